Background: an optimization exercise with open tools, aiming at a short achievable clock period and few clock cycles. Do not read the settings as production practice. Where RTL was checked, it was by simulation tests only, not by an equivalence proof against the original. Order is by start time. A run may have started before the one above it ended, and the first run may already hold edits. Some runs may be left out. An edit can pass the tests and still lose a function that they never use. Function not checked in runs 2, 3, 7, 8, 15 and 19: the RTL went through the layout flow alone. In runs 3 and 8 to 22 the design's own scripts or RTL, not TritonCTS, make the clock network. No driver is modelled on the clock port, so clock power and skew are understated where the tree is cut down; a real chip needs a root buffer or a tree. Power is estimated from default activity; no workload was simulated.

[constraint.sdc]
create_clock -name core_clock -period 10.0 [get_ports {clock}]
set_input_delay 2.0000 -clock core_clock [delete_from_list [all_inputs] [get_ports {clock}]]
set_output_delay 2.0000 -clock core_clock [all_outputs]
set_load 0.01 [all_outputs]
[config.mk]
export PLATFORM = sky130hd
export DESIGN_NAME = processor
export DESIGN_NICKNAME = processor
export VERILOG_FILES = /design/flow/design.v
export SDC_FILE = /design/flow/constraint.sdc
export NUM_CORES = 8
export LEC_CHECK = 0
export CAP_MARGIN = 20
export CORE_MARGIN = 2
export CORE_UTILIZATION = 40
export SLEW_MARGIN = 20
[design.v]
`default_nettype none
package cpu_pkg;
    typedef logic [31:0] word_t;      
    typedef logic [31:0] addr_t;      
    typedef logic [4:0]  reg_idx_t;   
    typedef enum logic [2:0] {
        ALU_ADD,   
        ALU_SUB,   
        ALU_AND,
        ALU_OR,
        ALU_SLT,   
        ALU_ORU    
    } alu_op_t;
    typedef enum logic [1:0] {PC_SEQ, PC_BRANCH, PC_JUMP} pc_src_t;
    typedef enum logic [1:0] {FWD_REG, FWD_MEM, FWD_WB} fwd_sel_t;
    localparam logic [5:0] OP_RTYPE = 6'h00;
    localparam logic [5:0] OP_J     = 6'h02;
    localparam logic [5:0] OP_BEQ   = 6'h04;
    localparam logic [5:0] OP_BNE   = 6'h05;
    localparam logic [5:0] OP_ADDIU = 6'h09;
    localparam logic [5:0] OP_ORI   = 6'h0d;
    localparam logic [5:0] OP_LW    = 6'h23;
    localparam logic [5:0] OP_SW    = 6'h2b;
    localparam logic [5:0] FN_ADDU = 6'h21;
    localparam logic [5:0] FN_SUBU = 6'h23;
    localparam logic [5:0] FN_AND  = 6'h24;
    localparam logic [5:0] FN_OR   = 6'h25;
    localparam logic [5:0] FN_SLT  = 6'h2a;
    localparam addr_t    RESET_PC = 32'h0000_0000;   
    localparam addr_t    PC_STEP  = 32'd4;
    localparam reg_idx_t REG_ZERO = 5'd0;
    function automatic logic [31:0] fwd_mux(input logic [1:0] sel, input logic [31:0] reg_val,
                                            input logic [31:0] mem_val, input logic [31:0] wb_val);
        case (sel)
            FWD_MEM: fwd_mux = mem_val;   
            FWD_WB:  fwd_mux = wb_val;    
            default: fwd_mux = reg_val;
        endcase
    endfunction
endpackage
`default_nettype wire
`default_nettype none
import cpu_pkg::*;
module fetch_stage (
    input  logic    clock,
    input  logic    rst_n,
    input  logic    stall,
    input  cpu_pkg::pc_src_t pc_src,
    input  cpu_pkg::addr_t   branch_target,
    input  cpu_pkg::addr_t   jump_target,
    output cpu_pkg::addr_t   fetch_address,
    input  cpu_pkg::word_t   instruction,
    output cpu_pkg::word_t   id_instruction,
    output cpu_pkg::addr_t   id_pc_plus4
);
    cpu_pkg::addr_t pc;         
    cpu_pkg::addr_t pc_plus4;   
    cpu_pkg::addr_t next_pc;    
    assign fetch_address = pc;
    assign pc_plus4      = pc + PC_STEP;
    always_comb begin
        case (pc_src)
            PC_BRANCH: next_pc = branch_target;   
            PC_JUMP:   next_pc = jump_target;     
            default:   next_pc = pc_plus4;
        endcase
    end
    always_ff @(posedge clock or negedge rst_n) begin
        if (!rst_n) begin
            pc             <= RESET_PC;
            id_instruction <= '0;   
            id_pc_plus4    <= '0;
        end else if (!stall) begin
            pc             <= next_pc;
            id_instruction <= instruction;   
            id_pc_plus4    <= pc_plus4;
        end
    end
endmodule
`default_nettype wire
`default_nettype none
import cpu_pkg::*;
module control_unit (
    input  cpu_pkg::word_t   instruction,
    input  logic    operands_equal,
    output cpu_pkg::pc_src_t pc_src,
    output cpu_pkg::alu_op_t alu_op,
    output logic    alu_src,
    output logic    reg_dst,
    output logic    sign_extend,
    output logic    mem_read,
    output logic    mem_write,
    output logic    mem_to_reg,
    output logic    reg_write,
    output logic    uses_rs,
    output logic    uses_rt,
    output logic    is_branch
);
    logic [5:0] opcode;
    logic [5:0] funct;
    assign opcode = instruction[31:26];
    assign funct  = instruction[5:0];
    always_comb begin
        pc_src      = PC_SEQ;   
        alu_op      = ALU_ADD;
        alu_src     = 1'b0;
        reg_dst     = 1'b0;
        sign_extend = 1'b0;
        mem_read    = 1'b0;
        mem_write   = 1'b0;
        mem_to_reg  = 1'b0;
        reg_write   = 1'b0;
        uses_rs     = 1'b0;
        uses_rt     = 1'b0;
        is_branch   = 1'b0;
        case (opcode)
            OP_RTYPE: begin
                reg_dst = 1'b1;   
                uses_rs = 1'b1;
                uses_rt = 1'b1;
                reg_write = 1'b1;
                case (funct)
                    FN_ADDU: alu_op = ALU_ADD;
                    FN_SUBU: alu_op = ALU_SUB;
                    FN_AND:  alu_op = ALU_AND;
                    FN_OR:   alu_op = ALU_OR;
                    FN_SLT:  alu_op = ALU_SLT;
                    default: begin
                        reg_write = 1'b0;   
                        uses_rs   = 1'b0;
                        uses_rt   = 1'b0;
                    end
                endcase
            end
            OP_ADDIU, OP_LW, OP_SW: begin
                alu_src     = 1'b1;   
                sign_extend = 1'b1;
                uses_rs     = 1'b1;
                mem_read    = (opcode == OP_LW);
                mem_to_reg  = (opcode == OP_LW);
                mem_write   = (opcode == OP_SW);
                uses_rt     = (opcode == OP_SW);   
                reg_write   = (opcode != OP_SW);
            end
            OP_ORI: begin
                alu_op    = ALU_ORU;   
                alu_src   = 1'b1;
                uses_rs   = 1'b1;
                reg_write = 1'b1;
            end
            OP_BEQ, OP_BNE: begin
                is_branch = 1'b1;
                uses_rs   = 1'b1;
                uses_rt   = 1'b1;
                if (operands_equal == (opcode == OP_BEQ)) pc_src = PC_BRANCH;
            end
            OP_J:    pc_src = PC_JUMP;
            default: ;   
        endcase
    end
endmodule
`default_nettype wire
`default_nettype none
import cpu_pkg::*;
module register_file (
    input  logic     clock,
    input  logic     rst_n,
    input  cpu_pkg::reg_idx_t read_rs,
    input  cpu_pkg::reg_idx_t read_rt,
    output cpu_pkg::word_t    rs_data,
    output cpu_pkg::word_t    rt_data,
    input  cpu_pkg::reg_idx_t write_idx,
    input  cpu_pkg::word_t    write_data,
    input  logic     write_en
);
    cpu_pkg::word_t regs [1:31];   
    function automatic cpu_pkg::word_t read_port(input cpu_pkg::reg_idx_t idx);
        if (idx == REG_ZERO) read_port = '0;
        else if (write_en && write_idx == idx) read_port = write_data;
        else read_port = regs[idx];
    endfunction
    always_comb begin
        rs_data = read_port(read_rs);
        rt_data = read_port(read_rt);
    end
    always_ff @(posedge clock or negedge rst_n) begin
        if (!rst_n) begin
            for (int i = 1; i < 32; i++) begin
                regs[i] <= '0;
            end
        end else if (write_en && write_idx != REG_ZERO) begin
            regs[write_idx] <= write_data;   
        end
    end
endmodule
`default_nettype wire
`default_nettype none
import cpu_pkg::*;
module hazard_unit (
    input  cpu_pkg::reg_idx_t id_rs,
    input  cpu_pkg::reg_idx_t id_rt,
    input  logic     id_uses_rs,
    input  logic     id_uses_rt,
    input  logic     id_is_branch,
    input  cpu_pkg::reg_idx_t ex_rs,
    input  cpu_pkg::reg_idx_t ex_rt,
    input  cpu_pkg::reg_idx_t ex_dst,
    input  logic     ex_reg_write,
    input  logic     ex_mem_read,
    input  cpu_pkg::reg_idx_t mem_dst,
    input  logic     mem_reg_write,
    input  logic     mem_mem_read,
    input  cpu_pkg::reg_idx_t wb_dst,
    input  logic     wb_reg_write,
    output cpu_pkg::fwd_sel_t id_fwd_rs,
    output cpu_pkg::fwd_sel_t id_fwd_rt,
    output cpu_pkg::fwd_sel_t ex_fwd_rs,
    output cpu_pkg::fwd_sel_t ex_fwd_rt,
    output logic     stall
);
    logic mem_ok;   
    logic wb_ok;    
    logic ex_hit;   
    logic mem_hit;  
    assign mem_ok = mem_reg_write && !mem_mem_read && (mem_dst != REG_ZERO);
    assign wb_ok  = wb_reg_write && (wb_dst != REG_ZERO);
    assign id_fwd_rs = (mem_ok && mem_dst == id_rs) ? FWD_MEM :
                       (wb_ok && wb_dst == id_rs)   ? FWD_WB  : FWD_REG;
    assign id_fwd_rt = (mem_ok && mem_dst == id_rt) ? FWD_MEM :
                       (wb_ok && wb_dst == id_rt)   ? FWD_WB  : FWD_REG;
    assign ex_fwd_rs = (mem_ok && mem_dst == ex_rs) ? FWD_MEM :
                       (wb_ok && wb_dst == ex_rs)   ? FWD_WB  : FWD_REG;
    assign ex_fwd_rt = (mem_ok && mem_dst == ex_rt) ? FWD_MEM :
                       (wb_ok && wb_dst == ex_rt)   ? FWD_WB  : FWD_REG;
    assign ex_hit  = (ex_dst != REG_ZERO) &&
                     ((id_uses_rs && ex_dst == id_rs) || (id_uses_rt && ex_dst == id_rt));
    assign mem_hit = (mem_dst != REG_ZERO) &&
                     ((id_uses_rs && mem_dst == id_rs) || (id_uses_rt && mem_dst == id_rt));
    assign stall = (ex_mem_read && ex_hit)                      
                 | (id_is_branch && ex_reg_write && ex_hit)     
                 | (id_is_branch && mem_mem_read && mem_hit);   
endmodule
`default_nettype wire
`default_nettype none
import cpu_pkg::*;
module decode_stage (
    input  logic     clock,
    input  logic     rst_n,
    input  logic     stall,
    input  cpu_pkg::word_t    id_instruction,
    input  cpu_pkg::addr_t    id_pc_plus4,
    input  cpu_pkg::alu_op_t  alu_op,
    input  logic     alu_src,
    input  logic     reg_dst,
    input  logic     sign_extend,
    input  logic     mem_read,
    input  logic     mem_write,
    input  logic     mem_to_reg,
    input  logic     reg_write,
    input  cpu_pkg::word_t    rs_data,
    input  cpu_pkg::word_t    rt_data,
    input  cpu_pkg::fwd_sel_t id_fwd_rs,
    input  cpu_pkg::fwd_sel_t id_fwd_rt,
    input  cpu_pkg::word_t    mem_alu_result,
    input  cpu_pkg::word_t    wb_value,
    output logic     operands_equal,
    output cpu_pkg::addr_t    branch_target,
    output cpu_pkg::addr_t    jump_target,
    output cpu_pkg::reg_idx_t ex_rs,
    output cpu_pkg::reg_idx_t ex_rt,
    output cpu_pkg::reg_idx_t ex_dst,
    output cpu_pkg::word_t    ex_rs_data,
    output cpu_pkg::word_t    ex_rt_data,
    output cpu_pkg::word_t    ex_imm,
    output cpu_pkg::alu_op_t  ex_alu_op,
    output logic     ex_alu_src,
    output logic     ex_mem_read,
    output logic     ex_mem_write,
    output logic     ex_mem_to_reg,
    output logic     ex_reg_write
);
    cpu_pkg::word_t      rs_val;   
    cpu_pkg::word_t      rt_val;
    logic [15:0] imm16;
    cpu_pkg::word_t      imm_ext;
    assign rs_val = cpu_pkg::fwd_mux(id_fwd_rs, rs_data, mem_alu_result, wb_value);
    assign rt_val = cpu_pkg::fwd_mux(id_fwd_rt, rt_data, mem_alu_result, wb_value);
    assign operands_equal = (rs_val == rt_val);   
    assign imm16   = id_instruction[15:0];
    assign imm_ext = sign_extend ? {{16{imm16[15]}}, imm16} : {16'h0000, imm16};
    assign branch_target = id_pc_plus4 + {{14{imm16[15]}}, imm16, 2'b00};
    assign jump_target   = {id_pc_plus4[31:28], id_instruction[25:0], 2'b00};
    always_ff @(posedge clock or negedge rst_n) begin
        if (!rst_n) begin
            ex_alu_op     <= ALU_ADD;
            ex_alu_src    <= 1'b0;
            ex_mem_read   <= 1'b0;
            ex_mem_write  <= 1'b0;
            ex_mem_to_reg <= 1'b0;
            ex_reg_write  <= 1'b0;
        end else begin
            ex_alu_op     <= alu_op;
            ex_alu_src    <= alu_src;
            ex_mem_read   <= mem_read & ~stall;   
            ex_mem_write  <= mem_write & ~stall;
            ex_mem_to_reg <= mem_to_reg;
            ex_reg_write  <= reg_write & ~stall;
        end
    end
    always_ff @(posedge clock) begin
        ex_rs      <= id_instruction[25:21];
        ex_rt      <= id_instruction[20:16];
        ex_dst     <= reg_dst ? id_instruction[15:11] : id_instruction[20:16];   
        ex_rs_data <= rs_val;
        ex_rt_data <= rt_val;
        ex_imm     <= imm_ext;
    end
endmodule
`default_nettype wire
`default_nettype none
import cpu_pkg::*;
module execute_stage (
    input  logic     clock,
    input  logic     rst_n,
    input  cpu_pkg::reg_idx_t ex_dst,
    input  cpu_pkg::word_t    ex_rs_data,
    input  cpu_pkg::word_t    ex_rt_data,
    input  cpu_pkg::word_t    ex_imm,
    input  cpu_pkg::alu_op_t  ex_alu_op,
    input  logic     ex_alu_src,
    input  logic     ex_mem_read,
    input  logic     ex_mem_write,
    input  logic     ex_mem_to_reg,
    input  logic     ex_reg_write,
    input  cpu_pkg::fwd_sel_t ex_fwd_rs,
    input  cpu_pkg::fwd_sel_t ex_fwd_rt,
    input  cpu_pkg::word_t    wb_value,
    output cpu_pkg::word_t    mem_alu_result,
    output cpu_pkg::word_t    mem_store_data,
    output cpu_pkg::reg_idx_t mem_dst,
    output logic     mem_mem_read,
    output logic     mem_mem_write,
    output logic     mem_mem_to_reg,
    output logic     mem_reg_write
);
    cpu_pkg::word_t op_a;         
    cpu_pkg::word_t rt_val;       
    cpu_pkg::word_t op_b;         
    cpu_pkg::word_t alu_result;
    assign op_a   = cpu_pkg::fwd_mux(ex_fwd_rs, ex_rs_data, mem_alu_result, wb_value);
    assign rt_val = cpu_pkg::fwd_mux(ex_fwd_rt, ex_rt_data, mem_alu_result, wb_value);
    assign op_b   = ex_alu_src ? ex_imm : rt_val;
    always_comb begin
        case (ex_alu_op)
            ALU_SUB: alu_result = op_a - op_b;
            ALU_AND: alu_result = op_a & op_b;
            ALU_OR:  alu_result = op_a | op_b;
            ALU_SLT: alu_result = {31'd0, $signed(op_a) < $signed(op_b)};
            ALU_ORU: alu_result = op_a | {16'h0000, op_b[15:0]};
            default: alu_result = op_a + op_b;   
        endcase
    end
    always_ff @(posedge clock or negedge rst_n) begin
        if (!rst_n) begin
            mem_mem_read   <= 1'b0;
            mem_mem_write  <= 1'b0;
            mem_mem_to_reg <= 1'b0;
            mem_reg_write  <= 1'b0;
        end else begin
            mem_mem_read   <= ex_mem_read;
            mem_mem_write  <= ex_mem_write;
            mem_mem_to_reg <= ex_mem_to_reg;
            mem_reg_write  <= ex_reg_write;
        end
    end
    always_ff @(posedge clock) begin
        mem_alu_result <= alu_result;
        mem_store_data <= rt_val;
        mem_dst        <= ex_dst;
    end
endmodule
`default_nettype wire
`default_nettype none
import cpu_pkg::*;
module memory_writeback (
    input  logic     clock,
    input  logic     rst_n,
    input  cpu_pkg::word_t    mem_alu_result,
    input  cpu_pkg::word_t    mem_store_data,
    input  cpu_pkg::reg_idx_t mem_dst,
    input  logic     mem_mem_read,
    input  logic     mem_mem_write,
    input  logic     mem_mem_to_reg,
    input  logic     mem_reg_write,
    output cpu_pkg::addr_t    memory_address,
    output logic     memory_read,
    output logic     memory_write,
    output cpu_pkg::word_t    memory_write_data,
    input  cpu_pkg::word_t    memory_read_data,
    output cpu_pkg::reg_idx_t wb_dst,
    output cpu_pkg::word_t    wb_value,
    output logic     wb_reg_write
);
    logic  wb_mem_to_reg;
    cpu_pkg::word_t wb_alu_result;
    cpu_pkg::word_t wb_load_data;
    assign memory_address    = mem_alu_result;
    assign memory_read       = mem_mem_read;
    assign memory_write      = mem_mem_write;
    assign memory_write_data = mem_store_data;
    always_ff @(posedge clock or negedge rst_n) begin
        if (!rst_n) begin
            wb_reg_write  <= 1'b0;
            wb_mem_to_reg <= 1'b0;
        end else begin
            wb_reg_write  <= mem_reg_write;
            wb_mem_to_reg <= mem_mem_to_reg;
        end
    end
    always_ff @(posedge clock) begin
        wb_dst        <= mem_dst;
        wb_alu_result <= mem_alu_result;
        wb_load_data  <= memory_read_data;   
    end
    assign wb_value = wb_mem_to_reg ? wb_load_data : wb_alu_result;
endmodule
`default_nettype wire
`default_nettype none
import cpu_pkg::*;
module processor (
    input  logic  clock,
    input  logic  rst_n,
    output cpu_pkg::addr_t fetch_address,
    input  cpu_pkg::word_t instruction,
    output cpu_pkg::addr_t memory_address,
    output logic  memory_read,
    output logic  memory_write,
    output cpu_pkg::word_t memory_write_data,
    input  cpu_pkg::word_t memory_read_data
);
    cpu_pkg::word_t    id_instruction;
    cpu_pkg::addr_t    id_pc_plus4;
    cpu_pkg::addr_t    branch_target;
    cpu_pkg::addr_t    jump_target;
    cpu_pkg::pc_src_t  pc_src;
    logic     stall;
    cpu_pkg::alu_op_t  alu_op;
    logic     alu_src, reg_dst, sign_extend, mem_read, mem_write, mem_to_reg;
    logic     reg_write, uses_rs, uses_rt, is_branch, operands_equal;
    cpu_pkg::word_t    rs_data, rt_data;
    cpu_pkg::fwd_sel_t id_fwd_rs, id_fwd_rt, ex_fwd_rs, ex_fwd_rt;
    cpu_pkg::reg_idx_t ex_rs, ex_rt, ex_dst;
    cpu_pkg::word_t    ex_rs_data, ex_rt_data, ex_imm;
    cpu_pkg::alu_op_t  ex_alu_op;
    logic     ex_alu_src, ex_mem_read, ex_mem_write, ex_mem_to_reg, ex_reg_write;
    cpu_pkg::word_t    mem_alu_result, mem_store_data;
    cpu_pkg::reg_idx_t mem_dst, wb_dst;
    logic     mem_mem_read, mem_mem_write, mem_mem_to_reg, mem_reg_write;
    cpu_pkg::word_t    wb_value;
    logic     wb_reg_write;
    fetch_stage fetch_stage_inst (.*);
    control_unit control_unit_inst (.*, .instruction(id_instruction));
    register_file register_file_inst (
        .*,
        .read_rs    (id_instruction[25:21]),
        .read_rt    (id_instruction[20:16]),
        .write_idx  (wb_dst),
        .write_data (wb_value),
        .write_en   (wb_reg_write)
    );
    hazard_unit hazard_unit_inst (
        .*,
        .id_rs        (id_instruction[25:21]),
        .id_rt        (id_instruction[20:16]),
        .id_uses_rs   (uses_rs),
        .id_uses_rt   (uses_rt),
        .id_is_branch (is_branch)
    );
    decode_stage decode_stage_inst (.*);
    execute_stage execute_stage_inst (.*);
    memory_writeback memory_writeback_inst (.*);
endmodule
`default_nettype wire
[run.sh]
#!/bin/bash
# synth_recipe.tcl (not shown) runs the flow's synth.tcl, then flattens the netlist and writes it again
# the make line also repeats each setting of config.mk as NAME=value (left out here)
make -C /OpenROAD-flow-scripts/flow DESIGN_CONFIG=/design/flow/config.mk WORK_HOME=/design/flow/orfs CLKGATE_MAP_FILE= SYNTH_SCRIPT=/design/flow/synth_recipe.tcl finish
==> results of run 1 <==
-- how the worst max path moves through the flow --
stage,cells past startpoint,to,slack [ns]
6_report,18,fetch_stage_inst.pc[22],1.25
5_1_grt,18,fetch_stage_inst.pc[22],1.15
4_1_cts,18,fetch_stage_inst.pc[22],1.70
3_5_place_dp,18,fetch_stage_inst.pc[19],1.70
3_3_place_gp,18,fetch_stage_inst.pc[11],1.58
2_1_floorplan,21,execute_stage_inst.mem_alu_result[31],4.17
-- worst max-delay path, stage by stage, from the launching register on --
cell,delay (ns)
dfrtp_2,0.96
nand2b_1,0.83
nor2_4,0.30
buf_4,0.42
a2111oi_2,0.44
nand3_1,0.11
nor4_1,0.92
o21ai_0,0.34
xor2_1,0.28
or4_1,0.54
nor4_1,0.74
buf_4,0.23
a311oi_1,0.11
or2_1,0.32
ha_1,0.31
inv_1,0.49
nand2_1,0.67
a221oi_1,0.43
a221oi_1,0.09
-- routing by layer --
metal / routed length, microns / track usage [%] / vias up
li1: - / - / 28323
met1: 143000 / 53.9 / 34290
met3: 54900 / 18.3 / 1935
met2: 155000 / 59.9 / 5894
met4: 31100 / 26.3 / 28
met5: 567 / 0.417 / -
-- cells in the final DEF (no fill, tap or decap), types with 25 or more instances in the layout --
cell	count
nand3_1	195
a31oi_1	36
o221ai_1	34
o21ai_0	714
a221oi_1	80
nand2b_1	31
a22o_1	27
o22ai_1	30
nand2_1	731
a22oi_1	600
clkbuf_16	156
xor2_1	67
and3_1	361
a21oi_1	775
a2111oi_0	103
clkbuf_8	29
dfxtp_1	234
mux2_2	49
mux2i_4	32
nor4_1	43
clkdlybuf4s50_1	162
xnor2_1	72
nand4_1	122
dfrtp_1	1093
inv_1	159
nor2_4	62
nor3_1	52
a21o_1	42
nand3b_1	25
ha_1	128
mux2i_1	27
buf_4	234
nor2_1	773
-- power by group --
part	switching, mW	internal [mW]
Clock	2.46	3.40
Combinational	1.64	0.858
Sequential	0.588	5.79
-- stage by stage --
| stage | hold slack [ns] | cell area, sq um |
|---|---|---|
| after global routing | 0.363 | 79000 |
| final | 0.350 | 79100 |
| after global placement | 0.336 | 73700 |
| after detailed placement | 0.339 | 73700 |
| after floorplan | 0.326 | 69000 |
| after CTS | 0.352 | 78900 |
-- synth_stat cells (all sizes together), types with 35 or more instances --
cell	number
dfxtp	234
and3	363
a22oi	600
a31oi	36
clkbuf	504
nor2	849
ha	128
inv	159
xor2	67
mux2	49
a2111oi	106
nand3	197
nor4	69
nand4	124
buf	186
dfrtp	1102
nand2	741
nor3	62
o221ai	35
o21ai	716
a21o	42
mux2i	59
xnor2	72
a221oi	80
a21oi	776
-- area by class of cell --
type                            count  area (sq um)  share of cell area, %
Multi-Input combinational cell   5662         34500                   43.6
Inverter                          161           604                  0.764
Timing Repair Buffer              407          3580                   4.53
Tap cell                         2310          2890                   3.66
Clock inverter                     66           761                  0.962
Antenna cell                       21          52.6                 0.0665
Clock buffer                      208          4390                   5.55
Sequential cell                  1336         32300                   40.8
-- cell families (layout without fill, tap and decap cells) --
kind of cell / count (synthesis) / after routing / synth area share, %
AOI/OAI and AO/OA: 2694 / 2694 / 24.7
and+or+nand+nor: 2589 / 2589 / 17.6
DFF: 1336 / 1336 / 46.8
buffers and inverters: 851 / 842 / 5.02
xor gates and xnor gates: 139 / 139 / 1.77
adders and majority gates: 132 / 132 / 2.42
muxes: 108 / 108 / 1.66
other: 0 / 21 / 0
==> flow_summary.json, run 1 <==
{
  "synth-edff-count": 0,
  "start_util_pct": 40.2,
  "ant_nets": 0,
  "cts_tree": "done",
  "synth_area_sq_um": 69000,
  "slew_headroom_pct": 11.2,
  "io_buffers": 163,
  "synth_ff_type": "dfrtp_1",
  "routed_wl_microns": 384000,
  "drt_pass1_iterations": 14,
  "via_per_inst": 6.93,
  "finalPower_mw": 14.7,
  "setup_tns_ns": 0,
  "drc": 0,
  "die_h_microns": 419,
  "detailroute.via_count": 70470,
  "first_iter_violations": 13753,
  "ys_async_sr_fraction_pct": 82.5,
  "worst_ep_arrival_time_ns": 9.40,
  "r2r_start": "fetch_stage_inst.id_instruction[20]",
  "clock-sinks": 1336,
  "finalSetupViolations": 0,
  "clk_pin_slew_ns": 0.06,
  "antenna_found_initial": 28,
  "dp_hpwl_microns": 254000,
  "hold_viol": 0,
  "synth.area.top_cells": "dfrtp_1, dfxtp_1, a22oi_1, a21oi_1, o21ai_0",
  "cts_buffer_depth": 3,
  "htreeDepth": 4,
  "clk-insertion-delay-late_ns": 0.83,
  "skew_ns": 0.0411,
  "wl_per_cell_microns": 37.8,
  "worstHoldEndpoint": "execute_stage_inst.mem_mem_to_reg",
  "ctsRootBufferMaster": "clkbuf_16",
  "path_max_fanout": 43,
  "drv_slew": 0,
  "row_count": 152,
  "r2r_slack_ns": 1.25,
  "core_sq_um": 171000,
  "rr_worst_depth": 18,
  "critPathLaunchType": "flop",
  "pre_cts_ws_ns": 1.70,
  "crit_required_ns": 10.65,
  "cap_violations": 0,
  "worstHoldPathType": "reg -> reg",
  "period_needed_ns": 8.75,
  "ir_drop_mv": 0.174,
  "grt_first_pass_wirelength_microns": 525000,
  "synth_top_area_share_pct": 40.0,
  "hold_path_depth": 0,
  "fmax_ghz": 0.114,
  "avgSynthCellArea_sq_um": 8.78,
  "cts_setup_buffers": 0,
  "postCtsHoldBufs": 0,
  "area_growth_pct": 14.6,
  "p_leak_nw": 34.8,
  "tightest_slew_ns": 1.33,
  "setup_slack_ns": 1.25,
  "final_core_util_pct": 46.1,
  "die_area_sq_um": 176000,
  "fin_crit_sh_pct": 87.5,
  "ys_seq_elements": 1336,
  "netlist_instances": 7849,
  "yosysUniqueCellTypes": 99,
  "largest-register": "register_file_inst.regs",
  "post_cts_resized": 0,
  "fill_cells": 16434,
  "largest_reg_flops": 992,
  "nets": 7918,
  "die_width_microns": 419,
  "overflow": 0,
  "grt_max_degree": 167,
  "yosysWarnings": 7,
  "finalWeightedCongestion": 1.08,
  "crit_start": "fetch_stage_inst.id_instruction[20]",
  "status": "no timing/DRC/antenna violations",
  "grt_usage_pct": 42.7,
  "grt_pass1_vias": 64670,
  "drive_above_1_share_pct": 9.95,
  "ios": 164,
  "worstHoldStart": "decode_stage_inst.ex_mem_to_reg",
  "power.density_nw_per_um2": 186,
  "r2r_end": "fetch_stage_inst.pc[22]",
  "dp.cells": 9873,
  "seq_area_frac_synth_pct": 46.8,
  "grt_setup_unrepaired": "no",
  "cts_buffers": 153,
  "final_cells": 10171,
  "end_kind": "flop",
  "criticalPathCategory": "reg -> reg",
  "synth_area_leader_cell": "dfrtp_1"
}
Testbench counts, summed over its fixed seeds: cycles 39,379.
==> run 2, diff against run 1 <==
==> design.v (replaced) <==
`default_nettype none
package cpu_pkg;
    typedef logic [31:0] word_t;      
    typedef logic [31:0] addr_t;      
    typedef logic [4:0]  reg_idx_t;   
    localparam logic [5:0] OP_RTYPE = 6'h00;
    localparam logic [5:0] OP_J     = 6'h02;
    localparam logic [5:0] OP_BEQ   = 6'h04;
    localparam logic [5:0] OP_BNE   = 6'h05;
    localparam logic [5:0] OP_ADDIU = 6'h09;
    localparam logic [5:0] OP_ORI   = 6'h0d;
    localparam logic [5:0] OP_LW    = 6'h23;
    localparam logic [5:0] OP_SW    = 6'h2b;
    localparam logic [5:0] FN_ADDU = 6'h21;
    localparam logic [5:0] FN_SUBU = 6'h23;
    localparam logic [5:0] FN_AND  = 6'h24;
    localparam logic [5:0] FN_OR   = 6'h25;
    localparam logic [5:0] FN_SLT  = 6'h2a;
    localparam logic [31:0] RESET_PC = 32'h0000_0000;   
endpackage
`default_nettype wire
`default_nettype none
import cpu_pkg::*;
module fetch_stage (
    input  cpu_pkg::word_t ins,
    input  cpu_pkg::addr_t pc,            
    input  cpu_pkg::addr_t pc_plus4,
    output logic [4:0]  rs,
    output logic [4:0]  rt,
    output logic [4:0]  dst,
    output logic        wr,               
    output logic        uses_rs,
    output logic        uses_rt_e,        
    output logic        lw,
    output logic        lw0,              
    output logic        sw,
    output logic        beq,
    output logic        bne,
    output logic        use_imm,
    output logic [31:0] imm,              
    output logic [31:0] sx,               
    output logic [4:0]  alu_op,           
    output logic        pred,             
    output logic        redirect,         
    output cpu_pkg::addr_t target         
);
    logic [5:0] op, fn;
    logic [4:0] rd;
    assign op = ins[31:26];
    assign fn = ins[5:0];
    assign rs = ins[25:21];
    assign rt = ins[20:16];
    assign rd = ins[15:11];
    logic is_r, r_add, r_sub, r_and, r_or, r_slt, r_ok;
    logic addiu, ori, j;
    assign is_r  = (op == OP_RTYPE);
    assign r_add = is_r && fn == FN_ADDU;
    assign r_sub = is_r && fn == FN_SUBU;
    assign r_and = is_r && fn == FN_AND;
    assign r_or  = is_r && fn == FN_OR;
    assign r_slt = is_r && fn == FN_SLT;
    assign r_ok  = r_add | r_sub | r_and | r_or | r_slt;
    assign addiu = (op == OP_ADDIU);
    assign ori   = (op == OP_ORI);
    assign lw    = (op == OP_LW);
    assign sw    = (op == OP_SW);
    assign beq   = (op == OP_BEQ);
    assign bne   = (op == OP_BNE);
    assign j     = (op == OP_J);
    assign lw0   = lw && rs == 5'd0;
    assign dst       = r_ok ? rd : rt;
    assign wr        = (r_ok | addiu | ori | lw) && dst != 5'd0;
    assign uses_rs   = r_ok | addiu | ori | lw | sw | beq | bne;
    assign uses_rt_e = r_ok | beq | bne;
    assign use_imm   = addiu | ori | lw | sw;
    assign sx        = {{16{ins[15]}}, ins[15:0]};
    assign imm       = ori ? {16'h0000, ins[15:0]} : sx;
    assign alu_op    = {r_slt, r_or | ori, r_and, r_sub, r_add | addiu | lw | sw};
    assign pred     = beq ? (rs == rt || ins[15]) : (rs != rt);
    assign redirect = j | ((beq | bne) & pred);
    logic [16:0] lo, lo_an, lo_bn, lo_g, lo_t, lo_p, lo_cn;
    logic [13:0] pc_hi, hi_inc, hi_dec, hi_c1, hi_c0, j_hi;
    genvar i;
    generate
        for (i = 0; i < 17; i++) begin : g_inv
            if (i < 16) begin : g_b
                c_inv u_a (.a(pc[i+2]), .y(lo_an[i]));
                c_inv u_b (.a(ins[i]), .y(lo_bn[i]));
            end else begin : g_top
                assign lo_an[i] = 1'b1;
                assign lo_bn[i] = 1'b1;
            end
        end
    endgenerate
    ks_add_n #(.W(17), .SUB(1'b0), .CIN(1'b1)) u_lo (
        .an(lo_an), .bn(lo_bn), .s(lo), .g0(lo_g), .t0(lo_t), .p0(lo_p), .cn(lo_cn));
    assign pc_hi  = pc[31:18];
    assign hi_inc = pc_hi + 14'd1;
    assign hi_dec = pc_hi - 14'd1;
    assign j_hi   = {pc_plus4[31:28], ins[25:16]};
    assign hi_c1  = j ? j_hi : ins[15] ? pc_hi : hi_inc;    
    assign hi_c0  = j ? j_hi : ins[15] ? hi_dec : pc_hi;
    generate
        for (i = 0; i < 14; i++) begin : g_hi
            c_mux2 u (.a(hi_c0[i]), .b(hi_c1[i]), .s(lo[16]), .y(target[i+18]));
        end
        for (i = 0; i < 16; i++) begin : g_lo
            c_mux2 u (.a(lo[i]), .b(ins[i]), .s(j), .y(target[i+2]));
        end
    endgenerate
    assign target[1:0] = pc[1:0];
endmodule
`default_nettype wire
`default_nettype none
module register_file (
    input  logic        clock,
    input  logic        rst_n,
    input  logic [31:0] rs_sel,
    input  logic        rs_byp,
    input  logic [31:0] rt_sel,
    input  logic        rt_byp,
    output logic [31:0] rs_data,
    output logic [31:0] rt_data,
    input  logic [4:0]  write_idx,
    input  logic [31:0] write_data,
    input  logic        write_en
);
    logic [31:0] regs [1:31];
    logic [31:1] valid;
    always_comb begin
        rs_data = rs_byp ? write_data : '0;
        rt_data = rt_byp ? write_data : '0;
        for (int i = 1; i < 32; i++) begin
            rs_data = rs_data | ({32{rs_sel[i] & valid[i]}} & regs[i]);
            rt_data = rt_data | ({32{rt_sel[i] & valid[i]}} & regs[i]);
        end
    end
    always_ff @(posedge clock or negedge rst_n) begin
        if (!rst_n) begin
            valid <= '0;
        end else begin
            for (int i = 1; i < 32; i++)
                if (write_en && write_idx == 5'(i)) valid[i] <= 1'b1;
        end
    end
    always_ff @(posedge clock) begin
        for (int i = 1; i < 32; i++)
            if (write_en && write_idx == 5'(i)) regs[i] <= write_data;
    end
endmodule
`default_nettype wire
`default_nettype none
module c_inv (input logic a, output logic y);
    assign y = ~a;
endmodule
module c_nand2 (input logic a, input logic b, output logic y);
    assign y = ~(a & b);
endmodule
module c_nor2 (input logic a, input logic b, output logic y);
    assign y = ~(a | b);
endmodule
module c_xor2 (input logic a, input logic b, output logic y);
    assign y = a ^ b;
endmodule
module c_xnor2 (input logic a, input logic b, output logic y);
    assign y = ~(a ^ b);
endmodule
module c_andn (input logic a, input logic b, output logic y);
    assign y = ~a & b;
endmodule
module c_orn (input logic a, input logic b, output logic y);
    assign y = ~a | b;
endmodule
module c_aoi21 (input logic a1, input logic a2, input logic b, output logic y);
    assign y = ~((a1 & a2) | b);
endmodule
module c_oai21 (input logic a1, input logic a2, input logic b, output logic y);
    assign y = ~((a1 | a2) & b);
endmodule
module c_aoi22 (input logic a1, input logic a2, input logic b1, input logic b2,
                output logic y);
    assign y = ~((a1 & a2) | (b1 & b2));
endmodule
module c_aoi222 (input logic a1, input logic a2, input logic b1, input logic b2,
                 input logic c1, input logic c2, output logic y);
    assign y = ~((a1 & a2) | (b1 & b2) | (c1 & c2));
endmodule
module c_nand3 (input logic a, input logic b, input logic c, output logic y);
    assign y = ~(a & b & c);
endmodule
module c_nand4 (input logic a, input logic b, input logic c, input logic d, output logic y);
    assign y = ~(a & b & c & d);
endmodule
module c_nor4 (input logic a, input logic b, input logic c, input logic d, output logic y);
    assign y = ~(a | b | c | d);
endmodule
module c_mux2 (input logic a, input logic b, input logic s, output logic y);
    assign y = s ? b : a;
endmodule
module ks_add_n #(
    parameter int W   = 32,
    parameter bit SUB = 1'b0,
    parameter bit CIN = SUB
) (
    input  logic [W-1:0] an,
    input  logic [W-1:0] bn,
    output logic [W-1:0] s,
    output logic [W-1:0] g0,    
    output logic [W-1:0] t0,    
    output logic [W-1:0] p0,    
    output logic [W-1:0] cn     
);
    localparam int L = $clog2(W);
    logic [L:0][W-1:0] gg;    
    logic [L:0][W-1:0] tt;
    genvar i, k;
    generate
        for (i = 0; i < W; i++) begin : g_pg
            if (!SUB) begin : g_add
                c_nor2  u_g (.a(an[i]), .b(bn[i]), .y(g0[i]));
                c_nand2 u_t (.a(an[i]), .b(bn[i]), .y(t0[i]));
                c_xor2  u_p (.a(an[i]), .b(bn[i]), .y(p0[i]));
            end else begin : g_sub
                c_andn  u_g (.a(an[i]), .b(bn[i]), .y(g0[i]));
                c_orn   u_t (.a(an[i]), .b(bn[i]), .y(t0[i]));
                c_xnor2 u_p (.a(an[i]), .b(bn[i]), .y(p0[i]));
            end
        end
        for (i = 0; i < W; i++) begin : g_l0
            if (i == 0 && CIN) begin : g_cin
                assign gg[0][i] = t0[i];
            end else begin : g_nocin
                assign gg[0][i] = g0[i];
            end
            assign tt[0][i] = t0[i];
        end
        for (k = 1; k <= L; k++) begin : g_lvl
            localparam int D = 1 << (k - 1);
            for (i = 0; i < W; i++) begin : g_bit
                if (i >= D) begin : g_node
                    if (k % 2 == 1) begin : g_odd    
                        c_aoi21 u_g (.a1(tt[k-1][i]), .a2(gg[k-1][i-D]), .b(gg[k-1][i]),
                                     .y(gg[k][i]));
                        if (i >= 2 * D) begin : g_t
                            c_nand2 u_t (.a(tt[k-1][i]), .b(tt[k-1][i-D]), .y(tt[k][i]));
                        end else begin : g_not
                            assign tt[k][i] = 1'b0;
                        end
                    end else begin : g_even           
                        c_oai21 u_g (.a1(tt[k-1][i]), .a2(gg[k-1][i-D]), .b(gg[k-1][i]),
                                     .y(gg[k][i]));
                        if (i >= 2 * D) begin : g_t
                            c_nor2 u_t (.a(tt[k-1][i]), .b(tt[k-1][i-D]), .y(tt[k][i]));
                        end else begin : g_not
                            assign tt[k][i] = 1'b0;
                        end
                    end
                end else begin : g_pass
                    c_inv u_g (.a(gg[k-1][i]), .y(gg[k][i]));
                    assign tt[k][i] = 1'b0;
                end
            end
        end
        if (CIN) begin : g_s0sub
            c_inv u_s0 (.a(p0[0]), .y(s[0]));
        end else begin : g_s0add
            assign s[0] = p0[0];
        end
        assign cn[0] = 1'b0;
        for (i = 1; i < W; i++) begin : g_sum
            if (L % 2 == 1) begin : g_odd
                assign cn[i] = gg[L][i-1];
                c_xnor2 u_s (.a(p0[i]), .b(gg[L][i-1]), .y(s[i]));
            end else begin : g_even
                c_inv u_c (.a(gg[L][i-1]), .y(cn[i]));
                c_xor2 u_s (.a(p0[i]), .b(gg[L][i-1]), .y(s[i]));
            end
        end
    endgenerate
endmodule
module execute_stage (
    input  logic [31:0] e_a,           
    input  logic [31:0] e_b,           
    input  logic [31:0] e_t,           
    input  logic [31:0] m_res,         
    input  logic [31:0] w_val,         
    input  logic [2:0]  fa,            
    input  logic [2:0]  fb,            
    input  logic [2:0]  ft,            
    input  logic [5:0]  op,            
    input  logic [31:0] load_data,     
    output logic [31:0] result,        
    output logic [31:0] sum,           
    output logic [31:0] rt_val         
);
    logic [31:0] an, bn, tn;
    logic [31:0] s_add, s_sub, g_add, t_add, p_add, g_sub, t_sub, p_sub, cn_add, cn_sub;
    genvar i;
    generate
        for (i = 0; i < 32; i++) begin : g_fwd
            c_aoi222 u_a (.a1(fa[0]), .a2(e_a[i]), .b1(fa[1]), .b2(m_res[i]),
                          .c1(fa[2]), .c2(w_val[i]), .y(an[i]));
            c_aoi222 u_b (.a1(fb[0]), .a2(e_b[i]), .b1(fb[1]), .b2(m_res[i]),
                          .c1(fb[2]), .c2(w_val[i]), .y(bn[i]));
            c_aoi222 u_t (.a1(ft[0]), .a2(e_t[i]), .b1(ft[1]), .b2(m_res[i]),
                          .c1(ft[2]), .c2(w_val[i]), .y(tn[i]));
            c_inv    u_ti (.a(tn[i]), .y(rt_val[i]));
        end
    endgenerate
    ks_add_n #(.W(32), .SUB(1'b0)) u_add (.an(an), .bn(bn), .s(s_add), .g0(g_add),
                                          .t0(t_add), .p0(p_add), .cn(cn_add));
    ks_add_n #(.W(32), .SUB(1'b1)) u_sub (.an(an), .bn(bn), .s(s_sub), .g0(g_sub),
                                          .t0(t_sub), .p0(p_sub), .cn(cn_sub));
    assign sum = s_add;
    logic a31, slt;
    c_inv  u_a31 (.a(an[31]), .y(a31));
    c_mux2 u_slt (.a(cn_sub[31]), .b(a31), .s(p_add[31]), .y(slt));
    generate
        for (i = 0; i < 32; i++) begin : g_res
            logic y1, y2, y3;
            c_aoi22 u_y1 (.a1(op[0]), .a2(s_add[i]), .b1(op[1]), .b2(s_sub[i]), .y(y1));
            c_aoi22 u_y2 (.a1(op[2]), .a2(g_add[i]), .b1(op[3]), .b2(t_add[i]), .y(y2));
            if (i == 0) begin : g_b0
                c_aoi22 u_y3 (.a1(op[4]), .a2(slt), .b1(op[5]), .b2(load_data[i]), .y(y3));
            end else begin : g_bn
                c_nand2 u_y3 (.a(op[5]), .b(load_data[i]), .y(y3));
            end
            c_nand3 u_r (.a(y1), .b(y2), .c(y3), .y(result[i]));
        end
    endgenerate
endmodule
module cmp_eq32 (
    input  logic [31:0] a,
    input  logic [31:0] b,
    output logic        eq,
    output logic        ne
);
    logic [31:0] x;
    logic [15:0] l1;
    logic [7:0]  l2;
    logic [3:0]  l3;
    logic [1:0]  l4;
    genvar i;
    generate
        for (i = 0; i < 32; i++) begin : g_x
            c_xnor2 u (.a(a[i]), .b(b[i]), .y(x[i]));           
        end
        for (i = 0; i < 16; i++) begin : g_l1
            c_nand2 u (.a(x[2*i]), .b(x[2*i+1]), .y(l1[i]));    
        end
        for (i = 0; i < 8; i++) begin : g_l2
            c_nor2 u (.a(l1[2*i]), .b(l1[2*i+1]), .y(l2[i]));   
        end
        for (i = 0; i < 4; i++) begin : g_l3
            c_nand2 u (.a(l2[2*i]), .b(l2[2*i+1]), .y(l3[i]));  
        end
        for (i = 0; i < 2; i++) begin : g_l4
            c_nor2 u (.a(l3[2*i]), .b(l3[2*i+1]), .y(l4[i]));   
        end
    endgenerate
    c_nand2 u_ne (.a(l4[0]), .b(l4[1]), .y(ne));
    c_inv   u_eq (.a(ne), .y(eq));
endmodule
module branch_check (
    input  logic [31:0] e_a,
    input  logic [31:0] e_b,
    input  logic [31:0] m_res,
    input  logic [31:0] w_val,
    input  logic [5:0]  sel_eq,
    input  logic [5:0]  sel_ne,
    input  logic        sel_same,
    output logic        mispredict
);
    logic [5:0] eq, ne;
    cmp_eq32 u_c0 (.a(e_a),   .b(e_b),   .eq(eq[0]), .ne(ne[0]));
    cmp_eq32 u_c1 (.a(e_a),   .b(m_res), .eq(eq[1]), .ne(ne[1]));
    cmp_eq32 u_c2 (.a(e_a),   .b(w_val), .eq(eq[2]), .ne(ne[2]));
    cmp_eq32 u_c3 (.a(m_res), .b(e_b),   .eq(eq[3]), .ne(ne[3]));
    cmp_eq32 u_c4 (.a(m_res), .b(w_val), .eq(eq[4]), .ne(ne[4]));
    cmp_eq32 u_c5 (.a(w_val), .b(e_b),   .eq(eq[5]), .ne(ne[5]));
    assign mispredict = sel_same | (|(sel_eq & eq)) | (|(sel_ne & ne));
endmodule
`default_nettype wire
`default_nettype none
import cpu_pkg::*;
module processor (
    input  logic  clock,
    input  logic  rst_n,
    output cpu_pkg::addr_t fetch_address,
    input  cpu_pkg::word_t instruction,
    output cpu_pkg::addr_t memory_address,
    output logic  memory_read,
    output logic  memory_write,
    output cpu_pkg::word_t memory_write_data,
    input  cpu_pkg::word_t memory_read_data
);
    logic [31:0] pc;                  
    logic        d_valid;
    logic [4:0]  d_rs, d_rt, d_dst;
    logic        d_wr, d_uses_rs, d_uses_rt_e, d_lw, d_lw0, d_sw, d_beq, d_bne, d_use_imm;
    logic [31:0] d_imm, d_sx;
    logic [4:0]  d_op;
    logic        d_pred, d_redirect;
    logic [31:0] d_tgt;
    logic [31:0] d_rs_sel, d_rt_sel;   
    logic        d_rs_byp, d_rt_byp;   
    logic        stall;                
    logic [31:0] e_a, e_b, e_t;
    logic [2:0]  e_fa, e_fb, e_ft;
    logic [5:0]  e_op;
    logic        e_wr, e_load, e_store, e_sd_ld;
    logic [5:0]  e_mis_eq, e_mis_ne;   
    logic        e_mis_same;
    logic [4:0]  e_dst;
    logic [31:0] e_alt;                
    logic [31:0] m_res, m_addr, m_wdata;
    logic        m_wr, m_load, m_rd, m_store;
    logic [4:0]  m_dst;
    logic [31:0] w_val;
    logic        w_wr;
    logic [4:0]  w_dst;
    logic [31:0] pc_plus4;
    assign pc_plus4      = pc + 32'd4;
    assign fetch_address = pc;
    logic [4:0]  f_rs, f_rt, f_dst, f_op;
    logic        f_wr, f_uses_rs, f_uses_rt_e, f_lw, f_lw0, f_sw, f_beq, f_bne, f_use_imm;
    logic [31:0] f_imm, f_sx, f_tgt;
    logic        f_pred, f_redirect;
    fetch_stage fetch_stage_inst (
        .ins       (instruction),
        .pc        (pc),
        .pc_plus4  (pc_plus4),
        .rs        (f_rs),
        .rt        (f_rt),
        .dst       (f_dst),
        .wr        (f_wr),
        .uses_rs   (f_uses_rs),
        .uses_rt_e (f_uses_rt_e),
        .lw        (f_lw),
        .lw0       (f_lw0),
        .sw        (f_sw),
        .beq       (f_beq),
        .bne       (f_bne),
        .use_imm   (f_use_imm),
        .imm       (f_imm),
        .sx        (f_sx),
        .alu_op    (f_op),
        .pred      (f_pred),
        .redirect  (f_redirect),
        .target    (f_tgt)
    );
    logic mispredict;
    logic early_go, d_load_m;
    assign early_go = d_valid && d_lw0 && !e_load && !e_store && !stall;
    assign d_load_m = d_valid && d_lw && !early_go;    
    logic stall_next;
    assign stall_next = !stall && !mispredict && d_load_m && d_wr &&
                        ((f_uses_rs && f_rs == d_dst) || (f_uses_rt_e && f_rt == d_dst));
    logic [4:0]  n_rs, n_rt;
    logic        n_rs_byp, n_rt_byp;
    logic [31:0] n_rs_sel, n_rt_sel;
    assign n_rs     = stall ? d_rs : f_rs;
    assign n_rt     = stall ? d_rt : f_rt;
    assign n_rs_byp = m_wr && m_dst == n_rs;
    assign n_rt_byp = m_wr && m_dst == n_rt;
    always_comb begin
        for (int i = 0; i < 32; i++) begin
            n_rs_sel[i] = (n_rs == 5'(i)) && !n_rs_byp;
            n_rt_sel[i] = (n_rt == 5'(i)) && !n_rt_byp;
        end
    end
    logic [31:0] rs_val, rt_val_d, w_val_in;
    register_file register_file_inst (
        .clock      (clock),
        .rst_n      (rst_n),
        .rs_sel     (d_rs_sel),
        .rs_byp     (d_rs_byp),
        .rt_sel     (d_rt_sel),
        .rt_byp     (d_rt_byp),
        .rs_data    (rs_val),
        .rt_data    (rt_val_d),
        .write_idx  (w_dst),
        .write_data (w_val),
        .write_en   (w_wr)
    );
    logic a_m, a_w, b_m, b_w;
    assign a_m = e_wr && e_dst == d_rs;
    assign a_w = !a_m && m_wr && m_dst == d_rs;
    assign b_m = e_wr && e_dst == d_rt;
    assign b_w = !b_m && m_wr && m_dst == d_rt;
    logic d_move;    
    assign d_move = d_valid && !stall;
    logic       a_r, b_r, mis_if_eq, mis_if_ne;
    logic [5:0] pair;
    assign a_r = !a_m && !a_w;
    assign b_r = !b_m && !b_w;
    assign pair = {a_w && b_r, (a_m && b_w) || (a_w && b_m), a_m && b_r,
                   a_r && b_w, a_r && b_m, a_r && b_r};
    assign mis_if_eq = d_move && (d_beq ? !d_pred : d_bne && d_pred);
    assign mis_if_ne = d_move && (d_beq ? d_pred : d_bne && !d_pred);
    logic [31:0] pc_next;
    always_comb begin
        if (mispredict)                  pc_next = e_alt;
        else if (stall)                  pc_next = pc;
        else if (d_valid && d_redirect)  pc_next = d_tgt;
        else                             pc_next = pc_plus4;
    end
    always_ff @(posedge clock or negedge rst_n) begin
        if (!rst_n) begin
            d_valid <= 1'b0;
            stall   <= 1'b0;
        end else begin
            stall <= stall_next;
            if (!stall) d_valid <= !mispredict;
        end
    end
    always_ff @(posedge clock) begin
        pc <= rst_n ? pc_next : RESET_PC;
    end
    always_ff @(posedge clock) begin
        if (!stall) begin
            d_rs        <= f_rs;
            d_rt        <= f_rt;
            d_dst       <= f_dst;
            d_wr        <= f_wr;
            d_uses_rs   <= f_uses_rs;
            d_uses_rt_e <= f_uses_rt_e;
            d_lw        <= f_lw;
            d_lw0       <= f_lw0;
            d_sw        <= f_sw;
            d_beq       <= f_beq;
            d_bne       <= f_bne;
            d_use_imm   <= f_use_imm;
            d_imm       <= f_imm;
            d_sx        <= f_sx;
            d_op        <= f_op;
            d_pred      <= f_pred;
            d_redirect  <= f_redirect;
            d_tgt       <= f_tgt;
        end
        d_rs_sel <= n_rs_sel;
        d_rt_sel <= n_rt_sel;
        d_rs_byp <= n_rs_byp;
        d_rt_byp <= n_rt_byp;
    end
    always_ff @(posedge clock or negedge rst_n) begin
        if (!rst_n) begin
            e_wr    <= 1'b0;
            e_load  <= 1'b0;
            e_store <= 1'b0;
        end else begin
            e_wr    <= d_move && d_wr;
            e_load  <= d_move && d_load_m;
            e_store <= d_move && d_sw;
        end
    end
    always_ff @(posedge clock) begin
        e_a      <= rs_val;
        e_b      <= d_use_imm ? d_imm : rt_val_d;
        e_t      <= rt_val_d;
        e_fa     <= {a_w, a_m, a_r};
        e_fb     <= d_use_imm ? 3'b001 : {b_w, b_m, b_r};
        e_ft     <= {b_w, b_m, b_r};
        e_op     <= early_go ? 6'b100000 : {1'b0, d_op};
        e_sd_ld  <= e_load && e_wr && e_dst == d_rt;
        e_mis_eq   <= {6{mis_if_eq}} & pair;
        e_mis_ne   <= {6{mis_if_ne}} & pair;
        e_mis_same <= mis_if_eq && ((a_m && b_m) || (a_w && b_w));
        e_dst    <= d_dst;
        e_alt    <= d_pred ? pc_plus4 : d_tgt;
    end
    logic [31:0] alu_result, alu_sum, rt_fwd;
    execute_stage execute_stage_inst (
        .e_a       (e_a),
        .e_b       (e_b),
        .e_t       (e_t),
        .m_res     (m_res),
        .w_val     (w_val),
        .fa        (e_fa),
        .fb        (e_fb),
        .ft        (e_ft),
        .op        (e_op),
        .load_data (memory_read_data),
        .result    (alu_result),
        .sum       (alu_sum),
        .rt_val    (rt_fwd)
    );
    branch_check branch_check_inst (
        .e_a        (e_a),
        .e_b        (e_b),
        .m_res      (m_res),
        .w_val      (w_val),
        .sel_eq     (e_mis_eq),
        .sel_ne     (e_mis_ne),
        .sel_same   (e_mis_same),
        .mispredict (mispredict)
    );
    always_ff @(posedge clock or negedge rst_n) begin
        if (!rst_n) begin
            m_wr    <= 1'b0;
            m_load  <= 1'b0;
            m_store <= 1'b0;
        end else begin
            m_wr    <= e_wr;
            m_load  <= e_load;
            m_store <= e_store;
        end
    end
    always_ff @(posedge clock) begin
        m_res   <= alu_result;
        m_addr  <= early_go ? d_sx : alu_sum;
        m_rd    <= early_go || e_load;
        m_wdata <= e_sd_ld ? memory_read_data : rt_fwd;
        m_dst   <= e_dst;
    end
    assign memory_address    = m_addr;
    assign memory_read       = m_rd;
    assign memory_write      = m_store;
    assign memory_write_data = m_wdata;
    assign w_val_in = m_load ? memory_read_data : m_res;
    always_ff @(posedge clock or negedge rst_n) begin
        if (!rst_n) begin
            w_wr <= 1'b0;
        end else begin
            w_wr <= m_wr;
        end
    end
    always_ff @(posedge clock) begin
        w_val <= w_val_in;
        w_dst <= m_dst;
    end
endmodule
`default_nettype wire
--- a/config.mk
+++ b/config.mk
@@ -8,4 +8,7 @@
 export CAP_MARGIN = 20
 export CORE_MARGIN = 2
-export CORE_UTILIZATION = 40
+export CORE_UTILIZATION = 50
+export SETUP_SLACK_MARGIN = 5
 export SLEW_MARGIN = 20
+export SYNTH_HIERARCHICAL = 1
+export SYNTH_MINIMUM_KEEP_SIZE = 0
==> flow_summary.json, run 2 <==
{
  "ios": 164,
  "drv_slew": 0,
  "clk_pin_slew_ns": 0.06,
  "hold_viol": 0,
  "tightest_slew_ns": 1.31,
  "nets": 6491,
  "path_delay_family": "flip-flops",
  "status": "no timing/DRC/antenna violations",
  "finalWeightedCongestion": 0.982,
  "combPwrFrac_pct": 9.3,
  "cts_setup_buffers": 0,
  "ctsRootBufferMaster": "clkbuf_16",
  "yosysWarnings": 9,
  "htreeDepth": 4,
  "p_int_mw": 11.1,
  "p_clk_share_pct": 42.5,
  "sw_frac_of_total_pct": 24.8,
  "p_leak_nw": 31.2,
  "row_count": 141,
  "start_util_pct": 50.3,
  "post_cts_resized": 0,
  "largest_reg_flops": 992,
  "switching_power_mw": 3.66,
  "cts_buffer_depth": 3,
  "die_area_sq_um": 152000,
  "critPathLaunchType": "flop",
  "skew_ns": 0.0304,
  "via_per_inst": 7.08,
  "drive_above_1_share_pct": 16.3,
  "grt_setup_unrepaired": "no",
  "wl_per_cell_microns": 36.8,
  "cpPeakStageDelay_ns": 0.84,
  "clk-insertion-delay-late_ns": 0.82,
  "grt_usage_pct": 40.2,
  "area_growth_pct": 11.9,
  "avgSynthCellArea_sq_um": 11.7,
  "drc": 0,
  "path_max_fanout": 16,
  "fin_crit_sh_pct": 43.2,
  "postCtsHoldBufs": 0,
  "worstHoldPathType": "reg -> reg",
  "drt_pass1_iterations": 9,
  "worst_ep_arrival_time_ns": 2.32,
  "finalSetupViolations": 0,
  "crit_required_ns": 8.00,
  "fmax_ghz": 0.232,
  "antenna_found_initial": 19,
  "finalPower_mw": 14.7,
  "cts_buffers": 166,
  "grt_pass1_vias": 56922,
  "power.density_nw_per_um2": 177,
  "first_iter_violations": 11805,
  "die_width_microns": 390,
  "die_h_microns": 390,
  "overflow": 0,
  "criticalPathCategory": "reg -> out",
  "dp.cells": 8181,
  "dp_hpwl_microns": 185000,
  "cts_tree": "done",
  "end_kind": "output port",
  "cp_slowest_cell": "dfxtp_1",
  "netlist_instances": 6388,
  "grt_first_pass_wirelength_microns": 430000,
  "routed_wl_microns": 314000,
  "layout_common_cells": "edfxtp_1, a22oi_1, nand2_1, and3_1, dfxtp_1",
  "core_sq_um": 148000,
  "setup_tns_ns": 0,
  "detailroute.via_count": 60341,
  "io_buffers": 163,
  "slew_headroom_pct": 12.4,
  "ir_drop_mv": 0.175,
  "layout_commonest_cell": "edfxtp_1",
  "largest-register": "register_file_inst.regs",
  "crit_chain": "clkdlybuf4s50_1",
  "ant_nets": 0,
  "final_cells": 8523,
  "grt_max_degree": 68,
  "synth_area_sq_um": 74400,
  "period_needed_ns": 4.32,
  "path_buf_inv": 1,
  "cap_violations": 0,
  "p_seq_share_pct": 48.2,
  "clock-sinks": 1554
}
-- run 2: power by group through the flow --
stage                     clock network (mW)  registers, mW  logic (mW)
after detailed placement                   0           7.23        1.31
final                                   6.27           7.10        1.37
after floorplan                            0           7.19       0.855
after CTS                               6.29           7.10        1.32
after global placement                     0           7.23        1.31
after global routing                    6.53           7.11        1.44
-- run 2: metrics by stage --
step / worst slack (ns) / util, % / hold WS [ns] / instance area [sq um]
floorplan: 5.44 / - / 0.329 / 74400
global placement: 5.18 / 52.6 / 0.360 / 77700
detailed placement: 5.17 / 52.6 / 0.378 / 77700
CTS: 5.67 / 56.3 / 0.386 / 83200
global route: 5.49 / 56.3 / 0.388 / 83200
finish: 5.68 / 56.3 / 0.388 / 83300
-- run 2: final cells by class --
class                      instances  area, sq um
fill                           12561        64500
sequential                      1554        42400
multi-input combinational       4119        28900
clock buffer                     236         4690
timing repair buffer             376         3220
tap                             1930         2410
clock inverter                    68          785
inverter                         205          774
antenna                           35         87.6
-- run 2: layer usage --
layer | vias to the layer above | track usage [%] | share of wire (%)
met3 | 1064 | 15.7 | 16
met5 | - | 0.989 | 0.046
met1 | 29383 | 55.0 | 38
met4 | 12 | 21.2 | 6.2
li1 | 24379 | - | -
met2 | 5503 | 54.7 | 40
-- run 2: worst paths after layout --
check	start	endpoint	slack, ns	cells past startpoint
max	pc[23]	fetch_address[23]	5.68	1
max in group asynchronous	rst_n	register_file_inst.valid[13]	7.61	2
max reg2reg	w_val[31]	pc[31]	5.70	17
min in group asynchronous	rst_n	register_file_inst.valid[19]	1.74	2
min	e_store	m_store	0.39	0
min reg2reg	e_store	m_store	0.39	0
==> run 3, diff against run 2 <==
==> design.v (replaced) <==
`default_nettype none
package cpu_pkg;
    typedef logic [31:0] word_t;      
    typedef logic [31:0] addr_t;      
    typedef logic [4:0]  reg_idx_t;   
    localparam logic [5:0] OP_RTYPE = 6'h00;
    localparam logic [5:0] OP_J     = 6'h02;
    localparam logic [5:0] OP_BEQ   = 6'h04;
    localparam logic [5:0] OP_BNE   = 6'h05;
    localparam logic [5:0] OP_ADDIU = 6'h09;
    localparam logic [5:0] OP_ORI   = 6'h0d;
    localparam logic [5:0] OP_LW    = 6'h23;
    localparam logic [5:0] OP_SW    = 6'h2b;
    localparam logic [5:0] FN_ADDU = 6'h21;
    localparam logic [5:0] FN_SUBU = 6'h23;
    localparam logic [5:0] FN_AND  = 6'h24;
    localparam logic [5:0] FN_OR   = 6'h25;
    localparam logic [5:0] FN_SLT  = 6'h2a;
    localparam logic [31:0] RESET_PC = 32'h0000_0000;   
endpackage
`default_nettype wire
`default_nettype none
import cpu_pkg::*;
module fetch_stage (
    input  cpu_pkg::word_t ins,
    input  cpu_pkg::addr_t pc,            
    input  cpu_pkg::addr_t pc_plus4,
    output logic [4:0]  rs,
    output logic [4:0]  rt,
    output logic [4:0]  dst,
    output logic        wr,               
    output logic        uses_rs,
    output logic        uses_rt_e,        
    output logic        lw,
    output logic        lw0,              
    output logic        sw,
    output logic        beq,
    output logic        bne,
    output logic        j,
    output logic        addiu,
    output logic        br_r0,            
    output logic        use_imm,
    output logic [31:0] imm,              
    output logic [31:0] sx,               
    output logic [4:0]  alu_op,           
    output logic        pred,             
    output logic        redirect,         
    output cpu_pkg::addr_t target         
);
    logic [5:0] op, fn;
    logic [4:0] rd;
    assign op = ins[31:26];
    assign fn = ins[5:0];
    assign rs = ins[25:21];
    assign rt = ins[20:16];
    assign rd = ins[15:11];
    logic is_r, r_add, r_sub, r_and, r_or, r_slt, r_ok;
    logic ori;
    assign is_r  = (op == OP_RTYPE);
    assign r_add = is_r && fn == FN_ADDU;
    assign r_sub = is_r && fn == FN_SUBU;
    assign r_and = is_r && fn == FN_AND;
    assign r_or  = is_r && fn == FN_OR;
    assign r_slt = is_r && fn == FN_SLT;
    assign r_ok  = r_add | r_sub | r_and | r_or | r_slt;
    assign addiu = (op == OP_ADDIU);
    assign ori   = (op == OP_ORI);
    assign lw    = (op == OP_LW);
    assign sw    = (op == OP_SW);
    assign beq   = (op == OP_BEQ);
    assign bne   = (op == OP_BNE);
    assign j     = (op == OP_J);
    assign lw0   = lw && rs == 5'd0;
    assign br_r0 = (beq | bne) && rt == 5'd0;
    assign dst       = r_ok ? rd : rt;
    assign wr        = (r_ok | addiu | ori | lw) && dst != 5'd0;
    assign uses_rs   = r_ok | addiu | ori | lw | sw | beq | bne;
    assign uses_rt_e = r_ok | beq | bne;
    assign use_imm   = addiu | ori | lw | sw;
    assign sx        = {{16{ins[15]}}, ins[15:0]};
    assign imm       = ori ? {16'h0000, ins[15:0]} : sx;
    assign alu_op    = {r_slt, r_or | ori, r_and, r_sub, r_add | addiu | lw | sw};
    assign pred     = beq ? (rs == rt || ins[15]) : (rs != rt);
    assign redirect = j | ((beq | bne) & pred);
    logic [16:0] lo, lo_p, lo_cn;
    logic [13:0] pc_hi, hi_inc, hi_dec, hi_c1, hi_c0, j_hi;
    ks_add #(.W(17), .SUB(1'b0), .CIN(1'b1)) u_lo (
        .x({1'b0, pc[17:2]}), .y({1'b0, ins[15:0]}), .s(lo), .p0(lo_p), .cn(lo_cn));
    assign pc_hi  = pc[31:18];
    assign hi_inc = pc_hi + 14'd1;
    assign hi_dec = pc_hi - 14'd1;
    assign j_hi   = {pc_plus4[31:28], ins[25:16]};
    assign hi_c1  = j ? j_hi : ins[15] ? pc_hi : hi_inc;    
    assign hi_c0  = j ? j_hi : ins[15] ? hi_dec : pc_hi;
    genvar i;
    generate
        for (i = 0; i < 14; i++) begin : g_hi
            logic n1, n0;
            c_nand2 u_1 (.a(lo[16]), .b(hi_c1[i]), .y(n1));
            c_nand2 u_0 (.a(lo_cn[16]), .b(hi_c0[i]), .y(n0));
            c_nand2 u_h (.a(n1), .b(n0), .y(target[i+18]));
        end
        for (i = 0; i < 16; i++) begin : g_lo
            c_mux2 u (.a(lo[i]), .b(ins[i]), .s(j), .y(target[i+2]));
        end
    endgenerate
    assign target[1:0] = pc[1:0];
endmodule
module predict_unit (
    input  logic [5:0] op,
    input  logic [4:0] rs,
    input  logic [4:0] rt,
    input  logic       imm_neg,
    input  logic [4:0] d_dst,       
    input  logic       d_addiu_ok,  
    output logic       pred_z1,
    output logic       pred_z0,
    output logic       redir_z1,
    output logic       redir_z0
);
    logic beq, bne, j, same, loop_hit;
    assign beq      = (op == OP_BEQ);
    assign bne      = (op == OP_BNE);
    assign j        = (op == OP_J);
    assign same     = (rs == rt);
    assign loop_hit = d_addiu_ok && rt == 5'd0 && rs == d_dst;
    assign pred_z1  = beq ? (loop_hit || same || imm_neg) : (!loop_hit && !same);
    assign pred_z0  = beq ? (!loop_hit && (same || imm_neg)) : (loop_hit || !same);
    assign redir_z1 = j || ((beq || bne) && pred_z1);
    assign redir_z0 = j || ((beq || bne) && pred_z0);
endmodule
`default_nettype wire
`default_nettype none
module register_file (
    input  logic        clock,
    input  logic        rst_n,
    input  logic [31:0] rs_sel,
    input  logic [31:0] rt_sel,
    output logic [31:0] rs_data,
    output logic [31:0] rt_data,
    output logic [31:1] valid_next,    
    input  logic [4:0]  write_idx,
    input  logic [31:0] write_data,
    input  logic        write_en
);
    logic [31:1][31:0] regs;
    logic [31:0][31:0] rd;       
    logic [31:1]       valid;
    logic [31:1]       we;
    always_comb begin
        for (int i = 1; i < 32; i++) we[i] = write_en && write_idx == 5'(i);
        valid_next = valid | we;
        rd[0] = write_data;
        for (int i = 1; i < 32; i++) rd[i] = regs[i];
    end
    always_ff @(posedge clock or negedge rst_n) begin
        if (!rst_n) valid <= '0;
        else        valid <= valid_next;
    end
    always_ff @(posedge clock) begin
        for (int i = 1; i < 32; i++)
            if (we[i]) regs[i] <= write_data;
    end
    genvar b, k;
    generate
        for (b = 0; b < 32; b++) begin : g_bit
            logic [15:0] s1, t1;
            logic [3:0]  s2, t2;
            logic [1:0]  s3, t3;
            for (k = 0; k < 16; k++) begin : g_l1
                c_aoi22 u_s (.a1(rs_sel[2*k]), .a2(rd[2*k][b]), .b1(rs_sel[2*k+1]),
                             .b2(rd[2*k+1][b]), .y(s1[k]));
                c_aoi22 u_t (.a1(rt_sel[2*k]), .a2(rd[2*k][b]), .b1(rt_sel[2*k+1]),
                             .b2(rd[2*k+1][b]), .y(t1[k]));
            end
            for (k = 0; k < 4; k++) begin : g_l2
                c_nand4 u_s (.a(s1[4*k]), .b(s1[4*k+1]), .c(s1[4*k+2]), .d(s1[4*k+3]), .y(s2[k]));
                c_nand4 u_t (.a(t1[4*k]), .b(t1[4*k+1]), .c(t1[4*k+2]), .d(t1[4*k+3]), .y(t2[k]));
            end
            for (k = 0; k < 2; k++) begin : g_l3
                c_nor2 u_s (.a(s2[2*k]), .b(s2[2*k+1]), .y(s3[k]));
                c_nor2 u_t (.a(t2[2*k]), .b(t2[2*k+1]), .y(t3[k]));
            end
            c_nand2 u_s (.a(s3[0]), .b(s3[1]), .y(rs_data[b]));
            c_nand2 u_t (.a(t3[0]), .b(t3[1]), .y(rt_data[b]));
        end
    endgenerate
endmodule
`default_nettype wire
`default_nettype none
module c_inv (input logic a, output logic y);
    assign y = ~a;
endmodule
module c_nand2 (input logic a, input logic b, output logic y);
    assign y = ~(a & b);
endmodule
module c_nor2 (input logic a, input logic b, output logic y);
    assign y = ~(a | b);
endmodule
module c_xor2 (input logic a, input logic b, output logic y);
    assign y = a ^ b;
endmodule
module c_xnor2 (input logic a, input logic b, output logic y);
    assign y = ~(a ^ b);
endmodule
module c_andn (input logic a, input logic b, output logic y);
    assign y = ~a & b;
endmodule
module c_orn (input logic a, input logic b, output logic y);
    assign y = ~a | b;
endmodule
module c_aoi21 (input logic a1, input logic a2, input logic b, output logic y);
    assign y = ~((a1 & a2) | b);
endmodule
module c_oai21 (input logic a1, input logic a2, input logic b, output logic y);
    assign y = ~((a1 | a2) & b);
endmodule
module c_aoi22 (input logic a1, input logic a2, input logic b1, input logic b2,
                output logic y);
    assign y = ~((a1 & a2) | (b1 & b2));
endmodule
module c_aoi222 (input logic a1, input logic a2, input logic b1, input logic b2,
                 input logic c1, input logic c2, output logic y);
    assign y = ~((a1 & a2) | (b1 & b2) | (c1 & c2));
endmodule
module c_nand3 (input logic a, input logic b, input logic c, output logic y);
    assign y = ~(a & b & c);
endmodule
module c_nand4 (input logic a, input logic b, input logic c, input logic d, output logic y);
    assign y = ~(a & b & c & d);
endmodule
module c_nor4 (input logic a, input logic b, input logic c, input logic d, output logic y);
    assign y = ~(a | b | c | d);
endmodule
module c_mux2 (input logic a, input logic b, input logic s, output logic y);
    assign y = s ? b : a;
endmodule
module ks_add #(
    parameter int W   = 32,
    parameter bit SUB = 1'b0,
    parameter bit CIN = SUB,
    parameter bit INV = 1'b0
) (
    input  logic [W-1:0] x,
    input  logic [W-1:0] y,
    output logic [W-1:0] s,
    output logic [W-1:0] p0,
    output logic [W-1:0] cn
);
    localparam int L = $clog2(W);
    logic [L:0][W-1:0] gg;
    logic [L:0][W-1:0] tt;
    logic [W-1:0]      g0, t0;
    genvar i, k;
    generate
        for (i = 0; i < W; i++) begin : g_pg
            if (INV && !SUB) begin : g_ia            
                c_nor2  u_g (.a(x[i]), .b(y[i]), .y(g0[i]));
                c_nand2 u_t (.a(x[i]), .b(y[i]), .y(t0[i]));
                c_xor2  u_p (.a(x[i]), .b(y[i]), .y(p0[i]));
            end else if (INV && SUB) begin : g_is    
                c_andn  u_g (.a(x[i]), .b(y[i]), .y(g0[i]));
                c_orn   u_t (.a(x[i]), .b(y[i]), .y(t0[i]));
                c_xnor2 u_p (.a(x[i]), .b(y[i]), .y(p0[i]));
            end else if (!SUB) begin : g_ta          
                c_nand2 u_g (.a(x[i]), .b(y[i]), .y(g0[i]));
                c_nor2  u_t (.a(x[i]), .b(y[i]), .y(t0[i]));
                c_xor2  u_p (.a(x[i]), .b(y[i]), .y(p0[i]));
            end else begin : g_ts                    
                c_orn   u_g (.a(x[i]), .b(y[i]), .y(g0[i]));
                c_andn  u_t (.a(x[i]), .b(y[i]), .y(t0[i]));
                c_xnor2 u_p (.a(x[i]), .b(y[i]), .y(p0[i]));
            end
        end
        for (i = 0; i < W; i++) begin : g_l0
            if (i == 0 && CIN) begin : g_cin
                assign gg[0][i] = t0[i];
            end else begin : g_nocin
                assign gg[0][i] = g0[i];
            end
            assign tt[0][i] = t0[i];
        end
        for (k = 1; k <= L; k++) begin : g_lvl
            localparam int  D      = 1 << (k - 1);
            localparam bit  IN_INV = (!INV) ^ ((k - 1) % 2 == 1);   
            for (i = 0; i < W; i++) begin : g_bit
                if (i >= D) begin : g_node
                    if (!IN_INV) begin : g_t2i      
                        c_aoi21 u_g (.a1(tt[k-1][i]), .a2(gg[k-1][i-D]), .b(gg[k-1][i]),
                                     .y(gg[k][i]));
                        if (i >= 2 * D) begin : g_t
                            c_nand2 u_t (.a(tt[k-1][i]), .b(tt[k-1][i-D]), .y(tt[k][i]));
                        end else begin : g_not
                            assign tt[k][i] = 1'b0;
                        end
                    end else begin : g_i2t           
                        c_oai21 u_g (.a1(tt[k-1][i]), .a2(gg[k-1][i-D]), .b(gg[k-1][i]),
                                     .y(gg[k][i]));
                        if (i >= 2 * D) begin : g_t
                            c_nor2 u_t (.a(tt[k-1][i]), .b(tt[k-1][i-D]), .y(tt[k][i]));
                        end else begin : g_not
                            assign tt[k][i] = 1'b0;
                        end
                    end
                end else begin : g_pass
                    c_inv u_g (.a(gg[k-1][i]), .y(gg[k][i]));
                    assign tt[k][i] = 1'b0;
                end
            end
        end
        localparam bit OUT_INV = (!INV) ^ (L % 2 == 1);
        if (CIN) begin : g_s0c
            c_inv u_s0 (.a(p0[0]), .y(s[0]));
        end else begin : g_s0
            assign s[0] = p0[0];
        end
        assign cn[0] = 1'b0;
        for (i = 1; i < W; i++) begin : g_sum
            if (OUT_INV) begin : g_inv
                assign cn[i] = gg[L][i-1];
                c_xnor2 u_s (.a(p0[i]), .b(gg[L][i-1]), .y(s[i]));
            end else begin : g_true
                c_inv u_c (.a(gg[L][i-1]), .y(cn[i]));
                c_xor2 u_s (.a(p0[i]), .b(gg[L][i-1]), .y(s[i]));
            end
        end
    endgenerate
endmodule
module execute_stage (
    input  logic [31:0] e_a,           
    input  logic [31:0] e_b,           
    input  logic [31:0] e_t,           
    input  logic [31:0] m_res,         
    input  logic [31:0] ld,            
    input  logic [31:0] w_val,         
    input  logic [2:0]  fa,            
    input  logic [2:0]  fb,            
    input  logic [3:0]  fx,            
    input  logic [3:0]  ft,            
    input  logic [4:0]  op_n,
    input  logic [6:0]  op_l,
    input  logic [1:0]  op_ll,
    input  logic        addr_l,        
    output logic [31:0] result,        
    output logic [31:0] addr,          
    output logic [31:0] rt_val         
);
    logic [31:0] a, b, x;
    logic [31:0] s_add, s_sub, s_la, s_ls, s_lr;
    logic [31:0] p_add, p_sub, p_la, p_ls, p_lr;
    logic [31:0] c_add, c_sub, c_la, c_ls, c_lr;
    genvar i;
    generate
        for (i = 0; i < 32; i++) begin : g_fwd
            logic a0, b0, x0, x1, t0, t1;
            c_aoi222 u_a (.a1(fa[0]), .a2(e_a[i]), .b1(fa[1]), .b2(m_res[i]), .c1(fa[2]),
                          .c2(w_val[i]), .y(a0));
            c_inv    u_ai (.a(a0), .y(a[i]));
            c_aoi222 u_b (.a1(fb[0]), .a2(e_b[i]), .b1(fb[1]), .b2(m_res[i]), .c1(fb[2]),
                          .c2(w_val[i]), .y(b0));
            c_inv    u_bi (.a(b0), .y(b[i]));
            c_aoi22  u_x0 (.a1(fx[0]), .a2(e_a[i]), .b1(fx[1]), .b2(e_b[i]), .y(x0));
            c_aoi22  u_x1 (.a1(fx[2]), .a2(m_res[i]), .b1(fx[3]), .b2(w_val[i]), .y(x1));
            c_nand2  u_x  (.a(x0), .b(x1), .y(x[i]));
            c_aoi22  u_t0 (.a1(ft[0]), .a2(e_t[i]), .b1(ft[3]), .b2(w_val[i]), .y(t0));
            c_aoi22  u_t1 (.a1(ft[1]), .a2(m_res[i]), .b1(ft[2]), .b2(ld[i]), .y(t1));
            c_nand2  u_t  (.a(t0), .b(t1), .y(rt_val[i]));
        end
    endgenerate
    ks_add #(.W(32), .SUB(1'b0)) u_add (.x(a),  .y(b),  .s(s_add), .p0(p_add), .cn(c_add));
    ks_add #(.W(32), .SUB(1'b1)) u_sub (.x(a),  .y(b),  .s(s_sub), .p0(p_sub), .cn(c_sub));
    ks_add #(.W(32), .SUB(1'b0)) u_la  (.x(ld), .y(x),  .s(s_la),  .p0(p_la),  .cn(c_la));
    ks_add #(.W(32), .SUB(1'b1)) u_ls  (.x(ld), .y(x),  .s(s_ls),  .p0(p_ls),  .cn(c_ls));
    ks_add #(.W(32), .SUB(1'b1)) u_lr  (.x(x),  .y(ld), .s(s_lr),  .p0(p_lr),  .cn(c_lr));
    logic slt_n, pl31n, en_la, en_lb, slt_l_early;
    c_mux2 u_slt  (.a(c_sub[31]), .b(a[31]),  .s(p_add[31]), .y(slt_n));
    c_inv  u_pl   (.a(p_la[31]), .y(pl31n));
    assign en_la = op_l[6] & pl31n;
    assign en_lb = op_l[5] & pl31n;
    assign slt_l_early = p_la[31] & ((op_l[6] & ld[31]) | (op_l[5] & x[31]));
    logic addr_ln;
    c_inv u_aln (.a(addr_l), .y(addr_ln));
    generate
        for (i = 0; i < 32; i++) begin : g_res
            logic y_l1, y_l2, y_n, y_e, m_l, m_n;
            c_aoi22 u_yl1 (.a1(op_l[0]), .a2(s_la[i]), .b1(op_l[1]), .b2(s_ls[i]), .y(y_l1));
            c_nand2 u_yl2 (.a(op_l[2]), .b(s_lr[i]), .y(y_l2));
            c_aoi22 u_yn  (.a1(op_n[0]), .a2(s_add[i]), .b1(op_n[1]), .b2(s_sub[i]), .y(y_n));
            if (i == 0) begin : g_b0
                logic y_s, y_ne;
                assign y_e = ~((op_n[2] & a[i] & b[i]) | (op_n[3] & (a[i] | b[i])) |
                               (op_l[3] & ld[i] & x[i]) | (op_l[4] & (ld[i] | x[i])) |
                               (op_ll[1] & ld[i]) | slt_l_early | (op_n[4] & slt_n));
                c_aoi22 u_ys (.a1(en_la), .a2(c_ls[31]), .b1(en_lb), .b2(c_lr[31]), .y(y_s));
                assign y_ne = y_n & y_e;
                c_nand4 u_r (.a(y_l1), .b(y_l2), .c(y_ne), .d(y_s), .y(result[i]));
            end else begin : g_bn
                assign y_e = ~((op_n[2] & a[i] & b[i]) | (op_n[3] & (a[i] | b[i])) |
                               (op_l[3] & ld[i] & x[i]) | (op_l[4] & (ld[i] | x[i])) |
                               (op_ll[1] & ld[i]) | (op_ll[0] & ld[i-1]));
                c_nand4 u_r (.a(y_l1), .b(y_l2), .c(y_n), .d(y_e), .y(result[i]));
            end
            c_nand2 u_ml (.a(addr_l), .b(s_la[i]), .y(m_l));
            c_nand2 u_mn (.a(addr_ln), .b(s_add[i]), .y(m_n));
            c_nand2 u_m  (.a(m_l), .b(m_n), .y(addr[i]));
        end
    endgenerate
endmodule
module sum_is_zero (
    input  logic [31:0] a,
    input  logic [31:0] b,
    output logic        z
);
    logic [31:0] x, o, e;
    logic [15:0] l1;
    logic [7:0]  l2;
    logic [3:0]  l3;
    logic [1:0]  l4;
    genvar i;
    generate
        for (i = 0; i < 32; i++) begin : g_e
            c_xor2 u_x (.a(a[i]), .b(b[i]), .y(x[i]));
            logic on;
            c_nor2 u_on (.a(a[i]), .b(b[i]), .y(on));
            c_inv  u_o  (.a(on), .y(o[i]));
            if (i == 0) begin : g_0
                assign e[i] = x[i];
            end else begin : g_i
                c_xor2 u_e (.a(x[i]), .b(o[i-1]), .y(e[i]));
            end
        end
        for (i = 0; i < 16; i++) begin : g_l1
            c_nor2 u (.a(e[2*i]), .b(e[2*i+1]), .y(l1[i]));
        end
        for (i = 0; i < 8; i++) begin : g_l2
            c_nand2 u (.a(l1[2*i]), .b(l1[2*i+1]), .y(l2[i]));
        end
        for (i = 0; i < 4; i++) begin : g_l3
            c_nor2 u (.a(l2[2*i]), .b(l2[2*i+1]), .y(l3[i]));
        end
        for (i = 0; i < 2; i++) begin : g_l4
            c_nand2 u (.a(l3[2*i]), .b(l3[2*i+1]), .y(l4[i]));
        end
    endgenerate
    c_nor2 u_z (.a(l4[0]), .b(l4[1]), .y(z));
endmodule
module cmp_half32 (
    input  logic [31:0] a,
    input  logic [31:0] b,
    output logic [1:0]  half
);
    logic [31:0] x;
    logic [15:0] l1;
    logic [7:0]  l2;
    logic [3:0]  l3;
    genvar i;
    generate
        for (i = 0; i < 32; i++) begin : g_x
            c_xnor2 u (.a(a[i]), .b(b[i]), .y(x[i]));
        end
        for (i = 0; i < 16; i++) begin : g_l1
            c_nand2 u (.a(x[2*i]), .b(x[2*i+1]), .y(l1[i]));
        end
        for (i = 0; i < 8; i++) begin : g_l2
            c_nor2 u (.a(l1[2*i]), .b(l1[2*i+1]), .y(l2[i]));
        end
        for (i = 0; i < 4; i++) begin : g_l3
            c_nand2 u (.a(l2[2*i]), .b(l2[2*i+1]), .y(l3[i]));
        end
        for (i = 0; i < 2; i++) begin : g_l4
            c_nor2 u (.a(l3[2*i]), .b(l3[2*i+1]), .y(half[i]));
        end
    endgenerate
endmodule
module cmp_eq32 (
    input  logic [31:0] a,
    input  logic [31:0] b,
    output logic        eq,
    output logic        ne
);
    logic [31:0] x;
    logic [15:0] l1;
    logic [7:0]  l2;
    logic [3:0]  l3;
    logic [1:0]  l4;
    genvar i;
    generate
        for (i = 0; i < 32; i++) begin : g_x
            c_xnor2 u (.a(a[i]), .b(b[i]), .y(x[i]));           
        end
        for (i = 0; i < 16; i++) begin : g_l1
            c_nand2 u (.a(x[2*i]), .b(x[2*i+1]), .y(l1[i]));    
        end
        for (i = 0; i < 8; i++) begin : g_l2
            c_nor2 u (.a(l1[2*i]), .b(l1[2*i+1]), .y(l2[i]));   
        end
        for (i = 0; i < 4; i++) begin : g_l3
            c_nand2 u (.a(l2[2*i]), .b(l2[2*i+1]), .y(l3[i]));  
        end
        for (i = 0; i < 2; i++) begin : g_l4
            c_nor2 u (.a(l3[2*i]), .b(l3[2*i+1]), .y(l4[i]));   
        end
    endgenerate
    c_nand2 u_ne (.a(l4[0]), .b(l4[1]), .y(ne));
    c_inv   u_eq (.a(ne), .y(eq));
endmodule
module branch_check (
    input  logic [31:0] e_a,
    input  logic [31:0] e_b,
    input  logic [31:0] m_res,
    input  logic [31:0] ld,
    input  logic [31:0] w_val,
    input  logic [5:0]  sel_eq,
    input  logic [5:0]  sel_ne,
    input  logic        sel_same,
    input  logic [2:0]  x_sel,
    input  logic        sel_l_eq,
    input  logic        sel_l_ne,
    output logic [3:0]  mis_if_leq,
    output logic [3:0]  mis_if_lne,
    output logic [7:0]  eq_l,
    output logic [7:0]  ne_l
);
    logic [5:0]  eq, ne;
    logic [31:0] x;
    logic [1:0]  half;
    cmp_eq32 u_c0 (.a(e_a),   .b(e_b),   .eq(eq[0]), .ne(ne[0]));
    cmp_eq32 u_c1 (.a(e_a),   .b(m_res), .eq(eq[1]), .ne(ne[1]));
    cmp_eq32 u_c2 (.a(e_a),   .b(w_val), .eq(eq[2]), .ne(ne[2]));
    cmp_eq32 u_c3 (.a(m_res), .b(e_b),   .eq(eq[3]), .ne(ne[3]));
    cmp_eq32 u_c4 (.a(m_res), .b(w_val), .eq(eq[4]), .ne(ne[4]));
    cmp_eq32 u_c5 (.a(w_val), .b(e_b),   .eq(eq[5]), .ne(ne[5]));
    logic keep_eq, keep_ne;    
    assign keep_eq = !(sel_same || sel_l_eq);
    assign keep_ne = !(sel_same || sel_l_ne);
    genvar i;
    generate
        for (i = 0; i < 4; i++) begin : g_early
            logic [5:0] t;
            logic       u0, u1, e_n;
            for (genvar k = 0; k < 6; k++) begin : g_t
                c_aoi22 u (.a1(sel_eq[k]), .a2(eq[k]), .b1(sel_ne[k]), .b2(ne[k]), .y(t[k]));
            end
            c_nand3 u_0 (.a(t[0]), .b(t[1]), .c(t[2]), .y(u0));
            c_nand3 u_1 (.a(t[3]), .b(t[4]), .c(t[5]), .y(u1));
            c_nor2  u_e (.a(u0), .b(u1), .y(e_n));      
            c_nand2 u_q (.a(e_n), .b(keep_eq), .y(mis_if_leq[i]));
            c_nand2 u_r (.a(e_n), .b(keep_ne), .y(mis_if_lne[i]));
        end
    endgenerate
    assign x = ({32{x_sel[0]}} & e_a) | ({32{x_sel[1]}} & e_b) | ({32{x_sel[2]}} & w_val);
    cmp_half32 u_cl (.a(ld), .b(x), .half(half));
    generate
        for (i = 0; i < 8; i++) begin : g_out
            logic eq_n;
            c_nand2 u_ne (.a(half[0]), .b(half[1]), .y(ne_l[i]));
            c_nand2 u_en (.a(half[0]), .b(half[1]), .y(eq_n));
            c_inv   u_eq (.a(eq_n), .y(eq_l[i]));
        end
    endgenerate
endmodule
`default_nettype wire
`default_nettype none
import cpu_pkg::*;
module processor (
    input  logic  clock,
    input  logic  rst_n,
    output cpu_pkg::addr_t fetch_address,
    input  cpu_pkg::word_t instruction,
    output cpu_pkg::addr_t memory_address,
    output logic  memory_read,
    output logic  memory_write,
    output cpu_pkg::word_t memory_write_data,
    input  cpu_pkg::word_t memory_read_data
);
    logic [31:0] pc;                  
    logic        d_valid;
    logic [4:0]  d_rs, d_rt, d_dst;
    logic        d_wr, d_lw, d_sw, d_beq, d_bne, d_use_imm, d_addiu;
    logic [31:0] d_imm;
    logic [4:0]  d_op;
    logic        d_pred, d_redirect;
    logic [31:0] d_tgt;
    logic [31:0] d_rs_sel, d_rt_sel;   
    logic [31:0] e_a, e_b, e_t;
    logic [2:0]  e_fa, e_fb;
    logic [3:0]  e_fx, e_ft;
    logic [4:0]  e_op_n;
    logic [6:0]  e_op_l;
    logic [1:0]  e_op_ll;
    logic        e_addr_l;
    logic        e_wr, e_load, e_store;
    logic [5:0]  e_mis_eq, e_mis_ne;   
    logic        e_mis_same, e_mis_l_eq, e_mis_l_ne;
    logic [2:0]  e_x_sel;
    logic [4:0]  e_dst;
    logic [31:0] e_alt;                
    logic [31:0] m_res, m_addr, m_wdata;
    logic        m_wr, m_load, m_rd, m_store;
    logic [4:0]  m_dst;
    logic [31:0] w_val;
    logic        w_wr;
    logic [4:0]  w_dst;
    logic [31:0] pc_plus4;
    assign pc_plus4      = pc + 32'd4;
    assign fetch_address = pc;
    logic [4:0]  f_rs, f_rt, f_dst, f_op;
    logic        f_wr, f_uses_rs, f_uses_rt_e, f_lw, f_lw0, f_sw, f_beq, f_bne, f_use_imm;
    logic        f_j, f_addiu, f_br_r0;
    logic [31:0] f_imm, f_sx, f_tgt;
    logic        f_pred_static, f_redirect_static, f_pred, f_redirect;
    fetch_stage fetch_stage_inst (
        .ins       (instruction),
        .pc        (pc),
        .pc_plus4  (pc_plus4),
        .rs        (f_rs),
        .rt        (f_rt),
        .dst       (f_dst),
        .wr        (f_wr),
        .uses_rs   (f_uses_rs),
        .uses_rt_e (f_uses_rt_e),
        .lw        (f_lw),
        .lw0       (f_lw0),
        .sw        (f_sw),
        .beq       (f_beq),
        .bne       (f_bne),
        .j         (f_j),
        .addiu     (f_addiu),
        .br_r0     (f_br_r0),
        .use_imm   (f_use_imm),
        .imm       (f_imm),
        .sx        (f_sx),
        .alu_op    (f_op),
        .pred      (f_pred_static),
        .redirect  (f_redirect_static),
        .target    (f_tgt)
    );
    logic        n_rs_byp, n_rt_byp;
    logic [31:0] n_rs_sel, n_rt_sel;
    logic [31:1] rf_valid_next;
    assign n_rs_byp = m_wr && m_dst == f_rs;
    assign n_rt_byp = m_wr && m_dst == f_rt;
    always_comb begin
        n_rs_sel[0] = n_rs_byp;
        n_rt_sel[0] = n_rt_byp;
        for (int i = 1; i < 32; i++) begin
            n_rs_sel[i] = (f_rs == 5'(i)) && !n_rs_byp && rf_valid_next[i];
            n_rt_sel[i] = (f_rt == 5'(i)) && !n_rt_byp && rf_valid_next[i];
        end
    end
    logic       mispredict;
    logic [3:0] mis_if_leq, mis_if_lne;
    logic [7:0] eq_l, ne_l;       
    logic [31:0] rs_val, rt_val_d;
    register_file register_file_inst (
        .clock      (clock),
        .rst_n      (rst_n),
        .rs_sel     (d_rs_sel),
        .rt_sel     (d_rt_sel),
        .rs_data    (rs_val),
        .rt_data    (rt_val_d),
        .valid_next (rf_valid_next),
        .write_idx  (w_dst),
        .write_data (w_val),
        .write_en   (w_wr)
    );
    logic e_hit_rs, e_hit_rt;
    logic a_r, a_m, a_l, a_w, b_r, b_m, b_l, b_w;
    assign e_hit_rs = e_wr && e_dst == d_rs;
    assign e_hit_rt = e_wr && e_dst == d_rt;
    assign a_m = e_hit_rs && !e_load;
    assign a_l = e_hit_rs && e_load;
    assign a_w = !e_hit_rs && m_wr && m_dst == d_rs;
    assign a_r = !e_hit_rs && !a_w;
    assign b_m = e_hit_rt && !e_load;
    assign b_l = e_hit_rt && e_load;
    assign b_w = !e_hit_rt && m_wr && m_dst == d_rt;
    assign b_r = !e_hit_rt && !b_w;
    logic bl, only_a, only_b, both_l, none_l;
    logic op_add, op_sub, op_and, op_or, op_slt;
    assign {op_slt, op_or, op_and, op_sub, op_add} = d_op;
    assign bl     = b_l && !d_use_imm;
    assign none_l = !a_l && !bl;
    assign only_a = a_l && !bl;
    assign only_b = !a_l && bl;
    assign both_l = a_l && bl;
    logic       mis_if_eq, mis_if_ne;
    logic [5:0] pair;
    logic [2:0] x_sel;
    assign pair  = {a_w && b_r,
                    (a_m && b_w) || (a_w && b_m),
                    a_m && b_r,
                    a_r && b_w,
                    a_r && b_m,
                    a_r && b_r};
    assign x_sel = {(a_l && b_w) || (a_w && b_l), a_l && b_r, a_r && b_l};
    assign mis_if_eq = d_valid && (d_beq ? !d_pred : d_bne && d_pred);
    assign mis_if_ne = d_valid && (d_beq ? d_pred : d_bne && !d_pred);
    logic ai_zero, pred_z1, pred_z0, redir_z1, redir_z0;
    sum_is_zero sum_is_zero_inst (.a(rs_val), .b(d_imm), .z(ai_zero));
    predict_unit predict_unit_inst (
        .op         (instruction[31:26]),
        .rs         (f_rs),
        .rt         (f_rt),
        .imm_neg    (instruction[15]),
        .d_dst      (d_dst),
        .d_addiu_ok (d_valid && d_addiu && d_wr && a_r),
        .pred_z1    (pred_z1),
        .pred_z0    (pred_z0),
        .redir_z1   (redir_z1),
        .redir_z0   (redir_z0)
    );
    logic ai_nz, pq1, pq0, rq1, rq0;
    c_inv   u_nz  (.a(ai_zero), .y(ai_nz));
    c_nand2 u_pq1 (.a(ai_zero), .b(pred_z1), .y(pq1));
    c_nand2 u_pq0 (.a(ai_nz), .b(pred_z0), .y(pq0));
    c_nand2 u_pr  (.a(pq1), .b(pq0), .y(f_pred));
    c_nand2 u_rq1 (.a(ai_zero), .b(redir_z1), .y(rq1));
    c_nand2 u_rq0 (.a(ai_nz), .b(redir_z0), .y(rq0));
    c_nand2 u_rr  (.a(rq1), .b(rq0), .y(f_redirect));
    logic [31:0] pc_seq, pc_alt;
    assign pc_seq = !rst_n ? RESET_PC : (d_valid && d_redirect) ? d_tgt : pc_plus4;
    assign pc_alt = !rst_n ? RESET_PC : e_alt;
    always_ff @(posedge clock or negedge rst_n) begin
        if (!rst_n) begin
            d_valid <= 1'b0;
        end else begin
            d_valid <= !mispredict;
        end
    end
    logic [31:0] pc_next;
    genvar gi;
    generate
        for (gi = 0; gi < 32; gi++) begin : g_pc
            logic p1, p0, n1, n0;
            c_mux2 u_p1 (.a(pc_seq[gi]), .b(pc_alt[gi]), .s(mis_if_leq[gi / 8]), .y(p1));
            c_mux2 u_p0 (.a(pc_seq[gi]), .b(pc_alt[gi]), .s(mis_if_lne[gi / 8]), .y(p0));
            c_nand2 u_1 (.a(eq_l[gi / 4]), .b(p1), .y(n1));
            c_nand2 u_0 (.a(ne_l[gi / 4]), .b(p0), .y(n0));
            c_nand2 u_p (.a(n1), .b(n0), .y(pc_next[gi]));
        end
    endgenerate
    always_ff @(posedge clock) begin
        pc <= pc_next;
    end
    always_ff @(posedge clock) begin
        d_rs       <= f_rs;
        d_rt       <= f_rt;
        d_dst      <= f_dst;
        d_wr       <= f_wr;
        d_lw       <= f_lw;
        d_sw       <= f_sw;
        d_beq      <= f_beq;
        d_bne      <= f_bne;
        d_addiu    <= f_addiu;
        d_use_imm  <= f_use_imm;
        d_imm      <= f_imm;
        d_op       <= f_op;
        d_pred     <= f_pred;
        d_redirect <= f_redirect;
        d_tgt      <= f_tgt;
        d_rs_sel   <= n_rs_sel;
        d_rt_sel   <= n_rt_sel;
    end
    always_ff @(posedge clock or negedge rst_n) begin
        if (!rst_n) begin
            e_wr    <= 1'b0;
            e_load  <= 1'b0;
            e_store <= 1'b0;
        end else begin
            e_wr    <= d_valid && d_wr;
            e_load  <= d_valid && d_lw;
            e_store <= d_valid && d_sw;
        end
    end
    always_ff @(posedge clock) begin
        e_a        <= rs_val;
        e_b        <= d_use_imm ? d_imm : rt_val_d;
        e_t        <= rt_val_d;
        e_fa       <= a_l ? 3'b000 : {a_w, a_m, a_r};
        e_fb       <= d_use_imm ? 3'b001 : b_l ? 3'b000 : {b_w, b_m, b_r};
        e_fx       <= only_a ? {!d_use_imm && b_w, !d_use_imm && b_m, d_use_imm || b_r, 1'b0}
                             : only_b ? {a_w, a_m, 1'b0, a_r} : 4'b0000;
        e_ft       <= {b_w, b_l, b_m, b_r};
        e_op_n     <= {5{none_l}} & d_op;
        e_op_l     <= {only_a && op_slt, only_b && op_slt, (only_a || only_b) && op_or,
                       (only_a || only_b) && op_and, only_b && op_sub, only_a && op_sub,
                       (only_a || only_b) && op_add};
        e_op_ll    <= {both_l && (op_and || op_or), both_l && op_add};
        e_addr_l   <= only_a;
        e_mis_eq   <= {6{mis_if_eq}} & pair;
        e_mis_ne   <= {6{mis_if_ne}} & pair;
        e_x_sel    <= x_sel;
        e_mis_l_eq <= mis_if_eq && (|x_sel);
        e_mis_l_ne <= mis_if_ne && (|x_sel);
        e_mis_same <= mis_if_eq && ((a_m && b_m) || (a_l && b_l) || (a_w && b_w));
        e_dst      <= d_dst;
        e_alt      <= d_pred ? pc_plus4 : d_tgt;
    end
    logic [31:0] alu_result, alu_addr, rt_fwd;
    execute_stage execute_stage_inst (
        .e_a    (e_a),
        .e_b    (e_b),
        .e_t    (e_t),
        .m_res  (m_res),
        .ld     (memory_read_data),
        .w_val  (w_val),
        .fa     (e_fa),
        .fb     (e_fb),
        .fx     (e_fx),
        .ft     (e_ft),
        .op_n   (e_op_n),
        .op_l   (e_op_l),
        .op_ll  (e_op_ll),
        .addr_l (e_addr_l),
        .result (alu_result),
        .addr   (alu_addr),
        .rt_val (rt_fwd)
    );
    branch_check branch_check_inst (
        .e_a        (e_a),
        .e_b        (e_b),
        .m_res      (m_res),
        .ld         (memory_read_data),
        .w_val      (w_val),
        .sel_eq     (e_mis_eq),
        .sel_ne     (e_mis_ne),
        .sel_same   (e_mis_same),
        .x_sel      (e_x_sel),
        .sel_l_eq   (e_mis_l_eq),
        .sel_l_ne   (e_mis_l_ne),
        .mis_if_leq (mis_if_leq),
        .mis_if_lne (mis_if_lne),
        .eq_l       (eq_l),
        .ne_l       (ne_l)
    );
    assign mispredict = eq_l[0] ? mis_if_leq[0] : mis_if_lne[0];
    always_ff @(posedge clock or negedge rst_n) begin
        if (!rst_n) begin
            m_wr    <= 1'b0;
            m_load  <= 1'b0;
            m_store <= 1'b0;
        end else begin
            m_wr    <= e_wr;
            m_load  <= e_load;
            m_store <= e_store;
        end
    end
    always_ff @(posedge clock) begin
        m_res   <= alu_result;
        m_addr  <= alu_addr;
        m_rd    <= e_load;
        m_wdata <= rt_fwd;
        m_dst   <= e_dst;
    end
    assign memory_address    = m_addr;
    assign memory_read       = m_rd;
    assign memory_write      = m_store;
    assign memory_write_data = m_wdata;
    always_ff @(posedge clock or negedge rst_n) begin
        if (!rst_n) begin
            w_wr <= 1'b0;
        end else begin
            w_wr <= m_wr;
        end
    end
    always_ff @(posedge clock) begin
        w_val <= m_load ? memory_read_data : m_res;
        w_dst <= m_dst;
    end
endmodule
`default_nettype wire
==> flow/run.sh (new file) <==
#!/bin/bash
# The standard ORFS layout (standard.sh), with these changes to how it works:
# - timing repair aims 7 ns below the 10 ns clock (SETUP_SLACK_MARGIN; the SDC
#   is unchanged, the margin only sets how far repair_timing goes);
# - the clock tree is built by flow/mycts.tcl (through the PRE_CTS_TCL hook):
#   four root buffers at the clock port, each driving leaf buffers over
#   balanced clusters of about 20 flip-flops, instead of TritonCTS's deeper tree.
set -uo pipefail
here=$(pwd)
export SETUP_SLACK_MARGIN=7.0
export PRE_CTS_TCL=$here/flow/pre_cts.tcl
export MYCTS_PER_LEAF=20
bash standard.sh > make_flow.log 2>&1
==> flow/mycts.tcl (new file) <==
# Two-level clock tree: leaf clkbuf_16s over grid clusters of flops,
# NROOT root clkbuf_16s each driving a group of leaves, fed by the clock port.
proc mycts_build { {per_leaf 30} {nroot 4} {bufname sky130_fd_sc_hd__clkbuf_16} } {
  set block [ord::get_db_block]
  set db [ord::get_db]
  set master [$db findMaster $bufname]
  set clk_bterm [$block findBTerm clock]
  set clk_net [$clk_bterm getNet]
  # sinks: all instance pins on the clock net
  set sinks {}
  foreach it [$clk_net getITerms] {
    set inst [$it getInst]
    set bb [$inst getBBox]
    set x [expr {([$bb xMin] + [$bb xMax]) / 2}]
    set y [expr {([$bb yMin] + [$bb yMax]) / 2}]
    lappend sinks [list $it $x $y]
  }
  set n [llength $sinks]
  set nleaf [expr {int(ceil(double($n) / $per_leaf))}]
  # grid: ncol columns, nrow rows, ncol*nrow >= nleaf
  set ncol [expr {int(round(sqrt($nleaf)))}]
  if {$ncol < 1} { set ncol 1 }
  set nrow [expr {int(ceil(double($nleaf) / $ncol))}]
  set sx [lsort -integer -index 1 $sinks]
  set clusters {}
  set percol [expr {double($n) / $ncol}]
  for {set c 0} {$c < $ncol} {incr c} {
    set lo [expr {int(round($c * $percol))}]
    set hi [expr {int(round(($c + 1) * $percol)) - 1}]
    set col [lsort -integer -index 2 [lrange $sx $lo $hi]]
    set m [llength $col]
    set perrow [expr {double($m) / $nrow}]
    for {set r 0} {$r < $nrow} {incr r} {
      set lo2 [expr {int(round($r * $perrow))}]
      set hi2 [expr {int(round(($r + 1) * $perrow)) - 1}]
      if {$hi2 >= $lo2} { lappend clusters [lrange $col $lo2 $hi2] }
    }
  }
  # refine with k-means (Lloyd), keeping the grid clusters as the start
  set cent {}
  foreach cl $clusters {
    set sxs 0; set sys 0
    foreach s $cl { set sxs [expr {$sxs + [lindex $s 1]}]; set sys [expr {$sys + [lindex $s 2]}] }
    lappend cent [list [expr {$sxs / [llength $cl]}] [expr {$sys / [llength $cl]}]]
  }
  set K [llength $cent]
  for {set iter 0} {$iter < $::mycts_iters} {incr iter} {
    set new [lrepeat $K {}]
    foreach s $sinks {
      set bx [lindex $s 1]; set by [lindex $s 2]
      set best 0; set bd 1e30
      for {set j 0} {$j < $K} {incr j} {
        set c [lindex $cent $j]
        set d [expr {abs($bx - [lindex $c 0]) + abs($by - [lindex $c 1])}]
        if {$d < $bd} { set bd $d; set best $j }
      }
      lset new $best [concat [lindex $new $best] [list $s]]
    }
    set cent {}
    set clusters {}
    foreach cl $new {
      if {[llength $cl] == 0} continue
      set sxs 0; set sys 0
      foreach s $cl { set sxs [expr {$sxs + [lindex $s 1]}]; set sys [expr {$sys + [lindex $s 2]}] }
      lappend cent [list [expr {$sxs / [llength $cl]}] [expr {$sys / [llength $cl]}]]
      lappend clusters $cl
    }
    set K [llength $cent]
  }
  # leaves
  set leaves {}
  set k 0
  foreach cl $clusters {
    set sxs 0; set sys 0
    foreach s $cl { set sxs [expr {$sxs + [lindex $s 1]}]; set sys [expr {$sys + [lindex $s 2]}] }
    set cx [expr {$sxs / [llength $cl]}]; set cy [expr {$sys / [llength $cl]}]
    set inst [odb::dbInst_create $block $master "clkleaf_$k"]
    $inst setLocation $cx $cy
    $inst setPlacementStatus PLACED
    $inst setSourceType TIMING
    set net [odb::dbNet_create $block "clknet_leaf_$k"]
    $net setSigType CLOCK
    [$inst findITerm X] connect $net
    foreach s $cl {
      set it [lindex $s 0]
      $it disconnect
      $it connect $net
    }
    lappend leaves [list $inst $cx $cy]
    incr k
  }
  # roots: split leaves into nroot groups (columns of leaves sorted by x, then y)
  set lx [lsort -integer -index 1 $leaves]
  set nl [llength $lx]
  set rc [expr {int(round(sqrt($nroot)))}]
  set rr [expr {$nroot / $rc}]
  set perc [expr {double($nl) / $rc}]
  set r 0
  for {set c 0} {$c < $rc} {incr c} {
    set lo [expr {int(round($c * $perc))}]
    set hi [expr {int(round(($c + 1) * $perc)) - 1}]
    set col [lsort -integer -index 2 [lrange $lx $lo $hi]]
    set m [llength $col]
    set perr [expr {double($m) / $rr}]
    for {set q 0} {$q < $rr} {incr q} {
      set lo2 [expr {int(round($q * $perr))}]
      set hi2 [expr {int(round(($q + 1) * $perr)) - 1}]
      set grp [lrange $col $lo2 $hi2]
      set sxs 0; set sys 0
      foreach l $grp { set sxs [expr {$sxs + [lindex $l 1]}]; set sys [expr {$sys + [lindex $l 2]}] }
      set cx [expr {$sxs / [llength $grp]}]; set cy [expr {$sys / [llength $grp]}]
      set inst [odb::dbInst_create $block $master "clkroot_$r"]
      $inst setLocation $cx $cy
      $inst setPlacementStatus PLACED
      $inst setSourceType TIMING
      set net [odb::dbNet_create $block "clknet_root_$r"]
      $net setSigType CLOCK
      [$inst findITerm X] connect $net
      foreach l $grp { [[lindex $l 0] findITerm A] connect $net }
      [$inst findITerm A] connect $clk_net
      incr r
    }
  }
  $clk_net setSigType CLOCK
  puts "mycts: $n sinks, [llength $leaves] leaves, $r roots"
}
==> flow/pre_cts.tcl (new file) <==
# PRE_CTS hook: build the clock tree here (mycts.tcl), then make the flow's
# own clock_tree_synthesis call a no-op. The rest of the CTS step (placement
# legalisation, timing repair) runs as usual.
source [file join [file dirname [info script]] mycts.tcl]
set ::mycts_iters 0
mycts_build $::env(MYCTS_PER_LEAF) 4
set_propagated_clock [all_clocks]
rename clock_tree_synthesis ""
proc clock_tree_synthesis {args} { puts "clock_tree_synthesis skipped: tree built by mycts" }
==> standard.sh (new file) <==
#!/bin/bash
# synth_recipe.tcl (not shown) runs the flow's synth.tcl, then flattens the netlist and writes it again
# the make line also repeats each setting of config.mk as NAME=value (left out here)
make -C /OpenROAD-flow-scripts/flow DESIGN_CONFIG=/design/flow/config.mk WORK_HOME=/design/flow/orfs CLKGATE_MAP_FILE= SYNTH_SCRIPT=/design/flow/synth_recipe.tcl "${@:-finish}"
--- a/config.mk
+++ b/config.mk
@@ -9,5 +9,4 @@
 export CORE_MARGIN = 2
 export CORE_UTILIZATION = 50
-export SETUP_SLACK_MARGIN = 5
 export SLEW_MARGIN = 20
 export SYNTH_HIERARCHICAL = 1
removed: run.sh
==> flow_summary.json, run 3 <==
{
  "cpPeakStageDelay_ns": 0.22,
  "postCtsHoldBufs": 0,
  "grt_setup_unrepaired": "yes",
  "via_per_inst": 6.67,
  "setup_tns_ns": 0,
  "critPathLaunchType": "primary input",
  "ios": 164,
  "crit_chain": "buf_8 -> buf_12 -> buf_6 -> nor2b_4 -> nor2_4 -> a21oi_2 -> buf_4 -> o21ai_4 -> a21oi_4 -> inv_2 -> xor2_2 -> a22oi_2 -> nand4_1",
  "tightest_slew_ns": 1.17,
  "status": "no timing/DRC/antenna violations",
  "nets": 8383,
  "ir_drop_mv": 0.206,
  "overflow": 0,
  "netlist_instances": 7726,
  "dp_hpwl_microns": 231000,
  "antenna_found_initial": 23,
  "synth_area_sq_um": 86800,
  "skew_ns": 0.0919,
  "grt_pass1_vias": 68139,
  "finalSetupViolations": 0,
  "hold_viol": 0,
  "ant_nets": 0,
  "layout_commonest_cell": "a22oi_2",
  "worst_ep_arrival_time_ns": 3.85,
  "grt_max_degree": 75,
  "final_core_util_pct": 59.6,
  "wl_per_cell_microns": 33.4,
  "row_count": 152,
  "routed_wl_microns": 356000,
  "end_kind": "flop",
  "fin_crit_sh_pct": 33.3,
  "avgSynthCellArea_sq_um": 11.2,
  "detailroute.via_count": 71052,
  "path_max_fanout": 5,
  "crit_required_ns": 10.52,
  "largest_reg_flops": 992,
  "worstHoldPathType": "reg -> reg",
  "grt_first_pass_wirelength_microns": 493000,
  "p_leak_nw": 36.3,
  "clk-insertion-delay-late_ns": 0.64,
  "core_sq_um": 172000,
  "grt_usage_pct": 38.7,
  "area_growth_pct": 18.2,
  "yosysWarnings": 8,
  "drc": 0,
  "slew_headroom_pct": 21.8,
  "cp_slowest_cell": "a21oi_4",
  "fmax_ghz": 0.300,
  "period_needed_ns": 3.33,
  "cap_violations": 0,
  "die_width_microns": 421,
  "fill_cells": 14284,
  "layout_common_cells": "a22oi_2, edfxtp_1, nand2_1, nor2_1, xnor2_1",
  "start_util_pct": 50.5,
  "first_iter_violations": 9273,
  "power.density_nw_per_um2": 121,
  "drive_above_1_share_pct": 43.6,
  "largest-register": "register_file_inst.regs",
  "finalWeightedCongestion": 1.07,
  "drt_pass1_iterations": 14,
  "io_buffers": 163,
  "die_h_microns": 421,
  "drv_slew": 0,
  "criticalPathCategory": "in -> reg",
  "die_area_sq_um": 177000,
  "clk_pin_slew_ns": 0.11
}
## run 3: worst paths after layout
path / startpoint / to / slack (ns) / cells after the start
worst max register to register: e_fa[0] / m_res[26] / 6.67 / 12
worst min register to register: d_dst[4] / e_dst[4] / 0.37 / 0
worst min-delay path: d_dst[4] / e_dst[4] / 0.37 / 0
min in group asynchronous: rst_n / e_load / 1.23 / 1
worst max-delay path: memory_read_data[3] / m_res[13] / 6.67 / 13
max in group asynchronous: rst_n / register_file_inst.valid[18] / 7.75 / 2
## run 3: layout make-up, clock buffers not listed
cell class / instances / area (sq um) / share of cell area [%]
multi-input cells: 5618 / 47700 / 46.5
well taps: 2310 / 2890 / 2.82
diodes: 35 / 87.6 / 0.0854
inverters: 426 / 1640 / 1.60
flip-flops and latches: 1539 / 41400 / 40.3
repair buffers: 640 / 6710 / 6.54
## run 3: critical path, delay by kind of cell
| family | cells | cell delay, ns |
|---|---|---|
| xor+xnor | 1 | 0.17 |
| buf+inv | 5 | 0.58 |
| simple gates | 3 | 0.37 |
| compound gates | 4 | 0.72 |
## run 3: power by group
group | leakage [nW] | switching, mW | internal (mW)
logic | 20.5 | 1.26 | 0.716
registers | 14.8 | 0.130 | 6.80
clock network | 1.05 | 2.04 | 1.49
total | 36.3 | 3.44 | 9.00
## run 3: repair_timing
| item | 4_1_cts | 5_1_grt |
|---|---|---|
| endpoints found under the hold margin | 0 | 0 |
| cloned | 7 | 1 |
| setup buffers | 218 | 73 |
| setup endpoints to repair | 334 | 292 |
| pin swaps | 297 | 235 |
| resized for setup | 1592 | 396 |
## run 3: metrics by stage
stage          power, mW  instance area, sq um  setup WS [ns]  std cells  hold slack, ns
5_1_grt             12.8                103000           6.66      10649           0.374
4_1_cts             12.3                100000           6.79      10544           0.367
3_3_place_gp        8.71                 93400           5.00      10234           0.346
6_report            12.4                103000           6.67      10653           0.367
3_5_place_dp        8.73                 93400           5.04      10234           0.340
2_1_floorplan       8.10                 88000           6.61       7727           0.330
## run 3: routing by layer
layer	part of all wire [%]	track usage, %	vias to the layer above
li1	-	-	30083
met5	0.10	0	-
met3	11	8.80	911
met2	45	60.4	4304
met1	38	50.3	35742
met4	6.1	19.7	12
==> run 4, diff against run 3 <==
--- a/design.v
+++ b/design.v
@@ -96,8 +96,5 @@
     generate
         for (i = 0; i < 14; i++) begin : g_hi
-            logic n1, n0;
-            c_nand2 u_1 (.a(lo[16]), .b(hi_c1[i]), .y(n1));
-            c_nand2 u_0 (.a(lo_cn[16]), .b(hi_c0[i]), .y(n0));
-            c_nand2 u_h (.a(n1), .b(n0), .y(target[i+18]));
+            c_mux2 u (.a(hi_c0[i]), .b(hi_c1[i]), .s(lo[16]), .y(target[i+18]));
         end
         for (i = 0; i < 16; i++) begin : g_lo
@@ -137,6 +134,6 @@
     input  logic [31:0] rs_sel,
     input  logic [31:0] rt_sel,
-    output logic [31:0] rs_data,
-    output logic [31:0] rt_data,
+    output logic [31:0] rs_data_n,
+    output logic [31:0] rt_data_n,
     output logic [31:1] valid_next,    
     input  logic [4:0]  write_idx,
@@ -167,5 +164,4 @@
             logic [15:0] s1, t1;
             logic [3:0]  s2, t2;
-            logic [1:0]  s3, t3;
             for (k = 0; k < 16; k++) begin : g_l1
                 c_aoi22 u_s (.a1(rs_sel[2*k]), .a2(rd[2*k][b]), .b1(rs_sel[2*k+1]),
@@ -178,10 +174,6 @@
                 c_nand4 u_t (.a(t1[4*k]), .b(t1[4*k+1]), .c(t1[4*k+2]), .d(t1[4*k+3]), .y(t2[k]));
             end
-            for (k = 0; k < 2; k++) begin : g_l3
-                c_nor2 u_s (.a(s2[2*k]), .b(s2[2*k+1]), .y(s3[k]));
-                c_nor2 u_t (.a(t2[2*k]), .b(t2[2*k+1]), .y(t3[k]));
-            end
-            c_nand2 u_s (.a(s3[0]), .b(s3[1]), .y(rs_data[b]));
-            c_nand2 u_t (.a(t3[0]), .b(t3[1]), .y(rt_data[b]));
+            c_nor4 u_s (.a(s2[0]), .b(s2[1]), .c(s2[2]), .d(s2[3]), .y(rs_data_n[b]));
+            c_nor4 u_t (.a(t2[0]), .b(t2[1]), .c(t2[2]), .d(t2[3]), .y(rt_data_n[b]));
         end
     endgenerate
@@ -248,5 +240,5 @@
     output logic [W-1:0] cn
 );
-    localparam int L = $clog2(W);
+    localparam int L = (W <= 2) ? 1 : (W <= 4) ? 2 : (W <= 8) ? 3 : (W <= 16) ? 4 : (W <= 32) ? 5 : 6;
     logic [L:0][W-1:0] gg;
     logic [L:0][W-1:0] tt;
@@ -334,79 +326,49 @@
     input  logic [31:0] ld,            
     input  logic [31:0] w_val,         
-    input  logic [2:0]  fa,            
-    input  logic [2:0]  fb,            
-    input  logic [3:0]  fx,            
+    input  logic [3:0]  fa,            
+    input  logic [3:0]  fb,            
     input  logic [3:0]  ft,            
-    input  logic [4:0]  op_n,
-    input  logic [6:0]  op_l,
-    input  logic [1:0]  op_ll,
-    input  logic        addr_l,        
+    input  logic [4:0]  op,            
     output logic [31:0] result,        
-    output logic [31:0] addr,          
+    output logic [31:0] sum,           
     output logic [31:0] rt_val         
 );
-    logic [31:0] a, b, x;
-    logic [31:0] s_add, s_sub, s_la, s_ls, s_lr;
-    logic [31:0] p_add, p_sub, p_la, p_ls, p_lr;
-    logic [31:0] c_add, c_sub, c_la, c_ls, c_lr;
+    logic [31:0] a, b, s_add, s_sub, p_add, p_sub, cn_add, cn_sub;
     genvar i;
     generate
         for (i = 0; i < 32; i++) begin : g_fwd
-            logic a0, b0, x0, x1, t0, t1;
-            c_aoi222 u_a (.a1(fa[0]), .a2(e_a[i]), .b1(fa[1]), .b2(m_res[i]), .c1(fa[2]),
-                          .c2(w_val[i]), .y(a0));
-            c_inv    u_ai (.a(a0), .y(a[i]));
-            c_aoi222 u_b (.a1(fb[0]), .a2(e_b[i]), .b1(fb[1]), .b2(m_res[i]), .c1(fb[2]),
-                          .c2(w_val[i]), .y(b0));
-            c_inv    u_bi (.a(b0), .y(b[i]));
-            c_aoi22  u_x0 (.a1(fx[0]), .a2(e_a[i]), .b1(fx[1]), .b2(e_b[i]), .y(x0));
-            c_aoi22  u_x1 (.a1(fx[2]), .a2(m_res[i]), .b1(fx[3]), .b2(w_val[i]), .y(x1));
-            c_nand2  u_x  (.a(x0), .b(x1), .y(x[i]));
-            c_aoi22  u_t0 (.a1(ft[0]), .a2(e_t[i]), .b1(ft[3]), .b2(w_val[i]), .y(t0));
-            c_aoi22  u_t1 (.a1(ft[1]), .a2(m_res[i]), .b1(ft[2]), .b2(ld[i]), .y(t1));
-            c_nand2  u_t  (.a(t0), .b(t1), .y(rt_val[i]));
-        end
-    endgenerate
-    ks_add #(.W(32), .SUB(1'b0)) u_add (.x(a),  .y(b),  .s(s_add), .p0(p_add), .cn(c_add));
-    ks_add #(.W(32), .SUB(1'b1)) u_sub (.x(a),  .y(b),  .s(s_sub), .p0(p_sub), .cn(c_sub));
-    ks_add #(.W(32), .SUB(1'b0)) u_la  (.x(ld), .y(x),  .s(s_la),  .p0(p_la),  .cn(c_la));
-    ks_add #(.W(32), .SUB(1'b1)) u_ls  (.x(ld), .y(x),  .s(s_ls),  .p0(p_ls),  .cn(c_ls));
-    ks_add #(.W(32), .SUB(1'b1)) u_lr  (.x(x),  .y(ld), .s(s_lr),  .p0(p_lr),  .cn(c_lr));
-    logic slt_n, pl31n, en_la, en_lb, slt_l_early;
-    c_mux2 u_slt  (.a(c_sub[31]), .b(a[31]),  .s(p_add[31]), .y(slt_n));
-    c_inv  u_pl   (.a(p_la[31]), .y(pl31n));
-    assign en_la = op_l[6] & pl31n;
-    assign en_lb = op_l[5] & pl31n;
-    assign slt_l_early = p_la[31] & ((op_l[6] & ld[31]) | (op_l[5] & x[31]));
-    logic addr_ln;
-    c_inv u_aln (.a(addr_l), .y(addr_ln));
+            logic a0, a1, b0, b1, t0, t1;
+            c_aoi22 u_a0 (.a1(fa[0]), .a2(e_a[i]), .b1(fa[3]), .b2(w_val[i]), .y(a0));
+            c_aoi22 u_a1 (.a1(fa[1]), .a2(m_res[i]), .b1(fa[2]), .b2(ld[i]), .y(a1));
+            c_nand2 u_a  (.a(a0), .b(a1), .y(a[i]));
+            c_aoi22 u_b0 (.a1(fb[0]), .a2(e_b[i]), .b1(fb[3]), .b2(w_val[i]), .y(b0));
+            c_aoi22 u_b1 (.a1(fb[1]), .a2(m_res[i]), .b1(fb[2]), .b2(ld[i]), .y(b1));
+            c_nand2 u_b  (.a(b0), .b(b1), .y(b[i]));
+            c_aoi22 u_t0 (.a1(ft[0]), .a2(e_t[i]), .b1(ft[3]), .b2(w_val[i]), .y(t0));
+            c_aoi22 u_t1 (.a1(ft[1]), .a2(m_res[i]), .b1(ft[2]), .b2(ld[i]), .y(t1));
+            c_nand2 u_t  (.a(t0), .b(t1), .y(rt_val[i]));
+        end
+    endgenerate
+    ks_add #(.W(32), .SUB(1'b0)) u_add (.x(a), .y(b), .s(s_add), .p0(p_add), .cn(cn_add));
+    ks_add #(.W(32), .SUB(1'b1)) u_sub (.x(a), .y(b), .s(s_sub), .p0(p_sub), .cn(cn_sub));
+    assign sum = s_add;
+    logic slt;
+    c_mux2 u_slt (.a(cn_sub[31]), .b(a[31]), .s(p_add[31]), .y(slt));
     generate
         for (i = 0; i < 32; i++) begin : g_res
-            logic y_l1, y_l2, y_n, y_e, m_l, m_n;
-            c_aoi22 u_yl1 (.a1(op_l[0]), .a2(s_la[i]), .b1(op_l[1]), .b2(s_ls[i]), .y(y_l1));
-            c_nand2 u_yl2 (.a(op_l[2]), .b(s_lr[i]), .y(y_l2));
-            c_aoi22 u_yn  (.a1(op_n[0]), .a2(s_add[i]), .b1(op_n[1]), .b2(s_sub[i]), .y(y_n));
+            logic y1, y2, y3;
+            c_aoi22 u_y1 (.a1(op[0]), .a2(s_add[i]), .b1(op[1]), .b2(s_sub[i]), .y(y1));
+            c_aoi22 u_y2 (.a1(op[2]), .a2(a[i] & b[i]), .b1(op[3]), .b2(a[i] | b[i]), .y(y2));
             if (i == 0) begin : g_b0
-                logic y_s, y_ne;
-                assign y_e = ~((op_n[2] & a[i] & b[i]) | (op_n[3] & (a[i] | b[i])) |
-                               (op_l[3] & ld[i] & x[i]) | (op_l[4] & (ld[i] | x[i])) |
-                               (op_ll[1] & ld[i]) | slt_l_early | (op_n[4] & slt_n));
-                c_aoi22 u_ys (.a1(en_la), .a2(c_ls[31]), .b1(en_lb), .b2(c_lr[31]), .y(y_s));
-                assign y_ne = y_n & y_e;
-                c_nand4 u_r (.a(y_l1), .b(y_l2), .c(y_ne), .d(y_s), .y(result[i]));
+                c_nand2 u_y3 (.a(op[4]), .b(slt), .y(y3));
             end else begin : g_bn
-                assign y_e = ~((op_n[2] & a[i] & b[i]) | (op_n[3] & (a[i] | b[i])) |
-                               (op_l[3] & ld[i] & x[i]) | (op_l[4] & (ld[i] | x[i])) |
-                               (op_ll[1] & ld[i]) | (op_ll[0] & ld[i-1]));
-                c_nand4 u_r (.a(y_l1), .b(y_l2), .c(y_n), .d(y_e), .y(result[i]));
+                assign y3 = 1'b1;
             end
-            c_nand2 u_ml (.a(addr_l), .b(s_la[i]), .y(m_l));
-            c_nand2 u_mn (.a(addr_ln), .b(s_add[i]), .y(m_n));
-            c_nand2 u_m  (.a(m_l), .b(m_n), .y(addr[i]));
+            c_nand3 u_r (.a(y1), .b(y2), .c(y3), .y(result[i]));
         end
     endgenerate
 endmodule
 module sum_is_zero (
-    input  logic [31:0] a,
+    input  logic [31:0] an,
     input  logic [31:0] b,
     output logic        z
@@ -420,8 +382,6 @@
     generate
         for (i = 0; i < 32; i++) begin : g_e
-            c_xor2 u_x (.a(a[i]), .b(b[i]), .y(x[i]));
-            logic on;
-            c_nor2 u_on (.a(a[i]), .b(b[i]), .y(on));
-            c_inv  u_o  (.a(on), .y(o[i]));
+            c_xnor2 u_x (.a(an[i]), .b(b[i]), .y(x[i]));    
+            c_orn   u_o (.a(an[i]), .b(b[i]), .y(o[i]));    
             if (i == 0) begin : g_0
                 assign e[i] = x[i];
@@ -445,32 +405,4 @@
     c_nor2 u_z (.a(l4[0]), .b(l4[1]), .y(z));
 endmodule
-module cmp_half32 (
-    input  logic [31:0] a,
-    input  logic [31:0] b,
-    output logic [1:0]  half
-);
-    logic [31:0] x;
-    logic [15:0] l1;
-    logic [7:0]  l2;
-    logic [3:0]  l3;
-    genvar i;
-    generate
-        for (i = 0; i < 32; i++) begin : g_x
-            c_xnor2 u (.a(a[i]), .b(b[i]), .y(x[i]));
-        end
-        for (i = 0; i < 16; i++) begin : g_l1
-            c_nand2 u (.a(x[2*i]), .b(x[2*i+1]), .y(l1[i]));
-        end
-        for (i = 0; i < 8; i++) begin : g_l2
-            c_nor2 u (.a(l1[2*i]), .b(l1[2*i+1]), .y(l2[i]));
-        end
-        for (i = 0; i < 4; i++) begin : g_l3
-            c_nand2 u (.a(l2[2*i]), .b(l2[2*i+1]), .y(l3[i]));
-        end
-        for (i = 0; i < 2; i++) begin : g_l4
-            c_nor2 u (.a(l3[2*i]), .b(l3[2*i+1]), .y(half[i]));
-        end
-    endgenerate
-endmodule
 module cmp_eq32 (
     input  logic [31:0] a,
@@ -517,12 +449,9 @@
     input  logic        sel_l_eq,
     input  logic        sel_l_ne,
-    output logic [3:0]  mis_if_leq,
-    output logic [3:0]  mis_if_lne,
-    output logic [7:0]  eq_l,
-    output logic [7:0]  ne_l
+    output logic [3:0]  mispredict
 );
     logic [5:0]  eq, ne;
     logic [31:0] x;
-    logic [1:0]  half;
+    logic        eq_l, ne_l, early, early_n, late_n;
     cmp_eq32 u_c0 (.a(e_a),   .b(e_b),   .eq(eq[0]), .ne(ne[0]));
     cmp_eq32 u_c1 (.a(e_a),   .b(m_res), .eq(eq[1]), .ne(ne[1]));
@@ -531,30 +460,13 @@
     cmp_eq32 u_c4 (.a(m_res), .b(w_val), .eq(eq[4]), .ne(ne[4]));
     cmp_eq32 u_c5 (.a(w_val), .b(e_b),   .eq(eq[5]), .ne(ne[5]));
-    logic keep_eq, keep_ne;    
-    assign keep_eq = !(sel_same || sel_l_eq);
-    assign keep_ne = !(sel_same || sel_l_ne);
-    genvar i;
-    generate
-        for (i = 0; i < 4; i++) begin : g_early
-            logic [5:0] t;
-            logic       u0, u1, e_n;
-            for (genvar k = 0; k < 6; k++) begin : g_t
-                c_aoi22 u (.a1(sel_eq[k]), .a2(eq[k]), .b1(sel_ne[k]), .b2(ne[k]), .y(t[k]));
-            end
-            c_nand3 u_0 (.a(t[0]), .b(t[1]), .c(t[2]), .y(u0));
-            c_nand3 u_1 (.a(t[3]), .b(t[4]), .c(t[5]), .y(u1));
-            c_nor2  u_e (.a(u0), .b(u1), .y(e_n));      
-            c_nand2 u_q (.a(e_n), .b(keep_eq), .y(mis_if_leq[i]));
-            c_nand2 u_r (.a(e_n), .b(keep_ne), .y(mis_if_lne[i]));
-        end
-    endgenerate
     assign x = ({32{x_sel[0]}} & e_a) | ({32{x_sel[1]}} & e_b) | ({32{x_sel[2]}} & w_val);
-    cmp_half32 u_cl (.a(ld), .b(x), .half(half));
+    cmp_eq32 u_cl (.a(ld), .b(x), .eq(eq_l), .ne(ne_l));
+    assign early = sel_same | (|(sel_eq & eq)) | (|(sel_ne & ne));
+    c_inv   u_en (.a(early), .y(early_n));
+    c_aoi22 u_ln (.a1(sel_l_eq), .a2(eq_l), .b1(sel_l_ne), .b2(ne_l), .y(late_n));
+    genvar i;
     generate
-        for (i = 0; i < 8; i++) begin : g_out
-            logic eq_n;
-            c_nand2 u_ne (.a(half[0]), .b(half[1]), .y(ne_l[i]));
-            c_nand2 u_en (.a(half[0]), .b(half[1]), .y(eq_n));
-            c_inv   u_eq (.a(eq_n), .y(eq_l[i]));
+        for (i = 0; i < 4; i++) begin : g_out
+            c_nand2 u (.a(early_n), .b(late_n), .y(mispredict[i]));
         end
     endgenerate
@@ -584,10 +496,6 @@
     logic [31:0] d_rs_sel, d_rt_sel;   
     logic [31:0] e_a, e_b, e_t;
-    logic [2:0]  e_fa, e_fb;
-    logic [3:0]  e_fx, e_ft;
-    logic [4:0]  e_op_n;
-    logic [6:0]  e_op_l;
-    logic [1:0]  e_op_ll;
-    logic        e_addr_l;
+    logic [3:0]  e_fa, e_fb, e_ft;
+    logic [4:0]  e_op;
     logic        e_wr, e_load, e_store;
     logic [5:0]  e_mis_eq, e_mis_ne;   
@@ -650,7 +558,6 @@
     end
     logic       mispredict;
-    logic [3:0] mis_if_leq, mis_if_lne;
-    logic [7:0] eq_l, ne_l;       
-    logic [31:0] rs_val, rt_val_d;
+    logic [3:0] mis_q;    
+    logic [31:0] rs_val_n, rt_val_n, rs_val, rt_val_d;
     register_file register_file_inst (
         .clock      (clock),
@@ -658,6 +565,6 @@
         .rs_sel     (d_rs_sel),
         .rt_sel     (d_rt_sel),
-        .rs_data    (rs_val),
-        .rt_data    (rt_val_d),
+        .rs_data_n  (rs_val_n),
+        .rt_data_n  (rt_val_n),
         .valid_next (rf_valid_next),
         .write_idx  (w_dst),
@@ -665,4 +572,6 @@
         .write_en   (w_wr)
     );
+    assign rs_val   = ~rs_val_n;
+    assign rt_val_d = ~rt_val_n;
     logic e_hit_rs, e_hit_rt;
     logic a_r, a_m, a_l, a_w, b_r, b_m, b_l, b_w;
@@ -677,12 +586,4 @@
     assign b_w = !e_hit_rt && m_wr && m_dst == d_rt;
     assign b_r = !e_hit_rt && !b_w;
-    logic bl, only_a, only_b, both_l, none_l;
-    logic op_add, op_sub, op_and, op_or, op_slt;
-    assign {op_slt, op_or, op_and, op_sub, op_add} = d_op;
-    assign bl     = b_l && !d_use_imm;
-    assign none_l = !a_l && !bl;
-    assign only_a = a_l && !bl;
-    assign only_b = !a_l && bl;
-    assign both_l = a_l && bl;
     logic       mis_if_eq, mis_if_ne;
     logic [5:0] pair;
@@ -698,5 +599,5 @@
     assign mis_if_ne = d_valid && (d_beq ? d_pred : d_bne && !d_pred);
     logic ai_zero, pred_z1, pred_z0, redir_z1, redir_z0;
-    sum_is_zero sum_is_zero_inst (.a(rs_val), .b(d_imm), .z(ai_zero));
+    sum_is_zero sum_is_zero_inst (.an(rs_val_n), .b(d_imm), .z(ai_zero));
     predict_unit predict_unit_inst (
         .op         (instruction[31:26]),
@@ -711,12 +612,6 @@
         .redir_z0   (redir_z0)
     );
-    logic ai_nz, pq1, pq0, rq1, rq0;
-    c_inv   u_nz  (.a(ai_zero), .y(ai_nz));
-    c_nand2 u_pq1 (.a(ai_zero), .b(pred_z1), .y(pq1));
-    c_nand2 u_pq0 (.a(ai_nz), .b(pred_z0), .y(pq0));
-    c_nand2 u_pr  (.a(pq1), .b(pq0), .y(f_pred));
-    c_nand2 u_rq1 (.a(ai_zero), .b(redir_z1), .y(rq1));
-    c_nand2 u_rq0 (.a(ai_nz), .b(redir_z0), .y(rq0));
-    c_nand2 u_rr  (.a(rq1), .b(rq0), .y(f_redirect));
+    c_mux2 u_pred  (.a(pred_z0), .b(pred_z1), .s(ai_zero), .y(f_pred));
+    c_mux2 u_redir (.a(redir_z0), .b(redir_z1), .s(ai_zero), .y(f_redirect));
     logic [31:0] pc_seq, pc_alt;
     assign pc_seq = !rst_n ? RESET_PC : (d_valid && d_redirect) ? d_tgt : pc_plus4;
@@ -733,10 +628,5 @@
     generate
         for (gi = 0; gi < 32; gi++) begin : g_pc
-            logic p1, p0, n1, n0;
-            c_mux2 u_p1 (.a(pc_seq[gi]), .b(pc_alt[gi]), .s(mis_if_leq[gi / 8]), .y(p1));
-            c_mux2 u_p0 (.a(pc_seq[gi]), .b(pc_alt[gi]), .s(mis_if_lne[gi / 8]), .y(p0));
-            c_nand2 u_1 (.a(eq_l[gi / 4]), .b(p1), .y(n1));
-            c_nand2 u_0 (.a(ne_l[gi / 4]), .b(p0), .y(n0));
-            c_nand2 u_p (.a(n1), .b(n0), .y(pc_next[gi]));
+            c_mux2 u (.a(pc_seq[gi]), .b(pc_alt[gi]), .s(mis_q[gi / 8]), .y(pc_next[gi]));
         end
     endgenerate
@@ -778,15 +668,8 @@
         e_b        <= d_use_imm ? d_imm : rt_val_d;
         e_t        <= rt_val_d;
-        e_fa       <= a_l ? 3'b000 : {a_w, a_m, a_r};
-        e_fb       <= d_use_imm ? 3'b001 : b_l ? 3'b000 : {b_w, b_m, b_r};
-        e_fx       <= only_a ? {!d_use_imm && b_w, !d_use_imm && b_m, d_use_imm || b_r, 1'b0}
-                             : only_b ? {a_w, a_m, 1'b0, a_r} : 4'b0000;
+        e_fa       <= {a_w, a_l, a_m, a_r};
+        e_fb       <= d_use_imm ? 4'b0001 : {b_w, b_l, b_m, b_r};
         e_ft       <= {b_w, b_l, b_m, b_r};
-        e_op_n     <= {5{none_l}} & d_op;
-        e_op_l     <= {only_a && op_slt, only_b && op_slt, (only_a || only_b) && op_or,
-                       (only_a || only_b) && op_and, only_b && op_sub, only_a && op_sub,
-                       (only_a || only_b) && op_add};
-        e_op_ll    <= {both_l && (op_and || op_or), both_l && op_add};
-        e_addr_l   <= only_a;
+        e_op       <= d_op;
         e_mis_eq   <= {6{mis_if_eq}} & pair;
         e_mis_ne   <= {6{mis_if_ne}} & pair;
@@ -798,5 +681,5 @@
         e_alt      <= d_pred ? pc_plus4 : d_tgt;
     end
-    logic [31:0] alu_result, alu_addr, rt_fwd;
+    logic [31:0] alu_result, alu_sum, rt_fwd;
     execute_stage execute_stage_inst (
         .e_a    (e_a),
@@ -808,12 +691,8 @@
         .fa     (e_fa),
         .fb     (e_fb),
-        .fx     (e_fx),
         .ft     (e_ft),
-        .op_n   (e_op_n),
-        .op_l   (e_op_l),
-        .op_ll  (e_op_ll),
-        .addr_l (e_addr_l),
+        .op     (e_op),
         .result (alu_result),
-        .addr   (alu_addr),
+        .sum    (alu_sum),
         .rt_val (rt_fwd)
     );
@@ -830,10 +709,7 @@
         .sel_l_eq   (e_mis_l_eq),
         .sel_l_ne   (e_mis_l_ne),
-        .mis_if_leq (mis_if_leq),
-        .mis_if_lne (mis_if_lne),
-        .eq_l       (eq_l),
-        .ne_l       (ne_l)
+        .mispredict (mis_q)
     );
-    assign mispredict = eq_l[0] ? mis_if_leq[0] : mis_if_lne[0];
+    assign mispredict = mis_q[0];
     always_ff @(posedge clock or negedge rst_n) begin
         if (!rst_n) begin
@@ -849,5 +725,5 @@
     always_ff @(posedge clock) begin
         m_res   <= alu_result;
-        m_addr  <= alu_addr;
+        m_addr  <= alu_sum;
         m_rd    <= e_load;
         m_wdata <= rt_fwd;
==> flow/run.sh (replaced) <==
#!/bin/bash
# The standard ORFS layout (standard.sh), with timing repair aiming 7 ns
# below the 10 ns clock (SETUP_SLACK_MARGIN; the SDC is unchanged, the margin
# only sets how far repair_timing goes).
set -uo pipefail
export SETUP_SLACK_MARGIN=7.0
bash standard.sh > make_flow.log 2>&1
removed: flow/mycts.tcl
removed: flow/pre_cts.tcl
==> flow_summary.json, run 4 <==
{
  "finalWeightedCongestion": 0.967,
  "overflow": 0,
  "crit_chain": "buf_6",
  "start_util_pct": 50.5,
  "hold_viol": 0,
  "rr_worst_depth": 13,
  "path_max_fanout": 4,
  "wl_per_cell_microns": 32.2,
  "via_per_inst": 6.47,
  "end_kind": "output port",
  "period_needed_ns": 3.31,
  "drv_slew": 0,
  "multi_input_area_sq_um": 38900,
  "cap_violations": 0,
  "cts_tree": "done",
  "drc": 0,
  "die_area_sq_um": 157000,
  "fill_cells": 11806,
  "avgSynthCellArea_sq_um": 12.9,
  "worstHoldPathType": "reg -> reg",
  "fmax_ghz": 0.302,
  "yosysWarnings": 8,
  "cp_num_cells": 1,
  "htreeDepth": 4,
  "clock-sinks": 1527,
  "die_width_microns": 396,
  "hold_path_depth": 0,
  "ctsRootBufferMaster": "clkbuf_16",
  "path_delay_family": "flip-flops",
  "power.density_nw_per_um2": 156,
  "p_leak_nw": 32.6,
  "detailroute.via_count": 57423,
  "seqCellArea_sq_um": 41100,
  "largest_reg_flops": 992,
  "fin_crit_sh_pct": 33.1,
  "dp_hpwl_microns": 178000,
  "grt_setup_unrepaired": "yes",
  "layout_common_cells": "a22oi_2, edfxtp_1, buf_4, nand2_1, dfxtp_1",
  "path_buf_inv": 1,
  "final_core_util_pct": 62.6,
  "grt_pass1_vias": 55684,
  "netlist_instances": 5975,
  "nets": 6770,
  "cpPeakStageDelay_ns": 0.39,
  "ant_nets": 0,
  "drive_above_1_share_pct": 48.1,
  "postCtsHoldBufs": 0,
  "clk-insertion-delay-late_ns": 0.81,
  "cts_buffers": 165,
  "ios": 164,
  "worst_ep_arrival_time_ns": 1.31,
  "grt_usage_pct": 35.3,
  "antenna_found_initial": 6,
  "clk_pin_slew_ns": 0.06,
  "drt_pass1_iterations": 8,
  "io_buffers": 163,
  "skew_ns": 0.0349,
  "synth_area_sq_um": 76900,
  "tightest_slew_ns": 1.11,
  "row_count": 143,
  "finalPower_mw": 14.9,
  "area_growth_pct": 24.0,
  "die_h_microns": 396,
  "finalSetupViolations": 0,
  "layout_commonest_cell": "a22oi_2",
  "grt_first_pass_wirelength_microns": 401000,
  "routed_wl_microns": 286000,
  "cts_buffer_depth": 3,
  "core_sq_um": 152000,
  "status": "no timing/DRC/antenna violations",
  "largest-register": "register_file_inst.regs",
  "first_iter_violations": 6401,
  "slew_headroom_pct": 25.0,
  "setup_tns_ns": 0,
  "placed_cell_area_sq_um": 82800,
  "ir_drop_mv": 0.180,
  "cp_slowest_cell": "dfxtp_4",
  "final_area_sq_um": 95400,
  "crit_required_ns": 8.00,
  "criticalPathCategory": "reg -> out",
  "grt_max_degree": 83,
  "critPathLaunchType": "flop"
}
run 4: worst paths after layout:
path                         startpoint                           end  slack (ns)
hold / removal                  d_op[0]                       e_op[0]        0.33
max in group asynchronous         rst_n  register_file_inst.valid[13]        7.97
setup / recovery                 pc[16]             fetch_address[16]        6.69
min in group asynchronous         rst_n                        m_load        1.06
setup reg to reg           d_rs_sel[20]                    d_redirect        6.79
hold reg to reg                 d_op[0]                       e_op[0]        0.33
run 4: timing repair:
action / CTS / global route
setup buffers: 236 / 87
pin swaps: 288 / 212
gates resized for setup: 1479 / 289
gates cloned: 12 / 3
endpoints found under the setup margin: 309 / 211
run 4: per-stage QoR:
| stage | setup slack (ns) | hold WS, ns | instances |
|---|---|---|---|
| floorplan | 6.45 | 0.310 | 6006 |
| global placement | 4.71 | 0.312 | 8226 |
| detailed placement | 4.73 | 0.313 | 8226 |
| CTS | 6.62 | 0.331 | 8781 |
| global route | 6.64 | 0.336 | 8874 |
| finish | 6.69 | 0.328 | 8876 |
run 4: power breakdown:
part	switching (mW)	total (mW)	internal [mW]
clock	2.61	6.11	3.50
combinational	1.10	1.85	0.747
sequential	0.126	6.96	6.83
total	3.83	14.9	11.1
run 4: metal layers:
| metal | part of all wire (%) | up-vias | track usage (%) |
|---|---|---|---|
| li1 | - | 24560 | - |
| met5 | 0 | - | 0 |
| met2 | 45 | 2889 | 54.6 |
| met4 | 4.8 | 0 | 15.0 |
| met1 | 41 | 29417 | 48.6 |
| met3 | 8.7 | 557 | 6.63 |
run 4: cell type report:
cell class / instances / area share, %
Clock inverter: 67 / 0.646
Sequential cell: 1527 / 43.1
Clock buffer: 240 / 5.04
Multi-Input combinational cell: 4125 / 40.8
Tap cell: 2030 / 2.66
Timing Repair Buffer: 653 / 6.83
Timing Repair inverter: 1 / 0.00919
Antenna cell: 5 / 0.0131
Inverter: 228 / 0.964
Testbench counts for the RTL of run 4, summed over its fixed seeds: cycles 34,950.
==> run 5, diff against run 4 <==
--- a/design.v
+++ b/design.v
@@ -96,5 +96,8 @@
     generate
         for (i = 0; i < 14; i++) begin : g_hi
-            c_mux2 u (.a(hi_c0[i]), .b(hi_c1[i]), .s(lo[16]), .y(target[i+18]));
+            logic n1, n0;
+            c_nand2 u_1 (.a(lo[16]), .b(hi_c1[i]), .y(n1));
+            c_nand2 u_0 (.a(lo_cn[16]), .b(hi_c0[i]), .y(n0));
+            c_nand2 u_h (.a(n1), .b(n0), .y(target[i+18]));
         end
         for (i = 0; i < 16; i++) begin : g_lo
@@ -134,6 +137,6 @@
     input  logic [31:0] rs_sel,
     input  logic [31:0] rt_sel,
-    output logic [31:0] rs_data_n,
-    output logic [31:0] rt_data_n,
+    output logic [31:0] rs_data,
+    output logic [31:0] rt_data,
     output logic [31:1] valid_next,    
     input  logic [4:0]  write_idx,
@@ -164,4 +167,5 @@
             logic [15:0] s1, t1;
             logic [3:0]  s2, t2;
+            logic [1:0]  s3, t3;
             for (k = 0; k < 16; k++) begin : g_l1
                 c_aoi22 u_s (.a1(rs_sel[2*k]), .a2(rd[2*k][b]), .b1(rs_sel[2*k+1]),
@@ -174,6 +178,10 @@
                 c_nand4 u_t (.a(t1[4*k]), .b(t1[4*k+1]), .c(t1[4*k+2]), .d(t1[4*k+3]), .y(t2[k]));
             end
-            c_nor4 u_s (.a(s2[0]), .b(s2[1]), .c(s2[2]), .d(s2[3]), .y(rs_data_n[b]));
-            c_nor4 u_t (.a(t2[0]), .b(t2[1]), .c(t2[2]), .d(t2[3]), .y(rt_data_n[b]));
+            for (k = 0; k < 2; k++) begin : g_l3
+                c_nor2 u_s (.a(s2[2*k]), .b(s2[2*k+1]), .y(s3[k]));
+                c_nor2 u_t (.a(t2[2*k]), .b(t2[2*k+1]), .y(t3[k]));
+            end
+            c_nand2 u_s (.a(s3[0]), .b(s3[1]), .y(rs_data[b]));
+            c_nand2 u_t (.a(t3[0]), .b(t3[1]), .y(rt_data[b]));
         end
     endgenerate
@@ -240,9 +248,6 @@
     output logic [W-1:0] cn
 );
-    localparam int L = (W <= 2) ? 1 : (W <= 4) ? 2 : (W <= 8) ? 3 : (W <= 16) ? 4 : (W <= 32) ? 5 : 6;
-    logic [L:0][W-1:0] gg;
-    logic [L:0][W-1:0] tt;
-    logic [W-1:0]      g0, t0;
-    genvar i, k;
+    logic [W-1:0] g0, t0;
+    genvar i;
     generate
         for (i = 0; i < W; i++) begin : g_pg
@@ -265,4 +270,23 @@
             end
         end
+    endgenerate
+    ks_core #(.W(W), .CIN(CIN), .G0INV(!INV)) u_core (.g0(g0), .t0(t0), .p0(p0), .s(s), .cn(cn));
+endmodule
+module ks_core #(
+    parameter int W     = 32,
+    parameter bit CIN   = 1'b0,
+    parameter bit G0INV = 1'b1
+) (
+    input  logic [W-1:0] g0,
+    input  logic [W-1:0] t0,
+    input  logic [W-1:0] p0,
+    output logic [W-1:0] s,
+    output logic [W-1:0] cn
+);
+    localparam int L = (W <= 2) ? 1 : (W <= 4) ? 2 : (W <= 8) ? 3 : (W <= 16) ? 4 : (W <= 32) ? 5 : 6;
+    logic [L:0][W-1:0] gg;
+    logic [L:0][W-1:0] tt;
+    genvar i, k;
+    generate
         for (i = 0; i < W; i++) begin : g_l0
             if (i == 0 && CIN) begin : g_cin
@@ -275,5 +299,5 @@
         for (k = 1; k <= L; k++) begin : g_lvl
             localparam int  D      = 1 << (k - 1);
-            localparam bit  IN_INV = (!INV) ^ ((k - 1) % 2 == 1);   
+            localparam bit  IN_INV = G0INV ^ ((k - 1) % 2 == 1);   
             for (i = 0; i < W; i++) begin : g_bit
                 if (i >= D) begin : g_node
@@ -301,5 +325,5 @@
             end
         end
-        localparam bit OUT_INV = (!INV) ^ (L % 2 == 1);
+        localparam bit OUT_INV = G0INV ^ (L % 2 == 1);
         if (CIN) begin : g_s0c
             c_inv u_s0 (.a(p0[0]), .y(s[0]));
@@ -324,51 +348,103 @@
     input  logic [31:0] e_t,           
     input  logic [31:0] m_res,         
+    input  logic [31:0] m_res2,        
     input  logic [31:0] ld,            
     input  logic [31:0] w_val,         
-    input  logic [3:0]  fa,            
-    input  logic [3:0]  fb,            
+    input  logic [2:0]  fa,            
+    input  logic [2:0]  fb,            
+    input  logic [3:0]  fx,            
     input  logic [3:0]  ft,            
-    input  logic [4:0]  op,            
+    input  logic [4:0]  op_n,
+    input  logic [6:0]  op_l,
+    input  logic [1:0]  op_ll,
+    input  logic        addr_l,        
     output logic [31:0] result,        
-    output logic [31:0] sum,           
+    output logic [31:0] result2,       
+    output logic [31:0] addr,          
     output logic [31:0] rt_val         
 );
-    logic [31:0] a, b, s_add, s_sub, p_add, p_sub, cn_add, cn_sub;
+    logic [31:0] a, b, x;
+    logic [31:0] s_add, s_sub, s_la, s_ls, s_lr;
+    logic [31:0] p_add, p_sub, p_la, p_ls, p_lr;
+    logic [31:0] c_add, c_sub, c_la, c_ls, c_lr;
     genvar i;
     generate
         for (i = 0; i < 32; i++) begin : g_fwd
-            logic a0, a1, b0, b1, t0, t1;
-            c_aoi22 u_a0 (.a1(fa[0]), .a2(e_a[i]), .b1(fa[3]), .b2(w_val[i]), .y(a0));
-            c_aoi22 u_a1 (.a1(fa[1]), .a2(m_res[i]), .b1(fa[2]), .b2(ld[i]), .y(a1));
-            c_nand2 u_a  (.a(a0), .b(a1), .y(a[i]));
-            c_aoi22 u_b0 (.a1(fb[0]), .a2(e_b[i]), .b1(fb[3]), .b2(w_val[i]), .y(b0));
-            c_aoi22 u_b1 (.a1(fb[1]), .a2(m_res[i]), .b1(fb[2]), .b2(ld[i]), .y(b1));
-            c_nand2 u_b  (.a(b0), .b(b1), .y(b[i]));
-            c_aoi22 u_t0 (.a1(ft[0]), .a2(e_t[i]), .b1(ft[3]), .b2(w_val[i]), .y(t0));
-            c_aoi22 u_t1 (.a1(ft[1]), .a2(m_res[i]), .b1(ft[2]), .b2(ld[i]), .y(t1));
-            c_nand2 u_t  (.a(t0), .b(t1), .y(rt_val[i]));
-        end
-    endgenerate
-    ks_add #(.W(32), .SUB(1'b0)) u_add (.x(a), .y(b), .s(s_add), .p0(p_add), .cn(cn_add));
-    ks_add #(.W(32), .SUB(1'b1)) u_sub (.x(a), .y(b), .s(s_sub), .p0(p_sub), .cn(cn_sub));
-    assign sum = s_add;
-    logic slt;
-    c_mux2 u_slt (.a(cn_sub[31]), .b(a[31]), .s(p_add[31]), .y(slt));
+            logic a0, a1, a2, b0, b1, b2, x0, x1, t0, t1;
+            c_nand2  u_a0 (.a(fa[0]), .b(e_a[i]), .y(a0));
+            c_nand2  u_a1 (.a(fa[1]), .b(m_res[i]), .y(a1));
+            c_nand2  u_a2 (.a(fa[2]), .b(w_val[i]), .y(a2));
+            c_nand3  u_a  (.a(a0), .b(a1), .c(a2), .y(a[i]));
+            c_nand2  u_b0 (.a(fb[0]), .b(e_b[i]), .y(b0));
+            c_nand2  u_b1 (.a(fb[1]), .b(m_res[i]), .y(b1));
+            c_nand2  u_b2 (.a(fb[2]), .b(w_val[i]), .y(b2));
+            c_nand3  u_b  (.a(b0), .b(b1), .c(b2), .y(b[i]));
+            c_aoi22  u_x0 (.a1(fx[0]), .a2(e_a[i]), .b1(fx[1]), .b2(e_b[i]), .y(x0));
+            c_aoi22  u_x1 (.a1(fx[2]), .a2(m_res[i]), .b1(fx[3]), .b2(w_val[i]), .y(x1));
+            c_nand2  u_x  (.a(x0), .b(x1), .y(x[i]));
+            c_aoi22  u_t0 (.a1(ft[0]), .a2(e_t[i]), .b1(ft[3]), .b2(w_val[i]), .y(t0));
+            c_aoi22  u_t1 (.a1(ft[1]), .a2(m_res2[i]), .b1(ft[2]), .b2(ld[i]), .y(t1));
+            c_nand2  u_t  (.a(t0), .b(t1), .y(rt_val[i]));
+        end
+    endgenerate
+    ks_add #(.W(32), .SUB(1'b0)) u_add (.x(a),  .y(b),  .s(s_add), .p0(p_add), .cn(c_add));
+    ks_add #(.W(32), .SUB(1'b1)) u_sub (.x(a),  .y(b),  .s(s_sub), .p0(p_sub), .cn(c_sub));
+    logic [31:0] l_nand, l_nor, l_orn, l_andn;
+    generate
+        for (i = 0; i < 32; i++) begin : g_lpg
+            c_nand2 u_a (.a(ld[i]), .b(x[i]), .y(l_nand[i]));
+            c_nor2  u_o (.a(ld[i]), .b(x[i]), .y(l_nor[i]));
+            c_orn   u_g (.a(ld[i]), .b(x[i]), .y(l_orn[i]));
+            c_andn  u_t (.a(ld[i]), .b(x[i]), .y(l_andn[i]));
+            c_xor2  u_p (.a(ld[i]), .b(x[i]), .y(p_la[i]));
+            c_inv   u_q (.a(p_la[i]), .y(p_ls[i]));
+        end
+    endgenerate
+    assign p_lr = p_ls;
+    ks_core #(.W(32), .CIN(1'b0), .G0INV(1'b1)) u_la (.g0(l_nand), .t0(l_nor), .p0(p_la),
+                                                      .s(s_la), .cn(c_la));
+    ks_core #(.W(32), .CIN(1'b1), .G0INV(1'b1)) u_ls (.g0(l_orn), .t0(l_andn), .p0(p_ls),
+                                                      .s(s_ls), .cn(c_ls));
+    ks_core #(.W(32), .CIN(1'b1), .G0INV(1'b0)) u_lr (.g0(l_andn), .t0(l_orn), .p0(p_lr),
+                                                      .s(s_lr), .cn(c_lr));
+    logic pl31n, en_la, en_lb, en_n, slt_l_early;
+    assign en_n  = op_n[4] & ~p_add[31];
+    c_inv  u_pl   (.a(p_la[31]), .y(pl31n));
+    assign en_la = op_l[6] & pl31n;
+    assign en_lb = op_l[5] & pl31n;
+    assign slt_l_early = p_la[31] & ((op_l[6] & ld[31]) | (op_l[5] & x[31]));
+    logic addr_ln;
+    c_inv u_aln (.a(addr_l), .y(addr_ln));
     generate
         for (i = 0; i < 32; i++) begin : g_res
-            logic y1, y2, y3;
-            c_aoi22 u_y1 (.a1(op[0]), .a2(s_add[i]), .b1(op[1]), .b2(s_sub[i]), .y(y1));
-            c_aoi22 u_y2 (.a1(op[2]), .a2(a[i] & b[i]), .b1(op[3]), .b2(a[i] | b[i]), .y(y2));
+            logic y_l1, y_l2, y_n, y_e, m_l, m_n;
+            c_aoi22 u_yl1 (.a1(op_l[0]), .a2(s_la[i]), .b1(op_l[1]), .b2(s_ls[i]), .y(y_l1));
+            c_nand2 u_yl2 (.a(op_l[2]), .b(s_lr[i]), .y(y_l2));
+            c_aoi22 u_yn  (.a1(op_n[0]), .a2(s_add[i]), .b1(op_n[1]), .b2(s_sub[i]), .y(y_n));
             if (i == 0) begin : g_b0
-                c_nand2 u_y3 (.a(op[4]), .b(slt), .y(y3));
+                logic y_s, y_sn, y_ne;
+                assign y_e = ~((op_n[2] & a[i] & b[i]) | (op_n[3] & (a[i] | b[i])) |
+                               (op_l[3] & ~l_nand[i]) | (op_l[4] & ~l_nor[i]) |
+                               slt_l_early | (op_n[4] & p_add[31] & a[31]));
+                c_aoi22 u_ys  (.a1(en_la), .a2(c_ls[31]), .b1(en_lb), .b2(c_lr[31]), .y(y_s));
+                c_nand2 u_ysn (.a(en_n), .b(c_sub[31]), .y(y_sn));
+                assign y_ne = y_n & y_e & y_sn;
+                c_nand4 u_r  (.a(y_l1), .b(y_l2), .c(y_ne), .d(y_s), .y(result[i]));
+                c_nand4 u_r2 (.a(y_l1), .b(y_l2), .c(y_ne), .d(y_s), .y(result2[i]));
             end else begin : g_bn
-                assign y3 = 1'b1;
+                assign y_e = ~((op_n[2] & a[i] & b[i]) | (op_n[3] & (a[i] | b[i])) |
+                               (op_l[3] & ~l_nand[i]) | (op_l[4] & ~l_nor[i]) |
+                               (op_ll[0] & ld[i-1]));
+                c_nand4 u_r  (.a(y_l1), .b(y_l2), .c(y_n), .d(y_e), .y(result[i]));
+                c_nand4 u_r2 (.a(y_l1), .b(y_l2), .c(y_n), .d(y_e), .y(result2[i]));
             end
-            c_nand3 u_r (.a(y1), .b(y2), .c(y3), .y(result[i]));
+            c_nand2 u_ml (.a(addr_l), .b(s_la[i]), .y(m_l));
+            c_nand2 u_mn (.a(addr_ln), .b(s_add[i]), .y(m_n));
+            c_nand2 u_m  (.a(m_l), .b(m_n), .y(addr[i]));
         end
     endgenerate
 endmodule
 module sum_is_zero (
-    input  logic [31:0] an,
+    input  logic [31:0] a,
     input  logic [31:0] b,
     output logic        z
@@ -382,6 +458,8 @@
     generate
         for (i = 0; i < 32; i++) begin : g_e
-            c_xnor2 u_x (.a(an[i]), .b(b[i]), .y(x[i]));    
-            c_orn   u_o (.a(an[i]), .b(b[i]), .y(o[i]));    
+            c_xor2 u_x (.a(a[i]), .b(b[i]), .y(x[i]));
+            logic on;
+            c_nor2 u_on (.a(a[i]), .b(b[i]), .y(on));
+            c_inv  u_o  (.a(on), .y(o[i]));
             if (i == 0) begin : g_0
                 assign e[i] = x[i];
@@ -405,4 +483,32 @@
     c_nor2 u_z (.a(l4[0]), .b(l4[1]), .y(z));
 endmodule
+module cmp_half32 (
+    input  logic [31:0] a,
+    input  logic [31:0] b,
+    output logic [3:0][1:0] half    
+);
+    logic [31:0] x;
+    logic [15:0] l1;
+    logic [7:0]  l2;
+    logic [3:0]  l3;
+    genvar i;
+    generate
+        for (i = 0; i < 32; i++) begin : g_x
+            c_xnor2 u (.a(a[i]), .b(b[i]), .y(x[i]));
+        end
+        for (i = 0; i < 16; i++) begin : g_l1
+            c_nand2 u (.a(x[2*i]), .b(x[2*i+1]), .y(l1[i]));
+        end
+        for (i = 0; i < 8; i++) begin : g_l2
+            c_nor2 u (.a(l1[2*i]), .b(l1[2*i+1]), .y(l2[i]));
+        end
+        for (i = 0; i < 4; i++) begin : g_l3
+            c_nand2 u (.a(l2[2*i]), .b(l2[2*i+1]), .y(l3[i]));
+        end
+        for (i = 0; i < 8; i++) begin : g_l4
+            c_nor2 u (.a(l3[2*(i%2)]), .b(l3[2*(i%2)+1]), .y(half[i/2][i%2]));
+        end
+    endgenerate
+endmodule
 module cmp_eq32 (
     input  logic [31:0] a,
@@ -449,9 +555,12 @@
     input  logic        sel_l_eq,
     input  logic        sel_l_ne,
-    output logic [3:0]  mispredict
+    output logic [3:0]  mis_if_leq,
+    output logic [3:0]  mis_if_lne,
+    output logic [7:0]  eq_l,
+    output logic [7:0]  ne_l
 );
     logic [5:0]  eq, ne;
     logic [31:0] x;
-    logic        eq_l, ne_l, early, early_n, late_n;
+    logic [3:0][1:0] half;
     cmp_eq32 u_c0 (.a(e_a),   .b(e_b),   .eq(eq[0]), .ne(ne[0]));
     cmp_eq32 u_c1 (.a(e_a),   .b(m_res), .eq(eq[1]), .ne(ne[1]));
@@ -460,13 +569,30 @@
     cmp_eq32 u_c4 (.a(m_res), .b(w_val), .eq(eq[4]), .ne(ne[4]));
     cmp_eq32 u_c5 (.a(w_val), .b(e_b),   .eq(eq[5]), .ne(ne[5]));
-    assign x = ({32{x_sel[0]}} & e_a) | ({32{x_sel[1]}} & e_b) | ({32{x_sel[2]}} & w_val);
-    cmp_eq32 u_cl (.a(ld), .b(x), .eq(eq_l), .ne(ne_l));
-    assign early = sel_same | (|(sel_eq & eq)) | (|(sel_ne & ne));
-    c_inv   u_en (.a(early), .y(early_n));
-    c_aoi22 u_ln (.a1(sel_l_eq), .a2(eq_l), .b1(sel_l_ne), .b2(ne_l), .y(late_n));
+    logic keep_eq, keep_ne;    
+    assign keep_eq = !(sel_same || sel_l_eq);
+    assign keep_ne = !(sel_same || sel_l_ne);
     genvar i;
     generate
-        for (i = 0; i < 4; i++) begin : g_out
-            c_nand2 u (.a(early_n), .b(late_n), .y(mispredict[i]));
+        for (i = 0; i < 4; i++) begin : g_early
+            logic [5:0] t;
+            logic       u0, u1, e_n;
+            for (genvar k = 0; k < 6; k++) begin : g_t
+                c_aoi22 u (.a1(sel_eq[k]), .a2(eq[k]), .b1(sel_ne[k]), .b2(ne[k]), .y(t[k]));
+            end
+            c_nand3 u_0 (.a(t[0]), .b(t[1]), .c(t[2]), .y(u0));
+            c_nand3 u_1 (.a(t[3]), .b(t[4]), .c(t[5]), .y(u1));
+            c_nor2  u_e (.a(u0), .b(u1), .y(e_n));      
+            c_nand2 u_q (.a(e_n), .b(keep_eq), .y(mis_if_leq[i]));
+            c_nand2 u_r (.a(e_n), .b(keep_ne), .y(mis_if_lne[i]));
+        end
+    endgenerate
+    assign x = ({32{x_sel[0]}} & e_a) | ({32{x_sel[1]}} & e_b) | ({32{x_sel[2]}} & w_val);
+    cmp_half32 u_cl (.a(ld), .b(x), .half(half));
+    generate
+        for (i = 0; i < 8; i++) begin : g_out
+            logic eq_n;
+            c_nand2 u_ne (.a(half[i/2][0]), .b(half[i/2][1]), .y(ne_l[i]));
+            c_nand2 u_en (.a(half[i/2][0]), .b(half[i/2][1]), .y(eq_n));
+            c_inv   u_eq (.a(eq_n), .y(eq_l[i]));
         end
     endgenerate
@@ -496,6 +622,10 @@
     logic [31:0] d_rs_sel, d_rt_sel;   
     logic [31:0] e_a, e_b, e_t;
-    logic [3:0]  e_fa, e_fb, e_ft;
-    logic [4:0]  e_op;
+    logic [2:0]  e_fa, e_fb;
+    logic [3:0]  e_fx, e_ft;
+    logic [4:0]  e_op_n;
+    logic [6:0]  e_op_l;
+    logic [1:0]  e_op_ll;
+    logic        e_addr_l;
     logic        e_wr, e_load, e_store;
     logic [5:0]  e_mis_eq, e_mis_ne;   
@@ -504,13 +634,15 @@
     logic [4:0]  e_dst;
     logic [31:0] e_alt;                
-    logic [31:0] m_res, m_addr, m_wdata;
+    logic [31:0] m_res, m_res2, m_addr, m_wdata;    
     logic        m_wr, m_load, m_rd, m_store;
     logic [4:0]  m_dst;
-    logic [31:0] w_val;
+    logic [31:0] w_val;                
+    logic [31:0] w_rf;                 
     logic        w_wr;
     logic [4:0]  w_dst;
     logic [31:0] pc_plus4;
     assign pc_plus4      = pc + 32'd4;
-    assign fetch_address = pc;
+    logic [31:0] pc_out;               
+    assign fetch_address = pc_out;
     logic [4:0]  f_rs, f_rt, f_dst, f_op;
     logic        f_wr, f_uses_rs, f_uses_rt_e, f_lw, f_lw0, f_sw, f_beq, f_bne, f_use_imm;
@@ -558,6 +690,7 @@
     end
     logic       mispredict;
-    logic [3:0] mis_q;    
-    logic [31:0] rs_val_n, rt_val_n, rs_val, rt_val_d;
+    logic [3:0] mis_if_leq, mis_if_lne;
+    logic [7:0] eq_l, ne_l;       
+    logic [31:0] rs_val, rt_val_d;
     register_file register_file_inst (
         .clock      (clock),
@@ -565,13 +698,11 @@
         .rs_sel     (d_rs_sel),
         .rt_sel     (d_rt_sel),
-        .rs_data_n  (rs_val_n),
-        .rt_data_n  (rt_val_n),
+        .rs_data    (rs_val),
+        .rt_data    (rt_val_d),
         .valid_next (rf_valid_next),
         .write_idx  (w_dst),
-        .write_data (w_val),
+        .write_data (~w_rf),
         .write_en   (w_wr)
     );
-    assign rs_val   = ~rs_val_n;
-    assign rt_val_d = ~rt_val_n;
     logic e_hit_rs, e_hit_rt;
     logic a_r, a_m, a_l, a_w, b_r, b_m, b_l, b_w;
@@ -586,4 +717,12 @@
     assign b_w = !e_hit_rt && m_wr && m_dst == d_rt;
     assign b_r = !e_hit_rt && !b_w;
+    logic bl, only_a, only_b, both_l, none_l;
+    logic op_add, op_sub, op_and, op_or, op_slt;
+    assign {op_slt, op_or, op_and, op_sub, op_add} = d_op;
+    assign bl     = b_l && !d_use_imm;
+    assign none_l = !a_l && !bl;
+    assign only_a = a_l && !bl;
+    assign only_b = !a_l && bl;
+    assign both_l = a_l && bl;
     logic       mis_if_eq, mis_if_ne;
     logic [5:0] pair;
@@ -599,5 +738,5 @@
     assign mis_if_ne = d_valid && (d_beq ? d_pred : d_bne && !d_pred);
     logic ai_zero, pred_z1, pred_z0, redir_z1, redir_z0;
-    sum_is_zero sum_is_zero_inst (.an(rs_val_n), .b(d_imm), .z(ai_zero));
+    sum_is_zero sum_is_zero_inst (.a(rs_val), .b(d_imm), .z(ai_zero));
     predict_unit predict_unit_inst (
         .op         (instruction[31:26]),
@@ -612,6 +751,12 @@
         .redir_z0   (redir_z0)
     );
-    c_mux2 u_pred  (.a(pred_z0), .b(pred_z1), .s(ai_zero), .y(f_pred));
-    c_mux2 u_redir (.a(redir_z0), .b(redir_z1), .s(ai_zero), .y(f_redirect));
+    logic ai_nz, pq1, pq0, rq1, rq0;
+    c_inv   u_nz  (.a(ai_zero), .y(ai_nz));
+    c_nand2 u_pq1 (.a(ai_zero), .b(pred_z1), .y(pq1));
+    c_nand2 u_pq0 (.a(ai_nz), .b(pred_z0), .y(pq0));
+    c_nand2 u_pr  (.a(pq1), .b(pq0), .y(f_pred));
+    c_nand2 u_rq1 (.a(ai_zero), .b(redir_z1), .y(rq1));
+    c_nand2 u_rq0 (.a(ai_nz), .b(redir_z0), .y(rq0));
+    c_nand2 u_rr  (.a(rq1), .b(rq0), .y(f_redirect));
     logic [31:0] pc_seq, pc_alt;
     assign pc_seq = !rst_n ? RESET_PC : (d_valid && d_redirect) ? d_tgt : pc_plus4;
@@ -624,13 +769,20 @@
         end
     end
-    logic [31:0] pc_next;
+    logic [31:0] pc_next, pc_out_next;
     genvar gi;
     generate
         for (gi = 0; gi < 32; gi++) begin : g_pc
-            c_mux2 u (.a(pc_seq[gi]), .b(pc_alt[gi]), .s(mis_q[gi / 8]), .y(pc_next[gi]));
+            logic p1, p0, n1, n0;
+            c_mux2 u_p1 (.a(pc_seq[gi]), .b(pc_alt[gi]), .s(mis_if_leq[gi / 8]), .y(p1));
+            c_mux2 u_p0 (.a(pc_seq[gi]), .b(pc_alt[gi]), .s(mis_if_lne[gi / 8]), .y(p0));
+            c_nand2 u_1 (.a(eq_l[gi / 4]), .b(p1), .y(n1));
+            c_nand2 u_0 (.a(ne_l[gi / 4]), .b(p0), .y(n0));
+            c_nand2 u_p (.a(n1), .b(n0), .y(pc_next[gi]));
+            c_nand2 u_o (.a(n1), .b(n0), .y(pc_out_next[gi]));
         end
     endgenerate
     always_ff @(posedge clock) begin
-        pc <= pc_next;
+        pc     <= pc_next;
+        pc_out <= pc_out_next;
     end
     always_ff @(posedge clock) begin
@@ -668,8 +820,16 @@
         e_b        <= d_use_imm ? d_imm : rt_val_d;
         e_t        <= rt_val_d;
-        e_fa       <= {a_w, a_l, a_m, a_r};
-        e_fb       <= d_use_imm ? 4'b0001 : {b_w, b_l, b_m, b_r};
+        e_fa       <= a_l ? 3'b000 : {a_w, a_m, a_r};
+        e_fb       <= d_use_imm ? 3'b001 : b_l ? 3'b000 : {b_w, b_m, b_r};
+        e_fx       <= only_a ? {!d_use_imm && b_w, !d_use_imm && b_m, d_use_imm || b_r, 1'b0}
+                             : only_b ? {a_w, a_m, 1'b0, a_r} : 4'b0000;
         e_ft       <= {b_w, b_l, b_m, b_r};
-        e_op       <= d_op;
+        e_op_n     <= {5{none_l}} & d_op;
+        e_op_l     <= {only_a && op_slt, only_b && op_slt,
+                       ((only_a || only_b) && op_or) || (both_l && (op_and || op_or)),
+                       (only_a || only_b) && op_and, only_b && op_sub, only_a && op_sub,
+                       (only_a || only_b) && op_add};
+        e_op_ll    <= {1'b0, both_l && op_add};    
+        e_addr_l   <= only_a;
         e_mis_eq   <= {6{mis_if_eq}} & pair;
         e_mis_ne   <= {6{mis_if_ne}} & pair;
@@ -681,5 +841,5 @@
         e_alt      <= d_pred ? pc_plus4 : d_tgt;
     end
-    logic [31:0] alu_result, alu_sum, rt_fwd;
+    logic [31:0] alu_result, alu_result2, alu_addr, rt_fwd;
     execute_stage execute_stage_inst (
         .e_a    (e_a),
@@ -691,8 +851,14 @@
         .fa     (e_fa),
         .fb     (e_fb),
+        .fx     (e_fx),
         .ft     (e_ft),
-        .op     (e_op),
+        .op_n   (e_op_n),
+        .op_l   (e_op_l),
+        .op_ll  (e_op_ll),
+        .addr_l (e_addr_l),
+        .m_res2  (m_res2),
         .result (alu_result),
-        .sum    (alu_sum),
+        .result2 (alu_result2),
+        .addr   (alu_addr),
         .rt_val (rt_fwd)
     );
@@ -700,5 +866,5 @@
         .e_a        (e_a),
         .e_b        (e_b),
-        .m_res      (m_res),
+        .m_res      (m_res2),
         .ld         (memory_read_data),
         .w_val      (w_val),
@@ -709,7 +875,10 @@
         .sel_l_eq   (e_mis_l_eq),
         .sel_l_ne   (e_mis_l_ne),
-        .mispredict (mis_q)
+        .mis_if_leq (mis_if_leq),
+        .mis_if_lne (mis_if_lne),
+        .eq_l       (eq_l),
+        .ne_l       (ne_l)
     );
-    assign mispredict = mis_q[0];
+    assign mispredict = eq_l[0] ? mis_if_leq[0] : mis_if_lne[0];
     always_ff @(posedge clock or negedge rst_n) begin
         if (!rst_n) begin
@@ -725,5 +894,6 @@
     always_ff @(posedge clock) begin
         m_res   <= alu_result;
-        m_addr  <= alu_sum;
+        m_res2  <= alu_result2;
+        m_addr  <= alu_addr;
         m_rd    <= e_load;
         m_wdata <= rt_fwd;
@@ -741,6 +911,14 @@
         end
     end
+    logic [31:0] w_val_in, w_rf_in;
+    generate
+        for (gi = 0; gi < 32; gi++) begin : g_wv
+            c_mux2 u_v (.a(m_res2[gi]), .b(memory_read_data[gi]), .s(m_load), .y(w_val_in[gi]));
+            c_inv  u_r (.a(w_val_in[gi]), .y(w_rf_in[gi]));
+        end
+    endgenerate
     always_ff @(posedge clock) begin
-        w_val <= m_load ? memory_read_data : m_res;
+        w_val <= w_val_in;
+        w_rf  <= w_rf_in;
         w_dst <= m_dst;
     end
==> flow_summary.json, run 5 <==
{
  "combPwrFrac_pct": 9.1,
  "die_h_microns": 424,
  "r2r_start": "e_fa[0]",
  "cap_violations": 0,
  "avgSynthCellArea_sq_um": 11.1,
  "drt_pass1_iterations": 10,
  "ant_nets": 0,
  "worst_ep_arrival_time_ns": 1.37,
  "io_buffers": 163,
  "grt_first_pass_wirelength_microns": 506000,
  "ios": 164,
  "htreeDepth": 4,
  "drv_slew": 0,
  "fmax_ghz": 0.297,
  "fin_crit_sh_pct": 33.7,
  "cts_buffers": 179,
  "cp_num_cells": 1,
  "first_iter_violations": 9470,
  "row_count": 154,
  "ctsRootBufferMaster": "clkbuf_16",
  "setup_tns_ns": 0,
  "hold_viol": 0,
  "grt_setup_unrepaired": "yes",
  "crit_start": "m_addr[31]",
  "dp.cells": 10483,
  "cpPeakStageDelay_ns": 0.41,
  "nets": 8569,
  "netlist_instances": 7947,
  "die_area_sq_um": 180000,
  "overflow": 0,
  "via_per_inst": 6.60,
  "critPathLaunchType": "flop",
  "clk-insertion-delay-late_ns": 0.87,
  "grt_usage_pct": 39.4,
  "tightest_slew_ns": 1.13,
  "path_max_fanout": 1,
  "grt_pass1_vias": 68977,
  "routed_wl_microns": 367000,
  "cts_tree": "done",
  "fill_cells": 14600,
  "final_cells": 10996,
  "rr_worst_depth": 13,
  "detailroute.via_count": 72551,
  "end_kind": "output port",
  "p_int_mw": 11.6,
  "yosysWarnings": 8,
  "skew_ns": 0.0438,
  "r2r_end": "m_res2[28]",
  "p_seq_share_pct": 47.0,
  "largest-register": "register_file_inst.regs",
  "die_width_microns": 424,
  "layout_commonest_cell": "a22oi_2",
  "finalWeightedCongestion": 1.05,
  "finalSetupViolations": 0,
  "worstHoldPathType": "reg -> reg",
  "path_delay_family": "flip-flops",
  "r2r_slack_ns": 6.89,
  "synth_area_sq_um": 88200,
  "drive_above_1_share_pct": 40.9,
  "grt_max_degree": 80,
  "core_sq_um": 176000,
  "period_needed_ns": 3.37,
  "slew_headroom_pct": 24.6,
  "endpoint": "memory_address[31]",
  "clk_pin_slew_ns": 0.06,
  "sw_frac_of_total_pct": 25.3,
  "crit_chain": "buf_6",
  "crit_required_ns": 8.00,
  "path_buf_inv": 1,
  "drc": 0,
  "ir_drop_mv": 0.201,
  "switching_power_mw": 3.92,
  "wl_per_cell_microns": 33.3,
  "cts_buffer_depth": 3,
  "antenna_found_initial": 17,
  "finalPower_mw": 15.5,
  "dp_hpwl_microns": 240000,
  "p_leak_nw": 37.1,
  "area_growth_pct": 20.6,
  "start_util_pct": 50.2,
  "power.density_nw_per_um2": 146,
  "p_clk_share_pct": 44.0,
  "layout_common_cells": "a22oi_2, nand2_1, edfxtp_1, nor2_1, dfxtp_1",
  "clock-sinks": 1634,
  "criticalPathCategory": "reg -> out",
  "cp_slowest_cell": "dfxtp_4",
  "largest_reg_flops": 992,
  "status": "no timing/DRC/antenna violations"
}
-- run 5: cell count changes in the layout (fill, tap and decap cells not counted), moves of 65 or more --
cell | before | now
nand2_1 | 357 | 1072
nor2_1 | 176 | 434
inv_1 | 196 | 379
a21oi_2 | 90 | 256
xor2_1 | 177 | 321
o21ai_1 | 53 | 188
buf_4 | 362 | 247
o21ai_2 | 54 | 130
dfxtp_1 | 326 | 397
nor2_2 | 61 | 126
-- run 5: how the worst min path moves through the flow --
stage / cells after the start / start / endpoint / slack [ns]
global placement: 0 / d_dst[2] / e_dst[2] / 0.35
finish: 0 / d_dst[4] / e_dst[4] / 0.36
CTS: 0 / d_dst[4] / e_dst[4] / 0.36
detailed placement: 0 / d_dst[4] / e_dst[4] / 0.36
floorplan: 0 / e_store / m_store / 0.33
global route: 0 / d_dst[4] / e_dst[4] / 0.37
-- run 5: area by class of cell --
cell class / instances / area, sq um / share of cell area, %
sequential: 1634 / 43200 / 40.6
timing repair buffer: 497 / 4920 / 4.62
timing repair inverter: 1 / 7.51 / 0.00706
clock inverter: 96 / 1070 / 1.01
inverter: 399 / 1510 / 1.42
antenna: 7 / 17.5 / 0.0165
tap: 2340 / 2930 / 2.75
clock buffer: 238 / 5000 / 4.70
multi-input combinational: 5784 / 47700 / 44.9
-- run 5: power groups by stage --
stage                     Sequential [mW]  Combinational (mW)  Clock [mW]
final                                7.28                1.41        6.82
after global routing                 7.29                1.47        7.14
after CTS                            7.28                1.29        6.87
after detailed placement             7.42                1.24           0
after global placement               7.42                1.23           0
after floorplan                      7.40               0.747           0
-- run 5: per-layer routing --
metal	vias up	part of all wire [%]	global-route usage [%]
met4	10	5.8	19.2
met5	-	0.020	0
met1	36429	40	53.1
met2	4481	43	57.6
met3	993	12	11.6
li1	30638	-	-
-- run 5: through the flow --
stage	utilization (%)	hold WS [ns]	worst slack (ns)	instance area [sq um]
6_report	60.5	0.363	6.63	106000
5_1_grt	60.5	0.374	6.60	106000
4_1_cts	58.9	0.364	6.59	103000
3_5_place_dp	53.9	0.355	5.11	94800
3_3_place_gp	53.9	0.353	5.11	94800
2_1_floorplan	-	0.331	6.61	89400
-- run 5: what timing repair did --
item                                    in CTS  in global routing
setup buffers                               79                 82
endpoints found under the setup margin     352                337
pin swaps                                   60                160
gates resized for setup                   1168                555
hold buffers                                 0                  0
gates cloned                                 7                  4
Testbench counts for the RTL of run 5, summed over its fixed seeds: cycles 34,950.
==> run 6, diff against run 5 <==
==> flow/run.sh (replaced) <==
#!/bin/bash
# The standard ORFS layout (standard.sh), with timing repair aiming 7 ns
# below the 10 ns clock (SETUP_SLACK_MARGIN; the SDC is unchanged, the margin
# only sets how far repair_timing goes), and clock tree sinks clustered in
# groups of at most 30 within 80 um.
set -uo pipefail
export SETUP_SLACK_MARGIN=7.0
export CTS_ARGS="-sink_clustering_enable -repair_clock_nets -sink_clustering_size 30 -sink_clustering_max_diameter 80"
bash standard.sh > make_flow.log 2>&1
==> flow_summary.json, run 6 <==
{
  "status": "no timing/DRC/antenna violations",
  "htreeDepth": 3,
  "fill_cells": 14798,
  "cp_slowest_cell": "dfxtp_4",
  "cts_buffers": 104,
  "path_delay_family": "flip-flops",
  "rr_worst_depth": 16,
  "grt_first_pass_wirelength_microns": 503000,
  "setup_tns_ns": 0,
  "ant_nets": 0,
  "largest-register": "register_file_inst.regs",
  "nets": 8503,
  "worstHoldPathType": "reg -> reg",
  "path_buf_inv": 1,
  "tightest_slew_ns": 1.12,
  "core_sq_um": 176000,
  "whs_ns": 0.369,
  "detailroute.via_count": 71834,
  "ctsRootBufferMaster": "clkbuf_16",
  "cpPeakStageDelay_ns": 0.41,
  "dp.cells": 10483,
  "drive_above_1_share_pct": 40.8,
  "row_count": 154,
  "power.density_nw_per_um2": 131,
  "grt_pass1_vias": 68076,
  "largest_reg_flops": 992,
  "grt_usage_pct": 39.1,
  "dp_hpwl_microns": 240000,
  "wl_met3_microns": 42600,
  "postCtsHoldBufs": 0,
  "die_h_microns": 424,
  "antenna_found_initial": 12,
  "avgSynthCellArea_sq_um": 11.1,
  "r2r_end": "d_redirect",
  "grt_max_degree": 80,
  "met1_length_microns": 145000,
  "crit_chain": "buf_6",
  "io_buffers": 163,
  "final_cells": 10869,
  "slew_headroom_pct": 25.6,
  "layout_common_cells": "a22oi_2, nand2_1, edfxtp_1, nor2_1, dfxtp_1",
  "ir_drop_mv": 0.148,
  "drt_pass1_iterations": 9,
  "first_iter_violations": 9336,
  "wl_per_cell_microns": 33.5,
  "finalWeightedCongestion": 1.05,
  "worstHoldStart": "d_dst[4]",
  "hold_viol": 0,
  "r2r_slack_ns": 6.78,
  "clk_pin_slew_ns": 0.09,
  "hold_path_depth": 0,
  "path_max_fanout": 1,
  "finalSetupViolations": 0,
  "cts_buffer_depth": 3,
  "grt_setup_unrepaired": "yes",
  "multi_input_area_sq_um": 47800,
  "cap_violations": 0,
  "critPathLaunchType": "flop",
  "layout_commonest_cell": "a22oi_2",
  "top_layer": "met5",
  "drc": 0,
  "die_width_microns": 424,
  "worst_ep_arrival_time_ns": 1.30,
  "cp_num_cells": 1,
  "start_util_pct": 50.2,
  "end_kind": "output port",
  "netlist_instances": 7947,
  "ios": 164,
  "synth_area_sq_um": 88200,
  "clock-sinks": 1634,
  "routed_wl_microns": 364000,
  "crit_required_ns": 8.00,
  "r2r_start": "d_rs_sel[8]",
  "yosysWarnings": 8,
  "cts_tree": "done",
  "via_per_inst": 6.61,
  "die_area_sq_um": 180000,
  "skew_ns": 0.0822,
  "seqCellArea_sq_um": 43200,
  "clk-insertion-delay-late_ns": 0.82,
  "overflow": 0,
  "wl_met2_microns": 155000,
  "area_growth_pct": 18.2,
  "worstHoldEndpoint": "e_dst[4]",
  "p_leak_nw": 36.0,
  "period_needed_ns": 3.30,
  "drv_slew": 0,
  "criticalPathCategory": "reg -> out",
  "fmax_ghz": 0.303,
  "fin_crit_sh_pct": 33.0
}
## run 6: cell types whose count changed in the layout (fill, tap and decap cells not counted), sizes merged, moves of 2 or more
cell and change:
clkinvlp -2, clkinv -29, bufinv -15, clkbuf -135, inv +39, buf +17
bufbuf -2, dlygate4sd2 +2
## run 6: report_power, final
part,internal [mW],switching (mW),total [mW]
sequential,7.16,0.106,7.27
combinational,0.462,0.945,1.41
clock,2.19,2.82,5.01
total,9.82,3.87,13.7
## run 6: final cells by class
type                    instances  area share, %
repair buffers                506           4.71
multi-input cells            5784           45.9
clock buffers                 108           2.56
repair inverters                1        0.00720
well taps                    2340           2.81
diodes                          8         0.0192
flip-flops and latches       1634           41.4
clock inverters                89           1.17
inverters                     399           1.45
## run 6: metrics by stage
stage | util (%) | total power [mW] | setup WS (ns) | instance area [sq um]
6_report | 59.3 | 13.7 | 6.70 | 104000
5_1_grt | 59.3 | 14.0 | 6.68 | 104000
4_1_cts | 58.0 | 13.6 | 6.66 | 102000
3_5_place_dp | 53.9 | 8.66 | 5.11 | 94800
3_3_place_gp | 53.9 | 8.65 | 5.11 | 94800
2_1_floorplan | - | 8.15 | 6.61 | 89400
## run 6: timing repair
| action | in CTS | in global routing |
|---|---|---|
| endpoints found under the setup margin | 358 | 339 |
| gates cloned | 5 | 3 |
| gates resized for setup | 1294 | 443 |
| setup buffers | 98 | 75 |
| pin swaps | 94 | 133 |
## run 6: worst max-delay path by stage
| stage | start | end | slack [ns] |
|---|---|---|---|
| finish | m_addr[31] | memory_address[31] | 6.70 |
| global route | m_store | memory_write | 6.68 |
| CTS | m_store | memory_write | 6.66 |
| detailed placement | memory_read_data[23] | pc_out[30] | 5.11 |
| global placement | memory_read_data[23] | pc_out[30] | 5.11 |
| floorplan | instruction[19] | d_redirect | 6.61 |
## run 6: per-layer routing
| layer | GRT usage (%) | vias to the layer above |
|---|---|---|
| met5 | 0.699 | - |
| li1 | - | 30458 |
| met1 | 53.1 | 35967 |
| met4 | 18.8 | 10 |
| met3 | 10.8 | 959 |
| met2 | 57.4 | 4440 |
==> run 7, diff against run 6 <==
--- a/design.v
+++ b/design.v
@@ -351,7 +351,12 @@
     input  logic [31:0] ld,            
     input  logic [31:0] w_val,         
-    input  logic [2:0]  fa,            
-    input  logic [2:0]  fb,            
-    input  logic [3:0]  fx,            
+    input  logic [31:0] m_n,           
+    input  logic [31:0] m_la,
+    input  logic [31:0] m_ls,
+    input  logic [31:0] m_lr,
+    input  logic        m_sltb,
+    input  logic [6:0]  fa,            
+    input  logic [6:0]  fb,            
+    input  logic [7:0]  fx,            
     input  logic [3:0]  ft,            
     input  logic [4:0]  op_n,
@@ -359,11 +364,15 @@
     input  logic [1:0]  op_ll,
     input  logic        addr_l,        
+    input  logic        sl_a,          
     output logic [31:0] result,        
-    output logic [31:0] result2,       
+    output logic [31:0] s_la,          
+    output logic [31:0] s_ls,          
+    output logic [31:0] s_lr,          
+    output logic        slt_l,         
     output logic [31:0] addr,          
     output logic [31:0] rt_val         
 );
     logic [31:0] a, b, x;
-    logic [31:0] s_add, s_sub, s_la, s_ls, s_lr;
+    logic [31:0] s_add, s_sub;
     logic [31:0] p_add, p_sub, p_la, p_ls, p_lr;
     logic [31:0] c_add, c_sub, c_la, c_ls, c_lr;
@@ -371,16 +380,26 @@
     generate
         for (i = 0; i < 32; i++) begin : g_fwd
-            logic a0, a1, a2, b0, b1, b2, x0, x1, t0, t1;
-            c_nand2  u_a0 (.a(fa[0]), .b(e_a[i]), .y(a0));
-            c_nand2  u_a1 (.a(fa[1]), .b(m_res[i]), .y(a1));
-            c_nand2  u_a2 (.a(fa[2]), .b(w_val[i]), .y(a2));
-            c_nand3  u_a  (.a(a0), .b(a1), .c(a2), .y(a[i]));
-            c_nand2  u_b0 (.a(fb[0]), .b(e_b[i]), .y(b0));
-            c_nand2  u_b1 (.a(fb[1]), .b(m_res[i]), .y(b1));
-            c_nand2  u_b2 (.a(fb[2]), .b(w_val[i]), .y(b2));
-            c_nand3  u_b  (.a(b0), .b(b1), .c(b2), .y(b[i]));
-            c_aoi22  u_x0 (.a1(fx[0]), .a2(e_a[i]), .b1(fx[1]), .b2(e_b[i]), .y(x0));
-            c_aoi22  u_x1 (.a1(fx[2]), .a2(m_res[i]), .b1(fx[3]), .b2(w_val[i]), .y(x1));
-            c_nand2  u_x  (.a(x0), .b(x1), .y(x[i]));
+            logic a0, a1, a2, a3, b0, b1, b2, b3, x0, x1, x2, x3, t0, t1;
+            c_aoi22 u_a0 (.a1(fa[0]), .a2(e_a[i]), .b1(fa[1]), .b2(m_n[i]), .y(a0));
+            c_aoi22 u_a1 (.a1(fa[2]), .a2(m_la[i]), .b1(fa[3]), .b2(m_ls[i]), .y(a1));
+            c_aoi22 u_a2 (.a1(fa[4]), .a2(m_lr[i]), .b1(fa[6]), .b2(w_val[i]), .y(a2));
+            c_aoi22 u_b0 (.a1(fb[0]), .a2(e_b[i]), .b1(fb[1]), .b2(m_n[i]), .y(b0));
+            c_aoi22 u_b1 (.a1(fb[2]), .a2(m_la[i]), .b1(fb[3]), .b2(m_ls[i]), .y(b1));
+            c_aoi22 u_b2 (.a1(fb[4]), .a2(m_lr[i]), .b1(fb[6]), .b2(w_val[i]), .y(b2));
+            c_aoi22 u_x0 (.a1(fx[0]), .a2(e_a[i]), .b1(fx[1]), .b2(e_b[i]), .y(x0));
+            c_aoi22 u_x1 (.a1(fx[2]), .a2(m_n[i]), .b1(fx[3]), .b2(m_la[i]), .y(x1));
+            c_aoi22 u_x2 (.a1(fx[4]), .a2(m_ls[i]), .b1(fx[5]), .b2(m_lr[i]), .y(x2));
+            if (i == 0) begin : g_m0
+                c_nand2 u_a3 (.a(fa[5]), .b(m_sltb), .y(a3));
+                c_nand2 u_b3 (.a(fb[5]), .b(m_sltb), .y(b3));
+                c_aoi22 u_x3 (.a1(fx[6]), .a2(m_sltb), .b1(fx[7]), .b2(w_val[i]), .y(x3));
+                c_nand4 u_a (.a(a0), .b(a1), .c(a2), .d(a3), .y(a[i]));
+                c_nand4 u_b (.a(b0), .b(b1), .c(b2), .d(b3), .y(b[i]));
+            end else begin : g_mn
+                c_nand2 u_x3 (.a(fx[7]), .b(w_val[i]), .y(x3));
+                c_nand3 u_a (.a(a0), .b(a1), .c(a2), .y(a[i]));
+                c_nand3 u_b (.a(b0), .b(b1), .c(b2), .y(b[i]));
+            end
+            c_nand4 u_x (.a(x0), .b(x1), .c(x2), .d(x3), .y(x[i]));
             c_aoi22  u_t0 (.a1(ft[0]), .a2(e_t[i]), .b1(ft[3]), .b2(w_val[i]), .y(t0));
             c_aoi22  u_t1 (.a1(ft[1]), .a2(m_res2[i]), .b1(ft[2]), .b2(ld[i]), .y(t1));
@@ -408,34 +427,25 @@
     ks_core #(.W(32), .CIN(1'b1), .G0INV(1'b0)) u_lr (.g0(l_andn), .t0(l_orn), .p0(p_lr),
                                                       .s(s_lr), .cn(c_lr));
-    logic pl31n, en_la, en_lb, en_n, slt_l_early;
+    logic en_n;
     assign en_n  = op_n[4] & ~p_add[31];
-    c_inv  u_pl   (.a(p_la[31]), .y(pl31n));
-    assign en_la = op_l[6] & pl31n;
-    assign en_lb = op_l[5] & pl31n;
-    assign slt_l_early = p_la[31] & ((op_l[6] & ld[31]) | (op_l[5] & x[31]));
+    assign slt_l = p_la[31] ? (sl_a ? ld[31] : x[31]) : (sl_a ? c_ls[31] : c_lr[31]);
     logic addr_ln;
     c_inv u_aln (.a(addr_l), .y(addr_ln));
     generate
         for (i = 0; i < 32; i++) begin : g_res
-            logic y_l1, y_l2, y_n, y_e, m_l, m_n;
-            c_aoi22 u_yl1 (.a1(op_l[0]), .a2(s_la[i]), .b1(op_l[1]), .b2(s_ls[i]), .y(y_l1));
-            c_nand2 u_yl2 (.a(op_l[2]), .b(s_lr[i]), .y(y_l2));
+            logic y_n, y_e, m_l, m_n;
             c_aoi22 u_yn  (.a1(op_n[0]), .a2(s_add[i]), .b1(op_n[1]), .b2(s_sub[i]), .y(y_n));
             if (i == 0) begin : g_b0
-                logic y_s, y_sn, y_ne;
+                logic y_sn;
                 assign y_e = ~((op_n[2] & a[i] & b[i]) | (op_n[3] & (a[i] | b[i])) |
                                (op_l[3] & ~l_nand[i]) | (op_l[4] & ~l_nor[i]) |
-                               slt_l_early | (op_n[4] & p_add[31] & a[31]));
-                c_aoi22 u_ys  (.a1(en_la), .a2(c_ls[31]), .b1(en_lb), .b2(c_lr[31]), .y(y_s));
+                               (op_n[4] & p_add[31] & a[31]));
                 c_nand2 u_ysn (.a(en_n), .b(c_sub[31]), .y(y_sn));
-                assign y_ne = y_n & y_e & y_sn;
-                c_nand4 u_r  (.a(y_l1), .b(y_l2), .c(y_ne), .d(y_s), .y(result[i]));
-                c_nand4 u_r2 (.a(y_l1), .b(y_l2), .c(y_ne), .d(y_s), .y(result2[i]));
+                c_nand3 u_r   (.a(y_n), .b(y_e), .c(y_sn), .y(result[i]));
             end else begin : g_bn
                 assign y_e = ~((op_n[2] & a[i] & b[i]) | (op_n[3] & (a[i] | b[i])) |
                                (op_l[3] & ~l_nand[i]) | (op_l[4] & ~l_nor[i]) |
                                (op_ll[0] & ld[i-1]));
-                c_nand4 u_r  (.a(y_l1), .b(y_l2), .c(y_n), .d(y_e), .y(result[i]));
-                c_nand4 u_r2 (.a(y_l1), .b(y_l2), .c(y_n), .d(y_e), .y(result2[i]));
+                c_nand2 u_r (.a(y_n), .b(y_e), .y(result[i]));
             end
             c_nand2 u_ml (.a(addr_l), .b(s_la[i]), .y(m_l));
@@ -445,4 +455,32 @@
     endgenerate
 endmodule
+module m_select (
+    input  logic [4:0]  kind,
+    input  logic [31:0] r_n,
+    input  logic [31:0] r_la,
+    input  logic [31:0] r_ls,
+    input  logic [31:0] r_lr,
+    input  logic        r_slt,
+    output logic [31:0] v,
+    output logic [31:0] v2
+);
+    genvar i;
+    generate
+        for (i = 0; i < 32; i++) begin : g_b
+            logic y0, y1;
+            c_aoi22 u_0 (.a1(kind[0]), .a2(r_n[i]), .b1(kind[1]), .b2(r_la[i]), .y(y0));
+            c_aoi22 u_1 (.a1(kind[2]), .a2(r_ls[i]), .b1(kind[3]), .b2(r_lr[i]), .y(y1));
+            if (i == 0) begin : g_0
+                logic y2;
+                c_nand2 u_2 (.a(kind[4]), .b(r_slt), .y(y2));
+                c_nand3 u_v  (.a(y0), .b(y1), .c(y2), .y(v[i]));
+                c_nand3 u_v2 (.a(y0), .b(y1), .c(y2), .y(v2[i]));
+            end else begin : g_n
+                c_nand2 u_v  (.a(y0), .b(y1), .y(v[i]));
+                c_nand2 u_v2 (.a(y0), .b(y1), .y(v2[i]));
+            end
+        end
+    endgenerate
+endmodule
 module sum_is_zero (
     input  logic [31:0] a,
@@ -622,10 +660,13 @@
     logic [31:0] d_rs_sel, d_rt_sel;   
     logic [31:0] e_a, e_b, e_t;
-    logic [2:0]  e_fa, e_fb;
-    logic [3:0]  e_fx, e_ft;
+    logic [6:0]  e_fa, e_fb;
+    logic [7:0]  e_fx;
+    logic [3:0]  e_ft;
     logic [4:0]  e_op_n;
     logic [6:0]  e_op_l;
     logic [1:0]  e_op_ll;
     logic        e_addr_l;
+    logic [4:0]  e_kind;               
+    logic        e_sl_a;
     logic        e_wr, e_load, e_store;
     logic [5:0]  e_mis_eq, e_mis_ne;   
@@ -634,5 +675,9 @@
     logic [4:0]  e_dst;
     logic [31:0] e_alt;                
-    logic [31:0] m_res, m_res2, m_addr, m_wdata;    
+    logic [31:0] m_n, m_la, m_ls, m_lr;             
+    logic        m_sltb;
+    logic [4:0]  m_kind;
+    logic [31:0] m_res, m_res2;                     
+    logic [31:0] m_addr, m_wdata;
     logic        m_wr, m_load, m_rd, m_store;
     logic [4:0]  m_dst;
@@ -725,4 +770,6 @@
     assign only_b = !a_l && bl;
     assign both_l = a_l && bl;
+    logic [4:0] kind_e;
+    assign kind_e = e_kind;
     logic       mis_if_eq, mis_if_ne;
     logic [5:0] pair;
@@ -820,8 +867,9 @@
         e_b        <= d_use_imm ? d_imm : rt_val_d;
         e_t        <= rt_val_d;
-        e_fa       <= a_l ? 3'b000 : {a_w, a_m, a_r};
-        e_fb       <= d_use_imm ? 3'b001 : b_l ? 3'b000 : {b_w, b_m, b_r};
-        e_fx       <= only_a ? {!d_use_imm && b_w, !d_use_imm && b_m, d_use_imm || b_r, 1'b0}
-                             : only_b ? {a_w, a_m, 1'b0, a_r} : 4'b0000;
+        e_fa       <= a_l ? 7'd0 : {a_w, {5{a_m}} & kind_e, a_r};
+        e_fb       <= d_use_imm ? 7'd1 : b_l ? 7'd0 : {b_w, {5{b_m}} & kind_e, b_r};
+        e_fx       <= only_a ? {!d_use_imm && b_w, {5{!d_use_imm && b_m}} & kind_e,
+                                d_use_imm || b_r, 1'b0}
+                             : only_b ? {a_w, {5{a_m}} & kind_e, 1'b0, a_r} : 8'd0;
         e_ft       <= {b_w, b_l, b_m, b_r};
         e_op_n     <= {5{none_l}} & d_op;
@@ -832,4 +880,8 @@
         e_op_ll    <= {1'b0, both_l && op_add};    
         e_addr_l   <= only_a;
+        e_kind     <= {(only_a || only_b) && op_slt, only_b && op_sub, only_a && op_sub,
+                       (only_a || only_b) && op_add,
+                       !((only_a || only_b) && (op_slt || op_sub || op_add))};
+        e_sl_a     <= only_a;
         e_mis_eq   <= {6{mis_if_eq}} & pair;
         e_mis_ne   <= {6{mis_if_ne}} & pair;
@@ -841,5 +893,16 @@
         e_alt      <= d_pred ? pc_plus4 : d_tgt;
     end
-    logic [31:0] alu_result, alu_result2, alu_addr, rt_fwd;
+    logic [31:0] alu_result, alu_la, alu_ls, alu_lr, alu_addr, rt_fwd;
+    logic        alu_slt_l;
+    m_select m_select_inst (
+        .kind  (m_kind),
+        .r_n   (m_n),
+        .r_la  (m_la),
+        .r_ls  (m_ls),
+        .r_lr  (m_lr),
+        .r_slt (m_sltb),
+        .v     (m_res),
+        .v2    (m_res2)
+    );
     execute_stage execute_stage_inst (
         .e_a    (e_a),
@@ -857,7 +920,16 @@
         .op_ll  (e_op_ll),
         .addr_l (e_addr_l),
-        .m_res2  (m_res2),
+        .m_res2 (m_res2),
+        .m_n    (m_n),
+        .m_la   (m_la),
+        .m_ls   (m_ls),
+        .m_lr   (m_lr),
+        .m_sltb (m_sltb),
+        .sl_a   (e_sl_a),
         .result (alu_result),
-        .result2 (alu_result2),
+        .s_la   (alu_la),
+        .s_ls   (alu_ls),
+        .s_lr   (alu_lr),
+        .slt_l  (alu_slt_l),
         .addr   (alu_addr),
         .rt_val (rt_fwd)
@@ -893,6 +965,10 @@
     end
     always_ff @(posedge clock) begin
-        m_res   <= alu_result;
-        m_res2  <= alu_result2;
+        m_n     <= alu_result;
+        m_la    <= alu_la;
+        m_ls    <= alu_ls;
+        m_lr    <= alu_lr;
+        m_sltb  <= alu_slt_l;
+        m_kind  <= e_kind;
         m_addr  <= alu_addr;
         m_rd    <= e_load;
==> flow_summary.json, run 7 <==
{
  "core_sq_um": 185000,
  "grt_pass1_vias": 71951,
  "nets": 8815,
  "cts_buffers": 106,
  "skew_ns": 0.0511,
  "cpPeakStageDelay_ns": 0.45,
  "worstHoldPathType": "reg -> reg",
  "period_needed_ns": 3.40,
  "cp_slowest_cell": "dfrtp_1",
  "path_max_fanout": 1,
  "p_clk_share_pct": 36.9,
  "yosysWarnings": 8,
  "fill_cells": 15220,
  "crit_chain": "buf_6",
  "drt_pass1_iterations": 9,
  "fmax_ghz": 0.295,
  "power.density_nw_per_um2": 132,
  "start_util_pct": 50.2,
  "die_h_microns": 435,
  "ir_drop_mv": 0.144,
  "ctsRootBufferMaster": "clkbuf_16",
  "largest_reg_flops": 992,
  "row_count": 158,
  "clk-insertion-delay-late_ns": 0.84,
  "path_delay_family": "flip-flops",
  "synth_area_sq_um": 92800,
  "htreeDepth": 3,
  "critPathLaunchType": "flop",
  "cts_buffer_depth": 3,
  "drv_slew": 0,
  "io_buffers": 163,
  "drive_above_1_share_pct": 43.8,
  "combPwrFrac_pct": 10.4,
  "avgSynthCellArea_sq_um": 11.4,
  "slew_headroom_pct": 11.6,
  "area_growth_pct": 19.0,
  "postCtsHoldBufs": 0,
  "dp_hpwl_microns": 261000,
  "end_kind": "output port",
  "antenna_found_initial": 28,
  "largest-register": "register_file_inst.regs",
  "hold_viol": 0,
  "criticalPathCategory": "reg -> out",
  "die_width_microns": 435,
  "ios": 164,
  "path_buf_inv": 1,
  "via_per_inst": 6.65,
  "grt_max_degree": 72,
  "grt_usage_pct": 39.7,
  "finalPower_mw": 14.6,
  "drc": 0,
  "grt_first_pass_wirelength_microns": 539000,
  "overflow": 0,
  "tightest_slew_ns": 1.32,
  "finalSetupViolations": 0,
  "switching_power_mw": 4.11,
  "clk_pin_slew_ns": 0.11,
  "layout_common_cells": "a22oi_2, edfxtp_1, nand2_1, dfxtp_1, nor2_1",
  "routed_wl_microns": 392000,
  "grt_setup_unrepaired": "yes",
  "wl_per_cell_microns": 34.6,
  "status": "no timing/DRC/antenna violations",
  "whs_ns": 0.368,
  "crit_required_ns": 8.00,
  "netlist_instances": 8135,
  "first_iter_violations": 10113,
  "p_leak_nw": 38.6,
  "finalWeightedCongestion": 1.04,
  "detailroute.via_count": 75387,
  "cts_tree": "done",
  "ant_nets": 0,
  "layout_commonest_cell": "a22oi_2",
  "p_seq_share_pct": 52.7,
  "clock-sinks": 1716,
  "cap_violations": 0,
  "fin_crit_sh_pct": 34.0,
  "p_int_mw": 10.5,
  "setup_tns_ns": 0,
  "worst_ep_arrival_time_ns": 1.40,
  "die_area_sq_um": 189000,
  "sw_frac_of_total_pct": 28.1
}
run 7: changes by cell type in the layout (fill, tap and decap cells not counted), sizes merged, moves of 21 or more:
cell    change
nand4      -28
o221a      -31
dfxtp      +82
inv        +21
buf       +101
clkbuf     +23
a222oi     +32
bufinv     +34
a22oi     +257
nand2     -189
run 7: metrics by stage:
step                setup WS, ns  std cells  utilization, %  cell area (sq um)
global route                6.57      11317            59.7             110000
detailed placement          5.06      10826            53.9              99500
finish                      6.60      11328            59.8             110000
floorplan                   6.61       8136               -              93900
CTS                         6.57      11187            58.1             107000
global placement            5.04      10826            53.9              99500
run 7: power groups by stage:
stage | sequential (mW) | combinational, mW | clock, mW
6_report | 7.71 | 1.52 | 5.39
5_1_grt | 7.72 | 1.60 | 5.67
4_1_cts | 7.70 | 1.39 | 5.42
3_5_place_dp | 7.86 | 1.32 | 0
3_3_place_gp | 7.85 | 1.31 | 0
2_1_floorplan | 7.83 | 0.785 | 0
run 7: routing by layer:
layer  share of wire, %  global-route usage (%)
met5              0.022                       0
met1                 40                    53.3
met4                6.2                    20.7
met3                 12                    11.4
met2                 42                    58.0
run 7: cell type report:
class / instances / area (sq um) / area share [%]
clock buffers: 120 / 2860 / 2.59
repair buffers: 623 / 6240 / 5.65
diodes: 14 / 35.0 / 0.0317
inverters: 460 / 2160 / 1.95
well taps: 2480 / 3100 / 2.81
multi-input cells: 5834 / 49900 / 45.2
flip-flops and latches: 1716 / 44800 / 40.6
clock inverters: 81 / 1310 / 1.18
run 7: worst reg2reg max path: cells and delay by family (launching register included):
kind                   cells  cell delay [ns]
multiplexers               1             0.38
AO/OA/AOI/OAI              2             0.37
buffers and inverters      3             0.47
XOR/XNOR                   1             0.15
flip-flops                 1             0.43
AND/OR/NAND/NOR           11             1.39
run 7: worst paths after layout:
check / endpoint / cells after the start / from / slack (ns)
worst min register to register: e_dst[3] / 0 / d_dst[3] / 0.37
worst max register to register: pc_out[15] / 18 / m_kind[0] / 6.71
max in group asynchronous: m_load / 2 / rst_n / 7.81
worst max-delay path: memory_write / 1 / m_store / 6.60
worst min-delay path: e_dst[3] / 0 / d_dst[3] / 0.37
min in group asynchronous: register_file_inst.valid[26] / 1 / rst_n / 1.13
run 7: repair_timing:
action	4_1_cts	5_1_grt
gates cloned	5	5
pin swaps	92	222
setup buffers	155	121
resized for setup	1245	496
endpoints found under the setup margin	466	393
==> run 8, diff against run 7 <==
==> flow/run.sh (replaced) <==
#!/bin/bash
# The standard ORFS layout (standard.sh), with these changes to how it works:
# - timing repair aims 7 ns below the 10 ns clock (SETUP_SLACK_MARGIN; the SDC
#   is unchanged, the margin only sets how far repair_timing goes);
# - the clock tree is built by flow/mycts.tcl (through the PRE_CTS_TCL hook):
#   four root buffers at the clock port, each driving leaf buffers over
#   balanced clusters of about 20 flip-flops, instead of TritonCTS's deeper tree.
set -uo pipefail
here=$(pwd)
export SETUP_SLACK_MARGIN=7.0
export PRE_CTS_TCL=$here/flow/pre_cts.tcl
export MYCTS_PER_LEAF=20
bash standard.sh > make_flow.log 2>&1
==> flow/mycts.tcl (new file) <==
set ::mycts_nmid 0
set ::mycts_iters 0
# Two-level clock tree: leaf clkbuf_16s over grid clusters of flops,
# NROOT root clkbuf_16s each driving a group of leaves, fed by the clock port.
proc mycts_build { {per_leaf 30} {nroot 4} {bufname sky130_fd_sc_hd__clkbuf_16} } {
  set block [ord::get_db_block]
  set db [ord::get_db]
  set master [$db findMaster $bufname]
  set clk_bterm [$block findBTerm clock]
  set clk_net [$clk_bterm getNet]
  # sinks: all instance pins on the clock net
  set sinks {}
  foreach it [$clk_net getITerms] {
    set inst [$it getInst]
    set bb [$inst getBBox]
    set x [expr {([$bb xMin] + [$bb xMax]) / 2}]
    set y [expr {([$bb yMin] + [$bb yMax]) / 2}]
    lappend sinks [list $it $x $y]
  }
  set n [llength $sinks]
  set nleaf [expr {int(ceil(double($n) / $per_leaf))}]
  # grid: ncol columns, nrow rows, ncol*nrow >= nleaf
  set ncol [expr {int(round(sqrt($nleaf)))}]
  if {$ncol < 1} { set ncol 1 }
  set nrow [expr {int(ceil(double($nleaf) / $ncol))}]
  set sx [lsort -integer -index 1 $sinks]
  set clusters {}
  set percol [expr {double($n) / $ncol}]
  for {set c 0} {$c < $ncol} {incr c} {
    set lo [expr {int(round($c * $percol))}]
    set hi [expr {int(round(($c + 1) * $percol)) - 1}]
    set col [lsort -integer -index 2 [lrange $sx $lo $hi]]
    set m [llength $col]
    set perrow [expr {double($m) / $nrow}]
    for {set r 0} {$r < $nrow} {incr r} {
      set lo2 [expr {int(round($r * $perrow))}]
      set hi2 [expr {int(round(($r + 1) * $perrow)) - 1}]
      if {$hi2 >= $lo2} { lappend clusters [lrange $col $lo2 $hi2] }
    }
  }
  # refine with k-means (Lloyd), keeping the grid clusters as the start
  set cent {}
  foreach cl $clusters {
    set sxs 0; set sys 0
    foreach s $cl { set sxs [expr {$sxs + [lindex $s 1]}]; set sys [expr {$sys + [lindex $s 2]}] }
    lappend cent [list [expr {$sxs / [llength $cl]}] [expr {$sys / [llength $cl]}]]
  }
  set K [llength $cent]
  for {set iter 0} {$iter < $::mycts_iters} {incr iter} {
    set new [lrepeat $K {}]
    foreach s $sinks {
      set bx [lindex $s 1]; set by [lindex $s 2]
      set best 0; set bd 1e30
      for {set j 0} {$j < $K} {incr j} {
        set c [lindex $cent $j]
        set d [expr {abs($bx - [lindex $c 0]) + abs($by - [lindex $c 1])}]
        if {$d < $bd} { set bd $d; set best $j }
      }
      lset new $best [concat [lindex $new $best] [list $s]]
    }
    set cent {}
    set clusters {}
    foreach cl $new {
      if {[llength $cl] == 0} continue
      set sxs 0; set sys 0
      foreach s $cl { set sxs [expr {$sxs + [lindex $s 1]}]; set sys [expr {$sys + [lindex $s 2]}] }
      lappend cent [list [expr {$sxs / [llength $cl]}] [expr {$sys / [llength $cl]}]]
      lappend clusters $cl
    }
    set K [llength $cent]
  }
  # leaves
  set leaves {}
  set k 0
  foreach cl $clusters {
    set sxs 0; set sys 0
    foreach s $cl { set sxs [expr {$sxs + [lindex $s 1]}]; set sys [expr {$sys + [lindex $s 2]}] }
    set cx [expr {$sxs / [llength $cl]}]; set cy [expr {$sys / [llength $cl]}]
    set inst [odb::dbInst_create $block $master "clkleaf_$k"]
    $inst setLocation $cx $cy
    $inst setPlacementStatus PLACED
    $inst setSourceType TIMING
    set net [odb::dbNet_create $block "clknet_leaf_$k"]
    $net setSigType CLOCK
    [$inst findITerm X] connect $net
    foreach s $cl {
      set it [lindex $s 0]
      $it disconnect
      $it connect $net
    }
    lappend leaves [list $inst $cx $cy]
    incr k
  }
  # optional middle level: NMID buffers, each driving a grid group of leaves
  if {$::mycts_nmid > 0} {
    set mids {}
    set lx [lsort -integer -index 1 $leaves]
    set nl [llength $lx]
    set mc [expr {int(round(sqrt($::mycts_nmid)))}]
    set mr [expr {$::mycts_nmid / $mc}]
    set perc [expr {double($nl) / $mc}]
    set mi 0
    for {set c 0} {$c < $mc} {incr c} {
      set lo [expr {int(round($c * $perc))}]
      set hi [expr {int(round(($c + 1) * $perc)) - 1}]
      set col [lsort -integer -index 2 [lrange $lx $lo $hi]]
      set m [llength $col]
      set perr [expr {double($m) / $mr}]
      for {set q 0} {$q < $mr} {incr q} {
        set lo2 [expr {int(round($q * $perr))}]
        set hi2 [expr {int(round(($q + 1) * $perr)) - 1}]
        set grp [lrange $col $lo2 $hi2]
        if {[llength $grp] == 0} continue
        set sxs 0; set sys 0
        foreach l $grp { set sxs [expr {$sxs + [lindex $l 1]}]; set sys [expr {$sys + [lindex $l 2]}] }
        set cx [expr {$sxs / [llength $grp]}]; set cy [expr {$sys / [llength $grp]}]
        set inst [odb::dbInst_create $block $master "clkmid_$mi"]
        $inst setLocation $cx $cy
        $inst setPlacementStatus PLACED
        $inst setSourceType TIMING
        set net [odb::dbNet_create $block "clknet_mid_$mi"]
        $net setSigType CLOCK
        [$inst findITerm X] connect $net
        foreach l $grp { [[lindex $l 0] findITerm A] connect $net }
        lappend mids [list $inst $cx $cy]
        incr mi
      }
    }
    set leaves $mids
  }
  # roots: split leaves into nroot groups (columns of leaves sorted by x, then y)
  set lx [lsort -integer -index 1 $leaves]
  set nl [llength $lx]
  set rc [expr {int(round(sqrt($nroot)))}]
  set rr [expr {$nroot / $rc}]
  set perc [expr {double($nl) / $rc}]
  set r 0
  for {set c 0} {$c < $rc} {incr c} {
    set lo [expr {int(round($c * $perc))}]
    set hi [expr {int(round(($c + 1) * $perc)) - 1}]
    set col [lsort -integer -index 2 [lrange $lx $lo $hi]]
    set m [llength $col]
    set perr [expr {double($m) / $rr}]
    for {set q 0} {$q < $rr} {incr q} {
      set lo2 [expr {int(round($q * $perr))}]
      set hi2 [expr {int(round(($q + 1) * $perr)) - 1}]
      set grp [lrange $col $lo2 $hi2]
      set sxs 0; set sys 0
      foreach l $grp { set sxs [expr {$sxs + [lindex $l 1]}]; set sys [expr {$sys + [lindex $l 2]}] }
      set cx [expr {$sxs / [llength $grp]}]; set cy [expr {$sys / [llength $grp]}]
      set inst [odb::dbInst_create $block $master "clkroot_$r"]
      $inst setLocation $cx $cy
      $inst setPlacementStatus PLACED
      $inst setSourceType TIMING
      set net [odb::dbNet_create $block "clknet_root_$r"]
      $net setSigType CLOCK
      [$inst findITerm X] connect $net
      foreach l $grp { [[lindex $l 0] findITerm A] connect $net }
      [$inst findITerm A] connect $clk_net
      incr r
    }
  }
  $clk_net setSigType CLOCK
  puts "mycts: $n sinks, [llength $leaves] leaves, $r roots"
}
==> flow/pre_cts.tcl (new file) <==
# PRE_CTS hook: build the clock tree here (mycts.tcl), then make the flow's
# own clock_tree_synthesis call a no-op. The rest of the CTS step (placement
# legalisation, timing repair) runs as usual.
source [file join [file dirname [info script]] mycts.tcl]
set ::mycts_iters 0
mycts_build $::env(MYCTS_PER_LEAF) 4
set_propagated_clock [all_clocks]
rename clock_tree_synthesis ""
proc clock_tree_synthesis {args} { puts "clock_tree_synthesis skipped: tree built by mycts" }
==> flow_summary.json, run 8 <==
{
  "core_sq_um": 185000,
  "criticalPathCategory": "reg -> reg",
  "fin_crit_sh_pct": 32.4,
  "clk_pin_slew_ns": 0.09,
  "layout_common_cells": "a22oi_2, edfxtp_1, nand2_1, dfxtp_1, nor2_1",
  "fill_cells": 15412,
  "routed_wl_microns": 393000,
  "pre_cts_ws_ns": 5.06,
  "r2r_start": "m_kind[2]",
  "grt_setup_unrepaired": "yes",
  "postCtsHoldBufs": 0,
  "grt_pass1_vias": 71831,
  "largest_reg_flops": 992,
  "largest-register": "register_file_inst.regs",
  "tightest_slew_ns": 1.13,
  "yosysWarnings": 8,
  "final_core_util_pct": 59.0,
  "drc": 0,
  "ios": 164,
  "endpoint": "pc_out[29]",
  "r2r_slack_ns": 6.76,
  "crit_required_ns": 10.48,
  "finalSetupViolations": 0,
  "die_width_microns": 435,
  "overflow": 0,
  "skew_ns": 0.0847,
  "drive_above_1_share_pct": 43.3,
  "grt_first_pass_wirelength_microns": 539000,
  "status": "no timing/DRC/antenna violations",
  "end_kind": "flop",
  "netlist_instances": 8135,
  "power.density_nw_per_um2": 120,
  "wl_per_cell_microns": 35.0,
  "critPathLaunchType": "flop",
  "fmax_ghz": 0.309,
  "cap_violations": 0,
  "r2r_end": "pc_out[29]",
  "grt_usage_pct": 39.4,
  "rr_worst_depth": 17,
  "clk-insertion-delay-late_ns": 0.66,
  "hold_viol": 0,
  "ir_drop_mv": 0.241,
  "synth_area_sq_um": 92800,
  "worst_ep_arrival_time_ns": 3.72,
  "avgSynthCellArea_sq_um": 11.4,
  "via_per_inst": 6.70,
  "dp_hpwl_microns": 261000,
  "layout_commonest_cell": "a22oi_2",
  "drt_pass1_iterations": 10,
  "nets": 8805,
  "die_area_sq_um": 189000,
  "area_growth_pct": 17.6,
  "grt_max_degree": 72,
  "finalWeightedCongestion": 1.04,
  "p_leak_nw": 37.7,
  "row_count": 158,
  "io_buffers": 163,
  "placed_cell_area_sq_um": 99500,
  "crit_start": "m_kind[2]",
  "setup_tns_ns": 0,
  "detailroute.via_count": 75196,
  "antenna_found_initial": 33,
  "start_util_pct": 50.2,
  "setup_slack_ns": 6.76,
  "final_area_sq_um": 109000,
  "period_needed_ns": 3.24,
  "worstHoldPathType": "reg -> reg",
  "slew_headroom_pct": 24.3,
  "path_max_fanout": 14,
  "die_h_microns": 435,
  "drv_slew": 0,
  "first_iter_violations": 9915,
  "ant_nets": 0
}
## run 8: how the worst min path moves through the flow
stage                  start       end  cells after the start
floorplan           m_dst[2]  w_dst[2]                      0
global placement     e_store   m_store                      0
detailed placement   e_store   m_store                      0
CTS                 d_dst[0]  e_dst[0]                      0
global route        d_dst[2]  e_dst[2]                      0
finish              d_dst[1]  e_dst[1]                      0
## run 8: final cells by class, clock buffers not listed
class,count,area [sq um],area share [%]
diodes,7,17.5,0.0161
inverters,460,2170,1.99
multi-input cells,5834,50400,46.2
flip-flops and latches,1716,44800,41.1
well taps,2480,3100,2.84
repair buffers,624,6230,5.71
repair inverters,1,8.76,0.00803
## run 8: metrics by stage
stage / power [mW] / std cells / hold WS, ns
2_1_floorplan: 8.61 / 8136 / 0.329
3_3_place_gp: 9.16 / 10826 / 0.343
3_5_place_dp: 9.17 / 10826 / 0.340
4_1_cts: 13.0 / 11060 / 0.363
5_1_grt: 13.5 / 11211 / 0.373
6_report: 13.1 / 11216 / 0.365
## run 8: critical path: stages, from the launching register on
cell	delay, ns
dfxtp_4	0.37
buf_12	0.18
buf_12	0.16
a22oi_2	0.21
nand2_2	0.14
xnor2_1	0.16
nand2_1	0.08
nor2_1	0.12
nand2_1	0.11
nor2_4	0.26
nand2_4	0.13
a22oi_2	0.15
nand3_2	0.11
nor2_4	0.22
nand2_4	0.17
mux2_4	0.38
nand2_1	0.09
nand2_1	0.06
## run 8: what timing repair did
action	in CTS	in global routing
resized for setup	1434	487
setup buffers	134	142
pin swaps	127	186
gates cloned	6	7
endpoints found under the setup margin	474	378
## run 8: routing by layer
metal | global-route usage, % | routed length (microns)
met1 | 53.7 | 156000
met2 | 58.0 | 166000
met3 | 10.5 | 46700
met4 | 19.2 | 24100
met5 | 0 | 126
## run 8: report_power, final
| part | leakage, nW | total [mW] | internal, mW | switching (mW) |
|---|---|---|---|---|
| Combinational | 22.3 | 1.52 | 0.546 | 0.975 |
| Sequential | 14.2 | 7.71 | 7.54 | 0.170 |
| Clock | 1.16 | 3.92 | 1.64 | 2.28 |
==> run 9, diff against run 8 <==
--- a/design.v
+++ b/design.v
@@ -455,6 +455,19 @@
     endgenerate
 endmodule
+module kind_logic (
+    input  logic       only_a,    
+    input  logic       only_b,    
+    input  logic       op_add,
+    input  logic       op_sub,
+    input  logic       op_slt,
+    output logic [4:0] kind
+);
+    logic one;
+    assign one  = only_a | only_b;
+    assign kind = {one & op_slt, only_b & op_sub, only_a & op_sub, one & op_add,
+                   !(one & (op_slt | op_sub | op_add))};
+endmodule
 module m_select (
-    input  logic [4:0]  kind,
+    input  logic [7:0][4:0] kind,    
     input  logic [31:0] r_n,
     input  logic [31:0] r_la,
@@ -469,9 +482,9 @@
         for (i = 0; i < 32; i++) begin : g_b
             logic y0, y1;
-            c_aoi22 u_0 (.a1(kind[0]), .a2(r_n[i]), .b1(kind[1]), .b2(r_la[i]), .y(y0));
-            c_aoi22 u_1 (.a1(kind[2]), .a2(r_ls[i]), .b1(kind[3]), .b2(r_lr[i]), .y(y1));
+            c_aoi22 u_0 (.a1(kind[i/4][0]), .a2(r_n[i]), .b1(kind[i/4][1]), .b2(r_la[i]), .y(y0));
+            c_aoi22 u_1 (.a1(kind[i/4][2]), .a2(r_ls[i]), .b1(kind[i/4][3]), .b2(r_lr[i]), .y(y1));
             if (i == 0) begin : g_0
                 logic y2;
-                c_nand2 u_2 (.a(kind[4]), .b(r_slt), .y(y2));
+                c_nand2 u_2 (.a(kind[0][4]), .b(r_slt), .y(y2));
                 c_nand3 u_v  (.a(y0), .b(y1), .c(y2), .y(v[i]));
                 c_nand3 u_v2 (.a(y0), .b(y1), .c(y2), .y(v2[i]));
@@ -593,6 +606,8 @@
     input  logic        sel_l_eq,
     input  logic        sel_l_ne,
-    output logic [3:0]  mis_if_leq,
-    output logic [3:0]  mis_if_lne,
+    output logic [7:0]  mis_if_leq,
+    output logic [7:0]  mis_if_lne,
+    output logic [7:0]  mis_if_leq_n,
+    output logic [7:0]  mis_if_lne_n,
     output logic [7:0]  eq_l,
     output logic [7:0]  ne_l
@@ -612,5 +627,5 @@
     genvar i;
     generate
-        for (i = 0; i < 4; i++) begin : g_early
+        for (i = 0; i < 8; i++) begin : g_early
             logic [5:0] t;
             logic       u0, u1, e_n;
@@ -623,4 +638,6 @@
             c_nand2 u_q (.a(e_n), .b(keep_eq), .y(mis_if_leq[i]));
             c_nand2 u_r (.a(e_n), .b(keep_ne), .y(mis_if_lne[i]));
+            c_inv   u_qn (.a(mis_if_leq[i]), .y(mis_if_leq_n[i]));
+            c_inv   u_rn (.a(mis_if_lne[i]), .y(mis_if_lne_n[i]));
         end
     endgenerate
@@ -667,5 +684,5 @@
     logic [1:0]  e_op_ll;
     logic        e_addr_l;
-    logic [4:0]  e_kind;               
+    logic [7:0][4:0] e_kind;           
     logic        e_sl_a;
     logic        e_wr, e_load, e_store;
@@ -677,5 +694,5 @@
     logic [31:0] m_n, m_la, m_ls, m_lr;             
     logic        m_sltb;
-    logic [4:0]  m_kind;
+    logic [7:0][4:0] m_kind;                        
     logic [31:0] m_res, m_res2;                     
     logic [31:0] m_addr, m_wdata;
@@ -735,5 +752,5 @@
     end
     logic       mispredict;
-    logic [3:0] mis_if_leq, mis_if_lne;
+    logic [7:0] mis_if_leq, mis_if_lne, mis_if_leq_n, mis_if_lne_n;
     logic [7:0] eq_l, ne_l;       
     logic [31:0] rs_val, rt_val_d;
@@ -771,5 +788,12 @@
     assign both_l = a_l && bl;
     logic [4:0] kind_e;
-    assign kind_e = e_kind;
+    assign kind_e = e_kind[0];
+    logic [7:0][4:0] kind_d;    
+    generate
+        for (genvar k = 0; k < 8; k++) begin : g_kind
+            kind_logic u (.only_a(only_a), .only_b(only_b), .op_add(op_add), .op_sub(op_sub),
+                          .op_slt(op_slt), .kind(kind_d[k]));
+        end
+    endgenerate
     logic       mis_if_eq, mis_if_ne;
     logic [5:0] pair;
@@ -821,6 +845,11 @@
         for (gi = 0; gi < 32; gi++) begin : g_pc
             logic p1, p0, n1, n0;
-            c_mux2 u_p1 (.a(pc_seq[gi]), .b(pc_alt[gi]), .s(mis_if_leq[gi / 8]), .y(p1));
-            c_mux2 u_p0 (.a(pc_seq[gi]), .b(pc_alt[gi]), .s(mis_if_lne[gi / 8]), .y(p0));
+            logic q1a, q1s, q0a, q0s;
+            c_nand2 u_q1a (.a(mis_if_leq[gi / 4]), .b(pc_alt[gi]), .y(q1a));
+            c_nand2 u_q1s (.a(mis_if_leq_n[gi / 4]), .b(pc_seq[gi]), .y(q1s));
+            c_nand2 u_p1  (.a(q1a), .b(q1s), .y(p1));
+            c_nand2 u_q0a (.a(mis_if_lne[gi / 4]), .b(pc_alt[gi]), .y(q0a));
+            c_nand2 u_q0s (.a(mis_if_lne_n[gi / 4]), .b(pc_seq[gi]), .y(q0s));
+            c_nand2 u_p0  (.a(q0a), .b(q0s), .y(p0));
             c_nand2 u_1 (.a(eq_l[gi / 4]), .b(p1), .y(n1));
             c_nand2 u_0 (.a(ne_l[gi / 4]), .b(p0), .y(n0));
@@ -880,7 +909,5 @@
         e_op_ll    <= {1'b0, both_l && op_add};    
         e_addr_l   <= only_a;
-        e_kind     <= {(only_a || only_b) && op_slt, only_b && op_sub, only_a && op_sub,
-                       (only_a || only_b) && op_add,
-                       !((only_a || only_b) && (op_slt || op_sub || op_add))};
+        e_kind     <= kind_d;
         e_sl_a     <= only_a;
         e_mis_eq   <= {6{mis_if_eq}} & pair;
@@ -949,4 +976,6 @@
         .mis_if_leq (mis_if_leq),
         .mis_if_lne (mis_if_lne),
+        .mis_if_leq_n (mis_if_leq_n),
+        .mis_if_lne_n (mis_if_lne_n),
         .eq_l       (eq_l),
         .ne_l       (ne_l)
--- a/flow/run.sh
+++ b/flow/run.sh
@@ -5,9 +5,9 @@
 # - the clock tree is built by flow/mycts.tcl (through the PRE_CTS_TCL hook):
 #   four root buffers at the clock port, each driving leaf buffers over
-#   balanced clusters of about 20 flip-flops, instead of TritonCTS's deeper tree.
+#   balanced clusters of about 18 flip-flops, instead of TritonCTS's deeper tree.
 set -uo pipefail
 here=$(pwd)
 export SETUP_SLACK_MARGIN=7.0
 export PRE_CTS_TCL=$here/flow/pre_cts.tcl
-export MYCTS_PER_LEAF=20
+export MYCTS_PER_LEAF=18
 bash standard.sh > make_flow.log 2>&1
==> flow_summary.json, run 9 <==
{
  "dp.cells": 11126,
  "clk_pin_slew_ns": 0.10,
  "grt_pass1_vias": 73673,
  "cap_violations": 0,
  "hold_path_depth": 0,
  "path_max_fanout": 5,
  "criticalPathCategory": "reg -> reg",
  "worstHoldPathType": "reg -> reg",
  "r2r_slack_ns": 6.74,
  "layout_common_cells": "a22oi_2, nand2_1, edfxtp_1, dfxtp_1, nor2_1",
  "r2r_end": "pc_out[10]",
  "overflow": 0,
  "drv_slew": 0,
  "met1_length_microns": 161000,
  "largest-register": "register_file_inst.regs",
  "rr_worst_depth": 23,
  "wl_met2_microns": 170000,
  "slew_headroom_pct": 24.5,
  "layout_commonest_cell": "a22oi_2",
  "detailroute.via_count": 76768,
  "grt_max_degree": 64,
  "worstHoldEndpoint": "m_kind[30]",
  "grt_first_pass_wirelength_microns": 550000,
  "worstHoldStart": "e_kind[30]",
  "drc": 0,
  "finalWeightedCongestion": 1.01,
  "synth_area_sq_um": 94500,
  "ant_nets": 0,
  "routed_wl_microns": 401000,
  "pre_cts_ws_ns": 5.09,
  "r2r_start": "m_kind[35]",
  "postCtsHoldBufs": 0,
  "period_needed_ns": 3.26,
  "die_area_sq_um": 192000,
  "tightest_slew_ns": 1.13,
  "drive_above_1_share_pct": 42.0,
  "fill_cells": 15748,
  "top_layer": "met5",
  "critPathLaunchType": "flop",
  "setup_slack_ns": 6.74,
  "area_growth_pct": 17.4,
  "first_iter_violations": 10027,
  "yosysWarnings": 8,
  "final_cells": 11511,
  "crit_required_ns": 10.56,
  "die_width_microns": 439,
  "ios": 164,
  "clk-insertion-delay-late_ns": 0.71,
  "status": "no timing/DRC/antenna violations",
  "end_kind": "flop",
  "via_per_inst": 6.67,
  "wl_met3_microns": 44900,
  "nets": 9082,
  "grt_usage_pct": 39.7,
  "worst_ep_arrival_time_ns": 3.82,
  "fmax_ghz": 0.307,
  "grt_setup_unrepaired": "yes",
  "avgSynthCellArea_sq_um": 11.2,
  "io_buffers": 163,
  "power.density_nw_per_um2": 125,
  "antenna_found_initial": 15,
  "hold_viol": 0,
  "row_count": 159,
  "wl_per_cell_microns": 34.8,
  "die_h_microns": 439,
  "setup_tns_ns": 0,
  "drt_pass1_iterations": 21,
  "netlist_instances": 8416,
  "core_sq_um": 188000,
  "finalSetupViolations": 0,
  "fin_crit_sh_pct": 32.6,
  "largest_registers": "register_file_inst.regs: 992 flops, e_kind: 33 flops, m_kind: 33 flops",
  "p_leak_nw": 38.6,
  "ir_drop_mv": 0.222,
  "start_util_pct": 50.3,
  "largest_reg_flops": 992,
  "skew_ns": 0.111,
  "dp_hpwl_microns": 270000
}
[run 9: layer usage]
layer,up-vias,track usage [%]
met5,-,0
met4,6,19.3
met3,1009,10.3
met2,4737,59.3
met1,38613,53.7
li1,32403,-
[run 9: layout make-up, clock buffers not listed]
| class | instances | area [sq um] | area share, % |
|---|---|---|---|
| Timing Repair inverter | 1 | 8.76 | 0.00790 |
| Inverter | 477 | 2270 | 2.05 |
| Sequential cell | 1772 | 46000 | 41.5 |
| Antenna cell | 10 | 25.0 | 0.0226 |
| Tap cell | 2495 | 3120 | 2.81 |
| Timing Repair Buffer | 617 | 6310 | 5.69 |
| Multi-Input combinational cell | 6035 | 50600 | 45.6 |
[run 9: what timing repair did]
| item | in CTS | in global routing |
|---|---|---|
| setup endpoints to repair | 471 | 421 |
| gates resized for setup | 1510 | 513 |
| pin swaps | 134 | 167 |
| setup buffers | 135 | 119 |
| gates cloned | 8 | 9 |
[run 9: how the worst max path moves through the flow]
stage | startpoint | endpoint | slack (ns)
6_report | m_kind[35] | pc_out[10] | 6.74
5_1_grt | m_kind[35] | pc_out[10] | 6.65
4_1_cts | m_addr[16] | memory_address[16] | 6.77
3_5_place_dp | memory_read_data[22] | d_valid | 5.09
3_3_place_gp | memory_read_data[22] | d_valid | 5.08
2_1_floorplan | instruction[19] | d_redirect | 6.61
[run 9: through the flow]
step | util [%] | hold slack, ns | power, mW | instance area (sq um)
after floorplan | - | 0.310 | 8.86 | 95400
after global placement | 53.8 | 0.311 | 9.44 | 101000
after detailed placement | 53.9 | 0.312 | 9.45 | 101000
after CTS | 57.3 | 0.321 | 13.7 | 108000
after global routing | 59.1 | 0.326 | 14.2 | 111000
final | 59.1 | 0.315 | 13.8 | 111000
[run 9: power by group]
| part | switching [mW] | internal (mW) | total (mW) |
|---|---|---|---|
| sequential | 0.172 | 7.76 | 7.93 |
| combinational | 1.08 | 0.645 | 1.72 |
| clock | 2.36 | 1.81 | 4.17 |
| total | 3.61 | 10.2 | 13.8 |
[run 9: critical path, stage by stage (launching register included)]
cell        delay, ns
dfxtp_4          0.39
a22oi_2          0.28
nand2_2          0.15
buf_6            0.16
xnor2_1          0.11
nand2_1          0.08
nor2_2           0.05
nand2_2          0.12
nor2_4           0.06
buf_12           0.14
nand2_8          0.09
clkinvlp_4       0.14
buf_6            0.15
buf_6            0.10
a22oi_2          0.18
nand3_2          0.13
nor2_4           0.15
buf_12           0.14
nand2_8          0.08
inv_8            0.11
nand2_2          0.05
nand2_1          0.08
nand2_1          0.08
nand2_1          0.07
Testbench counts for the RTL of run 9, summed over its fixed seeds: cycles 34,950.
==> run 10, diff against run 9 <==
==> flow/run.sh (replaced) <==
#!/bin/bash
# The standard ORFS layout (standard.sh), with these changes to how it works:
# - timing repair aims 6.8 ns below the 10 ns clock (SETUP_SLACK_MARGIN; the SDC
#   is unchanged, the margin only sets how far repair_timing goes);
# - the clock tree is built by flow/mycts.tcl (through the PRE_CTS_TCL hook):
#   four root buffers at the clock port, each driving four middle buffers,
#   each driving leaf buffers over balanced clusters of about 14 flip-flops,
#   instead of TritonCTS's tree.
set -uo pipefail
here=$(pwd)
export SETUP_SLACK_MARGIN=6.8
export PRE_CTS_TCL=$here/flow/pre_cts.tcl
export MYCTS_PER_LEAF=14
export MYCTS_NMID=16
bash standard.sh > make_flow.log 2>&1
--- a/flow/pre_cts.tcl
+++ b/flow/pre_cts.tcl
@@ -4,4 +4,5 @@
 source [file join [file dirname [info script]] mycts.tcl]
 set ::mycts_iters 0
+set ::mycts_nmid $::env(MYCTS_NMID)
 mycts_build $::env(MYCTS_PER_LEAF) 4
 set_propagated_clock [all_clocks]
==> flow_summary.json, run 10 <==
{
  "ant_nets": 0,
  "fmax_ghz": 0.304,
  "yosysWarnings": 8,
  "wl_per_cell_microns": 34.1,
  "grt_usage_pct": 38.8,
  "p_leak_nw": 37.2,
  "skew_ns": 0.108,
  "layout_common_cells": "a22oi_2, nand2_1, edfxtp_1, dfxtp_1, nor2_1",
  "hold_path_depth": 0,
  "tightest_slew_ns": 1.13,
  "io_buffers": 163,
  "top_layer": "met5",
  "start_util_pct": 50.3,
  "die_area_sq_um": 192000,
  "layout_commonest_cell": "a22oi_2",
  "slew_headroom_pct": 24.8,
  "power.density_nw_per_um2": 137,
  "first_iter_violations": 9359,
  "hold_viol": 0,
  "rr_worst_depth": 13,
  "criticalPathCategory": "reg -> reg",
  "area_growth_pct": 13.4,
  "status": "no timing/DRC/antenna violations",
  "overflow": 0,
  "worstHoldPathType": "reg -> reg",
  "ios": 164,
  "cpPeakStageDelay_ns": 0.37,
  "met1_length_microns": 158000,
  "path_max_fanout": 32,
  "cp_num_cells": 13,
  "final_cells": 11369,
  "cp_slowest_cell": "buf_8",
  "wl_met3_microns": 41900,
  "postCtsHoldBufs": 0,
  "dp.cells": 11134,
  "netlist_instances": 8416,
  "period_needed_ns": 3.29,
  "row_count": 159,
  "end_kind": "flop",
  "clk_pin_slew_ns": 0.07,
  "dp_hpwl_microns": 262000,
  "largest_reg_flops": 992,
  "largest-register": "register_file_inst.regs",
  "setup_tns_ns": 0,
  "fin_crit_sh_pct": 32.9,
  "via_per_inst": 6.66,
  "grt_first_pass_wirelength_microns": 540000,
  "worst_ep_arrival_time_ns": 3.82,
  "antenna_found_initial": 17,
  "die_width_microns": 439,
  "drive_above_1_share_pct": 36.2,
  "whs_ns": 0.257,
  "clk-insertion-delay-late_ns": 0.65,
  "drv_slew": 0,
  "finalSetupViolations": 0,
  "routed_wl_microns": 388000,
  "final_core_util_pct": 57.1,
  "grt_pass1_vias": 72884,
  "avgSynthCellArea_sq_um": 11.2,
  "drt_pass1_iterations": 19,
  "finalWeightedCongestion": 1.04,
  "synth_area_sq_um": 94500,
  "wl_met2_microns": 166000,
  "grt_max_degree": 64,
  "crit_chain": "buf_8 -> a22oi_2 -> nand4_1 -> buf_12 -> nand2_1 -> o21ai_1 -> inv_1 -> o21ai_2 -> inv_1 -> o21ai_2 -> xor2_1 -> a22oi_2 -> nand2_1",
  "nets": 8941,
  "grt_setup_unrepaired": "yes",
  "cap_violations": 0,
  "path_buf_inv": 4,
  "crit_required_ns": 10.52,
  "detailroute.via_count": 75726,
  "drc": 0,
  "path_delay_family": "compound AO/OA/AOI/OAI gates",
  "critPathLaunchType": "flop",
  "ir_drop_mv": 0.116,
  "die_h_microns": 439,
  "core_sq_um": 188000,
  "largest_registers": "register_file_inst.regs: 992 flops, e_kind: 33 flops, m_kind: 33 flops"
}
run 10: cell count changes in the layout (fill, tap and decap cells not counted), sizes merged:
| cell | previous run | this run |
|---|---|---|
| clkbuf | 126 | 165 |
| nand3 | 141 | 139 |
| dlygate4sd2 | 3 | 43 |
| diode | 10 | 9 |
| clkdlybuf4s50 | 0 | 1 |
| clkdlybuf4s18 | 0 | 1 |
| buf | 587 | 332 |
| dlymetal6s2s | 1 | 4 |
| clkdlybuf4s15 | 2 | 37 |
| bufbuf | 2 | 0 |
| inv | 440 | 439 |
run 10: worst paths after layout:
kind / from / endpoint / slack [ns]
worst max register to register: e_fb[3] / m_n[22] / 6.71
max in group asynchronous: rst_n / register_file_inst.valid[14] / 7.80
worst min register to register: e_kind[17] / m_kind[17] / 0.26
worst max-delay path: e_fb[3] / m_n[22] / 6.71
min in group asynchronous: rst_n / d_valid / 1.35
worst min-delay path: e_kind[17] / m_kind[17] / 0.26
run 10: stage by stage:
stage	power, mW	worst slack (ns)	cell area [sq um]
finish	14.7	6.71	107000
global placement	9.41	5.00	100000
global route	15.1	6.68	107000
CTS	14.6	6.78	106000
detailed placement	9.42	5.12	100000
floorplan	8.85	6.61	94700
run 10: metal layers:
layer | global-route usage (%) | vias up
li1 | - | 32083
met1 | 53.3 | 38080
met2 | 58.0 | 4574
met3 | 8.84 | 981
met4 | 18.8 | 8
met5 | 0 | -
run 10: what timing repair did:
item	4_1_cts	5_1_grt
setup buffers	38	34
pin swaps	47	61
hold endpoints to repair	0	0
setup endpoints to repair	439	248
gates cloned	0	2
resized for setup	914	326
run 10: final cells by class, clock buffers not listed:
type	count	area, sq um
well taps	2495	3120
fillers	16043	80600
flip-flops and latches	1772	45800
multi-input cells	6033	48200
diodes	9	22.5
repair buffers	431	3900
inverters	477	2240
run 10: report_power, final:
group | internal (mW) | leakage, nW | switching [mW] | total [mW]
clock network | 2.68 | 1.87 | 2.58 | 5.27
registers | 7.77 | 14.6 | 0.168 | 7.94
logic | 0.504 | 20.7 | 0.990 | 1.49
total | 11.0 | 37.2 | 3.74 | 14.7
==> run 11, diff against run 10 <==
--- a/flow/run.sh
+++ b/flow/run.sh
@@ -1,5 +1,5 @@
 #!/bin/bash
 # The standard ORFS layout (standard.sh), with these changes to how it works:
-# - timing repair aims 6.8 ns below the 10 ns clock (SETUP_SLACK_MARGIN; the SDC
+# - timing repair aims 7 ns below the 10 ns clock (SETUP_SLACK_MARGIN; the SDC
 #   is unchanged, the margin only sets how far repair_timing goes);
 # - the clock tree is built by flow/mycts.tcl (through the PRE_CTS_TCL hook):
@@ -9,5 +9,5 @@
 set -uo pipefail
 here=$(pwd)
-export SETUP_SLACK_MARGIN=6.8
+export SETUP_SLACK_MARGIN=${MARGIN:-7.0}
 export PRE_CTS_TCL=$here/flow/pre_cts.tcl
 export MYCTS_PER_LEAF=14
==> flow_summary.json, run 11 <==
{
  "status": "no timing/DRC/antenna violations",
  "io_buffers": 163,
  "power.density_nw_per_um2": 133,
  "routed_wl_microns": 402000,
  "start_util_pct": 50.3,
  "grt_first_pass_wirelength_microns": 551000,
  "dp_hpwl_microns": 270000,
  "p_int_mw": 11.1,
  "drive_above_1_share_pct": 42.6,
  "ant_nets": 0,
  "drv_slew": 0,
  "synth_area_sq_um": 94500,
  "rr_worst_depth": 6,
  "p_seq_share_pct": 53.3,
  "hold_path_depth": 0,
  "slew_headroom_pct": 23.8,
  "crit_required_ns": 10.45,
  "worstHoldPathType": "reg -> reg",
  "switching_power_mw": 3.83,
  "first_iter_violations": 8615,
  "grt_setup_unrepaired": "yes",
  "grt-busiest-layer": "met2",
  "ios": 164,
  "met3_usage_pct": 10.6,
  "r2r_start": "d_rt_sel[10]",
  "row_count": 159,
  "p_leak_nw": 39.2,
  "p_clk_share_pct": 35.4,
  "finalSetupViolations": 0,
  "finalWeightedCongestion": 1.01,
  "core_sq_um": 188000,
  "grt_usage_pct": 39.8,
  "grtUsageMet2_pct": 58.8,
  "detailroute.via_count": 77061,
  "wl_per_cell_microns": 34.8,
  "r2r_slack_ns": 6.81,
  "avgSynthCellArea_sq_um": 11.2,
  "nets": 9125,
  "worst_ep_arrival_time_ns": 3.65,
  "grt_pass1_vias": 74105,
  "critPathLaunchType": "flop",
  "cap_violations": 0,
  "crit_start": "d_rt_sel[10]",
  "placed_cell_area_sq_um": 101000,
  "yosysWarnings": 8,
  "sw_frac_of_total_pct": 25.7,
  "netlist_instances": 8416,
  "final_core_util_pct": 59.8,
  "skew_ns": 0.0836,
  "grtUsageMet1_pct": 53.6,
  "ir_drop_mv": 0.135,
  "area_growth_pct": 18.8,
  "largest_reg_flops": 992,
  "combPwrFrac_pct": 11.3,
  "die_width_microns": 439,
  "die_area_sq_um": 192000,
  "largest_registers": "register_file_inst.regs: 992 flops, e_kind: 33 flops, m_kind: 33 flops",
  "antenna_found_initial": 17,
  "postCtsHoldBufs": 0,
  "overflow": 0,
  "drc": 0,
  "fill_cells": 15510,
  "layout_commonest_cell": "a22oi_2",
  "final_area_sq_um": 112000,
  "fin_crit_sh_pct": 31.9,
  "grt_max_degree": 64,
  "clk_pin_slew_ns": 0.07,
  "layout_common_cells": "a22oi_2, nand2_1, edfxtp_1, dfxtp_1, nor2_1",
  "path_max_fanout": 19,
  "period_needed_ns": 3.19,
  "drt_pass1_iterations": 20,
  "criticalPathCategory": "reg -> reg",
  "r2r_end": "e_b[25]",
  "setup_tns_ns": 0,
  "die_h_microns": 439,
  "tightest_slew_ns": 1.14,
  "largest-register": "register_file_inst.regs",
  "worstHoldEndpoint": "m_kind[7]",
  "worstHoldStart": "e_kind[7]",
  "clk-insertion-delay-late_ns": 0.64,
  "fmax_ghz": 0.313,
  "end_kind": "flop",
  "finalPower_mw": 14.9,
  "hold_viol": 0,
  "via_per_inst": 6.67
}
run 11: critical path, cell delays in order, from the launching register on:
cell     delay, ns
dfxtp_2       0.65
buf_4         0.43
a22oi_2       0.22
nand4_1       0.19
nor2_1        0.84
nand2_1       0.35
mux2_2        0.36
run 11: stage by stage:
stage	cells	setup WS (ns)	hold WS (ns)
after floorplan	8417	6.61	0.310
after global routing	11547	6.77	0.305
after detailed placement	11126	5.09	0.312
final	11553	6.81	0.293
after CTS	11413	6.85	0.282
after global placement	11125	5.08	0.311
run 11: layer usage:
metal	share of wire (%)	vias up
met5	0.018	-
met4	6.3	10
met3	12	1050
met2	42	4777
met1	40	38741
li1	-	32483
run 11: worst max-delay path by stage:
| stage | to | slack (ns) | depth (start not counted) |
|---|---|---|---|
| after floorplan | d_redirect | 6.61 | 8 |
| after global placement | d_valid | 5.08 | 9 |
| after detailed placement | d_valid | 5.09 | 9 |
| after CTS | memory_address[16] | 6.85 | 1 |
| after global routing | pc_out[28] | 6.77 | 18 |
| final | e_b[25] | 6.81 | 6 |
run 11: area by class of cell, clock buffers not listed:
type	instances	area, sq um	share of cell area [%]
Multi-Input combinational cell	6033	50700	45.2
Timing Repair Buffer	613	6330	5.63
Tap cell	2495	3120	2.78
Antenna cell	9	22.5	0.0201
Timing Repair inverter	2	17.5	0.0156
Sequential cell	1772	46000	41.0
Inverter	477	2270	2.02
run 11: what timing repair did:
item	4_1_cts	5_1_grt
endpoints found under the setup margin	463	419
setup buffers	129	121
pin swaps	138	191
hold endpoints to repair	0	0
resized for setup	1558	532
cloned	6	10
run 11: power by group through the flow:
stage / clock [mW] / sequential [mW] / combinational, mW
final: 5.27 / 7.94 / 1.69
after global routing: 5.57 / 7.95 / 1.76
after global placement: 0 / 8.09 / 1.36
after detailed placement: 0 / 8.09 / 1.36
after floorplan: 0 / 8.05 / 0.811
after CTS: 5.32 / 7.93 / 1.52
==> run 12, diff against run 11 <==
--- a/flow/run.sh
+++ b/flow/run.sh
@@ -1,5 +1,5 @@
 #!/bin/bash
 # The standard ORFS layout (standard.sh), with these changes to how it works:
-# - timing repair aims 7 ns below the 10 ns clock (SETUP_SLACK_MARGIN; the SDC
+# - timing repair aims 7.3 ns below the 10 ns clock (SETUP_SLACK_MARGIN; the SDC
 #   is unchanged, the margin only sets how far repair_timing goes);
 # - the clock tree is built by flow/mycts.tcl (through the PRE_CTS_TCL hook):
@@ -9,5 +9,5 @@
 set -uo pipefail
 here=$(pwd)
-export SETUP_SLACK_MARGIN=${MARGIN:-7.0}
+export SETUP_SLACK_MARGIN=7.3
 export PRE_CTS_TCL=$here/flow/pre_cts.tcl
 export MYCTS_PER_LEAF=14
==> flow_summary.json, run 12 <==
{
  "finalSetupViolations": 0,
  "path_buf_inv": 4,
  "die_h_microns": 439,
  "worst_ep_arrival_time_ns": 3.60,
  "setup_tns_ns": 0,
  "io_buffers": 163,
  "criticalPathCategory": "reg -> reg",
  "area_growth_pct": 26.3,
  "die_width_microns": 439,
  "cap_violations": 0,
  "skew_ns": 0.0886,
  "clk-insertion-delay-late_ns": 0.64,
  "period_needed_ns": 3.17,
  "yosysWarnings": 8,
  "path_delay_family": "compound AO/OA/AOI/OAI gates",
  "timing.critical_path.mode_cell": "a22oi_2",
  "synth_area_sq_um": 94500,
  "grt_pass1_vias": 76349,
  "wl_per_cell_microns": 35.1,
  "cp_slowest_cell": "a22oi_2",
  "postCtsHoldBufs": 0,
  "nets": 9392,
  "netlist_instances": 8416,
  "critPathLaunchType": "flop",
  "p_clk_share_pct": 34.9,
  "ir_drop_mv": 0.126,
  "combPwrFrac_pct": 12.6,
  "clk_pin_slew_ns": 0.09,
  "grt_max_degree": 83,
  "drc": 0,
  "fmax_ghz": 0.315,
  "sw_frac_of_total_pct": 26.2,
  "overflow": 0,
  "row_count": 159,
  "dp_hpwl_microns": 263000,
  "grt_usage_pct": 41.3,
  "r2r_slack_ns": 6.83,
  "cpPeakStageDelay_ns": 0.48,
  "fill_cells": 14769,
  "p_int_mw": 11.2,
  "switching_power_mw": 3.96,
  "p_seq_share_pct": 52.5,
  "hold_viol": 0,
  "avgSynthCellArea_sq_um": 11.2,
  "largest-register": "register_file_inst.regs",
  "die_area_sq_um": 192000,
  "end_kind": "flop",
  "detailroute.via_count": 79187,
  "layout_common_cells": "a22oi_2, edfxtp_1, nand2_1, dfxtp_1, buf_4",
  "power.density_nw_per_um2": 127,
  "status": "no timing/DRC/antenna violations",
  "p_leak_nw": 42.1,
  "grt_first_pass_wirelength_microns": 568000,
  "tightest_slew_ns": 1.47,
  "drive_above_1_share_pct": 51.2,
  "whs_ns": 0.298,
  "largest_registers": "register_file_inst.regs: 992 flops, e_kind: 33 flops, m_kind: 33 flops",
  "slew_headroom_pct": 2.10,
  "drt_pass1_iterations": 19,
  "fin_crit_sh_pct": 31.7,
  "grt_setup_unrepaired": "yes",
  "routed_wl_microns": 415000,
  "worstHoldPathType": "reg -> reg",
  "path_max_fanout": 6,
  "layout_commonest_cell": "a22oi_2",
  "antenna_found_initial": 20,
  "via_per_inst": 6.70,
  "ant_nets": 0,
  "drv_slew": 0,
  "first_iter_violations": 9474,
  "crit_required_ns": 10.43,
  "start_util_pct": 50.3,
  "largest_reg_flops": 992,
  "crit_chain": "buf_6 -> buf_12 -> a22oi_2 -> nand3_4 -> nor2_4 -> buf_4 -> o21ai_2 -> a21oi_4 -> o21ai_4 -> a21oi_2 -> inv_2 -> xor2_4 -> a22oi_2 -> nand2_2",
  "finalWeightedCongestion": 1.02,
  "ios": 164,
  "core_sq_um": 188000
}
==> run 12: cell count changes in the layout (fill, tap and decap cells not counted), moves of 80 or more <==
cell and delta:
nand2_1 -203, buf_4 +125, nand2_2 +121, o21ai_1 -116
nor2_1 -115, inv_1 -100, nor2_4 +85, buf_6 +81
nand2_4 +80
==> run 12: layer usage <==
metal  part of all wire (%)  global-route usage, %
met1                     39                   55.3
met2                     42                   60.2
met3                     12                   11.3
met4                    7.0                   23.2
met5                  0.030                      0
==> run 12: area by class of cell, clock buffers not listed <==
| type | instances | area [sq um] | share of cell area (%) |
|---|---|---|---|
| Antenna cell | 12 | 30.0 | 0.0252 |
| Inverter | 477 | 2220 | 1.86 |
| Multi-Input combinational cell | 6034 | 54600 | 45.8 |
| Sequential cell | 1772 | 46000 | 38.6 |
| Tap cell | 2495 | 3120 | 2.62 |
| Timing Repair Buffer | 879 | 9430 | 7.90 |
| Timing Repair inverter | 2 | 32.5 | 0.0273 |
==> run 12: worst paths after layout <==
check | startpoint | to | depth (start not counted)
max in group asynchronous | rst_n | m_load | 2
min reg2reg | e_kind[22] | m_kind[22] | 0
max reg2reg | e_fb[4] | m_n[14] | 14
min | e_kind[22] | m_kind[22] | 0
min in group asynchronous | rst_n | d_valid | 2
max | e_fb[4] | m_n[14] | 14
==> run 12: power groups by stage <==
stage / Sequential, mW / Combinational [mW] / Clock (mW)
after global placement: 8.09 / 1.37 / 0
after floorplan: 8.05 / 0.832 / 0
final: 7.95 / 1.90 / 5.29
after detailed placement: 8.09 / 1.38 / 0
after CTS: 7.94 / 1.72 / 5.32
after global routing: 7.95 / 1.97 / 5.57
==> run 12: worst reg2reg max path: stages (launching register included) <==
cell and delay (ns):
dfxtp_4 0.42, buf_6 0.14, buf_12 0.14, a22oi_2 0.22, nand3_4 0.21, nor2_4 0.19
buf_4 0.13, o21ai_2 0.09, a21oi_4 0.19, o21ai_4 0.10, a21oi_2 0.19, inv_2 0.09
xor2_4 0.20, a22oi_2 0.48, nand2_2 0.21
==> run 12: repair_timing <==
item | in CTS | in global routing
setup buffers | 373 | 149
endpoints found under the setup margin | 576 | 489
cloned | 20 | 1
gates resized for setup | 2273 | 698
pin swaps | 460 | 382
==> run 12: through the flow <==
stage,util (%),power (mW),setup WS (ns),cell area [sq um],instances
floorplan,-,8.89,6.61,96400,8417
global placement,54.3,9.46,5.08,102000,11116
detailed placement,54.3,9.47,5.08,102000,11116
CTS,61.3,15.0,6.87,115000,11661
global route,63.5,15.5,6.81,119000,11812
finish,63.5,15.1,6.83,119000,11823
==> run 13, diff against run 12 <==
--- a/flow/run.sh
+++ b/flow/run.sh
@@ -1,5 +1,5 @@
 #!/bin/bash
 # The standard ORFS layout (standard.sh), with these changes to how it works:
-# - timing repair aims 7.3 ns below the 10 ns clock (SETUP_SLACK_MARGIN; the SDC
+# - timing repair aims 7.5 ns below the 10 ns clock (SETUP_SLACK_MARGIN; the SDC
 #   is unchanged, the margin only sets how far repair_timing goes);
 # - the clock tree is built by flow/mycts.tcl (through the PRE_CTS_TCL hook):
@@ -9,5 +9,5 @@
 set -uo pipefail
 here=$(pwd)
-export SETUP_SLACK_MARGIN=7.3
+export SETUP_SLACK_MARGIN=7.5
 export PRE_CTS_TCL=$here/flow/pre_cts.tcl
 export MYCTS_PER_LEAF=14
==> flow_summary.json, run 13 <==
{
  "path_buf_inv": 5,
  "largest_registers": "register_file_inst.regs: 992 flops, e_kind: 33 flops, m_kind: 33 flops",
  "finalSetupViolations": 0,
  "grt_pass1_vias": 76341,
  "ios": 164,
  "layout_commonest_cell": "a22oi_2",
  "slew_headroom_pct": 26.5,
  "drive_above_1_share_pct": 52.2,
  "finalWeightedCongestion": 0.986,
  "cp_slowest_cell": "a21oi_2",
  "path_delay_family": "compound AO/OA/AOI/OAI gates",
  "via_per_inst": 6.67,
  "wl_per_cell_microns": 34.6,
  "worst_ep_arrival_time_ns": 3.63,
  "end_kind": "flop",
  "cpPeakStageDelay_ns": 0.32,
  "clk-insertion-delay-late_ns": 0.65,
  "die_h_microns": 439,
  "nets": 9475,
  "hold_viol": 0,
  "dp_hpwl_microns": 259000,
  "routed_wl_microns": 412000,
  "grt_max_degree": 64,
  "detailroute.via_count": 79318,
  "largest_reg_flops": 992,
  "ir_drop_mv": 0.143,
  "p_leak_nw": 42.3,
  "synth_area_sq_um": 94500,
  "first_iter_violations": 9496,
  "worstHoldPathType": "reg -> reg",
  "drv_slew": 0,
  "skew_ns": 0.100,
  "io_buffers": 163,
  "drt_pass1_iterations": 19,
  "avgSynthCellArea_sq_um": 11.2,
  "ant_nets": 0,
  "status": "no timing/DRC/antenna violations",
  "postCtsHoldBufs": 0,
  "overflow": 0,
  "grt_first_pass_wirelength_microns": 562000,
  "setup_tns_ns": 0,
  "pre_cts_ws_ns": 5.21,
  "netlist_instances": 8416,
  "tightest_slew_ns": 1.10,
  "clk_pin_slew_ns": 0.07,
  "yosysWarnings": 8,
  "criticalPathCategory": "in -> reg",
  "crit_chain": "buf_6 -> buf_12 -> nor2b_4 -> buf_12 -> buf_6 -> buf_6 -> a21oi_4 -> o21ai_2 -> a21oi_2 -> o21ai_2 -> a21oi_2 -> xnor2_1",
  "largest-register": "register_file_inst.regs",
  "row_count": 159,
  "cap_violations": 0,
  "setup_slack_ns": 6.82,
  "core_sq_um": 188000,
  "die_area_sq_um": 192000,
  "fmax_ghz": 0.315,
  "final_core_util_pct": 63.8,
  "path_max_fanout": 6,
  "area_growth_pct": 26.9,
  "critPathLaunchType": "primary input",
  "layout_common_cells": "a22oi_2, edfxtp_1, nand2_1, buf_4, dfxtp_1",
  "timing.critical_path.mode_cell": "buf_6",
  "start_util_pct": 50.3,
  "fin_crit_sh_pct": 31.8,
  "antenna_found_initial": 19,
  "grt_setup_unrepaired": "yes",
  "grt_usage_pct": 40.8,
  "drc": 0,
  "power.density_nw_per_um2": 126,
  "period_needed_ns": 3.18,
  "crit_required_ns": 10.45,
  "die_width_microns": 439
}
## run 13: cell types whose count changed in the layout (fill, tap and decap cells not counted), sizes merged, moves of 2 or more
cell / before / now
buf: 872 / 956
diode: 12 / 6
bufbuf: 4 / 1
inv: 468 / 470
## run 13: layout make-up, clock buffers not listed
cell class / count / area, sq um
timing repair inverter: 3 / 45.0
antenna: 6 / 15.0
fill: 14823 / 67900
tap: 2495 / 3120
sequential: 1772 / 46000
timing repair buffer: 961 / 10000
inverter: 477 / 2200
multi-input combinational: 6034 / 54600
## run 13: power breakdown
group,switching (mW),internal (mW),leakage (nW)
sequential,0.180,7.77,14.7
clock,2.61,2.68,1.87
combinational,1.15,0.734,25.8
## run 13: worst reg2reg max path, stage by stage, from the launching register on
cell and delay (ns):
dfxtp_1 0.53, a22oi_2 0.10, nand2_2 0.16, xnor2_1 0.14, nand2_1 0.07, nor2_1 0.14
nand2_2 0.10, nor2_4 0.36, nand2_4 0.21, buf_6 0.17, a22oi_2 0.15, nand3_2 0.12
nor2_4 0.23, nand2_4 0.12, inv_6 0.11, nand2_2 0.06, nand2_2 0.09, nand2_2 0.05
nand2_1 0.06
## run 13: final timing paths
check                                    start          to  slack, ns  depth (start not counted)
setup / recovery           memory_read_data[3]    m_lr[30]       6.82                         12
hold / removal                      e_kind[11]  m_kind[11]       0.31                          0
setup reg to reg                      m_lr[31]      pc[30]       6.92                         18
hold reg to reg                     e_kind[11]  m_kind[11]       0.31                          0
max in group asynchronous                rst_n      m_load       8.01                          2
min in group asynchronous                rst_n     d_valid       1.36                          1
## run 13: routing by layer
metal  global-route usage (%)  up-vias  share of wire [%]
li1                         -    33179                  -
met1                     54.3    39820                 39
met2                     59.7     5031                 42
met3                     10.9     1276                 12
met4                     23.7       12                7.1
met5                        0        -              0.037
## run 13: metrics by stage
stage	hold slack [ns]	total power [mW]	cells	instance area, sq um
after floorplan	0.310	8.89	8417	96600
after global placement	0.310	9.45	11107	102000
after detailed placement	0.312	9.47	11107	102000
after CTS	0.314	15.0	11661	115000
after global routing	0.324	15.5	11897	120000
final	0.312	15.1	11900	120000
## run 13: what timing repair did
action | 4_1_cts | 5_1_grt
pin swaps | 454 | 423
setup endpoints to repair | 1303 | 456
setup buffers | 385 | 230
gates resized for setup | 2251 | 738
gates cloned | 17 | 3
==> run 14, diff against run 13 <==
--- a/design.v
+++ b/design.v
@@ -135,6 +135,6 @@
     input  logic        clock,
     input  logic        rst_n,
-    input  logic [31:0] rs_sel,
-    input  logic [31:0] rt_sel,
+    input  logic [3:0][31:0] rs_sel,    
+    input  logic [3:0][31:0] rt_sel,
     output logic [31:0] rs_data,
     output logic [31:0] rt_data,
@@ -169,7 +169,7 @@
             logic [1:0]  s3, t3;
             for (k = 0; k < 16; k++) begin : g_l1
-                c_aoi22 u_s (.a1(rs_sel[2*k]), .a2(rd[2*k][b]), .b1(rs_sel[2*k+1]),
+                c_aoi22 u_s (.a1(rs_sel[b/8][2*k]), .a2(rd[2*k][b]), .b1(rs_sel[b/8][2*k+1]),
                              .b2(rd[2*k+1][b]), .y(s1[k]));
-                c_aoi22 u_t (.a1(rt_sel[2*k]), .a2(rd[2*k][b]), .b1(rt_sel[2*k+1]),
+                c_aoi22 u_t (.a1(rt_sel[b/8][2*k]), .a2(rd[2*k][b]), .b1(rt_sel[b/8][2*k+1]),
                              .b2(rd[2*k+1][b]), .y(t1[k]));
             end
@@ -187,4 +187,18 @@
     endgenerate
 endmodule
+module read_select (
+    input  logic [4:0]  idx,
+    input  logic        m_wr,
+    input  logic [4:0]  m_dst,
+    input  logic [31:1] valid_next,
+    output logic [31:0] sel
+);
+    logic byp;
+    assign byp = m_wr && m_dst == idx;
+    always_comb begin
+        sel[0] = byp;
+        for (int i = 1; i < 32; i++) sel[i] = (idx == 5'(i)) && !byp && valid_next[i];
+    end
+endmodule
 `default_nettype wire
 `default_nettype none
@@ -675,5 +689,5 @@
     logic        d_pred, d_redirect;
     logic [31:0] d_tgt;
-    logic [31:0] d_rs_sel, d_rt_sel;   
+    logic [3:0][31:0] d_rs_sel, d_rt_sel;   
     logic [31:0] e_a, e_b, e_t;
     logic [6:0]  e_fa, e_fb;
@@ -738,17 +752,14 @@
         .target    (f_tgt)
     );
-    logic        n_rs_byp, n_rt_byp;
-    logic [31:0] n_rs_sel, n_rt_sel;
-    logic [31:1] rf_valid_next;
-    assign n_rs_byp = m_wr && m_dst == f_rs;
-    assign n_rt_byp = m_wr && m_dst == f_rt;
-    always_comb begin
-        n_rs_sel[0] = n_rs_byp;
-        n_rt_sel[0] = n_rt_byp;
-        for (int i = 1; i < 32; i++) begin
-            n_rs_sel[i] = (f_rs == 5'(i)) && !n_rs_byp && rf_valid_next[i];
-            n_rt_sel[i] = (f_rt == 5'(i)) && !n_rt_byp && rf_valid_next[i];
+    logic [3:0][31:0] n_rs_sel, n_rt_sel;
+    logic [31:1]      rf_valid_next;
+    generate
+        for (genvar k = 0; k < 4; k++) begin : g_rsel
+            read_select u_rs (.idx(f_rs), .m_wr(m_wr), .m_dst(m_dst), .valid_next(rf_valid_next),
+                              .sel(n_rs_sel[k]));
+            read_select u_rt (.idx(f_rt), .m_wr(m_wr), .m_dst(m_dst), .valid_next(rf_valid_next),
+                              .sel(n_rt_sel[k]));
         end
-    end
+    endgenerate
     logic       mispredict;
     logic [7:0] mis_if_leq, mis_if_lne, mis_if_leq_n, mis_if_lne_n;
--- a/flow/run.sh
+++ b/flow/run.sh
@@ -1,5 +1,5 @@
 #!/bin/bash
 # The standard ORFS layout (standard.sh), with these changes to how it works:
-# - timing repair aims 7.5 ns below the 10 ns clock (SETUP_SLACK_MARGIN; the SDC
+# - timing repair aims 7.3 ns below the 10 ns clock (SETUP_SLACK_MARGIN; the SDC
 #   is unchanged, the margin only sets how far repair_timing goes);
 # - the clock tree is built by flow/mycts.tcl (through the PRE_CTS_TCL hook):
@@ -9,5 +9,5 @@
 set -uo pipefail
 here=$(pwd)
-export SETUP_SLACK_MARGIN=7.5
+export SETUP_SLACK_MARGIN=7.3
 export PRE_CTS_TCL=$here/flow/pre_cts.tcl
 export MYCTS_PER_LEAF=14
==> flow_summary.json, run 14 <==
{
  "overflow": 0,
  "r2r_slack_ns": 6.90,
  "drive_above_1_share_pct": 50.0,
  "fill_cells": 15790,
  "core_sq_um": 204000,
  "start_util_pct": 50.2,
  "p_int_mw": 12.3,
  "grt_setup_unrepaired": "yes",
  "grt_usage_pct": 40.5,
  "clk_pin_slew_ns": 0.10,
  "status": "no timing/DRC/antenna violations",
  "hold_viol": 0,
  "worstHoldPathType": "reg -> reg",
  "cpPeakStageDelay_ns": 0.38,
  "drt_pass1_iterations": 9,
  "wl_per_cell_microns": 34.6,
  "crit_chain": "buf_6",
  "largest-register": "register_file_inst.regs",
  "worst_ep_arrival_time_ns": 1.19,
  "routed_wl_microns": 447000,
  "nets": 10282,
  "clk-insertion-delay-late_ns": 0.69,
  "cap_violations": 0,
  "postCtsHoldBufs": 0,
  "drv_slew": 0,
  "finalSetupViolations": 0,
  "multi_input_area_sq_um": 59300,
  "skew_ns": 0.107,
  "switching_power_mw": 4.51,
  "r2r_end": "m_sltb",
  "hold_path_depth": 0,
  "ir_drop_mv": 0.130,
  "seqCellArea_sq_um": 49800,
  "largest_registers": "register_file_inst.regs: 992 flops, d_rs_sel: 128 flops, d_rt_sel: 128 flops",
  "io_buffers": 163,
  "grt_max_degree": 62,
  "rr_worst_depth": 11,
  "finalWeightedCongestion": 1.02,
  "antenna_found_initial": 22,
  "area_growth_pct": 27.2,
  "largest_reg_flops": 992,
  "fmax_ghz": 0.313,
  "ant_nets": 0,
  "drc": 0,
  "layout_common_cells": "a22oi_2, edfxtp_1, nand2_1, dfxtp_1, buf_4",
  "slew_headroom_pct": 17.6,
  "layout_commonest_cell": "a22oi_2",
  "power.density_nw_per_um2": 129,
  "crit_required_ns": 8.00,
  "die_area_sq_um": 209000,
  "criticalPathCategory": "reg -> out",
  "die_width_microns": 457,
  "yosysWarnings": 9,
  "grt_pass1_vias": 83375,
  "synth_area_sq_um": 103000,
  "row_count": 166,
  "worstHoldStart": "e_kind[16]",
  "die_h_microns": 457,
  "grt_first_pass_wirelength_microns": 615000,
  "detailroute.via_count": 86217,
  "path_delay_family": "flip-flops",
  "fin_crit_sh_pct": 31.9,
  "period_needed_ns": 3.19,
  "via_per_inst": 6.68,
  "p_seq_share_pct": 51.7,
  "final_core_util_pct": 63.9,
  "path_buf_inv": 1,
  "sw_frac_of_total_pct": 26.8,
  "netlist_instances": 9280,
  "dp_hpwl_microns": 294000,
  "cp_slowest_cell": "dfxtp_4",
  "first_iter_violations": 10207,
  "combPwrFrac_pct": 13.9,
  "tightest_slew_ns": 1.24,
  "setup_tns_ns": 0,
  "ios": 164,
  "p_clk_share_pct": 34.3,
  "critPathLaunchType": "flop",
  "finalPower_mw": 16.9,
  "avgSynthCellArea_sq_um": 11.1,
  "worstHoldEndpoint": "m_kind[16]",
  "r2r_start": "e_fx[0]",
  "p_leak_nw": 45.6,
  "path_max_fanout": 1,
  "end_kind": "output port"
}
[run 14: changes by cell type in the layout (fill, tap and decap cells not counted), sizes merged, moves of 18 or more]
cell    delta
a21oi    +246
and2      +32
and3      -59
bufbuf    +18
clkbuf    +19
dfxtp    +192
nand3     +69
nand4    +107
nand4b    +64
nor2b     +19
nor3b     +26
xor2      +24
[run 14: metal layers]
layer	track usage, %	routed length [microns]	vias to the layer above	part of all wire [%]
met3	9.04	47400	1384	11
met1	53.2	173000	43186	39
met4	23.5	32900	16	7.4
met5	0	296	-	0.066
li1	-	-	36282	-
met2	61.5	193000	5349	43
[run 14: what timing repair did]
item,in CTS,in global routing
resized for setup,2227,748
pin swaps,456,440
gates cloned,71,10
setup endpoints to repair,948,825
setup buffers,392,222
[run 14: how the worst max path moves through the flow]
stage / startpoint / end / slack (ns) / cells past startpoint
final: m_addr[9] / memory_address[9] / 6.81 / 1
after CTS: m_addr[9] / memory_address[9] / 6.80 / 1
after global routing: memory_read_data[19] / m_sltb / 6.78 / 11
after global placement: memory_read_data[3] / m_sltb / 5.10 / 9
after detailed placement: memory_read_data[8] / m_sltb / 5.04 / 9
after floorplan: instruction[17] / d_redirect / 6.63 / 8
[run 14: through the flow]
| step | cells | setup WS, ns | hold slack, ns | instance area (sq um) |
|---|---|---|---|---|
| 5_1_grt | 12896 | 6.78 | 0.301 | 131000 |
| 3_3_place_gp | 12034 | 5.10 | 0.310 | 110000 |
| 6_report | 12913 | 6.81 | 0.278 | 131000 |
| 2_1_floorplan | 9281 | 6.63 | 0.310 | 105000 |
| 3_5_place_dp | 12034 | 5.04 | 0.312 | 110000 |
| 4_1_cts | 12661 | 6.80 | 0.282 | 125000 |
[run 14: layout make-up, clock buffers not listed]
cell class | instances | share of cell area (%)
tap | 2688 | 2.57
antenna | 19 | 0.0364
sequential | 1964 | 38.1
multi-input combinational | 6598 | 45.4
inverter | 476 | 1.65
timing repair buffer | 1002 | 9.07
timing repair inverter | 2 | 0.0125
[run 14: power by group through the flow]
stage / Clock, mW / Combinational, mW / Sequential, mW
after floorplan: 0 / 0.955 / 8.84
after global placement: 0 / 1.54 / 8.89
after detailed placement: 0 / 1.56 / 8.89
after CTS: 5.81 / 2.04 / 8.71
after global routing: 6.06 / 2.41 / 8.73
final: 5.78 / 2.35 / 8.72
Testbench counts for the RTL of run 14, summed over its fixed seeds: cycles 34,950.
==> run 15, diff against run 14 <==
--- a/design.v
+++ b/design.v
@@ -370,7 +370,7 @@
     input  logic [31:0] m_lr,
     input  logic        m_sltb,
-    input  logic [6:0]  fa,            
-    input  logic [6:0]  fb,            
-    input  logic [7:0]  fx,            
+    input  logic [3:0][6:0] fa_c,      
+    input  logic [3:0][6:0] fb_c,      
+    input  logic [3:0][7:0] fx_c,      
     input  logic [3:0]  ft,            
     input  logic [4:0]  op_n,
@@ -395,4 +395,9 @@
         for (i = 0; i < 32; i++) begin : g_fwd
             logic a0, a1, a2, a3, b0, b1, b2, b3, x0, x1, x2, x3, t0, t1;
+            logic [6:0] fa, fb;
+            logic [7:0] fx;
+            assign fa = fa_c[i/8];
+            assign fb = fb_c[i/8];
+            assign fx = fx_c[i/8];
             c_aoi22 u_a0 (.a1(fa[0]), .a2(e_a[i]), .b1(fa[1]), .b2(m_n[i]), .y(a0));
             c_aoi22 u_a1 (.a1(fa[2]), .a2(m_la[i]), .b1(fa[3]), .b2(m_ls[i]), .y(a1));
@@ -443,5 +448,10 @@
     logic en_n;
     assign en_n  = op_n[4] & ~p_add[31];
-    assign slt_l = p_la[31] ? (sl_a ? ld[31] : x[31]) : (sl_a ? c_ls[31] : c_lr[31]);
+    logic en_sa, en_sb, slt_e_n, slt_c_n;
+    assign en_sa   = ~p_la[31] & sl_a;
+    assign en_sb   = ~p_la[31] & ~sl_a;
+    assign slt_e_n = ~(p_la[31] & (sl_a ? ld[31] : x[31]));
+    c_aoi22 u_sltc (.a1(en_sa), .a2(c_ls[31]), .b1(en_sb), .b2(c_lr[31]), .y(slt_c_n));
+    c_nand2 u_slt  (.a(slt_c_n), .b(slt_e_n), .y(slt_l));
     logic addr_ln;
     c_inv u_aln (.a(addr_l), .y(addr_ln));
@@ -482,4 +492,20 @@
                    !(one & (op_slt | op_sub | op_add))};
 endmodule
+module fwd_select (
+    input  logic       a_r, a_m, a_l, a_w,    
+    input  logic       b_r, b_m, b_l, b_w,    
+    input  logic [4:0] kind,                  
+    input  logic       use_imm,
+    input  logic       only_a,                
+    input  logic       only_b,
+    output logic [6:0] fa,
+    output logic [6:0] fb,
+    output logic [7:0] fx
+);
+    assign fa = a_l ? 7'd0 : {a_w, {5{a_m}} & kind, a_r};
+    assign fb = use_imm ? 7'd1 : b_l ? 7'd0 : {b_w, {5{b_m}} & kind, b_r};
+    assign fx = only_a ? {!use_imm && b_w, {5{!use_imm && b_m}} & kind, use_imm || b_r, 1'b0}
+                       : only_b ? {a_w, {5{a_m}} & kind, 1'b0, a_r} : 8'd0;
+endmodule
 module m_select (
     input  logic [7:0][4:0] kind,    
@@ -691,6 +717,6 @@
     logic [3:0][31:0] d_rs_sel, d_rt_sel;   
     logic [31:0] e_a, e_b, e_t;
-    logic [6:0]  e_fa, e_fb;
-    logic [7:0]  e_fx;
+    logic [3:0][6:0] e_fa, e_fb;       
+    logic [3:0][7:0] e_fx;
     logic [3:0]  e_ft;
     logic [4:0]  e_op_n;
@@ -807,4 +833,14 @@
         end
     endgenerate
+    logic [3:0][6:0] fa_d, fb_d;
+    logic [3:0][7:0] fx_d;
+    generate
+        for (genvar k = 0; k < 4; k++) begin : g_fsel
+            fwd_select u (.a_r(a_r), .a_m(a_m), .a_l(a_l), .a_w(a_w), .b_r(b_r), .b_m(b_m),
+                          .b_l(b_l), .b_w(b_w), .kind(kind_e), .use_imm(d_use_imm),
+                          .only_a(only_a), .only_b(only_b), .fa(fa_d[k]), .fb(fb_d[k]),
+                          .fx(fx_d[k]));
+        end
+    endgenerate
     logic       mis_if_eq, mis_if_ne;
     logic [5:0] pair;
@@ -907,9 +943,7 @@
         e_b        <= d_use_imm ? d_imm : rt_val_d;
         e_t        <= rt_val_d;
-        e_fa       <= a_l ? 7'd0 : {a_w, {5{a_m}} & kind_e, a_r};
-        e_fb       <= d_use_imm ? 7'd1 : b_l ? 7'd0 : {b_w, {5{b_m}} & kind_e, b_r};
-        e_fx       <= only_a ? {!d_use_imm && b_w, {5{!d_use_imm && b_m}} & kind_e,
-                                d_use_imm || b_r, 1'b0}
-                             : only_b ? {a_w, {5{a_m}} & kind_e, 1'b0, a_r} : 8'd0;
+        e_fa       <= fa_d;
+        e_fb       <= fb_d;
+        e_fx       <= fx_d;
         e_ft       <= {b_w, b_l, b_m, b_r};
         e_op_n     <= {5{none_l}} & d_op;
@@ -950,7 +984,7 @@
         .ld     (memory_read_data),
         .w_val  (w_val),
-        .fa     (e_fa),
-        .fb     (e_fb),
-        .fx     (e_fx),
+        .fa_c   (e_fa),
+        .fb_c   (e_fb),
+        .fx_c   (e_fx),
         .ft     (e_ft),
         .op_n   (e_op_n),
==> flow_summary.json, run 15 <==
{
  "status": "no timing/DRC/antenna violations",
  "slew_headroom_pct": 8.71,
  "crit_start": "m_addr[18]",
  "core_sq_um": 208000,
  "worstHoldPathType": "reg -> reg",
  "period_needed_ns": 3.17,
  "die_area_sq_um": 213000,
  "endpoint": "memory_address[18]",
  "cp_slowest_cell": "dfxtp_2",
  "setup_tns_ns": 0,
  "drc": 0,
  "die_h_microns": 462,
  "drive_above_1_share_pct": 47.9,
  "detailroute.via_count": 86010,
  "ant_nets": 0,
  "grt_usage_pct": 40.1,
  "dp_hpwl_microns": 304000,
  "power.density_nw_per_um2": 133,
  "grt_max_degree": 77,
  "nets": 10229,
  "overflow": 0,
  "die_width_microns": 462,
  "fin_crit_sh_pct": 31.7,
  "tightest_slew_ns": 1.36,
  "ios": 164,
  "rr_worst_depth": 14,
  "netlist_instances": 9468,
  "cpPeakStageDelay_ns": 0.38,
  "r2r_start": "d_rs_sel[24]",
  "path_buf_inv": 1,
  "final_area_sq_um": 129000,
  "fill_cells": 16666,
  "finalWeightedCongestion": 1.01,
  "cap_violations": 0,
  "multi_input_area_sq_um": 59100,
  "layout_common_cells": "a22oi_2, edfxtp_1, nand2_1, dfxtp_1, a21oi_2",
  "grt_setup_unrepaired": "yes",
  "area_growth_pct": 23.6,
  "path_delay_family": "flip-flops",
  "r2r_end": "d_redirect",
  "layout_commonest_cell": "a22oi_2",
  "cp_num_cells": 1,
  "seqCellArea_sq_um": 51200,
  "drt_pass1_iterations": 14,
  "finalPower_mw": 17.3,
  "wl_per_cell_microns": 34.3,
  "via_per_inst": 6.64,
  "worstHoldStart": "e_kind[26]",
  "largest-register": "register_file_inst.regs",
  "criticalPathCategory": "reg -> out",
  "placed_cell_area_sq_um": 112000,
  "largest_reg_flops": 992,
  "critPathLaunchType": "flop",
  "yosysWarnings": 9,
  "end_kind": "output port",
  "largest_registers": "register_file_inst.regs: 992 flops, d_rs_sel: 128 flops, d_rt_sel: 128 flops",
  "finalSetupViolations": 0,
  "worst_ep_arrival_time_ns": 1.17,
  "crit_chain": "buf_6",
  "grt_pass1_vias": 83110,
  "avgSynthCellArea_sq_um": 11.1,
  "clk-insertion-delay-late_ns": 0.68,
  "r2r_slack_ns": 6.89,
  "synth_area_sq_um": 105000,
  "postCtsHoldBufs": 0,
  "antenna_found_initial": 16,
  "ir_drop_mv": 0.131,
  "fmax_ghz": 0.315,
  "p_leak_nw": 44.6,
  "clk_pin_slew_ns": 0.08,
  "row_count": 167,
  "crit_required_ns": 8.00,
  "routed_wl_microns": 444000,
  "io_buffers": 163,
  "drv_slew": 0,
  "path_max_fanout": 1,
  "hold_viol": 0,
  "grt_first_pass_wirelength_microns": 616000,
  "start_util_pct": 50.4,
  "skew_ns": 0.109,
  "first_iter_violations": 10695
}
==> run 15: how the worst min path moves through the flow <==
stage	end	slack, ns	cells past startpoint
2_1_floorplan	m_kind[10]	0.31	0
3_3_place_gp	m_kind[5]	0.31	0
3_5_place_dp	m_kind[10]	0.31	0
4_1_cts	m_kind[26]	0.28	0
5_1_grt	m_kind[26]	0.29	0
6_report	m_kind[26]	0.28	0
==> run 15: repair_timing <==
action | in CTS | in global routing
cloned | 63 | 3
endpoints found under the setup margin | 1321 | 774
pin swaps | 307 | 385
resized for setup | 2112 | 664
setup buffers | 298 | 107
==> run 15: power breakdown <==
group | switching [mW] | internal (mW) | total (mW)
Combinational | 1.40 | 0.828 | 2.23
Clock | 2.96 | 3.09 | 6.06
Sequential | 0.209 | 8.76 | 8.97
==> run 15: routing by layer <==
metal,global-route usage (%),share of wire [%],vias to the layer above
met4,24.5,7.5,8
met2,60.7,44,5117
met3,10.4,10,1354
met5,1.06,0.078,-
met1,51.3,39,43081
li1,-,-,36450
==> run 15: area by class of cell, clock buffers not listed <==
class / count / share of cell area, %
sequential: 2021 / 39.5
multi-input combinational: 6718 / 45.6
antenna: 15 / 0.0290
timing repair inverter: 2 / 0.0193
tap: 2788 / 2.70
timing repair buffer: 763 / 7.01
inverter: 478 / 1.67
==> run 15: metrics by stage <==
step                hold slack [ns]  instances  util [%]  setup WS (ns)
floorplan                     0.310       9469         -           6.63
global placement              0.310      12299      54.0           4.76
detailed placement            0.312      12299      54.0           4.77
CTS                           0.281      12836      60.5           6.83
global route                  0.294      12950      62.3           6.77
finish                        0.279      12961      62.3           6.83
==> run 16, diff against run 15 <==
==> design.v: back to that of run 14 <==
--- a/config.mk
+++ b/config.mk
@@ -8,5 +8,6 @@
 export CAP_MARGIN = 20
 export CORE_MARGIN = 2
-export CORE_UTILIZATION = 50
+export CORE_UTILIZATION = 60
+export PLACE_DENSITY = 0.7
 export SLEW_MARGIN = 20
 export SYNTH_HIERARCHICAL = 1
==> flow_summary.json, run 16 <==
{
  "row_count": 151,
  "grt_max_degree": 62,
  "ant_nets": 0,
  "finalSetupViolations": 0,
  "hold_viol": 0,
  "drt_pass1_iterations": 11,
  "die_h_microns": 418,
  "p_leak_nw": 44.8,
  "cap_violations": 0,
  "io_buffers": 163,
  "ios": 164,
  "pre_cts_ws_ns": 5.02,
  "avgSynthCellArea_sq_um": 11.1,
  "met1_length_microns": 154000,
  "r2r_slack_ns": 6.77,
  "wl_met3_microns": 61300,
  "finalWeightedCongestion": 1.03,
  "grt_first_pass_wirelength_microns": 591000,
  "final_cells": 12365,
  "end_kind": "flop",
  "drv_slew": 0,
  "die_area_sq_um": 174000,
  "grt_setup_unrepaired": "yes",
  "synth_area_sq_um": 103000,
  "worstHoldPathType": "reg -> reg",
  "finalPower_mw": 16.6,
  "layout_commonest_cell": "a22oi_2",
  "clk_pin_slew_ns": 0.08,
  "criticalPathCategory": "reg -> reg",
  "crit_required_ns": 10.48,
  "drive_above_1_share_pct": 48.9,
  "first_iter_violations": 13656,
  "start_util_pct": 60.5,
  "status": "no timing/DRC/antenna violations",
  "dp_hpwl_microns": 278000,
  "crit_chain": "nand4b_1 -> o21bai_2 -> nand3_1 -> a21oi_4",
  "tightest_slew_ns": 1.45,
  "setup_tns_ns": 0,
  "largest_registers": "register_file_inst.regs: 992 flops, d_rs_sel: 128 flops, d_rt_sel: 128 flops",
  "grt_usage_pct": 46.4,
  "fmax_ghz": 0.309,
  "layout_common_cells": "a22oi_2, edfxtp_1, nand2_1, dfxtp_1, buf_4",
  "clk-insertion-delay-late_ns": 0.68,
  "cp_slowest_cell": "o21bai_2",
  "netlist_instances": 9280,
  "skew_ns": 0.115,
  "power.density_nw_per_um2": 130,
  "top_layer": "met5",
  "slew_headroom_pct": 3.56,
  "routed_wl_microns": 429000,
  "drc": 0,
  "largest-register": "register_file_inst.regs",
  "critPathLaunchType": "flop",
  "wl_per_cell_microns": 34.7,
  "largest_reg_flops": 992,
  "detailroute.via_count": 88569,
  "overflow": 0,
  "area_growth_pct": 24.9,
  "die_width_microns": 418,
  "grt_pass1_vias": 83888,
  "via_per_inst": 7.16,
  "wl_met2_microns": 178000,
  "path_max_fanout": 9,
  "fin_crit_sh_pct": 32.3,
  "worst_ep_arrival_time_ns": 3.72,
  "ir_drop_mv": 0.156,
  "period_needed_ns": 3.23,
  "antenna_found_initial": 22,
  "cpPeakStageDelay_ns": 1.38,
  "setup_slack_ns": 6.77,
  "nets": 10211,
  "yosysWarnings": 9,
  "dp.cells": 11568,
  "core_sq_um": 170000
}
run 16: through the flow:
stage               hold WS, ns  cell area [sq um]  util [%]
finish                    0.238             128000      75.6
global route              0.261             128000      75.6
CTS                       0.252             124000      72.8
detailed placement        0.313             110000      64.6
global placement          0.311             110000      64.6
floorplan                 0.310             105000         -
run 16: path summary, 6_finish.rpt:
check / from / to / depth (start not counted)
min in group asynchronous: rst_n / m_store / 1
worst max-delay path: w_wr / d_rs_sel[113] / 4
worst min register to register: e_kind[18] / m_kind[18] / 0
worst min-delay path: e_kind[18] / m_kind[18] / 0
worst max register to register: w_wr / d_rs_sel[113] / 4
max in group asynchronous: rst_n / register_file_inst.valid[11] / 2
run 16: area by class of cell, clock buffers not listed:
cell class,instances,area [sq um]
inverter,476,2150
timing repair inverter,3,25.0
tap,2218,2780
timing repair buffer,929,10700
antenna,12,30.0
fill,10960,41400
multi-input combinational,6599,58700
sequential,1964,49700
run 16: worst max-delay path: cells and delay by family (launching register included):
family | cells | cell delay, ns
AOI/OAI and AO/OA | 2 | 1.60
DFF | 1 | 0.51
and+or+nand+nor | 2 | 0.98
run 16: repair_timing:
action,4_1_cts,5_1_grt
hold buffers,0,0
gates resized for setup,2153,649
setup buffers,353,195
setup endpoints to repair,900,716
pin swaps,393,364
gates cloned,68,5
run 16: layer usage:
| metal | track usage [%] | up-vias |
|---|---|---|
| li1 | - | 36108 |
| met1 | 60.2 | 43279 |
| met2 | 66.6 | 7216 |
| met3 | 15.6 | 1938 |
| met4 | 29.0 | 28 |
| met5 | 0.972 | - |
run 16: report_power, final:
part / internal, mW / total [mW] / leakage, nW / switching [mW]
sequential: 8.54 / 8.73 / 16.2 / 0.192
clock: 2.89 / 5.69 / 2.02 / 2.80
combinational: 0.827 / 2.23 / 26.6 / 1.40
total: 12.3 / 16.6 / 44.8 / 4.39
Testbench counts for the RTL of run 16, summed over its fixed seeds: cycles 34,950.
==> run 17, diff against run 16 <==
--- a/design.v
+++ b/design.v
@@ -206,4 +206,7 @@
     assign y = ~a;
 endmodule
+module c_buf (input logic a, output logic y);
+    assign y = a;
+endmodule
 module c_nand2 (input logic a, input logic b, output logic y);
     assign y = ~(a & b);
@@ -370,7 +373,7 @@
     input  logic [31:0] m_lr,
     input  logic        m_sltb,
-    input  logic [6:0]  fa,            
-    input  logic [6:0]  fb,            
-    input  logic [7:0]  fx,            
+    input  logic [3:0][6:0] fa_c,      
+    input  logic [3:0][6:0] fb_c,      
+    input  logic [3:0][7:0] fx_c,      
     input  logic [3:0]  ft,            
     input  logic [4:0]  op_n,
@@ -395,4 +398,9 @@
         for (i = 0; i < 32; i++) begin : g_fwd
             logic a0, a1, a2, a3, b0, b1, b2, b3, x0, x1, x2, x3, t0, t1;
+            logic [6:0] fa, fb;
+            logic [7:0] fx;
+            assign fa = fa_c[i/8];
+            assign fb = fb_c[i/8];
+            assign fx = fx_c[i/8];
             c_aoi22 u_a0 (.a1(fa[0]), .a2(e_a[i]), .b1(fa[1]), .b2(m_n[i]), .y(a0));
             c_aoi22 u_a1 (.a1(fa[2]), .a2(m_la[i]), .b1(fa[3]), .b2(m_ls[i]), .y(a1));
@@ -443,5 +451,10 @@
     logic en_n;
     assign en_n  = op_n[4] & ~p_add[31];
-    assign slt_l = p_la[31] ? (sl_a ? ld[31] : x[31]) : (sl_a ? c_ls[31] : c_lr[31]);
+    logic en_sa, en_sb, slt_e_n, slt_c_n;
+    assign en_sa   = ~p_la[31] & sl_a;
+    assign en_sb   = ~p_la[31] & ~sl_a;
+    assign slt_e_n = ~(p_la[31] & (sl_a ? ld[31] : x[31]));
+    c_aoi22 u_sltc (.a1(en_sa), .a2(c_ls[31]), .b1(en_sb), .b2(c_lr[31]), .y(slt_c_n));
+    c_nand2 u_slt  (.a(slt_c_n), .b(slt_e_n), .y(slt_l));
     logic addr_ln;
     c_inv u_aln (.a(addr_l), .y(addr_ln));
@@ -482,4 +495,20 @@
                    !(one & (op_slt | op_sub | op_add))};
 endmodule
+module fwd_select (
+    input  logic       a_r, a_m, a_l, a_w,    
+    input  logic       b_r, b_m, b_l, b_w,    
+    input  logic [4:0] kind,                  
+    input  logic       use_imm,
+    input  logic       only_a,                
+    input  logic       only_b,
+    output logic [6:0] fa,
+    output logic [6:0] fb,
+    output logic [7:0] fx
+);
+    assign fa = a_l ? 7'd0 : {a_w, {5{a_m}} & kind, a_r};
+    assign fb = use_imm ? 7'd1 : b_l ? 7'd0 : {b_w, {5{b_m}} & kind, b_r};
+    assign fx = only_a ? {!use_imm && b_w, {5{!use_imm && b_m}} & kind, use_imm || b_r, 1'b0}
+                       : only_b ? {a_w, {5{a_m}} & kind, 1'b0, a_r} : 8'd0;
+endmodule
 module m_select (
     input  logic [7:0][4:0] kind,    
@@ -691,6 +720,6 @@
     logic [3:0][31:0] d_rs_sel, d_rt_sel;   
     logic [31:0] e_a, e_b, e_t;
-    logic [6:0]  e_fa, e_fb;
-    logic [7:0]  e_fx;
+    logic [3:0][6:0] e_fa, e_fb;       
+    logic [3:0][7:0] e_fx;
     logic [3:0]  e_ft;
     logic [4:0]  e_op_n;
@@ -752,12 +781,17 @@
         .target    (f_tgt)
     );
+    logic [31:0]      n_rs_sel1, n_rt_sel1;
     logic [3:0][31:0] n_rs_sel, n_rt_sel;
     logic [31:1]      rf_valid_next;
+    read_select u_rs_sel (.idx(f_rs), .m_wr(m_wr), .m_dst(m_dst), .valid_next(rf_valid_next),
+                          .sel(n_rs_sel1));
+    read_select u_rt_sel (.idx(f_rt), .m_wr(m_wr), .m_dst(m_dst), .valid_next(rf_valid_next),
+                          .sel(n_rt_sel1));
     generate
         for (genvar k = 0; k < 4; k++) begin : g_rsel
-            read_select u_rs (.idx(f_rs), .m_wr(m_wr), .m_dst(m_dst), .valid_next(rf_valid_next),
-                              .sel(n_rs_sel[k]));
-            read_select u_rt (.idx(f_rt), .m_wr(m_wr), .m_dst(m_dst), .valid_next(rf_valid_next),
-                              .sel(n_rt_sel[k]));
+            for (genvar j = 0; j < 32; j++) begin : g_b
+                c_buf u_s (.a(n_rs_sel1[j]), .y(n_rs_sel[k][j]));
+                c_buf u_t (.a(n_rt_sel1[j]), .y(n_rt_sel[k][j]));
+            end
         end
     endgenerate
@@ -807,4 +841,14 @@
         end
     endgenerate
+    logic [3:0][6:0] fa_d, fb_d;
+    logic [3:0][7:0] fx_d;
+    generate
+        for (genvar k = 0; k < 4; k++) begin : g_fsel
+            fwd_select u (.a_r(a_r), .a_m(a_m), .a_l(a_l), .a_w(a_w), .b_r(b_r), .b_m(b_m),
+                          .b_l(b_l), .b_w(b_w), .kind(kind_e), .use_imm(d_use_imm),
+                          .only_a(only_a), .only_b(only_b), .fa(fa_d[k]), .fb(fb_d[k]),
+                          .fx(fx_d[k]));
+        end
+    endgenerate
     logic       mis_if_eq, mis_if_ne;
     logic [5:0] pair;
@@ -907,9 +951,7 @@
         e_b        <= d_use_imm ? d_imm : rt_val_d;
         e_t        <= rt_val_d;
-        e_fa       <= a_l ? 7'd0 : {a_w, {5{a_m}} & kind_e, a_r};
-        e_fb       <= d_use_imm ? 7'd1 : b_l ? 7'd0 : {b_w, {5{b_m}} & kind_e, b_r};
-        e_fx       <= only_a ? {!d_use_imm && b_w, {5{!d_use_imm && b_m}} & kind_e,
-                                d_use_imm || b_r, 1'b0}
-                             : only_b ? {a_w, {5{a_m}} & kind_e, 1'b0, a_r} : 8'd0;
+        e_fa       <= fa_d;
+        e_fb       <= fb_d;
+        e_fx       <= fx_d;
         e_ft       <= {b_w, b_l, b_m, b_r};
         e_op_n     <= {5{none_l}} & d_op;
@@ -950,7 +992,7 @@
         .ld     (memory_read_data),
         .w_val  (w_val),
-        .fa     (e_fa),
-        .fb     (e_fb),
-        .fx     (e_fx),
+        .fa_c   (e_fa),
+        .fb_c   (e_fb),
+        .fx_c   (e_fx),
         .ft     (e_ft),
         .op_n   (e_op_n),
--- a/config.mk
+++ b/config.mk
@@ -8,6 +8,5 @@
 export CAP_MARGIN = 20
 export CORE_MARGIN = 2
-export CORE_UTILIZATION = 60
-export PLACE_DENSITY = 0.7
+export CORE_UTILIZATION = 50
 export SLEW_MARGIN = 20
 export SYNTH_HIERARCHICAL = 1
==> flow_summary.json, run 17 <==
{
  "row_count": 166,
  "yosysWarnings": 9,
  "cpPeakStageDelay_ns": 0.41,
  "cap_violations": 0,
  "r2r_end": "d_redirect",
  "cp_slowest_cell": "dfxtp_4",
  "slew_headroom_pct": 18.0,
  "die_h_microns": 457,
  "nets": 9672,
  "placed_cell_area_sq_um": 108000,
  "die_width_microns": 457,
  "grt_usage_pct": 37.6,
  "drc": 0,
  "finalSetupViolations": 0,
  "crit_required_ns": 8.00,
  "die_area_sq_um": 209000,
  "fin_crit_sh_pct": 31.9,
  "critPathLaunchType": "flop",
  "grt_max_degree": 68,
  "whs_ns": 0.252,
  "rr_worst_depth": 15,
  "wl_per_cell_microns": 33.4,
  "via_per_inst": 6.51,
  "tightest_slew_ns": 1.23,
  "worstHoldEndpoint": "m_kind[15]",
  "avgSynthCellArea_sq_um": 11.3,
  "detailroute.via_count": 80041,
  "path_delay_family": "flip-flops",
  "grt_pass1_vias": 77007,
  "p_leak_nw": 42.9,
  "ant_nets": 0,
  "clk-insertion-delay-late_ns": 0.68,
  "r2r_start": "d_rs_sel[8]",
  "synth_area_sq_um": 103000,
  "end_kind": "output port",
  "worstHoldPathType": "reg -> reg",
  "grt_first_pass_wirelength_microns": 572000,
  "final_area_sq_um": 124000,
  "ios": 164,
  "drv_slew": 0,
  "final_core_util_pct": 60.6,
  "start_util_pct": 50.3,
  "netlist_instances": 9124,
  "antenna_found_initial": 28,
  "finalWeightedCongestion": 0.995,
  "layout_commonest_cell": "a22oi_2",
  "io_buffers": 163,
  "layout_common_cells": "a22oi_2, edfxtp_1, nand2_1, dfxtp_1, nor2_1",
  "setup_tns_ns": 0,
  "ir_drop_mv": 0.118,
  "clk_pin_slew_ns": 0.06,
  "skew_ns": 0.108,
  "fmax_ghz": 0.313,
  "finalPower_mw": 16.9,
  "worstHoldStart": "e_kind[15]",
  "largest_registers": "register_file_inst.regs: 992 flops, d_rs_sel: 128 flops, d_rt_sel: 128 flops",
  "status": "no timing/DRC/antenna violations",
  "postCtsHoldBufs": 0,
  "core_sq_um": 204000,
  "hold_viol": 0,
  "crit_chain": "buf_6",
  "overflow": 0,
  "dp_hpwl_microns": 294000,
  "worst_ep_arrival_time_ns": 1.19,
  "largest-register": "register_file_inst.regs",
  "drive_above_1_share_pct": 48.0,
  "criticalPathCategory": "reg -> out",
  "largest_reg_flops": 992,
  "drt_pass1_iterations": 9,
  "fill_cells": 16494,
  "hold_path_depth": 0,
  "period_needed_ns": 3.19,
  "pre_cts_ws_ns": 5.08,
  "grt_setup_unrepaired": "yes",
  "dp.cells": 11685,
  "area_growth_pct": 20.5,
  "first_iter_violations": 10349,
  "path_max_fanout": 1,
  "r2r_slack_ns": 6.95,
  "path_buf_inv": 1,
  "final_cells": 12298,
  "setup_slack_ns": 6.81,
  "power.density_nw_per_um2": 136,
  "routed_wl_microns": 411000
}
-- run 17: area by class of cell, clock buffers not listed --
cell class                      count  area, sq um  area share, %
Antenna cell                        9         22.5         0.0182
Inverter                          478         2270           1.83
Multi-Input combinational cell   6209        54800           44.3
Sequential cell                  2021        51200           41.3
Tap cell                         2688         3360           2.72
Timing Repair Buffer              714         7700           6.22
Timing Repair inverter              3         41.3         0.0334
-- run 17: worst max-delay path by stage --
| stage | start | endpoint | cells past startpoint |
|---|---|---|---|
| 2_1_floorplan | instruction[17] | d_redirect | 8 |
| 3_3_place_gp | memory_read_data[3] | m_addr[14] | 10 |
| 3_5_place_dp | memory_read_data[3] | m_addr[14] | 10 |
| 4_1_cts | m_wdata[15] | memory_write_data[15] | 1 |
| 5_1_grt | m_wdata[15] | memory_write_data[15] | 1 |
| 6_report | m_wdata[15] | memory_write_data[15] | 1 |
-- run 17: report_power, final --
part	internal (mW)	switching, mW
sequential	8.76	0.218
clock	3.09	2.92
combinational	0.735	1.15
-- run 17: metal layers --
layer | routed length, microns | vias up | GRT usage, %
met5 | 97 | - | 0
met1 | 174000 | 40165 | 53.8
li1 | - | 34228 | -
met3 | 39100 | 963 | 6.70
met4 | 24800 | 14 | 18.3
met2 | 173000 | 4671 | 54.9
-- run 17: what timing repair did --
item / 4_1_cts / 5_1_grt
setup endpoints to repair: 886 / 679
setup buffers: 247 / 154
cloned: 26 / 1
pin swaps: 364 / 421
resized for setup: 2179 / 693
Testbench counts for the RTL of run 17, summed over its fixed seeds: cycles 34,950.
==> run 18, diff against run 17 <==
==> flow/run.sh (replaced) <==
#!/bin/bash
# The standard ORFS layout (standard.sh), with these changes to how it works:
# - timing repair aims 7.3 ns below the 10 ns clock (SETUP_SLACK_MARGIN; the
#   SDC is unchanged, the margin only sets how far repair_timing goes);
# - before the clock tree is built, the flip-flops that drive the store data,
#   memory_read and memory_write outputs are moved next to their output buffers
#   (flow/pre_cts.tcl, through the PRE_CTS_TCL hook; placement is then legalised);
# - the clock tree is built by flow/mycts.tcl: four root buffers at the clock
#   port, each driving four middle buffers, each driving leaf buffers over
#   balanced clusters of about 14 flip-flops, instead of TritonCTS's tree.
set -uo pipefail
here=$(pwd)
export SETUP_SLACK_MARGIN=7.3
export PRE_CTS_TCL=$here/flow/pre_cts.tcl
export MYCTS_PER_LEAF=14
export MYCTS_NMID=16
export PULL_OUTPUT_FLOPS="m_wdata* m_rd* m_store*"
bash standard.sh > make_flow.log 2>&1
--- a/flow/mycts.tcl
+++ b/flow/mycts.tcl
@@ -164,2 +164,35 @@
   puts "mycts: $n sinks, [llength $leaves] leaves, $r roots"
 }
+
+# Move each flip-flop that drives an output port (through the port's buffer)
+# next to that buffer, for the flip-flops whose names match one of the
+# patterns; the caller legalises the placement afterwards.
+proc pull_output_flops { patterns } {
+  set block [ord::get_db_block]
+  set n 0
+  foreach bt [$block getBTerms] {
+    if {[$bt getIoType] != "OUTPUT"} continue
+    set net [$bt getNet]
+    if {$net == "NULL"} continue
+    set drv ""
+    foreach it [$net getITerms] { if {[$it isOutputSignal]} { set drv $it } }
+    if {$drv == ""} continue
+    set buf [$drv getInst]
+    set in_net ""
+    foreach it [$buf getITerms] { if {[$it isInputSignal]} { set in_net [$it getNet] } }
+    if {$in_net == "" || $in_net == "NULL"} continue
+    set ff ""
+    foreach it [$in_net getITerms] { if {[$it isOutputSignal]} { set ff [$it getInst] } }
+    if {$ff == ""} continue
+    if {![string match "sky130_fd_sc_hd__df*" [[$ff getMaster] getName]]} continue
+    set name [$ff getName]
+    set hit 0
+    foreach p $patterns { if {[string match $p $name]} { set hit 1 } }
+    if {!$hit} continue
+    set loc [$buf getLocation]
+    $ff setLocation [lindex $loc 0] [lindex $loc 1]
+    $ff setPlacementStatus PLACED
+    incr n
+  }
+  puts "pull_output_flops: moved $n flip-flops"
+}
==> flow/pre_cts.tcl (replaced) <==
# PRE_CTS hook: optionally move output flip-flops next to their output
# buffers, then build the clock tree here (mycts.tcl) and make the flow's own
# clock_tree_synthesis call a no-op. The rest of the CTS step (placement
# legalisation, timing repair) runs as usual.
source [file join [file dirname [info script]] mycts.tcl]
set ::mycts_iters 0
set ::mycts_nmid $::env(MYCTS_NMID)
if {[info exists ::env(PULL_OUTPUT_FLOPS)] && $::env(PULL_OUTPUT_FLOPS) != ""} {
  pull_output_flops $::env(PULL_OUTPUT_FLOPS)
  detailed_placement
}
mycts_build $::env(MYCTS_PER_LEAF) 4
set_propagated_clock [all_clocks]
rename clock_tree_synthesis ""
proc clock_tree_synthesis {args} { puts "clock_tree_synthesis skipped: tree built by mycts" }
==> flow_summary.json, run 18 <==
{
  "netlist_instances": 9124,
  "overflow": 0,
  "period_needed_ns": 3.16,
  "largest-register": "register_file_inst.regs",
  "largest_registers": "register_file_inst.regs: 992 flops, d_rs_sel: 128 flops, d_rt_sel: 128 flops",
  "grt_usage_pct": 37.7,
  "sw_frac_of_total_pct": 25.4,
  "fmax_ghz": 0.317,
  "criticalPathCategory": "reg -> out",
  "postCtsHoldBufs": 0,
  "end_kind": "output port",
  "ios": 164,
  "p_leak_nw": 43.0,
  "die_h_microns": 457,
  "wl_per_cell_microns": 33.5,
  "crit_required_ns": 8.00,
  "die_area_sq_um": 209000,
  "via_per_inst": 6.51,
  "detailroute.via_count": 80128,
  "dp_hpwl_microns": 294000,
  "drc": 0,
  "hold_viol": 0,
  "p_int_mw": 12.6,
  "status": "no timing/DRC/antenna violations",
  "fin_crit_sh_pct": 31.6,
  "drt_pass1_iterations": 10,
  "worst_ep_arrival_time_ns": 1.16,
  "drive_above_1_share_pct": 48.3,
  "core_sq_um": 204000,
  "wl_met3_microns": 39100,
  "crit_chain": "buf_6",
  "p_seq_share_pct": 53.0,
  "p_clk_share_pct": 35.5,
  "clk-insertion-delay-late_ns": 0.68,
  "critPathLaunchType": "flop",
  "combPwrFrac_pct": 11.5,
  "top_layer": "met5",
  "final_cells": 12306,
  "wl_met2_microns": 174000,
  "row_count": 166,
  "tightest_slew_ns": 1.25,
  "path_max_fanout": 1,
  "largest_reg_flops": 992,
  "switching_power_mw": 4.31,
  "seqCellArea_sq_um": 51100,
  "layout_common_cells": "a22oi_2, edfxtp_1, nand2_1, dfxtp_1, nor2_1",
  "die_width_microns": 457,
  "io_buffers": 163,
  "nets": 9681,
  "area_growth_pct": 20.7,
  "cap_violations": 0,
  "ant_nets": 0,
  "path_buf_inv": 1,
  "skew_ns": 0.112,
  "antenna_found_initial": 18,
  "dp.cells": 11685,
  "routed_wl_microns": 413000,
  "met1_length_microns": 175000,
  "grt_first_pass_wirelength_microns": 574000,
  "fill_cells": 16411,
  "avgSynthCellArea_sq_um": 11.3,
  "finalSetupViolations": 0,
  "slew_headroom_pct": 16.8,
  "clk_pin_slew_ns": 0.08,
  "grt_max_degree": 68,
  "finalWeightedCongestion": 0.995,
  "first_iter_violations": 10046,
  "yosysWarnings": 9,
  "power.density_nw_per_um2": 137,
  "worstHoldPathType": "reg -> reg",
  "drv_slew": 0,
  "cpPeakStageDelay_ns": 0.37,
  "layout_commonest_cell": "a22oi_2",
  "multi_input_area_sq_um": 55000,
  "synth_area_sq_um": 103000,
  "setup_tns_ns": 0,
  "start_util_pct": 50.3,
  "grt_setup_unrepaired": "yes",
  "ir_drop_mv": 0.131,
  "grt_pass1_vias": 77109,
  "cp_slowest_cell": "dfxtp_4",
  "path_delay_family": "flip-flops"
}
==> run 18: cell types whose count changed in the layout (fill, tap and decap cells not counted), sizes merged <==
cell | before | now
buf | 704 | 713
clkbuf | 178 | 179
diode | 9 | 8
inv | 467 | 466
==> run 18: path summary, 6_finish.rpt <==
check	depth (start not counted)	end	slack, ns	startpoint
hold / removal	0	m_kind[15]	0.26	e_kind[15]
max in group asynchronous	2	register_file_inst.valid[9]	8.10	rst_n
min in group asynchronous	1	d_valid	1.28	rst_n
setup reg to reg	15	d_redirect	6.92	d_rs_sel[8]
hold reg to reg	0	m_kind[15]	0.26	e_kind[15]
setup / recovery	1	memory_address[16]	6.84	m_addr[16]
==> run 18: worst reg2reg max path: stages, from the launching register on <==
cell     delay (ns)
dfxtp_1        0.57
a22oi_2        0.31
nand4_1        0.23
nor2_1         0.33
nand2_2        0.25
nor2_1         0.15
inv_1          0.06
xor2_1         0.15
nor2_1         0.13
nand2_1        0.07
nor2_2         0.23
nand2_1        0.17
nor2_4         0.16
inv_1          0.07
nand2_1        0.06
nand2_1        0.06
==> run 18: power groups by stage <==
| stage | registers, mW | clock network (mW) | logic [mW] |
|---|---|---|---|
| 5_1_grt | 8.98 | 6.34 | 2.03 |
| 3_3_place_gp | 9.15 | 0 | 1.38 |
| 4_1_cts | 8.98 | 6.07 | 1.74 |
| 6_report | 8.98 | 6.01 | 1.95 |
| 3_5_place_dp | 9.15 | 0 | 1.39 |
| 2_1_floorplan | 9.07 | 0 | 0.854 |
==> run 18: layout make-up, clock buffers not listed <==
type	count	share of cell area, %
Sequential cell	2021	41.2
Timing Repair inverter	2	0.0333
Timing Repair Buffer	724	6.33
Antenna cell	8	0.0161
Inverter	478	1.82
Multi-Input combinational cell	6209	44.3
Tap cell	2688	2.71
==> run 18: metrics by stage <==
stage               hold WS [ns]  total power, mW  instance area [sq um]  utilization [%]  setup slack (ns)
floorplan                  0.310             9.92                 105000                -              6.64
CTS                        0.259             16.8                 120000             58.6              6.82
global placement           0.310             10.5                 108000             52.8              5.09
detailed placement         0.312             10.5                 108000             52.8              5.08
finish                     0.260             16.9                 124000             60.7              6.84
global route               0.271             17.3                 124000             60.7              6.83
==> run 18: what timing repair did <==
action / CTS / global route
setup buffers: 236 / 173
pin swaps: 369 / 467
endpoints found under the setup margin: 890 / 686
gates resized for setup: 2127 / 772
cloned: 26 / 2
hold endpoints to repair: 0 / 0
==> run 18: layer usage <==
metal	GRT usage [%]	vias to the layer above
met1	53.8	40301
met3	6.87	987
met4	18.4	4
met2	55.0	4557
met5	0	-
li1	-	34279
==> run 19, diff against run 18 <==
--- a/design.v
+++ b/design.v
@@ -194,10 +194,26 @@
     output logic [31:0] sel
 );
-    logic byp;
-    assign byp = m_wr && m_dst == idx;
+    logic [3:0]  hi;
+    logic [7:0]  lo;
+    logic [31:1] en;
+    logic [4:0]  same;
+    logic        s01, s234;
     always_comb begin
-        sel[0] = byp;
-        for (int i = 1; i < 32; i++) sel[i] = (idx == 5'(i)) && !byp && valid_next[i];
+        for (int j = 0; j < 4; j++) hi[j] = (idx[4:3] == 2'(j));
+        for (int k = 0; k < 8; k++) lo[k] = (idx[2:0] == 3'(k));
+        for (int i = 1; i < 32; i++) en[i] = valid_next[i] && !(m_wr && m_dst == 5'(i));
     end
+    genvar i;
+    generate
+        for (i = 1; i < 32; i++) begin : g_sel
+            c_and3 u (.a(hi[i/8]), .b(lo[i%8]), .c(en[i]), .y(sel[i]));
+        end
+        for (i = 0; i < 5; i++) begin : g_same
+            c_xnor2 u (.a(idx[i]), .b(m_dst[i]), .y(same[i]));
+        end
+    endgenerate
+    c_nand2 u_s01  (.a(same[0]), .b(same[1]), .y(s01));
+    c_nand3 u_s234 (.a(same[2]), .b(same[3]), .c(same[4]), .y(s234));
+    assign sel[0] = m_wr & ~s01 & ~s234;
 endmodule
 `default_nettype wire
@@ -241,4 +257,7 @@
     assign y = ~((a1 & a2) | (b1 & b2) | (c1 & c2));
 endmodule
+module c_and3 (input logic a, input logic b, input logic c, output logic y);
+    assign y = a & b & c;
+endmodule
 module c_nand3 (input logic a, input logic b, input logic c, output logic y);
     assign y = ~(a & b & c);
--- a/flow/run.sh
+++ b/flow/run.sh
@@ -7,5 +7,5 @@
 #   (flow/pre_cts.tcl, through the PRE_CTS_TCL hook; placement is then legalised);
 # - the clock tree is built by flow/mycts.tcl: four root buffers at the clock
-#   port, each driving four middle buffers, each driving leaf buffers over
+#   port, each driving about five middle buffers, each driving leaf buffers over
 #   balanced clusters of about 14 flip-flops, instead of TritonCTS's tree.
 set -uo pipefail
@@ -14,5 +14,5 @@
 export PRE_CTS_TCL=$here/flow/pre_cts.tcl
 export MYCTS_PER_LEAF=14
-export MYCTS_NMID=16
+export MYCTS_NMID=24
 export PULL_OUTPUT_FLOPS="m_wdata* m_rd* m_store*"
 bash standard.sh > make_flow.log 2>&1
--- a/flow/mycts.tcl
+++ b/flow/mycts.tcl
@@ -39,35 +39,7 @@
     }
   }
-  # refine with k-means (Lloyd), keeping the grid clusters as the start
-  set cent {}
-  foreach cl $clusters {
-    set sxs 0; set sys 0
-    foreach s $cl { set sxs [expr {$sxs + [lindex $s 1]}]; set sys [expr {$sys + [lindex $s 2]}] }
-    lappend cent [list [expr {$sxs / [llength $cl]}] [expr {$sys / [llength $cl]}]]
-  }
-  set K [llength $cent]
-  for {set iter 0} {$iter < $::mycts_iters} {incr iter} {
-    set new [lrepeat $K {}]
-    foreach s $sinks {
-      set bx [lindex $s 1]; set by [lindex $s 2]
-      set best 0; set bd 1e30
-      for {set j 0} {$j < $K} {incr j} {
-        set c [lindex $cent $j]
-        set d [expr {abs($bx - [lindex $c 0]) + abs($by - [lindex $c 1])}]
-        if {$d < $bd} { set bd $d; set best $j }
-      }
-      lset new $best [concat [lindex $new $best] [list $s]]
-    }
-    set cent {}
-    set clusters {}
-    foreach cl $new {
-      if {[llength $cl] == 0} continue
-      set sxs 0; set sys 0
-      foreach s $cl { set sxs [expr {$sxs + [lindex $s 1]}]; set sys [expr {$sys + [lindex $s 2]}] }
-      lappend cent [list [expr {$sxs / [llength $cl]}] [expr {$sys / [llength $cl]}]]
-      lappend clusters $cl
-    }
-    set K [llength $cent]
-  }
+  # refine with capacitated k-means: clusters keep (about) the grid's sizes
+  # while becoming compact
+  if {$::mycts_iters > 0} { set clusters [cap_kmeans $clusters $::mycts_iters] }
   # leaves
   set leaves {}
@@ -165,4 +137,55 @@
 }
 
+# Capacitated k-means over items {obj x y}: each cluster holds at most
+# ceil(n / K) items; items are assigned in order of how much they lose by
+# missing their nearest centre.
+proc cap_kmeans { clusters iters } {
+  set items {}
+  foreach cl $clusters { foreach s $cl { lappend items $s } }
+  set n [llength $items]
+  set K [llength $clusters]
+  set cap [expr {int(ceil(double($n) / $K))}]
+  for {set it 0} {$it < $iters} {incr it} {
+    set cent {}
+    foreach cl $clusters {
+      set sx 0; set sy 0
+      foreach s $cl { set sx [expr {$sx + [lindex $s 1]}]; set sy [expr {$sy + [lindex $s 2]}] }
+      lappend cent [list [expr {$sx / [llength $cl]}] [expr {$sy / [llength $cl]}]]
+    }
+    set order {}
+    set idx 0
+    foreach s $items {
+      set x [lindex $s 1]; set y [lindex $s 2]
+      set ds {}
+      set j 0
+      foreach c $cent {
+        lappend ds [list [expr {abs($x - [lindex $c 0]) + abs($y - [lindex $c 1])}] $j]
+        incr j
+      }
+      set ds [lsort -real -index 0 $ds]
+      set regret [expr {[lindex $ds 1 0] - [lindex $ds 0 0]}]
+      lappend order [list $regret $idx $ds]
+      incr idx
+    }
+    set order [lsort -real -decreasing -index 0 $order]
+    set fill [lrepeat $K 0]
+    set new [lrepeat $K {}]
+    foreach o $order {
+      set s [lindex $items [lindex $o 1]]
+      foreach d [lindex $o 2] {
+        set j [lindex $d 1]
+        if {[lindex $fill $j] < $cap} {
+          lset fill $j [expr {[lindex $fill $j] + 1}]
+          lset new $j [concat [lindex $new $j] [list $s]]
+          break
+        }
+      }
+    }
+    set clusters {}
+    foreach cl $new { if {[llength $cl] > 0} { lappend clusters $cl } }
+  }
+  return $clusters
+}
+
 # Move each flip-flop that drives an output port (through the port's buffer)
 # next to that buffer, for the flip-flops whose names match one of the
==> flow_summary.json, run 19 <==
{
  "r2r_slack_ns": 6.89,
  "status": "no timing/DRC/antenna violations",
  "grt_first_pass_wirelength_microns": 573000,
  "overflow": 0,
  "drive_above_1_share_pct": 49.1,
  "power.density_nw_per_um2": 137,
  "criticalPathCategory": "reg -> out",
  "layout_common_cells": "a22oi_2, edfxtp_1, nand2_1, dfxtp_1, buf_4",
  "path_delay_family": "flip-flops",
  "fill_cells": 16406,
  "largest_reg_flops": 992,
  "start_util_pct": 50.3,
  "p_leak_nw": 43.4,
  "clk-insertion-delay-late_ns": 0.64,
  "grt_setup_unrepaired": "yes",
  "cp_slowest_cell": "dfxtp_4",
  "path_buf_inv": 1,
  "io_buffers": 163,
  "drv_slew": 0,
  "netlist_instances": 9146,
  "worst_ep_arrival_time_ns": 1.12,
  "antenna_found_initial": 29,
  "finalWeightedCongestion": 1.01,
  "grt_usage_pct": 37.7,
  "area_growth_pct": 21.1,
  "die_width_microns": 458,
  "largest_registers": "register_file_inst.regs: 992 flops, d_rs_sel: 128 flops, d_rt_sel: 128 flops",
  "setup_tns_ns": 0,
  "end_kind": "output port",
  "routed_wl_microns": 413000,
  "worstHoldPathType": "reg -> reg",
  "largest-register": "register_file_inst.regs",
  "row_count": 166,
  "ant_nets": 0,
  "via_per_inst": 6.47,
  "finalSetupViolations": 0,
  "die_h_microns": 458,
  "fmax_ghz": 0.320,
  "layout_commonest_cell": "a22oi_2",
  "path_max_fanout": 1,
  "die_area_sq_um": 210000,
  "slew_headroom_pct": 27.4,
  "synth_area_sq_um": 103000,
  "skew_ns": 0.0803,
  "detailroute.via_count": 80078,
  "grt_pass1_vias": 77368,
  "cap_violations": 0,
  "seqCellArea_sq_um": 51200,
  "period_needed_ns": 3.12,
  "hold_viol": 0,
  "critPathLaunchType": "flop",
  "crit_chain": "buf_6",
  "core_sq_um": 205000,
  "nets": 9738,
  "crit_required_ns": 8.00,
  "multi_input_area_sq_um": 55600,
  "tightest_slew_ns": 1.09,
  "fin_crit_sh_pct": 31.2,
  "ir_drop_mv": 0.104,
  "wl_per_cell_microns": 33.4,
  "clk_pin_slew_ns": 0.08,
  "drc": 0,
  "dp_hpwl_microns": 293000,
  "first_iter_violations": 8681,
  "cpPeakStageDelay_ns": 0.37,
  "grt_max_degree": 74,
  "ios": 164,
  "yosysWarnings": 9,
  "finalPower_mw": 17.1,
  "drt_pass1_iterations": 8,
  "avgSynthCellArea_sq_um": 11.3
}
run 19: metal layers:
layer	wire length (microns)	global-route usage [%]
met1	168000	50.3
met2	182000	57.5
met3	39600	9.30
met4	23800	17.6
met5	245	0
run 19: timing repair:
| item | in CTS | in global routing |
|---|---|---|
| hold buffers | 0 | 0 |
| pin swaps | 394 | 480 |
| setup buffers | 261 | 178 |
| gates cloned | 11 | 2 |
| endpoints found under the setup margin | 1045 | 641 |
| gates resized for setup | 2115 | 857 |
run 19: path summary, 6_finish.rpt:
check	cells past startpoint	endpoint	startpoint
max reg2reg	18	pc_out[18]	m_ls[26]
min reg2reg	0	m_kind[12]	e_kind[12]
max in group asynchronous	2	m_load	rst_n
max	1	memory_address[16]	m_addr[16]
min in group asynchronous	2	register_file_inst.valid[17]	rst_n
min	0	m_kind[12]	e_kind[12]
run 19: cell type report, clock buffers not listed:
class | instances | share of cell area, %
multi-input cells | 6235 | 44.6
flip-flops and latches | 2021 | 41.1
repair buffers | 734 | 6.14
well taps | 2688 | 2.70
inverters | 494 | 1.82
diodes | 20 | 0.0401
repair inverters | 3 | 0.0261
run 19: worst reg2reg max path: stages (launching register included):
cell	delay, ns
dfxtp_4	0.40
a22oi_2	0.18
nand2_2	0.15
xnor2_2	0.18
nand2_1	0.08
nor2_2	0.14
nand2_2	0.12
nor2_4	0.31
nand2_4	0.20
buf_6	0.16
a22oi_2	0.18
nand3_2	0.14
nor2_4	0.26
nand2_4	0.12
inv_4	0.11
nand2_1	0.06
nand2_1	0.09
nand2_1	0.07
nand2_1	0.06
run 19: report_power, final:
group	leakage [nW]	internal, mW	total, mW	switching, mW
logic	24.5	0.768	1.96	1.19
registers	16.7	8.76	8.97	0.204
clock network	2.22	3.17	6.13	2.96
total	43.4	12.7	17.1	4.35
run 19: per-stage QoR:
step | hold slack (ns) | setup slack, ns | cells | area [sq um] | utilization, %
floorplan | 0.310 | 6.61 | 9147 | 105000 | -
global placement | 0.311 | 5.00 | 11723 | 108000 | 53.0
detailed placement | 0.312 | 5.11 | 11723 | 108000 | 53.0
CTS | 0.314 | 6.86 | 12175 | 120000 | 58.6
global route | 0.332 | 6.87 | 12357 | 125000 | 60.9
finish | 0.303 | 6.88 | 12375 | 125000 | 60.9
==> run 20, diff against run 19 <==
--- a/design.v
+++ b/design.v
@@ -407,5 +407,7 @@
     output logic        slt_l,         
     output logic [31:0] addr,          
-    output logic [31:0] rt_val         
+    output logic [31:0] rt_val,        
+    output logic [31:0] op_a,          
+    output logic [31:0] op_b
 );
     logic [31:0] a, b, x;
@@ -448,4 +450,6 @@
         end
     endgenerate
+    assign op_a = a;
+    assign op_b = b;
     ks_add #(.W(32), .SUB(1'b0)) u_add (.x(a),  .y(b),  .s(s_add), .p0(p_add), .cn(c_add));
     ks_add #(.W(32), .SUB(1'b1)) u_sub (.x(a),  .y(b),  .s(s_sub), .p0(p_sub), .cn(c_sub));
@@ -657,11 +661,12 @@
 endmodule
 module branch_check (
+    input  logic [31:0] a,
+    input  logic [31:0] b,
     input  logic [31:0] e_a,
     input  logic [31:0] e_b,
-    input  logic [31:0] m_res,
     input  logic [31:0] ld,
     input  logic [31:0] w_val,
-    input  logic [5:0]  sel_eq,
-    input  logic [5:0]  sel_ne,
+    input  logic        sel_eq,
+    input  logic        sel_ne,
     input  logic        sel_same,
     input  logic [2:0]  x_sel,
@@ -675,14 +680,8 @@
     output logic [7:0]  ne_l
 );
-    logic [5:0]  eq, ne;
-    logic [31:0] x;
-    logic [3:0][1:0] half;
-    cmp_eq32 u_c0 (.a(e_a),   .b(e_b),   .eq(eq[0]), .ne(ne[0]));
-    cmp_eq32 u_c1 (.a(e_a),   .b(m_res), .eq(eq[1]), .ne(ne[1]));
-    cmp_eq32 u_c2 (.a(e_a),   .b(w_val), .eq(eq[2]), .ne(ne[2]));
-    cmp_eq32 u_c3 (.a(m_res), .b(e_b),   .eq(eq[3]), .ne(ne[3]));
-    cmp_eq32 u_c4 (.a(m_res), .b(w_val), .eq(eq[4]), .ne(ne[4]));
-    cmp_eq32 u_c5 (.a(w_val), .b(e_b),   .eq(eq[5]), .ne(ne[5]));
-    logic keep_eq, keep_ne;    
+    logic [3:0][1:0] h_ab, half;
+    logic [31:0]     x;
+    logic            keep_eq, keep_ne;    
+    cmp_half32 u_cab (.a(a), .b(b), .half(h_ab));
     assign keep_eq = !(sel_same || sel_l_eq);
     assign keep_ne = !(sel_same || sel_l_ne);
@@ -690,14 +689,11 @@
     generate
         for (i = 0; i < 8; i++) begin : g_early
-            logic [5:0] t;
-            logic       u0, u1, e_n;
-            for (genvar k = 0; k < 6; k++) begin : g_t
-                c_aoi22 u (.a1(sel_eq[k]), .a2(eq[k]), .b1(sel_ne[k]), .b2(ne[k]), .y(t[k]));
-            end
-            c_nand3 u_0 (.a(t[0]), .b(t[1]), .c(t[2]), .y(u0));
-            c_nand3 u_1 (.a(t[3]), .b(t[4]), .c(t[5]), .y(u1));
-            c_nor2  u_e (.a(u0), .b(u1), .y(e_n));      
-            c_nand2 u_q (.a(e_n), .b(keep_eq), .y(mis_if_leq[i]));
-            c_nand2 u_r (.a(e_n), .b(keep_ne), .y(mis_if_lne[i]));
+            logic eq_ab_n, eq_ab, ne_ab, t_n, e_n;
+            c_nand2 u_n  (.a(h_ab[i/2][0]), .b(h_ab[i/2][1]), .y(ne_ab));
+            c_nand2 u_n2 (.a(h_ab[i/2][0]), .b(h_ab[i/2][1]), .y(eq_ab_n));
+            c_inv   u_e  (.a(eq_ab_n), .y(eq_ab));
+            c_aoi22 u_t  (.a1(sel_eq), .a2(eq_ab), .b1(sel_ne), .b2(ne_ab), .y(e_n));   
+            c_nand2 u_q  (.a(e_n), .b(keep_eq), .y(mis_if_leq[i]));
+            c_nand2 u_r  (.a(e_n), .b(keep_ne), .y(mis_if_lne[i]));
             c_inv   u_qn (.a(mis_if_leq[i]), .y(mis_if_leq_n[i]));
             c_inv   u_rn (.a(mis_if_lne[i]), .y(mis_if_lne_n[i]));
@@ -749,5 +745,5 @@
     logic        e_sl_a;
     logic        e_wr, e_load, e_store;
-    logic [5:0]  e_mis_eq, e_mis_ne;   
+    logic        e_mis_eq, e_mis_ne;   
     logic        e_mis_same, e_mis_l_eq, e_mis_l_ne;
     logic [2:0]  e_x_sel;
@@ -871,12 +867,5 @@
     endgenerate
     logic       mis_if_eq, mis_if_ne;
-    logic [5:0] pair;
     logic [2:0] x_sel;
-    assign pair  = {a_w && b_r,
-                    (a_m && b_w) || (a_w && b_m),
-                    a_m && b_r,
-                    a_r && b_w,
-                    a_r && b_m,
-                    a_r && b_r};
     assign x_sel = {(a_l && b_w) || (a_w && b_l), a_l && b_r, a_r && b_l};
     assign mis_if_eq = d_valid && (d_beq ? !d_pred : d_bne && d_pred);
@@ -983,14 +972,14 @@
         e_kind     <= kind_d;
         e_sl_a     <= only_a;
-        e_mis_eq   <= {6{mis_if_eq}} & pair;
-        e_mis_ne   <= {6{mis_if_ne}} & pair;
+        e_mis_eq   <= mis_if_eq && !a_l && !b_l;
+        e_mis_ne   <= mis_if_ne && !a_l && !b_l;
         e_x_sel    <= x_sel;
         e_mis_l_eq <= mis_if_eq && (|x_sel);
         e_mis_l_ne <= mis_if_ne && (|x_sel);
-        e_mis_same <= mis_if_eq && ((a_m && b_m) || (a_l && b_l) || (a_w && b_w));
+        e_mis_same <= mis_if_eq && a_l && b_l;
         e_dst      <= d_dst;
         e_alt      <= d_pred ? pc_plus4 : d_tgt;
     end
-    logic [31:0] alu_result, alu_la, alu_ls, alu_lr, alu_addr, rt_fwd;
+    logic [31:0] alu_result, alu_la, alu_ls, alu_lr, alu_addr, rt_fwd, op_a, op_b;
     logic        alu_slt_l;
     m_select m_select_inst (
@@ -1032,10 +1021,13 @@
         .slt_l  (alu_slt_l),
         .addr   (alu_addr),
-        .rt_val (rt_fwd)
+        .rt_val (rt_fwd),
+        .op_a   (op_a),
+        .op_b   (op_b)
     );
     branch_check branch_check_inst (
+        .a          (op_a),
+        .b          (op_b),
         .e_a        (e_a),
         .e_b        (e_b),
-        .m_res      (m_res2),
         .ld         (memory_read_data),
         .w_val      (w_val),
==> flow_summary.json, run 20 <==
{
  "status": "no timing/DRC/antenna violations",
  "via_per_inst": 6.39,
  "finalSetupViolations": 0,
  "tightest_slew_ns": 1.24,
  "hold_path_depth": 0,
  "largest_reg_flops": 992,
  "io_buffers": 163,
  "r2r_start": "e_fb[4]",
  "synth_area_sq_um": 100000,
  "rr_worst_depth": 16,
  "skew_ns": 0.0875,
  "ir_drop_mv": 0.136,
  "crit_required_ns": 10.51,
  "drt_pass1_iterations": 9,
  "layout_commonest_cell": "a22oi_2",
  "worstHoldEndpoint": "m_kind[37]",
  "antenna_found_initial": 27,
  "largest_registers": "register_file_inst.regs: 992 flops, d_rs_sel: 128 flops, d_rt_sel: 128 flops",
  "hold_viol": 0,
  "path_max_fanout": 7,
  "criticalPathCategory": "in -> reg",
  "grt_usage_pct": 35.9,
  "routed_wl_microns": 381000,
  "wl_per_cell_microns": 32.2,
  "worstHoldStart": "e_kind[37]",
  "clk_pin_slew_ns": 0.06,
  "nets": 9207,
  "layout_common_cells": "a22oi_2, edfxtp_1, nand2_1, dfxtp_1, nor2_1",
  "p_leak_nw": 41.3,
  "r2r_slack_ns": 7.03,
  "drive_above_1_share_pct": 46.4,
  "largest-register": "register_file_inst.regs",
  "timing.critical_path.mode_cell": "buf_6",
  "slew_headroom_pct": 17.5,
  "die_h_microns": 452,
  "fmax_ghz": 0.319,
  "path_buf_inv": 5,
  "crit_chain": "buf_6 -> buf_12 -> buf_6 -> nor2b_4 -> buf_12 -> buf_6 -> a21oi_4 -> o21ai_2 -> a21oi_2 -> o21ai_4 -> a21oi_4 -> xnor2_2",
  "grt_max_degree": 76,
  "dp.cells": 11285,
  "yosysWarnings": 9,
  "fin_crit_sh_pct": 31.3,
  "netlist_instances": 8749,
  "first_iter_violations": 8354,
  "drv_slew": 0,
  "cp_slowest_cell": "a21oi_4",
  "ant_nets": 0,
  "r2r_end": "pc_out[27]",
  "worst_ep_arrival_time_ns": 3.64,
  "die_area_sq_um": 204000,
  "area_growth_pct": 19.0,
  "grt_pass1_vias": 73277,
  "detailroute.via_count": 75464,
  "ios": 164,
  "dp_hpwl_microns": 279000,
  "grt_setup_unrepaired": "yes",
  "worstHoldPathType": "reg -> reg",
  "drc": 0,
  "placed_cell_area_sq_um": 105000,
  "grt_first_pass_wirelength_microns": 535000,
  "start_util_pct": 50.2,
  "end_kind": "flop",
  "avgSynthCellArea_sq_um": 11.4,
  "final_cells": 11809,
  "power.density_nw_per_um2": 138,
  "die_width_microns": 452,
  "cap_violations": 0,
  "overflow": 0,
  "final_area_sq_um": 119000,
  "row_count": 164,
  "critPathLaunchType": "primary input",
  "setup_tns_ns": 0,
  "core_sq_um": 199000,
  "path_delay_family": "compound AO/OA/AOI/OAI gates",
  "cpPeakStageDelay_ns": 0.24,
  "clk-insertion-delay-late_ns": 0.64,
  "period_needed_ns": 3.13,
  "finalWeightedCongestion": 1.04
}
## run 20: changes by cell type in the layout (fill, tap and decap cells not counted), sizes merged, moves of 10 or more
| cell | previous run | this run |
|---|---|---|
| nor3 | 25 | 12 |
| buf | 726 | 606 |
| dfxtp | 990 | 980 |
| xnor2 | 338 | 171 |
| a22oi | 1524 | 1482 |
| nand3 | 137 | 126 |
| nand2 | 1229 | 1130 |
| clkbuf | 183 | 170 |
| nor2 | 739 | 683 |
## run 20: what timing repair did
item,CTS,global route
endpoints found under the setup margin,826,523
hold buffers,0,0
resized for setup,1891,587
cloned,11,1
setup buffers,218,107
pin swaps,308,262
## run 20: metrics by stage
| stage | power, mW | hold slack [ns] | setup WS (ns) | utilization, % |
|---|---|---|---|---|
| floorplan | 9.79 | 0.310 | 6.61 | - |
| global placement | 10.4 | 0.311 | 5.19 | 52.8 |
| detailed placement | 10.4 | 0.312 | 5.24 | 52.9 |
| CTS | 16.3 | 0.322 | 6.87 | 58.1 |
| global route | 16.8 | 0.318 | 6.87 | 59.7 |
| finish | 16.4 | 0.317 | 6.87 | 59.8 |
## run 20: how the worst max path moves through the flow
stage,slack [ns],from,cells past startpoint,end
6_report,6.87,memory_read_data[14],12,m_lr[31]
5_1_grt,6.87,memory_read_data[14],12,m_lr[31]
4_1_cts,6.87,m_store,1,memory_write
3_5_place_dp,5.24,memory_read_data[9],10,m_addr[10]
3_3_place_gp,5.19,memory_read_data[9],10,m_addr[10]
2_1_floorplan,6.61,instruction[19],8,d_redirect
## run 20: per-layer routing
layer	part of all wire, %	global-route usage [%]	wire [microns]	up-vias
li1	-	-	-	32819
met1	42	50.4	162000	38240
met2	44	54.0	166000	3685
met3	9.4	8.06	35700	716
met4	4.6	13.8	17700	4
met5	0.015	0	56	-
## run 20: area by class of cell, clock buffers not listed
type                    count  area [sq um]
fillers                 16300         80300
multi-input cells        5855         52200
flip-flops and latches   2011         50800
repair buffers            612          6460
well taps                2656          3320
inverters                 487          2150
repair inverters            3          43.8
diodes                     17          42.5
## run 20: where the power goes
part	switching (mW)	total [mW]	internal, mW
Combinational	1.03	1.68	0.643
Sequential	0.178	8.90	8.72
Clock	2.86	5.83	2.97
Testbench counts for the RTL of run 20, summed over its fixed seeds: cycles 34,950.
==> run 21, diff against run 20 <==
--- a/config.mk
+++ b/config.mk
@@ -9,4 +9,5 @@
 export CORE_MARGIN = 2
 export CORE_UTILIZATION = 50
+export PLACE_DENSITY = 0.7
 export SLEW_MARGIN = 20
 export SYNTH_HIERARCHICAL = 1
==> flow_summary.json, run 21 <==
{
  "status": "no timing/DRC/antenna violations",
  "setup_slack_ns": 6.82,
  "grt_usage_pct": 35.4,
  "yosysWarnings": 9,
  "layout_common_cells": "a22oi_2, edfxtp_1, nand2_1, dfxtp_1, nor2_1",
  "core_sq_um": 199000,
  "worstHoldPathType": "reg -> reg",
  "grt_max_degree": 71,
  "largest-register": "register_file_inst.regs",
  "die_area_sq_um": 204000,
  "fin_crit_sh_pct": 31.8,
  "grt_first_pass_wirelength_microns": 530000,
  "wl_per_cell_microns": 31.9,
  "ant_nets": 0,
  "area_growth_pct": 17.9,
  "tightest_slew_ns": 1.21,
  "largest_reg_flops": 992,
  "routed_wl_microns": 377000,
  "multi_input_area_sq_um": 51500,
  "skew_ns": 0.0722,
  "power.density_nw_per_um2": 138,
  "die_h_microns": 452,
  "pre_cts_ws_ns": 5.16,
  "drc": 0,
  "worst_ep_arrival_time_ns": 3.68,
  "hold_path_depth": 0,
  "finalWeightedCongestion": 1.06,
  "row_count": 164,
  "die_width_microns": 452,
  "fmax_ghz": 0.314,
  "start_util_pct": 50.2,
  "grt_setup_unrepaired": "yes",
  "netlist_instances": 8749,
  "clk-insertion-delay-late_ns": 0.63,
  "whs_ns": 0.325,
  "antenna_found_initial": 27,
  "largest_registers": "register_file_inst.regs: 992 flops, d_rs_sel: 128 flops, d_rt_sel: 128 flops",
  "drt_pass1_iterations": 9,
  "end_kind": "flop",
  "rr_worst_depth": 12,
  "drv_slew": 0,
  "path_max_fanout": 5,
  "fill_cells": 16047,
  "clk_pin_slew_ns": 0.07,
  "ir_drop_mv": 0.118,
  "grt_pass1_vias": 73395,
  "seqCellArea_sq_um": 50800,
  "nets": 9187,
  "postCtsHoldBufs": 0,
  "avgSynthCellArea_sq_um": 11.4,
  "cap_violations": 0,
  "final_core_util_pct": 59.2,
  "io_buffers": 163,
  "drive_above_1_share_pct": 46.1,
  "crit_required_ns": 10.50,
  "ios": 164,
  "finalSetupViolations": 0,
  "dp_hpwl_microns": 275000,
  "criticalPathCategory": "in -> reg",
  "period_needed_ns": 3.18,
  "overflow": 0,
  "first_iter_violations": 9816,
  "p_leak_nw": 41.2,
  "synth_area_sq_um": 100000,
  "hold_viol": 0,
  "critPathLaunchType": "primary input",
  "setup_tns_ns": 0,
  "layout_commonest_cell": "a22oi_2",
  "via_per_inst": 6.50,
  "detailroute.via_count": 76683,
  "slew_headroom_pct": 18.9
}
[run 21: metrics by stage]
step	instance area (sq um)	std cells	power [mW]
after floorplan	103000	8750	9.79
after global placement	106000	11296	10.3
after detailed placement	106000	11296	10.3
after CTS	114000	11638	16.2
after global routing	118000	11779	16.7
final	118000	11793	16.3
[run 21: worst max-delay path: stages]
cell	delay, ns
buf_6	0.10
buf_12	0.13
nor2_4	0.17
o21ai_4	0.11
a21oi_4	0.26
o21ai_4	0.10
a21oi_2	0.22
o21ai_1	0.11
xor2_1	0.16
buf_4	0.19
nand2_2	0.05
nand2_1	0.06
[run 21: power breakdown]
group,internal [mW],switching (mW)
sequential,8.72,0.182
clock,2.97,2.85
combinational,0.617,0.998
[run 21: cell type report, clock buffers not listed]
cell class	instances	area share (%)
tap	2656	2.81
sequential	2011	43.0
timing repair inverter	2	0.0170
inverter	487	1.89
multi-input combinational	5855	43.6
timing repair buffer	593	5.02
antenna	21	0.0445
[run 21: per-layer routing]
metal	global-route usage, %	up-vias	wire length, microns
met2	52.9	4583	163000
met3	6.93	908	39100
met1	49.7	38373	154000
met5	0	-	70
li1	-	32809	-
met4	16.0	10	20800
[run 21: what timing repair did]
| item | CTS | global route |
|---|---|---|
| gates resized for setup | 1741 | 646 |
| pin swaps | 240 | 274 |
| endpoints found under the hold margin | 0 | 0 |
| setup buffers | 164 | 132 |
| cloned | 10 | 0 |
| setup endpoints to repair | 782 | 472 |
[run 21: worst paths after layout]
| kind | startpoint | end | slack (ns) |
|---|---|---|---|
| worst max-delay path | memory_read_data[2] | m_addr[31] | 6.82 |
| worst min-delay path | e_kind[33] | m_kind[33] | 0.32 |
| worst max register to register | e_fx[2] | m_addr[31] | 6.83 |
| worst min register to register | e_kind[33] | m_kind[33] | 0.32 |
| max in group asynchronous | rst_n | d_valid | 8.17 |
| min in group asynchronous | rst_n | register_file_inst.valid[2] | 1.28 |
==> run 22, diff against run 21 <==
==> flow/run.sh (replaced) <==
#!/bin/bash
# The standard ORFS layout (standard.sh), with these changes to how it works:
# - timing repair aims 7.3 ns below the 10 ns clock (SETUP_SLACK_MARGIN; the
#   SDC is unchanged, the margin only sets how far repair_timing goes);
# - the clock tree is built by flow/mycts.tcl: four root buffers at the clock
#   port, each driving four middle buffers, each driving leaf buffers over
#   balanced clusters of about 14 flip-flops, instead of TritonCTS's tree.
set -uo pipefail
here=$(pwd)
export SETUP_SLACK_MARGIN=7.3
export PRE_CTS_TCL=$here/flow/pre_cts.tcl
export MYCTS_PER_LEAF=14
export MYCTS_NMID=16
bash standard.sh > make_flow.log 2>&1
--- a/config.mk
+++ b/config.mk
@@ -9,5 +9,4 @@
 export CORE_MARGIN = 2
 export CORE_UTILIZATION = 50
-export PLACE_DENSITY = 0.7
 export SLEW_MARGIN = 20
 export SYNTH_HIERARCHICAL = 1
==> flow_summary.json, run 22 <==
{
  "status": "no timing/DRC/antenna violations",
  "cp_slowest_cell": "dfxtp_4",
  "final_cells": 11824,
  "dp_hpwl_microns": 279000,
  "die_area_sq_um": 204000,
  "fmax_ghz": 0.320,
  "crit_chain": "buf_6",
  "grtUsageMet2_pct": 53.7,
  "rr_worst_depth": 12,
  "grt_max_degree": 76,
  "antenna_found_initial": 31,
  "layout_common_cells": "a22oi_2, edfxtp_1, nand2_1, dfxtp_1, nor2_1",
  "worstHoldPathType": "reg -> reg",
  "via_per_inst": 6.39,
  "netlist_instances": 8749,
  "finalWeightedCongestion": 1.04,
  "grt-busiest-layer": "met2",
  "synth_area_sq_um": 100000,
  "area_growth_pct": 19.3,
  "placed_cell_area_sq_um": 105000,
  "grt_usage_pct": 35.8,
  "worstHoldStart": "e_kind[13]",
  "start_util_pct": 50.2,
  "avgSynthCellArea_sq_um": 11.4,
  "drive_above_1_share_pct": 46.7,
  "whs_ns": 0.308,
  "drc": 0,
  "crit_start": "m_addr[20]",
  "clk_pin_slew_ns": 0.08,
  "first_iter_violations": 8561,
  "tightest_slew_ns": 1.24,
  "row_count": 164,
  "grt_setup_unrepaired": "yes",
  "grt_first_pass_wirelength_microns": 533000,
  "r2r_slack_ns": 7.03,
  "ant_nets": 0,
  "crit_required_ns": 8.00,
  "skew_ns": 0.0970,
  "routed_wl_microns": 380000,
  "cpPeakStageDelay_ns": 0.37,
  "nets": 9221,
  "finalPower_mw": 16.3,
  "largest_registers": "register_file_inst.regs: 992 flops, d_rs_sel: 128 flops, d_rt_sel: 128 flops",
  "largest_reg_flops": 992,
  "detailroute.via_count": 75535,
  "postCtsHoldBufs": 0,
  "die_width_microns": 452,
  "wl_per_cell_microns": 32.2,
  "criticalPathCategory": "reg -> out",
  "worst_ep_arrival_time_ns": 1.12,
  "worstHoldEndpoint": "m_kind[13]",
  "ir_drop_mv": 0.120,
  "dp.cells": 11285,
  "grt_pass1_vias": 73395,
  "met3_usage_pct": 8.03,
  "yosysWarnings": 9,
  "finalSetupViolations": 0,
  "critPathLaunchType": "flop",
  "die_h_microns": 452,
  "setup_tns_ns": 0,
  "cp_num_cells": 1,
  "path_max_fanout": 1,
  "fin_crit_sh_pct": 31.2,
  "drv_slew": 0,
  "slew_headroom_pct": 17.1,
  "largest-register": "register_file_inst.regs",
  "path_delay_family": "flip-flops",
  "path_buf_inv": 1,
  "core_sq_um": 199000,
  "end_kind": "output port",
  "power.density_nw_per_um2": 136,
  "overflow": 0,
  "drt_pass1_iterations": 9,
  "grtUsageMet1_pct": 50.3,
  "period_needed_ns": 3.12,
  "ios": 164,
  "cap_violations": 0,
  "io_buffers": 163,
  "hold_path_depth": 0,
  "layout_commonest_cell": "a22oi_2",
  "r2r_start": "e_fx[0]",
  "clk-insertion-delay-late_ns": 0.65,
  "final_area_sq_um": 119000,
  "p_leak_nw": 41.5,
  "hold_viol": 0,
  "r2r_end": "m_addr[30]"
}
run 22: power by group:
part	total [mW]	switching, mW	internal (mW)
Clock	5.71	2.81	2.89
Sequential	8.90	0.179	8.72
Combinational	1.67	1.03	0.640
run 22: metrics by stage:
| step | utilization [%] | worst slack, ns |
|---|---|---|
| 6_report | 59.9 | 6.88 |
| 5_1_grt | 59.9 | 6.85 |
| 4_1_cts | 58.1 | 6.86 |
| 3_5_place_dp | 52.9 | 5.24 |
| 3_3_place_gp | 52.8 | 5.19 |
| 2_1_floorplan | - | 6.61 |
run 22: final cells by class, clock buffers not listed:
cell class / count / area [sq um]
diodes: 18 / 45.0
fillers: 16272 / 80000
inverters: 487 / 2200
multi-input cells: 5856 / 52400
flip-flops and latches: 2011 / 50700
well taps: 2656 / 3320
repair buffers: 629 / 6620
repair inverters: 3 / 62.6
run 22: worst max path at each step:
stage,end,slack (ns)
after floorplan,d_redirect,6.61
after global placement,m_addr[10],5.19
after detailed placement,m_addr[10],5.24
after CTS,memory_address[20],6.86
after global routing,m_addr[30],6.85
final,memory_address[20],6.88
run 22: timing repair:
action | CTS | global route
pin swaps | 348 | 302
gates resized for setup | 1949 | 581
gates cloned | 10 | 2
setup buffers | 215 | 129
endpoints found under the setup margin | 846 | 499
run 22: metal layers:
layer  vias up  share of wire (%)
li1      32882                  -
met1     38283                 42
met2      3633                 44
met3       731                9.3
met4         6                4.8
met5         -              0.011

-- re-timing with driven ports --
In the flow no input, the clock included, has a driving cell. The finished layouts below were timed again as built, in two steps.
Step 1 assumes that a clkbuf_16 drives the clock port and a buf_2 every other input.
Step 2 times the ports against the registers' clock, not the clock port: input delays grow and output delays shrink by t, the midpoint of the rising clock arrivals with the driver on.
Slacks: ideal / step 1 / step 2; pairs: ideal / step 1.
run | shift t [ns] | slack for setup (ns) | worst setup path after step 2 | latest minus earliest clock arrival (ns) | slew at the worst register clock pin (ns)
run 1 | 0.891 | 1.249 / 1.249 / 1.249 | register to register | 0.041 / 0.041 | 0.07 / 0.07
run 2 | 0.895 | 5.682 / 5.596 / 5.097 | input to register | 0.031 / 0.031 | 0.07 / 0.07
run 3 | 0.789 | 6.667 / 6.638 / 6.029 | input to register | 0.092 / 0.093 | 0.11 / 0.11
run 4 | 0.891 | 6.686 / 6.594 / 5.814 | input to register | 0.044 / 0.044 | 0.06 / 0.06
run 5 | 0.930 | 6.629 / 6.542 / 5.981 | input to register | 0.049 / 0.049 | 0.07 / 0.07
run 6 | 0.882 | 6.699 / 6.603 / 5.966 | input to register | 0.091 / 0.090 | 0.11 / 0.11
run 7 | 0.903 | 6.605 / 6.518 / 6.032 | input to register | 0.055 / 0.055 | 0.12 / 0.12
run 8 | 0.800 | 6.759 / 6.641 / 6.227 | input to register | 0.085 / 0.083 | 0.12 / 0.12
run 9 | 0.845 | 6.738 / 6.592 / 6.243 | input to register | 0.117 / 0.117 | 0.12 / 0.12
run 10 | 0.779 | 6.707 / 6.641 / 6.080 | input to register | 0.111 / 0.110 | 0.09 / 0.09
run 11 | 0.787 | 6.806 / 6.680 / 6.239 | input to register | 0.090 / 0.090 | 0.09 / 0.09
run 12 | 0.780 | 6.829 / 6.686 / 6.183 | input to register | 0.100 / 0.101 | 0.09 / 0.09
run 13 | 0.784 | 6.821 / 6.697 / 6.104 | input to register | 0.107 / 0.107 | 0.10 / 0.10
run 14 | 0.846 | 6.810 / 6.598 / 6.140 | input to register | 0.113 / 0.113 | 0.10 / 0.10
run 15 | 0.822 | 6.825 / 6.626 / 6.093 | input to register | 0.114 / 0.113 | 0.08 / 0.08
run 16 | 0.814 | 6.767 / 6.644 / 6.148 | input to register | 0.124 / 0.125 | 0.09 / 0.09
run 17 | 0.818 | 6.806 / 6.611 / 6.221 | input to register | 0.125 / 0.124 | 0.10 / 0.10
run 18 | 0.818 | 6.842 / 6.646 / 6.171 | input to register | 0.120 / 0.121 | 0.10 / 0.10
run 19 | 0.789 | 6.876 / 6.691 / 6.313 | input to register | 0.081 / 0.079 | 0.09 / 0.09
run 20 | 0.790 | 6.869 / 6.705 / 6.219 | input to register | 0.091 / 0.091 | 0.10 / 0.10
run 21 | 0.777 | 6.820 / 6.719 / 6.178 | input to register | 0.074 / 0.074 | 0.10 / 0.10
run 22 | 0.792 | 6.879 / 6.683 / 6.255 | input to register | 0.105 / 0.106 | 0.10 / 0.10
After both steps setup and hold are still met in every run listed. For run 4, which loses most, drivers alone change the setup slack by -0.092 ns; drivers and shift together by -0.872 ns.
